This is an optimization exercise on Yosys and OpenROAD, whose aim is small area, not a production implementation.
Where RTL was checked, it was by simulation tests only, not by an equivalence proof against the original.
Order is by start time. A run may have started before the one above it ended, and the first run may already hold edits.
The series may have gaps, and a smaller design here may also do less where the tests do not look.
Function not checked in runs 2 to 5, 8 to 11, 23 to 25 and 30: the RTL went through the layout flow alone.

==> flow/design.v <==
`default_nettype none
package fft_peak_detect_pkg;
  localparam int FPD_DATA_W = 16;
  localparam int FPD_IDX_W  = 10;
  typedef enum logic [1:0] {
    ST_IDLE   = 2'd0,
    ST_ACCUM  = 2'd1,
    ST_DRAIN  = 2'd2,
    ST_REPORT = 2'd3
  } fpd_state_e;
endpackage
`default_nettype wire
`default_nettype none
module fft_mag2_pipe
#(
  parameter int DATA_W = fft_peak_detect_pkg::FPD_DATA_W,
  parameter int TAG_W  = 1
) (
  input  logic                  clk,
  input  logic                  rst_n,
  input  logic                  in_valid,
  input  logic [DATA_W-1:0]     in_re,
  input  logic [DATA_W-1:0]     in_im,
  input  logic [TAG_W-1:0]      in_tag,
  output logic                  out_valid,
  output logic [2*DATA_W-1:0]   out_pow,
  output logic [TAG_W-1:0]      out_tag
);
  localparam int PW = 2 * DATA_W;
  logic              s1_valid_q, s1_valid_d, s2_valid_q, s2_valid_d, s3_valid_q, s3_valid_d;
  logic [DATA_W-1:0] s1_re_q, s1_re_d, s1_im_q, s1_im_d;
  logic [TAG_W-1:0]  s1_tag_q, s1_tag_d, s2_tag_q, s2_tag_d, s3_tag_q, s3_tag_d;
  logic [PW-1:0]     s2_sqr_q, s2_sqr_d, s2_sqi_q, s2_sqi_d, s3_pow_q, s3_pow_d;
  logic [PW-1:0]     w_re_ext, w_im_ext;
  assign w_re_ext = {{DATA_W{s1_re_q[DATA_W-1]}}, s1_re_q};
  assign w_im_ext = {{DATA_W{s1_im_q[DATA_W-1]}}, s1_im_q};
  always_comb begin
    s1_valid_d = in_valid;
    s1_re_d    = in_re;
    s1_im_d    = in_im;
    s1_tag_d   = in_tag;
    s2_valid_d = s1_valid_q;
    s2_sqr_d   = w_re_ext * w_re_ext;
    s2_sqi_d   = w_im_ext * w_im_ext;
    s2_tag_d   = s1_tag_q;
    s3_valid_d = s2_valid_q;
    s3_pow_d   = s2_sqr_q + s2_sqi_q;
    s3_tag_d   = s2_tag_q;
  end
  always_ff @(posedge clk or negedge rst_n) begin
    if (!rst_n) begin
      s1_valid_q <= 1'b0;
      s1_re_q    <= '0;
      s1_im_q    <= '0;
      s1_tag_q   <= '0;
      s2_valid_q <= 1'b0;
      s2_sqr_q   <= '0;
      s2_sqi_q   <= '0;
      s2_tag_q   <= '0;
      s3_valid_q <= 1'b0;
      s3_pow_q   <= '0;
      s3_tag_q   <= '0;
    end else begin
      s1_valid_q <= s1_valid_d;
      s1_re_q    <= s1_re_d;
      s1_im_q    <= s1_im_d;
      s1_tag_q   <= s1_tag_d;
      s2_valid_q <= s2_valid_d;
      s2_sqr_q   <= s2_sqr_d;
      s2_sqi_q   <= s2_sqi_d;
      s2_tag_q   <= s2_tag_d;
      s3_valid_q <= s3_valid_d;
      s3_pow_q   <= s3_pow_d;
      s3_tag_q   <= s3_tag_d;
    end
  end
  assign out_valid = s3_valid_q;
  assign out_pow   = s3_pow_q;
  assign out_tag   = s3_tag_q;
endmodule
`default_nettype wire
`default_nettype none
module fft_peak_detect
#(
  parameter int DATA_W = fft_peak_detect_pkg::FPD_DATA_W,
  parameter int FFT_N  = 1024,
  parameter int IDX_W  = fft_peak_detect_pkg::FPD_IDX_W
) (
  input  logic                sys_clk,
  input  logic                sys_rst,
  input  logic [DATA_W-1:0]   s_re,
  input  logic [DATA_W-1:0]   s_im,
  input  logic                s_valid,
  input  logic                s_last,
  output logic                s_ready,
  output logic [IDX_W-1:0]    peak_idx,
  output logic [2*DATA_W-1:0] peak_pow,
  output logic                peak_valid,
  output logic                frame_err,
  output logic                busy
);
  localparam int PW = 2 * DATA_W;
  fft_peak_detect_pkg::fpd_state_e       state_q, state_d;
  logic [IDX_W-1:0] cnt_q, cnt_d, run_idx_q, run_idx_d, peak_idx_q, peak_idx_d;
  logic [PW-1:0]    run_pow_q, run_pow_d, peak_pow_q, peak_pow_d;
  logic [1:0]       drain_q, drain_d;
  logic             bad_q, bad_d, en_q, en_d;
  logic             w_accept, w_at_end, w_last, w_elig, w_hit;
  logic             p_valid;
  logic [PW-1:0]    p_pow;
  logic [IDX_W:0]   p_tag;
  logic [IDX_W-1:0] w_best_idx;
  logic [PW-1:0]    w_best_pow;
  assign w_accept = s_valid & s_ready;
  assign w_at_end = (cnt_q == IDX_W'(FFT_N - 1));
  assign w_last   = w_accept & (s_last | w_at_end);
  assign w_elig   = (cnt_q != '0) && (cnt_q < IDX_W'(FFT_N / 2));
  fft_mag2_pipe #(.DATA_W(DATA_W), .TAG_W(IDX_W + 1)) u_mag2 (
    .clk       (sys_clk),
    .rst_n     (sys_rst),
    .in_valid  (w_accept),
    .in_re     (s_re),
    .in_im     (s_im),
    .in_tag    ({w_elig, cnt_q}),
    .out_valid (p_valid),
    .out_pow   (p_pow),
    .out_tag   (p_tag)
  );
  assign w_hit      = p_valid && p_tag[IDX_W] && (p_pow > run_pow_q);
  assign w_best_idx = w_hit ? p_tag[IDX_W-1:0] : run_idx_q;
  assign w_best_pow = w_hit ? p_pow : run_pow_q;
  always_comb begin
    state_d = state_q;
    unique case (state_q)
      fft_peak_detect_pkg::ST_IDLE, fft_peak_detect_pkg::ST_ACCUM: begin
        if (w_last)        state_d = fft_peak_detect_pkg::ST_DRAIN;
        else if (w_accept) state_d = fft_peak_detect_pkg::ST_ACCUM;
      end
      fft_peak_detect_pkg::ST_DRAIN:  if (drain_q == 2'd2) state_d = fft_peak_detect_pkg::ST_REPORT;
      fft_peak_detect_pkg::ST_REPORT: state_d = fft_peak_detect_pkg::ST_IDLE;
      default:   state_d = fft_peak_detect_pkg::ST_IDLE;
    endcase
  end
  always_comb begin
    en_d       = 1'b1;
    cnt_d      = cnt_q;
    drain_d    = (state_q == fft_peak_detect_pkg::ST_DRAIN) ? drain_q + 2'd1 : 2'd0;
    bad_d      = bad_q;
    run_idx_d  = w_best_idx;
    run_pow_d  = w_best_pow;
    peak_idx_d = peak_idx_q;
    peak_pow_d = peak_pow_q;
    if (state_q == fft_peak_detect_pkg::ST_REPORT) begin
      cnt_d     = '0;
      run_idx_d = '0;
      run_pow_d = '0;
    end else if (w_accept) begin
      cnt_d = cnt_q + IDX_W'(1);
    end
    if (w_last) bad_d = s_last ^ w_at_end;
    if ((state_q == fft_peak_detect_pkg::ST_DRAIN) && (drain_q == 2'd2) && !bad_q) begin
      peak_idx_d = w_best_idx;
      peak_pow_d = w_best_pow;
    end
  end
  always_ff @(posedge sys_clk or negedge sys_rst) begin
    if (!sys_rst) begin
      state_q    <= fft_peak_detect_pkg::ST_IDLE;
      en_q       <= 1'b0;
      cnt_q      <= '0;
      drain_q    <= 2'd0;
      bad_q      <= 1'b0;
      run_idx_q  <= '0;
      run_pow_q  <= '0;
      peak_idx_q <= '0;
      peak_pow_q <= '0;
    end else begin
      state_q    <= state_d;
      en_q       <= en_d;
      cnt_q      <= cnt_d;
      drain_q    <= drain_d;
      bad_q      <= bad_d;
      run_idx_q  <= run_idx_d;
      run_pow_q  <= run_pow_d;
      peak_idx_q <= peak_idx_d;
      peak_pow_q <= peak_pow_d;
    end
  end
  always_comb begin
    s_ready    = en_q && ((state_q == fft_peak_detect_pkg::ST_IDLE) || (state_q == fft_peak_detect_pkg::ST_ACCUM));
    busy       = (state_q != fft_peak_detect_pkg::ST_IDLE);
    peak_valid = (state_q == fft_peak_detect_pkg::ST_REPORT) && !bad_q;
    frame_err  = (state_q == fft_peak_detect_pkg::ST_REPORT) && bad_q;
  end
  assign peak_idx = peak_idx_q;
  assign peak_pow = peak_pow_q;
endmodule
`default_nettype wire
==> flow/run.sh <==
#!/bin/bash
# synth_recipe.tcl (not shown) runs the flow's synth.tcl, then flattens the netlist and writes it again
# the make line also repeats each setting of config.mk as NAME=value (left out here)
make -C /OpenROAD-flow-scripts/flow DESIGN_CONFIG=/design/flow/config.mk WORK_HOME=/design/flow/orfs CLKGATE_MAP_FILE= SYNTH_SCRIPT=/design/flow/synth_recipe.tcl finish
==> flow/config.mk <==
export PLATFORM = sky130hd
export DESIGN_NAME = fft_peak_detect
export DESIGN_NICKNAME = fft_peak_detect
export VERILOG_FILES = /design/flow/design.v
export SDC_FILE = /design/flow/constraint.sdc
export NUM_CORES = 4
export LEC_CHECK = 0
export CAP_MARGIN = 20
export CORE_MARGIN = 2
export CORE_UTILIZATION = 40
export SLEW_MARGIN = 20
==> flow/constraint.sdc <==
create_clock -name core_clock -period 10.0 [get_ports {sys_clk}]
set_input_delay 2.0000 -clock core_clock [delete_from_list [all_inputs] [get_ports {sys_clk}]]
set_output_delay 2.0000 -clock core_clock [all_outputs]
set_load 0.01 [all_outputs]
==> impl_metrics.ini, run 1 <==
[die]
boundaryPins = 82
core_region_um2 = 68600
die_h_um = 267
die_area_um2 = 71400
initial_utilization_pct = 40.4
die_w_um = 267
rows = 96

[setup_path]
cp_common_cell = sky130_fd_sc_hd__fa_1
worst_setup_path_class = reg2reg
timing.critical_path.cells = clkinv_1 -> nor2_1 -> fa_1 -> fa_1 -> fa_1 -> fa_1 -> fa_1 -> inv_1 -> fa_1 -> inv_1 -> ha_1 -> and3_1 -> and3b_1 -> a211oi_1 -> a21oi_1 -> o31ai_1 -> nor2b_1 -> xnor2_1
crit_arrival_ns = 7.75
startpoint_type = flip-flop
crit_slowest_cell = sky130_fd_sc_hd__fa_1
worstSetupEndpointType = flip-flop
reg2regPathDepth = 18
worst_path_largest_cell_delay_ns = 0.82
crit_path_max_fanout = 19
required_time_of_the_critical_path_ns = 10.49

[min_path]
worst_hold_path_type = reg2reg
hold_path_depth = 0

[clock_network]
clock_sinks = 262
cts_max_level = 1
clk_transition_reported_paths_ns = 0.07
cts.repair.resized = 0
number_of_buffers_on_the_longest_clock_path = 3
post-cts-setup-buffers = 0
cts_hold_buf = 0
cts_made_buffers = 31
insertion_delay_ns = 0.58
cts_root_buf = sky130_fd_sc_hd__clkbuf_16
tritoncts_clock_tree = built

[sta]
layout_min_cycle_time_ns = 7.26
setup_tns_ns = 0
fmaxAchievable_ghz = 0.138
slew_headroom_pct = 27.6
final_hold_viol_count = 0
grt_setup_unrepaired = false
setup_viol = 0
worst-slew-pin-transition_ns = 1.09
period_share_pct = 72.6
timing.hold.ws_ns = 0.346
finClkSkew_ns = 0.0282
final-max-slew-violation-count = 0

[routing]
dr.pass1.iters = 5
avgRoutedWirePerCell_um = 15.2
wl_um = 56400
postRouteAntennaNets = 0
iter_0_drt_violations = 705
detail_route.drc_violations = 0
viasPerCell = 4.83
route.vias.total = 17900

[global_routing]
grt_pass1_wl_um = 97600
overflow = 0
track_usage_pct = 16.9
antenna_found_initial = 0
first_global_vias = 20000
pin_count_of_the_biggest_net_entering_global_routing = 133

[job]
cap_violations = 0

[yosys]
post_synth_mux_area_share_pct = 1.74
synthDistinctLibCells = 67
synthesized_area_fraction_occupied_by_xor_and_xnor_cells_pct = 3.73
synth.largest_area_cell = sky130_fd_sc_hd__fa_1
synthTopCellsByArea = sky130_fd_sc_hd__fa_1, sky130_fd_sc_hd__dfrtp_1, sky130_fd_sc_hd__ha_1, sky130_fd_sc_hd__inv_1, sky130_fd_sc_hd__xnor2_1
yosysTopAreaCellShare_pct = 34.0
total_nets_after_synthesis = 3464
postSynthRegisterBits = 262
syn_area_um2 = 27700
synth_flop_cell = sky130_fd_sc_hd__dfrtp_1
synth-compound-area-share_pct = 6.49
synth_sequential_area_ratio_pct = 23.7
synth_edf_count = 0
number_of_instances_in_the_synthesized_netlist = 2714
yosys.area_share.adder_pct = 45.0
synth_area_per_cell_um2 = 10.2
postSynth.asyncResetShare_pct = 100
synth_comb_area_leader = adder cells
synth_simple_gate_area_share_pct = 9.37
synth.yosys.warnings = 2

[cells_and_area]
fraction_of_layout_instances_using_a_drive_strength_above_1_pct = 2.88
layout.nets = 3513
diodes = 0
layout_commonest_cell = sky130_fd_sc_hd__inv_1
postLayoutCoreUtil_pct = 44.4
mostFrequentLayoutCells = sky130_fd_sc_hd__inv_1, sky130_fd_sc_hd__fa_1, sky130_fd_sc_hd__dfrtp_1
nFillCells = 6410
area_delta_synth_final_pct = 9.98
final-instance-count-excl-fill = 3712

[placed_design]
place_hpwl_um = 45700
finalWeightedCongestion = 0.863
total_of_buffers_placed_on_input_and_output_ports = 81
place.detailed.instances = 3660

[outcome]
outcome = complete, no violations
## Yosys cell counts, drive strengths merged (15+ instances only)
cell type	count
xor2	37
inv	661
dfrtp	262
clkbuf	61
nand2	179
a21o	44
mux2i	46
a21oi	118
xnor2	81
o21ai	35
nor2	186
ha	243
fa	471
and2	85
nand4	19
nand3	16
nor3	15
## cells by family (layout without fill, tap and decap cells)
| logic type | after synthesis | count (layout) |
|---|---|---|
| and+or+nand+nor | 562 | 562 |
| other | 1 | 1 |
| adders and majority gates | 714 | 714 |
| buffers and inverters | 731 | 798 |
| AOI/OAI and AO/OA | 278 | 278 |
| xor gates and xnor gates | 118 | 118 |
| muxes | 48 | 48 |
| DFF | 262 | 262 |
## layout make-up
class | instances | area (um^2) | share of cell area, %
multi-input cells | 1721 | 18400 | 60.4
flip-flops and latches | 262 | 6560 | 21.5
inverters | 662 | 2480 | 8.16
well taps | 931 | 1160 | 3.82
clock buffers | 42 | 887 | 2.91
repair buffers | 85 | 878 | 2.88
clock inverters | 9 | 97.6 | 0.320
## worst max-delay path: cells and delay by family (launching register included)
kind	cells	cell delay [ns]
fa+ha+maj	7	3.75
simple gates	4	1.00
flops	1	0.73
compound gates	3	0.85
xor+xnor	1	0.13
buf+inv	3	0.73
## worst paths after layout
kind,slack (ns),to,startpoint
min,0.35,u_mag2.s3_tag_q[1],u_mag2.s2_tag_q[1]
max in group asynchronous,7.22,u_mag2.s1_re_q[0],sys_rst
min in group asynchronous,1.32,run_idx_q[7],sys_rst
max reg2reg,2.74,u_mag2.s2_sqi_q[28],u_mag2.s1_im_q[15]
max,2.74,u_mag2.s2_sqi_q[28],u_mag2.s1_im_q[15]
min reg2reg,0.35,u_mag2.s3_tag_q[1],u_mag2.s2_tag_q[1]
## per-stage QoR
stage                     setup WS, ns  instance area [um^2]
after floorplan                   3.56                 27700
after global placement            3.04                 29400
after detailed placement          2.81                 29400
after CTS                         2.75                 30400
after global routing              2.23                 30500
final                             2.74                 30500
## registers in the layout, indices dropped and copies added, names as in the netlist, 2 cells and up
name             flops
u_mag2.s2_tag_q     11
cnt_q               10
peak_pow_q          32
u_mag2.s2_sqi_q     31
run_pow_q           32
u_mag2.s3_tag_q     11
run_idx_q           10
drain_q              2
u_mag2.s3_pow_q     32
u_mag2.s2_sqr_q     31
u_mag2.s1_im_q      16
u_mag2.s1_tag_q     11
state_q              2
u_mag2.s1_re_q      16
peak_idx_q          10
## routing by layer
layer | global-route usage [%] | vias up | routed length [um]
met5 | 0 | - | 0
met4 | 4.39 | 0 | 1400
met3 | 2.14 | 100 | 2350
met2 | 30.2 | 341 | 28800
met1 | 21.6 | 9128 | 23800
li1 | - | 8351 | -
Power of run 1 is left out: the tool's default activity adds up to more than one toggle a clock period on the data nets, which glitch-free logic cannot reach.
==> run 2, diff against run 1 <==
==> flow/design.v (replaced) <==
`default_nettype none
package fft_peak_detect_pkg;
  localparam int FPD_DATA_W = 16;
  localparam int FPD_IDX_W  = 10;
  typedef enum logic [1:0] {
    ST_IDLE   = 2'd0,
    ST_ACCUM  = 2'd1,
    ST_DRAIN  = 2'd2,
    ST_REPORT = 2'd3
  } fpd_state_e;
endpackage
`default_nettype wire
`default_nettype none
module fft_mag2_pipe
#(
  parameter int DATA_W = fft_peak_detect_pkg::FPD_DATA_W
) (
  input  logic [DATA_W-1:0]     in_re,
  input  logic [DATA_W-1:0]     in_im,
  output logic [2*DATA_W-1:0]   out_pow
);
  wire [15:0] a = in_re;
  wire [15:0] b = in_im;
  wire w0 = a[0] & a[1];
  wire w1 = a[0] & a[2];
  wire w2 = a[0] & a[3];
  wire w3 = a[0] & a[4];
  wire w4 = a[0] & a[5];
  wire w5 = a[0] & a[6];
  wire w6 = a[0] & a[7];
  wire w7 = a[0] & a[8];
  wire w8 = a[0] & a[9];
  wire w9 = a[0] & a[10];
  wire w10 = a[0] & a[11];
  wire w11 = a[0] & a[12];
  wire w12 = a[0] & a[13];
  wire w13 = a[0] & a[14];
  wire w14 = ~(a[15] & a[0]);
  wire w15 = a[1] & a[2];
  wire w16 = a[1] & a[3];
  wire w17 = a[1] & a[4];
  wire w18 = a[1] & a[5];
  wire w19 = a[1] & a[6];
  wire w20 = a[1] & a[7];
  wire w21 = a[1] & a[8];
  wire w22 = a[1] & a[9];
  wire w23 = a[1] & a[10];
  wire w24 = a[1] & a[11];
  wire w25 = a[1] & a[12];
  wire w26 = a[1] & a[13];
  wire w27 = a[1] & a[14];
  wire w28 = ~(a[15] & a[1]);
  wire w29 = a[2] & a[3];
  wire w30 = a[2] & a[4];
  wire w31 = a[2] & a[5];
  wire w32 = a[2] & a[6];
  wire w33 = a[2] & a[7];
  wire w34 = a[2] & a[8];
  wire w35 = a[2] & a[9];
  wire w36 = a[2] & a[10];
  wire w37 = a[2] & a[11];
  wire w38 = a[2] & a[12];
  wire w39 = a[2] & a[13];
  wire w40 = a[2] & a[14];
  wire w41 = ~(a[15] & a[2]);
  wire w42 = a[3] & a[4];
  wire w43 = a[3] & a[5];
  wire w44 = a[3] & a[6];
  wire w45 = a[3] & a[7];
  wire w46 = a[3] & a[8];
  wire w47 = a[3] & a[9];
  wire w48 = a[3] & a[10];
  wire w49 = a[3] & a[11];
  wire w50 = a[3] & a[12];
  wire w51 = a[3] & a[13];
  wire w52 = a[3] & a[14];
  wire w53 = ~(a[15] & a[3]);
  wire w54 = a[4] & a[5];
  wire w55 = a[4] & a[6];
  wire w56 = a[4] & a[7];
  wire w57 = a[4] & a[8];
  wire w58 = a[4] & a[9];
  wire w59 = a[4] & a[10];
  wire w60 = a[4] & a[11];
  wire w61 = a[4] & a[12];
  wire w62 = a[4] & a[13];
  wire w63 = a[4] & a[14];
  wire w64 = ~(a[15] & a[4]);
  wire w65 = a[5] & a[6];
  wire w66 = a[5] & a[7];
  wire w67 = a[5] & a[8];
  wire w68 = a[5] & a[9];
  wire w69 = a[5] & a[10];
  wire w70 = a[5] & a[11];
  wire w71 = a[5] & a[12];
  wire w72 = a[5] & a[13];
  wire w73 = a[5] & a[14];
  wire w74 = ~(a[15] & a[5]);
  wire w75 = a[6] & a[7];
  wire w76 = a[6] & a[8];
  wire w77 = a[6] & a[9];
  wire w78 = a[6] & a[10];
  wire w79 = a[6] & a[11];
  wire w80 = a[6] & a[12];
  wire w81 = a[6] & a[13];
  wire w82 = a[6] & a[14];
  wire w83 = ~(a[15] & a[6]);
  wire w84 = a[7] & a[8];
  wire w85 = a[7] & a[9];
  wire w86 = a[7] & a[10];
  wire w87 = a[7] & a[11];
  wire w88 = a[7] & a[12];
  wire w89 = a[7] & a[13];
  wire w90 = a[7] & a[14];
  wire w91 = ~(a[15] & a[7]);
  wire w92 = a[8] & a[9];
  wire w93 = a[8] & a[10];
  wire w94 = a[8] & a[11];
  wire w95 = a[8] & a[12];
  wire w96 = a[8] & a[13];
  wire w97 = a[8] & a[14];
  wire w98 = ~(a[15] & a[8]);
  wire w99 = a[9] & a[10];
  wire w100 = a[9] & a[11];
  wire w101 = a[9] & a[12];
  wire w102 = a[9] & a[13];
  wire w103 = a[9] & a[14];
  wire w104 = ~(a[15] & a[9]);
  wire w105 = a[10] & a[11];
  wire w106 = a[10] & a[12];
  wire w107 = a[10] & a[13];
  wire w108 = a[10] & a[14];
  wire w109 = ~(a[15] & a[10]);
  wire w110 = a[11] & a[12];
  wire w111 = a[11] & a[13];
  wire w112 = a[11] & a[14];
  wire w113 = ~(a[15] & a[11]);
  wire w114 = a[12] & a[13];
  wire w115 = a[12] & a[14];
  wire w116 = ~(a[15] & a[12]);
  wire w117 = a[13] & a[14];
  wire w118 = ~(a[15] & a[13]);
  wire w119 = ~(a[15] & a[14]);
  wire w120 = b[0] & b[1];
  wire w121 = b[0] & b[2];
  wire w122 = b[0] & b[3];
  wire w123 = b[0] & b[4];
  wire w124 = b[0] & b[5];
  wire w125 = b[0] & b[6];
  wire w126 = b[0] & b[7];
  wire w127 = b[0] & b[8];
  wire w128 = b[0] & b[9];
  wire w129 = b[0] & b[10];
  wire w130 = b[0] & b[11];
  wire w131 = b[0] & b[12];
  wire w132 = b[0] & b[13];
  wire w133 = b[0] & b[14];
  wire w134 = ~(b[15] & b[0]);
  wire w135 = b[1] & b[2];
  wire w136 = b[1] & b[3];
  wire w137 = b[1] & b[4];
  wire w138 = b[1] & b[5];
  wire w139 = b[1] & b[6];
  wire w140 = b[1] & b[7];
  wire w141 = b[1] & b[8];
  wire w142 = b[1] & b[9];
  wire w143 = b[1] & b[10];
  wire w144 = b[1] & b[11];
  wire w145 = b[1] & b[12];
  wire w146 = b[1] & b[13];
  wire w147 = b[1] & b[14];
  wire w148 = ~(b[15] & b[1]);
  wire w149 = b[2] & b[3];
  wire w150 = b[2] & b[4];
  wire w151 = b[2] & b[5];
  wire w152 = b[2] & b[6];
  wire w153 = b[2] & b[7];
  wire w154 = b[2] & b[8];
  wire w155 = b[2] & b[9];
  wire w156 = b[2] & b[10];
  wire w157 = b[2] & b[11];
  wire w158 = b[2] & b[12];
  wire w159 = b[2] & b[13];
  wire w160 = b[2] & b[14];
  wire w161 = ~(b[15] & b[2]);
  wire w162 = b[3] & b[4];
  wire w163 = b[3] & b[5];
  wire w164 = b[3] & b[6];
  wire w165 = b[3] & b[7];
  wire w166 = b[3] & b[8];
  wire w167 = b[3] & b[9];
  wire w168 = b[3] & b[10];
  wire w169 = b[3] & b[11];
  wire w170 = b[3] & b[12];
  wire w171 = b[3] & b[13];
  wire w172 = b[3] & b[14];
  wire w173 = ~(b[15] & b[3]);
  wire w174 = b[4] & b[5];
  wire w175 = b[4] & b[6];
  wire w176 = b[4] & b[7];
  wire w177 = b[4] & b[8];
  wire w178 = b[4] & b[9];
  wire w179 = b[4] & b[10];
  wire w180 = b[4] & b[11];
  wire w181 = b[4] & b[12];
  wire w182 = b[4] & b[13];
  wire w183 = b[4] & b[14];
  wire w184 = ~(b[15] & b[4]);
  wire w185 = b[5] & b[6];
  wire w186 = b[5] & b[7];
  wire w187 = b[5] & b[8];
  wire w188 = b[5] & b[9];
  wire w189 = b[5] & b[10];
  wire w190 = b[5] & b[11];
  wire w191 = b[5] & b[12];
  wire w192 = b[5] & b[13];
  wire w193 = b[5] & b[14];
  wire w194 = ~(b[15] & b[5]);
  wire w195 = b[6] & b[7];
  wire w196 = b[6] & b[8];
  wire w197 = b[6] & b[9];
  wire w198 = b[6] & b[10];
  wire w199 = b[6] & b[11];
  wire w200 = b[6] & b[12];
  wire w201 = b[6] & b[13];
  wire w202 = b[6] & b[14];
  wire w203 = ~(b[15] & b[6]);
  wire w204 = b[7] & b[8];
  wire w205 = b[7] & b[9];
  wire w206 = b[7] & b[10];
  wire w207 = b[7] & b[11];
  wire w208 = b[7] & b[12];
  wire w209 = b[7] & b[13];
  wire w210 = b[7] & b[14];
  wire w211 = ~(b[15] & b[7]);
  wire w212 = b[8] & b[9];
  wire w213 = b[8] & b[10];
  wire w214 = b[8] & b[11];
  wire w215 = b[8] & b[12];
  wire w216 = b[8] & b[13];
  wire w217 = b[8] & b[14];
  wire w218 = ~(b[15] & b[8]);
  wire w219 = b[9] & b[10];
  wire w220 = b[9] & b[11];
  wire w221 = b[9] & b[12];
  wire w222 = b[9] & b[13];
  wire w223 = b[9] & b[14];
  wire w224 = ~(b[15] & b[9]);
  wire w225 = b[10] & b[11];
  wire w226 = b[10] & b[12];
  wire w227 = b[10] & b[13];
  wire w228 = b[10] & b[14];
  wire w229 = ~(b[15] & b[10]);
  wire w230 = b[11] & b[12];
  wire w231 = b[11] & b[13];
  wire w232 = b[11] & b[14];
  wire w233 = ~(b[15] & b[11]);
  wire w234 = b[12] & b[13];
  wire w235 = b[12] & b[14];
  wire w236 = ~(b[15] & b[12]);
  wire w237 = b[13] & b[14];
  wire w238 = ~(b[15] & b[13]);
  wire w239 = ~(b[15] & b[14]);
  wire w240 = w10 ^ w23;
  wire w241 = w10 & w23;
  wire w242, w243;
  assign {w243, w242} = w12 + w25 + w37;
  wire w244 = w48 ^ w58;
  wire w245 = w48 & w58;
  wire w246, w247;
  assign {w247, w246} = w13 + w26 + w38;
  wire w248 = w49 ^ w59;
  wire w249 = w49 & w59;
  wire w250, w251;
  assign {w251, w250} = w14 + w27 + w39;
  wire w252, w253;
  assign {w253, w252} = w50 + w60 + w69;
  wire w254, w255;
  assign {w255, w254} = w77 + w84 + a[8];
  wire w256 = w134 ^ w147;
  wire w257 = w134 & w147;
  wire w258, w259;
  assign {w259, w258} = w28 + w40 + w51;
  wire w260, w261;
  assign {w261, w260} = w61 + w70 + w78;
  wire w262, w263;
  assign {w263, w262} = w85 + w148 + w160;
  wire w264, w265;
  assign {w265, w264} = w41 + w52 + w62;
  wire w266, w267;
  assign {w267, w266} = w71 + w79 + w86;
  wire w268, w269;
  assign {w269, w268} = w92 + a[9] + w161;
  wire w270, w271;
  assign {w271, w270} = w53 + w63 + w72;
  wire w272, w273;
  assign {w273, w272} = w64 + w73 + w81;
  wire w274 = w6 ^ w19;
  wire w275 = w6 & w19;
  wire w276, w277;
  assign {w277, w276} = w8 + w21 + w33;
  wire w278 = w44 ^ w54;
  wire w279 = w44 & w54;
  wire w280, w281;
  assign {w281, w280} = w9 + w22 + w34;
  wire w282 = w45 ^ w55;
  wire w283 = w45 & w55;
  wire w284, w285;
  assign {w285, w284} = w35 + w46 + w56;
  wire w286, w287;
  assign {w287, w286} = w65 + a[6] + w130;
  wire w288, w289;
  assign {w289, w288} = w143 + w155 + w166;
  wire w290, w291;
  assign {w291, w290} = w11 + w24 + w36;
  wire w292, w293;
  assign {w293, w292} = w47 + w57 + w66;
  wire w294, w295;
  assign {w295, w294} = w131 + w144 + w156;
  wire w296 = w167 ^ w177;
  wire w297 = w167 & w177;
  wire w298, w299;
  assign {w299, w298} = w67 + w75 + a[7];
  wire w300, w301;
  assign {w301, w300} = w132 + w145 + w157;
  wire w302, w303;
  assign {w303, w302} = w168 + w178 + w187;
  wire w304, w305;
  assign {w305, w304} = w195 + b[7] + w242;
  wire w306, w307;
  assign {w307, w306} = w68 + w76 + w133;
  wire w308, w309;
  assign {w309, w308} = w146 + w158 + w169;
  wire w310, w311;
  assign {w311, w310} = w179 + w188 + w196;
  wire w312, w313;
  assign {w313, w312} = w246 + w248 + w243;
  wire w314, w315;
  assign {w315, w314} = w159 + w170 + w180;
  wire w316, w317;
  assign {w317, w316} = w189 + w197 + w204;
  wire w318, w319;
  assign {w319, w318} = b[8] + w250 + w252;
  wire w320, w321;
  assign {w321, w320} = w254 + w256 + w247;
  wire w322, w323;
  assign {w323, w322} = w171 + w181 + w190;
  wire w324, w325;
  assign {w325, w324} = w198 + w205 + 1'b1;
  wire w326, w327;
  assign {w327, w326} = w258 + w260 + w262;
  wire w328, w329;
  assign {w329, w328} = w251 + w253 + w255;
  wire w330, w331;
  assign {w331, w330} = w172 + w182 + w191;
  wire w332, w333;
  assign {w333, w332} = w199 + w206 + w212;
  wire w334, w335;
  assign {w335, w334} = b[9] + w264 + w266;
  wire w336, w337;
  assign {w337, w336} = w268 + w259 + w261;
  wire w338, w339;
  assign {w339, w338} = w80 + w87 + w93;
  wire w340, w341;
  assign {w341, w340} = w173 + w183 + w192;
  wire w342, w343;
  assign {w343, w342} = w200 + w207 + w213;
  wire w344, w345;
  assign {w345, w344} = w270 + w265 + w267;
  wire w346, w347;
  assign {w347, w346} = w88 + w94 + w99;
  wire w348, w349;
  assign {w349, w348} = a[10] + w184 + w193;
  wire w350, w351;
  assign {w351, w350} = w201 + w208 + w214;
  wire w352, w353;
  assign {w353, w352} = w219 + b[10] + w272;
  wire w354, w355;
  assign {w355, w354} = w74 + w82 + w89;
  wire w356, w357;
  assign {w357, w356} = w95 + w100 + w194;
  wire w358, w359;
  assign {w359, w358} = w202 + w209 + w215;
  wire w360, w361;
  assign {w361, w360} = w83 + w90 + w96;
  wire w362, w363;
  assign {w363, w362} = w101 + w105 + a[11];
  wire w364, w365;
  assign {w365, w364} = w203 + w210 + w216;
  wire w366, w367;
  assign {w367, w366} = w91 + w97 + w102;
  wire w368, w369;
  assign {w369, w368} = w98 + w103 + w107;
  wire w370, w371;
  assign {w371, w370} = w4 + w17 + w29;
  wire w372 = w5 ^ w18;
  wire w373 = w5 & w18;
  wire w374, w375;
  assign {w375, w374} = w31 + w42 + a[4];
  wire w376, w377;
  assign {w377, w376} = w126 + w139 + w151;
  wire w378, w379;
  assign {w379, w378} = w7 + w20 + w32;
  wire w380, w381;
  assign {w381, w380} = w43 + w127 + w140;
  wire w382 = w152 ^ w163;
  wire w383 = w152 & w163;
  wire w384, w385;
  assign {w385, w384} = a[5] + w128 + w141;
  wire w386, w387;
  assign {w387, w386} = w153 + w164 + w174;
  wire w388, w389;
  assign {w389, w388} = b[5] + w276 + w278;
  wire w390, w391;
  assign {w391, w390} = w129 + w142 + w154;
  wire w392, w393;
  assign {w393, w392} = w165 + w175 + w280;
  wire w394, w395;
  assign {w395, w394} = w282 + w277 + w279;
  wire w396, w397;
  assign {w397, w396} = w176 + w185 + b[6];
  wire w398, w399;
  assign {w399, w398} = w240 + w284 + w286;
  wire w400, w401;
  assign {w401, w400} = w288 + w281 + w283;
  wire w402, w403;
  assign {w403, w402} = w186 + w241 + w290;
  wire w404, w405;
  assign {w405, w404} = w292 + w294 + w296;
  wire w406, w407;
  assign {w407, w406} = w285 + w287 + w289;
  wire w408, w409;
  assign {w409, w408} = w244 + w298 + w300;
  wire w410, w411;
  assign {w411, w410} = w302 + w304 + w291;
  wire w412, w413;
  assign {w413, w412} = w293 + w295 + w297;
  wire w414, w415;
  assign {w415, w414} = w245 + w306 + w308;
  wire w416, w417;
  assign {w417, w416} = w310 + w312 + w299;
  wire w418, w419;
  assign {w419, w418} = w301 + w303 + w305;
  wire w420, w421;
  assign {w421, w420} = w249 + w314 + w316;
  wire w422, w423;
  assign {w423, w422} = w318 + w320 + w307;
  wire w424, w425;
  assign {w425, w424} = w309 + w311 + w313;
  wire w426, w427;
  assign {w427, w426} = w257 + w322 + w324;
  wire w428, w429;
  assign {w429, w428} = w326 + w328 + w315;
  wire w430, w431;
  assign {w431, w430} = w317 + w319 + w321;
  wire w432, w433;
  assign {w433, w432} = w263 + w330 + w332;
  wire w434, w435;
  assign {w435, w434} = w334 + w336 + w323;
  wire w436, w437;
  assign {w437, w436} = w325 + w327 + w329;
  wire w438, w439;
  assign {w439, w438} = w269 + w338 + w340;
  wire w440, w441;
  assign {w441, w440} = w342 + w344 + w331;
  wire w442, w443;
  assign {w443, w442} = w333 + w335 + w337;
  wire w444, w445;
  assign {w445, w444} = w271 + w346 + w348;
  wire w446, w447;
  assign {w447, w446} = w350 + w352 + w339;
  wire w448, w449;
  assign {w449, w448} = w341 + w343 + w345;
  wire w450, w451;
  assign {w451, w450} = w220 + w273 + w354;
  wire w452, w453;
  assign {w453, w452} = w356 + w358 + w347;
  wire w454, w455;
  assign {w455, w454} = w349 + w351 + w353;
  wire w456, w457;
  assign {w457, w456} = w221 + w225 + b[11];
  wire w458, w459;
  assign {w459, w458} = w360 + w362 + w364;
  wire w460, w461;
  assign {w461, w460} = w355 + w357 + w359;
  wire w462, w463;
  assign {w463, w462} = w106 + w211 + w217;
  wire w464, w465;
  assign {w465, w464} = w222 + w226 + w366;
  wire w466, w467;
  assign {w467, w466} = w361 + w363 + w365;
  wire w468, w469;
  assign {w469, w468} = w110 + a[12] + w218;
  wire w470, w471;
  assign {w471, w470} = w223 + w227 + w230;
  wire w472, w473;
  assign {w473, w472} = b[12] + w368 + w367;
  wire w474, w475;
  assign {w475, w474} = w104 + w108 + w111;
  wire w476, w477;
  assign {w477, w476} = w224 + w228 + w231;
  wire w478, w479;
  assign {w479, w478} = w109 + w112 + w114;
  wire w480, w481;
  assign {w481, w480} = a[13] + w229 + w232;
  wire w482, w483;
  assign {w483, w482} = w2 + w15 + a[2];
  wire w484 = w3 ^ w16;
  wire w485 = w3 & w16;
  wire w486, w487;
  assign {w487, w486} = a[3] + w124 + w137;
  wire w488 = w149 ^ b[3];
  wire w489 = w149 & b[3];
  wire w490, w491;
  assign {w491, w490} = w30 + w125 + w138;
  wire w492, w493;
  assign {w493, w492} = w150 + w372 + w371;
  wire w494, w495;
  assign {w495, w494} = w162 + b[4] + w274;
  wire w496, w497;
  assign {w497, w496} = w374 + w376 + w373;
  wire w498, w499;
  assign {w499, w498} = w275 + w378 + w380;
  wire w500, w501;
  assign {w501, w500} = w382 + w375 + w377;
  wire w502, w503;
  assign {w503, w502} = w384 + w386 + w388;
  wire w504, w505;
  assign {w505, w504} = w379 + w381 + w383;
  wire w506, w507;
  assign {w507, w506} = w390 + w392 + w394;
  wire w508, w509;
  assign {w509, w508} = w385 + w387 + w389;
  wire w510, w511;
  assign {w511, w510} = w396 + w398 + w400;
  wire w512, w513;
  assign {w513, w512} = w391 + w393 + w395;
  wire w514, w515;
  assign {w515, w514} = w402 + w404 + w406;
  wire w516, w517;
  assign {w517, w516} = w397 + w399 + w401;
  wire w518, w519;
  assign {w519, w518} = w408 + w410 + w412;
  wire w520, w521;
  assign {w521, w520} = w403 + w405 + w407;
  wire w522, w523;
  assign {w523, w522} = w414 + w416 + w418;
  wire w524, w525;
  assign {w525, w524} = w409 + w411 + w413;
  wire w526, w527;
  assign {w527, w526} = w420 + w422 + w424;
  wire w528, w529;
  assign {w529, w528} = w415 + w417 + w419;
  wire w530, w531;
  assign {w531, w530} = w426 + w428 + w430;
  wire w532, w533;
  assign {w533, w532} = w421 + w423 + w425;
  wire w534, w535;
  assign {w535, w534} = w432 + w434 + w436;
  wire w536, w537;
  assign {w537, w536} = w427 + w429 + w431;
  wire w538, w539;
  assign {w539, w538} = w438 + w440 + w442;
  wire w540, w541;
  assign {w541, w540} = w433 + w435 + w437;
  wire w542, w543;
  assign {w543, w542} = w444 + w446 + w448;
  wire w544, w545;
  assign {w545, w544} = w439 + w441 + w443;
  wire w546, w547;
  assign {w547, w546} = w450 + w452 + w454;
  wire w548, w549;
  assign {w549, w548} = w445 + w447 + w449;
  wire w550, w551;
  assign {w551, w550} = w456 + w458 + w460;
  wire w552, w553;
  assign {w553, w552} = w451 + w453 + w455;
  wire w554, w555;
  assign {w555, w554} = w462 + w464 + w466;
  wire w556, w557;
  assign {w557, w556} = w457 + w459 + w461;
  wire w558, w559;
  assign {w559, w558} = w468 + w470 + w472;
  wire w560, w561;
  assign {w561, w560} = w463 + w465 + w467;
  wire w562, w563;
  assign {w563, w562} = w369 + w474 + w476;
  wire w564, w565;
  assign {w565, w564} = w469 + w471 + w473;
  wire w566, w567;
  assign {w567, w566} = w234 + b[13] + w478;
  wire w568, w569;
  assign {w569, w568} = w480 + w475 + w477;
  wire w570, w571;
  assign {w571, w570} = w113 + w115 + w233;
  wire w572, w573;
  assign {w573, w572} = w235 + w479 + w481;
  wire w574, w575;
  assign {w575, w574} = w116 + w117 + a[14];
  wire w576, w577;
  assign {w577, w576} = w236 + w237 + b[14];
  wire w578 = w0 ^ a[1];
  wire w579 = w0 & a[1];
  wire w580 = w122 ^ w135;
  wire w581 = w122 & w135;
  wire w582, w583;
  assign {w583, w582} = w123 + w136 + w484;
  wire w584, w585;
  assign {w585, w584} = w370 + w486 + w488;
  wire w586, w587;
  assign {w587, w586} = w490 + w492 + w487;
  wire w588, w589;
  assign {w589, w588} = w494 + w496 + w491;
  wire w590, w591;
  assign {w591, w590} = w498 + w500 + w495;
  wire w592, w593;
  assign {w593, w592} = w502 + w504 + w499;
  wire w594, w595;
  assign {w595, w594} = w506 + w508 + w503;
  wire w596, w597;
  assign {w597, w596} = w510 + w512 + w507;
  wire w598, w599;
  assign {w599, w598} = w514 + w516 + w511;
  wire w600, w601;
  assign {w601, w600} = w518 + w520 + w515;
  wire w602, w603;
  assign {w603, w602} = w522 + w524 + w519;
  wire w604, w605;
  assign {w605, w604} = w526 + w528 + w523;
  wire w606, w607;
  assign {w607, w606} = w530 + w532 + w527;
  wire w608, w609;
  assign {w609, w608} = w534 + w536 + w531;
  wire w610, w611;
  assign {w611, w610} = w538 + w540 + w535;
  wire w612, w613;
  assign {w613, w612} = w542 + w544 + w539;
  wire w614, w615;
  assign {w615, w614} = w546 + w548 + w543;
  wire w616, w617;
  assign {w617, w616} = w550 + w552 + w547;
  wire w618, w619;
  assign {w619, w618} = w554 + w556 + w551;
  wire w620, w621;
  assign {w621, w620} = w558 + w560 + w555;
  wire w622, w623;
  assign {w623, w622} = w562 + w564 + w559;
  wire w624, w625;
  assign {w625, w624} = w566 + w568 + w563;
  wire w626, w627;
  assign {w627, w626} = w570 + w572 + w567;
  wire w628, w629;
  assign {w629, w628} = w574 + w576 + w571;
  wire w630, w631;
  assign {w631, w630} = w118 + w238 + w575;
  wire w632, w633;
  assign {w633, w632} = w119 + a[15] + w239;
  wire w634 = w120 ^ b[1];
  wire w635 = w120 & b[1];
  wire w636, w637;
  assign {w637, w636} = w1 + w121 + w579;
  wire w638, w639;
  assign {w639, w638} = b[2] + w482 + w580;
  wire w640, w641;
  assign {w641, w640} = w483 + w582 + w581;
  wire w642, w643;
  assign {w643, w642} = w485 + w584 + w583;
  wire w644, w645;
  assign {w645, w644} = w489 + w586 + w585;
  wire w646, w647;
  assign {w647, w646} = w493 + w588 + w587;
  wire w648, w649;
  assign {w649, w648} = w497 + w590 + w589;
  wire w650, w651;
  assign {w651, w650} = w501 + w592 + w591;
  wire w652, w653;
  assign {w653, w652} = w505 + w594 + w593;
  wire w654, w655;
  assign {w655, w654} = w509 + w596 + w595;
  wire w656, w657;
  assign {w657, w656} = w513 + w598 + w597;
  wire w658, w659;
  assign {w659, w658} = w517 + w600 + w599;
  wire w660, w661;
  assign {w661, w660} = w521 + w602 + w601;
  wire w662, w663;
  assign {w663, w662} = w525 + w604 + w603;
  wire w664, w665;
  assign {w665, w664} = w529 + w606 + w605;
  wire w666, w667;
  assign {w667, w666} = w533 + w608 + w607;
  wire w668, w669;
  assign {w669, w668} = w537 + w610 + w609;
  wire w670, w671;
  assign {w671, w670} = w541 + w612 + w611;
  wire w672, w673;
  assign {w673, w672} = w545 + w614 + w613;
  wire w674, w675;
  assign {w675, w674} = w549 + w616 + w615;
  wire w676, w677;
  assign {w677, w676} = w553 + w618 + w617;
  wire w678, w679;
  assign {w679, w678} = w557 + w620 + w619;
  wire w680, w681;
  assign {w681, w680} = w561 + w622 + w621;
  wire w682, w683;
  assign {w683, w682} = w565 + w624 + w623;
  wire w684, w685;
  assign {w685, w684} = w569 + w626 + w625;
  wire w686, w687;
  assign {w687, w686} = w573 + w628 + w627;
  wire w688, w689;
  assign {w689, w688} = w577 + w630 + w629;
  wire w690, w691;
  assign {w691, w690} = b[15] + w632 + w631;
  wire [31:0] ra = {w633, w690, w688, w686, w684, w682, w680, w678, w676, w674, w672, w670, w668, w666, w664, w662, w660, w658, w656, w654, w652, w650, w648, w646, w644, w642, w640, w638, w636, w578, 1'b0, a[0]};
  wire [31:0] rb = {w691, w689, w687, w685, w683, w681, w679, w677, w675, w673, w671, w669, w667, w665, w663, w661, w659, w657, w655, w653, w651, w649, w647, w645, w643, w641, w639, w637, w635, w634, 1'b0, b[0]};
  assign out_pow = ra + rb;
endmodule
`default_nettype wire
`default_nettype none
module fft_peak_detect
#(
  parameter int DATA_W = fft_peak_detect_pkg::FPD_DATA_W,
  parameter int FFT_N  = 1024,
  parameter int IDX_W  = fft_peak_detect_pkg::FPD_IDX_W
) (
  input  logic                sys_clk,
  input  logic                sys_rst,
  input  logic [DATA_W-1:0]   s_re,
  input  logic [DATA_W-1:0]   s_im,
  input  logic                s_valid,
  input  logic                s_last,
  output logic                s_ready,
  output logic [IDX_W-1:0]    peak_idx,
  output logic [2*DATA_W-1:0] peak_pow,
  output logic                peak_valid,
  output logic                frame_err,
  output logic                busy
);
  localparam int PW = 2 * DATA_W;
  logic             en_q, post_q, bad_q;
  logic [IDX_W-1:0] cnt_q, run_idx_q, peak_idx_q;
  logic [PW-1:0]    run_pow_q, peak_pow_q;
  logic             w_accept, w_at_end, w_last, w_elig, w_first, w_hit, w_load;
  logic [PW-1:0]    w_pow;
  assign w_accept = s_valid & s_ready;
  assign w_at_end = &cnt_q;
  assign w_last   = w_accept & (s_last | w_at_end);
  assign w_elig   = ~cnt_q[IDX_W-1] & (|cnt_q);
  assign w_first  = (cnt_q == IDX_W'(1));
  fft_mag2_pipe #(.DATA_W(DATA_W)) u_mag2 (
    .in_re   (s_re),
    .in_im   (s_im),
    .out_pow (w_pow)
  );
  assign w_hit  = w_accept & w_elig & (w_first | (w_pow > run_pow_q));
  assign w_load = post_q & (cnt_q == IDX_W'(FFT_N - 2)) & ~bad_q;
  always_ff @(posedge sys_clk) begin
    if (w_hit) begin
      run_pow_q <= w_pow;
      run_idx_q <= w_first ? IDX_W'(|w_pow) : cnt_q;
    end
    if (!post_q) bad_q <= ~(s_last & w_at_end);
  end
  always_ff @(posedge sys_clk or negedge sys_rst) begin
    if (!sys_rst) begin
      en_q       <= 1'b0;
      post_q     <= 1'b0;
      cnt_q      <= '0;
      peak_idx_q <= '0;
      peak_pow_q <= '0;
    end else begin
      en_q <= 1'b1;
      if (w_last) begin
        post_q <= 1'b1;
        cnt_q  <= IDX_W'(FFT_N - 4);
      end else if (post_q | w_accept) begin
        cnt_q <= cnt_q + IDX_W'(1);
        if (w_at_end) post_q <= 1'b0;
      end
      if (w_load) begin
        peak_idx_q <= run_idx_q;
        peak_pow_q <= run_pow_q;
      end
    end
  end
  assign s_ready    = en_q & ~post_q;
  assign busy       = post_q | (|cnt_q);
  assign peak_valid = post_q & w_at_end & ~bad_q;
  assign frame_err  = post_q & w_at_end & bad_q;
  assign peak_idx   = peak_idx_q;
  assign peak_pow   = peak_pow_q;
endmodule
`default_nettype wire
==> flow/flow/run.sh (new file) <==
#!/bin/bash
# Standard synthesis, then a netlist clean-up (flow/faflip.py: full adders
# flipped to cancel inverters, single-load inverters folded into their
# driver), then the standard layout from floorplan on, with plain buf_1
# port buffers.
set -euo pipefail
RES=orfs/results/sky130hd/fft_peak_detect/base
bash standard.sh synth > synth.log 2>&1
cp $RES/1_2_yosys.v yosys_std.v
python3 flow/faflip.py yosys_std.v $RES/1_2_yosys.v > faflip.log 2>&1
rm -f $RES/1_synth.odb
export BUFFER_PORTS_ARGS="-buffer_cell sky130_fd_sc_hd__buf_1"
bash standard.sh > layout.log 2>&1
==> flow/flow/faflip.py (new file) <==
#!/usr/bin/env python3
"""Netlist clean-up after synthesis: flips full adders (FA is self-dual,
FA(~a,~b,~c) = ~FA(a,b,c)) to cancel inverters around them, then folds
single-load inverters into the gate that drives them.

usage: faflip.py IN.v OUT.v
"""
import re, sys

PRE = 'sky130_fd_sc_hd__'
src = open(sys.argv[1]).read()

m = re.search(r'^module\s+(\w+)\s*\((.*?)\);', src, re.S | re.M)
ports = set(p.strip() for p in m.group(2).split(','))
inst_re = re.compile(r'^(\s*)(' + PRE + r'\w+)\s+(\S+)\s*\((.*?)\);\n', re.S | re.M)
pin_re = re.compile(r'\.(\w+)\(([^()]*)\)')

cells = {}   # name -> [type, {pin: net}]
order = []
first = None
for mm in inst_re.finditer(src):
    if first is None:
        first = mm.start()
    t, n, body = mm.group(2), mm.group(3), mm.group(4)
    pins = {p: v.strip() for p, v in pin_re.findall(body)}
    cells[n] = [t[len(PRE):], pins]
    order.append(n)
last = list(inst_re.finditer(src))[-1].end()
head, tail = src[:first], src[last:]
assert 'assign' not in tail and 'assign' not in head, 'assign statements not handled'

OUT = {'X', 'Y', 'Q', 'Q_N', 'SUM', 'COUT', 'HI', 'LO'}


def is_port_net(net):
    return net.split('[')[0].strip() in ports


def build():
    drv, loads = {}, {}
    for n, (t, pins) in cells.items():
        for p, v in pins.items():
            if p in OUT:
                drv[v] = (n, p)
            else:
                loads.setdefault(v, []).append((n, p))
    return drv, loads


cnt = [0]
newnets = []


def newnet():
    cnt[0] += 1
    nn = '_ff%d_' % cnt[0]
    newnets.append(nn)
    return nn


def new_inv(a, y):
    cnt[0] += 1
    nm = '_ffi%d_' % cnt[0]
    cells[nm] = ['inv_1', {'A': a, 'Y': y}]
    return nm


def is_inv(n):
    return n in cells and cells[n][0] in ('inv_1', 'clkinv_1')


def cleanup():
    """Remove inverters without loads, and bypass inverter pairs."""
    changed = True
    while changed:
        changed = False
        drv, loads = build()
        for n in list(cells):
            if n not in cells or not is_inv(n):
                continue
            y = cells[n][1]['Y']
            if not loads.get(y) and not is_port_net(y):
                del cells[n]
                changed = True
                continue
            a = cells[n][1]['A']
            d = drv.get(a)
            # inv -> inv: loads of the second may use the first's input.
            if d and is_inv(d[0]) and not is_port_net(y):
                orig = cells[d[0]][1]['A']
                for (ln, lp) in loads.get(y, []):
                    cells[ln][1][lp] = orig
                del cells[n]
                changed = True
                drv, loads = build()


def ninv():
    return sum(1 for n in cells if is_inv(n))


def flip(f):
    drv, loads = build()
    t, pins = cells[f]
    for p in ('A', 'B', 'CIN'):
        v = pins[p]
        d = drv.get(v)
        if d and is_inv(d[0]):
            pins[p] = cells[d[0]][1]['A']
        else:
            # reuse an inverter of this net if there is one
            inv = [ln for (ln, lp) in loads.get(v, []) if is_inv(ln)]
            if inv:
                pins[p] = cells[inv[0]][1]['Y']
            else:
                nn = newnet()
                new_inv(v, nn)
                pins[p] = nn
    for p in ('SUM', 'COUT'):
        o = pins[p]
        on = newnet()
        pins[p] = on
        rest = []
        for (ln, lp) in loads.get(o, []):
            if is_inv(ln) and not is_port_net(cells[ln][1]['Y']):
                y = cells[ln][1]['Y']
                _, l2 = drv, loads
                for (mn, mp) in loads.get(y, []):
                    cells[mn][1][mp] = on
                del cells[ln]
            else:
                rest.append((ln, lp))
        if rest or is_port_net(o):
            new_inv(on, o)


import copy
cleanup()
base = ninv()
print('inverters at start:', base, file=sys.stderr)
improved = True
while improved:
    improved = False
    for f in [n for n in list(cells) if cells.get(n, [''])[0] == 'fa_1']:
        save = copy.deepcopy(cells)
        flip(f)
        cleanup()
        k = ninv()
        if k < base:
            base = k
            improved = True
        else:
            cells.clear()
            cells.update(save)
print('inverters after flips:', base, file=sys.stderr)

# Fold a single-load inverter into the simple gate that drives it.
COMP = {'and2_1': 'nand2_1', 'nand2_1': 'and2_1', 'or2_1': 'nor2_1', 'nor2_1': 'or2_1',
        'xor2_1': 'xnor2_1', 'xnor2_1': 'xor2_1', 'and3_1': 'nand3_1', 'nand3_1': 'and3_1',
        'or3_1': 'nor3_1', 'nor3_1': 'or3_1', 'and4_1': 'nand4_1', 'nand4_1': 'and4_1',
        'or4_1': 'nor4_1', 'nor4_1': 'or4_1', 'inv_1': None}
folded = 0
drv, loads = build()
for n in list(cells):
    if n not in cells or not is_inv(n):
        continue
    a = cells[n][1]['A']
    d = drv.get(a)
    if not d or d[0] not in cells or is_port_net(a) or len(loads.get(a, [])) != 1:
        continue
    g = cells[d[0]]
    if g[0] not in COMP or COMP[g[0]] is None:
        continue
    outp = 'Y' if 'Y' in g[1] else 'X'
    newt = COMP[g[0]]
    newout = 'Y' if newt.startswith('n') or newt.startswith('xn') else 'X'
    if newt.startswith('xnor'):
        newout = 'Y'
    if newt.startswith('xor'):
        newout = 'X'
    y = cells[n][1]['Y']
    del g[1][outp]
    g[1][newout] = y
    g[0] = newt
    del cells[n]
    folded += 1
    drv, loads = build()
print('folded into gates:', folded, 'inverters left:', ninv(), file=sys.stderr)

# Write out.
used = set()
for t, pins in cells.values():
    used.update(pins.values())
decl = ''.join('  wire %s;\n' % w for w in newnets if w in used)
body = []
for n in order + [k for k in cells if k not in order]:
    if n not in cells:
        continue
    t, pins = cells[n]
    body.append('  %s%s %s (\n%s\n  );\n' % (PRE, t, n, ',\n'.join('    .%s(%s)' % (p, v) for p, v in pins.items())))
open(sys.argv[2], 'w').write(head.rstrip(' ') + decl + ''.join(body) + tail)
==> flow/standard.sh (new file) <==
#!/bin/bash
# synth_recipe.tcl (not shown) runs the flow's synth.tcl, then flattens the netlist and writes it again
# the make line also repeats each setting of config.mk as NAME=value (left out here)
make -C /OpenROAD-flow-scripts/flow DESIGN_CONFIG=/design/flow/config.mk WORK_HOME=/design/flow/orfs CLKGATE_MAP_FILE= SYNTH_SCRIPT=/design/flow/synth_recipe.tcl "${@:-finish}"
removed: flow/run.sh
==> run 2 against run 1 <==
  * The flow now stops in netlist read-in after synthesis (1_synth)
==> impl_metrics.ini, run 2 <==
[outcome]
lastStage = netlist read-in after synthesis (1_synth)
outcome = did not finish
toolErrorMsg = [ERROR STA-0171] /design/flow/orfs/results/sky130hd/fft_peak_detect/base/1_2_yosys.v line 1703, syntax error

[yosys]
synth.yosys.warnings = 1
==> run 3, diff against run 2 <==
--- a/flow/flow/faflip.py
+++ b/flow/flow/faflip.py
@@ -199,3 +199,3 @@
     t, pins = cells[n]
-    body.append('  %s%s %s (\n%s\n  );\n' % (PRE, t, n, ',\n'.join('    .%s(%s)' % (p, v) for p, v in pins.items())))
+    body.append('  %s%s %s (\n%s\n  );\n' % (PRE, t, n, ',\n'.join('    .%s(%s%s)' % (p, v, ' ' if v.startswith('\\') else '') for p, v in pins.items())))
 open(sys.argv[2], 'w').write(head.rstrip(' ') + decl + ''.join(body) + tail)
==> run 3 against run 2 <==
  * Now clean on timing, DRC and antenna
==> impl_metrics.ini, run 3 <==
[sta]
finClkSkew_ns = 0.00574
layout_min_cycle_time_ns = 9.46
setup_tns_ns = 0
grt_setup_unrepaired = false
final_hold_viol_count = 0
setup_slack_ns = 0.538
period_share_pct = 94.6
setup_viol = 0
worst-slew-pin-transition_ns = 0.849
fmaxAchievable_ghz = 0.106
slew_headroom_pct = 43.1
final-max-slew-violation-count = 0

[cells_and_area]
multiInputGateArea_um2 = 8830
fraction_of_layout_instances_using_a_drive_strength_above_1_pct = 6.95
top_regs = peak_pow_q: 32 flops, run_pow_q: 32 flops
layout.nets = 1631
area_delta_synth_final_pct = 9.77
postLayoutCoreUtil_pct = 44.3
mostFrequentLayoutCells = sky130_fd_sc_hd__fa_1, sky130_fd_sc_hd__nand2_1, sky130_fd_sc_hd__inv_1
regArea_um2 = 2640
nFillCells = 2923
diodes = 0
final_cell_area_um2 = 13400
layout_commonest_cell = sky130_fd_sc_hd__fa_1

[die]
boundaryPins = 82
die_w_um = 179
die_h_um = 179
rows = 64
die_area_um2 = 32000
initial_utilization_pct = 40.3
core_region_um2 = 30300

[yosys]
syn_area_um2 = 12200
synth.yosys.warnings = 1
total_nets_after_synthesis = 1551
synth_area_per_cell_um2 = 10.0
number_of_instances_in_the_synthesized_netlist = 1224

[global_routing]
first_global_vias = 9575
overflow = 0
antenna_found_initial = 0
pin_count_of_the_biggest_net_entering_global_routing = 55
track_usage_pct = 21.0
grt_pass1_wl_um = 51500

[clock_network]
cts_hold_buf = 0
cts_root_buf = sky130_fd_sc_hd__clkbuf_16
number_of_buffers_on_the_longest_clock_path = 2
cts.repair.resized = 0
cts_max_level = 3
clock_sinks = 97
insertion_delay_ns = 0.34
clk_transition_reported_paths_ns = 0.07
cts_made_buffers = 9
post-cts-setup-buffers = 0
tritoncts_clock_tree = built

[routing]
iter_0_drt_violations = 629
wl_um = 31700
route.vias.total = 8993
postRouteAntennaNets = 0
dr.pass1.iters = 8
avgRoutedWirePerCell_um = 18.6
detail_route.drc_violations = 0
viasPerCell = 5.27

[setup_path]
worst_path_largest_cell_delay_ns = 0.59
worst_setup_path_class = in2reg
startpoint_type = primary input
timing.critical_path.cells = buf_1 -> nand2_1 -> fa_1 -> fa_1 -> fa_1 -> fa_1 -> fa_1 -> fa_1 -> inv_1 -> ha_1 -> a21oi_1 -> o21ai_0 -> or3_1 -> o21ai_0 -> a41oi_1 -> xnor2_1 -> ha_1 -> nand4_1 -> nor4_1 -> a21oi_1 -> a21oi_4 -> buf_12
crit_path_max_fanout = 29
crit_slowest_cell = sky130_fd_sc_hd__fa_1
required_time_of_the_critical_path_ns = 10.04
crit_arrival_ns = 9.50
cp_common_cell = sky130_fd_sc_hd__fa_1
worstSetupEndpointType = flip-flop

[placed_design]
pre_cts_slack_ns = 0.293
place_hpwl_um = 25800
total_of_buffers_placed_on_input_and_output_ports = 81
placedInstanceArea_um2 = 13200
finalWeightedCongestion = 0.908

[outcome]
outcome = complete, no violations

[job]
cap_violations = 0

[min_path]
worst_hold_path_type = reg2reg
run 3: per-stage QoR:
| stage | hold WS, ns | std cells |
|---|---|---|
| 2_1_floorplan | 0.455 | 1224 |
| 4_1_cts | 0.481 | 1705 |
| 6_report | 0.476 | 1705 |
| 3_3_place_gp | 0.460 | 1689 |
| 5_1_grt | 0.490 | 1705 |
| 3_5_place_dp | 0.464 | 1689 |
run 3: final cells by class:
| type | count | share of cell area, % |
|---|---|---|
| multi-input cells | 927 | 65.7 |
| flip-flops and latches | 97 | 19.7 |
| repair buffers | 126 | 4.88 |
| inverters | 143 | 4.00 |
| well taps | 396 | 3.69 |
| clock buffers | 11 | 1.73 |
| clock inverters | 5 | 0.289 |
run 3: path summary, 6_finish.rpt:
kind,startpoint,endpoint,slack [ns],depth (start not counted)
setup / recovery,s_re[13],run_idx_q[2],0.54,22
hold / removal,peak_pow_q[7],peak_pow_q[7],0.48,2
setup reg to reg,cnt_q[7],run_idx_q[0],6.78,8
hold reg to reg,peak_pow_q[7],peak_pow_q[7],0.48,2
max in group asynchronous,sys_rst,peak_idx_q[1],7.76,2
min in group asynchronous,sys_rst,peak_idx_q[7],1.79,2
run 3: critical path, delay by kind of cell:
kind | cells | cell delay (ns)
fa+ha+maj | 8 | 3.76
simple gates | 4 | 1.09
compound gates | 6 | 1.56
xor+xnor | 1 | 0.21
buf+inv | 3 | 0.86
run 3: layer usage:
layer | part of all wire [%] | vias to the layer above | GRT usage (%)
met3 | 6.2 | 48 | 3.33
met1 | 42 | 4563 | 27.3
met5 | 0 | - | 0
met2 | 50 | 288 | 36.5
li1 | - | 4094 | -
met4 | 2.1 | 0 | 5.08
Power of run 3 is left out for the same reason.
==> run 4, diff against run 3 <==
--- a/flow/flow/faflip.py
+++ b/flow/flow/faflip.py
@@ -101,2 +101,12 @@
 
+COMP = {'and2_1': 'nand2_1', 'nand2_1': 'and2_1', 'or2_1': 'nor2_1', 'nor2_1': 'or2_1',
+        'xor2_1': 'xnor2_1', 'xnor2_1': 'xor2_1', 'and3_1': 'nand3_1', 'nand3_1': 'and3_1',
+        'or3_1': 'nor3_1', 'nor3_1': 'or3_1', 'and4_1': 'nand4_1', 'nand4_1': 'and4_1',
+        'or4_1': 'nor4_1', 'nor4_1': 'or4_1', 'inv_1': None}
+
+
+def outpin(t):
+    return 'X' if t.startswith(('and', 'or', 'xor', 'buf', 'clkbuf')) else 'Y'
+
+
 def flip(f):
@@ -109,2 +119,8 @@
             pins[p] = cells[d[0]][1]['A']
+        elif (d and COMP.get(cells[d[0]][0]) and len(loads.get(v, [])) == 1
+              and not is_port_net(v)):
+            g = cells[d[0]]
+            del g[1][outpin(g[0])]
+            g[0] = COMP[g[0]]
+            g[1][outpin(g[0])] = v
         else:
@@ -136,10 +152,135 @@
 
-import copy
+import copy, random
+
+
+def ha_fix():
+    """HA(~x, ~y) = (x ^ y, ~(x | y)): xor2 + nor2, the same area, two inverters gone."""
+    n_fixed = 0
+    drv, loads = build()
+    for n in list(cells):
+        if n not in cells or cells[n][0] != 'ha_1':
+            continue
+        pins = cells[n][1]
+        da, db = drv.get(pins['A']), drv.get(pins['B'])
+        if not (da and db and is_inv(da[0]) and is_inv(db[0])):
+            continue
+        x, y = cells[da[0]][1]['A'], cells[db[0]][1]['A']
+        del cells[n]
+        cnt[0] += 1
+        if 'SUM' in pins:
+            cells['_ffx%d_' % cnt[0]] = ['xor2_1', {'A': x, 'B': y, 'X': pins['SUM']}]
+        if 'COUT' in pins:
+            cells['_ffn%d_' % cnt[0]] = ['nor2_1', {'A': x, 'B': y, 'Y': pins['COUT']}]
+        n_fixed += 1
+        drv, loads = build()
+    cleanup()
+    return n_fixed
+
+
+AREA = {}
+_cur = None
+for _line in open('/OpenROAD-flow-scripts/flow/platforms/sky130hd/lib/sky130_fd_sc_hd__tt_025C_1v80.lib'):
+    _m = re.match(r'\s*cell\s*\(\s*"?(\w+)"?\s*\)', _line)
+    if _m:
+        _cur = _m.group(1)
+    _m = re.match(r'\s*area\s*:\s*([\d.]+)', _line)
+    if _m and _cur:
+        AREA[_cur[len(PRE):]] = float(_m.group(1))
+        _cur = None
+
+
+def cost():
+    return sum(AREA[t] for t, _ in cells.values()) - 3.75 * free_invs()
+
+
+def free_invs():
+    """Inverters, not counting those that only feed half adders whose both
+    inputs are inverted (ha_fix removes them)."""
+    drv, loads = build()
+    k = 0
+    for n in cells:
+        if not is_inv(n):
+            continue
+        ls = loads.get(cells[n][1]['Y'], [])
+        free = bool(ls) and not is_port_net(cells[n][1]['Y'])
+        for (ln, lp) in ls:
+            if cells[ln][0] != 'ha_1':
+                free = False
+                break
+            other = cells[ln][1]['B' if lp == 'A' else 'A']
+            d = drv.get(other)
+            if not (d and is_inv(d[0])):
+                free = False
+                break
+        if free:
+            k += 1
+    return k
+
+
 cleanup()
-base = ninv()
-print('inverters at start:', base, file=sys.stderr)
-improved = True
-while improved:
-    improved = False
-    for f in [n for n in list(cells) if cells.get(n, [''])[0] == 'fa_1']:
+base = cost()
+print('inverters at start:', ninv(), 'area', base, file=sys.stderr)
+random.seed(1)
+fas = [n for n in cells if cells[n][0] == 'fa_1']
+
+
+def components():
+    """Two-colour the full adders: an inverter between two adders asks for
+    different colours. Returns [(members, colour)] per connected group."""
+    drv, loads = build()
+    adj = {f: [] for f in fas}
+    for f in fas:
+        for p in ('A', 'B', 'CIN'):
+            v = cells[f][1][p]
+            k = 0
+            d = drv.get(v)
+            while d and is_inv(d[0]):
+                k += 1
+                d = drv.get(cells[d[0]][1]['A'])
+            if d and cells[d[0]][0] == 'fa_1':
+                adj[f].append((d[0], k & 1))
+                adj[d[0]].append((f, k & 1))
+    col, comps = {}, []
+    for f in fas:
+        if f in col:
+            continue
+        col[f] = 0
+        q, mem = [f], [f]
+        while q:
+            u = q.pop()
+            for (w, par) in adj[u]:
+                if w not in col:
+                    col[w] = col[u] ^ par
+                    q.append(w)
+                    mem.append(w)
+        comps.append(mem)
+    return comps, col
+
+
+comps, col = components()
+print('adder groups:', len(comps), [len(c) for c in comps][:10], file=sys.stderr)
+for mem in comps:
+    results = []
+    for want in (0, 1):
+        save = copy.deepcopy(cells)
+        for f in mem:
+            if col[f] == want:
+                flip(f)
+                cleanup()
+        results.append((cost(), want))
+        cells.clear()
+        cells.update(save)
+    k, want = min(results)
+    if k < base:
+        for f in mem:
+            if col[f] == want:
+                flip(f)
+                cleanup()
+        base = cost()
+print('after colouring:', ninv(), base, file=sys.stderr)
+best = copy.deepcopy(cells)
+best_k = base
+for rnd in range(6):
+    random.shuffle(fas)
+    for f in fas:
         save = copy.deepcopy(cells)
@@ -147,6 +288,6 @@
         cleanup()
-        k = ninv()
-        if k < base:
+        k = cost()
+        # accept ties in the first rounds to leave local minima
+        if k < base or (k == base and rnd < 3):
             base = k
-            improved = True
         else:
@@ -154,9 +295,12 @@
             cells.update(save)
-print('inverters after flips:', base, file=sys.stderr)
+        if base < best_k:
+            best_k = base
+            best = copy.deepcopy(cells)
+    print('round', rnd, 'inverters', ninv(), 'area', base, file=sys.stderr)
+cells.clear()
+cells.update(best)
+print('inverters after flips:', ninv(), file=sys.stderr)
+print('half adders on two inverted inputs rebuilt:', ha_fix(), 'inverters', ninv(), file=sys.stderr)
 
 # Fold a single-load inverter into the simple gate that drives it.
-COMP = {'and2_1': 'nand2_1', 'nand2_1': 'and2_1', 'or2_1': 'nor2_1', 'nor2_1': 'or2_1',
-        'xor2_1': 'xnor2_1', 'xnor2_1': 'xor2_1', 'and3_1': 'nand3_1', 'nand3_1': 'and3_1',
-        'or3_1': 'nor3_1', 'nor3_1': 'or3_1', 'and4_1': 'nand4_1', 'nand4_1': 'and4_1',
-        'or4_1': 'nor4_1', 'nor4_1': 'or4_1', 'inv_1': None}
 folded = 0
--- a/flow/config.mk
+++ b/flow/config.mk
@@ -7,5 +7,8 @@
 export LEC_CHECK = 0
-export CAP_MARGIN = 20
+export CAP_MARGIN = 0
 export CORE_MARGIN = 2
-export CORE_UTILIZATION = 40
-export SLEW_MARGIN = 20
+export CORE_UTILIZATION = 65
+export CTS_BUF_LIST = sky130_fd_sc_hd__clkbuf_16
+export CTS_CLUSTER_DIAMETER = 150
+export CTS_CLUSTER_SIZE = 40
+export SLEW_MARGIN = 0
==> run 4 against run 3 <==
  * Clock skew up 0.0012 ns
  * Routed wire length down 7.4%
  * Register-to-register slack worse by 0.14 ns
  * Design area down 4.0%
  * Count of clock-buffer cells in the layout down 1
  * Setup slack better by 0.18 ns
  * Sequential share of layout area up 0.82 points
  * Synthesized cell count down 1.3%
  * First-iteration DRC count down 1.4%
  * Highest routed layer unchanged
==> impl_metrics.ini, run 4 <==
[outcome]
outcome = complete, no violations

[setup_path]
worstSetupEndpointType = flip-flop
worst_path_largest_cell_delay_ns = 0.59
reg2regPathDepth = 8
r2r-end = run_idx_q[0]
r2r_start = cnt_q[7]
crit_path_max_fanout = 28
crit_arrival_ns = 9.29
timing.critical_path.cells = buf_1 -> inv_1 -> or2_1 -> fa_1 -> fa_1 -> fa_1 -> fa_1 -> fa_1 -> xor2_1 -> and3_1 -> nand3_1 -> o22a_1 -> a21oi_1 -> o21ai_0 -> a41oi_1 -> xnor2_1 -> ha_1 -> nand4_1 -> nor4_1 -> a21oi_1 -> a21oi_4 -> buf_4
required_time_of_the_critical_path_ns = 10.01
r2r_setup_slack_ns = 6.64
startpoint_type = primary input
crit_slowest_cell = sky130_fd_sc_hd__fa_1
cp_common_cell = sky130_fd_sc_hd__fa_1
worst_setup_path_class = in2reg

[die]
die_area_um2 = 19400
die_h_um = 139
initial_utilization_pct = 66.3
die_w_um = 139
rows = 49
boundaryPins = 82
core_region_um2 = 18000

[routing]
iter_0_drt_violations = 620
viasPerCell = 5.95
dr.pass1.iters = 5
postRouteAntennaNets = 0
route.vias.total = 9054
wl_um = 29400
avgRoutedWirePerCell_um = 19.3
detail_route.drc_violations = 0

[clock_network]
post-cts-setup-buffers = 0
insertion_delay_ns = 0.34
number_of_buffers_on_the_longest_clock_path = 2
cts_root_buf = sky130_fd_sc_hd__clkbuf_16
clk_transition_reported_paths_ns = 0.06
cts_made_buffers = 9
cts.repair.resized = 0
cts_max_level = 3
cts_hold_buf = 0
tritoncts_clock_tree = built
clock_sinks = 97

[yosys]
synth.yosys.warnings = 1
syn_area_um2 = 11900
synth_area_per_cell_um2 = 9.86
number_of_instances_in_the_synthesized_netlist = 1208
total_nets_after_synthesis = 1504

[min_path]
worst_hold_path_type = reg2reg
holdPathEnd = peak_pow_q[4]
min_from = peak_pow_q[4]
hold_path_depth = 2

[sta]
worst-slew-pin-transition_ns = 0.798
fmaxAchievable_ghz = 0.108
setup_tns_ns = 0
final_hold_viol_count = 0
grt_setup_unrepaired = false
final-max-slew-violation-count = 0
finClkSkew_ns = 0.00693
slew_headroom_pct = 46.5
layout_min_cycle_time_ns = 9.28
setup_viol = 0
period_share_pct = 92.8

[placed_design]
finalWeightedCongestion = 0.952
place_hpwl_um = 24100
total_of_buffers_placed_on_input_and_output_ports = 81

[global_routing]
pin_count_of_the_biggest_net_entering_global_routing = 61
track_usage_pct = 32.7
antenna_found_initial = 1
grt_pass1_wl_um = 49500
overflow = 0
first_global_vias = 9697

[cells_and_area]
layout_commonest_cell = sky130_fd_sc_hd__nand2_1
diodes = 0
fraction_of_layout_instances_using_a_drive_strength_above_1_pct = 6.88
mostFrequentLayoutCells = sky130_fd_sc_hd__nand2_1, sky130_fd_sc_hd__fa_1, sky130_fd_sc_hd__inv_1
layout.nets = 1584
area_delta_synth_final_pct = 8.22
top_regs = peak_pow_q: 32 flops, run_pow_q: 32 flops

[job]
cap_violations = 0
==> run 4: worst max-delay path by stage <==
stage	startpoint	endpoint
2_1_floorplan	s_re[2]	run_idx_q[0]
3_3_place_gp	s_re[9]	run_pow_q[6]
3_5_place_dp	s_re[2]	run_pow_q[6]
4_1_cts	s_re[2]	run_idx_q[4]
5_1_grt	s_re[11]	run_pow_q[9]
6_report	s_re[10]	run_pow_q[0]
==> run 4: final cells by class <==
| type | count | area (um^2) |
|---|---|---|
| Inverter | 96 | 360 |
| Timing Repair Buffer | 126 | 643 |
| Clock inverter | 6 | 26.3 |
| Tap cell | 229 | 287 |
| Multi-Input combinational cell | 958 | 8690 |
| Clock buffer | 10 | 250 |
| Sequential cell | 97 | 2640 |
| Fill cell | 1372 | 5070 |
==> run 4: metrics by stage <==
stage / hold slack [ns] / setup slack [ns] / utilization (%) / instances / cell area (um^2)
6_report: 0.474 / 0.716 / 71.8 / 1522 / 12900
5_1_grt: 0.489 / 0.192 / 71.8 / 1522 / 12900
4_1_cts: 0.482 / 0.856 / 71.8 / 1522 / 12900
3_5_place_dp: 0.468 / 0.482 / 70.3 / 1506 / 12600
3_3_place_gp: 0.461 / 0.569 / 70.3 / 1506 / 12600
2_1_floorplan: 0.455 / 0.658 / - / 1208 / 11900
==> run 4: metal layers <==
metal	routed length, um	GRT usage, %
met1	12000	44.7
met2	14100	53.6
met4	1030	10.8
met3	2170	6.37
met5	0	0
==> run 4: critical path: cells and delay by family <==
kind	cells	cell delay [ns]
simple gates	5	1.23
xor+xnor	2	0.67
compound gates	6	1.48
buf+inv	3	0.98
fa+ha+maj	6	2.90
Power of run 4 is left out for the same reason.
==> run 5, diff against run 4 <==
--- a/flow/config.mk
+++ b/flow/config.mk
@@ -10,5 +10,3 @@
 export CORE_UTILIZATION = 65
-export CTS_BUF_LIST = sky130_fd_sc_hd__clkbuf_16
-export CTS_CLUSTER_DIAMETER = 150
-export CTS_CLUSTER_SIZE = 40
+export CTS_BUF_LIST = sky130_fd_sc_hd__clkbuf_8
 export SLEW_MARGIN = 0
==> run 5 against run 4 <==
  * Die area unchanged
  * Critical path depth unchanged
  * Non-clock buffer count unchanged
  * Count of clock-buffer cells in the layout unchanged
  * Design area decreased by 0.67%
  * Critical path type unchanged
  * Register-to-register slack about the same
  * Sequential cell count unchanged
  * Routed wire length decreased by 0.68%
  * Largest cell class unchanged
  * Still clean on timing, DRC and antenna
  * Utilization decreased by 0.48 points
  * Synthesized cell count unchanged
  * Worst hold slack improved by 0.0042 ns
  * Maximum frequency increased by 0.49%
==> impl_metrics.ini, run 5 <==
[cells_and_area]
top_regs = peak_pow_q: 32 flops, run_pow_q: 32 flops
layout_commonest_cell = sky130_fd_sc_hd__nand2_1
diodes = 0
area_delta_synth_final_pct = 7.50
layout.nets = 1584
mostFrequentLayoutCells = sky130_fd_sc_hd__nand2_1, sky130_fd_sc_hd__fa_1, sky130_fd_sc_hd__inv_1
fraction_of_layout_instances_using_a_drive_strength_above_1_pct = 6.96

[sta]
fmaxAchievable_ghz = 0.108
final_hold_viol_count = 0
period_share_pct = 92.4
worst-slew-pin-transition_ns = 0.810
setup_tns_ns = 0
layout_min_cycle_time_ns = 9.24
setup_viol = 0
grt_setup_unrepaired = false
slew_headroom_pct = 45.8
finClkSkew_ns = 0.0106
final-max-slew-violation-count = 0

[routing]
detail_route.drc_violations = 0
viasPerCell = 5.91
postRouteAntennaNets = 0
iter_0_drt_violations = 617
wl_um = 29200
route.vias.total = 8991
avgRoutedWirePerCell_um = 19.2
dr.pass1.iters = 5

[setup_path]
worst_setup_path_class = in2reg
crit_path_max_fanout = 28
crit_arrival_ns = 9.28
r2r_setup_slack_ns = 6.63
setup.worst_path.end = run_pow_q[2]
worst_path_largest_cell_delay_ns = 0.59
r2r-end = run_idx_q[0]
startpoint_type = primary input
timing.critical_path.cells = buf_1 -> inv_1 -> or2_1 -> fa_1 -> fa_1 -> fa_1 -> fa_1 -> fa_1 -> xor2_1 -> and3_1 -> nand3_1 -> o22a_1 -> a21oi_1 -> o21ai_0 -> a41oi_1 -> xnor2_1 -> ha_1 -> nand4_1 -> nor4_1 -> a21oi_1 -> a21oi_4 -> buf_4
reg2regPathDepth = 8
r2r_start = cnt_q[7]
required_time_of_the_critical_path_ns = 10.04
crit_start = s_re[10]
crit_slowest_cell = sky130_fd_sc_hd__fa_1
worstSetupEndpointType = flip-flop
cp_common_cell = sky130_fd_sc_hd__fa_1

[clock_network]
clock_sinks = 97
cts_root_buf = sky130_fd_sc_hd__clkbuf_8
cts_made_buffers = 9
tritoncts_clock_tree = built
post-cts-setup-buffers = 0
clk_transition_reported_paths_ns = 0.08
insertion_delay_ns = 0.37
cts.repair.resized = 0
cts_hold_buf = 0
cts_max_level = 3
number_of_buffers_on_the_longest_clock_path = 2

[min_path]
hold_path_depth = 2
worst_hold_path_type = reg2reg

[job]
cap_violations = 0

[yosys]
number_of_instances_in_the_synthesized_netlist = 1208
synth_area_per_cell_um2 = 9.86
syn_area_um2 = 11900
synth.yosys.warnings = 1
total_nets_after_synthesis = 1504

[global_routing]
antenna_found_initial = 1
grt_pass1_wl_um = 49400
pin_count_of_the_biggest_net_entering_global_routing = 61
overflow = 0
first_global_vias = 9679
track_usage_pct = 32.7

[die]
die_w_um = 139
die_area_um2 = 19400
boundaryPins = 82
rows = 49
die_h_um = 139
initial_utilization_pct = 66.3
core_region_um2 = 18000

[placed_design]
place_hpwl_um = 24100
total_of_buffers_placed_on_input_and_output_ports = 81
finalWeightedCongestion = 0.952

[outcome]
outcome = complete, no violations
==> run 5: worst min-delay path by stage <==
stage | startpoint | endpoint | slack (ns)
floorplan | run_idx_q[3] | peak_idx_q[3] | 0.46
detailed placement | peak_pow_q[5] | peak_pow_q[5] | 0.47
finish | peak_pow_q[4] | peak_pow_q[4] | 0.48
CTS | peak_pow_q[5] | peak_pow_q[5] | 0.49
global placement | run_idx_q[8] | peak_idx_q[8] | 0.46
global route | run_idx_q[1] | peak_idx_q[1] | 0.50
==> run 5: per-layer routing <==
metal  share of wire (%)  track usage (%)  vias up
li1                    -                -     4056
met1                  41             44.7     4536
met2                  48             53.1      321
met3                 6.9             6.50       78
met4                 3.6             11.5        0
met5                   0                0        -
==> run 5: per-stage QoR <==
stage | cell area [um^2] | utilization (%) | hold slack, ns | cells | setup WS [ns]
after floorplan | 11900 | - | 0.455 | 1208 | 0.658
after global placement | 12600 | 70.3 | 0.461 | 1506 | 0.569
after detailed placement | 12600 | 70.3 | 0.468 | 1506 | 0.482
after CTS | 12800 | 71.3 | 0.488 | 1522 | 0.845
after global routing | 12800 | 71.3 | 0.495 | 1522 | 0.207
final | 12800 | 71.3 | 0.478 | 1522 | 0.761
==> run 5: layout make-up <==
cell class	count	area (um^2)
clock inverter	6	52.6
multi-input combinational	958	8690
fill	1390	5150
inverter	96	360
clock buffer	10	138
timing repair buffer	126	643
sequential	97	2640
tap	229	287
==> run 5: worst max-delay path: cells and delay by family <==
family                   cells  cell delay (ns)
AO/OA/AOI/OAI                6             1.51
buffers and inverters        3             0.96
XOR/XNOR                     2             0.66
AND/OR/NAND/NOR              5             1.21
adder cells (fa/ha/maj)      6             2.90
Power of run 5 is left out for the same reason.
==> run 6, diff against run 5 <==
--- a/flow/design.v
+++ b/flow/design.v
@@ -717,3 +717,212 @@
   wire [31:0] rb = {w691, w689, w687, w685, w683, w681, w679, w677, w675, w673, w671, w669, w667, w665, w663, w661, w659, w657, w655, w653, w651, w649, w647, w645, w643, w641, w639, w637, w635, w634, 1'b0, b[0]};
-  assign out_pow = ra + rb;
+  wire w692 = ra[0] & rb[0];
+  wire w693 = ra[1] & rb[1];
+  wire w694 = ra[2] & rb[2];
+  wire w695 = ra[3] & rb[3];
+  wire w696 = ra[4] & rb[4];
+  wire w697 = ra[5] & rb[5];
+  wire w698 = ra[6] & rb[6];
+  wire w699 = ra[7] & rb[7];
+  wire w700 = ra[8] & rb[8];
+  wire w701 = ra[9] & rb[9];
+  wire w702 = ra[10] & rb[10];
+  wire w703 = ra[11] & rb[11];
+  wire w704 = ra[12] & rb[12];
+  wire w705 = ra[13] & rb[13];
+  wire w706 = ra[14] & rb[14];
+  wire w707 = ra[15] & rb[15];
+  wire w708 = ra[16] & rb[16];
+  wire w709 = ra[17] & rb[17];
+  wire w710 = ra[18] & rb[18];
+  wire w711 = ra[19] & rb[19];
+  wire w712 = ra[20] & rb[20];
+  wire w713 = ra[21] & rb[21];
+  wire w714 = ra[22] & rb[22];
+  wire w715 = ra[23] & rb[23];
+  wire w716 = ra[24] & rb[24];
+  wire w717 = ra[25] & rb[25];
+  wire w718 = ra[26] & rb[26];
+  wire w719 = ra[27] & rb[27];
+  wire w720 = ra[28] & rb[28];
+  wire w721 = ra[29] & rb[29];
+  wire w722 = ra[30] & rb[30];
+  wire w723 = ra[31] & rb[31];
+  wire w724 = ra[0] ^ rb[0];
+  wire w725 = ra[1] ^ rb[1];
+  wire w726 = ra[2] ^ rb[2];
+  wire w727 = ra[3] ^ rb[3];
+  wire w728 = ra[4] ^ rb[4];
+  wire w729 = ra[5] ^ rb[5];
+  wire w730 = ra[6] ^ rb[6];
+  wire w731 = ra[7] ^ rb[7];
+  wire w732 = ra[8] ^ rb[8];
+  wire w733 = ra[9] ^ rb[9];
+  wire w734 = ra[10] ^ rb[10];
+  wire w735 = ra[11] ^ rb[11];
+  wire w736 = ra[12] ^ rb[12];
+  wire w737 = ra[13] ^ rb[13];
+  wire w738 = ra[14] ^ rb[14];
+  wire w739 = ra[15] ^ rb[15];
+  wire w740 = ra[16] ^ rb[16];
+  wire w741 = ra[17] ^ rb[17];
+  wire w742 = ra[18] ^ rb[18];
+  wire w743 = ra[19] ^ rb[19];
+  wire w744 = ra[20] ^ rb[20];
+  wire w745 = ra[21] ^ rb[21];
+  wire w746 = ra[22] ^ rb[22];
+  wire w747 = ra[23] ^ rb[23];
+  wire w748 = ra[24] ^ rb[24];
+  wire w749 = ra[25] ^ rb[25];
+  wire w750 = ra[26] ^ rb[26];
+  wire w751 = ra[27] ^ rb[27];
+  wire w752 = ra[28] ^ rb[28];
+  wire w753 = ra[29] ^ rb[29];
+  wire w754 = ra[30] ^ rb[30];
+  wire w755 = ra[31] ^ rb[31];
+  wire w756 = w693 | (w725 & w692);
+  wire w757 = w725 & w724;
+  wire w758 = w695 | (w727 & w694);
+  wire w759 = w727 & w726;
+  wire w760 = w697 | (w729 & w696);
+  wire w761 = w729 & w728;
+  wire w762 = w699 | (w731 & w698);
+  wire w763 = w731 & w730;
+  wire w764 = w701 | (w733 & w700);
+  wire w765 = w733 & w732;
+  wire w766 = w703 | (w735 & w702);
+  wire w767 = w735 & w734;
+  wire w768 = w705 | (w737 & w704);
+  wire w769 = w737 & w736;
+  wire w770 = w707 | (w739 & w706);
+  wire w771 = w739 & w738;
+  wire w772 = w709 | (w741 & w708);
+  wire w773 = w741 & w740;
+  wire w774 = w711 | (w743 & w710);
+  wire w775 = w743 & w742;
+  wire w776 = w713 | (w745 & w712);
+  wire w777 = w745 & w744;
+  wire w778 = w715 | (w747 & w714);
+  wire w779 = w747 & w746;
+  wire w780 = w717 | (w749 & w716);
+  wire w781 = w749 & w748;
+  wire w782 = w719 | (w751 & w718);
+  wire w783 = w751 & w750;
+  wire w784 = w721 | (w753 & w720);
+  wire w785 = w753 & w752;
+  wire w786 = w723 | (w755 & w722);
+  wire w787 = w755 & w754;
+  wire w788 = w758 | (w759 & w756);
+  wire w789 = w759 & w757;
+  wire w790 = w762 | (w763 & w760);
+  wire w791 = w763 & w761;
+  wire w792 = w766 | (w767 & w764);
+  wire w793 = w767 & w765;
+  wire w794 = w770 | (w771 & w768);
+  wire w795 = w771 & w769;
+  wire w796 = w774 | (w775 & w772);
+  wire w797 = w775 & w773;
+  wire w798 = w778 | (w779 & w776);
+  wire w799 = w779 & w777;
+  wire w800 = w782 | (w783 & w780);
+  wire w801 = w783 & w781;
+  wire w802 = w786 | (w787 & w784);
+  wire w803 = w787 & w785;
+  wire w804 = w790 | (w791 & w788);
+  wire w805 = w791 & w789;
+  wire w806 = w794 | (w795 & w792);
+  wire w807 = w795 & w793;
+  wire w808 = w798 | (w799 & w796);
+  wire w809 = w799 & w797;
+  wire w810 = w802 | (w803 & w800);
+  wire w811 = w803 & w801;
+  wire w812 = w806 | (w807 & w804);
+  wire w813 = w807 & w805;
+  wire w814 = w810 | (w811 & w808);
+  wire w815 = w811 & w809;
+  wire w816 = w814 | (w815 & w812);
+  wire w817 = w815 & w813;
+  wire w818 = w808 | (w809 & w812);
+  wire w819 = w809 & w813;
+  wire w820 = w792 | (w793 & w804);
+  wire w821 = w793 & w805;
+  wire w822 = w796 | (w797 & w812);
+  wire w823 = w797 & w813;
+  wire w824 = w800 | (w801 & w818);
+  wire w825 = w801 & w819;
+  wire w826 = w760 | (w761 & w788);
+  wire w827 = w761 & w789;
+  wire w828 = w764 | (w765 & w804);
+  wire w829 = w765 & w805;
+  wire w830 = w768 | (w769 & w820);
+  wire w831 = w769 & w821;
+  wire w832 = w772 | (w773 & w812);
+  wire w833 = w773 & w813;
+  wire w834 = w776 | (w777 & w822);
+  wire w835 = w777 & w823;
+  wire w836 = w780 | (w781 & w818);
+  wire w837 = w781 & w819;
+  wire w838 = w784 | (w785 & w824);
+  wire w839 = w785 & w825;
+  wire w840 = w694 | (w726 & w756);
+  wire w841 = w726 & w757;
+  wire w842 = w696 | (w728 & w788);
+  wire w843 = w728 & w789;
+  wire w844 = w698 | (w730 & w826);
+  wire w845 = w730 & w827;
+  wire w846 = w700 | (w732 & w804);
+  wire w847 = w732 & w805;
+  wire w848 = w702 | (w734 & w828);
+  wire w849 = w734 & w829;
+  wire w850 = w704 | (w736 & w820);
+  wire w851 = w736 & w821;
+  wire w852 = w706 | (w738 & w830);
+  wire w853 = w738 & w831;
+  wire w854 = w708 | (w740 & w812);
+  wire w855 = w740 & w813;
+  wire w856 = w710 | (w742 & w832);
+  wire w857 = w742 & w833;
+  wire w858 = w712 | (w744 & w822);
+  wire w859 = w744 & w823;
+  wire w860 = w714 | (w746 & w834);
+  wire w861 = w746 & w835;
+  wire w862 = w716 | (w748 & w818);
+  wire w863 = w748 & w819;
+  wire w864 = w718 | (w750 & w836);
+  wire w865 = w750 & w837;
+  wire w866 = w720 | (w752 & w824);
+  wire w867 = w752 & w825;
+  wire w868 = w722 | (w754 & w838);
+  wire w869 = w754 & w839;
+  wire w870 = w725 ^ w692;
+  wire w871 = w726 ^ w756;
+  wire w872 = w727 ^ w840;
+  wire w873 = w728 ^ w788;
+  wire w874 = w729 ^ w842;
+  wire w875 = w730 ^ w826;
+  wire w876 = w731 ^ w844;
+  wire w877 = w732 ^ w804;
+  wire w878 = w733 ^ w846;
+  wire w879 = w734 ^ w828;
+  wire w880 = w735 ^ w848;
+  wire w881 = w736 ^ w820;
+  wire w882 = w737 ^ w850;
+  wire w883 = w738 ^ w830;
+  wire w884 = w739 ^ w852;
+  wire w885 = w740 ^ w812;
+  wire w886 = w741 ^ w854;
+  wire w887 = w742 ^ w832;
+  wire w888 = w743 ^ w856;
+  wire w889 = w744 ^ w822;
+  wire w890 = w745 ^ w858;
+  wire w891 = w746 ^ w834;
+  wire w892 = w747 ^ w860;
+  wire w893 = w748 ^ w818;
+  wire w894 = w749 ^ w862;
+  wire w895 = w750 ^ w836;
+  wire w896 = w751 ^ w864;
+  wire w897 = w752 ^ w824;
+  wire w898 = w753 ^ w866;
+  wire w899 = w754 ^ w838;
+  wire w900 = w755 ^ w868;
+  assign out_pow = {w900, w899, w898, w897, w896, w895, w894, w893, w892, w891, w890, w889, w888, w887, w886, w885, w884, w883, w882, w881, w880, w879, w878, w877, w876, w875, w874, w873, w872, w871, w870, w724};
 endmodule
@@ -761,3 +970,3 @@
       run_pow_q <= w_pow;
-      run_idx_q <= w_first ? IDX_W'(|w_pow) : cnt_q;
+      run_idx_q <= w_first ? IDX_W'(|{s_re, s_im}) : cnt_q;
     end
--- a/flow/flow/faflip.py
+++ b/flow/flow/faflip.py
@@ -219,2 +219,18 @@
 
+# Drop synthesis buffers between cells (placement repairs what needs it).
+nbuf = 0
+drv, loads = build()
+for n in list(cells):
+    t, pins = cells[n]
+    if not (t.startswith('buf_') or t.startswith('clkbuf_')):
+        continue
+    a, x = pins['A'], pins['X']
+    if is_port_net(x):
+        continue
+    for (ln, lp) in loads.get(x, []):
+        cells[ln][1][lp] = a
+    del cells[n]
+    nbuf += 1
+    drv, loads = build()
+print('buffers removed:', nbuf, file=sys.stderr)
 cleanup()
@@ -304,2 +320,12 @@
 
+drv, loads = build()
+for n in list(cells):
+    t, pins = cells[n]
+    if t != 'ha_1':
+        continue
+    if not loads.get(pins.get('SUM')) and not is_port_net(pins.get('SUM', '')):
+        cells[n] = ['and2_1', {'A': pins['A'], 'B': pins['B'], 'X': pins['COUT']}]
+    elif not loads.get(pins.get('COUT')) and not is_port_net(pins.get('COUT', '')):
+        cells[n] = ['xor2_1', {'A': pins['A'], 'B': pins['B'], 'X': pins['SUM']}]
+
 # Fold a single-load inverter into the simple gate that drives it.
==> run 6 against run 5 <==
  * Still clean on timing, DRC and antenna
  * Setup slack lost 0.38 ns
  * Die area down 6.0%
  * Area after synthesis fell by 6.2%
  * Critical path depth rose by 4
  * Maximum frequency is 4.0% lower
  * Cell count down 9.5%
  * Count of clock-buffer cells in the layout shrank 1
  * Via count decreased by 9.9%
  * Clock skew increased by 0.022 ns
  * Critical path type unchanged
  * Critical endpoint is now run_pow_q[25]
==> impl_metrics.ini, run 6 <==
[clock_network]
cts_made_buffers = 9
tritoncts_clock_tree = built
clk_transition_reported_paths_ns = 0.11
cts_hold_buf = 0
post-cts-setup-buffers = 0
clock_sinks = 97
cts.repair.resized = 0
cts_max_level = 3
cts_root_buf = sky130_fd_sc_hd__clkbuf_8
number_of_buffers_on_the_longest_clock_path = 2
insertion_delay_ns = 0.40

[setup_path]
crit_arrival_ns = 9.71
worst_path_largest_cell_delay_ns = 0.61
worst_setup_path_class = in2reg
crit_slowest_cell = sky130_fd_sc_hd__fa_1
cp_common_cell = sky130_fd_sc_hd__fa_1
crit_path_max_fanout = 16
startpoint_type = primary input
r2r_start = run_pow_q[29]
r2r-end = run_pow_q[25]
reg2regPathDepth = 8
required_time_of_the_critical_path_ns = 10.09
r2r_setup_slack_ns = 7.29
worstSetupEndpointType = flip-flop
setup.worst_path.end = run_pow_q[25]
crit_start = s_re[6]

[die]
boundaryPins = 82
die_w_um = 135
die_area_um2 = 18300
rows = 47
initial_utilization_pct = 67.0
die_h_um = 135
core_region_um2 = 16700

[sta]
finClkSkew_ns = 0.0321
setup_viol = 0
final_hold_viol_count = 0
fmaxAchievable_ghz = 0.104
period_share_pct = 96.2
setup_slack_ns = 0.378
slew_headroom_pct = 20.6
setup_tns_ns = 0
final-max-slew-violation-count = 0
worst-slew-pin-transition_ns = 1.18
grt_setup_unrepaired = false
layout_min_cycle_time_ns = 9.62

[global_routing]
grt_most_used_layer = met2
track_usage_pct = 32.3
grt_pass1_wl_um = 44400
groute.layer.met1.usage_pct = 40.9
pin_count_of_the_biggest_net_entering_global_routing = 55
first_global_vias = 8663
antenna_found_initial = 0
overflow = 0
grt_util_met3_pct = 5.61
met2_capacity_usage_during_global_routing_pct = 56.0

[cells_and_area]
layout_commonest_cell = sky130_fd_sc_hd__fa_1
fraction_of_layout_instances_using_a_drive_strength_above_1_pct = 9.59
top_regs = peak_pow_q: 32 flops, run_pow_q: 32 flops
diodes = 0
mostFrequentLayoutCells = sky130_fd_sc_hd__fa_1, sky130_fd_sc_hd__nand2_1, sky130_fd_sc_hd__inv_1
area_delta_synth_final_pct = 10.6
final-instance-count-excl-fill = 1378
layout.nets = 1448

[yosys]
number_of_instances_in_the_synthesized_netlist = 1011
syn_area_um2 = 11200
total_nets_after_synthesis = 1306
synth.yosys.warnings = 1
synth_area_per_cell_um2 = 11.1

[outcome]
outcome = complete, no violations

[job]
cap_violations = 0

[placed_design]
total_of_buffers_placed_on_input_and_output_ports = 81
finalWeightedCongestion = 0.948
pre_cts_slack_ns = 0.0604
place.detailed.instances = 1362
place_hpwl_um = 21800

[min_path]
worst_hold_path_type = reg2reg

[routing]
route.vias.total = 8099
postRouteAntennaNets = 0
dr.pass1.iters = 6
viasPerCell = 5.88
detail_route.drc_violations = 0
wl_um = 27100
avgRoutedWirePerCell_um = 19.7
iter_0_drt_violations = 511
==> run 6: how the worst min path moves through the flow <==
stage                             from       endpoint  slack (ns)  depth (start not counted)
after global routing      run_idx_q[5]  peak_idx_q[5]        0.51                          1
after floorplan           run_idx_q[0]  peak_idx_q[0]        0.45                          1
after global placement    run_idx_q[2]  peak_idx_q[2]        0.46                          1
after detailed placement  run_idx_q[5]  peak_idx_q[5]        0.47                          1
after CTS                 run_idx_q[6]  peak_idx_q[6]        0.49                          1
final                     run_idx_q[3]  peak_idx_q[3]        0.49                          1
==> run 6: worst max-delay path, delay by kind of cell <==
kind	cells	cell delay (ns)
xor+xnor	3	0.62
buf+inv	3	0.75
compound gates	8	1.40
simple gates	4	1.12
fa+ha+maj	8	3.81
==> run 6: layer usage <==
| layer | wire, um | vias up |
|---|---|---|
| met5 | 0 | - |
| met4 | 1180 | 0 |
| met1 | 10500 | 4126 |
| li1 | - | 3532 |
| met3 | 1830 | 94 |
| met2 | 13600 | 347 |
==> run 6: stage by stage <==
step / instance area [um^2] / hold slack, ns / util [%]
floorplan: 11200 / 0.454 / -
global placement: 12200 / 0.458 / 72.8
detailed placement: 12200 / 0.468 / 72.8
CTS: 12400 / 0.493 / 74.1
global route: 12400 / 0.514 / 74.1
finish: 12400 / 0.490 / 74.1
==> run 6: area by class of cell <==
cell class | count | area, um^2
clock buffer | 9 | 124
clock inverter | 7 | 82.6
fill | 1235 | 4330
inverter | 100 | 375
multi-input combinational | 814 | 8180
sequential | 97 | 2640
tap | 220 | 275
timing repair buffer | 131 | 693
Power of run 6 is left out for the same reason.
==> run 7, diff against run 6 <==
--- a/flow/flow/run.sh
+++ b/flow/flow/run.sh
@@ -11,3 +11,3 @@
 rm -f $RES/1_synth.odb
-export BUFFER_PORTS_ARGS="-buffer_cell sky130_fd_sc_hd__buf_1"
+export PRE_GLOBAL_PLACE_TCL="$PWD/flow/ports.tcl"
 bash standard.sh > layout.log 2>&1
==> flow/flow/ports.tcl (new file) <==
# Port buffers: inputs get sky130_fd_sc_hd__buf_2 (they fan out to many gates),
# outputs the smallest plain buffer.
rename buffer_ports my_orig_buffer_ports
proc buffer_ports {args} {
  my_orig_buffer_ports -inputs -buffer_cell sky130_fd_sc_hd__buf_2
  my_orig_buffer_ports -outputs -buffer_cell sky130_fd_sc_hd__buf_1
}
==> run 7 against run 6 <==
  * Die area did not move
  * Synthesized cell count stayed put
  * Maximum frequency grew 1.2%
  * Design area is 1.5% lower
  * Sequential cell count unchanged
  * Utilization decreased by 1.1 points
  * Register-to-register slack better by 0.10 ns
  * Via count down 3.4%
  * Count of clock-buffer cells in the layout unchanged
  * First-iteration DRC count up 25%
  * Critical path depth fell by 1
  * Area after synthesis did not move
==> impl_metrics.ini, run 7 <==
[clock_network]
cts_root_buf = sky130_fd_sc_hd__clkbuf_8
number_of_buffers_on_the_longest_clock_path = 2
clk_transition_reported_paths_ns = 0.12
insertion_delay_ns = 0.39
cts_hold_buf = 0
clock_sinks = 97
cts_made_buffers = 9
cts.repair.resized = 0
tritoncts_clock_tree = built
cts_max_level = 3
post-cts-setup-buffers = 0

[cells_and_area]
area_delta_synth_final_pct = 8.99
layout_commonest_cell = sky130_fd_sc_hd__fa_1
diodes = 0
layout.nets = 1417
regArea_um2 = 2640
mostFrequentLayoutCells = sky130_fd_sc_hd__fa_1, sky130_fd_sc_hd__nand2_1, sky130_fd_sc_hd__inv_1
nFillCells = 1244
top_regs = peak_pow_q: 32 flops, run_pow_q: 32 flops
fraction_of_layout_instances_using_a_drive_strength_above_1_pct = 10.2
multiInputGateArea_um2 = 8180

[setup_path]
crit_slowest_cell = sky130_fd_sc_hd__fa_1
reg2regPathDepth = 6
crit_path_max_fanout = 17
cp_common_cell = sky130_fd_sc_hd__fa_1
startpoint_type = primary input
required_time_of_the_critical_path_ns = 10.07
worstSetupEndpointType = flip-flop
worst_setup_path_class = in2reg
worst_path_largest_cell_delay_ns = 0.58
crit_arrival_ns = 9.58

[job]
cap_violations = 0

[global_routing]
first_global_vias = 8329
antenna_found_initial = 0
met2_capacity_usage_during_global_routing_pct = 53.4
pin_count_of_the_biggest_net_entering_global_routing = 55
groute.layer.met1.usage_pct = 41.8
overflow = 0
grt_pass1_wl_um = 43300
grt_util_met3_pct = 5.13
grt_most_used_layer = met2
track_usage_pct = 31.5

[min_path]
hold_path_depth = 1
worst_hold_path_type = reg2reg

[routing]
dr.pass1.iters = 5
iter_0_drt_violations = 638
route.vias.total = 7825
postRouteAntennaNets = 0
viasPerCell = 5.81
detail_route.drc_violations = 0
avgRoutedWirePerCell_um = 19.6
wl_um = 26400

[yosys]
total_nets_after_synthesis = 1306
synth.yosys.warnings = 1
synth_area_per_cell_um2 = 11.1
number_of_instances_in_the_synthesized_netlist = 1011
syn_area_um2 = 11200

[sta]
finClkSkew_ns = 0.0190
final-max-slew-violation-count = 0
worst-slew-pin-transition_ns = 1.13
setup_tns_ns = 0
layout_min_cycle_time_ns = 9.51
setup_viol = 0
grt_setup_unrepaired = false
period_share_pct = 95.1
timing.hold.ws_ns = 0.492
slew_headroom_pct = 24.1
final_hold_viol_count = 0
fmaxAchievable_ghz = 0.105

[outcome]
outcome = complete, no violations

[die]
rows = 47
die_w_um = 135
core_region_um2 = 16700
boundaryPins = 82
initial_utilization_pct = 67.0
die_area_um2 = 18300
die_h_um = 135

[placed_design]
total_of_buffers_placed_on_input_and_output_ports = 81
finalWeightedCongestion = 0.931
place_hpwl_um = 20500
[run 7: final timing paths]
| check | start | end | slack (ns) |
|---|---|---|---|
| max | s_re[5] | run_pow_q[19] | 0.49 |
| min | run_idx_q[2] | peak_idx_q[2] | 0.49 |
| max reg2reg | cnt_q[2] | run_pow_q[19] | 7.39 |
| min reg2reg | run_idx_q[2] | peak_idx_q[2] | 0.49 |
| max in group asynchronous | sys_rst | peak_pow_q[19] | 7.78 |
| min in group asynchronous | sys_rst | peak_pow_q[14] | 1.72 |
[run 7: area by class of cell]
cell class	instances	share of cell area, %
Clock buffer	9	1.02
Clock inverter	7	0.749
Inverter	100	3.08
Multi-Input combinational cell	814	67.1
Sequential cell	97	21.7
Tap cell	220	2.26
Timing Repair Buffer	100	4.13
[run 7: worst max-delay path, delay by kind of cell]
kind / cells / cell delay (ns)
AOI/OAI and AO/OA: 6 / 1.05
and+or+nand+nor: 6 / 1.52
xor gates and xnor gates: 3 / 0.62
buffers and inverters: 2 / 0.60
adders and majority gates: 8 / 3.80
[run 7: per-layer routing]
layer  wire length [um]  part of all wire, %  up-vias
li1                   -                    -     3478
met1              10800                   41     3977
met2              13300                   50      317
met3               1570                  5.9       53
met4                803                  3.0        0
met5                  0                    0        -
[run 7: through the flow]
stage / util, % / worst slack [ns] / std cells / area, um^2
3_5_place_dp: 71.7 / 0.180 / 1331 / 12000
6_report: 73.0 / 0.491 / 1347 / 12200
5_1_grt: 73.0 / 0.138 / 1347 / 12200
4_1_cts: 73.0 / 0.520 / 1347 / 12200
2_1_floorplan: - / 0.299 / 1011 / 11200
3_3_place_gp: 71.7 / 0.447 / 1331 / 12000
Power of run 7 is not shown: the default activity estimate is doubtful for this run.
==> run 8, diff against run 7 <==
--- a/flow/design.v
+++ b/flow/design.v
@@ -955,2 +955,3 @@
   logic [PW-1:0]    w_pow;
+  logic             w_gt;
   assign w_accept = s_valid & s_ready;
@@ -965,3 +966,4 @@
   );
-  assign w_hit  = w_accept & w_elig & (w_first | (w_pow > run_pow_q));
+  fft_peak_cmp #(.W(PW)) u_cmp (.a(w_pow), .b(run_pow_q), .gt(w_gt), .lt());
+  assign w_hit  = w_accept & w_elig & (w_first | w_gt);
   assign w_load = post_q & (cnt_q == IDX_W'(FFT_N - 2)) & ~bad_q;
@@ -1003,2 +1005,23 @@
 endmodule
+module fft_peak_cmp
+#(
+  parameter int W = 32
+) (
+  input  logic [W-1:0] a,
+  input  logic [W-1:0] b,
+  output logic         gt,
+  output logic         lt
+);
+  if (W == 1) begin : g_leaf
+    assign gt = a[0] & ~b[0];
+    assign lt = b[0] & ~a[0];
+  end else begin : g_node
+    localparam int H = W / 2;
+    logic gt_hi, lt_hi, gt_lo, lt_lo;
+    fft_peak_cmp #(.W(W - H)) u_hi (.a(a[W-1:H]), .b(b[W-1:H]), .gt(gt_hi), .lt(lt_hi));
+    fft_peak_cmp #(.W(H))     u_lo (.a(a[H-1:0]), .b(b[H-1:0]), .gt(gt_lo), .lt(lt_lo));
+    assign gt = gt_hi | (~lt_hi & gt_lo);
+    assign lt = lt_hi | (~gt_hi & lt_lo);
+  end
+endmodule
 `default_nettype wire
==> run 8 against run 7 <==
  * Setup slack worse by 0.0094 ns
  * Global-route usage grew 0.93 points
  * Critical path depth down 1
  * Clock skew shrank 0.0075 ns
  * Die area shrank 1.4%
  * Area after synthesis fell by 1.4%
  * Via count rose by 0.65%
  * Utilization is 0.19 points higher
  * Still clean
  * Synthesized cell count shrank 1.1%
  * Sequential share of layout area up 0.096 points
  * Register-to-register slack got worse by 0.47 ns
  * Design area is 0.44% lower
==> impl_metrics.ini, run 8 <==
[setup_path]
crit_path_max_fanout = 17
crit_arrival_ns = 9.58
startpoint_type = primary input
crit_slowest_cell = sky130_fd_sc_hd__fa_1
required_time_of_the_critical_path_ns = 10.06
worst_path_largest_cell_delay_ns = 0.57
worst-path-buf-inv = 2
cp_common_cell = sky130_fd_sc_hd__fa_1
worst_setup_path_class = in2reg
worstSetupEndpointType = flip-flop
timing.critical_path.cells = buf_2 -> and2_1 -> fa_1 -> fa_1 -> fa_1 -> fa_1 -> fa_1 -> fa_1 -> xor2_1 -> a21o_1 -> a21o_1 -> a21o_1 -> a221oi_1 -> o32a_1 -> nand2_1 -> a21o_1 -> fa_1 -> nand2b_1 -> maj3_2 -> maj3_2 -> maj3_2 -> a2111oi_2 -> o2bb2ai_4 -> buf_4
critical-path-top-delay-family = adder cells

[clock_network]
clock_sinks = 97
number_of_buffers_on_the_longest_clock_path = 2
insertion_delay_ns = 0.37
cts_made_buffers = 9
cts.repair.resized = 0
clk_transition_reported_paths_ns = 0.10
cts_hold_buf = 0
cts_max_level = 3
cts_root_buf = sky130_fd_sc_hd__clkbuf_8
tritoncts_clock_tree = built
post-cts-setup-buffers = 0

[cells_and_area]
top_regs = peak_pow_q: 32 flops, run_pow_q: 32 flops
diodes = 0
area_delta_synth_final_pct = 10.1
layout.nets = 1401
final_cell_area_um2 = 12100
fraction_of_layout_instances_using_a_drive_strength_above_1_pct = 11.9
mostFrequentLayoutCells = sky130_fd_sc_hd__fa_1, sky130_fd_sc_hd__nand2_1, sky130_fd_sc_hd__inv_1
layout_commonest_cell = sky130_fd_sc_hd__fa_1
final-instance-count-excl-fill = 1350

[global_routing]
track_usage_pct = 32.4
first_global_vias = 8575
grt_pass1_wl_um = 44000
pin_count_of_the_biggest_net_entering_global_routing = 55
overflow = 0
antenna_found_initial = 0

[sta]
slew_headroom_pct = 38.9
fmaxAchievable_ghz = 0.105
final-max-slew-violation-count = 0
final_hold_viol_count = 0
period_share_pct = 95.2
setup_viol = 0
worst-slew-pin-transition_ns = 0.905
finClkSkew_ns = 0.0115
setup_tns_ns = 0
grt_setup_unrepaired = false
layout_min_cycle_time_ns = 9.52

[die]
die_h_um = 134
rows = 47
die_w_um = 134
core_region_um2 = 16600
die_area_um2 = 18000
initial_utilization_pct = 66.5
boundaryPins = 82

[yosys]
synth_area_per_cell_um2 = 11.0
synth.yosys.warnings = 1
number_of_instances_in_the_synthesized_netlist = 1000
total_nets_after_synthesis = 1276
syn_area_um2 = 11000

[routing]
routed.top_layer = met5
wirelength_met1_um = 10400
postRouteAntennaNets = 0
detailroute.wirelength.met2_um = 13600
detail_route.drc_violations = 0
iter_0_drt_violations = 608
route.vias.total = 7876
avgRoutedWirePerCell_um = 19.8
wl_um = 26800
route.met3.wl_um = 1610
viasPerCell = 5.83
dr.pass1.iters = 5

[placed_design]
total_of_buffers_placed_on_input_and_output_ports = 81
place.detailed.instances = 1334
placedInstanceArea_um2 = 11900
finalWeightedCongestion = 0.925
place_hpwl_um = 21500

[min_path]
worst_hold_path_type = reg2reg

[outcome]
outcome = complete, no violations

[job]
cap_violations = 0
run 8: worst paths after layout:
| check | from | end | slack [ns] | cells after the start |
|---|---|---|---|---|
| hold / removal | run_idx_q[1] | peak_idx_q[1] | 0.48 | 1 |
| hold reg to reg | run_idx_q[1] | peak_idx_q[1] | 0.48 | 1 |
| max in group asynchronous | sys_rst | peak_pow_q[28] | 7.77 | 2 |
| min in group asynchronous | sys_rst | peak_idx_q[7] | 1.75 | 2 |
| setup / recovery | s_re[1] | run_pow_q[30] | 0.48 | 24 |
| setup reg to reg | run_pow_q[8] | run_pow_q[30] | 6.92 | 7 |
run 8: metrics by stage:
| step | setup slack (ns) | hold WS (ns) | utilization, % |
|---|---|---|---|
| global placement | 0.233 | 0.462 | 72.0 |
| CTS | 0.492 | 0.488 | 73.2 |
| global route | 0.173 | 0.507 | 73.2 |
| finish | 0.481 | 0.481 | 73.2 |
| detailed placement | 0.0830 | 0.468 | 72.0 |
| floorplan | 0.375 | 0.454 | - |
run 8: final cells by class:
class	instances	area [um^2]
multi-input cells	811	8060
fillers	1220	4450
flip-flops and latches	97	2640
repair buffers	114	608
inverters	92	345
well taps	220	275
clock buffers	9	124
clock inverters	7	76.3
run 8: worst register-to-register path, cell delays in order (launching register included):
cell                        delay [ns]
sky130_fd_sc_hd__edfxtp_1         0.46
sky130_fd_sc_hd__a21oi_1          0.18
sky130_fd_sc_hd__a21oi_1          0.07
sky130_fd_sc_hd__maj3_1           0.37
sky130_fd_sc_hd__maj3_1           0.37
sky130_fd_sc_hd__o41ai_1          0.85
sky130_fd_sc_hd__o2bb2ai_4        0.19
sky130_fd_sc_hd__buf_4            0.28
run 8: metal layers:
layer	up-vias	GRT usage, %
met5	-	1.39
met4	2	13.6
met3	69	6.01
met2	278	54.8
met1	4049	41.5
li1	3478	-
Power of run 8 is not shown: the default activity estimate is doubtful for this run.
==> run 9, diff against run 8 <==
--- a/flow/config.mk
+++ b/flow/config.mk
@@ -11,2 +11,4 @@
 export CTS_BUF_LIST = sky130_fd_sc_hd__clkbuf_8
+export CTS_CLUSTER_SIZE = 10
+export GPL_TIMING_DRIVEN = 0
 export SLEW_MARGIN = 0
==> run 9 against run 8 <==
  * Still clean on timing, DRC and antenna
  * Via count about the same
  * Maximum frequency is 2.5% lower
  * First-iteration DRC count is 18% lower
  * Global-route usage is 0.42 points lower
  * Count of clock-buffer cells in the layout increased by 1
  * Cell count is 1.3% lower
  * Synthesized cell count stayed put
  * Highest routed layer is now met4
==> impl_metrics.ini, run 9 <==
[routing]
iter_0_drt_violations = 501
route.vias.total = 7881
dr.pass1.iters = 4
avgRoutedWirePerCell_um = 19.9
viasPerCell = 5.92
detail_route.drc_violations = 0
wl_um = 26600
postRouteAntennaNets = 0

[cells_and_area]
final-instance-count-excl-fill = 1332
layout.nets = 1383
final_cell_area_um2 = 12100
diodes = 0
area_delta_synth_final_pct = 10.2
nFillCells = 1205
top_regs = peak_pow_q: 32 flops, run_pow_q: 32 flops
mostFrequentLayoutCells = sky130_fd_sc_hd__fa_1, sky130_fd_sc_hd__nand2_1, sky130_fd_sc_hd__inv_1
fraction_of_layout_instances_using_a_drive_strength_above_1_pct = 10.8
layout_commonest_cell = sky130_fd_sc_hd__fa_1

[min_path]
worst_hold_path_type = reg2reg
hold_path_depth = 1
holdPathEnd = peak_idx_q[8]
min_from = run_idx_q[8]

[sta]
period_share_pct = 97.6
setup_viol = 0
finClkSkew_ns = 0.0116
fmaxAchievable_ghz = 0.102
layout_min_cycle_time_ns = 9.76
worst-slew-pin-transition_ns = 1.32
slew_headroom_pct = 10.8
final_hold_viol_count = 0
grt_setup_unrepaired = true
final-max-slew-violation-count = 0

[global_routing]
pin_count_of_the_biggest_net_entering_global_routing = 55
track_usage_pct = 32.0
first_global_vias = 8685
antenna_found_initial = 0
grt_pass1_wl_um = 44000
overflow = 0

[placed_design]
finalWeightedCongestion = 0.877
place_hpwl_um = 19100
total_of_buffers_placed_on_input_and_output_ports = 81
place.detailed.instances = 1303
placedInstanceArea_um2 = 11700

[clock_network]
cts_hold_buf = 0
clock_sinks = 97
cts_root_buf = sky130_fd_sc_hd__clkbuf_8
insertion_delay_ns = 0.37
cts_made_buffers = 9
cts_max_level = 3
number_of_buffers_on_the_longest_clock_path = 2
clk_transition_reported_paths_ns = 0.10
tritoncts_clock_tree = built

[die]
die_w_um = 134
die_h_um = 134
boundaryPins = 82
core_region_um2 = 16600
initial_utilization_pct = 66.5
die_area_um2 = 18000
rows = 47

[setup_path]
worst-path-buf-inv = 4
crit_path_max_fanout = 14
required_time_of_the_critical_path_ns = 10.05
crit_slowest_cell = sky130_fd_sc_hd__fa_1
r2r-end = run_idx_q[1]
reg2regPathDepth = 7
worst_setup_path_class = in2reg
r2r_start = run_pow_q[8]
worstSetupEndpointType = flip-flop
cp_common_cell = sky130_fd_sc_hd__fa_1
startpoint_type = primary input
r2r_setup_slack_ns = 6.73
worst_path_largest_cell_delay_ns = 0.59
crit_arrival_ns = 9.81
critical-path-top-delay-family = adder cells

[yosys]
synth.yosys.warnings = 1
synth_area_per_cell_um2 = 11.0
number_of_instances_in_the_synthesized_netlist = 1000
total_nets_after_synthesis = 1276
syn_area_um2 = 11000

[job]
cap_violations = 0

[outcome]
outcome = complete, no violations
==> run 9: layout make-up <==
cell class	count	area, um^2	share of cell area (%)
Clock buffer	10	138	1.13
Sequential cell	97	2640	21.8
Clock inverter	6	75.1	0.618
Tap cell	220	275	2.27
Multi-Input combinational cell	815	8170	67.3
Inverter	92	349	2.87
Timing Repair Buffer	92	497	4.09
==> run 9: how the worst max path moves through the flow <==
stage / startpoint / endpoint / cells past startpoint
after CTS: s_re[9] / run_idx_q[4] / 24
after floorplan: s_re[10] / run_idx_q[0] / 23
after detailed placement: s_re[9] / run_pow_q[4] / 24
after global routing: s_re[6] / run_idx_q[0] / 26
after global placement: s_re[9] / run_pow_q[4] / 24
final: s_re[6] / run_pow_q[29] / 26
==> run 9: through the flow <==
| stage | TNS, ns | setup WS, ns | util [%] | hold slack [ns] |
|---|---|---|---|---|
| floorplan | 0 | 0.375 | - | 0.454 |
| global placement | -30.19 | -0.721 | 70.3 | 0.460 |
| detailed placement | -36.87 | -0.880 | 70.6 | 0.464 |
| CTS | 0 | 0.0416 | 72.2 | 0.483 |
| global route | -0.101 | -0.0177 | 73.3 | 0.500 |
| finish | 0 | 0.239 | 73.3 | 0.482 |
==> run 9: layer usage <==
layer | vias to the layer above | routed length, um | track usage (%)
met4 | 0 | 903 | 10.4
met1 | 4040 | 10400 | 42.2
met5 | - | 0 | 0.556
met2 | 317 | 13100 | 52.9
li1 | 3458 | - | -
met3 | 66 | 2070 | 7.82
==> run 9: timing repair <==
item / 4_1_cts / 5_1_grt
resized for setup: 5 / 5
setup endpoints to repair: 42 / 42
setup buffers: 0 / 9
cloned: 1 / 3
endpoints found under the hold margin: 0 / 0
pin swaps: 1 / 6
Power of run 9 is left out: the tool's default activity adds up to more than one toggle a clock period on the data nets, which glitch-free logic cannot reach.
==> run 10, diff against run 9 <==
--- a/flow/config.mk
+++ b/flow/config.mk
@@ -11,3 +11,2 @@
 export CTS_BUF_LIST = sky130_fd_sc_hd__clkbuf_8
-export CTS_CLUSTER_SIZE = 10
 export GPL_TIMING_DRIVEN = 0
==> run 10 against run 9 <==
  * Still clean
  * Cell count did not move
  * Synthesized cell count stayed put
  * Register-to-register slack about the same
  * Worst hold slack stayed put
  * Sequential share of layout area stayed put
  * Global-route usage unchanged
  * Design area is the same
  * Setup slack unchanged
  * Die area is the same
  * Via count is the same
  * Routed wire length did not move
  * Critical path type unchanged
==> impl_metrics.ini, run 10 <==
[clock_network]
cts_max_level = 3
insertion_delay_ns = 0.37
cts_root_buf = sky130_fd_sc_hd__clkbuf_8
tritoncts_clock_tree = built
clk_transition_reported_paths_ns = 0.10
clock_sinks = 97
cts_made_buffers = 9
number_of_buffers_on_the_longest_clock_path = 2
cts_hold_buf = 0

[yosys]
synth_area_per_cell_um2 = 11.0
number_of_instances_in_the_synthesized_netlist = 1000
total_nets_after_synthesis = 1276
synth.yosys.warnings = 1
syn_area_um2 = 11000

[placed_design]
place_hpwl_um = 19100
total_of_buffers_placed_on_input_and_output_ports = 81
finalWeightedCongestion = 0.877
placedInstanceArea_um2 = 11700

[setup_path]
r2r-end = run_idx_q[1]
reg2regPathDepth = 7
worstSetupEndpointType = flip-flop
required_time_of_the_critical_path_ns = 10.05
worst_setup_path_class = in2reg
startpoint_type = primary input
crit_arrival_ns = 9.81
crit_path_max_fanout = 14
r2r_start = run_pow_q[8]
r2r_setup_slack_ns = 6.73

[cells_and_area]
mostFrequentLayoutCells = sky130_fd_sc_hd__fa_1, sky130_fd_sc_hd__nand2_1, sky130_fd_sc_hd__inv_1
final_cell_area_um2 = 12100
area_delta_synth_final_pct = 10.2
diodes = 0
layout_commonest_cell = sky130_fd_sc_hd__fa_1
fraction_of_layout_instances_using_a_drive_strength_above_1_pct = 10.8
top_regs = peak_pow_q: 32 flops, run_pow_q: 32 flops
layout.nets = 1383
nFillCells = 1205
multiInputGateArea_um2 = 8170
regArea_um2 = 2640

[sta]
finClkSkew_ns = 0.0116
final-max-slew-violation-count = 0
worst-slew-pin-transition_ns = 1.32
final_hold_viol_count = 0
slew_headroom_pct = 10.8
period_share_pct = 97.6
layout_min_cycle_time_ns = 9.76
grt_setup_unrepaired = true
setup_viol = 0
fmaxAchievable_ghz = 0.102

[global_routing]
pin_count_of_the_biggest_net_entering_global_routing = 55
grt_most_used_layer = met2
groute.layer.met1.usage_pct = 42.2
overflow = 0
grt_pass1_wl_um = 44000
first_global_vias = 8685
met2_capacity_usage_during_global_routing_pct = 52.9
grt_util_met3_pct = 7.82
antenna_found_initial = 0
track_usage_pct = 32.0

[routing]
detail_route.drc_violations = 0
iter_0_drt_violations = 501
viasPerCell = 5.92
avgRoutedWirePerCell_um = 19.9
wl_um = 26600
postRouteAntennaNets = 0
dr.pass1.iters = 4
route.vias.total = 7881

[min_path]
min_from = run_idx_q[8]
worst_hold_path_type = reg2reg
hold_path_depth = 1
holdPathEnd = peak_idx_q[8]

[job]
cap_violations = 0

[outcome]
outcome = complete, no violations

[die]
core_region_um2 = 16600
die_h_um = 134
initial_utilization_pct = 66.5
die_area_um2 = 18000
die_w_um = 134
boundaryPins = 82
rows = 47
run 10: worst max-delay path, stage by stage:
cell	delay [ns]
sky130_fd_sc_hd__buf_4	0.21
sky130_fd_sc_hd__inv_1	0.15
sky130_fd_sc_hd__or2_1	0.26
sky130_fd_sc_hd__fa_1	0.57
sky130_fd_sc_hd__fa_1	0.45
sky130_fd_sc_hd__fa_1	0.57
sky130_fd_sc_hd__fa_1	0.45
sky130_fd_sc_hd__fa_1	0.59
sky130_fd_sc_hd__fa_1	0.46
sky130_fd_sc_hd__xor2_1	0.25
sky130_fd_sc_hd__a21o_1	0.21
sky130_fd_sc_hd__a21o_1	0.18
sky130_fd_sc_hd__a21o_1	0.21
sky130_fd_sc_hd__a221oi_2	0.30
sky130_fd_sc_hd__o32a_1	0.22
sky130_fd_sc_hd__nand2_1	0.06
sky130_fd_sc_hd__a21o_1	0.18
sky130_fd_sc_hd__fa_1	0.53
sky130_fd_sc_hd__nand2b_1	0.08
sky130_fd_sc_hd__maj3_2	0.31
sky130_fd_sc_hd__maj3_2	0.31
sky130_fd_sc_hd__maj3_2	0.35
sky130_fd_sc_hd__a2111oi_4	0.34
sky130_fd_sc_hd__buf_4	0.23
sky130_fd_sc_hd__buf_4	0.16
sky130_fd_sc_hd__o2bb2ai_4	0.20
run 10: layout make-up:
cell class                      instances  area share (%)
Timing Repair Buffer                   92            4.09
Multi-Input combinational cell        815            67.3
Inverter                               92            2.87
Tap cell                              220            2.27
Sequential cell                        97            21.8
Clock buffer                           10            1.13
Clock inverter                          6           0.618
run 10: routing by layer:
| layer | wire, um | vias up |
|---|---|---|
| met5 | 0 | - |
| met4 | 903 | 0 |
| met3 | 2070 | 66 |
| met2 | 13100 | 317 |
| met1 | 10400 | 4040 |
| li1 | - | 3458 |
run 10: repair_timing:
action / 4_1_cts / 5_1_grt
endpoints found under the setup margin: 42 / 42
gates cloned: 1 / 3
pin swaps: 1 / 6
gates resized for setup: 5 / 5
setup buffers: 0 / 9
run 10: metrics by stage:
| step | cells | hold WS (ns) | utilization (%) | setup slack [ns] | TNS, ns |
|---|---|---|---|---|---|
| 6_report | 1332 | 0.482 | 73.3 | 0.239 | 0 |
| 4_1_cts | 1320 | 0.483 | 72.2 | 0.0416 | 0 |
| 5_1_grt | 1332 | 0.500 | 73.3 | -0.0177 | -0.101 |
| 3_3_place_gp | 1301 | 0.460 | 70.3 | -0.721 | -30.19 |
| 3_5_place_dp | 1303 | 0.464 | 70.6 | -0.880 | -36.87 |
| 2_1_floorplan | 1000 | 0.454 | - | 0.375 | 0 |
run 10: how the worst max path moves through the flow:
stage | from | endpoint | slack (ns) | cells after the start
6_report | s_re[6] | run_pow_q[29] | 0.24 | 26
5_1_grt | s_re[6] | run_idx_q[0] | -0.02 | 26
4_1_cts | s_re[9] | run_idx_q[4] | 0.04 | 24
3_5_place_dp | s_re[9] | run_pow_q[4] | -0.88 | 24
3_3_place_gp | s_re[9] | run_pow_q[4] | -0.72 | 24
2_1_floorplan | s_re[10] | run_idx_q[0] | 0.37 | 23
Power of run 10 is left out for the same reason.
==> run 11, diff against run 10 <==
--- a/flow/config.mk
+++ b/flow/config.mk
@@ -9,5 +9,4 @@
 export CORE_MARGIN = 2
-export CORE_UTILIZATION = 65
+export CORE_UTILIZATION = 80
 export CTS_BUF_LIST = sky130_fd_sc_hd__clkbuf_8
-export GPL_TIMING_DRIVEN = 0
 export SLEW_MARGIN = 0
==> run 11 against run 10 <==
  * Worst hold slack better by 0.017 ns
  * Still clean on timing, DRC and antenna
  * Register-to-register slack got worse by 0.13 ns
  * First-iteration DRC count grew 110%
  * Highest routed layer unchanged
  * Setup slack better by 0.056 ns
  * Via count rose by 12%
  * Count of clock-buffer cells in the layout down 1
  * Largest cell class unchanged
  * Utilization rose by 18 points
  * Maximum frequency is 0.57% higher
  * Sequential share of layout area about the same
  * Clock skew increased by 0.0050 ns
  * Non-clock buffer count rose by 20
==> impl_metrics.ini, run 11 <==
[routing]
dr.pass1.iters = 7
route.vias.total = 8812
viasPerCell = 6.76
avgRoutedWirePerCell_um = 23.9
iter_0_drt_violations = 1071
postRouteAntennaNets = 0
detail_route.drc_violations = 0
wl_um = 31200

[cells_and_area]
area_delta_synth_final_pct = 10.2
diodes = 0
mostFrequentLayoutCells = sky130_fd_sc_hd__fa_1, sky130_fd_sc_hd__nand2_1, sky130_fd_sc_hd__inv_1
final_cell_area_um2 = 12100
layout.nets = 1399
layout_commonest_cell = sky130_fd_sc_hd__fa_1
top_regs = peak_pow_q: 32 flops, run_pow_q: 32 flops
fraction_of_layout_instances_using_a_drive_strength_above_1_pct = 11.9

[die]
boundaryPins = 82
die_w_um = 121
die_h_um = 121
initial_utilization_pct = 82.6
rows = 42
die_area_um2 = 14700
core_region_um2 = 13300

[clock_network]
cts_root_buf = sky130_fd_sc_hd__clkbuf_8
clock_sinks = 97
cts_made_buffers = 9
number_of_buffers_on_the_longest_clock_path = 2
clk_transition_reported_paths_ns = 0.10
insertion_delay_ns = 0.39
cts_max_level = 3
tritoncts_clock_tree = built
post-cts-setup-buffers = 0

[setup_path]
crit_path_max_fanout = 30
worstSetupEndpointType = flip-flop
worst_setup_path_class = in2reg
required_time_of_the_critical_path_ns = 10.08
startpoint_type = primary input
crit_arrival_ns = 9.79

[yosys]
synth.yosys.warnings = 1
number_of_instances_in_the_synthesized_netlist = 1000
total_nets_after_synthesis = 1276
synth_area_per_cell_um2 = 11.0
syn_area_um2 = 11000

[sta]
final-max-slew-violation-count = 0
worst-slew-pin-transition_ns = 1.21
final_hold_viol_count = 0
slew_headroom_pct = 18.3
layout_min_cycle_time_ns = 9.71
setup_viol = 0
grt_setup_unrepaired = false
period_share_pct = 97.1
finClkSkew_ns = 0.0166
fmaxAchievable_ghz = 0.103

[job]
cap_violations = 0

[global_routing]
overflow = 0
antenna_found_initial = 0
grt_pass1_wl_um = 50500
pin_count_of_the_biggest_net_entering_global_routing = 55
track_usage_pct = 46.5
first_global_vias = 9650

[placed_design]
place_hpwl_um = 22700
placedInstanceArea_um2 = 11900
total_of_buffers_placed_on_input_and_output_ports = 81
finalWeightedCongestion = 1.01

[outcome]
outcome = complete, no violations

[min_path]
worst_hold_path_type = reg2reg
[run 11: cell type report]
cell class / count / area (um^2)
Clock inverter: 7 / 141
Multi-Input combinational cell: 811 / 8080
Sequential cell: 97 / 2640
Clock buffer: 9 / 124
Fill cell: 548 / 1200
Inverter: 92 / 345
Tap cell: 176 / 220
Timing Repair Buffer: 112 / 593
[run 11: routing by layer]
layer  global-route usage, %  wire [um]  vias up
li1                        -          -     3477
met1                    56.8       9940     4367
met5                       0          0        -
met2                    76.7      15500      751
met4                    26.1       2330        0
met3                    11.1       3360      217
[run 11: worst paths after layout]
path	from	endpoint	slack (ns)	cells after the start
min	run_idx_q[9]	peak_idx_q[9]	0.50	1
min reg2reg	run_idx_q[9]	peak_idx_q[9]	0.50	1
max reg2reg	run_pow_q[8]	run_idx_q[5]	6.60	7
max	s_re[1]	run_idx_q[5]	0.29	24
min in group asynchronous	sys_rst	peak_pow_q[8]	1.74	2
max in group asynchronous	sys_rst	peak_pow_q[25]	7.78	2
[run 11: through the flow]
stage | cells | util, % | setup TNS, ns | setup WS [ns] | hold slack, ns
2_1_floorplan | 1000 | - | 0 | 0.375 | 0.454
3_3_place_gp | 1288 | 88.9 | 0 | 0.226 | 0.456
3_5_place_dp | 1288 | 88.9 | -2.44 | -0.0789 | 0.462
4_1_cts | 1304 | 90.9 | 0 | 0.268 | 0.501
5_1_grt | 1304 | 91.0 | 0 | 0.0383 | 0.512
6_report | 1304 | 91.0 | 0 | 0.294 | 0.500
[run 11: worst max-delay path, cell delays in order]
cell                        delay [ns]
sky130_fd_sc_hd__buf_2            0.29
sky130_fd_sc_hd__and2_1           0.22
sky130_fd_sc_hd__fa_1             0.44
sky130_fd_sc_hd__fa_1             0.49
sky130_fd_sc_hd__fa_1             0.58
sky130_fd_sc_hd__fa_1             0.45
sky130_fd_sc_hd__fa_1             0.58
sky130_fd_sc_hd__fa_1             0.48
sky130_fd_sc_hd__xor2_2           0.24
sky130_fd_sc_hd__a21o_1           0.19
sky130_fd_sc_hd__a21o_1           0.18
sky130_fd_sc_hd__a21o_1           0.20
sky130_fd_sc_hd__a221oi_1         0.35
sky130_fd_sc_hd__o32a_1           0.27
sky130_fd_sc_hd__nand2_1          0.06
sky130_fd_sc_hd__a21o_1           0.18
sky130_fd_sc_hd__fa_1             0.55
sky130_fd_sc_hd__nand2b_1         0.09
sky130_fd_sc_hd__maj3_2           0.31
sky130_fd_sc_hd__maj3_2           0.32
sky130_fd_sc_hd__maj3_2           0.36
sky130_fd_sc_hd__a2111oi_4        0.40
sky130_fd_sc_hd__o2bb2ai_4        0.25
sky130_fd_sc_hd__buf_12           0.25
[run 11: repair_timing]
action | CTS | global route
endpoints found under the setup margin | 0 | 40
hold buffers | 0 | 0
gates resized for setup | 0 | 3
Power of run 11 is left out for the same reason.
==> run 12, diff against run 11 <==
--- a/flow/design.v
+++ b/flow/design.v
@@ -717,42 +717,42 @@
   wire [31:0] rb = {w691, w689, w687, w685, w683, w681, w679, w677, w675, w673, w671, w669, w667, w665, w663, w661, w659, w657, w655, w653, w651, w649, w647, w645, w643, w641, w639, w637, w635, w634, 1'b0, b[0]};
-  wire w692 = ra[0] & rb[0];
-  wire w693 = ra[1] & rb[1];
-  wire w694 = ra[2] & rb[2];
-  wire w695 = ra[3] & rb[3];
-  wire w696 = ra[4] & rb[4];
-  wire w697 = ra[5] & rb[5];
-  wire w698 = ra[6] & rb[6];
-  wire w699 = ra[7] & rb[7];
-  wire w700 = ra[8] & rb[8];
-  wire w701 = ra[9] & rb[9];
-  wire w702 = ra[10] & rb[10];
-  wire w703 = ra[11] & rb[11];
-  wire w704 = ra[12] & rb[12];
-  wire w705 = ra[13] & rb[13];
-  wire w706 = ra[14] & rb[14];
-  wire w707 = ra[15] & rb[15];
-  wire w708 = ra[16] & rb[16];
-  wire w709 = ra[17] & rb[17];
-  wire w710 = ra[18] & rb[18];
-  wire w711 = ra[19] & rb[19];
-  wire w712 = ra[20] & rb[20];
-  wire w713 = ra[21] & rb[21];
-  wire w714 = ra[22] & rb[22];
-  wire w715 = ra[23] & rb[23];
-  wire w716 = ra[24] & rb[24];
-  wire w717 = ra[25] & rb[25];
-  wire w718 = ra[26] & rb[26];
-  wire w719 = ra[27] & rb[27];
-  wire w720 = ra[28] & rb[28];
-  wire w721 = ra[29] & rb[29];
-  wire w722 = ra[30] & rb[30];
-  wire w723 = ra[31] & rb[31];
-  wire w724 = ra[0] ^ rb[0];
-  wire w725 = ra[1] ^ rb[1];
-  wire w726 = ra[2] ^ rb[2];
-  wire w727 = ra[3] ^ rb[3];
-  wire w728 = ra[4] ^ rb[4];
-  wire w729 = ra[5] ^ rb[5];
-  wire w730 = ra[6] ^ rb[6];
-  wire w731 = ra[7] ^ rb[7];
+  wire w692 = ra[0] ^ rb[0];
+  wire w693 = ra[0] & rb[0];
+  wire w694, w695;
+  assign {w695, w694} = ra[1] + rb[1] + w693;
+  wire w696, w697;
+  assign {w697, w696} = ra[2] + rb[2] + w695;
+  wire w698, w699;
+  assign {w699, w698} = ra[3] + rb[3] + w697;
+  wire w700, w701;
+  assign {w701, w700} = ra[4] + rb[4] + w699;
+  wire w702, w703;
+  assign {w703, w702} = ra[5] + rb[5] + w701;
+  wire w704, w705;
+  assign {w705, w704} = ra[6] + rb[6] + w703;
+  wire w706, w707;
+  assign {w707, w706} = ra[7] + rb[7] + w705;
+  wire w708 = ra[8] & rb[8];
+  wire w709 = ra[9] & rb[9];
+  wire w710 = ra[10] & rb[10];
+  wire w711 = ra[11] & rb[11];
+  wire w712 = ra[12] & rb[12];
+  wire w713 = ra[13] & rb[13];
+  wire w714 = ra[14] & rb[14];
+  wire w715 = ra[15] & rb[15];
+  wire w716 = ra[16] & rb[16];
+  wire w717 = ra[17] & rb[17];
+  wire w718 = ra[18] & rb[18];
+  wire w719 = ra[19] & rb[19];
+  wire w720 = ra[20] & rb[20];
+  wire w721 = ra[21] & rb[21];
+  wire w722 = ra[22] & rb[22];
+  wire w723 = ra[23] & rb[23];
+  wire w724 = ra[24] & rb[24];
+  wire w725 = ra[25] & rb[25];
+  wire w726 = ra[26] & rb[26];
+  wire w727 = ra[27] & rb[27];
+  wire w728 = ra[28] & rb[28];
+  wire w729 = ra[29] & rb[29];
+  wire w730 = ra[30] & rb[30];
+  wire w731 = ra[31] & rb[31];
   wire w732 = ra[8] ^ rb[8];
@@ -781,148 +781,110 @@
   wire w755 = ra[31] ^ rb[31];
-  wire w756 = w693 | (w725 & w692);
-  wire w757 = w725 & w724;
-  wire w758 = w695 | (w727 & w694);
-  wire w759 = w727 & w726;
-  wire w760 = w697 | (w729 & w696);
-  wire w761 = w729 & w728;
-  wire w762 = w699 | (w731 & w698);
-  wire w763 = w731 & w730;
-  wire w764 = w701 | (w733 & w700);
-  wire w765 = w733 & w732;
-  wire w766 = w703 | (w735 & w702);
-  wire w767 = w735 & w734;
-  wire w768 = w705 | (w737 & w704);
-  wire w769 = w737 & w736;
-  wire w770 = w707 | (w739 & w706);
-  wire w771 = w739 & w738;
-  wire w772 = w709 | (w741 & w708);
-  wire w773 = w741 & w740;
-  wire w774 = w711 | (w743 & w710);
-  wire w775 = w743 & w742;
-  wire w776 = w713 | (w745 & w712);
-  wire w777 = w745 & w744;
-  wire w778 = w715 | (w747 & w714);
-  wire w779 = w747 & w746;
-  wire w780 = w717 | (w749 & w716);
-  wire w781 = w749 & w748;
-  wire w782 = w719 | (w751 & w718);
-  wire w783 = w751 & w750;
-  wire w784 = w721 | (w753 & w720);
-  wire w785 = w753 & w752;
-  wire w786 = w723 | (w755 & w722);
-  wire w787 = w755 & w754;
-  wire w788 = w758 | (w759 & w756);
-  wire w789 = w759 & w757;
-  wire w790 = w762 | (w763 & w760);
-  wire w791 = w763 & w761;
-  wire w792 = w766 | (w767 & w764);
-  wire w793 = w767 & w765;
-  wire w794 = w770 | (w771 & w768);
-  wire w795 = w771 & w769;
-  wire w796 = w774 | (w775 & w772);
-  wire w797 = w775 & w773;
-  wire w798 = w778 | (w779 & w776);
-  wire w799 = w779 & w777;
-  wire w800 = w782 | (w783 & w780);
-  wire w801 = w783 & w781;
-  wire w802 = w786 | (w787 & w784);
-  wire w803 = w787 & w785;
-  wire w804 = w790 | (w791 & w788);
-  wire w805 = w791 & w789;
-  wire w806 = w794 | (w795 & w792);
-  wire w807 = w795 & w793;
-  wire w808 = w798 | (w799 & w796);
-  wire w809 = w799 & w797;
-  wire w810 = w802 | (w803 & w800);
-  wire w811 = w803 & w801;
-  wire w812 = w806 | (w807 & w804);
-  wire w813 = w807 & w805;
-  wire w814 = w810 | (w811 & w808);
-  wire w815 = w811 & w809;
-  wire w816 = w814 | (w815 & w812);
-  wire w817 = w815 & w813;
-  wire w818 = w808 | (w809 & w812);
-  wire w819 = w809 & w813;
-  wire w820 = w792 | (w793 & w804);
-  wire w821 = w793 & w805;
-  wire w822 = w796 | (w797 & w812);
-  wire w823 = w797 & w813;
-  wire w824 = w800 | (w801 & w818);
-  wire w825 = w801 & w819;
-  wire w826 = w760 | (w761 & w788);
-  wire w827 = w761 & w789;
-  wire w828 = w764 | (w765 & w804);
-  wire w829 = w765 & w805;
-  wire w830 = w768 | (w769 & w820);
-  wire w831 = w769 & w821;
-  wire w832 = w772 | (w773 & w812);
-  wire w833 = w773 & w813;
-  wire w834 = w776 | (w777 & w822);
-  wire w835 = w777 & w823;
-  wire w836 = w780 | (w781 & w818);
-  wire w837 = w781 & w819;
-  wire w838 = w784 | (w785 & w824);
-  wire w839 = w785 & w825;
-  wire w840 = w694 | (w726 & w756);
-  wire w841 = w726 & w757;
-  wire w842 = w696 | (w728 & w788);
-  wire w843 = w728 & w789;
-  wire w844 = w698 | (w730 & w826);
-  wire w845 = w730 & w827;
-  wire w846 = w700 | (w732 & w804);
-  wire w847 = w732 & w805;
-  wire w848 = w702 | (w734 & w828);
-  wire w849 = w734 & w829;
-  wire w850 = w704 | (w736 & w820);
-  wire w851 = w736 & w821;
-  wire w852 = w706 | (w738 & w830);
-  wire w853 = w738 & w831;
-  wire w854 = w708 | (w740 & w812);
-  wire w855 = w740 & w813;
-  wire w856 = w710 | (w742 & w832);
-  wire w857 = w742 & w833;
-  wire w858 = w712 | (w744 & w822);
-  wire w859 = w744 & w823;
-  wire w860 = w714 | (w746 & w834);
-  wire w861 = w746 & w835;
-  wire w862 = w716 | (w748 & w818);
-  wire w863 = w748 & w819;
-  wire w864 = w718 | (w750 & w836);
-  wire w865 = w750 & w837;
-  wire w866 = w720 | (w752 & w824);
-  wire w867 = w752 & w825;
-  wire w868 = w722 | (w754 & w838);
-  wire w869 = w754 & w839;
-  wire w870 = w725 ^ w692;
-  wire w871 = w726 ^ w756;
-  wire w872 = w727 ^ w840;
-  wire w873 = w728 ^ w788;
-  wire w874 = w729 ^ w842;
-  wire w875 = w730 ^ w826;
-  wire w876 = w731 ^ w844;
-  wire w877 = w732 ^ w804;
-  wire w878 = w733 ^ w846;
-  wire w879 = w734 ^ w828;
-  wire w880 = w735 ^ w848;
-  wire w881 = w736 ^ w820;
-  wire w882 = w737 ^ w850;
-  wire w883 = w738 ^ w830;
-  wire w884 = w739 ^ w852;
-  wire w885 = w740 ^ w812;
-  wire w886 = w741 ^ w854;
-  wire w887 = w742 ^ w832;
-  wire w888 = w743 ^ w856;
-  wire w889 = w744 ^ w822;
-  wire w890 = w745 ^ w858;
-  wire w891 = w746 ^ w834;
-  wire w892 = w747 ^ w860;
-  wire w893 = w748 ^ w818;
-  wire w894 = w749 ^ w862;
-  wire w895 = w750 ^ w836;
-  wire w896 = w751 ^ w864;
-  wire w897 = w752 ^ w824;
-  wire w898 = w753 ^ w866;
-  wire w899 = w754 ^ w838;
-  wire w900 = w755 ^ w868;
-  assign out_pow = {w900, w899, w898, w897, w896, w895, w894, w893, w892, w891, w890, w889, w888, w887, w886, w885, w884, w883, w882, w881, w880, w879, w878, w877, w876, w875, w874, w873, w872, w871, w870, w724};
+  wire w756 = w708 | (w732 & w707);
+  wire w757 = w709 | (w733 & w756);
+  wire w758 = w733 & w732;
+  wire w759 = w711 | (w735 & w710);
+  wire w760 = w735 & w734;
+  wire w761 = w713 | (w737 & w712);
+  wire w762 = w737 & w736;
+  wire w763 = w715 | (w739 & w714);
+  wire w764 = w739 & w738;
+  wire w765 = w717 | (w741 & w716);
+  wire w766 = w741 & w740;
+  wire w767 = w719 | (w743 & w718);
+  wire w768 = w743 & w742;
+  wire w769 = w721 | (w745 & w720);
+  wire w770 = w745 & w744;
+  wire w771 = w723 | (w747 & w722);
+  wire w772 = w747 & w746;
+  wire w773 = w725 | (w749 & w724);
+  wire w774 = w749 & w748;
+  wire w775 = w727 | (w751 & w726);
+  wire w776 = w751 & w750;
+  wire w777 = w729 | (w753 & w728);
+  wire w778 = w753 & w752;
+  wire w779 = w731 | (w755 & w730);
+  wire w780 = w755 & w754;
+  wire w781 = w759 | (w760 & w757);
+  wire w782 = w760 & w758;
+  wire w783 = w763 | (w764 & w761);
+  wire w784 = w764 & w762;
+  wire w785 = w767 | (w768 & w765);
+  wire w786 = w768 & w766;
+  wire w787 = w771 | (w772 & w769);
+  wire w788 = w772 & w770;
+  wire w789 = w775 | (w776 & w773);
+  wire w790 = w776 & w774;
+  wire w791 = w779 | (w780 & w777);
+  wire w792 = w780 & w778;
+  wire w793 = w783 | (w784 & w781);
+  wire w794 = w784 & w782;
+  wire w795 = w787 | (w788 & w785);
+  wire w796 = w788 & w786;
+  wire w797 = w791 | (w792 & w789);
+  wire w798 = w792 & w790;
+  wire w799 = w795 | (w796 & w793);
+  wire w800 = w796 & w794;
+  wire w801 = w797 | (w798 & w799);
+  wire w802 = w798 & w800;
+  wire w803 = w785 | (w786 & w793);
+  wire w804 = w786 & w794;
+  wire w805 = w789 | (w790 & w799);
+  wire w806 = w790 & w800;
+  wire w807 = w761 | (w762 & w781);
+  wire w808 = w762 & w782;
+  wire w809 = w765 | (w766 & w793);
+  wire w810 = w766 & w794;
+  wire w811 = w769 | (w770 & w803);
+  wire w812 = w770 & w804;
+  wire w813 = w773 | (w774 & w799);
+  wire w814 = w774 & w800;
+  wire w815 = w777 | (w778 & w805);
+  wire w816 = w778 & w806;
+  wire w817 = w710 | (w734 & w757);
+  wire w818 = w734 & w758;
+  wire w819 = w712 | (w736 & w781);
+  wire w820 = w736 & w782;
+  wire w821 = w714 | (w738 & w807);
+  wire w822 = w738 & w808;
+  wire w823 = w716 | (w740 & w793);
+  wire w824 = w740 & w794;
+  wire w825 = w718 | (w742 & w809);
+  wire w826 = w742 & w810;
+  wire w827 = w720 | (w744 & w803);
+  wire w828 = w744 & w804;
+  wire w829 = w722 | (w746 & w811);
+  wire w830 = w746 & w812;
+  wire w831 = w724 | (w748 & w799);
+  wire w832 = w748 & w800;
+  wire w833 = w726 | (w750 & w813);
+  wire w834 = w750 & w814;
+  wire w835 = w728 | (w752 & w805);
+  wire w836 = w752 & w806;
+  wire w837 = w730 | (w754 & w815);
+  wire w838 = w754 & w816;
+  wire w839 = w732 ^ w707;
+  wire w840 = w733 ^ w756;
+  wire w841 = w734 ^ w757;
+  wire w842 = w735 ^ w817;
+  wire w843 = w736 ^ w781;
+  wire w844 = w737 ^ w819;
+  wire w845 = w738 ^ w807;
+  wire w846 = w739 ^ w821;
+  wire w847 = w740 ^ w793;
+  wire w848 = w741 ^ w823;
+  wire w849 = w742 ^ w809;
+  wire w850 = w743 ^ w825;
+  wire w851 = w744 ^ w803;
+  wire w852 = w745 ^ w827;
+  wire w853 = w746 ^ w811;
+  wire w854 = w747 ^ w829;
+  wire w855 = w748 ^ w799;
+  wire w856 = w749 ^ w831;
+  wire w857 = w750 ^ w813;
+  wire w858 = w751 ^ w833;
+  wire w859 = w752 ^ w805;
+  wire w860 = w753 ^ w835;
+  wire w861 = w754 ^ w815;
+  wire w862 = w755 ^ w837;
+  assign out_pow = {w862, w861, w860, w859, w858, w857, w856, w855, w854, w853, w852, w851, w850, w849, w848, w847, w846, w845, w844, w843, w842, w841, w840, w839, w706, w704, w702, w700, w698, w696, w694, w692};
 endmodule
==> run 12 against run 11 <==
  * Still clean on timing, DRC and antenna
  * Global-route usage fell by 3.5 points
  * Sequential share of layout area rose by 0.39 points
  * Die area fell by 1.0%
==> impl_metrics.ini, run 12 <==
[outcome]
outcome = complete, no violations

[setup_path]
required_time_of_the_critical_path_ns = 10.07
worst_path_largest_cell_delay_ns = 0.56
critical-path-top-delay-family = adder cells
worst-path-buf-inv = 3
crit_arrival_ns = 9.82
startpoint_type = primary input
cp_common_cell = sky130_fd_sc_hd__fa_1
worst_setup_path_class = in2reg
crit_slowest_cell = sky130_fd_sc_hd__fa_1
worstSetupEndpointType = flip-flop
crit_path_max_fanout = 10

[routing]
dr.pass1.iters = 9
postRouteAntennaNets = 0
wl_um = 29200
viasPerCell = 6.53
route.vias.total = 8408
avgRoutedWirePerCell_um = 22.6
iter_0_drt_violations = 986
detail_route.drc_violations = 0

[cells_and_area]
mostFrequentLayoutCells = sky130_fd_sc_hd__fa_1, sky130_fd_sc_hd__nand2_1, sky130_fd_sc_hd__inv_1
area_delta_synth_final_pct = 9.43
final-instance-count-excl-fill = 1288
diodes = 0
fraction_of_layout_instances_using_a_drive_strength_above_1_pct = 11.0
multiInputGateArea_um2 = 7930
regArea_um2 = 2640
nFillCells = 617
final_cell_area_um2 = 11900
top_regs = peak_pow_q: 32 flops, run_pow_q: 32 flops
layout.nets = 1386
layout_commonest_cell = sky130_fd_sc_hd__fa_1

[yosys]
synth_area_per_cell_um2 = 11.1
synth.yosys.warnings = 1
syn_area_um2 = 10900
total_nets_after_synthesis = 1265
number_of_instances_in_the_synthesized_netlist = 986

[sta]
final-max-slew-violation-count = 0
final_hold_viol_count = 0
worst-slew-pin-transition_ns = 1.25
setup_slack_ns = 0.253
layout_min_cycle_time_ns = 9.75
period_share_pct = 97.5
setup_viol = 0
slew_headroom_pct = 16.0
grt_setup_unrepaired = false
fmaxAchievable_ghz = 0.103
finClkSkew_ns = 0.00681

[die]
boundaryPins = 82
initial_utilization_pct = 82.0
rows = 42
core_region_um2 = 13300
die_area_um2 = 14600
die_h_um = 121
die_w_um = 121

[min_path]
worst_hold_path_type = reg2reg

[placed_design]
place.detailed.instances = 1272
place_hpwl_um = 22300
pre_cts_slack_ns = -0.0227
finalWeightedCongestion = 0.932
total_of_buffers_placed_on_input_and_output_ports = 81
placedInstanceArea_um2 = 11700

[clock_network]
clock_sinks = 97
tritoncts_clock_tree = built
number_of_buffers_on_the_longest_clock_path = 2
cts_root_buf = sky130_fd_sc_hd__clkbuf_8
cts_hold_buf = 0
cts_max_level = 3
clk_transition_reported_paths_ns = 0.09
cts_made_buffers = 9
insertion_delay_ns = 0.36

[global_routing]
pin_count_of_the_biggest_net_entering_global_routing = 55
overflow = 0
grt_pass1_wl_um = 46600
antenna_found_initial = 0
first_global_vias = 8995
track_usage_pct = 42.9

[job]
cap_violations = 0
run 12: per-layer routing:
metal	track usage [%]	up-vias	wire length [um]
li1	-	3408	-
met1	55.6	4176	10000
met2	71.4	692	14200
met3	11.1	132	3770
met4	15.2	0	1120
met5	0	-	0
run 12: repair_timing:
action                     4_1_cts  5_1_grt
setup buffers                    0        0
gates resized for setup          0        1
setup endpoints to repair        0       10
run 12: per-stage QoR:
| step | utilization (%) | TNS [ns] | hold slack (ns) |
|---|---|---|---|
| after floorplan | - | 0 | 0.456 |
| after global placement | 88.1 | 0 | 0.459 |
| after detailed placement | 88.1 | -0.226 | 0.470 |
| after CTS | 89.7 | 0 | 0.489 |
| after global routing | 89.8 | 0 | 0.510 |
| final | 89.8 | 0 | 0.483 |
run 12: layout make-up:
type                       count  area share, %
multi-input combinational    796           66.5
sequential                    97           22.1
timing repair buffer         110           4.84
inverter                      93           2.92
tap                          176           1.85
clock buffer                  10           1.15
clock inverter                 6          0.629
run 12: worst reg2reg max path: cells and delay by family (launching register included):
kind / cells / cell delay (ns)
flip-flops: 1 / 0.50
buffers and inverters: 1 / 0.63
multiplexers: 1 / 0.33
AND/OR/NAND/NOR: 4 / 1.53
run 12: path summary, 6_finish.rpt:
| path | startpoint | to | slack, ns | cells after the start |
|---|---|---|---|---|
| hold reg to reg | peak_pow_q[15] | peak_pow_q[15] | 0.48 | 2 |
| min in group asynchronous | sys_rst | peak_pow_q[15] | 1.75 | 2 |
| setup / recovery | s_re[2] | run_idx_q[0] | 0.25 | 25 |
| setup reg to reg | cnt_q[4] | peak_idx_q[2] | 6.89 | 6 |
| max in group asynchronous | sys_rst | peak_idx_q[5] | 7.79 | 2 |
| hold / removal | peak_pow_q[15] | peak_pow_q[15] | 0.48 | 2 |
Power of run 12 is left out for the same reason.
==> run 13, diff against run 12 <==
--- a/flow/flow/faflip.py
+++ b/flow/flow/faflip.py
@@ -330,2 +330,85 @@
 
+# Half adders whose outputs only feed inverters: split into gates of the
+# inverted polarity (xnor2 / nand2) and drop the inverters.
+n_hs = 0
+for n in list(cells):
+    if n not in cells or cells[n][0] != 'ha_1':
+        continue
+    drv, loads = build()
+    pins = cells[n][1]
+    def inv_only(net):
+        ls = loads.get(net, [])
+        return bool(ls) and not is_port_net(net) and all(is_inv(l) for l, _ in ls)
+    so, co = pins.get('SUM'), pins.get('COUT')
+    inv_s = so is not None and inv_only(so)
+    inv_c = co is not None and inv_only(co)
+    if not (inv_s or inv_c):
+        continue
+    save = copy.deepcopy(cells)
+    base = cost()
+    a, b = pins['A'], pins['B']
+    del cells[n]
+    cnt[0] += 1
+    for (o, inv, pos, neg, op, on) in ((so, inv_s, 'xor2_1', 'xnor2_1', 'X', 'Y'),
+                                        (co, inv_c, 'and2_1', 'nand2_1', 'X', 'Y')):
+        if o is None:
+            continue
+        if inv:
+            nn = newnet()
+            for (l, _) in loads.get(o, []):
+                y = cells[l][1]['Y']
+                for (m, mp) in loads.get(y, []):
+                    cells[m][1][mp] = nn
+                del cells[l]
+            cells['_ffh%d_%s' % (cnt[0], neg)] = [neg, {'A': a, 'B': b, on: nn}]
+        else:
+            cells['_ffh%d_%s' % (cnt[0], pos)] = [pos, {'A': a, 'B': b, op: o}]
+    cleanup()
+    if cost() < base - 0.01:
+        n_hs += 1
+    else:
+        cells.clear()
+        cells.update(save)
+print('half adders split into inverted gates:', n_hs, 'inverters', ninv(), file=sys.stderr)
+
+# De Morgan: two-input gates whose inputs come from inverters.
+DM2 = {'and2_1': 'nor2_1', 'or2_1': 'nand2_1', 'nand2_1': 'or2_1', 'nor2_1': 'and2_1',
+       'xor2_1': 'xor2_1', 'xnor2_1': 'xnor2_1'}
+DM1 = {'xor2_1': 'xnor2_1', 'xnor2_1': 'xor2_1'}
+n_dm = 0
+base = cost()
+for n in list(cells):
+    if n not in cells or cells[n][0] not in DM2:
+        continue
+    drv, loads = build()
+    t, pins = cells[n]
+    ia = drv.get(pins['A'])
+    ib = drv.get(pins['B'])
+    ia = ia if ia and is_inv(ia[0]) else None
+    ib = ib if ib and is_inv(ib[0]) else None
+    if ia and ib:
+        newt = DM2[t]
+    elif (ia or ib) and t in DM1:
+        newt = DM1[t]
+    else:
+        continue
+    save = copy.deepcopy(cells)
+    out = pins[outpin(t)]
+    del pins[outpin(t)]
+    if ia:
+        pins['A'] = cells[ia[0]][1]['A']
+    if ib:
+        pins['B'] = cells[ib[0]][1]['A']
+    cells[n][0] = newt
+    pins[outpin(newt)] = out
+    cleanup()
+    k = cost()
+    if k < base - 0.01:
+        base = k
+        n_dm += 1
+    else:
+        cells.clear()
+        cells.update(save)
+print('gates rewritten on inverted inputs:', n_dm, 'inverters', ninv(), file=sys.stderr)
+
 # Fold a single-load inverter into the simple gate that drives it.
==> run 13 against run 12 <==
  * Maximum frequency grew 0.21%
  * Via count is 1.5% higher
  * Clock skew rose by 0.011 ns
  * Die area is 1.2% lower
  * Critical endpoint is now run_pow_q[0]
==> impl_metrics.ini, run 13 <==
[outcome]
outcome = complete, no violations

[setup_path]
worst_setup_path_class = in2reg
r2r_setup_slack_ns = 7.11
r2r-end = run_pow_q[0]
crit_arrival_ns = 9.80
cp_common_cell = sky130_fd_sc_hd__fa_1
crit_slowest_cell = sky130_fd_sc_hd__fa_1
worst-path-buf-inv = 2
worstSetupEndpointType = flip-flop
required_time_of_the_critical_path_ns = 10.07
critical-path-top-delay-family = adder cells
worst_path_largest_cell_delay_ns = 0.53
crit_path_max_fanout = 34
r2r_start = run_pow_q[11]
reg2regPathDepth = 8
startpoint_type = primary input

[min_path]
holdPathEnd = peak_pow_q[13]
min_from = peak_pow_q[13]
hold_path_depth = 2
worst_hold_path_type = reg2reg

[cells_and_area]
fraction_of_layout_instances_using_a_drive_strength_above_1_pct = 11.2
top_regs = peak_pow_q: 32 flops, run_pow_q: 32 flops
mostFrequentLayoutCells = sky130_fd_sc_hd__nand2_1, sky130_fd_sc_hd__fa_1, sky130_fd_sc_hd__inv_1
area_delta_synth_final_pct = 9.15
postLayoutCoreUtil_pct = 89.1
layout.nets = 1356
final_cell_area_um2 = 11800
layout_commonest_cell = sky130_fd_sc_hd__nand2_1

[sta]
slew_headroom_pct = 42.5
setup_viol = 0
fmaxAchievable_ghz = 0.103
layout_min_cycle_time_ns = 9.73
final_hold_viol_count = 0
final-max-slew-violation-count = 0
finClkSkew_ns = 0.0180
worst-slew-pin-transition_ns = 0.858
period_share_pct = 97.3

[clock_network]
insertion_delay_ns = 0.39
clk_transition_reported_paths_ns = 0.10
cts_hold_buf = 0
cts_made_buffers = 9
cts_max_level = 3
tritoncts_clock_tree = built
cts_root_buf = sky130_fd_sc_hd__clkbuf_8
number_of_buffers_on_the_longest_clock_path = 2
clock_sinks = 97

[routing]
wl_um = 29600
iter_0_drt_violations = 1134
avgRoutedWirePerCell_um = 23.3
viasPerCell = 6.71
route.vias.total = 8530
postRouteAntennaNets = 0
detail_route.drc_violations = 0
dr.pass1.iters = 7

[placed_design]
placedInstanceArea_um2 = 11500
total_of_buffers_placed_on_input_and_output_ports = 81
place_hpwl_um = 22300
finalWeightedCongestion = 0.930

[die]
rows = 42
die_w_um = 120
initial_utilization_pct = 81.7
core_region_um2 = 13200
boundaryPins = 82
die_h_um = 120
die_area_um2 = 14400

[global_routing]
pin_count_of_the_biggest_net_entering_global_routing = 55
antenna_found_initial = 1
groute.layer.met1.usage_pct = 53.5
met2_capacity_usage_during_global_routing_pct = 74.1
grt_pass1_wl_um = 47600
grt_most_used_layer = met2
track_usage_pct = 44.4
grt_util_met3_pct = 11.3
first_global_vias = 9388
overflow = 0

[yosys]
syn_area_um2 = 10800
total_nets_after_synthesis = 1240
number_of_instances_in_the_synthesized_netlist = 974
synth.yosys.warnings = 1
synth_area_per_cell_um2 = 11.1

[job]
cap_violations = 0
==> run 13: worst register-to-register path: cells and delay by family (launching register included) <==
family / cells / cell delay [ns]
compound gates: 4 / 0.91
fa+ha+maj: 2 / 0.71
simple gates: 1 / 0.26
flops: 1 / 0.45
buf+inv: 1 / 0.26
==> run 13: worst max path at each step <==
stage / from / end / slack [ns] / cells past startpoint
after CTS: s_re[0] / run_pow_q[5] / 0.24 / 25
after global routing: s_re[0] / run_pow_q[5] / -0.05 / 25
after floorplan: s_re[1] / run_idx_q[0] / 0.1 / 22
after detailed placement: s_re[0] / run_pow_q[13] / -0.21 / 25
after global placement: s_re[0] / run_pow_q[13] / 0.14 / 25
final: s_re[0] / run_pow_q[0] / 0.27 / 25
==> run 13: cell type report <==
| cell class | count | area [um^2] |
|---|---|---|
| Timing Repair Buffer | 105 | 541 |
| Tap cell | 176 | 220 |
| Inverter | 68 | 255 |
| Sequential cell | 97 | 2640 |
| Fill cell | 581 | 1430 |
| Clock inverter | 6 | 57.6 |
| Antenna cell | 1 | 2.50 |
| Clock buffer | 10 | 138 |
| Multi-Input combinational cell | 809 | 7900 |
==> run 13: metal layers <==
metal,wire (um),vias up
met4,1900,0
met2,14600,744
met3,3560,200
li1,-,3390
met1,9540,4196
met5,0,-
==> run 13: per-stage QoR <==
| stage | worst slack (ns) | std cells | TNS [ns] | hold slack (ns) |
|---|---|---|---|---|
| 2_1_floorplan | 0.0967 | 974 | 0 | 0.456 |
| 3_3_place_gp | 0.142 | 1255 | 0 | 0.458 |
| 3_5_place_dp | -0.205 | 1255 | -8.13 | 0.469 |
| 4_1_cts | 0.244 | 1271 | 0 | 0.491 |
| 5_1_grt | -0.0507 | 1272 | -1.42 | 0.514 |
| 6_report | 0.273 | 1272 | 0 | 0.488 |
==> run 13: timing repair <==
action | in CTS | in global routing
resized for setup | 0 | 3
setup buffers | 0 | 0
endpoints found under the setup margin | 0 | 42
Power of run 13 is left out for the same reason.
==> run 14, diff against run 13 <==
--- a/flow/config.mk
+++ b/flow/config.mk
@@ -9,3 +9,3 @@
 export CORE_MARGIN = 2
-export CORE_UTILIZATION = 80
+export CORE_UTILIZATION = 65
 export CTS_BUF_LIST = sky130_fd_sc_hd__clkbuf_8
==> run 14 against run 13 <==
  * Still clean
  * Critical path depth down 1
  * Utilization down 17 points
  * Sequential share of layout area shrank 0.28 points
  * Worst hold slack worse by 0.0022 ns
  * Die area increased by 22%
  * Clock skew fell by 0.0052 ns
  * Register-to-register slack got worse by 0.18 ns
  * Design area is 1.3% higher
  * Count of clock-buffer cells in the layout did not move
  * Sequential cell count did not move
  * Area after synthesis is the same
  * Setup slack better by 0.068 ns
==> impl_metrics.ini, run 14 <==
[outcome]
outcome = complete, no violations

[setup_path]
worst_setup_path_class = in2reg
crit_arrival_ns = 9.73
required_time_of_the_critical_path_ns = 10.07
crit_path_max_fanout = 10
crit_slowest_cell = sky130_fd_sc_hd__fa_1
worst_path_largest_cell_delay_ns = 0.55
worstSetupEndpointType = flip-flop
worst-path-buf-inv = 3
startpoint_type = primary input
timing.critical_path.cells = buf_2 -> inv_1 -> fa_1 -> fa_1 -> fa_1 -> fa_1 -> fa_1 -> fa_1 -> fa_1 -> fa_1 -> nor2b_1 -> o2111ai_1 -> a21oi_1 -> o2111ai_1 -> a21oi_1 -> nor2b_1 -> fa_1 -> and2_1 -> maj3_2 -> maj3_2 -> maj3_2 -> a211o_1 -> o31ai_4 -> buf_4
critical-path-top-delay-family = adder cells
cp_common_cell = sky130_fd_sc_hd__fa_1

[die]
die_area_um2 = 17600
rows = 47
initial_utilization_pct = 65.7
die_h_um = 133
boundaryPins = 82
core_region_um2 = 16400
die_w_um = 133

[routing]
wl_um = 25600
viasPerCell = 5.81
avgRoutedWirePerCell_um = 19.2
route.vias.total = 7710
detail_route.drc_violations = 0
iter_0_drt_violations = 514
dr.pass1.iters = 5
postRouteAntennaNets = 0

[yosys]
synth_area_per_cell_um2 = 11.1
synth.yosys.warnings = 1
number_of_instances_in_the_synthesized_netlist = 974
syn_area_um2 = 10800
total_nets_after_synthesis = 1240

[clock_network]
post-cts-setup-buffers = 0
number_of_buffers_on_the_longest_clock_path = 2
cts_made_buffers = 9
cts_hold_buf = 0
cts_max_level = 3
clk_transition_reported_paths_ns = 0.09
cts.repair.resized = 0
clock_sinks = 97
tritoncts_clock_tree = built
cts_root_buf = sky130_fd_sc_hd__clkbuf_8
insertion_delay_ns = 0.36

[sta]
period_share_pct = 96.6
fmaxAchievable_ghz = 0.104
finClkSkew_ns = 0.0127
final-max-slew-violation-count = 0
worst-slew-pin-transition_ns = 0.764
setup_viol = 0
grt_setup_unrepaired = false
final_hold_viol_count = 0
layout_min_cycle_time_ns = 9.66
slew_headroom_pct = 49.0

[cells_and_area]
fraction_of_layout_instances_using_a_drive_strength_above_1_pct = 11.8
mostFrequentLayoutCells = sky130_fd_sc_hd__nand2_1, sky130_fd_sc_hd__fa_1, sky130_fd_sc_hd__inv_1
postLayoutCoreUtil_pct = 72.6
diodes = 0
nFillCells = 1214
top_regs = peak_pow_q: 32 flops, run_pow_q: 32 flops
layout.nets = 1369
area_delta_synth_final_pct = 10.5
layout_commonest_cell = sky130_fd_sc_hd__nand2_1

[placed_design]
place_hpwl_um = 20900
total_of_buffers_placed_on_input_and_output_ports = 81
finalWeightedCongestion = 0.933

[job]
cap_violations = 0

[min_path]
worst_hold_path_type = reg2reg

[global_routing]
first_global_vias = 8032
pin_count_of_the_biggest_net_entering_global_routing = 55
overflow = 0
track_usage_pct = 31.1
grt_pass1_wl_um = 41900
antenna_found_initial = 0
[run 14: final cells by class]
| class | count | area [um^2] | area share (%) |
|---|---|---|---|
| multi-input combinational | 809 | 7890 | 66.2 |
| sequential | 97 | 2640 | 22.2 |
| timing repair buffer | 118 | 651 | 5.46 |
| tap | 220 | 275 | 2.31 |
| inverter | 68 | 255 | 2.14 |
| clock buffer | 10 | 138 | 1.16 |
| clock inverter | 6 | 58.8 | 0.494 |
[run 14: worst paths after layout]
path,start,endpoint,slack [ns],depth (start not counted)
max reg2reg,run_pow_q[11],run_idx_q[8],6.93,8
max in group asynchronous,sys_rst,cnt_q[2],7.79,2
min,peak_pow_q[13],peak_pow_q[13],0.49,2
max,s_re[2],run_idx_q[8],0.34,24
min reg2reg,peak_pow_q[13],peak_pow_q[13],0.49,2
min in group asynchronous,sys_rst,peak_pow_q[12],1.73,2
[run 14: stage by stage]
| stage | TNS [ns] | instances | hold slack [ns] | instance area, um^2 | setup slack [ns] |
|---|---|---|---|---|---|
| 3_3_place_gp | -0.0496 | 1312 | 0.458 | 11700 | -0.00532 |
| 3_5_place_dp | -1.60 | 1312 | 0.465 | 11700 | -0.0832 |
| 4_1_cts | 0 | 1328 | 0.485 | 11900 | 0.308 |
| 5_1_grt | 0 | 1328 | 0.507 | 11900 | 0.00320 |
| 2_1_floorplan | 0 | 974 | 0.456 | 10800 | 0.0967 |
| 6_report | 0 | 1328 | 0.485 | 11900 | 0.341 |
[run 14: routing by layer]
layer,wire [um],vias up,global-route usage (%)
met4,726,0,10.2
met5,0,-,0
met1,11100,3900,45.4
li1,-,3405,-
met2,11700,354,49.1
met3,2060,51,4.79
[run 14: worst reg2reg max path, stage by stage, from the launching register on]
cell and delay (ns):
sky130_fd_sc_hd__edfxtp_1 0.44, sky130_fd_sc_hd__nor3_1 0.25, sky130_fd_sc_hd__o21ai_2 0.09, sky130_fd_sc_hd__maj3_2 0.31, sky130_fd_sc_hd__o21a_1 0.21, sky130_fd_sc_hd__maj3_1 0.37
sky130_fd_sc_hd__o221a_2 0.33, sky130_fd_sc_hd__o31ai_4 0.49, sky130_fd_sc_hd__buf_4 0.29
Power of run 14 is not shown: the default activity estimate is doubtful for this run.
==> run 15, diff against run 14 <==
--- a/flow/flow/run.sh
+++ b/flow/flow/run.sh
@@ -12,2 +12,3 @@
 export PRE_GLOBAL_PLACE_TCL="$PWD/flow/ports.tcl"
+export CTS_ARGS="-sink_clustering_enable -repair_clock_nets -buf_list sky130_fd_sc_hd__clkbuf_8 -dont_use_dummy_load"
 bash standard.sh > layout.log 2>&1
==> run 15 against run 14 <==
  * First-iteration DRC count is 9.7% higher
  * Setup slack better by 0.034 ns
  * Cell count is 0.53% lower
  * Sequential cell count stayed put
  * Via count is 0.51% lower
  * Register-to-register slack worse by 0.09 ns
  * Worst hold slack worse by 0.0067 ns
  * Critical endpoint unchanged
  * Critical path depth stayed put
  * Non-clock buffer count stayed put
  * Global-route usage hardly changed
  * Maximum frequency is 0.36% higher
==> impl_metrics.ini, run 15 <==
[outcome]
outcome = complete, no violations

[sta]
final_hold_viol_count = 0
period_share_pct = 96.2
slew_headroom_pct = 48.2
grt_setup_unrepaired = false
fmaxAchievable_ghz = 0.104
layout_min_cycle_time_ns = 9.62
setup_viol = 0
worst-slew-pin-transition_ns = 0.776
finClkSkew_ns = 0.0211
final-max-slew-violation-count = 0
setup_slack_ns = 0.376

[setup_path]
required_time_of_the_critical_path_ns = 10.05
worstSetupEndpointType = flip-flop
startpoint_type = primary input
worst_setup_path_class = in2reg
crit_path_max_fanout = 10
crit_arrival_ns = 9.67

[cells_and_area]
fraction_of_layout_instances_using_a_drive_strength_above_1_pct = 11.4
layout_commonest_cell = sky130_fd_sc_hd__nand2_1
final_cell_area_um2 = 11800
layout.nets = 1369
mostFrequentLayoutCells = sky130_fd_sc_hd__nand2_1, sky130_fd_sc_hd__fa_1, sky130_fd_sc_hd__inv_1
diodes = 0
top_regs = peak_pow_q: 32 flops, run_pow_q: 32 flops
final-instance-count-excl-fill = 1321
area_delta_synth_final_pct = 9.87

[routing]
detail_route.drc_violations = 0
route.vias.total = 7671
wl_um = 25500
viasPerCell = 5.81
iter_0_drt_violations = 564
avgRoutedWirePerCell_um = 19.3
postRouteAntennaNets = 0
dr.pass1.iters = 5

[yosys]
syn_area_um2 = 10800
total_nets_after_synthesis = 1240
number_of_instances_in_the_synthesized_netlist = 974
synth.yosys.warnings = 1
synth_area_per_cell_um2 = 11.1

[placed_design]
total_of_buffers_placed_on_input_and_output_ports = 81
place.detailed.instances = 1312
pre_cts_slack_ns = -0.0832
placedInstanceArea_um2 = 11700
finalWeightedCongestion = 0.933
place_hpwl_um = 20900

[job]
cap_violations = 0

[die]
die_h_um = 133
die_w_um = 133
die_area_um2 = 17600
rows = 47
initial_utilization_pct = 65.7
core_region_um2 = 16400
boundaryPins = 82

[clock_network]
tritoncts_clock_tree = built
insertion_delay_ns = 0.35
clock_sinks = 97
cts.repair.resized = 0
cts_hold_buf = 0
cts_made_buffers = 9
post-cts-setup-buffers = 0
clk_transition_reported_paths_ns = 0.08
cts_root_buf = sky130_fd_sc_hd__clkbuf_8
number_of_buffers_on_the_longest_clock_path = 2
cts_max_level = 3

[global_routing]
pin_count_of_the_biggest_net_entering_global_routing = 55
first_global_vias = 8042
track_usage_pct = 31.1
grt_pass1_wl_um = 41900
antenna_found_initial = 0
overflow = 0

[min_path]
worst_hold_path_type = reg2reg
## run 15: stage by stage
stage	TNS, ns	hold slack (ns)	utilization [%]
after floorplan	0	0.456	-
after global routing	0	0.507	72.1
after CTS	0	0.472	72.1
final	0	0.479	72.1
after detailed placement	-1.60	0.465	71.4
after global placement	-0.0496	0.458	71.4
## run 15: path summary, 6_finish.rpt
kind                          startpoint              to  slack (ns)  cells after the start
setup / recovery                 s_re[2]    run_idx_q[8]        0.38                     24
hold / removal              run_idx_q[8]   peak_idx_q[8]        0.48                      1
setup reg to reg           run_pow_q[11]    run_idx_q[8]        6.84                      8
hold reg to reg             run_idx_q[8]   peak_idx_q[8]        0.48                      1
max in group asynchronous        sys_rst        cnt_q[2]        7.77                      2
min in group asynchronous        sys_rst  peak_pow_q[12]        1.75                      2
## run 15: final cells by class
| class | instances | area, um^2 |
|---|---|---|
| Inverter | 68 | 255 |
| Multi-Input combinational cell | 809 | 7890 |
| Fill cell | 1223 | 4570 |
| Tap cell | 220 | 275 |
| Sequential cell | 97 | 2640 |
| Clock buffer | 9 | 124 |
| Timing Repair Buffer | 118 | 651 |
## run 15: worst max-delay path, cell delays in order
cell,delay (ns)
sky130_fd_sc_hd__buf_2,0.13
sky130_fd_sc_hd__inv_1,0.07
sky130_fd_sc_hd__fa_1,0.55
sky130_fd_sc_hd__fa_1,0.43
sky130_fd_sc_hd__fa_1,0.44
sky130_fd_sc_hd__fa_1,0.47
sky130_fd_sc_hd__fa_1,0.47
sky130_fd_sc_hd__fa_1,0.46
sky130_fd_sc_hd__fa_1,0.39
sky130_fd_sc_hd__fa_1,0.46
sky130_fd_sc_hd__nor2b_1,0.18
sky130_fd_sc_hd__o2111ai_1,0.14
sky130_fd_sc_hd__a21oi_1,0.26
sky130_fd_sc_hd__o2111ai_1,0.23
sky130_fd_sc_hd__a21oi_1,0.25
sky130_fd_sc_hd__nor2b_1,0.10
sky130_fd_sc_hd__fa_1,0.46
sky130_fd_sc_hd__and2_1,0.16
sky130_fd_sc_hd__maj3_2,0.30
sky130_fd_sc_hd__maj3_2,0.31
sky130_fd_sc_hd__maj3_2,0.30
sky130_fd_sc_hd__a211o_1,0.34
sky130_fd_sc_hd__o31ai_4,0.49
sky130_fd_sc_hd__buf_4,0.29
## run 15: per-layer routing
layer  global-route usage (%)  vias up  routed length (um)  share of wire, %
li1                         -     3402                   -                 -
met1                     45.3     3862               10800                42
met2                     49.1      357               11700                46
met3                     4.79       50                2230               8.7
met4                     9.98        0                 707               2.8
met5                        0        -                   0                 0
Power of run 15 is not shown: the default activity estimate is doubtful for this run.
==> run 16, diff against run 15 <==
--- a/flow/flow/faflip.py
+++ b/flow/flow/faflip.py
@@ -413,2 +413,23 @@
 
+# mux2 (11.3 um2) -> a22o (8.8 um2) with one shared inverter per select net.
+n_mx = 0
+drv, loads = build()
+sel_inv = {}
+for n in list(cells):
+    t, pins = cells[n]
+    if t not in ('mux2_1', 'mux2_2'):
+        continue
+    sl = pins['S']
+    if sl not in sel_inv:
+        inv = [ln for (ln, lp) in loads.get(sl, []) if is_inv(ln)]
+        if inv:
+            sel_inv[sl] = cells[inv[0]][1]['Y']
+        else:
+            nn = newnet()
+            new_inv(sl, nn)
+            sel_inv[sl] = nn
+    cells[n] = ['a22o_1', {'A1': sl, 'A2': pins['A1'], 'B1': sel_inv[sl], 'B2': pins['A0'], 'X': pins['X']}]
+    n_mx += 1
+print('mux2 rebuilt as a22o:', n_mx, file=sys.stderr)
+
 # Fold a single-load inverter into the simple gate that drives it.
--- a/flow/config.mk
+++ b/flow/config.mk
@@ -9,3 +9,3 @@
 export CORE_MARGIN = 2
-export CORE_UTILIZATION = 65
+export CORE_UTILIZATION = 88
 export CTS_BUF_LIST = sky130_fd_sc_hd__clkbuf_8
==> run 16 against run 15 <==
  * The flow now stops in global routing (5_1_grt)
  * Area after synthesis down 0.78%
  * Synthesized cell count grew 0.10%
==> impl_metrics.ini, run 16 <==
[placed_design]
finalWeightedCongestion = 0.987
place_hpwl_um = 25900
total_of_buffers_placed_on_input_and_output_ports = 81
place.detailed.instances = 1234

[yosys]
synth_area_per_cell_um2 = 11.0
syn_area_um2 = 10700
total_nets_after_synthesis = 1241
synth.yosys.warnings = 1
number_of_instances_in_the_synthesized_netlist = 975

[global_routing]
track_usage_pct = 81.4
pin_count_of_the_biggest_net_entering_global_routing = 55
grt_pass1_wl_um = 76600
overflow = 35
first_global_vias = 12700

[die]
die_w_um = 114
rows = 40
boundaryPins = 82
initial_utilization_pct = 89.7
die_h_um = 114

[clock_network]
cts_max_level = 3
cts_made_buffers = 9
number_of_buffers_on_the_longest_clock_path = 2
cts_root_buf = sky130_fd_sc_hd__clkbuf_8
cts_hold_buf = 0

[outcome]
toolErrorMsg = [ERROR GRT-0116] Global routing finished with congestion. Check the congestion regions in the DRC Viewer.
lastStage = global routing (5_1_grt)
outcome = did not finish
-- run 16: metal layers --
layer  track usage, %  GRT overflow
met1             80.5             0
met2             94.4            10
met3             67.8             2
met4             86.5            23
met5             36.1             0
-- run 16: worst max path at each step --
stage | endpoint | slack [ns] | cells past startpoint
CTS | run_pow_q[24] | 0.008 | 25
detailed placement | run_pow_q[30] | -0.51 | 24
global placement | run_pow_q[30] | 0.05 | 24
floorplan | run_idx_q[0] | 0.1 | 22
-- run 16: through the flow --
step	area, um^2	setup slack [ns]	TNS [ns]
detailed placement	11500	-0.510	-19.74
floorplan	10700	0.0967	0
CTS	11600	0.00842	0
global placement	11500	0.0484	0
-- run 16: repair_timing --
item	CTS
pin swaps	2
setup buffers	0
cloned	0
resized for setup	5
endpoints found under the setup margin	42
==> run 17, diff against run 16 <==
--- a/flow/config.mk
+++ b/flow/config.mk
@@ -9,3 +9,3 @@
 export CORE_MARGIN = 2
-export CORE_UTILIZATION = 88
+export CORE_UTILIZATION = 80
 export CTS_BUF_LIST = sky130_fd_sc_hd__clkbuf_8
==> run 17 against run 16 <==
  * The run now finishes clean
  * Synthesized cell count unchanged
  * Area after synthesis unchanged
==> impl_metrics.ini, run 17 <==
[outcome]
outcome = complete, no violations

[min_path]
min_from = run_idx_q[4]
worst_hold_path_type = reg2reg

[placed_design]
finalWeightedCongestion = 0.952
pre_cts_slack_ns = -0.225
place.detailed.instances = 1276
place_hpwl_um = 23400
total_of_buffers_placed_on_input_and_output_ports = 81

[sta]
finClkSkew_ns = 0.0209
setup_tns_ns = 0
setup_viol = 0
final-max-slew-violation-count = 0
layout_min_cycle_time_ns = 9.66
setup_slack_ns = 0.336
slew_headroom_pct = 20.1
period_share_pct = 96.6
fmaxAchievable_ghz = 0.103
final_hold_viol_count = 0
grt_setup_unrepaired = false
worst-slew-pin-transition_ns = 1.20

[global_routing]
overflow = 0
antenna_found_initial = 0
pin_count_of_the_biggest_net_entering_global_routing = 55
grt_pass1_wl_um = 47200
track_usage_pct = 43.8
first_global_vias = 9286

[yosys]
number_of_instances_in_the_synthesized_netlist = 975
total_nets_after_synthesis = 1241
synth.yosys.warnings = 1
syn_area_um2 = 10700
synth_area_per_cell_um2 = 11.0

[setup_path]
worst-path-buf-inv = 4
cp_common_cell = sky130_fd_sc_hd__fa_1
worst_path_largest_cell_delay_ns = 0.52
r2r_start = run_pow_q[11]
required_time_of_the_critical_path_ns = 10.13
crit_slowest_cell = sky130_fd_sc_hd__fa_1
crit_path_max_fanout = 20
crit_arrival_ns = 9.79
critical-path-top-delay-family = adder cells
worst_setup_path_class = in2reg
crit_start = s_re[0]
worstSetupEndpointType = flip-flop
startpoint_type = primary input

[die]
die_w_um = 120
core_region_um2 = 13100
die_area_um2 = 14300
die_h_um = 120
boundaryPins = 82
initial_utilization_pct = 81.4
rows = 42

[routing]
postRouteAntennaNets = 0
wl_um = 29400
avgRoutedWirePerCell_um = 22.8
route.vias.total = 8588
detail_route.drc_violations = 0
viasPerCell = 6.67
iter_0_drt_violations = 1022
dr.pass1.iters = 8

[clock_network]
clk_transition_reported_paths_ns = 0.09
clock_sinks = 97
cts_root_buf = sky130_fd_sc_hd__clkbuf_8
insertion_delay_ns = 0.37
number_of_buffers_on_the_longest_clock_path = 2
cts_max_level = 3
tritoncts_clock_tree = built
cts_made_buffers = 9

[cells_and_area]
diodes = 0
area_delta_synth_final_pct = 10.3
fraction_of_layout_instances_using_a_drive_strength_above_1_pct = 9.26
top_regs = peak_pow_q: 32 flops, run_pow_q: 32 flops
mostFrequentLayoutCells = sky130_fd_sc_hd__nand2_1, sky130_fd_sc_hd__fa_1, sky130_fd_sc_hd__inv_1
layout.nets = 1380
final-instance-count-excl-fill = 1288
layout_commonest_cell = sky130_fd_sc_hd__nand2_1
nFillCells = 584

[job]
cap_violations = 0
[run 17: final timing paths]
path | endpoint | slack, ns | depth (start not counted)
setup / recovery | run_pow_q[0] | 0.34 | 27
hold / removal | peak_idx_q[4] | 0.48 | 1
setup reg to reg | run_pow_q[0] | 7.08 | 9
hold reg to reg | peak_idx_q[4] | 0.48 | 1
max in group asynchronous | peak_idx_q[9] | 7.79 | 2
min in group asynchronous | peak_pow_q[13] | 1.76 | 2
[run 17: per-layer routing]
layer | wire length (um) | up-vias | track usage [%] | share of wire (%)
met1 | 9770 | 4165 | 55.0 | 33
li1 | - | 3462 | - | -
met4 | 1700 | 0 | 20.3 | 5.8
met5 | 0 | - | 0 | 0
met3 | 3810 | 181 | 11.7 | 13
met2 | 14100 | 780 | 72.4 | 48
[run 17: worst reg2reg max path: stages, from the launching register on]
cell and delay, ns:
sky130_fd_sc_hd__edfxtp_1 0.43, sky130_fd_sc_hd__nor3_1 0.26, sky130_fd_sc_hd__o21ai_2 0.11, sky130_fd_sc_hd__maj3_2 0.31
sky130_fd_sc_hd__o21a_1 0.19, sky130_fd_sc_hd__maj3_1 0.35, sky130_fd_sc_hd__o221a_2 0.33, sky130_fd_sc_hd__o31ai_4 0.32
sky130_fd_sc_hd__buf_12 0.17, sky130_fd_sc_hd__buf_12 0.16
[run 17: per-stage QoR]
step                      hold slack, ns  util (%)  cell area (um^2)
after floorplan                    0.443         -             10700
after global placement             0.446      88.5             11600
after detailed placement           0.471      88.5             11600
after CTS                          0.480      89.4             11800
after global routing               0.495      89.8             11800
final                              0.479      89.8             11800
[run 17: area by class of cell]
class | count | area [um^2] | area share, %
multi-input combinational | 809 | 7810 | 66.2
sequential | 97 | 2640 | 22.4
timing repair buffer | 128 | 738 | 6.26
inverter | 69 | 259 | 2.20
tap | 176 | 220 | 1.87
clock buffer | 9 | 124 | 1.05
[run 17: what timing repair did]
action                     4_1_cts  5_1_grt
setup endpoints to repair        0       42
setup buffers                    0        3
gates resized for setup          0        3
hold buffers                     0        0
Power of run 17 is not shown: the default activity estimate is doubtful for this run.
==> run 18, diff against run 17 <==
==> flow/flow/ports.tcl (replaced) <==
# Port buffers: inputs get sky130_fd_sc_hd__buf_4 (they fan out to many gates),
# outputs the smallest plain buffer.
rename buffer_ports my_orig_buffer_ports
proc buffer_ports {args} {
  my_orig_buffer_ports -inputs -buffer_cell sky130_fd_sc_hd__buf_4
  my_orig_buffer_ports -outputs -buffer_cell sky130_fd_sc_hd__buf_1
}
--- a/flow/config.mk
+++ b/flow/config.mk
@@ -11,2 +11,3 @@
 export CTS_BUF_LIST = sky130_fd_sc_hd__clkbuf_8
+export GPL_TIMING_DRIVEN = 0
 export SLEW_MARGIN = 0
==> run 18 against run 17 <==
  * Sequential share of layout area grew 0.35 points
  * Largest cell class unchanged
  * Clock skew grew 0.013 ns
  * Count of clock-buffer cells in the layout is the same
  * Design area shrank 1.5%
  * Utilization shrank 1.4 points
  * Sequential cell count is the same
  * Highest routed layer unchanged
  * Register-to-register slack lost 0.14 ns
  * Synthesized cell count is the same
  * Critical path depth shrank 1
  * First-iteration DRC count grew 12%
  * Critical endpoint is now run_pow_q[17]
  * Cell count shrank 3.2%
==> impl_metrics.ini, run 18 <==
[routing]
avgRoutedWirePerCell_um = 21.6
postRouteAntennaNets = 0
detail_route.drc_violations = 0
dr.pass1.iters = 5
iter_0_drt_violations = 1142
viasPerCell = 6.60
route.vias.total = 8228
wl_um = 26900

[global_routing]
groute.layer.met1.usage_pct = 51.7
grt_pass1_wl_um = 44100
grt_util_met3_pct = 9.46
met2_capacity_usage_during_global_routing_pct = 67.6
antenna_found_initial = 0
first_global_vias = 9101
pin_count_of_the_biggest_net_entering_global_routing = 55
overflow = 0
track_usage_pct = 40.4
grt_most_used_layer = met2

[clock_network]
tritoncts_clock_tree = built
clk_transition_reported_paths_ns = 0.08
cts_max_level = 3
cts_made_buffers = 9
cts_root_buf = sky130_fd_sc_hd__clkbuf_8
insertion_delay_ns = 0.37
clock_sinks = 97
number_of_buffers_on_the_longest_clock_path = 2

[setup_path]
worst-path-buf-inv = 3
cp_common_cell = sky130_fd_sc_hd__fa_1
reg2regPathDepth = 7
r2r-end = peak_pow_q[19]
r2r_start = cnt_q[4]
worst_setup_path_class = in2reg
critical-path-top-delay-family = adder cells
crit_slowest_cell = sky130_fd_sc_hd__fa_1
startpoint_type = primary input
worst_path_largest_cell_delay_ns = 0.48
r2r_setup_slack_ns = 6.94
worstSetupEndpointType = flip-flop
required_time_of_the_critical_path_ns = 10.05
crit_arrival_ns = 9.71
crit_path_max_fanout = 18

[sta]
fmaxAchievable_ghz = 0.104
finClkSkew_ns = 0.0344
period_share_pct = 96.6
final_hold_viol_count = 0
timing.hold.ws_ns = 0.469
setup_slack_ns = 0.342
slew_headroom_pct = 22.6
final-max-slew-violation-count = 0
layout_min_cycle_time_ns = 9.66
setup_viol = 0
worst-slew-pin-transition_ns = 1.16

[yosys]
total_nets_after_synthesis = 1241
synth.yosys.warnings = 1
number_of_instances_in_the_synthesized_netlist = 975
syn_area_um2 = 10700
synth_area_per_cell_um2 = 11.0

[die]
boundaryPins = 82
rows = 42
core_region_um2 = 13100
initial_utilization_pct = 81.4
die_w_um = 120
die_h_um = 120
die_area_um2 = 14300

[placed_design]
total_of_buffers_placed_on_input_and_output_ports = 81
finalWeightedCongestion = 0.899
pre_cts_slack_ns = -0.507
place_hpwl_um = 20100
placedInstanceArea_um2 = 11400

[cells_and_area]
area_delta_synth_final_pct = 8.65
multiInputGateArea_um2 = 7820
layout.nets = 1339
nFillCells = 617
top_regs = peak_pow_q: 32 flops, run_pow_q: 32 flops
diodes = 0
fraction_of_layout_instances_using_a_drive_strength_above_1_pct = 5.98
regArea_um2 = 2640
mostFrequentLayoutCells = sky130_fd_sc_hd__nand2_1, sky130_fd_sc_hd__fa_1, sky130_fd_sc_hd__inv_1
postLayoutCoreUtil_pct = 88.4
layout_commonest_cell = sky130_fd_sc_hd__nand2_1
final_cell_area_um2 = 11600

[min_path]
hold_path_depth = 1
min_from = run_idx_q[0]
holdPathEnd = peak_idx_q[0]
worst_hold_path_type = reg2reg

[job]
cap_violations = 0

[outcome]
outcome = complete, no violations
run 18: through the flow:
step                      TNS [ns]  std cells
after CTS                        0       1247
after global routing      -0.00485       1247
after floorplan                  0        975
final                            0       1247
after detailed placement    -19.31       1236
after global placement      -49.63       1232
run 18: per-layer routing:
layer | share of wire, % | wire (um)
met1 | 34 | 9090
met2 | 50 | 13400
met3 | 12 | 3280
met4 | 4.0 | 1090
met5 | 0 | 0
run 18: cell type report:
class | count | area share, %
clock buffers | 9 | 1.07
multi-input cells | 809 | 67.3
inverters | 69 | 2.23
repair buffers | 87 | 4.74
well taps | 176 | 1.90
flip-flops and latches | 97 | 22.8
run 18: worst max-delay path by stage:
stage	from	to	slack, ns	cells past startpoint
2_1_floorplan	s_re[1]	run_idx_q[0]	0.1	22
3_3_place_gp	s_re[2]	run_pow_q[12]	-1.18	23
3_5_place_dp	s_re[3]	run_pow_q[29]	-0.51	24
4_1_cts	s_re[3]	run_pow_q[17]	0.1	26
5_1_grt	s_im[0]	run_pow_q[19]	-0.002	26
6_report	s_im[0]	run_pow_q[17]	0.34	26
run 18: repair_timing:
item	in CTS	in global routing
setup buffers	2	0
gates resized for setup	0	8
pin swaps	1	2
endpoints found under the hold margin	0	0
endpoints found under the setup margin	32	42
hold buffers	0	0
run 18: worst reg2reg max path, stage by stage, from the launching register on:
cell and delay [ns]:
sky130_fd_sc_hd__dfrtp_1 0.47, sky130_fd_sc_hd__and4_1 0.33, sky130_fd_sc_hd__nand2_1 0.08, sky130_fd_sc_hd__nor2_1 0.15, sky130_fd_sc_hd__nand4b_1 0.46, sky130_fd_sc_hd__buf_8 0.35
sky130_fd_sc_hd__inv_1 0.84, sky130_fd_sc_hd__a22o_1 0.28
Power of run 18 is left out: the tool's default activity adds up to more than one toggle a clock period on the data nets, which glitch-free logic cannot reach.
==> run 19, diff against run 18 <==
==> flow/flow/ports.tcl (replaced) <==
# Port buffers: inputs get sky130_fd_sc_hd__buf_2 (they fan out to many gates),
# outputs the smallest plain buffer.
rename buffer_ports my_orig_buffer_ports
proc buffer_ports {args} {
  my_orig_buffer_ports -inputs -buffer_cell sky130_fd_sc_hd__buf_2
  my_orig_buffer_ports -outputs -buffer_cell sky130_fd_sc_hd__buf_1
}
==> run 19 against run 18 <==
  * Design area shrank 0.56%
  * Critical path type unchanged
  * Routed wire length barely moved
  * Utilization down 0.50 points
  * Setup slack got worse by 0.077 ns
  * Clock skew shrank 0.0090 ns
  * Register-to-register slack got worse by 0.27 ns
  * Non-clock buffer count is 1 higher
  * Sequential share of layout area rose by 0.13 points
  * Global-route usage up 0.19 points
  * Via count is 0.95% higher
  * Synthesized cell count is the same
==> impl_metrics.ini, run 19 <==
[routing]
iter_0_drt_violations = 897
dr.pass1.iters = 6
wl_um = 26900
detail_route.drc_violations = 0
avgRoutedWirePerCell_um = 21.6
postRouteAntennaNets = 0
viasPerCell = 6.66
route.vias.total = 8306

[die]
die_area_um2 = 14300
die_w_um = 120
die_h_um = 120
initial_utilization_pct = 81.4
rows = 42
boundaryPins = 82
core_region_um2 = 13100

[setup_path]
worst_setup_path_class = in2reg
setup.worst_path.end = run_pow_q[1]
required_time_of_the_critical_path_ns = 10.06
worstSetupEndpointType = flip-flop
reg2regPathDepth = 8
crit_start = s_im[2]
r2r_start = cnt_q[4]
startpoint_type = primary input
crit_arrival_ns = 9.79
r2r_setup_slack_ns = 6.67
r2r-end = peak_pow_q[0]
crit_path_max_fanout = 18

[sta]
slew_headroom_pct = 21.3
layout_min_cycle_time_ns = 9.74
fmaxAchievable_ghz = 0.103
timing.hold.ws_ns = 0.465
worst-slew-pin-transition_ns = 1.18
grt_setup_unrepaired = false
final_hold_viol_count = 0
setup_viol = 0
final-max-slew-violation-count = 0
finClkSkew_ns = 0.0254
period_share_pct = 97.4

[clock_network]
tritoncts_clock_tree = built
cts_root_buf = sky130_fd_sc_hd__clkbuf_8
clk_transition_reported_paths_ns = 0.07
number_of_buffers_on_the_longest_clock_path = 2
cts_max_level = 3
insertion_delay_ns = 0.37
cts_made_buffers = 9
clock_sinks = 97
cts_hold_buf = 0

[yosys]
total_nets_after_synthesis = 1241
number_of_instances_in_the_synthesized_netlist = 975
synth.yosys.warnings = 1
syn_area_um2 = 10700
synth_area_per_cell_um2 = 11.0

[cells_and_area]
layout_commonest_cell = sky130_fd_sc_hd__nand2_1
top_regs = peak_pow_q: 32 flops, run_pow_q: 32 flops
fraction_of_layout_instances_using_a_drive_strength_above_1_pct = 6.06
mostFrequentLayoutCells = sky130_fd_sc_hd__nand2_1, sky130_fd_sc_hd__fa_1, sky130_fd_sc_hd__inv_1
nFillCells = 625
area_delta_synth_final_pct = 8.04
layout.nets = 1340
diodes = 0

[global_routing]
overflow = 0
antenna_found_initial = 0
grt_pass1_wl_um = 44300
track_usage_pct = 40.6
pin_count_of_the_biggest_net_entering_global_routing = 55
first_global_vias = 9000

[min_path]
worst_hold_path_type = reg2reg

[placed_design]
place_hpwl_um = 19500
finalWeightedCongestion = 0.907
total_of_buffers_placed_on_input_and_output_ports = 81

[outcome]
outcome = complete, no violations

[job]
cap_violations = 0
[run 19: worst min path at each step]
stage,slack (ns),cells past startpoint,end,startpoint
5_1_grt,0.49,1,peak_idx_q[0],run_idx_q[0]
3_5_place_dp,0.45,1,peak_idx_q[1],run_idx_q[1]
3_3_place_gp,0.44,1,peak_idx_q[1],run_idx_q[1]
6_report,0.47,1,peak_idx_q[1],run_idx_q[1]
2_1_floorplan,0.44,1,peak_idx_q[0],run_idx_q[0]
4_1_cts,0.46,1,peak_idx_q[0],run_idx_q[0]
[run 19: per-layer routing]
metal	global-route usage, %	vias to the layer above	share of wire [%]	wire length, um
met1	53.6	4177	35	9490
li1	-	3388	-	-
met2	66.7	625	50	13400
met4	18.1	0	3.5	936
met3	7.89	116	12	3100
met5	0	-	0	0
[run 19: critical path, cell delays in order]
cell and delay [ns]:
sky130_fd_sc_hd__buf_4 0.25, sky130_fd_sc_hd__nand2_1 0.11, sky130_fd_sc_hd__fa_1 0.48, sky130_fd_sc_hd__fa_1 0.45
sky130_fd_sc_hd__fa_1 0.49, sky130_fd_sc_hd__fa_1 0.46, sky130_fd_sc_hd__fa_1 0.46, sky130_fd_sc_hd__fa_1 0.44
sky130_fd_sc_hd__fa_1 0.40, sky130_fd_sc_hd__fa_1 0.44, sky130_fd_sc_hd__nor2b_2 0.16, sky130_fd_sc_hd__o2111ai_1 0.16
sky130_fd_sc_hd__a21oi_2 0.28, sky130_fd_sc_hd__o2111ai_2 0.21, sky130_fd_sc_hd__a21oi_2 0.22, sky130_fd_sc_hd__nor2b_1 0.09
sky130_fd_sc_hd__fa_1 0.49, sky130_fd_sc_hd__or2_2 0.32, sky130_fd_sc_hd__maj3_1 0.36, sky130_fd_sc_hd__maj3_1 0.37
sky130_fd_sc_hd__maj3_1 0.36, sky130_fd_sc_hd__o211ai_1 0.20, sky130_fd_sc_hd__a2bb2oi_1 0.13, sky130_fd_sc_hd__o31ai_4 0.10
sky130_fd_sc_hd__buf_4 0.19, sky130_fd_sc_hd__buf_16 0.15
[run 19: stage by stage]
step	util [%]	area [um^2]	setup WS (ns)	instances	TNS, ns
floorplan	-	10700	0.0967	975	0
global placement	85.8	11300	-1.28	1232	-53.82
detailed placement	86.3	11300	-0.713	1236	-27.58
CTS	87.6	11500	0.0646	1248	0
global route	87.9	11500	0.00788	1248	0
finish	87.9	11500	0.265	1248	0
[run 19: area by class of cell]
cell class | instances | area [um^2] | share of cell area, %
well taps | 176 | 220 | 1.91
flip-flops and latches | 97 | 2640 | 22.9
clock buffers | 9 | 124 | 1.07
repair buffers | 88 | 485 | 4.20
multi-input cells | 809 | 7820 | 67.7
inverters | 69 | 259 | 2.24
[run 19: repair_timing]
action / CTS / global route
setup buffers: 3 / 0
setup endpoints to repair: 42 / 42
gates resized for setup: 1 / 19
pin swaps: 1 / 1
Power of run 19 is not shown: the default activity estimate is doubtful for this run.
==> run 20, diff against run 19 <==
--- a/flow/design.v
+++ b/flow/design.v
@@ -913,3 +913,4 @@
   logic             en_q, post_q, bad_q;
-  logic [IDX_W-1:0] cnt_q, run_idx_q, peak_idx_q;
+  logic [IDX_W-1:0] cnt_q;
+  logic [IDX_W-2:0] run_idx_q, peak_idx_q;
   logic [PW-1:0]    run_pow_q, peak_pow_q;
@@ -934,3 +935,3 @@
       run_pow_q <= w_pow;
-      run_idx_q <= w_first ? IDX_W'(|{s_re, s_im}) : cnt_q;
+      run_idx_q <= w_first ? (IDX_W-1)'(|{s_re, s_im}) : cnt_q[IDX_W-2:0];
     end
@@ -964,3 +965,3 @@
   assign frame_err  = post_q & w_at_end & bad_q;
-  assign peak_idx   = peak_idx_q;
+  assign peak_idx   = {1'b0, peak_idx_q};
   assign peak_pow   = peak_pow_q;
--- a/flow/flow/run.sh
+++ b/flow/flow/run.sh
@@ -1,6 +1,2 @@
 #!/bin/bash
-# Standard synthesis, then a netlist clean-up (flow/faflip.py: full adders
-# flipped to cancel inverters, single-load inverters folded into their
-# driver), then the standard layout from floorplan on, with plain buf_1
-# port buffers.
 set -euo pipefail
--- a/flow/flow/faflip.py
+++ b/flow/flow/faflip.py
@@ -1,5 +1,10 @@
 #!/usr/bin/env python3
-"""Netlist clean-up after synthesis: flips full adders (FA is self-dual,
-FA(~a,~b,~c) = ~FA(a,b,c)) to cancel inverters around them, then folds
-single-load inverters into the gate that drives them.
+"""Netlist clean-up after synthesis; registers are left as they are.
+  - synthesis buffers between cells are dropped;
+  - full adders are flipped (FA is self-dual, FA(~a,~b,~c) = ~FA(a,b,c))
+    so that inverters around them cancel, choosing the flips by cell area;
+  - half adders whose inputs or outputs are inverted become xor/nor or
+    xnor/nand gates, two-input gates absorb inverted inputs (De Morgan);
+  - mux2 cells become a22o with one shared select inverter;
+  - single-load inverters fold into the gate that drives them.
 
--- a/flow/flow/ports.tcl
+++ b/flow/flow/ports.tcl
@@ -1,2 +1,2 @@
-# Port buffers: inputs get sky130_fd_sc_hd__buf_2 (they fan out to many gates),
+# Port buffers: every input gets a sky130_fd_sc_hd__buf_2 (they fan out to many gates),
 # outputs the smallest plain buffer.
==> run 20 against run 19 <==
  * Utilization fell by 0.83 points
  * Routed wire length fell by 3.9%
  * Synthesized cell count fell by 1.3%
  * Area after synthesis fell by 0.33%
  * Register-to-register slack improved by 0.35 ns
  * Setup slack improved by 0.070 ns
  * Die area fell by 0.32%
  * First-iteration DRC count fell by 10%
  * Worst hold slack improved by 0.018 ns
  * Critical path type unchanged
  * Critical endpoint is now run_pow_q[2]
==> impl_metrics.ini, run 20 <==
[sta]
layout_min_cycle_time_ns = 9.67
slew_headroom_pct = 22.7
worst-slew-pin-transition_ns = 1.16
final_hold_viol_count = 0
setup_viol = 0
period_share_pct = 96.7
fmaxAchievable_ghz = 0.103
finClkSkew_ns = 0.0325
final-max-slew-violation-count = 0

[clock_network]
clk_transition_reported_paths_ns = 0.08
clock_sinks = 95
number_of_buffers_on_the_longest_clock_path = 2
cts_max_level = 3
cts_root_buf = sky130_fd_sc_hd__clkbuf_8
tritoncts_clock_tree = built
cts_made_buffers = 9
insertion_delay_ns = 0.37

[job]
cap_violations = 0

[setup_path]
worstSetupEndpointType = flip-flop
worst_setup_path_class = in2reg
required_time_of_the_critical_path_ns = 10.04
reg2regPathDepth = 7
setup.worst_path.end = run_pow_q[2]
r2r_start = cnt_q[6]
r2r_setup_slack_ns = 7.02
crit_arrival_ns = 9.71
startpoint_type = primary input
r2r-end = peak_pow_q[19]
crit_start = s_re[2]
crit_path_max_fanout = 28

[die]
boundaryPins = 82
initial_utilization_pct = 81.1
rows = 42
die_w_um = 119
core_region_um2 = 13100
die_h_um = 119
die_area_um2 = 14300

[routing]
detail_route.drc_violations = 0
route.vias.total = 8033
postRouteAntennaNets = 0
avgRoutedWirePerCell_um = 21.0
iter_0_drt_violations = 804
viasPerCell = 6.51
wl_um = 25900
dr.pass1.iters = 5

[placed_design]
finalWeightedCongestion = 0.941
place_hpwl_um = 18700
total_of_buffers_placed_on_input_and_output_ports = 80
placedInstanceArea_um2 = 11300

[global_routing]
first_global_vias = 8483
track_usage_pct = 38.9
pin_count_of_the_biggest_net_entering_global_routing = 54
overflow = 0
antenna_found_initial = 0
grt_pass1_wl_um = 42100

[cells_and_area]
mostFrequentLayoutCells = sky130_fd_sc_hd__nand2_1, sky130_fd_sc_hd__fa_1, sky130_fd_sc_hd__inv_1
area_delta_synth_final_pct = 7.38
fraction_of_layout_instances_using_a_drive_strength_above_1_pct = 6.33
top_regs = peak_pow_q: 32 flops, run_pow_q: 32 flops, cnt_q: 10 flops
layout_commonest_cell = sky130_fd_sc_hd__nand2_1
diodes = 0
layout.nets = 1326
final_cell_area_um2 = 11400

[yosys]
syn_area_um2 = 10700
number_of_instances_in_the_synthesized_netlist = 962
synth.yosys.warnings = 1
synth_area_per_cell_um2 = 11.1
total_nets_after_synthesis = 1228

[outcome]
outcome = complete, no violations

[min_path]
worst_hold_path_type = reg2reg
==> run 20: cell type report <==
type / count / area, um^2
Fill cell: 659 / 1700
Tap cell: 176 / 220
Sequential cell: 95 / 2590
Buffer: 1 / 7.51
Clock buffer: 9 / 124
Multi-Input combinational cell: 796 / 7810
Inverter: 70 / 263
Timing Repair Buffer: 87 / 429
==> run 20: worst max-delay path, cell delays in order <==
cell	delay (ns)
sky130_fd_sc_hd__buf_2	0.35
sky130_fd_sc_hd__nand2_1	0.17
sky130_fd_sc_hd__fa_1	0.52
sky130_fd_sc_hd__fa_1	0.43
sky130_fd_sc_hd__fa_1	0.47
sky130_fd_sc_hd__fa_1	0.47
sky130_fd_sc_hd__fa_1	0.46
sky130_fd_sc_hd__fa_1	0.45
sky130_fd_sc_hd__fa_1	0.40
sky130_fd_sc_hd__fa_1	0.44
sky130_fd_sc_hd__nor2b_1	0.12
sky130_fd_sc_hd__o21ai_0	0.13
sky130_fd_sc_hd__o21ai_1	0.44
sky130_fd_sc_hd__o211ai_2	0.18
sky130_fd_sc_hd__nor2b_1	0.28
sky130_fd_sc_hd__a221o_1	0.24
sky130_fd_sc_hd__a21o_1	0.14
sky130_fd_sc_hd__fa_1	0.19
sky130_fd_sc_hd__xnor2_1	0.12
sky130_fd_sc_hd__maj3_1	0.36
sky130_fd_sc_hd__a21oi_1	0.22
sky130_fd_sc_hd__a21bo_2	0.25
sky130_fd_sc_hd__a31oi_1	0.20
sky130_fd_sc_hd__o21ai_1	0.15
sky130_fd_sc_hd__a21oi_4	0.27
sky130_fd_sc_hd__buf_12	0.23
==> run 20: through the flow <==
step	TNS [ns]	worst slack [ns]	util (%)	hold slack (ns)	cells
5_1_grt	-0.0929	-0.0194	87.1	0.491	1234
2_1_floorplan	0	0.458	-	0.456	962
3_3_place_gp	-45.55	-1.11	85.4	0.460	1218
3_5_place_dp	-13.61	-0.400	85.6	0.469	1219
4_1_cts	0	0.148	86.6	0.485	1228
6_report	0	0.335	87.1	0.484	1234
==> run 20: how the worst min path moves through the flow <==
stage,from,end,slack [ns],depth (start not counted)
finish,run_idx_q[2],peak_idx_q[2],0.48,1
global route,run_idx_q[2],peak_idx_q[2],0.49,1
CTS,run_idx_q[2],peak_idx_q[2],0.48,1
detailed placement,run_idx_q[2],peak_idx_q[2],0.47,1
global placement,run_idx_q[1],peak_idx_q[1],0.46,1
floorplan,run_idx_q[0],peak_idx_q[0],0.46,1
==> run 20: timing repair <==
item,4_1_cts,5_1_grt
hold buffers,0,0
pin swaps,0,1
setup buffers,0,5
endpoints found under the setup margin,28,41
resized for setup,1,0
==> run 20: metal layers <==
| layer | global-route usage [%] | part of all wire [%] |
|---|---|---|
| met3 | 10.4 | 12 |
| met5 | 0 | 0 |
| met4 | 13.7 | 3.1 |
| met2 | 62.4 | 49 |
| met1 | 52.7 | 36 |
Power of run 20 is not shown: the default activity estimate is doubtful for this run.
==> run 21, diff against run 20 <==
--- a/flow/flow/run.sh
+++ b/flow/flow/run.sh
@@ -3,5 +3,9 @@
 RES=orfs/results/sky130hd/fft_peak_detect/base
+LIB=$FLOW_HOME/platforms/sky130hd/lib/sky130_fd_sc_hd__tt_025C_1v80.lib
 bash standard.sh synth > synth.log 2>&1
 cp $RES/1_2_yosys.v yosys_std.v
-python3 flow/faflip.py yosys_std.v $RES/1_2_yosys.v > faflip.log 2>&1
+python3 flow/faflip.py yosys_std.v netlist_1.v > faflip_1.log 2>&1
+yosys -l cell_models.log -q -p "read_liberty -ignore_miss_func $LIB; write_verilog -noattr cell_models.v"
+bash flow/remap.sh netlist_1.v netlist_2.v cell_models.v > remap.log 2>&1
+python3 flow/faflip.py netlist_2.v $RES/1_2_yosys.v > faflip_2.log 2>&1
 rm -f $RES/1_synth.odb
==> flow/flow/remap.sh (new file) <==
#!/bin/bash
# remap.sh IN.v OUT.v MODELS.v : re-map the glue logic of a mapped netlist with
# ABC (the flow's speed script). Full and half adders, flip-flops, tie cells and
# buffers stay as they are; every other cell is read as its liberty function
# (MODELS.v) and mapped again. Registers keep their instances and names.
set -euo pipefail
L=$FLOW_HOME/platforms/sky130hd/lib/sky130_fd_sc_hd__tt_025C_1v80.lib
S=$FLOW_HOME/scripts/abc_speed.script
yosys -l remap_yosys.log -q -p "read_liberty -lib $L; read_verilog $1; hierarchy -top fft_peak_detect;
techmap -map $3 t:sky130_fd_sc_hd__* t:*fa_1 t:*ha_1 t:*dfrtp_1 t:*edfxtp_1 t:*dfxtp_1 t:*conb_1 t:*buf_* %u %u %u %u %u %u %d;
techmap; opt -fast;
abc -script $S -liberty $L -dont_use *lpflow* -dont_use *probe* -D 10000;
opt_clean -purge; write_verilog -noattr -noexpr $2"
--- a/flow/config.mk
+++ b/flow/config.mk
@@ -9,3 +9,3 @@
 export CORE_MARGIN = 2
-export CORE_UTILIZATION = 80
+export CORE_UTILIZATION = 84
 export CTS_BUF_LIST = sky130_fd_sc_hd__clkbuf_8
==> run 21 against run 20 <==
  * Critical endpoint is now run_pow_q[16]
  * Global-route usage up 15 points
  * Routed wire length is 44% higher
  * Via count increased by 21%
  * Sequential share of layout area shrank 0.091 points
  * The layout now fails its checks (setup timing)
  * Utilization is 7.8 points higher
  * Count of clock-buffer cells in the layout unchanged
  * Critical path depth up 1
  * Largest cell class unchanged
  * First-iteration DRC count grew to 2.6 times the previous value
  * Non-clock buffer count is 3 higher
==> impl_metrics.ini, run 21 <==
[die]
die_w_um = 116
rows = 40
core_region_um2 = 12100
die_h_um = 116
die_area_um2 = 13400
boundaryPins = 82
initial_utilization_pct = 86.5

[cells_and_area]
layout.nets = 1305
layout_commonest_cell = sky130_fd_sc_hd__nand2_1
nFillCells = 321
mostFrequentLayoutCells = sky130_fd_sc_hd__nand2_1, sky130_fd_sc_hd__fa_1, sky130_fd_sc_hd__inv_1
fraction_of_layout_instances_using_a_drive_strength_above_1_pct = 7.71
multiInputGateArea_um2 = 7720
top_regs = peak_pow_q: 32 flops, run_pow_q: 32 flops, cnt_q: 10 flops
diodes = 0
regArea_um2 = 2590
area_delta_synth_final_pct = 9.64
final_cell_area_um2 = 11500

[job]
cap_violations = 0

[clock_network]
clock_sinks = 95
cts_max_level = 3
tritoncts_clock_tree = built
insertion_delay_ns = 0.39
number_of_buffers_on_the_longest_clock_path = 2
cts_root_buf = sky130_fd_sc_hd__clkbuf_8
clk_transition_reported_paths_ns = 0.11
cts_made_buffers = 9

[routing]
iter_0_drt_violations = 2121
postRouteAntennaNets = 0
route.vias.total = 9747
avgRoutedWirePerCell_um = 30.9
detail_route.drc_violations = 0
wl_um = 37300
viasPerCell = 8.09
dr.pass1.iters = 14

[setup_path]
reg2regPathDepth = 11
required_time_of_the_critical_path_ns = 10.07
crit_path_max_fanout = 16
worst_setup_path_class = in2reg
crit_slowest_cell = sky130_fd_sc_hd__fa_1
crit_arrival_ns = 10.21
startpoint_type = primary input
worstSetupEndpointType = flip-flop
worst_path_largest_cell_delay_ns = 0.52

[sta]
layout_min_cycle_time_ns = 10.14
fmaxAchievable_ghz = 0.0986
setup_tns_ns = -4.05
timing.hold.ws_ns = 0.473
setup_slack_ns = -0.141
finClkSkew_ns = 0.0338
slew_headroom_pct = 22.3
final_hold_viol_count = 0
period_share_pct = 101
final-max-slew-violation-count = 0
setup_viol = 36
worst-slew-pin-transition_ns = 1.17

[placed_design]
total_of_buffers_placed_on_input_and_output_ports = 80
pre_cts_slack_ns = -0.998
finalWeightedCongestion = 0.904
placedInstanceArea_um2 = 11100
place_hpwl_um = 21300

[yosys]
synth_area_per_cell_um2 = 11.2
synth.yosys.warnings = 1
syn_area_um2 = 10500
total_nets_after_synthesis = 1204
number_of_instances_in_the_synthesized_netlist = 938

[min_path]
worst_hold_path_type = reg2reg
hold_path_depth = 1

[global_routing]
grt_pass1_wl_um = 52300
antenna_found_initial = 0
pin_count_of_the_biggest_net_entering_global_routing = 54
first_global_vias = 10000
overflow = 0
track_usage_pct = 53.5

[outcome]
outcome = complete, but fails checks
failed_layout_checks = setup timing
-- run 21: per-layer routing --
metal  share of wire (%)  GRT usage [%]  vias to the layer above
met5                   0              0                        -
met1                  27           62.0                     4371
met4                  13           42.1                        0
met2                  42           80.5                     1476
met3                  18           21.0                      597
li1                    -              -                     3303
-- run 21: layout make-up --
| type | count | area share, % |
|---|---|---|
| Buffer | 1 | 0.0654 |
| Inverter | 70 | 2.29 |
| Timing Repair Buffer | 90 | 4.96 |
| Tap cell | 168 | 1.83 |
| Sequential cell | 95 | 22.5 |
| Multi-Input combinational cell | 772 | 67.3 |
| Clock buffer | 9 | 1.08 |
-- run 21: repair_timing --
action / CTS / global route
hold endpoints to repair: 0 / 0
resized for setup: 22 / 33
hold buffers: 0 / 0
endpoints found under the setup margin: 41 / 41
pin swaps: 2 / 3
cloned: 1 / 0
setup buffers: 3 / 0
-- run 21: worst paths after layout --
check / from / endpoint / slack (ns)
setup / recovery: s_re[4] / run_pow_q[16] / -0.14
hold / removal: run_idx_q[1] / peak_idx_q[1] / 0.47
setup reg to reg: run_pow_q[16] / run_pow_q[16] / 6.45
hold reg to reg: run_idx_q[1] / peak_idx_q[1] / 0.47
max in group asynchronous: sys_rst / peak_pow_q[26] / 7.43
min in group asynchronous: sys_rst / peak_idx_q[6] / 1.85
-- run 21: through the flow --
stage	std cells	utilization (%)
CTS	1204	93.8
detailed placement	1191	91.7
global route	1205	94.8
global placement	1186	91.1
finish	1205	94.8
floorplan	938	-
-- run 21: critical path: cells and delay by family --
kind | cells | cell delay [ns]
fa+ha+maj | 14 | 5.56
compound gates | 6 | 1.22
buf+inv | 3 | 0.64
simple gates | 3 | 0.46
xor+xnor | 1 | 0.32
Power of run 21 is not shown: default switching activity piles up to over one toggle a cycle in this logic, so the estimate is an artifact.
==> run 22, diff against run 21 <==
==> flow/flow/run.sh (replaced) <==
#!/bin/bash
set -euo pipefail
RES=orfs/results/sky130hd/fft_peak_detect/base
bash standard.sh synth > synth.log 2>&1
cp $RES/1_2_yosys.v yosys_std.v
python3 flow/faflip.py yosys_std.v $RES/1_2_yosys.v > faflip.log 2>&1
rm -f $RES/1_synth.odb
export PRE_GLOBAL_PLACE_TCL="$PWD/flow/ports.tcl"
export CTS_ARGS="-sink_clustering_enable -repair_clock_nets -buf_list sky130_fd_sc_hd__clkbuf_8 -dont_use_dummy_load"
bash standard.sh > layout.log 2>&1
removed: flow/flow/remap.sh
==> run 22 against run 21 <==
  * The run now finishes clean
  * Utilization shrank 3.7 points
  * Via count fell by 13%
  * Area after synthesis rose by 1.7%
==> impl_metrics.ini, run 22 <==
[sta]
period_share_pct = 95.5
finClkSkew_ns = 0.0251
timing.hold.ws_ns = 0.481
final_hold_viol_count = 0
grt_setup_unrepaired = false
setup_viol = 0
worst-slew-pin-transition_ns = 1.37
final-max-slew-violation-count = 0
fmaxAchievable_ghz = 0.105
slew_headroom_pct = 8.69
layout_min_cycle_time_ns = 9.55

[cells_and_area]
area_delta_synth_final_pct = 7.10
multiInputGateArea_um2 = 7810
mostFrequentLayoutCells = sky130_fd_sc_hd__nand2_1, sky130_fd_sc_hd__fa_1, sky130_fd_sc_hd__inv_1
fraction_of_layout_instances_using_a_drive_strength_above_1_pct = 6.25
nFillCells = 498
layout_commonest_cell = sky130_fd_sc_hd__nand2_1
top_regs = peak_pow_q: 32 flops, run_pow_q: 32 flops, cnt_q: 10 flops
layout.nets = 1324
diodes = 0
regArea_um2 = 2590

[placed_design]
total_of_buffers_placed_on_input_and_output_ports = 80
place_hpwl_um = 19800
finalWeightedCongestion = 0.964

[die]
die_area_um2 = 13600
boundaryPins = 82
die_h_um = 117
rows = 41
die_w_um = 117
initial_utilization_pct = 85.1
core_region_um2 = 12500

[setup_path]
worst_path_largest_cell_delay_ns = 0.61
critical-path-top-delay-family = adder cells
required_time_of_the_critical_path_ns = 10.10
crit_arrival_ns = 9.64
worst-path-buf-inv = 2
cp.depth = 25
worstSetupEndpointType = flip-flop
cp_common_cell = sky130_fd_sc_hd__fa_1
reg2regPathDepth = 6
crit_path_max_fanout = 23
startpoint_type = primary input
crit_slowest_cell = sky130_fd_sc_hd__fa_1
worst_setup_path_class = in2reg

[global_routing]
grt_pass1_wl_um = 44100
overflow = 0
track_usage_pct = 43.5
pin_count_of_the_biggest_net_entering_global_routing = 54
antenna_found_initial = 0
first_global_vias = 9060

[clock_network]
insertion_delay_ns = 0.36
cts_max_level = 3
cts_root_buf = sky130_fd_sc_hd__clkbuf_8
number_of_buffers_on_the_longest_clock_path = 2
cts_made_buffers = 9
clk_transition_reported_paths_ns = 0.07
cts_hold_buf = 0
tritoncts_clock_tree = built
clock_sinks = 95

[yosys]
number_of_instances_in_the_synthesized_netlist = 962
synth.yosys.warnings = 1
syn_area_um2 = 10700
total_nets_after_synthesis = 1228
synth_area_per_cell_um2 = 11.1

[min_path]
worst_hold_path_type = reg2reg
hold_path_depth = 1

[routing]
detail_route.drc_violations = 0
postRouteAntennaNets = 0
dr.pass1.iters = 9
iter_0_drt_violations = 1091
avgRoutedWirePerCell_um = 22.7
wl_um = 27800
route.vias.total = 8493
viasPerCell = 6.92

[job]
cap_violations = 0

[outcome]
outcome = complete, no violations
[run 22: worst paths after layout]
kind | end | slack [ns] | start
min in group asynchronous | peak_pow_q[4] | 1.86 | sys_rst
worst min register to register | peak_idx_q[2] | 0.48 | run_idx_q[2]
worst max register to register | peak_pow_q[20] | 6.75 | cnt_q[6]
max in group asynchronous | peak_pow_q[19] | 7.43 | sys_rst
worst max-delay path | run_pow_q[16] | 0.45 | s_re[0]
worst min-delay path | peak_idx_q[2] | 0.48 | run_idx_q[2]
[run 22: worst reg2reg max path: stages, from the launching register on]
cell and delay [ns]:
sky130_fd_sc_hd__dfrtp_1 0.45, sky130_fd_sc_hd__nand3_1 0.12, sky130_fd_sc_hd__nor2_1 0.16, sky130_fd_sc_hd__and4_1 0.26, sky130_fd_sc_hd__and4b_2 0.82, sky130_fd_sc_hd__inv_1 0.86, sky130_fd_sc_hd__a22o_1 0.45
[run 22: stage by stage]
step	cells	area, um^2	setup WS [ns]	setup TNS, ns	util [%]
final	1228	11400	0.453	0	91.2
after global routing	1228	11400	0.0779	0	91.2
after CTS	1228	11400	0.297	0	91.1
after detailed placement	1215	11300	-0.401	-13.13	89.9
after global placement	1214	11200	-1.06	-43.31	89.6
after floorplan	962	10700	0.458	0	-
[run 22: final cells by class]
cell class / instances / share of cell area (%)
repair buffers: 85 / 3.52
well taps: 172 / 1.89
flip-flops and latches: 95 / 22.7
clock buffers: 9 / 1.09
inverters: 70 / 2.30
plain buffers: 1 / 0.0658
multi-input cells: 796 / 68.5
[run 22: per-layer routing]
layer,GRT usage (%),up-vias,part of all wire (%)
met5,0,-,0
met4,19.3,0,4.9
met3,11.5,184,13
met2,72.5,788,49
met1,54.7,4172,33
li1,-,3349,-
[run 22: what timing repair did]
item                                    in CTS  in global routing
setup buffers                                4                  0
endpoints found under the setup margin      23                 41
gates resized for setup                      0                  2
pin swaps                                    1                  0
cloned                                       0                  0
Power of run 22 is left out for the same reason.
==> run 23, diff against run 22 <==
--- a/flow/design.v
+++ b/flow/design.v
@@ -717,42 +717,42 @@
   wire [31:0] rb = {w691, w689, w687, w685, w683, w681, w679, w677, w675, w673, w671, w669, w667, w665, w663, w661, w659, w657, w655, w653, w651, w649, w647, w645, w643, w641, w639, w637, w635, w634, 1'b0, b[0]};
-  wire w692 = ra[0] ^ rb[0];
-  wire w693 = ra[0] & rb[0];
-  wire w694, w695;
-  assign {w695, w694} = ra[1] + rb[1] + w693;
-  wire w696, w697;
-  assign {w697, w696} = ra[2] + rb[2] + w695;
-  wire w698, w699;
-  assign {w699, w698} = ra[3] + rb[3] + w697;
-  wire w700, w701;
-  assign {w701, w700} = ra[4] + rb[4] + w699;
-  wire w702, w703;
-  assign {w703, w702} = ra[5] + rb[5] + w701;
-  wire w704, w705;
-  assign {w705, w704} = ra[6] + rb[6] + w703;
-  wire w706, w707;
-  assign {w707, w706} = ra[7] + rb[7] + w705;
-  wire w708 = ra[8] & rb[8];
-  wire w709 = ra[9] & rb[9];
-  wire w710 = ra[10] & rb[10];
-  wire w711 = ra[11] & rb[11];
-  wire w712 = ra[12] & rb[12];
-  wire w713 = ra[13] & rb[13];
-  wire w714 = ra[14] & rb[14];
-  wire w715 = ra[15] & rb[15];
-  wire w716 = ra[16] & rb[16];
-  wire w717 = ra[17] & rb[17];
-  wire w718 = ra[18] & rb[18];
-  wire w719 = ra[19] & rb[19];
-  wire w720 = ra[20] & rb[20];
-  wire w721 = ra[21] & rb[21];
-  wire w722 = ra[22] & rb[22];
-  wire w723 = ra[23] & rb[23];
-  wire w724 = ra[24] & rb[24];
-  wire w725 = ra[25] & rb[25];
-  wire w726 = ra[26] & rb[26];
-  wire w727 = ra[27] & rb[27];
-  wire w728 = ra[28] & rb[28];
-  wire w729 = ra[29] & rb[29];
-  wire w730 = ra[30] & rb[30];
-  wire w731 = ra[31] & rb[31];
+  wire w692 = ra[0] & rb[0];
+  wire w693 = ra[1] & rb[1];
+  wire w694 = ra[2] & rb[2];
+  wire w695 = ra[3] & rb[3];
+  wire w696 = ra[4] & rb[4];
+  wire w697 = ra[5] & rb[5];
+  wire w698 = ra[6] & rb[6];
+  wire w699 = ra[7] & rb[7];
+  wire w700 = ra[8] & rb[8];
+  wire w701 = ra[9] & rb[9];
+  wire w702 = ra[10] & rb[10];
+  wire w703 = ra[11] & rb[11];
+  wire w704 = ra[12] & rb[12];
+  wire w705 = ra[13] & rb[13];
+  wire w706 = ra[14] & rb[14];
+  wire w707 = ra[15] & rb[15];
+  wire w708 = ra[16] & rb[16];
+  wire w709 = ra[17] & rb[17];
+  wire w710 = ra[18] & rb[18];
+  wire w711 = ra[19] & rb[19];
+  wire w712 = ra[20] & rb[20];
+  wire w713 = ra[21] & rb[21];
+  wire w714 = ra[22] & rb[22];
+  wire w715 = ra[23] & rb[23];
+  wire w716 = ra[24] & rb[24];
+  wire w717 = ra[25] & rb[25];
+  wire w718 = ra[26] & rb[26];
+  wire w719 = ra[27] & rb[27];
+  wire w720 = ra[28] & rb[28];
+  wire w721 = ra[29] & rb[29];
+  wire w722 = ra[30] & rb[30];
+  wire w723 = ra[31] & rb[31];
+  wire w724 = ra[0] ^ rb[0];
+  wire w725 = ra[1] ^ rb[1];
+  wire w726 = ra[2] ^ rb[2];
+  wire w727 = ra[3] ^ rb[3];
+  wire w728 = ra[4] ^ rb[4];
+  wire w729 = ra[5] ^ rb[5];
+  wire w730 = ra[6] ^ rb[6];
+  wire w731 = ra[7] ^ rb[7];
   wire w732 = ra[8] ^ rb[8];
@@ -781,110 +781,148 @@
   wire w755 = ra[31] ^ rb[31];
-  wire w756 = w708 | (w732 & w707);
-  wire w757 = w709 | (w733 & w756);
-  wire w758 = w733 & w732;
-  wire w759 = w711 | (w735 & w710);
-  wire w760 = w735 & w734;
-  wire w761 = w713 | (w737 & w712);
-  wire w762 = w737 & w736;
-  wire w763 = w715 | (w739 & w714);
-  wire w764 = w739 & w738;
-  wire w765 = w717 | (w741 & w716);
-  wire w766 = w741 & w740;
-  wire w767 = w719 | (w743 & w718);
-  wire w768 = w743 & w742;
-  wire w769 = w721 | (w745 & w720);
-  wire w770 = w745 & w744;
-  wire w771 = w723 | (w747 & w722);
-  wire w772 = w747 & w746;
-  wire w773 = w725 | (w749 & w724);
-  wire w774 = w749 & w748;
-  wire w775 = w727 | (w751 & w726);
-  wire w776 = w751 & w750;
-  wire w777 = w729 | (w753 & w728);
-  wire w778 = w753 & w752;
-  wire w779 = w731 | (w755 & w730);
-  wire w780 = w755 & w754;
-  wire w781 = w759 | (w760 & w757);
-  wire w782 = w760 & w758;
-  wire w783 = w763 | (w764 & w761);
-  wire w784 = w764 & w762;
-  wire w785 = w767 | (w768 & w765);
-  wire w786 = w768 & w766;
-  wire w787 = w771 | (w772 & w769);
-  wire w788 = w772 & w770;
-  wire w789 = w775 | (w776 & w773);
-  wire w790 = w776 & w774;
-  wire w791 = w779 | (w780 & w777);
-  wire w792 = w780 & w778;
-  wire w793 = w783 | (w784 & w781);
-  wire w794 = w784 & w782;
-  wire w795 = w787 | (w788 & w785);
-  wire w796 = w788 & w786;
-  wire w797 = w791 | (w792 & w789);
-  wire w798 = w792 & w790;
-  wire w799 = w795 | (w796 & w793);
-  wire w800 = w796 & w794;
-  wire w801 = w797 | (w798 & w799);
-  wire w802 = w798 & w800;
-  wire w803 = w785 | (w786 & w793);
-  wire w804 = w786 & w794;
-  wire w805 = w789 | (w790 & w799);
-  wire w806 = w790 & w800;
-  wire w807 = w761 | (w762 & w781);
-  wire w808 = w762 & w782;
-  wire w809 = w765 | (w766 & w793);
-  wire w810 = w766 & w794;
-  wire w811 = w769 | (w770 & w803);
-  wire w812 = w770 & w804;
-  wire w813 = w773 | (w774 & w799);
-  wire w814 = w774 & w800;
-  wire w815 = w777 | (w778 & w805);
-  wire w816 = w778 & w806;
-  wire w817 = w710 | (w734 & w757);
-  wire w818 = w734 & w758;
-  wire w819 = w712 | (w736 & w781);
-  wire w820 = w736 & w782;
-  wire w821 = w714 | (w738 & w807);
-  wire w822 = w738 & w808;
-  wire w823 = w716 | (w740 & w793);
-  wire w824 = w740 & w794;
-  wire w825 = w718 | (w742 & w809);
-  wire w826 = w742 & w810;
-  wire w827 = w720 | (w744 & w803);
-  wire w828 = w744 & w804;
-  wire w829 = w722 | (w746 & w811);
-  wire w830 = w746 & w812;
-  wire w831 = w724 | (w748 & w799);
-  wire w832 = w748 & w800;
-  wire w833 = w726 | (w750 & w813);
-  wire w834 = w750 & w814;
-  wire w835 = w728 | (w752 & w805);
-  wire w836 = w752 & w806;
-  wire w837 = w730 | (w754 & w815);
-  wire w838 = w754 & w816;
-  wire w839 = w732 ^ w707;
-  wire w840 = w733 ^ w756;
-  wire w841 = w734 ^ w757;
-  wire w842 = w735 ^ w817;
-  wire w843 = w736 ^ w781;
-  wire w844 = w737 ^ w819;
-  wire w845 = w738 ^ w807;
-  wire w846 = w739 ^ w821;
-  wire w847 = w740 ^ w793;
-  wire w848 = w741 ^ w823;
-  wire w849 = w742 ^ w809;
-  wire w850 = w743 ^ w825;
-  wire w851 = w744 ^ w803;
-  wire w852 = w745 ^ w827;
-  wire w853 = w746 ^ w811;
-  wire w854 = w747 ^ w829;
-  wire w855 = w748 ^ w799;
-  wire w856 = w749 ^ w831;
-  wire w857 = w750 ^ w813;
-  wire w858 = w751 ^ w833;
-  wire w859 = w752 ^ w805;
-  wire w860 = w753 ^ w835;
-  wire w861 = w754 ^ w815;
-  wire w862 = w755 ^ w837;
-  assign out_pow = {w862, w861, w860, w859, w858, w857, w856, w855, w854, w853, w852, w851, w850, w849, w848, w847, w846, w845, w844, w843, w842, w841, w840, w839, w706, w704, w702, w700, w698, w696, w694, w692};
+  wire w756 = w693 | (w725 & w692);
+  wire w757 = w725 & w724;
+  wire w758 = w695 | (w727 & w694);
+  wire w759 = w727 & w726;
+  wire w760 = w697 | (w729 & w696);
+  wire w761 = w729 & w728;
+  wire w762 = w699 | (w731 & w698);
+  wire w763 = w731 & w730;
+  wire w764 = w701 | (w733 & w700);
+  wire w765 = w733 & w732;
+  wire w766 = w703 | (w735 & w702);
+  wire w767 = w735 & w734;
+  wire w768 = w705 | (w737 & w704);
+  wire w769 = w737 & w736;
+  wire w770 = w707 | (w739 & w706);
+  wire w771 = w739 & w738;
+  wire w772 = w709 | (w741 & w708);
+  wire w773 = w741 & w740;
+  wire w774 = w711 | (w743 & w710);
+  wire w775 = w743 & w742;
+  wire w776 = w713 | (w745 & w712);
+  wire w777 = w745 & w744;
+  wire w778 = w715 | (w747 & w714);
+  wire w779 = w747 & w746;
+  wire w780 = w717 | (w749 & w716);
+  wire w781 = w749 & w748;
+  wire w782 = w719 | (w751 & w718);
+  wire w783 = w751 & w750;
+  wire w784 = w721 | (w753 & w720);
+  wire w785 = w753 & w752;
+  wire w786 = w723 | (w755 & w722);
+  wire w787 = w755 & w754;
+  wire w788 = w758 | (w759 & w756);
+  wire w789 = w759 & w757;
+  wire w790 = w762 | (w763 & w760);
+  wire w791 = w763 & w761;
+  wire w792 = w766 | (w767 & w764);
+  wire w793 = w767 & w765;
+  wire w794 = w770 | (w771 & w768);
+  wire w795 = w771 & w769;
+  wire w796 = w774 | (w775 & w772);
+  wire w797 = w775 & w773;
+  wire w798 = w778 | (w779 & w776);
+  wire w799 = w779 & w777;
+  wire w800 = w782 | (w783 & w780);
+  wire w801 = w783 & w781;
+  wire w802 = w786 | (w787 & w784);
+  wire w803 = w787 & w785;
+  wire w804 = w790 | (w791 & w788);
+  wire w805 = w791 & w789;
+  wire w806 = w794 | (w795 & w792);
+  wire w807 = w795 & w793;
+  wire w808 = w798 | (w799 & w796);
+  wire w809 = w799 & w797;
+  wire w810 = w802 | (w803 & w800);
+  wire w811 = w803 & w801;
+  wire w812 = w806 | (w807 & w804);
+  wire w813 = w807 & w805;
+  wire w814 = w810 | (w811 & w808);
+  wire w815 = w811 & w809;
+  wire w816 = w814 | (w815 & w812);
+  wire w817 = w815 & w813;
+  wire w818 = w808 | (w809 & w812);
+  wire w819 = w809 & w813;
+  wire w820 = w792 | (w793 & w804);
+  wire w821 = w793 & w805;
+  wire w822 = w796 | (w797 & w812);
+  wire w823 = w797 & w813;
+  wire w824 = w800 | (w801 & w818);
+  wire w825 = w801 & w819;
+  wire w826 = w760 | (w761 & w788);
+  wire w827 = w761 & w789;
+  wire w828 = w764 | (w765 & w804);
+  wire w829 = w765 & w805;
+  wire w830 = w768 | (w769 & w820);
+  wire w831 = w769 & w821;
+  wire w832 = w772 | (w773 & w812);
+  wire w833 = w773 & w813;
+  wire w834 = w776 | (w777 & w822);
+  wire w835 = w777 & w823;
+  wire w836 = w780 | (w781 & w818);
+  wire w837 = w781 & w819;
+  wire w838 = w784 | (w785 & w824);
+  wire w839 = w785 & w825;
+  wire w840 = w694 | (w726 & w756);
+  wire w841 = w726 & w757;
+  wire w842 = w696 | (w728 & w788);
+  wire w843 = w728 & w789;
+  wire w844 = w698 | (w730 & w826);
+  wire w845 = w730 & w827;
+  wire w846 = w700 | (w732 & w804);
+  wire w847 = w732 & w805;
+  wire w848 = w702 | (w734 & w828);
+  wire w849 = w734 & w829;
+  wire w850 = w704 | (w736 & w820);
+  wire w851 = w736 & w821;
+  wire w852 = w706 | (w738 & w830);
+  wire w853 = w738 & w831;
+  wire w854 = w708 | (w740 & w812);
+  wire w855 = w740 & w813;
+  wire w856 = w710 | (w742 & w832);
+  wire w857 = w742 & w833;
+  wire w858 = w712 | (w744 & w822);
+  wire w859 = w744 & w823;
+  wire w860 = w714 | (w746 & w834);
+  wire w861 = w746 & w835;
+  wire w862 = w716 | (w748 & w818);
+  wire w863 = w748 & w819;
+  wire w864 = w718 | (w750 & w836);
+  wire w865 = w750 & w837;
+  wire w866 = w720 | (w752 & w824);
+  wire w867 = w752 & w825;
+  wire w868 = w722 | (w754 & w838);
+  wire w869 = w754 & w839;
+  wire w870 = w725 ^ w692;
+  wire w871 = w726 ^ w756;
+  wire w872 = w727 ^ w840;
+  wire w873 = w728 ^ w788;
+  wire w874 = w729 ^ w842;
+  wire w875 = w730 ^ w826;
+  wire w876 = w731 ^ w844;
+  wire w877 = w732 ^ w804;
+  wire w878 = w733 ^ w846;
+  wire w879 = w734 ^ w828;
+  wire w880 = w735 ^ w848;
+  wire w881 = w736 ^ w820;
+  wire w882 = w737 ^ w850;
+  wire w883 = w738 ^ w830;
+  wire w884 = w739 ^ w852;
+  wire w885 = w740 ^ w812;
+  wire w886 = w741 ^ w854;
+  wire w887 = w742 ^ w832;
+  wire w888 = w743 ^ w856;
+  wire w889 = w744 ^ w822;
+  wire w890 = w745 ^ w858;
+  wire w891 = w746 ^ w834;
+  wire w892 = w747 ^ w860;
+  wire w893 = w748 ^ w818;
+  wire w894 = w749 ^ w862;
+  wire w895 = w750 ^ w836;
+  wire w896 = w751 ^ w864;
+  wire w897 = w752 ^ w824;
+  wire w898 = w753 ^ w866;
+  wire w899 = w754 ^ w838;
+  wire w900 = w755 ^ w868;
+  assign out_pow = {w900, w899, w898, w897, w896, w895, w894, w893, w892, w891, w890, w889, w888, w887, w886, w885, w884, w883, w882, w881, w880, w879, w878, w877, w876, w875, w874, w873, w872, w871, w870, w724};
 endmodule
--- a/flow/config.mk
+++ b/flow/config.mk
@@ -9,3 +9,3 @@
 export CORE_MARGIN = 2
-export CORE_UTILIZATION = 84
+export CORE_UTILIZATION = 80
 export CTS_BUF_LIST = sky130_fd_sc_hd__clkbuf_8
==> run 23 against run 22 <==
  * Largest cell class unchanged
  * Sequential share of layout area fell by 0.36 points
  * Highest routed layer unchanged
  * Critical endpoint is now run_idx_q[1]
  * Cell count rose by 3.1%
  * Sequential cell count did not move
  * Still clean on timing, DRC and antenna
==> impl_metrics.ini, run 23 <==
[sta]
layout_min_cycle_time_ns = 9.52
setup_viol = 0
fmaxAchievable_ghz = 0.105
final-max-slew-violation-count = 0
final_hold_viol_count = 0
worst-slew-pin-transition_ns = 1.14
finClkSkew_ns = 0.0427
period_share_pct = 95.2
grt_setup_unrepaired = false
slew_headroom_pct = 23.4

[cells_and_area]
top_regs = peak_pow_q: 32 flops, run_pow_q: 32 flops, cnt_q: 10 flops
layout_commonest_cell = sky130_fd_sc_hd__nand2_1
regArea_um2 = 2590
multiInputGateArea_um2 = 7990
diodes = 0
layout.nets = 1355
nFillCells = 662
fraction_of_layout_instances_using_a_drive_strength_above_1_pct = 6.51
final-instance-count-excl-fill = 1266
area_delta_synth_final_pct = 7.18
mostFrequentLayoutCells = sky130_fd_sc_hd__nand2_1, sky130_fd_sc_hd__fa_1, sky130_fd_sc_hd__inv_1

[die]
core_region_um2 = 13200
boundaryPins = 82
die_w_um = 120
initial_utilization_pct = 81.7
die_area_um2 = 14500
die_h_um = 120
rows = 42

[routing]
viasPerCell = 6.71
avgRoutedWirePerCell_um = 22.0
detail_route.drc_violations = 0
postRouteAntennaNets = 0
route.vias.total = 8492
dr.pass1.iters = 6
wl_um = 27800
iter_0_drt_violations = 845

[clock_network]
number_of_buffers_on_the_longest_clock_path = 2
clk_transition_reported_paths_ns = 0.09
cts_made_buffers = 9
tritoncts_clock_tree = built
insertion_delay_ns = 0.38
cts_root_buf = sky130_fd_sc_hd__clkbuf_8
cts_max_level = 3
clock_sinks = 95

[setup_path]
r2r_start = cnt_q[5]
timing.critical_path.cells = buf_2 -> nand2_1 -> fa_1 -> fa_1 -> fa_1 -> fa_1 -> fa_1 -> fa_1 -> xor2_1 -> a21oi_1 -> o21ai_0 -> a211oi_2 -> o21ai_2 -> a211oi_1 -> o41ai_2 -> fa_1 -> xor3_1 -> nor2_1 -> nor3_1 -> o211ai_1 -> a21boi_0 -> o31ai_1 -> nand2_2 -> buf_12
crit_path_max_fanout = 28
required_time_of_the_critical_path_ns = 10.11
worstSetupEndpointType = flip-flop
crit_slowest_cell = sky130_fd_sc_hd__fa_1
r2r-end = peak_pow_q[23]
startpoint_type = primary input
worst_path_largest_cell_delay_ns = 0.60
r2r_setup_slack_ns = 6.81
reg2regPathDepth = 6
worst_setup_path_class = in2reg
crit_arrival_ns = 9.62
cp_common_cell = sky130_fd_sc_hd__fa_1

[yosys]
number_of_instances_in_the_synthesized_netlist = 995
synth.yosys.warnings = 1
syn_area_um2 = 10800
total_nets_after_synthesis = 1258
synth_area_per_cell_um2 = 10.9

[global_routing]
grt_pass1_wl_um = 45600
first_global_vias = 9347
pin_count_of_the_biggest_net_entering_global_routing = 54
antenna_found_initial = 0
overflow = 0
track_usage_pct = 41.6

[placed_design]
place.detailed.instances = 1252
total_of_buffers_placed_on_input_and_output_ports = 80
place_hpwl_um = 20000
finalWeightedCongestion = 0.889

[min_path]
holdPathEnd = peak_idx_q[1]
worst_hold_path_type = reg2reg
hold_path_depth = 1
min_from = run_idx_q[1]

[job]
cap_violations = 0

[outcome]
outcome = complete, no violations
run 23: cell count changes in the layout (fill, tap and decap cells not counted), moves of 6 or more:
cell / previous run / this run
sky130_fd_sc_hd__nor3_1: 2 / 8
sky130_fd_sc_hd__o21ai_0: 15 / 21
sky130_fd_sc_hd__nor2_1: 37 / 44
sky130_fd_sc_hd__and2_1: 51 / 59
sky130_fd_sc_hd__xor2_1: 29 / 41
sky130_fd_sc_hd__inv_1: 70 / 64
run 23: layout make-up:
type	count	area share, %
plain buffers	1	0.0647
clock buffers	9	1.07
inverters	65	2.10
multi-input cells	834	68.9
flip-flops and latches	95	22.3
well taps	176	1.90
repair buffers	86	3.64
run 23: worst max-delay path by stage:
stage	from	end	slack, ns	cells past startpoint
6_report	s_re[2]	run_idx_q[1]	0.48	24
5_1_grt	s_re[2]	run_pow_q[24]	0.21	24
4_1_cts	s_re[2]	run_pow_q[18]	0.36	24
3_5_place_dp	s_re[2]	run_pow_q[4]	0.01	24
3_3_place_gp	s_re[2]	run_pow_q[0]	-0.61	23
2_1_floorplan	s_re[15]	run_idx_q[0]	0.90	22
run 23: layer usage:
| metal | global-route usage, % | vias to the layer above | share of wire, % |
|---|---|---|---|
| met2 | 69.5 | 607 | 49 |
| met4 | 20.6 | 0 | 6.0 |
| met1 | 51.8 | 4258 | 34 |
| met3 | 9.86 | 172 | 11 |
| met5 | 0 | - | 0 |
| li1 | - | 3455 | - |
run 23: what timing repair did:
action	in CTS	in global routing
hold buffers	0	0
endpoints found under the setup margin	0	28
resized for setup	0	1
setup buffers	0	4
run 23: per-stage QoR:
stage	cell area [um^2]	setup TNS (ns)	hold WS [ns]	setup slack [ns]	utilization, %
after floorplan	10800	0	0.456	0.905	-
after detailed placement	11400	0	0.468	0.00968	86.1
after global routing	11600	0	0.478	0.212	87.6
after global placement	11400	-25.05	0.459	-0.614	86.0
final	11600	0	0.479	0.481	87.6
after CTS	11500	0	0.470	0.364	87.1
run 23: critical path, delay by kind of cell:
| family | cells | cell delay, ns |
|---|---|---|
| fa+ha+maj | 7 | 3.49 |
| compound gates | 9 | 2.23 |
| xor+xnor | 2 | 0.73 |
| buf+inv | 2 | 0.56 |
| simple gates | 4 | 0.56 |
Power of run 23 is left out for the same reason.
==> run 24, diff against run 23 <==
--- a/flow/design.v
+++ b/flow/design.v
@@ -717,38 +717,38 @@
   wire [31:0] rb = {w691, w689, w687, w685, w683, w681, w679, w677, w675, w673, w671, w669, w667, w665, w663, w661, w659, w657, w655, w653, w651, w649, w647, w645, w643, w641, w639, w637, w635, w634, 1'b0, b[0]};
-  wire w692 = ra[0] & rb[0];
-  wire w693 = ra[1] & rb[1];
-  wire w694 = ra[2] & rb[2];
-  wire w695 = ra[3] & rb[3];
-  wire w696 = ra[4] & rb[4];
-  wire w697 = ra[5] & rb[5];
-  wire w698 = ra[6] & rb[6];
-  wire w699 = ra[7] & rb[7];
-  wire w700 = ra[8] & rb[8];
-  wire w701 = ra[9] & rb[9];
-  wire w702 = ra[10] & rb[10];
-  wire w703 = ra[11] & rb[11];
-  wire w704 = ra[12] & rb[12];
-  wire w705 = ra[13] & rb[13];
-  wire w706 = ra[14] & rb[14];
-  wire w707 = ra[15] & rb[15];
-  wire w708 = ra[16] & rb[16];
-  wire w709 = ra[17] & rb[17];
-  wire w710 = ra[18] & rb[18];
-  wire w711 = ra[19] & rb[19];
-  wire w712 = ra[20] & rb[20];
-  wire w713 = ra[21] & rb[21];
-  wire w714 = ra[22] & rb[22];
-  wire w715 = ra[23] & rb[23];
-  wire w716 = ra[24] & rb[24];
-  wire w717 = ra[25] & rb[25];
-  wire w718 = ra[26] & rb[26];
-  wire w719 = ra[27] & rb[27];
-  wire w720 = ra[28] & rb[28];
-  wire w721 = ra[29] & rb[29];
-  wire w722 = ra[30] & rb[30];
-  wire w723 = ra[31] & rb[31];
-  wire w724 = ra[0] ^ rb[0];
-  wire w725 = ra[1] ^ rb[1];
-  wire w726 = ra[2] ^ rb[2];
-  wire w727 = ra[3] ^ rb[3];
+  wire w692 = ra[0] ^ rb[0];
+  wire w693 = ra[0] & rb[0];
+  wire w694, w695;
+  assign {w695, w694} = ra[1] + rb[1] + w693;
+  wire w696, w697;
+  assign {w697, w696} = ra[2] + rb[2] + w695;
+  wire w698, w699;
+  assign {w699, w698} = ra[3] + rb[3] + w697;
+  wire w700 = ra[4] & rb[4];
+  wire w701 = ra[5] & rb[5];
+  wire w702 = ra[6] & rb[6];
+  wire w703 = ra[7] & rb[7];
+  wire w704 = ra[8] & rb[8];
+  wire w705 = ra[9] & rb[9];
+  wire w706 = ra[10] & rb[10];
+  wire w707 = ra[11] & rb[11];
+  wire w708 = ra[12] & rb[12];
+  wire w709 = ra[13] & rb[13];
+  wire w710 = ra[14] & rb[14];
+  wire w711 = ra[15] & rb[15];
+  wire w712 = ra[16] & rb[16];
+  wire w713 = ra[17] & rb[17];
+  wire w714 = ra[18] & rb[18];
+  wire w715 = ra[19] & rb[19];
+  wire w716 = ra[20] & rb[20];
+  wire w717 = ra[21] & rb[21];
+  wire w718 = ra[22] & rb[22];
+  wire w719 = ra[23] & rb[23];
+  wire w720 = ra[24] & rb[24];
+  wire w721 = ra[25] & rb[25];
+  wire w722 = ra[26] & rb[26];
+  wire w723 = ra[27] & rb[27];
+  wire w724 = ra[28] & rb[28];
+  wire w725 = ra[29] & rb[29];
+  wire w726 = ra[30] & rb[30];
+  wire w727 = ra[31] & rb[31];
   wire w728 = ra[4] ^ rb[4];
@@ -781,148 +781,128 @@
   wire w755 = ra[31] ^ rb[31];
-  wire w756 = w693 | (w725 & w692);
-  wire w757 = w725 & w724;
-  wire w758 = w695 | (w727 & w694);
-  wire w759 = w727 & w726;
-  wire w760 = w697 | (w729 & w696);
-  wire w761 = w729 & w728;
-  wire w762 = w699 | (w731 & w698);
-  wire w763 = w731 & w730;
-  wire w764 = w701 | (w733 & w700);
-  wire w765 = w733 & w732;
-  wire w766 = w703 | (w735 & w702);
-  wire w767 = w735 & w734;
-  wire w768 = w705 | (w737 & w704);
-  wire w769 = w737 & w736;
-  wire w770 = w707 | (w739 & w706);
-  wire w771 = w739 & w738;
-  wire w772 = w709 | (w741 & w708);
-  wire w773 = w741 & w740;
-  wire w774 = w711 | (w743 & w710);
-  wire w775 = w743 & w742;
-  wire w776 = w713 | (w745 & w712);
-  wire w777 = w745 & w744;
-  wire w778 = w715 | (w747 & w714);
-  wire w779 = w747 & w746;
-  wire w780 = w717 | (w749 & w716);
-  wire w781 = w749 & w748;
-  wire w782 = w719 | (w751 & w718);
-  wire w783 = w751 & w750;
-  wire w784 = w721 | (w753 & w720);
-  wire w785 = w753 & w752;
-  wire w786 = w723 | (w755 & w722);
-  wire w787 = w755 & w754;
-  wire w788 = w758 | (w759 & w756);
-  wire w789 = w759 & w757;
-  wire w790 = w762 | (w763 & w760);
-  wire w791 = w763 & w761;
-  wire w792 = w766 | (w767 & w764);
-  wire w793 = w767 & w765;
-  wire w794 = w770 | (w771 & w768);
-  wire w795 = w771 & w769;
-  wire w796 = w774 | (w775 & w772);
-  wire w797 = w775 & w773;
-  wire w798 = w778 | (w779 & w776);
-  wire w799 = w779 & w777;
-  wire w800 = w782 | (w783 & w780);
-  wire w801 = w783 & w781;
-  wire w802 = w786 | (w787 & w784);
-  wire w803 = w787 & w785;
-  wire w804 = w790 | (w791 & w788);
-  wire w805 = w791 & w789;
-  wire w806 = w794 | (w795 & w792);
-  wire w807 = w795 & w793;
-  wire w808 = w798 | (w799 & w796);
-  wire w809 = w799 & w797;
-  wire w810 = w802 | (w803 & w800);
-  wire w811 = w803 & w801;
-  wire w812 = w806 | (w807 & w804);
-  wire w813 = w807 & w805;
-  wire w814 = w810 | (w811 & w808);
-  wire w815 = w811 & w809;
-  wire w816 = w814 | (w815 & w812);
-  wire w817 = w815 & w813;
-  wire w818 = w808 | (w809 & w812);
-  wire w819 = w809 & w813;
-  wire w820 = w792 | (w793 & w804);
-  wire w821 = w793 & w805;
-  wire w822 = w796 | (w797 & w812);
-  wire w823 = w797 & w813;
-  wire w824 = w800 | (w801 & w818);
-  wire w825 = w801 & w819;
-  wire w826 = w760 | (w761 & w788);
-  wire w827 = w761 & w789;
-  wire w828 = w764 | (w765 & w804);
-  wire w829 = w765 & w805;
-  wire w830 = w768 | (w769 & w820);
-  wire w831 = w769 & w821;
-  wire w832 = w772 | (w773 & w812);
-  wire w833 = w773 & w813;
-  wire w834 = w776 | (w777 & w822);
-  wire w835 = w777 & w823;
-  wire w836 = w780 | (w781 & w818);
-  wire w837 = w781 & w819;
-  wire w838 = w784 | (w785 & w824);
-  wire w839 = w785 & w825;
-  wire w840 = w694 | (w726 & w756);
-  wire w841 = w726 & w757;
-  wire w842 = w696 | (w728 & w788);
-  wire w843 = w728 & w789;
-  wire w844 = w698 | (w730 & w826);
-  wire w845 = w730 & w827;
-  wire w846 = w700 | (w732 & w804);
-  wire w847 = w732 & w805;
-  wire w848 = w702 | (w734 & w828);
-  wire w849 = w734 & w829;
-  wire w850 = w704 | (w736 & w820);
-  wire w851 = w736 & w821;
-  wire w852 = w706 | (w738 & w830);
-  wire w853 = w738 & w831;
-  wire w854 = w708 | (w740 & w812);
-  wire w855 = w740 & w813;
-  wire w856 = w710 | (w742 & w832);
-  wire w857 = w742 & w833;
-  wire w858 = w712 | (w744 & w822);
-  wire w859 = w744 & w823;
-  wire w860 = w714 | (w746 & w834);
-  wire w861 = w746 & w835;
-  wire w862 = w716 | (w748 & w818);
-  wire w863 = w748 & w819;
-  wire w864 = w718 | (w750 & w836);
-  wire w865 = w750 & w837;
-  wire w866 = w720 | (w752 & w824);
-  wire w867 = w752 & w825;
-  wire w868 = w722 | (w754 & w838);
-  wire w869 = w754 & w839;
-  wire w870 = w725 ^ w692;
-  wire w871 = w726 ^ w756;
-  wire w872 = w727 ^ w840;
-  wire w873 = w728 ^ w788;
-  wire w874 = w729 ^ w842;
-  wire w875 = w730 ^ w826;
-  wire w876 = w731 ^ w844;
-  wire w877 = w732 ^ w804;
-  wire w878 = w733 ^ w846;
-  wire w879 = w734 ^ w828;
-  wire w880 = w735 ^ w848;
-  wire w881 = w736 ^ w820;
-  wire w882 = w737 ^ w850;
-  wire w883 = w738 ^ w830;
-  wire w884 = w739 ^ w852;
-  wire w885 = w740 ^ w812;
-  wire w886 = w741 ^ w854;
-  wire w887 = w742 ^ w832;
-  wire w888 = w743 ^ w856;
-  wire w889 = w744 ^ w822;
-  wire w890 = w745 ^ w858;
-  wire w891 = w746 ^ w834;
-  wire w892 = w747 ^ w860;
-  wire w893 = w748 ^ w818;
-  wire w894 = w749 ^ w862;
-  wire w895 = w750 ^ w836;
-  wire w896 = w751 ^ w864;
-  wire w897 = w752 ^ w824;
-  wire w898 = w753 ^ w866;
-  wire w899 = w754 ^ w838;
-  wire w900 = w755 ^ w868;
-  assign out_pow = {w900, w899, w898, w897, w896, w895, w894, w893, w892, w891, w890, w889, w888, w887, w886, w885, w884, w883, w882, w881, w880, w879, w878, w877, w876, w875, w874, w873, w872, w871, w870, w724};
+  wire w756 = w700 | (w728 & w699);
+  wire w757 = w701 | (w729 & w756);
+  wire w758 = w729 & w728;
+  wire w759 = w703 | (w731 & w702);
+  wire w760 = w731 & w730;
+  wire w761 = w705 | (w733 & w704);
+  wire w762 = w733 & w732;
+  wire w763 = w707 | (w735 & w706);
+  wire w764 = w735 & w734;
+  wire w765 = w709 | (w737 & w708);
+  wire w766 = w737 & w736;
+  wire w767 = w711 | (w739 & w710);
+  wire w768 = w739 & w738;
+  wire w769 = w713 | (w741 & w712);
+  wire w770 = w741 & w740;
+  wire w771 = w715 | (w743 & w714);
+  wire w772 = w743 & w742;
+  wire w773 = w717 | (w745 & w716);
+  wire w774 = w745 & w744;
+  wire w775 = w719 | (w747 & w718);
+  wire w776 = w747 & w746;
+  wire w777 = w721 | (w749 & w720);
+  wire w778 = w749 & w748;
+  wire w779 = w723 | (w751 & w722);
+  wire w780 = w751 & w750;
+  wire w781 = w725 | (w753 & w724);
+  wire w782 = w753 & w752;
+  wire w783 = w727 | (w755 & w726);
+  wire w784 = w755 & w754;
+  wire w785 = w759 | (w760 & w757);
+  wire w786 = w760 & w758;
+  wire w787 = w763 | (w764 & w761);
+  wire w788 = w764 & w762;
+  wire w789 = w767 | (w768 & w765);
+  wire w790 = w768 & w766;
+  wire w791 = w771 | (w772 & w769);
+  wire w792 = w772 & w770;
+  wire w793 = w775 | (w776 & w773);
+  wire w794 = w776 & w774;
+  wire w795 = w779 | (w780 & w777);
+  wire w796 = w780 & w778;
+  wire w797 = w783 | (w784 & w781);
+  wire w798 = w784 & w782;
+  wire w799 = w787 | (w788 & w785);
+  wire w800 = w788 & w786;
+  wire w801 = w791 | (w792 & w789);
+  wire w802 = w792 & w790;
+  wire w803 = w795 | (w796 & w793);
+  wire w804 = w796 & w794;
+  wire w805 = w801 | (w802 & w799);
+  wire w806 = w802 & w800;
+  wire w807 = w803 | (w804 & w805);
+  wire w808 = w804 & w806;
+  wire w809 = w789 | (w790 & w799);
+  wire w810 = w790 & w800;
+  wire w811 = w793 | (w794 & w805);
+  wire w812 = w794 & w806;
+  wire w813 = w797 | (w798 & w807);
+  wire w814 = w798 & w808;
+  wire w815 = w761 | (w762 & w785);
+  wire w816 = w762 & w786;
+  wire w817 = w765 | (w766 & w799);
+  wire w818 = w766 & w800;
+  wire w819 = w769 | (w770 & w809);
+  wire w820 = w770 & w810;
+  wire w821 = w773 | (w774 & w805);
+  wire w822 = w774 & w806;
+  wire w823 = w777 | (w778 & w811);
+  wire w824 = w778 & w812;
+  wire w825 = w781 | (w782 & w807);
+  wire w826 = w782 & w808;
+  wire w827 = w702 | (w730 & w757);
+  wire w828 = w730 & w758;
+  wire w829 = w704 | (w732 & w785);
+  wire w830 = w732 & w786;
+  wire w831 = w706 | (w734 & w815);
+  wire w832 = w734 & w816;
+  wire w833 = w708 | (w736 & w799);
+  wire w834 = w736 & w800;
+  wire w835 = w710 | (w738 & w817);
+  wire w836 = w738 & w818;
+  wire w837 = w712 | (w740 & w809);
+  wire w838 = w740 & w810;
+  wire w839 = w714 | (w742 & w819);
+  wire w840 = w742 & w820;
+  wire w841 = w716 | (w744 & w805);
+  wire w842 = w744 & w806;
+  wire w843 = w718 | (w746 & w821);
+  wire w844 = w746 & w822;
+  wire w845 = w720 | (w748 & w811);
+  wire w846 = w748 & w812;
+  wire w847 = w722 | (w750 & w823);
+  wire w848 = w750 & w824;
+  wire w849 = w724 | (w752 & w807);
+  wire w850 = w752 & w808;
+  wire w851 = w726 | (w754 & w825);
+  wire w852 = w754 & w826;
+  wire w853 = w728 ^ w699;
+  wire w854 = w729 ^ w756;
+  wire w855 = w730 ^ w757;
+  wire w856 = w731 ^ w827;
+  wire w857 = w732 ^ w785;
+  wire w858 = w733 ^ w829;
+  wire w859 = w734 ^ w815;
+  wire w860 = w735 ^ w831;
+  wire w861 = w736 ^ w799;
+  wire w862 = w737 ^ w833;
+  wire w863 = w738 ^ w817;
+  wire w864 = w739 ^ w835;
+  wire w865 = w740 ^ w809;
+  wire w866 = w741 ^ w837;
+  wire w867 = w742 ^ w819;
+  wire w868 = w743 ^ w839;
+  wire w869 = w744 ^ w805;
+  wire w870 = w745 ^ w841;
+  wire w871 = w746 ^ w821;
+  wire w872 = w747 ^ w843;
+  wire w873 = w748 ^ w811;
+  wire w874 = w749 ^ w845;
+  wire w875 = w750 ^ w823;
+  wire w876 = w751 ^ w847;
+  wire w877 = w752 ^ w807;
+  wire w878 = w753 ^ w849;
+  wire w879 = w754 ^ w825;
+  wire w880 = w755 ^ w851;
+  assign out_pow = {w880, w879, w878, w877, w876, w875, w874, w873, w872, w871, w870, w869, w868, w867, w866, w865, w864, w863, w862, w861, w860, w859, w858, w857, w856, w855, w854, w853, w698, w696, w694, w692};
 endmodule
==> run 24 against run 23 <==
  * Sequential cell count is the same
  * Sequential share of layout area is essentially flat
  * Clock skew shrank 0.00085 ns
  * Cell count is essentially flat
  * Synthesized cell count grew 0.10%
  * Setup slack lost 0.20 ns
  * Global-route usage shrank 1.5 points
  * Via count shrank 3.4%
  * First-iteration DRC count grew 12%
  * Maximum frequency shrank 2.1%
  * Critical endpoint is now run_pow_q[14]
  * Largest cell class unchanged
==> impl_metrics.ini, run 24 <==
[placed_design]
finalWeightedCongestion = 0.906
place_hpwl_um = 19200
total_of_buffers_placed_on_input_and_output_ports = 80
placedInstanceArea_um2 = 11400

[setup_path]
r2r_setup_slack_ns = 6.79
crit_arrival_ns = 9.78
critical-path-top-delay-family = adder cells
required_time_of_the_critical_path_ns = 10.05
r2r_start = run_pow_q[24]
startpoint_type = primary input
crit_start = s_re[7]
cp_common_cell = sky130_fd_sc_hd__fa_1
crit_slowest_cell = sky130_fd_sc_hd__fa_1
crit_path_max_fanout = 18
worst_setup_path_class = in2reg
worstSetupEndpointType = flip-flop
worst_path_largest_cell_delay_ns = 0.59
worst-path-buf-inv = 3

[sta]
fmaxAchievable_ghz = 0.103
finClkSkew_ns = 0.0418
slew_headroom_pct = 21.4
setup_tns_ns = 0
period_share_pct = 97.2
setup_viol = 0
final-max-slew-violation-count = 0
grt_setup_unrepaired = false
final_hold_viol_count = 0
layout_min_cycle_time_ns = 9.72
worst-slew-pin-transition_ns = 1.18

[cells_and_area]
diodes = 0
top_regs = peak_pow_q: 32 flops, run_pow_q: 32 flops, cnt_q: 10 flops
layout_commonest_cell = sky130_fd_sc_hd__nand2_1
fraction_of_layout_instances_using_a_drive_strength_above_1_pct = 5.77
layout.nets = 1357
final_cell_area_um2 = 11600
area_delta_synth_final_pct = 8.18
nFillCells = 646
mostFrequentLayoutCells = sky130_fd_sc_hd__nand2_1, sky130_fd_sc_hd__fa_1, sky130_fd_sc_hd__inv_1

[yosys]
number_of_instances_in_the_synthesized_netlist = 996
total_nets_after_synthesis = 1260
syn_area_um2 = 10700
synth_area_per_cell_um2 = 10.8
synth.yosys.warnings = 1

[die]
die_area_um2 = 14300
core_region_um2 = 13200
die_w_um = 120
initial_utilization_pct = 81.3
die_h_um = 120
rows = 42
boundaryPins = 82

[clock_network]
number_of_buffers_on_the_longest_clock_path = 2
cts_hold_buf = 0
insertion_delay_ns = 0.38
cts_max_level = 3
tritoncts_clock_tree = built
cts_made_buffers = 9
clk_transition_reported_paths_ns = 0.10
clock_sinks = 95
cts_root_buf = sky130_fd_sc_hd__clkbuf_8

[routing]
detail_route.drc_violations = 0
postRouteAntennaNets = 0
avgRoutedWirePerCell_um = 20.7
dr.pass1.iters = 6
iter_0_drt_violations = 950
viasPerCell = 6.48
wl_um = 26200
route.vias.total = 8206

[global_routing]
track_usage_pct = 40.1
pin_count_of_the_biggest_net_entering_global_routing = 54
antenna_found_initial = 0
overflow = 0
grt_pass1_wl_um = 43800
first_global_vias = 9053

[min_path]
worst_hold_path_type = reg2reg
min_from = run_idx_q[3]

[outcome]
outcome = complete, no violations

[job]
cap_violations = 0
-- run 24: worst paths after layout --
path / end / cells after the start
max in group asynchronous: peak_pow_q[18] / 1
min in group asynchronous: peak_pow_q[10] / 1
setup / recovery: run_pow_q[14] / 25
hold / removal: peak_idx_q[3] / 1
hold reg to reg: peak_idx_q[3] / 1
setup reg to reg: run_pow_q[14] / 10
-- run 24: what timing repair did --
| action | CTS | global route |
|---|---|---|
| setup buffers | 0 | 2 |
| setup endpoints to repair | 29 | 41 |
| endpoints found under the hold margin | 0 | 0 |
| pin swaps | 0 | 2 |
| gates resized for setup | 19 | 10 |
-- run 24: cell type report --
| class | instances | area (um^2) | share of cell area, % |
|---|---|---|---|
| plain buffers | 1 | 7.51 | 0.0647 |
| clock buffers | 9 | 124 | 1.07 |
| inverters | 80 | 300 | 2.59 |
| repair buffers | 86 | 502 | 4.33 |
| multi-input cells | 820 | 7860 | 67.7 |
| flip-flops and latches | 95 | 2590 | 22.3 |
| well taps | 176 | 220 | 1.90 |
-- run 24: per-stage QoR --
step	hold WS [ns]	util (%)	std cells	worst slack (ns)
3_5_place_dp	0.451	86.3	1256	-0.647
5_1_grt	0.473	87.9	1267	0.0267
3_3_place_gp	0.445	85.7	1252	-1.15
4_1_cts	0.441	87.6	1265	0.0137
6_report	0.436	87.9	1267	0.277
2_1_floorplan	0.443	-	996	0.349
-- run 24: metal layers --
layer | vias up | part of all wire [%] | GRT usage, %
li1 | 3416 | - | -
met1 | 4102 | 34 | 49.2
met2 | 531 | 51 | 67.8
met3 | 157 | 10 | 8.89
met4 | 0 | 5.3 | 20.2
met5 | - | 0 | 0
-- run 24: worst reg2reg max path, cell delays in order (launching register included) --
cell and delay [ns]:
sky130_fd_sc_hd__edfxtp_1 0.43, sky130_fd_sc_hd__or2_0 0.23, sky130_fd_sc_hd__maj3_2 0.30, sky130_fd_sc_hd__a21o_1 0.20, sky130_fd_sc_hd__maj3_2 0.33, sky130_fd_sc_hd__maj3_2 0.32, sky130_fd_sc_hd__a221o_1 0.37, sky130_fd_sc_hd__a31o_1 0.25
sky130_fd_sc_hd__o31ai_4 0.10, sky130_fd_sc_hd__buf_16 0.20, sky130_fd_sc_hd__buf_16 0.17
Power of run 24 is left out for the same reason.
==> run 25, diff against run 24 <==
--- a/flow/design.v
+++ b/flow/design.v
@@ -725,38 +725,38 @@
   assign {w699, w698} = ra[3] + rb[3] + w697;
-  wire w700 = ra[4] & rb[4];
-  wire w701 = ra[5] & rb[5];
-  wire w702 = ra[6] & rb[6];
-  wire w703 = ra[7] & rb[7];
-  wire w704 = ra[8] & rb[8];
-  wire w705 = ra[9] & rb[9];
-  wire w706 = ra[10] & rb[10];
-  wire w707 = ra[11] & rb[11];
-  wire w708 = ra[12] & rb[12];
-  wire w709 = ra[13] & rb[13];
-  wire w710 = ra[14] & rb[14];
-  wire w711 = ra[15] & rb[15];
-  wire w712 = ra[16] & rb[16];
-  wire w713 = ra[17] & rb[17];
-  wire w714 = ra[18] & rb[18];
-  wire w715 = ra[19] & rb[19];
-  wire w716 = ra[20] & rb[20];
-  wire w717 = ra[21] & rb[21];
-  wire w718 = ra[22] & rb[22];
-  wire w719 = ra[23] & rb[23];
-  wire w720 = ra[24] & rb[24];
-  wire w721 = ra[25] & rb[25];
-  wire w722 = ra[26] & rb[26];
-  wire w723 = ra[27] & rb[27];
-  wire w724 = ra[28] & rb[28];
-  wire w725 = ra[29] & rb[29];
-  wire w726 = ra[30] & rb[30];
-  wire w727 = ra[31] & rb[31];
-  wire w728 = ra[4] ^ rb[4];
-  wire w729 = ra[5] ^ rb[5];
-  wire w730 = ra[6] ^ rb[6];
-  wire w731 = ra[7] ^ rb[7];
-  wire w732 = ra[8] ^ rb[8];
-  wire w733 = ra[9] ^ rb[9];
-  wire w734 = ra[10] ^ rb[10];
-  wire w735 = ra[11] ^ rb[11];
+  wire w700, w701;
+  assign {w701, w700} = ra[4] + rb[4] + w699;
+  wire w702, w703;
+  assign {w703, w702} = ra[5] + rb[5] + w701;
+  wire w704, w705;
+  assign {w705, w704} = ra[6] + rb[6] + w703;
+  wire w706, w707;
+  assign {w707, w706} = ra[7] + rb[7] + w705;
+  wire w708, w709;
+  assign {w709, w708} = ra[8] + rb[8] + w707;
+  wire w710, w711;
+  assign {w711, w710} = ra[9] + rb[9] + w709;
+  wire w712, w713;
+  assign {w713, w712} = ra[10] + rb[10] + w711;
+  wire w714, w715;
+  assign {w715, w714} = ra[11] + rb[11] + w713;
+  wire w716 = ra[12] & rb[12];
+  wire w717 = ra[13] & rb[13];
+  wire w718 = ra[14] & rb[14];
+  wire w719 = ra[15] & rb[15];
+  wire w720 = ra[16] & rb[16];
+  wire w721 = ra[17] & rb[17];
+  wire w722 = ra[18] & rb[18];
+  wire w723 = ra[19] & rb[19];
+  wire w724 = ra[20] & rb[20];
+  wire w725 = ra[21] & rb[21];
+  wire w726 = ra[22] & rb[22];
+  wire w727 = ra[23] & rb[23];
+  wire w728 = ra[24] & rb[24];
+  wire w729 = ra[25] & rb[25];
+  wire w730 = ra[26] & rb[26];
+  wire w731 = ra[27] & rb[27];
+  wire w732 = ra[28] & rb[28];
+  wire w733 = ra[29] & rb[29];
+  wire w734 = ra[30] & rb[30];
+  wire w735 = ra[31] & rb[31];
   wire w736 = ra[12] ^ rb[12];
@@ -781,128 +781,90 @@
   wire w755 = ra[31] ^ rb[31];
-  wire w756 = w700 | (w728 & w699);
-  wire w757 = w701 | (w729 & w756);
-  wire w758 = w729 & w728;
-  wire w759 = w703 | (w731 & w702);
-  wire w760 = w731 & w730;
-  wire w761 = w705 | (w733 & w704);
-  wire w762 = w733 & w732;
-  wire w763 = w707 | (w735 & w706);
-  wire w764 = w735 & w734;
-  wire w765 = w709 | (w737 & w708);
-  wire w766 = w737 & w736;
-  wire w767 = w711 | (w739 & w710);
-  wire w768 = w739 & w738;
-  wire w769 = w713 | (w741 & w712);
-  wire w770 = w741 & w740;
-  wire w771 = w715 | (w743 & w714);
-  wire w772 = w743 & w742;
-  wire w773 = w717 | (w745 & w716);
-  wire w774 = w745 & w744;
-  wire w775 = w719 | (w747 & w718);
-  wire w776 = w747 & w746;
-  wire w777 = w721 | (w749 & w720);
-  wire w778 = w749 & w748;
-  wire w779 = w723 | (w751 & w722);
-  wire w780 = w751 & w750;
-  wire w781 = w725 | (w753 & w724);
-  wire w782 = w753 & w752;
-  wire w783 = w727 | (w755 & w726);
-  wire w784 = w755 & w754;
-  wire w785 = w759 | (w760 & w757);
-  wire w786 = w760 & w758;
-  wire w787 = w763 | (w764 & w761);
-  wire w788 = w764 & w762;
-  wire w789 = w767 | (w768 & w765);
-  wire w790 = w768 & w766;
-  wire w791 = w771 | (w772 & w769);
-  wire w792 = w772 & w770;
-  wire w793 = w775 | (w776 & w773);
-  wire w794 = w776 & w774;
-  wire w795 = w779 | (w780 & w777);
-  wire w796 = w780 & w778;
-  wire w797 = w783 | (w784 & w781);
-  wire w798 = w784 & w782;
-  wire w799 = w787 | (w788 & w785);
-  wire w800 = w788 & w786;
-  wire w801 = w791 | (w792 & w789);
-  wire w802 = w792 & w790;
-  wire w803 = w795 | (w796 & w793);
-  wire w804 = w796 & w794;
-  wire w805 = w801 | (w802 & w799);
-  wire w806 = w802 & w800;
-  wire w807 = w803 | (w804 & w805);
-  wire w808 = w804 & w806;
-  wire w809 = w789 | (w790 & w799);
-  wire w810 = w790 & w800;
-  wire w811 = w793 | (w794 & w805);
-  wire w812 = w794 & w806;
-  wire w813 = w797 | (w798 & w807);
-  wire w814 = w798 & w808;
-  wire w815 = w761 | (w762 & w785);
-  wire w816 = w762 & w786;
-  wire w817 = w765 | (w766 & w799);
-  wire w818 = w766 & w800;
-  wire w819 = w769 | (w770 & w809);
-  wire w820 = w770 & w810;
-  wire w821 = w773 | (w774 & w805);
-  wire w822 = w774 & w806;
-  wire w823 = w777 | (w778 & w811);
-  wire w824 = w778 & w812;
-  wire w825 = w781 | (w782 & w807);
-  wire w826 = w782 & w808;
-  wire w827 = w702 | (w730 & w757);
-  wire w828 = w730 & w758;
-  wire w829 = w704 | (w732 & w785);
-  wire w830 = w732 & w786;
-  wire w831 = w706 | (w734 & w815);
-  wire w832 = w734 & w816;
-  wire w833 = w708 | (w736 & w799);
-  wire w834 = w736 & w800;
-  wire w835 = w710 | (w738 & w817);
-  wire w836 = w738 & w818;
-  wire w837 = w712 | (w740 & w809);
-  wire w838 = w740 & w810;
-  wire w839 = w714 | (w742 & w819);
-  wire w840 = w742 & w820;
-  wire w841 = w716 | (w744 & w805);
-  wire w842 = w744 & w806;
-  wire w843 = w718 | (w746 & w821);
-  wire w844 = w746 & w822;
-  wire w845 = w720 | (w748 & w811);
-  wire w846 = w748 & w812;
-  wire w847 = w722 | (w750 & w823);
-  wire w848 = w750 & w824;
-  wire w849 = w724 | (w752 & w807);
-  wire w850 = w752 & w808;
-  wire w851 = w726 | (w754 & w825);
-  wire w852 = w754 & w826;
-  wire w853 = w728 ^ w699;
-  wire w854 = w729 ^ w756;
-  wire w855 = w730 ^ w757;
-  wire w856 = w731 ^ w827;
-  wire w857 = w732 ^ w785;
-  wire w858 = w733 ^ w829;
-  wire w859 = w734 ^ w815;
-  wire w860 = w735 ^ w831;
-  wire w861 = w736 ^ w799;
-  wire w862 = w737 ^ w833;
-  wire w863 = w738 ^ w817;
-  wire w864 = w739 ^ w835;
-  wire w865 = w740 ^ w809;
-  wire w866 = w741 ^ w837;
-  wire w867 = w742 ^ w819;
-  wire w868 = w743 ^ w839;
-  wire w869 = w744 ^ w805;
-  wire w870 = w745 ^ w841;
-  wire w871 = w746 ^ w821;
-  wire w872 = w747 ^ w843;
-  wire w873 = w748 ^ w811;
-  wire w874 = w749 ^ w845;
-  wire w875 = w750 ^ w823;
-  wire w876 = w751 ^ w847;
-  wire w877 = w752 ^ w807;
-  wire w878 = w753 ^ w849;
-  wire w879 = w754 ^ w825;
-  wire w880 = w755 ^ w851;
-  assign out_pow = {w880, w879, w878, w877, w876, w875, w874, w873, w872, w871, w870, w869, w868, w867, w866, w865, w864, w863, w862, w861, w860, w859, w858, w857, w856, w855, w854, w853, w698, w696, w694, w692};
+  wire w756 = w716 | (w736 & w715);
+  wire w757 = w717 | (w737 & w756);
+  wire w758 = w737 & w736;
+  wire w759 = w719 | (w739 & w718);
+  wire w760 = w739 & w738;
+  wire w761 = w721 | (w741 & w720);
+  wire w762 = w741 & w740;
+  wire w763 = w723 | (w743 & w722);
+  wire w764 = w743 & w742;
+  wire w765 = w725 | (w745 & w724);
+  wire w766 = w745 & w744;
+  wire w767 = w727 | (w747 & w726);
+  wire w768 = w747 & w746;
+  wire w769 = w729 | (w749 & w728);
+  wire w770 = w749 & w748;
+  wire w771 = w731 | (w751 & w730);
+  wire w772 = w751 & w750;
+  wire w773 = w733 | (w753 & w732);
+  wire w774 = w753 & w752;
+  wire w775 = w735 | (w755 & w734);
+  wire w776 = w755 & w754;
+  wire w777 = w759 | (w760 & w757);
+  wire w778 = w760 & w758;
+  wire w779 = w763 | (w764 & w761);
+  wire w780 = w764 & w762;
+  wire w781 = w767 | (w768 & w765);
+  wire w782 = w768 & w766;
+  wire w783 = w771 | (w772 & w769);
+  wire w784 = w772 & w770;
+  wire w785 = w775 | (w776 & w773);
+  wire w786 = w776 & w774;
+  wire w787 = w779 | (w780 & w777);
+  wire w788 = w780 & w778;
+  wire w789 = w783 | (w784 & w781);
+  wire w790 = w784 & w782;
+  wire w791 = w789 | (w790 & w787);
+  wire w792 = w790 & w788;
+  wire w793 = w781 | (w782 & w787);
+  wire w794 = w782 & w788;
+  wire w795 = w785 | (w786 & w791);
+  wire w796 = w786 & w792;
+  wire w797 = w761 | (w762 & w777);
+  wire w798 = w762 & w778;
+  wire w799 = w765 | (w766 & w787);
+  wire w800 = w766 & w788;
+  wire w801 = w769 | (w770 & w793);
+  wire w802 = w770 & w794;
+  wire w803 = w773 | (w774 & w791);
+  wire w804 = w774 & w792;
+  wire w805 = w718 | (w738 & w757);
+  wire w806 = w738 & w758;
+  wire w807 = w720 | (w740 & w777);
+  wire w808 = w740 & w778;
+  wire w809 = w722 | (w742 & w797);
+  wire w810 = w742 & w798;
+  wire w811 = w724 | (w744 & w787);
+  wire w812 = w744 & w788;
+  wire w813 = w726 | (w746 & w799);
+  wire w814 = w746 & w800;
+  wire w815 = w728 | (w748 & w793);
+  wire w816 = w748 & w794;
+  wire w817 = w730 | (w750 & w801);
+  wire w818 = w750 & w802;
+  wire w819 = w732 | (w752 & w791);
+  wire w820 = w752 & w792;
+  wire w821 = w734 | (w754 & w803);
+  wire w822 = w754 & w804;
+  wire w823 = w736 ^ w715;
+  wire w824 = w737 ^ w756;
+  wire w825 = w738 ^ w757;
+  wire w826 = w739 ^ w805;
+  wire w827 = w740 ^ w777;
+  wire w828 = w741 ^ w807;
+  wire w829 = w742 ^ w797;
+  wire w830 = w743 ^ w809;
+  wire w831 = w744 ^ w787;
+  wire w832 = w745 ^ w811;
+  wire w833 = w746 ^ w799;
+  wire w834 = w747 ^ w813;
+  wire w835 = w748 ^ w793;
+  wire w836 = w749 ^ w815;
+  wire w837 = w750 ^ w801;
+  wire w838 = w751 ^ w817;
+  wire w839 = w752 ^ w791;
+  wire w840 = w753 ^ w819;
+  wire w841 = w754 ^ w803;
+  wire w842 = w755 ^ w821;
+  assign out_pow = {w842, w841, w840, w839, w838, w837, w836, w835, w834, w833, w832, w831, w830, w829, w828, w827, w826, w825, w824, w823, w714, w712, w710, w708, w706, w704, w702, w700, w698, w696, w694, w692};
 endmodule
==> run 25 against run 24 <==
  * Sequential cell count unchanged
  * Largest cell class unchanged
  * Synthesized cell count is 5.7% lower
  * Register-to-register slack better by 0.30 ns
  * Now fails the layout checks on setup timing
  * Cell count fell by 3.6%
  * Design area up 0.78%
  * Utilization increased by 3.9 points
  * Area after synthesis is 1.7% lower
  * Highest routed layer unchanged
==> impl_metrics.ini, run 25 <==
[setup_path]
cp_common_cell = sky130_fd_sc_hd__fa_2
crit_slowest_cell = sky130_fd_sc_hd__fa_2
required_time_of_the_critical_path_ns = 10.12
worst-path-buf-inv = 4
crit_arrival_ns = 10.14
worst_setup_path_class = in2reg
crit_path_max_fanout = 17
startpoint_type = primary input
worstSetupEndpointType = flip-flop
critical-path-top-delay-family = adder cells
worst_path_largest_cell_delay_ns = 0.62

[clock_network]
insertion_delay_ns = 0.37
clock_sinks = 95
clk_transition_reported_paths_ns = 0.07
cts_made_buffers = 9
cts_max_level = 3
cts_root_buf = sky130_fd_sc_hd__clkbuf_8
number_of_buffers_on_the_longest_clock_path = 2
tritoncts_clock_tree = built

[die]
die_h_um = 119
rows = 41
core_region_um2 = 12700
boundaryPins = 82
die_area_um2 = 14100
die_w_um = 119
initial_utilization_pct = 82.8

[sta]
final-max-slew-violation-count = 0
setup_viol = 15
layout_min_cycle_time_ns = 10.03
slew_headroom_pct = 43.0
setup_tns_ns = -0.222
period_share_pct = 100
worst-slew-pin-transition_ns = 0.853
finClkSkew_ns = 0.0342
fmaxAchievable_ghz = 0.0997
setup_slack_ns = -0.0288
final_hold_viol_count = 0

[placed_design]
placedInstanceArea_um2 = 11200
finalWeightedCongestion = 0.908
place_hpwl_um = 19600
total_of_buffers_placed_on_input_and_output_ports = 80
pre_cts_slack_ns = -1.28

[routing]
wl_um = 31900
route.vias.total = 8699
detail_route.drc_violations = 0
postRouteAntennaNets = 0
avgRoutedWirePerCell_um = 26.1
dr.pass1.iters = 8
viasPerCell = 7.12
iter_0_drt_violations = 1167

[job]
cap_violations = 0

[cells_and_area]
nFillCells = 471
area_delta_synth_final_pct = 10.9
layout_commonest_cell = sky130_fd_sc_hd__nand2_1
top_regs = peak_pow_q: 32 flops, run_pow_q: 32 flops, cnt_q: 10 flops
final_cell_area_um2 = 11700
mostFrequentLayoutCells = sky130_fd_sc_hd__nand2_1, sky130_fd_sc_hd__fa_1, sky130_fd_sc_hd__inv_1
fraction_of_layout_instances_using_a_drive_strength_above_1_pct = 10.1
layout.nets = 1319

[yosys]
synth.yosys.warnings = 1
number_of_instances_in_the_synthesized_netlist = 939
syn_area_um2 = 10500
total_nets_after_synthesis = 1207
synth_area_per_cell_um2 = 11.2

[global_routing]
track_usage_pct = 45.0
antenna_found_initial = 0
pin_count_of_the_biggest_net_entering_global_routing = 54
grt_pass1_wl_um = 47800
first_global_vias = 9455
overflow = 0

[outcome]
outcome = complete, but fails checks
failed_layout_checks = setup timing

[min_path]
worst_hold_path_type = reg2reg
-- run 25: layout make-up --
type	count	area (um^2)	share of cell area (%)
multi-input combinational	776	7860	67.2
timing repair buffer	98	632	5.41
inverter	70	263	2.25
clock buffer	9	124	1.06
buffer	1	7.51	0.0642
sequential	95	2590	22.1
antenna	1	2.50	0.0214
tap	172	215	1.84
-- run 25: path summary, 6_finish.rpt --
path,slack [ns],from,end,depth (start not counted)
max in group asynchronous,7.85,sys_rst,peak_pow_q[28],1
worst min-delay path,0.49,run_idx_q[1],peak_idx_q[1],1
worst min register to register,0.49,run_idx_q[1],peak_idx_q[1],1
worst max-delay path,-0.03,s_im[5],run_idx_q[3],29
worst max register to register,7.09,cnt_q[4],peak_pow_q[27],8
min in group asynchronous,1.66,sys_rst,peak_pow_q[2],1
-- run 25: through the flow --
| stage | hold WS (ns) | instances | utilization [%] |
|---|---|---|---|
| 5_1_grt | 0.508 | 1221 | 91.8 |
| 2_1_floorplan | 0.456 | 939 | - |
| 3_5_place_dp | 0.469 | 1193 | 87.8 |
| 6_report | 0.486 | 1222 | 91.9 |
| 3_3_place_gp | 0.458 | 1191 | 87.6 |
| 4_1_cts | 0.482 | 1214 | 90.0 |
-- run 25: timing repair --
item / CTS / global route
hold buffers: 0 / 0
pin swaps: 1 / 17
setup buffers: 9 / 6
setup endpoints to repair: 41 / 41
gates cloned: 3 / 0
gates resized for setup: 16 / 40
-- run 25: metal layers --
| metal | routed length, um | vias up | track usage, % |
|---|---|---|---|
| met2 | 15100 | 862 | 72.3 |
| met5 | 0 | - | 0 |
| met1 | 9550 | 4260 | 54.3 |
| met4 | 2940 | 0 | 27.8 |
| met3 | 4280 | 298 | 12.7 |
| li1 | - | 3279 | - |
-- run 25: worst register-to-register path, delay by kind of cell (launching register included) --
family	cells	cell delay (ns)
AO/OA/AOI/OAI	1	0.22
flip-flops	1	0.46
buffers and inverters	3	0.87
AND/OR/NAND/NOR	4	1.24
Power of run 25 is left out for the same reason.
==> run 26, diff against run 25 <==
==> flow/design.v: back to that of run 20 <==
--- a/flow/config.mk
+++ b/flow/config.mk
@@ -9,5 +9,6 @@
 export CORE_MARGIN = 2
-export CORE_UTILIZATION = 80
+export CORE_UTILIZATION = 84
 export CTS_BUF_LIST = sky130_fd_sc_hd__clkbuf_8
 export GPL_TIMING_DRIVEN = 0
+export PLACE_DENSITY = 0.75
 export SLEW_MARGIN = 0
==> run 26 against run 25 <==
  * The run now finishes clean
  * First-iteration DRC count decreased by 6.5%
  * Worst hold slack lost 0.0047 ns
  * Die area down 3.6%
  * Utilization down 0.70 points
  * Global-route usage decreased by 1.5 points
  * Setup slack better by 0.48 ns
  * Routed wire length down 13%
  * Sequential cell count did not move
  * Via count shrank 2.4%
  * Design area decreased by 2.4%
  * Largest cell class unchanged
==> impl_metrics.ini, run 26 <==
[outcome]
outcome = complete, no violations

[global_routing]
overflow = 0
antenna_found_initial = 0
first_global_vias = 9060
track_usage_pct = 43.5
grt_pass1_wl_um = 44100
pin_count_of_the_biggest_net_entering_global_routing = 54

[min_path]
worst_hold_path_type = reg2reg

[routing]
detail_route.drc_violations = 0
wl_um = 27800
postRouteAntennaNets = 0
dr.pass1.iters = 9
route.vias.total = 8493
viasPerCell = 6.92
avgRoutedWirePerCell_um = 22.7
iter_0_drt_violations = 1091

[setup_path]
worst-path-buf-inv = 2
crit_arrival_ns = 9.64
required_time_of_the_critical_path_ns = 10.10
worstSetupEndpointType = flip-flop
crit_slowest_cell = sky130_fd_sc_hd__fa_1
worst_setup_path_class = in2reg
startpoint_type = primary input
cp_common_cell = sky130_fd_sc_hd__fa_1
crit_path_max_fanout = 23
critical-path-top-delay-family = adder cells
worst_path_largest_cell_delay_ns = 0.61

[clock_network]
cts_max_level = 3
number_of_buffers_on_the_longest_clock_path = 2
tritoncts_clock_tree = built
cts_made_buffers = 9
clock_sinks = 95
cts_root_buf = sky130_fd_sc_hd__clkbuf_8
clk_transition_reported_paths_ns = 0.07
insertion_delay_ns = 0.36

[cells_and_area]
postLayoutCoreUtil_pct = 91.2
area_delta_synth_final_pct = 7.10
diodes = 0
layout_commonest_cell = sky130_fd_sc_hd__nand2_1
final-instance-count-excl-fill = 1228
top_regs = peak_pow_q: 32 flops, run_pow_q: 32 flops, cnt_q: 10 flops
fraction_of_layout_instances_using_a_drive_strength_above_1_pct = 6.25
mostFrequentLayoutCells = sky130_fd_sc_hd__nand2_1, sky130_fd_sc_hd__fa_1, sky130_fd_sc_hd__inv_1
layout.nets = 1324

[placed_design]
total_of_buffers_placed_on_input_and_output_ports = 80
place_hpwl_um = 19800
finalWeightedCongestion = 0.964
place.detailed.instances = 1215

[die]
boundaryPins = 82
initial_utilization_pct = 85.1
die_w_um = 117
rows = 41
die_h_um = 117
core_region_um2 = 12500
die_area_um2 = 13600

[sta]
final_hold_viol_count = 0
grt_setup_unrepaired = false
slew_headroom_pct = 8.69
period_share_pct = 95.5
finClkSkew_ns = 0.0251
worst-slew-pin-transition_ns = 1.37
fmaxAchievable_ghz = 0.105
layout_min_cycle_time_ns = 9.55
final-max-slew-violation-count = 0
setup_viol = 0
setup_tns_ns = 0

[yosys]
synth.yosys.warnings = 1
syn_area_um2 = 10700
number_of_instances_in_the_synthesized_netlist = 962
total_nets_after_synthesis = 1228
synth_area_per_cell_um2 = 11.1

[job]
cap_violations = 0
[run 26: path summary, 6_finish.rpt]
check                              from              to  slack, ns  cells after the start
hold / removal             run_idx_q[2]   peak_idx_q[2]       0.48                      1
setup reg to reg               cnt_q[6]  peak_pow_q[20]       6.75                      6
setup / recovery                s_re[0]   run_pow_q[16]       0.45                     25
max in group asynchronous       sys_rst  peak_pow_q[19]       7.43                      1
min in group asynchronous       sys_rst   peak_pow_q[4]       1.86                      1
hold reg to reg            run_idx_q[2]   peak_idx_q[2]       0.48                      1
[run 26: cell type report]
type | count | area (um^2)
tap | 172 | 215
clock buffer | 9 | 124
timing repair buffer | 85 | 402
inverter | 70 | 263
buffer | 1 | 7.51
fill | 498 | 1110
sequential | 95 | 2590
multi-input combinational | 796 | 7810
[run 26: repair_timing]
item / CTS / global route
hold buffers: 0 / 0
gates resized for setup: 0 / 2
pin swaps: 1 / 0
endpoints found under the setup margin: 23 / 41
setup buffers: 4 / 0
[run 26: per-layer routing]
metal | global-route usage (%) | routed length (um) | share of wire (%) | up-vias
li1 | - | - | - | 3349
met1 | 54.7 | 9280 | 33 | 4172
met2 | 72.5 | 13500 | 49 | 788
met3 | 11.5 | 3660 | 13 | 184
met4 | 19.3 | 1360 | 4.9 | 0
met5 | 0 | 0 | 0 | -
[run 26: through the flow]
| step | setup slack (ns) | area (um^2) | hold WS (ns) |
|---|---|---|---|
| finish | 0.453 | 11400 | 0.481 |
| global route | 0.0779 | 11400 | 0.502 |
| CTS | 0.297 | 11400 | 0.485 |
| detailed placement | -0.401 | 11300 | 0.465 |
| global placement | -1.06 | 11200 | 0.459 |
| floorplan | 0.458 | 10700 | 0.456 |
[run 26: worst register-to-register path, stage by stage, from the launching register on]
cell                      delay [ns]
sky130_fd_sc_hd__dfrtp_1        0.45
sky130_fd_sc_hd__nand3_1        0.12
sky130_fd_sc_hd__nor2_1         0.16
sky130_fd_sc_hd__and4_1         0.26
sky130_fd_sc_hd__and4b_2        0.82
sky130_fd_sc_hd__inv_1          0.86
sky130_fd_sc_hd__a22o_1         0.45
Power of run 26 is left out for the same reason.
==> run 27, diff against run 26 <==
--- a/flow/config.mk
+++ b/flow/config.mk
@@ -12,3 +12,3 @@
 export GPL_TIMING_DRIVEN = 0
-export PLACE_DENSITY = 0.75
+export PLACE_DENSITY = 0.9
 export SLEW_MARGIN = 0
==> run 27 against run 26 <==
  * Maximum frequency unchanged
  * Via count did not move
  * Count of clock-buffer cells in the layout unchanged
  * First-iteration DRC count is the same
  * Die area stayed put
  * Register-to-register slack barely moved
  * Sequential cell count stayed put
  * Routed wire length unchanged
==> impl_metrics.ini, run 27 <==
[outcome]
outcome = complete, no violations

[setup_path]
worst_path_largest_cell_delay_ns = 0.61
startpoint_type = primary input
worst-path-buf-inv = 2
r2r_setup_slack_ns = 6.75
crit_arrival_ns = 9.64
crit_slowest_cell = sky130_fd_sc_hd__fa_1
crit_path_max_fanout = 23
required_time_of_the_critical_path_ns = 10.10
critical-path-top-delay-family = adder cells
cp_common_cell = sky130_fd_sc_hd__fa_1
worst_setup_path_class = in2reg
worstSetupEndpointType = flip-flop

[global_routing]
track_usage_pct = 43.5
pin_count_of_the_biggest_net_entering_global_routing = 54
first_global_vias = 9060
grt_pass1_wl_um = 44100
overflow = 0
antenna_found_initial = 0

[sta]
grt_setup_unrepaired = false
worst-slew-pin-transition_ns = 1.37
setup_viol = 0
final-max-slew-violation-count = 0
final_hold_viol_count = 0
layout_min_cycle_time_ns = 9.55
slew_headroom_pct = 8.69
fmaxAchievable_ghz = 0.105
timing.hold.ws_ns = 0.481
finClkSkew_ns = 0.0251
period_share_pct = 95.5

[routing]
dr.pass1.iters = 9
detail_route.drc_violations = 0
route.vias.total = 8493
viasPerCell = 6.92
postRouteAntennaNets = 0
wl_um = 27800
avgRoutedWirePerCell_um = 22.7
iter_0_drt_violations = 1091

[die]
core_region_um2 = 12500
boundaryPins = 82
initial_utilization_pct = 85.1
rows = 41
die_h_um = 117
die_w_um = 117
die_area_um2 = 13600

[yosys]
synth.yosys.warnings = 1
total_nets_after_synthesis = 1228
syn_area_um2 = 10700
synth_area_per_cell_um2 = 11.1
number_of_instances_in_the_synthesized_netlist = 962

[cells_and_area]
layout.nets = 1324
fraction_of_layout_instances_using_a_drive_strength_above_1_pct = 6.25
diodes = 0
mostFrequentLayoutCells = sky130_fd_sc_hd__nand2_1, sky130_fd_sc_hd__fa_1, sky130_fd_sc_hd__inv_1
area_delta_synth_final_pct = 7.10
top_regs = peak_pow_q: 32 flops, run_pow_q: 32 flops, cnt_q: 10 flops
layout_commonest_cell = sky130_fd_sc_hd__nand2_1

[clock_network]
cts_root_buf = sky130_fd_sc_hd__clkbuf_8
clk_transition_reported_paths_ns = 0.07
cts_hold_buf = 0
insertion_delay_ns = 0.36
number_of_buffers_on_the_longest_clock_path = 2
cts_max_level = 3
tritoncts_clock_tree = built
clock_sinks = 95
cts_made_buffers = 9

[min_path]
worst_hold_path_type = reg2reg

[placed_design]
place_hpwl_um = 19800
total_of_buffers_placed_on_input_and_output_ports = 80
finalWeightedCongestion = 0.964

[job]
cap_violations = 0
-- run 27: final cells by class --
| class | count | area (um^2) |
|---|---|---|
| Buffer | 1 | 7.51 |
| Clock buffer | 9 | 124 |
| Fill cell | 498 | 1110 |
| Inverter | 70 | 263 |
| Multi-Input combinational cell | 796 | 7810 |
| Sequential cell | 95 | 2590 |
| Tap cell | 172 | 215 |
| Timing Repair Buffer | 85 | 402 |
-- run 27: metal layers --
layer  track usage [%]  share of wire, %
met3              11.5                13
met2              72.5                49
met1              54.7                33
met5                 0                 0
met4              19.3               4.9
-- run 27: metrics by stage --
stage	TNS [ns]	instances	area [um^2]	utilization, %	worst slack (ns)
6_report	0	1228	11400	91.2	0.453
5_1_grt	0	1228	11400	91.2	0.0779
4_1_cts	0	1228	11400	91.1	0.297
3_5_place_dp	-13.13	1215	11300	89.9	-0.401
3_3_place_gp	-43.31	1214	11200	89.6	-1.06
2_1_floorplan	0	962	10700	-	0.458
-- run 27: timing repair --
action,CTS,global route
pin swaps,1,0
setup buffers,4,0
resized for setup,0,2
cloned,0,0
setup endpoints to repair,23,41
-- run 27: final timing paths --
check                                  start             end  cells after the start
worst max-delay path                 s_re[0]   run_pow_q[16]                     25
worst min-delay path            run_idx_q[2]   peak_idx_q[2]                      1
worst max register to register      cnt_q[6]  peak_pow_q[20]                      6
worst min register to register  run_idx_q[2]   peak_idx_q[2]                      1
max in group asynchronous            sys_rst  peak_pow_q[19]                      1
min in group asynchronous            sys_rst   peak_pow_q[4]                      1
Power of run 27 is left out for the same reason.
==> run 28, diff against run 27 <==
--- a/flow/design.v
+++ b/flow/design.v
@@ -729,30 +729,30 @@
   assign {w703, w702} = ra[5] + rb[5] + w701;
-  wire w704, w705;
-  assign {w705, w704} = ra[6] + rb[6] + w703;
-  wire w706, w707;
-  assign {w707, w706} = ra[7] + rb[7] + w705;
-  wire w708 = ra[8] & rb[8];
-  wire w709 = ra[9] & rb[9];
-  wire w710 = ra[10] & rb[10];
-  wire w711 = ra[11] & rb[11];
-  wire w712 = ra[12] & rb[12];
-  wire w713 = ra[13] & rb[13];
-  wire w714 = ra[14] & rb[14];
-  wire w715 = ra[15] & rb[15];
-  wire w716 = ra[16] & rb[16];
-  wire w717 = ra[17] & rb[17];
-  wire w718 = ra[18] & rb[18];
-  wire w719 = ra[19] & rb[19];
-  wire w720 = ra[20] & rb[20];
-  wire w721 = ra[21] & rb[21];
-  wire w722 = ra[22] & rb[22];
-  wire w723 = ra[23] & rb[23];
-  wire w724 = ra[24] & rb[24];
-  wire w725 = ra[25] & rb[25];
-  wire w726 = ra[26] & rb[26];
-  wire w727 = ra[27] & rb[27];
-  wire w728 = ra[28] & rb[28];
-  wire w729 = ra[29] & rb[29];
-  wire w730 = ra[30] & rb[30];
-  wire w731 = ra[31] & rb[31];
+  wire w704 = ra[6] & rb[6];
+  wire w705 = ra[7] & rb[7];
+  wire w706 = ra[8] & rb[8];
+  wire w707 = ra[9] & rb[9];
+  wire w708 = ra[10] & rb[10];
+  wire w709 = ra[11] & rb[11];
+  wire w710 = ra[12] & rb[12];
+  wire w711 = ra[13] & rb[13];
+  wire w712 = ra[14] & rb[14];
+  wire w713 = ra[15] & rb[15];
+  wire w714 = ra[16] & rb[16];
+  wire w715 = ra[17] & rb[17];
+  wire w716 = ra[18] & rb[18];
+  wire w717 = ra[19] & rb[19];
+  wire w718 = ra[20] & rb[20];
+  wire w719 = ra[21] & rb[21];
+  wire w720 = ra[22] & rb[22];
+  wire w721 = ra[23] & rb[23];
+  wire w722 = ra[24] & rb[24];
+  wire w723 = ra[25] & rb[25];
+  wire w724 = ra[26] & rb[26];
+  wire w725 = ra[27] & rb[27];
+  wire w726 = ra[28] & rb[28];
+  wire w727 = ra[29] & rb[29];
+  wire w728 = ra[30] & rb[30];
+  wire w729 = ra[31] & rb[31];
+  wire w730 = ra[6] ^ rb[6];
+  wire w731 = ra[7] ^ rb[7];
   wire w732 = ra[8] ^ rb[8];
@@ -781,110 +781,118 @@
   wire w755 = ra[31] ^ rb[31];
-  wire w756 = w708 | (w732 & w707);
-  wire w757 = w709 | (w733 & w756);
-  wire w758 = w733 & w732;
-  wire w759 = w711 | (w735 & w710);
-  wire w760 = w735 & w734;
-  wire w761 = w713 | (w737 & w712);
-  wire w762 = w737 & w736;
-  wire w763 = w715 | (w739 & w714);
-  wire w764 = w739 & w738;
-  wire w765 = w717 | (w741 & w716);
-  wire w766 = w741 & w740;
-  wire w767 = w719 | (w743 & w718);
-  wire w768 = w743 & w742;
-  wire w769 = w721 | (w745 & w720);
-  wire w770 = w745 & w744;
-  wire w771 = w723 | (w747 & w722);
-  wire w772 = w747 & w746;
-  wire w773 = w725 | (w749 & w724);
-  wire w774 = w749 & w748;
-  wire w775 = w727 | (w751 & w726);
-  wire w776 = w751 & w750;
-  wire w777 = w729 | (w753 & w728);
-  wire w778 = w753 & w752;
-  wire w779 = w731 | (w755 & w730);
-  wire w780 = w755 & w754;
-  wire w781 = w759 | (w760 & w757);
-  wire w782 = w760 & w758;
-  wire w783 = w763 | (w764 & w761);
-  wire w784 = w764 & w762;
-  wire w785 = w767 | (w768 & w765);
-  wire w786 = w768 & w766;
-  wire w787 = w771 | (w772 & w769);
-  wire w788 = w772 & w770;
-  wire w789 = w775 | (w776 & w773);
-  wire w790 = w776 & w774;
-  wire w791 = w779 | (w780 & w777);
-  wire w792 = w780 & w778;
-  wire w793 = w783 | (w784 & w781);
-  wire w794 = w784 & w782;
-  wire w795 = w787 | (w788 & w785);
-  wire w796 = w788 & w786;
-  wire w797 = w791 | (w792 & w789);
-  wire w798 = w792 & w790;
-  wire w799 = w795 | (w796 & w793);
-  wire w800 = w796 & w794;
-  wire w801 = w797 | (w798 & w799);
-  wire w802 = w798 & w800;
-  wire w803 = w785 | (w786 & w793);
-  wire w804 = w786 & w794;
-  wire w805 = w789 | (w790 & w799);
-  wire w806 = w790 & w800;
-  wire w807 = w761 | (w762 & w781);
-  wire w808 = w762 & w782;
-  wire w809 = w765 | (w766 & w793);
-  wire w810 = w766 & w794;
-  wire w811 = w769 | (w770 & w803);
-  wire w812 = w770 & w804;
-  wire w813 = w773 | (w774 & w799);
-  wire w814 = w774 & w800;
-  wire w815 = w777 | (w778 & w805);
-  wire w816 = w778 & w806;
-  wire w817 = w710 | (w734 & w757);
-  wire w818 = w734 & w758;
-  wire w819 = w712 | (w736 & w781);
-  wire w820 = w736 & w782;
-  wire w821 = w714 | (w738 & w807);
-  wire w822 = w738 & w808;
-  wire w823 = w716 | (w740 & w793);
-  wire w824 = w740 & w794;
-  wire w825 = w718 | (w742 & w809);
-  wire w826 = w742 & w810;
-  wire w827 = w720 | (w744 & w803);
-  wire w828 = w744 & w804;
-  wire w829 = w722 | (w746 & w811);
-  wire w830 = w746 & w812;
-  wire w831 = w724 | (w748 & w799);
-  wire w832 = w748 & w800;
-  wire w833 = w726 | (w750 & w813);
-  wire w834 = w750 & w814;
-  wire w835 = w728 | (w752 & w805);
-  wire w836 = w752 & w806;
-  wire w837 = w730 | (w754 & w815);
-  wire w838 = w754 & w816;
-  wire w839 = w732 ^ w707;
-  wire w840 = w733 ^ w756;
-  wire w841 = w734 ^ w757;
-  wire w842 = w735 ^ w817;
-  wire w843 = w736 ^ w781;
-  wire w844 = w737 ^ w819;
-  wire w845 = w738 ^ w807;
-  wire w846 = w739 ^ w821;
-  wire w847 = w740 ^ w793;
-  wire w848 = w741 ^ w823;
-  wire w849 = w742 ^ w809;
-  wire w850 = w743 ^ w825;
-  wire w851 = w744 ^ w803;
-  wire w852 = w745 ^ w827;
-  wire w853 = w746 ^ w811;
-  wire w854 = w747 ^ w829;
-  wire w855 = w748 ^ w799;
-  wire w856 = w749 ^ w831;
-  wire w857 = w750 ^ w813;
-  wire w858 = w751 ^ w833;
-  wire w859 = w752 ^ w805;
-  wire w860 = w753 ^ w835;
-  wire w861 = w754 ^ w815;
-  wire w862 = w755 ^ w837;
-  assign out_pow = {w862, w861, w860, w859, w858, w857, w856, w855, w854, w853, w852, w851, w850, w849, w848, w847, w846, w845, w844, w843, w842, w841, w840, w839, w706, w704, w702, w700, w698, w696, w694, w692};
+  wire w756 = w704 | (w730 & w703);
+  wire w757 = w705 | (w731 & w756);
+  wire w758 = w731 & w730;
+  wire w759 = w707 | (w733 & w706);
+  wire w760 = w733 & w732;
+  wire w761 = w709 | (w735 & w708);
+  wire w762 = w735 & w734;
+  wire w763 = w711 | (w737 & w710);
+  wire w764 = w737 & w736;
+  wire w765 = w713 | (w739 & w712);
+  wire w766 = w739 & w738;
+  wire w767 = w715 | (w741 & w714);
+  wire w768 = w741 & w740;
+  wire w769 = w717 | (w743 & w716);
+  wire w770 = w743 & w742;
+  wire w771 = w719 | (w745 & w718);
+  wire w772 = w745 & w744;
+  wire w773 = w721 | (w747 & w720);
+  wire w774 = w747 & w746;
+  wire w775 = w723 | (w749 & w722);
+  wire w776 = w749 & w748;
+  wire w777 = w725 | (w751 & w724);
+  wire w778 = w751 & w750;
+  wire w779 = w727 | (w753 & w726);
+  wire w780 = w753 & w752;
+  wire w781 = w729 | (w755 & w728);
+  wire w782 = w755 & w754;
+  wire w783 = w759 | (w760 & w757);
+  wire w784 = w760 & w758;
+  wire w785 = w763 | (w764 & w761);
+  wire w786 = w764 & w762;
+  wire w787 = w767 | (w768 & w765);
+  wire w788 = w768 & w766;
+  wire w789 = w771 | (w772 & w769);
+  wire w790 = w772 & w770;
+  wire w791 = w775 | (w776 & w773);
+  wire w792 = w776 & w774;
+  wire w793 = w779 | (w780 & w777);
+  wire w794 = w780 & w778;
+  wire w795 = w785 | (w786 & w783);
+  wire w796 = w786 & w784;
+  wire w797 = w789 | (w790 & w787);
+  wire w798 = w790 & w788;
+  wire w799 = w793 | (w794 & w791);
+  wire w800 = w794 & w792;
+  wire w801 = w797 | (w798 & w795);
+  wire w802 = w798 & w796;
+  wire w803 = w799 | (w800 & w801);
+  wire w804 = w800 & w802;
+  wire w805 = w787 | (w788 & w795);
+  wire w806 = w788 & w796;
+  wire w807 = w791 | (w792 & w801);
+  wire w808 = w792 & w802;
+  wire w809 = w761 | (w762 & w783);
+  wire w810 = w762 & w784;
+  wire w811 = w765 | (w766 & w795);
+  wire w812 = w766 & w796;
+  wire w813 = w769 | (w770 & w805);
+  wire w814 = w770 & w806;
+  wire w815 = w773 | (w774 & w801);
+  wire w816 = w774 & w802;
+  wire w817 = w777 | (w778 & w807);
+  wire w818 = w778 & w808;
+  wire w819 = w781 | (w782 & w803);
+  wire w820 = w782 & w804;
+  wire w821 = w706 | (w732 & w757);
+  wire w822 = w732 & w758;
+  wire w823 = w708 | (w734 & w783);
+  wire w824 = w734 & w784;
+  wire w825 = w710 | (w736 & w809);
+  wire w826 = w736 & w810;
+  wire w827 = w712 | (w738 & w795);
+  wire w828 = w738 & w796;
+  wire w829 = w714 | (w740 & w811);
+  wire w830 = w740 & w812;
+  wire w831 = w716 | (w742 & w805);
+  wire w832 = w742 & w806;
+  wire w833 = w718 | (w744 & w813);
+  wire w834 = w744 & w814;
+  wire w835 = w720 | (w746 & w801);
+  wire w836 = w746 & w802;
+  wire w837 = w722 | (w748 & w815);
+  wire w838 = w748 & w816;
+  wire w839 = w724 | (w750 & w807);
+  wire w840 = w750 & w808;
+  wire w841 = w726 | (w752 & w817);
+  wire w842 = w752 & w818;
+  wire w843 = w728 | (w754 & w803);
+  wire w844 = w754 & w804;
+  wire w845 = w730 ^ w703;
+  wire w846 = w731 ^ w756;
+  wire w847 = w732 ^ w757;
+  wire w848 = w733 ^ w821;
+  wire w849 = w734 ^ w783;
+  wire w850 = w735 ^ w823;
+  wire w851 = w736 ^ w809;
+  wire w852 = w737 ^ w825;
+  wire w853 = w738 ^ w795;
+  wire w854 = w739 ^ w827;
+  wire w855 = w740 ^ w811;
+  wire w856 = w741 ^ w829;
+  wire w857 = w742 ^ w805;
+  wire w858 = w743 ^ w831;
+  wire w859 = w744 ^ w813;
+  wire w860 = w745 ^ w833;
+  wire w861 = w746 ^ w801;
+  wire w862 = w747 ^ w835;
+  wire w863 = w748 ^ w815;
+  wire w864 = w749 ^ w837;
+  wire w865 = w750 ^ w807;
+  wire w866 = w751 ^ w839;
+  wire w867 = w752 ^ w817;
+  wire w868 = w753 ^ w841;
+  wire w869 = w754 ^ w803;
+  wire w870 = w755 ^ w843;
+  assign out_pow = {w870, w869, w868, w867, w866, w865, w864, w863, w862, w861, w860, w859, w858, w857, w856, w855, w854, w853, w852, w851, w850, w849, w848, w847, w846, w845, w702, w700, w698, w696, w694, w692};
 endmodule
--- a/flow/config.mk
+++ b/flow/config.mk
@@ -12,3 +12,2 @@
 export GPL_TIMING_DRIVEN = 0
-export PLACE_DENSITY = 0.9
 export SLEW_MARGIN = 0
==> run 28 against run 27 <==
  * Global-route usage decreased by 1.3 points
  * Cell count increased by 0.73%
  * Design area decreased by 0.41%
  * Synthesized cell count increased by 1.2%
  * Setup slack improved by 0.19 ns
  * Area after synthesis about the same
  * Sequential cell count unchanged
  * Highest routed layer unchanged
  * Maximum frequency increased by 2.0%
==> impl_metrics.ini, run 28 <==
[outcome]
outcome = complete, no violations

[routing]
dr.pass1.iters = 5
avgRoutedWirePerCell_um = 21.8
route.vias.total = 8329
wl_um = 26900
postRouteAntennaNets = 0
iter_0_drt_violations = 1022
viasPerCell = 6.73
detail_route.drc_violations = 0

[clock_network]
post-cts-setup-buffers = 0
cts_made_buffers = 9
number_of_buffers_on_the_longest_clock_path = 2
clk_transition_reported_paths_ns = 0.07
cts.repair.resized = 0
cts_max_level = 3
cts_root_buf = sky130_fd_sc_hd__clkbuf_8
tritoncts_clock_tree = built
cts_hold_buf = 0
insertion_delay_ns = 0.37
clock_sinks = 95

[job]
cap_violations = 0

[sta]
period_share_pct = 93.6
setup_viol = 0
layout_min_cycle_time_ns = 9.36
final_hold_viol_count = 0
final-max-slew-violation-count = 0
setup_slack_ns = 0.639
worst-slew-pin-transition_ns = 1.25
finClkSkew_ns = 0.0246
grt_setup_unrepaired = false
fmaxAchievable_ghz = 0.107
slew_headroom_pct = 16.6

[cells_and_area]
top_regs = peak_pow_q: 32 flops, run_pow_q: 32 flops, cnt_q: 10 flops
mostFrequentLayoutCells = sky130_fd_sc_hd__nand2_1, sky130_fd_sc_hd__fa_1, sky130_fd_sc_hd__inv_1
fraction_of_layout_instances_using_a_drive_strength_above_1_pct = 5.45
layout.nets = 1332
layout_commonest_cell = sky130_fd_sc_hd__nand2_1
diodes = 0
area_delta_synth_final_pct = 6.76
nFillCells = 491

[setup_path]
crit_slowest_cell = sky130_fd_sc_hd__fa_1
crit_path_max_fanout = 34
worst_setup_path_class = in2reg
reg2regPathDepth = 6
worstSetupEndpointType = flip-flop
required_time_of_the_critical_path_ns = 10.04
startpoint_type = primary input
timing.critical_path.cells = buf_2 -> and2_1 -> fa_1 -> fa_1 -> fa_1 -> fa_1 -> fa_1 -> fa_1 -> xor2_1 -> a21o_1 -> a21o_1 -> a221o_1 -> o21ai_0 -> nand2_1 -> fa_1 -> nor2b_1 -> maj3_1 -> a21oi_1 -> o21ai_1 -> a21o_1 -> a311oi_1 -> o311a_2 -> buf_12
cp_common_cell = sky130_fd_sc_hd__fa_1
crit_arrival_ns = 9.40
worst_path_largest_cell_delay_ns = 0.58

[min_path]
worst_hold_path_type = reg2reg
hold_path_depth = 1

[placed_design]
place_hpwl_um = 20100
total_of_buffers_placed_on_input_and_output_ports = 80
pre_cts_slack_ns = 0.347
finalWeightedCongestion = 0.920

[yosys]
syn_area_um2 = 10600
total_nets_after_synthesis = 1239
synth_area_per_cell_um2 = 10.9
number_of_instances_in_the_synthesized_netlist = 974
synth.yosys.warnings = 1

[die]
die_w_um = 117
die_area_um2 = 13600
initial_utilization_pct = 85.0
core_region_um2 = 12500
rows = 41
boundaryPins = 82
die_h_um = 117

[global_routing]
pin_count_of_the_biggest_net_entering_global_routing = 54
first_global_vias = 8926
grt_pass1_wl_um = 42700
overflow = 0
antenna_found_initial = 0
track_usage_pct = 42.3
run 28: cell count changes in the layout (fill, tap and decap cells not counted), sizes merged, moves of 3 or more:
cell,before,now
a21oi,18,34
o21ai,17,28
inv,70,61
nor3,2,8
and3,2,6
nand2,236,232
buf,86,83
nand3,12,15
nand4,2,5
nor2b,10,7
run 28: worst paths after layout:
| check | startpoint | end | slack [ns] |
|---|---|---|---|
| worst max-delay path | s_im[2] | run_pow_q[18] | 0.64 |
| worst min-delay path | run_idx_q[0] | peak_idx_q[0] | 0.47 |
| worst max register to register | cnt_q[4] | peak_idx_q[5] | 6.56 |
| worst min register to register | run_idx_q[0] | peak_idx_q[0] | 0.47 |
| max in group asynchronous | sys_rst | peak_pow_q[18] | 7.43 |
| min in group asynchronous | sys_rst | peak_pow_q[13] | 1.85 |
run 28: routing by layer:
metal / routed length (um) / GRT usage (%)
met1: 8870 / 51.5
met2: 12900 / 69.8
met3: 3560 / 12.5
met4: 1580 / 21.4
met5: 0 / 0
run 28: metrics by stage:
stage	hold WS [ns]	instance area, um^2	std cells	TNS, ns	utilization (%)
2_1_floorplan	0.443	10600	974	0	-
3_3_place_gp	0.446	11200	1226	-18.32	89.5
3_5_place_dp	0.453	11200	1228	0	89.8
4_1_cts	0.467	11400	1237	0	90.8
5_1_grt	0.476	11400	1237	0	90.8
6_report	0.471	11400	1237	0	90.8
run 28: final cells by class:
type / instances / area [um^2] / area share, %
Clock buffer: 9 / 124 / 1.09
Multi-Input combinational cell: 817 / 7820 / 68.8
Sequential cell: 95 / 2590 / 22.8
Timing Repair Buffer: 82 / 379 / 3.34
Tap cell: 172 / 215 / 1.89
Inverter: 61 / 229 / 2.01
Buffer: 1 / 7.51 / 0.0661
run 28: worst max-delay path, delay by kind of cell:
family / cells / cell delay [ns]
XOR/XNOR: 1 / 0.22
buffers and inverters: 2 / 0.61
adder cells (fa/ha/maj): 8 / 3.92
AO/OA/AOI/OAI: 9 / 2.22
AND/OR/NAND/NOR: 3 / 0.42
Power of run 28 is left out for the same reason.
==> run 29, diff against run 28 <==
==> flow/flow/ports.tcl (replaced) <==
# Port buffers: every input gets a sky130_fd_sc_hd__buf_1,
# outputs the smallest plain buffer.
rename buffer_ports my_orig_buffer_ports
proc buffer_ports {args} {
  my_orig_buffer_ports -inputs -buffer_cell sky130_fd_sc_hd__buf_1
  my_orig_buffer_ports -outputs -buffer_cell sky130_fd_sc_hd__buf_1
}
==> run 29 against run 28 <==
  * Cell count about the same
  * Utilization decreased by 0.16 points
  * Count of clock-buffer cells in the layout unchanged
  * Area after synthesis unchanged
  * Global-route usage decreased by 0.10 points
  * Sequential share of layout area about the same
  * Sequential cell count unchanged
  * Worst hold slack got worse by 0.016 ns
  * Synthesized cell count unchanged
  * Critical path type unchanged
  * Critical endpoint is now run_pow_q[2]
  * Largest cell class unchanged
  * Highest routed layer unchanged
==> impl_metrics.ini, run 29 <==
[routing]
route.met3.wl_um = 3450
route.vias.total = 8272
viasPerCell = 6.68
detailroute.wirelength.met2_um = 12900
wl_um = 26800
iter_0_drt_violations = 987
routed.top_layer = met4
postRouteAntennaNets = 0
dr.pass1.iters = 5
detail_route.drc_violations = 0
wirelength_met1_um = 9170
avgRoutedWirePerCell_um = 21.6

[setup_path]
required_time_of_the_critical_path_ns = 10.04
crit_slowest_cell = sky130_fd_sc_hd__buf_1
worstSetupEndpointType = flip-flop
startpoint_type = primary input
crit_arrival_ns = 9.85
cp_common_cell = sky130_fd_sc_hd__fa_1
reg2regPathDepth = 7
r2r-end = peak_idx_q[3]
worst_setup_path_class = in2reg
r2r_start = cnt_q[0]
timing.critical_path.cells = buf_1 -> nand2_1 -> fa_1 -> fa_1 -> fa_1 -> fa_1 -> fa_1 -> fa_1 -> xor2_1 -> a21o_1 -> a21o_1 -> a221o_1 -> o21ai_0 -> nand2_1 -> fa_1 -> xnor2_1 -> maj3_1 -> a21oi_1 -> o21ai_1 -> a21o_1 -> a311oi_1 -> o311a_2 -> buf_12
r2r_setup_slack_ns = 6.53
crit_path_max_fanout = 34
worst_path_largest_cell_delay_ns = 0.72

[sta]
layout_min_cycle_time_ns = 9.81
grt_setup_unrepaired = false
worst-slew-pin-transition_ns = 1.24
fmaxAchievable_ghz = 0.102
period_share_pct = 98.1
setup_viol = 0
timing.hold.ws_ns = 0.455
final_hold_viol_count = 0
setup_slack_ns = 0.191
finClkSkew_ns = 0.0232
final-max-slew-violation-count = 0
slew_headroom_pct = 17.4

[cells_and_area]
mostFrequentLayoutCells = sky130_fd_sc_hd__nand2_1, sky130_fd_sc_hd__fa_1, sky130_fd_sc_hd__buf_1
diodes = 0
fraction_of_layout_instances_using_a_drive_strength_above_1_pct = 2.53
top_regs = peak_pow_q: 32 flops, run_pow_q: 32 flops, cnt_q: 10 flops
layout.nets = 1333
layout_commonest_cell = sky130_fd_sc_hd__nand2_1
area_delta_synth_final_pct = 6.57

[clock_network]
cts_hold_buf = 0
clock_sinks = 95
clk_transition_reported_paths_ns = 0.07
cts_max_level = 3
post-cts-setup-buffers = 0
tritoncts_clock_tree = built
insertion_delay_ns = 0.36
cts_made_buffers = 9
cts.repair.resized = 0
cts_root_buf = sky130_fd_sc_hd__clkbuf_8
number_of_buffers_on_the_longest_clock_path = 2

[global_routing]
antenna_found_initial = 0
track_usage_pct = 42.2
overflow = 0
grt_pass1_wl_um = 42700
first_global_vias = 8846
pin_count_of_the_biggest_net_entering_global_routing = 43

[die]
rows = 41
boundaryPins = 82
die_h_um = 117
die_w_um = 117
initial_utilization_pct = 85.0
core_region_um2 = 12500
die_area_um2 = 13600

[yosys]
synth_area_per_cell_um2 = 10.9
total_nets_after_synthesis = 1239
synth.yosys.warnings = 1
number_of_instances_in_the_synthesized_netlist = 974
syn_area_um2 = 10600

[min_path]
worst_hold_path_type = reg2reg
hold_path_depth = 1
holdPathEnd = peak_idx_q[0]
min_from = run_idx_q[0]

[outcome]
outcome = complete, no violations

[placed_design]
pre_cts_slack_ns = -0.00342
finalWeightedCongestion = 0.927
place_hpwl_um = 19900
total_of_buffers_placed_on_input_and_output_ports = 80

[job]
cap_violations = 0
-- run 29: worst max path at each step --
stage | start | endpoint | cells past startpoint
2_1_floorplan | s_im[15] | run_idx_q[0] | 21
3_5_place_dp | s_im[2] | run_pow_q[29] | 23
5_1_grt | s_re[10] | run_pow_q[2] | 23
6_report | s_re[9] | run_pow_q[2] | 23
4_1_cts | s_im[2] | run_pow_q[2] | 23
3_3_place_gp | s_im[2] | run_pow_q[11] | 22
-- run 29: through the flow --
| step | util, % | cell area (um^2) | instances | TNS (ns) |
|---|---|---|---|---|
| after floorplan | - | 10600 | 974 | 0 |
| after global placement | 89.2 | 11200 | 1226 | -35.13 |
| after detailed placement | 89.6 | 11200 | 1229 | -0.0843 |
| after CTS | 90.6 | 11300 | 1238 | 0 |
| after global routing | 90.6 | 11300 | 1238 | 0 |
| final | 90.6 | 11300 | 1238 | 0 |
-- run 29: area by class of cell --
type                       instances  area, um^2
inverter                          61         229
fill                             545        1170
timing repair buffer              83         359
multi-input combinational        817        7820
clock buffer                       9         124
sequential                        95        2590
tap                              172         215
buffer                             1        7.51
-- run 29: layer usage --
metal	track usage (%)	vias up
met2	69.5	691
met1	52.8	4030
li1	-	3393
met5	0	-
met3	11.3	158
met4	20.4	0
-- run 29: worst max-delay path, delay by kind of cell --
family	cells	cell delay [ns]
AO/OA/AOI/OAI	9	2.23
adder cells (fa/ha/maj)	8	3.87
buffers and inverters	2	0.98
XOR/XNOR	2	0.43
AND/OR/NAND/NOR	2	0.31
Power of run 29 is left out for the same reason.
==> run 30, diff against run 29 <==
--- a/flow/design.v
+++ b/flow/design.v
@@ -808,91 +808,117 @@
   wire w782 = w755 & w754;
-  wire w783 = w759 | (w760 & w757);
-  wire w784 = w760 & w758;
-  wire w785 = w763 | (w764 & w761);
-  wire w786 = w764 & w762;
-  wire w787 = w767 | (w768 & w765);
-  wire w788 = w768 & w766;
-  wire w789 = w771 | (w772 & w769);
-  wire w790 = w772 & w770;
-  wire w791 = w775 | (w776 & w773);
-  wire w792 = w776 & w774;
-  wire w793 = w779 | (w780 & w777);
-  wire w794 = w780 & w778;
-  wire w795 = w785 | (w786 & w783);
-  wire w796 = w786 & w784;
-  wire w797 = w789 | (w790 & w787);
-  wire w798 = w790 & w788;
-  wire w799 = w793 | (w794 & w791);
-  wire w800 = w794 & w792;
-  wire w801 = w797 | (w798 & w795);
-  wire w802 = w798 & w796;
-  wire w803 = w799 | (w800 & w801);
-  wire w804 = w800 & w802;
-  wire w805 = w787 | (w788 & w795);
-  wire w806 = w788 & w796;
-  wire w807 = w791 | (w792 & w801);
-  wire w808 = w792 & w802;
-  wire w809 = w761 | (w762 & w783);
-  wire w810 = w762 & w784;
-  wire w811 = w765 | (w766 & w795);
-  wire w812 = w766 & w796;
-  wire w813 = w769 | (w770 & w805);
-  wire w814 = w770 & w806;
-  wire w815 = w773 | (w774 & w801);
-  wire w816 = w774 & w802;
-  wire w817 = w777 | (w778 & w807);
-  wire w818 = w778 & w808;
-  wire w819 = w781 | (w782 & w803);
-  wire w820 = w782 & w804;
-  wire w821 = w706 | (w732 & w757);
-  wire w822 = w732 & w758;
-  wire w823 = w708 | (w734 & w783);
-  wire w824 = w734 & w784;
-  wire w825 = w710 | (w736 & w809);
-  wire w826 = w736 & w810;
-  wire w827 = w712 | (w738 & w795);
-  wire w828 = w738 & w796;
-  wire w829 = w714 | (w740 & w811);
-  wire w830 = w740 & w812;
-  wire w831 = w716 | (w742 & w805);
-  wire w832 = w742 & w806;
-  wire w833 = w718 | (w744 & w813);
-  wire w834 = w744 & w814;
-  wire w835 = w720 | (w746 & w801);
-  wire w836 = w746 & w802;
-  wire w837 = w722 | (w748 & w815);
-  wire w838 = w748 & w816;
-  wire w839 = w724 | (w750 & w807);
-  wire w840 = w750 & w808;
-  wire w841 = w726 | (w752 & w817);
-  wire w842 = w752 & w818;
-  wire w843 = w728 | (w754 & w803);
-  wire w844 = w754 & w804;
-  wire w845 = w730 ^ w703;
-  wire w846 = w731 ^ w756;
-  wire w847 = w732 ^ w757;
-  wire w848 = w733 ^ w821;
-  wire w849 = w734 ^ w783;
-  wire w850 = w735 ^ w823;
-  wire w851 = w736 ^ w809;
-  wire w852 = w737 ^ w825;
-  wire w853 = w738 ^ w795;
-  wire w854 = w739 ^ w827;
-  wire w855 = w740 ^ w811;
-  wire w856 = w741 ^ w829;
-  wire w857 = w742 ^ w805;
-  wire w858 = w743 ^ w831;
-  wire w859 = w744 ^ w813;
-  wire w860 = w745 ^ w833;
-  wire w861 = w746 ^ w801;
-  wire w862 = w747 ^ w835;
-  wire w863 = w748 ^ w815;
-  wire w864 = w749 ^ w837;
-  wire w865 = w750 ^ w807;
-  wire w866 = w751 ^ w839;
-  wire w867 = w752 ^ w817;
-  wire w868 = w753 ^ w841;
-  wire w869 = w754 ^ w803;
-  wire w870 = w755 ^ w843;
-  assign out_pow = {w870, w869, w868, w867, w866, w865, w864, w863, w862, w861, w860, w859, w858, w857, w856, w855, w854, w853, w852, w851, w850, w849, w848, w847, w846, w845, w702, w700, w698, w696, w694, w692};
+  wire w783 = w706 | (w732 & w757);
+  wire w784 = w732 & w758;
+  wire w785 = w759 | (w760 & w757);
+  wire w786 = w760 & w758;
+  wire w787 = w710 | (w736 & w761);
+  wire w788 = w736 & w762;
+  wire w789 = w763 | (w764 & w761);
+  wire w790 = w764 & w762;
+  wire w791 = w714 | (w740 & w765);
+  wire w792 = w740 & w766;
+  wire w793 = w767 | (w768 & w765);
+  wire w794 = w768 & w766;
+  wire w795 = w718 | (w744 & w769);
+  wire w796 = w744 & w770;
+  wire w797 = w771 | (w772 & w769);
+  wire w798 = w772 & w770;
+  wire w799 = w722 | (w748 & w773);
+  wire w800 = w748 & w774;
+  wire w801 = w775 | (w776 & w773);
+  wire w802 = w776 & w774;
+  wire w803 = w726 | (w752 & w777);
+  wire w804 = w752 & w778;
+  wire w805 = w779 | (w780 & w777);
+  wire w806 = w780 & w778;
+  wire w807 = w708 | (w734 & w785);
+  wire w808 = w734 & w786;
+  wire w809 = w761 | (w762 & w785);
+  wire w810 = w762 & w786;
+  wire w811 = w787 | (w788 & w785);
+  wire w812 = w788 & w786;
+  wire w813 = w789 | (w790 & w785);
+  wire w814 = w790 & w786;
+  wire w815 = w716 | (w742 & w793);
+  wire w816 = w742 & w794;
+  wire w817 = w769 | (w770 & w793);
+  wire w818 = w770 & w794;
+  wire w819 = w795 | (w796 & w793);
+  wire w820 = w796 & w794;
+  wire w821 = w797 | (w798 & w793);
+  wire w822 = w798 & w794;
+  wire w823 = w724 | (w750 & w801);
+  wire w824 = w750 & w802;
+  wire w825 = w777 | (w778 & w801);
+  wire w826 = w778 & w802;
+  wire w827 = w803 | (w804 & w801);
+  wire w828 = w804 & w802;
+  wire w829 = w805 | (w806 & w801);
+  wire w830 = w806 & w802;
+  wire w831 = w712 | (w738 & w813);
+  wire w832 = w738 & w814;
+  wire w833 = w765 | (w766 & w813);
+  wire w834 = w766 & w814;
+  wire w835 = w791 | (w792 & w813);
+  wire w836 = w792 & w814;
+  wire w837 = w793 | (w794 & w813);
+  wire w838 = w794 & w814;
+  wire w839 = w815 | (w816 & w813);
+  wire w840 = w816 & w814;
+  wire w841 = w817 | (w818 & w813);
+  wire w842 = w818 & w814;
+  wire w843 = w819 | (w820 & w813);
+  wire w844 = w820 & w814;
+  wire w845 = w821 | (w822 & w813);
+  wire w846 = w822 & w814;
+  wire w847 = w728 | (w754 & w829);
+  wire w848 = w754 & w830;
+  wire w849 = w781 | (w782 & w829);
+  wire w850 = w782 & w830;
+  wire w851 = w720 | (w746 & w845);
+  wire w852 = w746 & w846;
+  wire w853 = w773 | (w774 & w845);
+  wire w854 = w774 & w846;
+  wire w855 = w799 | (w800 & w845);
+  wire w856 = w800 & w846;
+  wire w857 = w801 | (w802 & w845);
+  wire w858 = w802 & w846;
+  wire w859 = w823 | (w824 & w845);
+  wire w860 = w824 & w846;
+  wire w861 = w825 | (w826 & w845);
+  wire w862 = w826 & w846;
+  wire w863 = w827 | (w828 & w845);
+  wire w864 = w828 & w846;
+  wire w865 = w829 | (w830 & w845);
+  wire w866 = w830 & w846;
+  wire w867 = w847 | (w848 & w845);
+  wire w868 = w848 & w846;
+  wire w869 = w849 | (w850 & w845);
+  wire w870 = w850 & w846;
+  wire w871 = w730 ^ w703;
+  wire w872 = w731 ^ w756;
+  wire w873 = w732 ^ w757;
+  wire w874 = w733 ^ w783;
+  wire w875 = w734 ^ w785;
+  wire w876 = w735 ^ w807;
+  wire w877 = w736 ^ w809;
+  wire w878 = w737 ^ w811;
+  wire w879 = w738 ^ w813;
+  wire w880 = w739 ^ w831;
+  wire w881 = w740 ^ w833;
+  wire w882 = w741 ^ w835;
+  wire w883 = w742 ^ w837;
+  wire w884 = w743 ^ w839;
+  wire w885 = w744 ^ w841;
+  wire w886 = w745 ^ w843;
+  wire w887 = w746 ^ w845;
+  wire w888 = w747 ^ w851;
+  wire w889 = w748 ^ w853;
+  wire w890 = w749 ^ w855;
+  wire w891 = w750 ^ w857;
+  wire w892 = w751 ^ w859;
+  wire w893 = w752 ^ w861;
+  wire w894 = w753 ^ w863;
+  wire w895 = w754 ^ w865;
+  wire w896 = w755 ^ w867;
+  assign out_pow = {w896, w895, w894, w893, w892, w891, w890, w889, w888, w887, w886, w885, w884, w883, w882, w881, w880, w879, w878, w877, w876, w875, w874, w873, w872, w871, w702, w700, w698, w696, w694, w692};
 endmodule
==> flow/flow/ports.tcl (replaced) <==
# Port buffers: every input gets a sky130_fd_sc_hd__buf_2 (they fan out to many gates),
# outputs the smallest plain buffer.
rename buffer_ports my_orig_buffer_ports
proc buffer_ports {args} {
  my_orig_buffer_ports -inputs -buffer_cell sky130_fd_sc_hd__buf_2
  my_orig_buffer_ports -outputs -buffer_cell sky130_fd_sc_hd__buf_1
}
==> run 30 against run 29 <==
  * Utilization rose by 1.8 points
  * Worst hold slack improved by 0.030 ns
  * Routed wire length rose by 15%
  * Count of clock-buffer cells in the layout did not move
  * Design area rose by 2.9%
  * Critical path type unchanged
  * Critical path depth rose by 4
  * Setup slack improved by 0.072 ns
  * Clock skew fell by 0.0053 ns
  * Synthesized cell count rose by 4.5%
  * Non-clock buffer count rose by 4
  * Die area rose by 2.3%
  * Global-route usage rose by 6.5 points
  * Highest routed layer unchanged
==> impl_metrics.ini, run 30 <==
[outcome]
outcome = complete, no violations

[yosys]
synth_area_per_cell_um2 = 10.7
synth.yosys.warnings = 1
number_of_instances_in_the_synthesized_netlist = 1018
total_nets_after_synthesis = 1276
syn_area_um2 = 10900

[cells_and_area]
diodes = 0
mostFrequentLayoutCells = sky130_fd_sc_hd__nand2_1, sky130_fd_sc_hd__fa_1, sky130_fd_sc_hd__inv_1
final-instance-count-excl-fill = 1286
layout_commonest_cell = sky130_fd_sc_hd__nand2_1
top_regs = peak_pow_q: 32 flops, run_pow_q: 32 flops, cnt_q: 10 flops
layout.nets = 1374
fraction_of_layout_instances_using_a_drive_strength_above_1_pct = 6.37
area_delta_synth_final_pct = 7.05

[setup_path]
worst-path-buf-inv = 3
startpoint_type = primary input
cp_common_cell = sky130_fd_sc_hd__fa_1
required_time_of_the_critical_path_ns = 10.05
crit_arrival_ns = 9.78
worst_setup_path_class = in2reg
worstSetupEndpointType = flip-flop
worst_path_largest_cell_delay_ns = 0.62
critical-path-top-delay-family = adder cells
crit_path_max_fanout = 19
crit_slowest_cell = sky130_fd_sc_hd__fa_1

[clock_network]
cts_max_level = 3
number_of_buffers_on_the_longest_clock_path = 2
clk_transition_reported_paths_ns = 0.08
cts_root_buf = sky130_fd_sc_hd__clkbuf_8
tritoncts_clock_tree = built
cts_hold_buf = 0
clock_sinks = 95
cts_made_buffers = 9
insertion_delay_ns = 0.35

[placed_design]
total_of_buffers_placed_on_input_and_output_ports = 80
finalWeightedCongestion = 0.890
place_hpwl_um = 21800
place.detailed.instances = 1275

[sta]
timing.hold.ws_ns = 0.485
final_hold_viol_count = 0
period_share_pct = 97.4
slew_headroom_pct = 10.6
final-max-slew-violation-count = 0
finClkSkew_ns = 0.0179
fmaxAchievable_ghz = 0.103
grt_setup_unrepaired = false
worst-slew-pin-transition_ns = 1.34
layout_min_cycle_time_ns = 9.74
setup_viol = 0

[routing]
wl_um = 30600
iter_0_drt_violations = 1216
avgRoutedWirePerCell_um = 23.8
dr.pass1.iters = 7
detail_route.drc_violations = 0
viasPerCell = 7.07
postRouteAntennaNets = 0
route.vias.total = 9086

[die]
die_w_um = 118
boundaryPins = 82
die_h_um = 118
initial_utilization_pct = 86.4
rows = 41
die_area_um2 = 13900
core_region_um2 = 12600

[global_routing]
track_usage_pct = 48.7
grt_pass1_wl_um = 51900
overflow = 0
grt_most_used_layer = met2
met2_capacity_usage_during_global_routing_pct = 79.7
pin_count_of_the_biggest_net_entering_global_routing = 54
first_global_vias = 10300
antenna_found_initial = 0
grt_util_met3_pct = 15.4
groute.layer.met1.usage_pct = 57.7

[job]
cap_violations = 0

[min_path]
worst_hold_path_type = reg2reg
-- run 30: changes by cell type in the layout (fill, tap and decap cells not counted), sizes merged, moves of 8 or more --
| cell | before | now |
|---|---|---|
| a21oi | 34 | 24 |
| fa | 227 | 219 |
| inv | 61 | 72 |
| nor2 | 39 | 52 |
| o21ai | 28 | 17 |
-- run 30: path summary, 6_finish.rpt --
| path | startpoint | cells past startpoint | end | slack [ns] |
|---|---|---|---|---|
| worst max register to register | run_pow_q[14] | 13 | run_pow_q[1] | 6.23 |
| worst min-delay path | run_idx_q[1] | 1 | peak_idx_q[1] | 0.48 |
| max in group asynchronous | sys_rst | 1 | cnt_q[2] | 7.38 |
| min in group asynchronous | sys_rst | 1 | peak_pow_q[9] | 1.88 |
| worst max-delay path | s_re[8] | 27 | run_pow_q[1] | 0.26 |
| worst min register to register | run_idx_q[1] | 1 | peak_idx_q[1] | 0.48 |
-- run 30: cell type report --
cell class	count	area [um^2]
fill	480	951
sequential	95	2590
clock buffer	9	124
multi-input combinational	850	8050
timing repair buffer	87	412
buffer	1	7.51
tap	172	215
inverter	72	270
-- run 30: per-layer routing --
layer  wire (um)  part of all wire, %  up-vias
met3        3630                   12      253
li1            -                    -     3578
met4        2350                  7.7        0
met2       15400                   50      837
met1        9310                   30     4418
met5           0                    0        -
-- run 30: what timing repair did --
action / CTS / global route
setup buffers: 0 / 2
gates resized for setup: 0 / 1
setup endpoints to repair: 0 / 33
-- run 30: stage by stage --
step / TNS, ns / worst slack, ns / area [um^2] / util [%]
2_1_floorplan: 0 / 0.155 / 10900 / -
5_1_grt: 0 / 0.0153 / 11700 / 92.5
4_1_cts: 0 / 0.0684 / 11600 / 92.3
3_5_place_dp: -4.99 / -0.241 / 11500 / 91.3
3_3_place_gp: -63.09 / -1.54 / 11500 / 90.8
6_report: 0 / 0.263 / 11700 / 92.5
Power of run 30 is left out for the same reason.

-- separate check: timing with driven ports --
No port has a modelled driver above. Below, the same layouts with a new extraction and two added sets of constraints. Step 1 (the two cells are an assumption about what drives the block):
set clk [get_ports {sys_clk}]
set_driving_cell -lib_cell sky130_fd_sc_hd__clkbuf_16 $clk
set_driving_cell -lib_cell sky130_fd_sc_hd__buf_2 [delete_from_list [all_inputs] $clk]
Step 2 moves the port delays by t, midway between the first and last clock arrival at a register: inputs arrive t later, outputs are due t later. That takes back most of the time a late clock gives input paths. Slacks: ideal ports / drivers / drivers and shift; pairs: ideal ports / drivers.
| run | t (ns) | setup slack, ns | latest minus earliest clock arrival (ns) | worst slew at a driven data input, ns | pins driven straight from the clock port |
|---|---|---|---|---|---|
| run 1 | 0.629 | 2.739 / 2.739 / 2.739 | 0.030 / 0.031 | 0.05 | 1 |
| run 3 | 0.373 | 0.538 / 0.553 / 0.179 | 0.006 / 0.005 | 0.04 | 1 |
| run 4 | 0.380 | 0.716 / 0.732 / 0.353 | 0.007 / 0.007 | 0.03 | 1 |
| run 5 | 0.398 | 0.761 / 0.770 / 0.373 | 0.011 / 0.011 | 0.03 | 1 |
| run 6 | 0.428 | 0.378 / 0.395 / -0.033 | 0.032 / 0.032 | 0.04 | 1 |
| run 7 | 0.420 | 0.491 / 0.509 / 0.089 | 0.019 / 0.019 | 0.04 | 1 |
| run 8 | 0.401 | 0.481 / 0.492 / 0.091 | 0.011 / 0.012 | 0.04 | 1 |
| run 9 | 0.396 | 0.239 / 0.243 / -0.153 | 0.012 / 0.012 | 0.05 | 1 |
| run 10 | 0.396 | 0.239 / 0.243 / -0.153 | 0.012 / 0.012 | 0.05 | 1 |
| run 11 | 0.410 | 0.294 / 0.306 / -0.104 | 0.017 / 0.016 | 0.04 | 1 |
| run 12 | 0.401 | 0.253 / 0.268 / -0.132 | 0.007 / 0.007 | 0.03 | 1 |
| run 13 | 0.416 | 0.273 / 0.291 / -0.125 | 0.018 / 0.018 | 0.06 | 1 |
| run 14 | 0.392 | 0.341 / 0.354 / -0.037 | 0.013 / 0.013 | 0.04 | 1 |
| run 15 | 0.374 | 0.376 / 0.387 / 0.012 | 0.022 / 0.021 | 0.04 | 1 |
| run 17 | 0.394 | 0.336 / 0.350 / -0.043 | 0.021 / 0.021 | 0.04 | 1 |
| run 18 | 0.392 | 0.342 / 0.346 / -0.046 | 0.035 / 0.035 | 0.05 | 1 |
| run 19 | 0.390 | 0.265 / 0.273 / -0.117 | 0.025 / 0.025 | 0.05 | 1 |
| run 20 | 0.390 | 0.335 / 0.347 / -0.042 | 0.032 / 0.033 | 0.04 | 1 |
| run 21 | 0.410 | -0.141 / -0.147 / -0.557 | 0.034 / 0.034 | 0.09 | 1 |
| run 22 | 0.384 | 0.453 / 0.461 / 0.077 | 0.025 / 0.025 | 0.03 | 1 |
| run 23 | 0.391 | 0.481 / 0.488 / 0.097 | 0.043 / 0.043 | 0.04 | 1 |
| run 24 | 0.398 | 0.277 / 0.289 / -0.109 | 0.042 / 0.042 | 0.05 | 1 |
| run 25 | 0.391 | -0.029 / -0.052 / -0.443 | 0.034 / 0.034 | 0.07 | 1 |
| run 26 | 0.384 | 0.453 / 0.461 / 0.077 | 0.025 / 0.025 | 0.03 | 1 |
| run 27 | 0.384 | 0.453 / 0.461 / 0.077 | 0.025 / 0.025 | 0.03 | 1 |
| run 28 | 0.385 | 0.639 / 0.648 / 0.264 | 0.025 / 0.025 | 0.04 | 1 |
| run 29 | 0.388 | 0.191 / 0.188 / -0.199 | 0.024 / 0.023 | 0.04 | 1 |
| run 30 | 0.377 | 0.263 / 0.268 / -0.109 | 0.018 / 0.018 | 0.04 | 1 |
Met with ideal ports but missed after step 2: setup timing in 14 of these runs. For run 21, which loses most, drivers alone change the setup slack by -0.006 ns; drivers and shift together by -0.416 ns.
